What follows belongs to an exercise in optimizing a design on an open flow for small area, a short achievable clock period and few clock cycles per item; a production flow would make more cautious choices.
Where RTL was checked, it was by simulation tests only, not by an equivalence proof against the original.
The runs stand in the order in which they began. Some may have run side by side, so a run need not build on the results above it, and the first need not be the original design.
Not every run is shown, and edits may drop behaviour that the tests do not exercise.
No functional check of the RTL was part of runs 3 to 14, 19, 21, 24, 25, 33, 34, 39, 40 and 48.

==> flow/design.v <==
`default_nettype none
module eigen2x2_fx #(
  parameter int WIDTH = 32,
  parameter int FRAC  = 16
) (
  input  logic             clk,
  input  logic             rst,
  input  logic             start,
  input  logic [WIDTH-1:0] a1,
  input  logic [WIDTH-1:0] a2,
  input  logic [WIDTH-1:0] a3,
  input  logic [WIDTH-1:0] a4,
  output logic             busy,
  output logic             done,
  output logic [WIDTH-1:0] v1,
  output logic [WIDTH-1:0] v2,
  output logic             complex,
  output logic             ovf
);
  localparam int MW = 2*WIDTH + 2;   
  localparam int DW = 2*WIDTH + 4;   
  localparam int RW = WIDTH + 5;     
  localparam int XW = WIDTH + 3;     
  localparam int CW = $clog2(WIDTH + 1);
  if (WIDTH < 8 || WIDTH > 32 || FRAC < 0 || FRAC >= WIDTH) begin : g_param_check
    $error("eigen2x2_fx: WIDTH must be 8..32 and FRAC in 0..WIDTH-1");
  end
  typedef enum logic [2:0] {
    S_IDLE = 3'd0,
    S_CALC = 3'd1,
    S_DISC = 3'd2,
    S_SQRT = 3'd3,
    S_FIN  = 3'd4
  } state_t;
  state_t state_q, state_d;
  logic signed [WIDTH-1:0]   a1_q, a2_q, a3_q, a4_q;
  logic signed [WIDTH:0]     sum_q, diff_q;
  logic signed [2*WIDTH-1:0] prod_q;
  logic                      cplx_q;
  logic [MW-1:0]             mag_q;
  logic [RW-1:0]             rem_q;
  logic [WIDTH:0]            root_q;
  logic [CW-1:0]             cnt_q;
  logic                      busy_q, done_q, complex_q, ovf_q;
  logic [WIDTH-1:0]          v1_q, v2_q;
  logic signed [DW-1:0] w_diff_x, w_prod_x, w_disc;
  logic [MW-1:0]        w_mag;
  logic [1:0]           w_pair;
  logic [RW-1:0]        w_rem_sh, w_root4, w_rem_n;
  logic signed [XW-1:0] w_sum_x, w_root_x, w_r1, w_r2, w_h1, w_h2;
  logic [WIDTH-1:0]     w_s1, w_s2;
  logic                 w_o1, w_o2;
  function automatic logic [WIDTH:0] sat_fn(input logic [XW-1:0] v);
    if ((&v[XW-1:WIDTH-1]) || !(|v[XW-1:WIDTH-1]))
      sat_fn = {1'b0, v[WIDTH-1:0]};
    else
      sat_fn = {1'b1, v[XW-1], {(WIDTH-1){~v[XW-1]}}};
  endfunction
  always_comb begin
    w_diff_x = DW'(diff_q);
    w_prod_x = DW'(prod_q);
    w_disc   = (w_diff_x * w_diff_x) + (w_prod_x <<< 2);
    w_mag    = MW'(w_disc[DW-1] ? -w_disc : w_disc);
    w_pair   = mag_q[MW-1 -: 2];
    w_rem_sh = (rem_q << 2) | RW'(w_pair);
    w_root4  = RW'(root_q) << 2;
    w_rem_n  = rem_q[RW-1] ? (w_rem_sh + (w_root4 | RW'(3)))
                           : (w_rem_sh - (w_root4 | RW'(1)));
    w_sum_x  = XW'(sum_q);
    w_root_x = $signed({2'b00, root_q});
    w_r1     = cplx_q ? w_sum_x  : (w_sum_x + w_root_x);
    w_r2     = cplx_q ? w_root_x : (w_sum_x - w_root_x);
    w_h1     = w_r1 >>> 1;
    w_h2     = w_r2 >>> 1;
    {w_o1, w_s1} = sat_fn(w_h1);
    {w_o2, w_s2} = sat_fn(w_h2);
  end
  always_ff @(posedge clk or posedge rst) begin
    if (rst) state_q <= S_IDLE;
    else     state_q <= state_d;
  end
  always_comb begin
    state_d = state_q;
    case (state_q)
      S_IDLE:  if (start) state_d = S_CALC;
      S_CALC:  state_d = S_DISC;
      S_DISC:  state_d = S_SQRT;
      S_SQRT:  if (cnt_q == '0) state_d = S_FIN;
      S_FIN:   state_d = S_IDLE;
      default: state_d = S_IDLE;
    endcase
  end
  always_ff @(posedge clk or posedge rst) begin
    if (rst) begin
      a1_q <= '0; a2_q <= '0; a3_q <= '0; a4_q <= '0;
      sum_q <= '0; diff_q <= '0; prod_q <= '0;
      cplx_q <= 1'b0; mag_q <= '0; rem_q <= '0; root_q <= '0; cnt_q <= '0;
      busy_q <= 1'b0; done_q <= 1'b0; complex_q <= 1'b0; ovf_q <= 1'b0;
      v1_q <= '0; v2_q <= '0;
    end else begin
      done_q <= 1'b0;
      case (state_q)
        S_IDLE: begin
          if (start) begin
            a1_q <= a1; a2_q <= a2; a3_q <= a3; a4_q <= a4;
            busy_q <= 1'b1;
          end
        end
        S_CALC: begin
          sum_q  <= a1_q + a4_q;
          diff_q <= a1_q - a4_q;
          prod_q <= a2_q * a3_q;
        end
        S_DISC: begin
          cplx_q <= w_disc[DW-1];
          mag_q  <= w_mag;
          rem_q  <= '0;
          root_q <= '0;
          cnt_q  <= CW'(WIDTH);
        end
        S_SQRT: begin
          rem_q  <= w_rem_n;
          root_q <= (root_q << 1) | {{WIDTH{1'b0}}, ~w_rem_n[RW-1]};
          mag_q  <= mag_q << 2;
          if (cnt_q != '0) cnt_q <= cnt_q - CW'(1);
        end
        S_FIN: begin
          v1_q      <= w_s1;
          v2_q      <= w_s2;
          complex_q <= cplx_q;
          ovf_q     <= w_o1 | w_o2;
          done_q    <= 1'b1;
          busy_q    <= 1'b0;
        end
        default: ;
      endcase
    end
  end
  assign busy    = busy_q;
  assign done    = done_q;
  assign v1      = v1_q;
  assign v2      = v2_q;
  assign complex = complex_q;
  assign ovf     = ovf_q;
endmodule
`default_nettype wire
==> flow/run.sh <==
#!/bin/bash
# synth_recipe.tcl (not shown) runs the flow's synth.tcl, then flattens the netlist and writes it again
# the make line also repeats each setting of config.mk as NAME=value (left out here)
make -C /OpenROAD-flow-scripts/flow DESIGN_CONFIG=/design/flow/config.mk WORK_HOME=/design/flow/orfs CLKGATE_MAP_FILE= SYNTH_SCRIPT=/design/flow/synth_recipe.tcl finish
==> flow/config.mk <==
export PLATFORM = sky130hd
export DESIGN_NAME = eigen2x2_fx
export DESIGN_NICKNAME = eigen2x2_fx
export VERILOG_FILES = /design/flow/design.v
export SDC_FILE = /design/flow/constraint.sdc
export NUM_CORES = 4
export LEC_CHECK = 0
export CAP_MARGIN = 20
export CORE_MARGIN = 2
export CORE_UTILIZATION = 40
export SLEW_MARGIN = 20
==> flow/constraint.sdc <==
create_clock -name core_clock -period 10.0 [get_ports {clk}]
set_input_delay 2.0000 -clock core_clock [delete_from_list [all_inputs] [get_ports {clk}]]
set_output_delay 2.0000 -clock core_clock [all_outputs]
set_load 0.01 [all_outputs]
==> flow_summary_export.csv, run 1 <==
group,metric,value,unit
die,start_util,40.2,%
yosys,synth-seq-area-share,11.4,%
cts,hold_buffers,0,
detailed_routing,drc,0,
timing,holdWs,476,ps
critical_path,crit_buf_inv,9,
global_route,track_usage,24.6,%
finish,drive_above_1_share,5.44,%
critical_path,r2r_end,"mag_q[64]",
critical_path,crit_type,"reg2reg",
detailed_routing,drt-total-wl,315,mm
timing,finalSetupTns,0,ps
finish,fin_cells,14748,
min_path,hold_depth,2,
critical_path,rrSetupSlack,360,ps
die,fp.dieW,511,um
yosys,async_reset_ff_share,100,%
placed_design,dpl.hpwl,265,mm
critical_path,crit_top_cell,"fa_1",
die,core_area,256000,um^2
global_route,grt.overflow.total,0,
yosys,ys.flop_type,"dfrtp_1",
timing,hold_viol_final,0,
finish,final_common_cell,"inv_1",
critical_path,timing.rr.start,"diff_q[1]",
timing,rsz0062_at_grt,"no",
critical_path,crit_required,10570,ps
cts,clock-sinks,470,
critical_path,worstSetupEndpointType,"register",
critical_path,cpMaxStageDelayCell,"dfrtp_1",
yosys,yosys_warnings,1,
yosys,syn-cell-area,103000,um^2
timing,setup_viol,0,
placed_design,gp_congestion,0.950,
cts,cts_root_buf,"clkbuf_16",
timing,min_period,9640,ps
die,die_area,262000,um^2
detailed_routing,dr.pass1.iters,7,
finish,fillCellCount,24990,
critical_path,max_stage_delay,650,ps
global_route,grt_pass1_vias,83919,
placed_design,place_inst,14631,
cts,cts_resized,0,
detailed_routing,vias,76491,
critical_path,crit_arrival,10210,ps
die,rows,186,
timing,period_share,96.4,%
timing,drv_slew,0,
cts,path_clk_slew,60,ps
cts,cts_setup_buffers,0,
timing,skew,57.9,ps
yosys,syn_inst,11253,
cts,clock_path_buffers,3,
finish,regArea,11800,um^2
global_route,grt_antenna_before_repair,19,
timing,worst_slew_pin_slew,1110,ps
finish,area.growth.synth_to_final,8.76,%
yosys,ys_ff_latch,470,
finish,nets,14299,
min_path,hold_path.startpoint,"mag_q[52]",
die,io_pins,199,
status,status,"complete, no violations",
detailed_routing,ant_nets,0,
timing,slew_headroom,25.9,%
cts,htreeDepth,2,
finish,multi_input_area,79100,um^2
cts,cts_tree,"built",
global_route,grt_pass1_wl,498,mm
yosys,syn_avg_cell_area,9.15,um^2
timing,timing.fmax,0.104,GHz
critical_path,rr_worst_depth,32,
finish,layout_common_cells,"inv_1, fa_1, nand2_1",
yosys,synth.distinct_cells,109,
placed_design,port_buffers,198,
critical_path,critPathMaxFanout,12,
detailed_routing,wire_per_inst,21.4,um
cts,numCtsBuffers,61,
global_route,grt_max_degree,153,
cts,clk_latency,730,ps
min_path,hold_path_end,"mag_q[52]",
die,die_h,511,um
detailed_routing,drtIter0Drc,5188,
min_path,hp-class,"reg2reg",
yosys,synth_edf_count,0,
critical_path,start_kind,"register",
detailed_routing,vias_per_cell,5.19,
run,max_cap_violations,0,
yosys,syn-num-nets,14241,
critical_path,crit_family,"adder cells",
==> area by class of cell <==
class                      count  area share [%]
clock buffer                  81            1.54
sequential                   470            10.5
inverter                    2717            9.11
multi-input combinational   7555            70.6
tap                         3384            3.78
antenna                        2         0.00447
timing repair buffer         506            4.04
clock inverter                33           0.365
==> cell families (layout without fill, tap and decap cells) <==
kind of cell               Yosys count  after routing  share of synthesized area (%)
and+or+nand+nor                   2841           2841                           12.6
DFF                                470            470                           11.4
adders and majority gates         2857           2857                           51.2
AOI/OAI and AO/OA                 1336           1336                           8.28
muxes                              153            153                           1.61
other                                0              2                              0
buffers and inverters             3228           3337                           11.8
xor gates and xnor gates           368            368                           3.13
==> worst register-to-register path, delay by kind of cell, from the launching register on <==
family	cells	cell delay, ps
flops	1	650
fa+ha+maj	9	4060
compound gates	8	1910
simple gates	5	1720
buf+inv	9	1050
xor+xnor	1	150
==> synth_stat cells, types with 8 or more instances <==
| cell | count | area, um^2 |
|---|---|---|
| o31ai_1 | 39 | 293 |
| nor3_1 | 73 | 365 |
| and3_1 | 30 | 188 |
| nor4_1 | 17 | 106 |
| o21ai_0 | 368 | 1840 |
| a221oi_1 | 11 | 96.3 |
| nor3b_1 | 11 | 82.6 |
| a31oi_1 | 44 | 275 |
| nand4_1 | 31 | 194 |
| o22ai_1 | 9 | 56.3 |
| nor2b_1 | 33 | 206 |
| mux2i_1 | 53 | 531 |
| xor2_1 | 96 | 841 |
| o22a_1 | 63 | 552 |
| and4_1 | 12 | 105 |
| a211oi_1 | 38 | 285 |
| ha_1 | 601 | 7520 |
| nor2_1 | 443 | 1660 |
| o21a_1 | 31 | 233 |
| o21ai_1 | 30 | 150 |
| nand2b_1 | 78 | 488 |
| fa_1 | 2256 | 45200 |
| a211o_1 | 15 | 131 |
| buf_1 | 11 | 41.3 |
| or3_1 | 39 | 244 |
| inv_1 | 2706 | 10200 |
| dfrtp_1 | 470 | 11800 |
| a21oi_1 | 348 | 1740 |
| clkbuf_1 | 463 | 1740 |
| or4_1 | 9 | 67.6 |
| xnor2_1 | 272 | 2380 |
| nand3_1 | 89 | 445 |
| clkinv_1 | 9 | 33.8 |
| nand2_1 | 1495 | 5610 |
| o211ai_1 | 20 | 150 |
| a31o_2 | 8 | 70.1 |
| o21bai_1 | 54 | 405 |
| a41oi_1 | 12 | 105 |
| mux2_2 | 100 | 1130 |
| or2_2 | 12 | 75.1 |
| and2_1 | 427 | 2670 |
| o31a_1 | 11 | 96.3 |
| a21o_1 | 136 | 1020 |
| buf_2 | 32 | 160 |
==> sequential cells by signal (all words and copies together), names as in the netlist, 33 cells and up <==
signal	flops
mag_q	66
prod_q	64
rem_q	36
diff_q	33
root_q	33
==> metal layers <==
metal | track usage (%) | share of wire [%] | wire length, um
met4 | 8.03 | 3.8 | 12000
met5 | 0 | 0.047 | 147
met3 | 3.79 | 7.1 | 22300
met2 | 39.8 | 46 | 145000
met1 | 33.8 | 43 | 136000
==> stage by stage <==
step / setup slack, ps / area [um^2] / utilization, %
after floorplan: 915 / 103000 / -
after global placement: 344 / 110000 / 42.8
after detailed placement: 335 / 110000 / 42.8
after CTS: 262 / 112000 / 43.7
after global routing: 16.6 / 112000 / 43.7
final: 360 / 112000 / 43.7
==> worst max path at each step <==
stage,start,end,cells past startpoint
final,diff_q[1],mag_q[64],32
after global routing,diff_q[0],mag_q[54],36
after CTS,a3_q[2],prod_q[63],30
after detailed placement,a3_q[2],prod_q[63],30
after global placement,diff_q[25],mag_q[64],30
after floorplan,diff_q[0],mag_q[64],29
Testbench counts, summed over its fixed seeds: cycles 118,400, items 3,200.
Power of run 1 is left out: the tool's default activity adds up to more than one toggle a clock period on the data nets, which glitch-free logic cannot reach.
==> run 2, diff against run 1 <==
==> flow/design.v (replaced) <==
`default_nettype none
module eigen2x2_fx #(
  parameter int WIDTH = 32,
  parameter int FRAC  = 16
) (
  input  logic             clk,
  input  logic             rst,
  input  logic             start,
  input  logic [WIDTH-1:0] a1,
  input  logic [WIDTH-1:0] a2,
  input  logic [WIDTH-1:0] a3,
  input  logic [WIDTH-1:0] a4,
  output logic             busy,
  output logic             done,
  output logic [WIDTH-1:0] v1,
  output logic [WIDTH-1:0] v2,
  output logic             complex,
  output logic             ovf
);
  localparam int CW = 37;    
  localparam logic [2:0] S_IDLE = 3'd0, S_DIFF = 3'd1, S_MUL1 = 3'd2,
                         S_MUL  = 3'd3, S_ABS  = 3'd4, S_SQRT = 3'd5,
                         S_F1   = 3'd6, S_F2   = 3'd7;
  logic [2:0]         state_q, state_d;
  logic               busy_q, done_q;
  logic [5:0]         cnt_q;
  logic [2:0]         jt_q;           
  logic signed [33:0] acc_q;          
  logic [33:0]        y_q;            
  logic signed [34:0] x_q;            
  logic signed [35:0] z_q;            
  logic signed [31:0] w_q;            
  logic signed [32:0] s_q;            
  logic               py_q, pw_q;     
  logic               neg_q, ovf_q, c_q;
  localparam int NK = 5;
  logic [NK-1:0] fit;
  for (genvar i = 0; i < NK; i++) begin : g_fit
    localparam int K = 7 + 2*i;
    wire [34-(2*K-1):0] xs = x_q[34:2*K-1];
    wire [31-(2*K-3):0] ws = w_q[31:2*K-3];
    assign fit[i] = ((&xs) | ~(|xs)) & ((&ws) | ~(|ws));
  end
  logic [2:0] jt_d;
  always_comb begin
    jt_d = 3'(NK);
    for (int i = NK-1; i >= 0; i--)
      if (fit[i]) jt_d = 3'(i);
  end
  function automatic logic [5:0] jof(input logic [2:0] t);
    jof = 6'(7 + 2*int'(t));
  endfunction
  logic         sq_s;                     
  logic [1:0]   pair_n;                   
  logic         b2_one, b2_two, b2_neg;   
  logic         b3_one, b3_neg;           
  logic         b3_two;
  logic         in1_acc, in1_s2;
  logic         sqrt_row;
  logic         corr2;                    
  logic [CW-1:0] in1, in2, in3, csa_s, csa_c, cpa;
  logic [CW-1:0] xe, ze;
  assign sq_s   = z_q[35];
  assign pair_n = acc_q[31:30] ^ {2{(state_q == S_ABS) ? acc_q[33] : neg_q}};
  always_comb begin
    in1_acc = 1'b0; in1_s2 = 1'b0; sqrt_row = 1'b0;
    b2_one = 1'b0; b2_two = 1'b0; b2_neg = 1'b0;
    b3_one = 1'b0; b3_two = 1'b0; b3_neg = 1'b0;
    corr2  = 1'b0;
    case (state_q)
      S_DIFF: begin in1_acc = 1'b1; b2_one = 1'b1; b2_neg = 1'b1; end
      S_MUL1, S_MUL: begin
        in1_acc = 1'b1;
        b2_one = y_q[0] ^ py_q;
        b2_two = (y_q[1] & ~y_q[0] & ~py_q) | (~y_q[1] & y_q[0] & py_q);
        b2_neg = y_q[1];
        b3_one = w_q[0] ^ pw_q;
        b3_two = (w_q[1] & ~w_q[0] & ~pw_q) | (~w_q[1] & w_q[0] & pw_q);
        b3_neg = w_q[1];
      end
      S_ABS:  begin in1_s2 = 1'b1; b2_one = 1'b1; end
      S_SQRT: begin sqrt_row = 1'b1; b3_one = 1'b1; end
      S_F1:   begin in1_s2 = 1'b1; b2_one = ~neg_q; end
      S_F2:   begin in1_s2 = ~neg_q; b2_one = 1'b1; b2_neg = ~neg_q; corr2 = neg_q & c_q; end
      default: ;
    endcase
  end
  assign xe = CW'(x_q);
  assign ze = CW'(z_q);
  always_comb begin
    logic [CW-1:0] m2, m3;
    in1 = in1_acc ? CW'(acc_q) : (in1_s2 ? CW'($signed({s_q, 1'b0})) : '0);
    m2 = (b2_one ? xe : '0) | (b2_two ? {xe[CW-2:0], 1'b0} : '0);
    if (sqrt_row) in2 = ({xe[CW-2:0], 1'b0} ^ {CW{~sq_s}}) | CW'(3);
    else          in2 = m2 ^ {CW{b2_neg}};
    m3 = (b3_one ? {ze[CW-3:0], 2'b00} : '0) | (b3_two ? {ze[CW-4:0], 3'b000} : '0);
    in3 = (m3 ^ {{(CW-2){b3_neg}}, 2'b00});
    if (sqrt_row) in3[1:0] = pair_n;
    else          in3[1:0] = {b3_neg | corr2, b2_neg};
    csa_s = in1 ^ in2 ^ in3;
    csa_c = {((in1 & in2) | (in1 & in3) | (in2 & in3)), b3_neg} ;
    cpa   = csa_s + csa_c + CW'(b3_neg);
  end
  logic [34:0] h;
  logic        h_ovf;
  logic [31:0] h_sat;
  assign h     = cpa[CW-1:2];
  assign h_ovf = ~((&h[34:31]) | ~(|h[34:31]));
  assign h_sat = h_ovf ? {h[34], {31{~h[34]}}} : h[31:0];
  logic c_d;
  assign c_d = sq_s ? (&z_q) : (z_q == 36'(x_q));
  logic [2:0] rem0;
  assign rem0 = {1'b0, pair_n} - 3'd1;
  always_comb begin
    state_d = state_q;
    case (state_q)
      S_IDLE: if (start) state_d = S_DIFF;
      S_DIFF: state_d = S_MUL1;
      S_MUL1: state_d = S_MUL;
      S_MUL:  if (cnt_q == '0) state_d = S_ABS;
      S_ABS:  state_d = S_SQRT;
      S_SQRT: if (cnt_q == '0) state_d = S_F1;
      S_F1:   state_d = S_F2;
      S_F2:   state_d = S_IDLE;
      default: state_d = S_IDLE;
    endcase
  end
  always_ff @(posedge clk or posedge rst) begin
    if (rst) begin
      state_q <= S_IDLE;
      busy_q  <= 1'b0;
      done_q  <= 1'b0;
    end else begin
      state_q <= state_d;
      busy_q  <= (state_d != S_IDLE);
      done_q  <= (state_q == S_F2);
    end
  end
  always_ff @(posedge clk) begin
    c_q <= c_d;
    case (state_q)
      S_IDLE: begin
        acc_q <= 34'($signed(a1));
        x_q   <= 35'($signed(a4));
        s_q   <= 33'($signed(a4));
        z_q   <= 36'($signed(a2));
        w_q   <= a3;
      end
      S_DIFF: begin
        acc_q <= '0;
        x_q   <= cpa[34:0];
        y_q   <= cpa[33:0];
        py_q  <= 1'b0;
        pw_q  <= 1'b0;
      end
      S_MUL1, S_MUL: begin
        acc_q <= cpa[35:2];
        y_q   <= {cpa[1:0], y_q[33:2]};
        w_q   <= {{2{w_q[31]}}, w_q[31:2]};
        py_q  <= y_q[1];
        pw_q  <= w_q[1];
        if (state_q == S_MUL1) begin
          cnt_q <= jof(jt_d) - 6'd2;
          jt_q  <= jt_d;
        end else begin
          cnt_q <= cnt_q - 6'd1;
        end
      end
      S_ABS: begin
        s_q   <= cpa[32:0];
        neg_q <= acc_q[33];
        acc_q <= {acc_q[31:0], y_q[33:32]};
        y_q   <= {y_q[31:0], 2'b00};
        z_q   <= 36'($signed(rem0));
        x_q   <= {33'd0, |pair_n, 1'b0};
        cnt_q <= jof(jt_q) + 6'd14;
      end
      S_SQRT: begin
        acc_q <= {acc_q[31:0], y_q[33:32]};
        y_q   <= {y_q[31:0], 2'b00};
        z_q   <= cpa[35:0];
        x_q   <= {x_q[33:1], ~cpa[CW-1], 1'b0};
        cnt_q <= cnt_q - 6'd1;
      end
      S_F1: begin
        w_q   <= h_sat;
        ovf_q <= h_ovf;
      end
      S_F2: begin
        z_q   <= 36'(h_sat);
        ovf_q <= ovf_q | h_ovf;
      end
      default: ;
    endcase
  end
  assign busy    = busy_q;
  assign done    = done_q;
  assign v1      = w_q;
  assign v2      = z_q[31:0];
  assign complex = neg_q;
  assign ovf     = ovf_q;
endmodule
`default_nettype wire
==> run 2 against run 1 <==
- worst hold slack improved by 96 ps
- clock-buffer cell count shrank 50
- highest routed layer unchanged
- utilization up 4.1 points
- critical endpoint is now w_q[3]
- critical path type unchanged
- sequential share of layout area increased by 22 points
- non-clock buffer count fell by 267
==> flow_summary_export.csv, run 2 <==
group,metric,value,unit
status,status,"complete, no violations",
critical_path,worstPathCellList,"inv_1 -> ha_4 -> a21boi_0 -> nand3_1 -> nand2_1 -> buf_4 -> a21oi_1 -> fa_1 -> inv_1 -> ha_1 -> and3_1 -> and3_1 -> o311a_4 -> o211ai_2 -> a311oi_2 -> nor4b_2 -> nor3_4 -> o31a_2 -> buf_4 -> nor2_1 -> o21ai_0",
yosys,synth.distinct_cells,79,
global_route,grt.overflow.total,0,
die,die_area,44800,um^2
finish,nets,2258,
yosys,synth_edf_count,216,
yosys,synth_area_leader_cell,"edfxtp_1",
timing,rsz0062_at_grt,"no",
timing,timing.fmax,0.120,GHz
global_route,grt_antenna_before_repair,1,
finish,largest_reg_flops,36,
timing,setup_viol,0,
yosys,syn_inst,1964,
yosys,synth_area_leaders,"edfxtp_1, a21oi_1, a22oi_1, nand2_1, fa_1",
finish,area.growth.synth_to_final,18.5,%
critical_path,crit_arrival,8790,ps
timing,finalSetupTns,0,ps
run,max_cap_violations,0,
placed_design,dpl.hpwl,51.7,mm
die,core_area,42800,um^2
die,fp.dieW,212,um
detailed_routing,vias,16585,
timing,holdWs,573,ps
die,die_h,212,um
finish,fillCellCount,4166,
finish,n_antenna_cell,0,
min_path,hp-class,"reg2reg",
die,start_util,40.3,%
detailed_routing,ant_nets,0,
global_route,grt_pass1_vias,15747,
yosys,syn-num-nets,2177,
detailed_routing,wire_per_inst,27.3,um
cts,clk_latency,600,ps
critical_path,worstSetupEndpointType,"register",
cts,cts_tree,"built",
critical_path,crit_type,"reg2reg",
yosys,synth_commonest_cells,"a21oi_1, edfxtp_1, nand2_1",
yosys,syn-cell-area,17300,um^2
global_route,grt_pass1_wl,105,mm
global_route,track_usage,31.6,%
detailed_routing,drt-total-wl,71.5,mm
finish,regArea,6650,um^2
yosys,yosys_warnings,1,
placed_design,gp_congestion,0.971,
timing,slew_headroom,20.6,%
finish,layout_common_cells,"a21oi_1, edfxtp_1, nand2_1",
detailed_routing,drtIter0Drc,2078,
die,io_pins,199,
finish,final_common_cell,"a21oi_1",
cts,hold_buffers,0,
placed_design,dp_slack,1880,ps
detailed_routing,drc,0,
timing,hold_viol_final,0,
timing,finalWorstSetupSlack,1630,ps
cts,clock_path_buffers,3,
finish,design_area,20500,um^2
cts,cts_resized,0,
yosys,async_reset_ff_share,2.24,%
critical_path,cpMaxStageDelayCell,"ha_4",
timing,drv_slew,0,
finish,multi_input_area,9550,um^2
yosys,yosysTopAreaCellShare,37.6,%
yosys,synth-seq-area-share,38.5,%
detailed_routing,vias_per_cell,6.35,
timing,skew,33.4,ps
finish,regMostFlops,"z_q",
placed_design,port_buffers,198,
die,rows,76,
critical_path,critPathMaxFanout,66,
cts,clock-sinks,223,
cts,cts_setup_buffers,0,
finish,drive_above_1_share,6.29,%
cts,numCtsBuffers,28,
yosys,synth_most_common_cell,"a21oi_1",
timing,worst_slew_pin_slew,1190,ps
yosys,ys_ff_latch,223,
timing,min_period,8370,ps
finish,top_regs,"z_q: 36 flops, x_q: 35 flops",
cts,cts_root_buf,"clkbuf_16",
cts,htreeDepth,1,
critical_path,start_kind,"register",
yosys,ys.flop_type,"edfxtp_1",
cts,path_clk_slew,60,ps
placed_design,placedInstanceArea,19500,um^2
critical_path,crit_required,10420,ps
yosys,syn_avg_cell_area,8.79,um^2
detailed_routing,dr.pass1.iters,6,
timing,period_share,83.7,%
global_route,grt_max_degree,75,
critical_path,max_stage_delay,740,ps
-- run 2: worst max-delay path, delay by kind of cell, from the launching register on --
kind            cells  cell delay [ps]
compound gates      7             2570
simple gates        7             2020
fa+ha+maj           3             1730
buf+inv             4             1270
flops               1              580
-- run 2: stage by stage --
| stage | util (%) | instances |
|---|---|---|
| 2_1_floorplan | - | 1964 |
| 3_3_place_gp | 45.5 | 2560 |
| 3_5_place_dp | 45.6 | 2561 |
| 4_1_cts | 47.8 | 2613 |
| 5_1_grt | 47.8 | 2613 |
| 6_report | 47.8 | 2613 |
-- run 2: final timing paths --
kind / from / to / slack [ps] / cells past startpoint
max: state_q[2] / w_q[3] / 1630 / 21
max reg2reg: state_q[2] / w_q[3] / 1630 / 21
min: y_q[2] / y_q[0] / 570 / 1
min in group asynchronous: rst / state_q[1] / 1630 / 2
max in group asynchronous: rst / state_q[0] / 8160 / 2
min reg2reg: y_q[2] / y_q[0] / 570 / 1
-- run 2: cells by family after synthesis --
logic type | after synthesis | synth area share [%]
AOI/OAI and AO/OA | 682 | 24.8
and+or+nand+nor | 541 | 13.9
buffers and inverters | 277 | 6.95
DFF | 223 | 38.5
xor gates and xnor gates | 123 | 6.24
adders and majority gates | 82 | 7.55
muxes | 36 | 2.09
-- run 2: layout make-up --
class                           instances  share of cell area, %
Clock buffer                           31                   3.53
Clock inverter                         21                   1.11
Inverter                               89                   1.63
Multi-Input combinational cell       1464                   46.7
Sequential cell                       223                   32.5
Tap cell                              546                   3.34
Timing Repair Buffer                  239                   11.2
-- run 2: layer usage --
| layer | routed length (um) | vias up | global-route usage [%] |
|---|---|---|---|
| met5 | 13 | - | 0 |
| met2 | 31500 | 967 | 48.7 |
| li1 | - | 7309 | - |
| met3 | 6600 | 192 | 5.03 |
| met1 | 29200 | 8115 | 43.3 |
| met4 | 4130 | 2 | 15.3 |
Testbench counts for the RTL of run 2, summed over its fixed seeds: cycles 153,472, items 3,200.
Power of run 2 is left out for the same reason.
==> run 3, diff against run 2 <==
==> flow/design.v (replaced) <==
`default_nettype none
module eigen2x2_fx #(
  parameter int WIDTH = 32,
  parameter int FRAC  = 16
) (
  input  logic             clk,
  input  logic             rst,
  input  logic             start,
  input  logic [WIDTH-1:0] a1,
  input  logic [WIDTH-1:0] a2,
  input  logic [WIDTH-1:0] a3,
  input  logic [WIDTH-1:0] a4,
  output logic             busy,
  output logic             done,
  output logic [WIDTH-1:0] v1,
  output logic [WIDTH-1:0] v2,
  output logic             complex,
  output logic             ovf
);
  localparam int CW = 36;    
  logic busy_q, done_q;
  logic p_diff, p_mul1, p_mul, p_abs, p_sqrt, p_f1, p_f2;
  logic [5:0] cnt_q;
  logic [2:0] jt_q;             
  logic s1_acc, s1_s2;          
  logic b2_one, b2_two, b2_neg;
  logic b3_one, b3_two, b3_neg;
  logic corr_q;                 
  logic signed [33:0] acc_q;    
  logic [33:0]        y_q;      
  logic signed [34:0] x_q;      
  logic signed [35:0] z_q;      
  logic signed [31:0] w_q;      
  logic signed [32:0] s_q;      
  logic               neg_q, ovf_q;
  localparam int NK = 5;
  logic [NK-1:0] fit;
  for (genvar i = 0; i < NK; i++) begin : g_fit
    localparam int K = 7 + 2*i;
    wire [34-(2*K-1):0] xs = x_q[34:2*K-1];
    wire [31-(2*K-3):0] ws = w_q[31:2*K-3];
    assign fit[i] = ((&xs) | ~(|xs)) & ((&ws) | ~(|ws));
  end
  logic [2:0] jt_d;
  always_comb begin
    jt_d = 3'(NK);
    for (int i = NK-1; i >= 0; i--)
      if (fit[i]) jt_d = 3'(i);
  end
  function automatic logic [5:0] jof(input logic [2:0] t);
    jof = 6'(7 + 2*int'(t));
  endfunction
  logic [1:0]    pair_n;        
  logic          n2;            
  logic [CW-1:0] in1, in2, in3, csa_s, csa_c, cpa;
  logic [CW-1:0] xe, ze, m2, m3;
  assign pair_n = acc_q[31:30] ^ {2{p_abs ? acc_q[33] : neg_q}};
  assign n2     = b2_neg ^ (p_sqrt & z_q[35]);
  assign xe = CW'(x_q);
  assign ze = CW'(z_q);
  always_comb begin
    in1 = ({CW{s1_acc}} & CW'(acc_q)) | ({CW{s1_s2}} & CW'($signed({s_q, 1'b0})));
    m2  = ({CW{b2_one}} & xe) | ({CW{b2_two}} & {xe[CW-2:0], 1'b0});
    in2 = m2 ^ {CW{n2}};
    if (p_sqrt) in2[1:0] = 2'b11;
    m3  = ({CW{b3_one}} & {ze[CW-3:0], 2'b00}) | ({CW{b3_two}} & {ze[CW-4:0], 3'b000});
    in3 = m3 ^ {{(CW-2){b3_neg}}, 2'b00};
    if (p_sqrt) in3[1:0] = pair_n;
    else        in3[1:0] = {b3_neg | corr_q, b2_neg};
    csa_s = in1 ^ in2 ^ in3;
    csa_c = {((in1[CW-2:0] & in2[CW-2:0]) | (in1[CW-2:0] & in3[CW-2:0]) |
              (in2[CW-2:0] & in3[CW-2:0])), b3_neg};
    cpa   = csa_s + csa_c + CW'(b3_neg);
  end
  logic [33:0] h;
  logic        h_ovf;
  logic [31:0] h_sat;
  assign h     = cpa[CW-1:2];
  assign h_ovf = ~((&h[33:31]) | ~(|h[33:31]));
  assign h_sat = h_ovf ? {h[33], {31{~h[33]}}} : h[31:0];
  logic c_d;
  assign c_d = z_q[35] ? (&z_q) : (z_q == 36'(x_q));
  logic [2:0] rem0;
  assign rem0 = {1'b0, pair_n} - 3'd1;
  logic acc_start, cnt0;
  logic n_diff, n_mul1, n_mul, n_abs, n_sqrt, n_f1, n_f2;
  assign acc_start = ~busy_q & start;
  assign cnt0      = (cnt_q == '0);
  assign n_diff    = acc_start;
  assign n_mul1    = p_diff;
  assign n_mul     = p_mul1 | (p_mul & ~cnt0);
  assign n_abs     = p_mul & cnt0;
  assign n_sqrt    = p_abs | (p_sqrt & ~cnt0);
  assign n_f1      = p_sqrt & cnt0;
  assign n_f2      = p_f1;
  always_ff @(posedge clk or posedge rst) begin
    if (rst) begin
      busy_q <= 1'b0; done_q <= 1'b0;
      p_diff <= 1'b0; p_mul1 <= 1'b0; p_mul <= 1'b0; p_abs <= 1'b0;
      p_sqrt <= 1'b0; p_f1 <= 1'b0; p_f2 <= 1'b0;
    end else begin
      busy_q <= acc_start | (busy_q & ~p_f2);
      done_q <= p_f2;
      p_diff <= n_diff; p_mul1 <= n_mul1; p_mul <= n_mul; p_abs <= n_abs;
      p_sqrt <= n_sqrt; p_f1 <= n_f1; p_f2 <= n_f2;
    end
  end
  always_ff @(posedge clk) begin
    s1_acc <= n_diff | n_mul1 | n_mul;
    s1_s2  <= n_abs | n_f1 | (n_f2 & ~neg_q);
    b2_one <= 1'b0; b2_two <= 1'b0; b2_neg <= 1'b0;
    b3_one <= 1'b0; b3_two <= 1'b0; b3_neg <= 1'b0;
    corr_q <= 1'b0;
    if (n_diff) begin
      b2_one <= 1'b1; b2_neg <= 1'b1;
    end
    if (n_mul1) begin    
      b2_one <= cpa[0];
      b2_two <= cpa[1] & ~cpa[0];
      b2_neg <= cpa[1];
      b3_one <= w_q[0];
      b3_two <= w_q[1] & ~w_q[0];
      b3_neg <= w_q[1];
    end
    if (n_mul) begin
      b2_one <= y_q[2] ^ y_q[1];
      b2_two <= (y_q[3] & ~y_q[2] & ~y_q[1]) | (~y_q[3] & y_q[2] & y_q[1]);
      b2_neg <= y_q[3];
      b3_one <= w_q[2] ^ w_q[1];
      b3_two <= (w_q[3] & ~w_q[2] & ~w_q[1]) | (~w_q[3] & w_q[2] & w_q[1]);
      b3_neg <= w_q[3];
    end
    if (n_abs) b2_one <= 1'b1;
    if (n_sqrt) begin
      b2_two <= 1'b1; b2_neg <= 1'b1; b3_one <= 1'b1;
    end
    if (n_f1) b2_one <= ~neg_q;
    if (n_f2) begin
      b2_one <= 1'b1; b2_neg <= ~neg_q; corr_q <= neg_q & c_d;
    end
  end
  always_ff @(posedge clk) begin
    if (!busy_q)               acc_q <= 34'($signed(a1));
    else if (p_diff)           acc_q <= '0;
    else if (p_mul1 | p_mul)   acc_q <= cpa[35:2];
    else                       acc_q <= {acc_q[31:0], y_q[33:32]};
    if (p_diff)                y_q <= cpa[33:0];
    else if (p_mul1 | p_mul)   y_q <= {cpa[1:0], y_q[33:2]};
    else                       y_q <= {y_q[31:0], 2'b00};
    if (!busy_q)               x_q <= 35'($signed(a4));
    else if (p_diff)           x_q <= cpa[34:0];
    else if (p_abs)            x_q <= {33'd0, |pair_n, 1'b0};
    else if (p_sqrt)           x_q <= {x_q[33:1], ~cpa[CW-1], 1'b0};
    if (!busy_q)               z_q <= 36'($signed(a2));
    else if (p_abs)            z_q <= 36'($signed(rem0));
    else if (p_sqrt)           z_q <= cpa;
    else if (p_f2)             z_q[33:2] <= h_sat;
    if (!busy_q)               w_q <= a3;
    else if (p_mul1 | p_mul)   w_q <= {{2{w_q[31]}}, w_q[31:2]};
    else if (p_f1)             w_q <= h_sat;
    if (!busy_q)               s_q <= 33'($signed(a4));
    else if (p_abs)            s_q <= cpa[32:0];
    if (p_abs)                 neg_q <= acc_q[33];
    if (p_f1)                  ovf_q <= h_ovf;
    else if (p_f2)             ovf_q <= ovf_q | h_ovf;
    if (p_mul1) begin
      cnt_q <= jof(jt_d) - 6'd2;
      jt_q  <= jt_d;
    end else if (p_abs) begin
      cnt_q <= jof(jt_q) + 6'd14;
    end else begin
      cnt_q <= cnt_q - 6'd1;
    end
  end
  assign busy    = busy_q;
  assign done    = done_q;
  assign v1      = w_q;
  assign v2      = z_q[33:2];
  assign complex = neg_q;
  assign ovf     = ovf_q;
endmodule
`default_nettype wire
--- a/flow/config.mk
+++ b/flow/config.mk
@@ -8,4 +8,5 @@
 export CAP_MARGIN = 20
 export CORE_MARGIN = 2
 export CORE_UTILIZATION = 40
+export SETUP_SLACK_MARGIN = 5
 export SLEW_MARGIN = 20
==> run 3 against run 2 <==
- synthesized area down 6.7%
- clock-buffer cell count up 7
- non-clock buffer count up 28
- synthesized cell count down 13%
- maximum frequency up 69%
- global-route usage down 3.0 points
- highest routed layer is now met4
- sequential cell count up 10
- final area down 1.6%
- routed wire length down 14%
- register-to-register slack better by 3400 ps
- clock skew down 18 ps
- die area down 6.6%
==> flow_summary_export.csv, run 3 <==
group,metric,value,unit
finish,n_antenna_cell,0,
global_route,grt_antenna_before_repair,0,
global_route,grt.overflow.total,0,
timing,drv_slew,0,
finish,finish.utilization,50.7,%
yosys,synth_edf_count,140,
detailed_routing,dr.pass1.iters,5,
yosys,ys.flop_type,"edfxtp_1",
die,io_pins,199,
critical_path,worstSetupEndpointType,"register",
detailed_routing,ant_nets,0,
global_route,grt_pass1_vias,14338,
critical_path,crit_required,10270,ps
detailed_routing,drt-total-wl,61.8,mm
finish,layout_common_cells,"clkdlybuf4s50_1, edfxtp_1, nor2_1",
cts,htreeDepth,1,
die,die_area,41900,um^2
cts,cts_tree,"built",
timing,worst_slew_pin_slew,1110,ps
timing,skew,15.0,ps
critical_path,r2r_end,"z_q[15]",
status,status,"complete, no violations",
timing,rsz0062_at_grt,"yes",
finish,design_area,20100,um^2
timing,hold_viol_final,0,
yosys,yosys_warnings,1,
finish,final_common_cell,"clkdlybuf4s50_1",
timing,finalSetupTns,0,ps
yosys,synth_commonest_cells,"edfxtp_1, nand2_1, nor2_1",
global_route,grt_max_degree,61,
yosys,syn_inst,1712,
placed_design,gp_congestion,0.935,
finish,largest_reg_flops,36,
die,fp.dieW,205,um
critical_path,critPathMaxFanout,8,
global_route,grt_pass1_wl,90.1,mm
finish,regMostFlops,"z_q",
yosys,synth_area_leaders,"edfxtp_1, dfxtp_1, fa_1, a22oi_1, xnor2_1",
cts,clock-sinks,233,
yosys,synth_most_common_cell,"edfxtp_1",
cts,path_clk_slew,60,ps
die,core_area,39700,um^2
yosys,ys_ff_latch,233,
finish,top_regs,"z_q: 36 flops, x_q: 35 flops",
min_path,hold_path.startpoint,"p_f2",
placed_design,dpl.hpwl,43.6,mm
finish,area.growth.synth_to_final,25.1,%
timing,period_share,49.5,%
critical_path,start_kind,"register",
global_route,track_usage,28.6,%
detailed_routing,vias,14467,
yosys,synth.distinct_cells,79,
placed_design,port_buffers,198,
timing,min_period,4950,ps
placed_design,placedInstanceArea,18300,um^2
critical_path,rr_worst_depth,21,
die,rows,73,
timing,setup_viol,0,
critical_path,crit_path_start,"p_abs",
cts,cts_root_buf,"clkbuf_16",
cts,numCtsBuffers,27,
critical_path,crit_arrival,5220,ps
critical_path,timing.rr.start,"p_abs",
min_path,hold_path_end,"done_q",
yosys,synth-seq-area-share,38.0,%
timing,timing.fmax,0.202,GHz
finish,drive_above_1_share,12.9,%
yosys,syn-num-nets,1921,
finish,nets,2075,
critical_path,rrSetupSlack,5050,ps
die,start_util,40.5,%
yosys,syn_avg_cell_area,9.40,um^2
detailed_routing,wire_per_inst,25.6,um
run,max_cap_violations,0,
detailed_routing,drtIter0Drc,1439,
detailed_routing,vias_per_cell,6.00,
timing,slew_headroom,26.2,%
min_path,hold_depth,0,
yosys,async_reset_ff_share,3.86,%
yosys,synth_area_leader_cell,"edfxtp_1",
cts,clock_path_buffers,3,
yosys,syn-cell-area,16100,um^2
die,die_h,205,um
yosys,yosysTopAreaCellShare,26.1,%
cts,clk_latency,560,ps
critical_path,crit_type,"reg2reg",
detailed_routing,drc,0,
min_path,hp-class,"reg2reg",
timing,holdWs,483,ps
==> run 3: metal layers <==
metal / routed length [um] / share of wire, % / track usage (%)
met2: 28800 / 47 / 46.8
met4: 2520 / 4.1 / 10.8
met5: 0 / 0 / 0
met3: 4540 / 7.3 / 3.58
met1: 26000 / 42 / 38.7
==> run 3: worst max path at each step <==
stage,endpoint,depth (start not counted)
5_1_grt,z_q[31],21
6_report,z_q[15],21
3_5_place_dp,z_q[17],19
2_1_floorplan,w_q[19],20
4_1_cts,z_q[7],18
3_3_place_gp,z_q[21],19
==> run 3: timing repair <==
item                       in CTS  in global routing
hold buffers                    0                  0
cloned                          4                  2
pin swaps                      11                 19
setup buffers                  19                 23
gates resized for setup        34                 52
setup endpoints to repair     138                 77
==> run 3: area by class of cell <==
class / count / area, um^2
Clock inverter: 12 / 119
Sequential cell: 233 / 6130
Fill cell: 3743 / 19600
Inverter: 134 / 503
Multi-Input combinational cell: 1203 / 9220
Clock buffer: 38 / 797
Tap cell: 525 / 657
Timing Repair Buffer: 267 / 2720
==> run 3: cell families (layout without fill, tap and decap cells) <==
kind of cell               after synthesis  after routing  synth area share, %
buffers and inverters                  277            451                 7.43
and+or+nand+nor                        420            420                 12.0
AOI/OAI and AO/OA                      475            476                 21.4
DFF                                    233            233                 38.0
xor gates and xnor gates               145            145                 8.07
muxes                                   84             84                 5.45
adders and majority gates               78             78                 7.74
==> run 3: stage by stage <==
step | setup WS (ps) | cells
2_1_floorplan | 5020 | 1712
3_3_place_gp | 3800 | 2314
3_5_place_dp | 3690 | 2314
4_1_cts | 5010 | 2387
5_1_grt | 4920 | 2412
6_report | 5050 | 2412
==> run 3: critical path, stage by stage (launching register included) <==
cell	delay, ps
dfrtp_2	440
mux2i_4	210
xnor2_2	170
mux2_4	290
fa_1	570
inv_1	50
ha_2	170
or2_4	230
fa_2	360
a21o_1	200
a221oi_4	250
o21a_2	240
a21oi_4	90
o211ai_2	220
and3b_2	260
buf_6	110
o31ai_4	70
buf_12	170
o21bai_4	150
buf_12	160
clkbuf_16	170
o221ai_1	100
Power of run 3 is not shown: the default activity estimate is doubtful for this run.
==> run 4, diff against run 3 <==
--- a/flow/design.v
+++ b/flow/design.v
@@ -26,13 +26,17 @@
   logic b2_one, b2_two, b2_neg;
   logic b3_one, b3_two, b3_neg;
   logic corr_q;                 
+  logic [1:0] lo3_q;            
+  logic n2_q;                   
+  logic pend3_q;                
   logic signed [33:0] acc_q;    
   logic [33:0]        y_q;      
   logic signed [34:0] x_q;      
   logic signed [35:0] z_q;      
   logic signed [31:0] w_q;      
   logic signed [32:0] s_q;      
-  logic               neg_q, ovf_q;
+  logic               neg_q;
+  logic               o1_q, o2_q;    
   localparam int NK = 5;
   logic [NK-1:0] fit;
   for (genvar i = 0; i < NK; i++) begin : g_fit
@@ -54,8 +58,8 @@
   logic          n2;            
   logic [CW-1:0] in1, in2, in3, csa_s, csa_c, cpa;
   logic [CW-1:0] xe, ze, m2, m3;
-  assign pair_n = acc_q[31:30] ^ {2{p_abs ? acc_q[33] : neg_q}};
-  assign n2     = b2_neg ^ (p_sqrt & z_q[35]);
+  assign pair_n = acc_q[31:30] ^ {2{neg_q}};
+  assign n2     = n2_q;
   assign xe = CW'(x_q);
   assign ze = CW'(z_q);
   always_comb begin
@@ -65,19 +69,36 @@
     if (p_sqrt) in2[1:0] = 2'b11;
     m3  = ({CW{b3_one}} & {ze[CW-3:0], 2'b00}) | ({CW{b3_two}} & {ze[CW-4:0], 3'b000});
     in3 = m3 ^ {{(CW-2){b3_neg}}, 2'b00};
-    if (p_sqrt) in3[1:0] = pair_n;
-    else        in3[1:0] = {b3_neg | corr_q, b2_neg};
+    in3[1:0] = lo3_q;
     csa_s = in1 ^ in2 ^ in3;
     csa_c = {((in1[CW-2:0] & in2[CW-2:0]) | (in1[CW-2:0] & in3[CW-2:0]) |
-              (in2[CW-2:0] & in3[CW-2:0])), b3_neg};
-    cpa   = csa_s + csa_c + CW'(b3_neg);
+              (in2[CW-2:0] & in3[CW-2:0])), pend3_q};
+  end
+  logic [CW-1:0] pg_g [0:6];
+  logic [CW-1:0] pg_p [0:6];
+  logic [CW-1:0] hs;
+  always_comb begin
+    hs = csa_s ^ csa_c;
+    pg_g[0] = csa_s & csa_c;
+    pg_p[0] = hs;
+    for (int l = 0; l < 6; l++) begin
+      for (int i = 0; i < CW; i++) begin
+        if (i >= (1 << l)) begin
+          pg_g[l+1][i] = pg_g[l][i] | (pg_p[l][i] & pg_g[l][i - (1 << l)]);
+          pg_p[l+1][i] = pg_p[l][i] & pg_p[l][i - (1 << l)];
+        end else begin
+          pg_g[l+1][i] = pg_g[l][i];
+          pg_p[l+1][i] = pg_p[l][i];
+        end
+      end
+    end
+    cpa[0] = hs[0];
+    for (int i = 1; i < CW; i++) cpa[i] = hs[i] ^ pg_g[6][i-1];
   end
   logic [33:0] h;
   logic        h_ovf;
-  logic [31:0] h_sat;
   assign h     = cpa[CW-1:2];
   assign h_ovf = ~((&h[33:31]) | ~(|h[33:31]));
-  assign h_sat = h_ovf ? {h[33], {31{~h[33]}}} : h[31:0];
   logic c_d;
   assign c_d = z_q[35] ? (&z_q) : (z_q == 36'(x_q));
   logic [2:0] rem0;
@@ -125,10 +146,10 @@
     if (n_mul) begin
       b2_one <= y_q[2] ^ y_q[1];
       b2_two <= (y_q[3] & ~y_q[2] & ~y_q[1]) | (~y_q[3] & y_q[2] & y_q[1]);
-      b2_neg <= y_q[3];
+      b2_neg <= y_q[3] & ~(y_q[2] & y_q[1]);
       b3_one <= w_q[2] ^ w_q[1];
       b3_two <= (w_q[3] & ~w_q[2] & ~w_q[1]) | (~w_q[3] & w_q[2] & w_q[1]);
-      b3_neg <= w_q[3];
+      b3_neg <= w_q[3] & ~(w_q[2] & w_q[1]);
     end
     if (n_abs) b2_one <= 1'b1;
     if (n_sqrt) begin
@@ -138,6 +159,19 @@
     if (n_f2) begin
       b2_one <= 1'b1; b2_neg <= ~neg_q; corr_q <= neg_q & c_d;
     end
+    pend3_q <= b3_neg;
+    n2_q <= 1'b0;
+    if (n_diff) n2_q <= 1'b1;
+    if (n_mul1) n2_q <= cpa[1];
+    if (n_mul)  n2_q <= y_q[3] & ~(y_q[2] & y_q[1]);
+    if (n_sqrt) n2_q <= p_abs ? (|pair_n) : ~cpa[CW-1];
+    if (n_f2)   n2_q <= ~neg_q;
+    lo3_q <= 2'b00;
+    if (n_diff) lo3_q <= 2'b01;
+    if (n_mul1) lo3_q <= {1'b0, cpa[1]};
+    if (n_mul)  lo3_q <= {1'b0, y_q[3] & ~(y_q[2] & y_q[1])};
+    if (n_sqrt) lo3_q <= acc_q[29:28] ^ {2{neg_q}};
+    if (n_f2)   lo3_q <= {neg_q & c_d, ~neg_q};
   end
   always_ff @(posedge clk) begin
     if (!busy_q)               acc_q <= 34'($signed(a1));
@@ -154,15 +188,15 @@
     if (!busy_q)               z_q <= 36'($signed(a2));
     else if (p_abs)            z_q <= 36'($signed(rem0));
     else if (p_sqrt)           z_q <= cpa;
-    else if (p_f2)             z_q[33:2] <= h_sat;
+    else if (p_f2)             z_q[33:2] <= h[31:0];
     if (!busy_q)               w_q <= a3;
     else if (p_mul1 | p_mul)   w_q <= {{2{w_q[31]}}, w_q[31:2]};
-    else if (p_f1)             w_q <= h_sat;
+    else if (p_f1)             w_q <= h[31:0];
     if (!busy_q)               s_q <= 33'($signed(a4));
     else if (p_abs)            s_q <= cpa[32:0];
-    if (p_abs)                 neg_q <= acc_q[33];
-    if (p_f1)                  ovf_q <= h_ovf;
-    else if (p_f2)             ovf_q <= ovf_q | h_ovf;
+    if (p_mul & cnt0)          neg_q <= cpa[CW-1];
+    if (p_f1)                  o1_q <= h_ovf;
+    if (p_f2)                  o2_q <= h_ovf;
     if (p_mul1) begin
       cnt_q <= jof(jt_d) - 6'd2;
       jt_q  <= jt_d;
@@ -174,9 +208,9 @@
   end
   assign busy    = busy_q;
   assign done    = done_q;
-  assign v1      = w_q;
-  assign v2      = z_q[33:2];
+  assign v1      = o1_q ? 32'h7fff_ffff : w_q;
+  assign v2      = o2_q ? {~neg_q, {31{neg_q}}} : z_q[33:2];
   assign complex = neg_q;
-  assign ovf     = ovf_q;
+  assign ovf     = o1_q | o2_q;
 endmodule
 `default_nettype wire
==> flow/flow/run.sh (new file) <==
#!/bin/bash
set -euo pipefail
MARGIN=7
bash standard.sh SETUP_SLACK_MARGIN=$MARGIN finish > standard_flow.log 2>&1
==> flow/standard.sh (new file) <==
#!/bin/bash
# synth_recipe.tcl (not shown) runs the flow's synth.tcl, then flattens the netlist and writes it again
# the make line also repeats each setting of config.mk as NAME=value (left out here)
make -C /OpenROAD-flow-scripts/flow DESIGN_CONFIG=/design/flow/config.mk WORK_HOME=/design/flow/orfs CLKGATE_MAP_FILE= SYNTH_SCRIPT=/design/flow/synth_recipe.tcl "${@:-finish}"
--- a/flow/config.mk
+++ b/flow/config.mk
@@ -8,5 +8,4 @@
 export CAP_MARGIN = 20
 export CORE_MARGIN = 2
 export CORE_UTILIZATION = 40
-export SETUP_SLACK_MARGIN = 5
 export SLEW_MARGIN = 20
removed: flow/run.sh
==> run 4 against run 3 <==
- first-iteration DRC count is 12% higher
- critical path depth is 5 lower
- setup slack better by 680 ps
- critical path type unchanged
- critical endpoint is now o1_q
==> flow_summary_export.csv, run 4 <==
group,metric,value,unit
yosys,syn-num-nets,1986,
critical_path,rr_worst_depth,16,
finish,regMostFlops,"z_q",
detailed_routing,vias,16026,
placed_design,gp_congestion,0.932,
yosys,synth_most_common_cell,"nand2_1",
placed_design,port_buffers,198,
min_path,hp-class,"reg2reg",
detailed_routing,dr.pass1.iters,8,
timing,drv_slew,0,
cts,clock_path_buffers,3,
global_route,track_usage,33.4,%
cts,clock-sinks,236,
detailed_routing,drtIter0Drc,1612,
yosys,synth_commonest_cells,"nand2_1, edfxtp_1, nor2_1",
detailed_routing,drc,0,
yosys,synth.distinct_cells,60,
yosys,ys_ff_latch,236,
timing,timing.fmax,0.234,GHz
yosys,yosys_warnings,3,
yosys,syn_inst,1776,
finish,final_common_cell,"edfxtp_1",
cts,cts_tree,"built",
yosys,synth-seq-area-share,38.7,%
timing,min_period,4270,ps
cts,hold_buffers,0,
die,start_util,40.4,%
detailed_routing,ant_nets,0,
timing,hold_viol_final,0,
timing,skew,23.1,ps
global_route,grt_antenna_before_repair,0,
run,max_cap_violations,0,
yosys,synth_area_leader_cell,"edfxtp_1",
die,io_pins,199,
min_path,hold_depth,0,
yosys,ys.flop_type,"edfxtp_1",
cts,htreeDepth,1,
finish,area.growth.synth_to_final,50.4,%
cts,cts_root_buf,"clkbuf_16",
global_route,grt_max_degree,87,
cts,numCtsBuffers,27,
global_route,grt_pass1_wl,102,mm
die,rows,73,
detailed_routing,wire_per_inst,26.6,um
finish,drive_above_1_share,33.2,%
global_route,grt_pass1_vias,15650,
finish,n_antenna_cell,0,
cts,clk_latency,580,ps
timing,period_share,42.7,%
yosys,synth_edf_count,142,
timing,slew_headroom,35.5,%
min_path,hold_path.startpoint,"p_f2",
yosys,async_reset_ff_share,3.81,%
critical_path,critPathMaxFanout,10,
finish,nets,2337,
min_path,hold_path_end,"done_q",
timing,rsz0062_at_grt,"yes",
die,core_area,39600,um^2
detailed_routing,vias_per_cell,6.00,
yosys,syn-cell-area,16000,um^2
yosys,synth_area_leaders,"edfxtp_1, dfxtp_1, xor2_1, a22oi_1, fa_1",
detailed_routing,drt-total-wl,71.2,mm
critical_path,crit_required,10410,ps
die,die_area,41600,um^2
cts,path_clk_slew,60,ps
die,die_h,204,um
yosys,yosysTopAreaCellShare,26.6,%
yosys,syn_avg_cell_area,9.01,um^2
timing,setup_viol,0,
global_route,grt.overflow.total,0,
finish,largest_reg_flops,36,
die,fp.dieW,204,um
critical_path,start_kind,"register",
critical_path,timing.rr.start,"b2_one",
critical_path,crit_type,"reg2reg",
finish,top_regs,"z_q: 36 flops, x_q: 35 flops",
finish,layout_common_cells,"edfxtp_1, nand2_1, clkdlybuf4s50_1",
critical_path,worstSetupEndpointType,"register",
critical_path,rrSetupSlack,5730,ps
status,status,"complete, no violations",
critical_path,crit_arrival,4680,ps
placed_design,dpl.hpwl,45.5,mm
timing,worst_slew_pin_slew,968,ps
critical_path,r2r_end,"o1_q",
timing,finalSetupTns,0,ps
run 4: changes by cell type after synthesis, moves of 25 or more:
cell,delta
a31oi_1,+25
o221ai_1,-27
buf_4,-35
o21ai_0,+44
nand3_1,+30
a21oi_1,+27
xor2_1,+33
or2_2,+27
run 4: cell families (layout without fill, tap and decap cells):
family / Yosys count / after routing / synth area share (%)
adders and majority gates: 79 / 79 / 7.87
buffers and inverters: 243 / 611 / 5.75
and+or+nand+nor: 484 / 488 / 14.1
DFF: 236 / 236 / 38.7
xor gates and xnor gates: 159 / 159 / 8.75
muxes: 72 / 72 / 4.71
AOI/OAI and AO/OA: 503 / 503 / 20.1
run 4: worst max-delay path: stages, from the launching register on:
cell       delay (ps)
dfxtp_4           430
buf_12            170
and3_4            200
o21bai_4           60
fa_1              450
ha_2              220
fa_2              380
a21oi_4           190
nor2_4             80
o31ai_4           310
o2111ai_4         210
nand4_1           190
nand3_4           120
o31a_1            320
or3_4             430
nand2_4           100
mux2i_4           230
run 4: stage by stage:
stage	util, %	setup slack [ps]	instance area [um^2]	hold slack [ps]	instances
after floorplan	-	6060	16400	330	1776
after global placement	47.0	5250	18600	478	2398
after detailed placement	47.0	5180	18600	492	2398
after CTS	57.3	5800	22700	498	2613
after global routing	60.7	5610	24100	511	2673
final	60.7	5730	24100	509	2673
run 4: area by class of cell:
cell class	count	area [um^2]
fill	3361	15600
inverter	120	454
multi-input combinational	1301	11200
clock inverter	10	57.6
clock buffer	40	816
tap	525	657
sequential	236	6220
timing repair buffer	441	4670
run 4: repair_timing:
item	CTS	global route
setup endpoints to repair	281	265
setup buffers	149	59
cloned	16	1
pin swaps	98	108
gates resized for setup	638	206
run 4: how the worst max path moves through the flow:
stage / start / endpoint / slack, ps
after global routing: b2_one / x_q[34] / 5610
after detailed placement: n2_q / x_q[34] / 5180
final: b2_one / o1_q / 5730
after CTS: b2_one / o1_q / 5800
after floorplan: b3_one / x_q[33] / 6060
after global placement: n2_q / x_q[34] / 5250
run 4: per-layer routing:
metal | up-vias | track usage, % | wire, um
li1 | 7062 | - | -
met2 | 888 | 53.1 | 32400
met5 | - | 0 | 0
met1 | 7837 | 43.4 | 27800
met4 | 0 | 18.6 | 4930
met3 | 239 | 5.52 | 6110
Power of run 4 is not shown: the default activity estimate is doubtful for this run.
==> run 5, diff against run 4 <==
==> flow/run.sh (new file) <==
#!/bin/bash
# synth_recipe.tcl (not shown) runs the flow's synth.tcl, then flattens the netlist and writes it again
# the make line also repeats each setting of config.mk as NAME=value (left out here)
make -C /OpenROAD-flow-scripts/flow DESIGN_CONFIG=/design/flow/config.mk WORK_HOME=/design/flow/orfs CLKGATE_MAP_FILE= SYNTH_SCRIPT=/design/flow/synth_recipe.tcl finish
--- a/flow/config.mk
+++ b/flow/config.mk
@@ -8,4 +8,5 @@
 export CAP_MARGIN = 20
 export CORE_MARGIN = 2
 export CORE_UTILIZATION = 40
+export SETUP_SLACK_MARGIN = 5
 export SLEW_MARGIN = 20
removed: flow/flow/run.sh
removed: flow/standard.sh
==> run 5 against run 4 <==
- setup slack worse by 540 ps
- final cell count down 8.4%
- register-to-register slack worse by 540 ps
- non-clock buffer count down 220
- final area down 20%
- routed wire length down 13%
- sequential cell count unchanged
==> flow_summary_export.csv, run 5 <==
group,metric,value,unit
yosys,yosysTopAreaCellShare,26.6,%
timing,worst_slew_pin_slew,1030,ps
finish,fillCellCount,3862,
placed_design,gp_congestion,0.962,
detailed_routing,dr.pass1.iters,7,
finish,layout_common_cells,"clkdlybuf4s50_1, nand2_1, edfxtp_1",
die,die_area,41600,um^2
critical_path,max_stage_delay,480,ps
cts,clk_latency,570,ps
die,fp.dieW,204,um
yosys,ys.flop_type,"edfxtp_1",
global_route,track_usage,29.6,%
yosys,synth_compound_area_share,20.1,%
yosys,synth.distinct_cells,60,
finish,finish.utilization,48.6,%
critical_path,crit_top_cell,"fa_1",
finish,multi_input_area,8950,um^2
finish,nets,2113,
timing,setup_viol,0,
detailed_routing,vias,14408,
finish,final_common_cell,"clkdlybuf4s50_1",
yosys,synthMuxAreaShare,4.71,%
die,start_util,40.4,%
critical_path,crit_type,"reg2reg",
yosys,yosys.area_share.simple,14.1,%
yosys,syn-cell-area,16000,um^2
detailed_routing,drc,0,
cts,htreeDepth,1,
die,core_area,39600,um^2
cts,path_clk_slew,60,ps
cts,clock_path_buffers,3,
timing,drv_slew,0,
timing,min_period,4810,ps
cts,cts_root_buf,"clkbuf_16",
yosys,synthAdderAreaFrac,7.87,%
yosys,synth_area_leader_cell,"edfxtp_1",
detailed_routing,drt-total-wl,61.8,mm
detailed_routing,ant_nets,0,
yosys,async_reset_ff_share,3.81,%
min_path,hold_path.startpoint,"y_q[0]",
yosys,synth_commonest_cells,"nand2_1, edfxtp_1, nor2_1",
run,max_cap_violations,0,
global_route,grt_pass1_vias,14037,
timing,hold_viol_final,0,
critical_path,start_kind,"register",
timing,slew_headroom,31.5,%
critical_path,crit_required,10360,ps
yosys,synth_area_leaders,"edfxtp_1, dfxtp_1, xor2_1, a22oi_1, fa_1",
yosys,ys_ff_latch,236,
status,status,"complete, no violations",
yosys,synth_edf_count,142,
finish,n_antenna_cell,0,
cts,cts_setup_buffers,0,
timing,finalSetupTns,0,ps
finish,area.growth.synth_to_final,20.5,%
cts,numCtsBuffers,27,
global_route,grt_pass1_wl,91.5,mm
yosys,syn_inst,1776,
global_route,grt_antenna_before_repair,0,
cts,clock-sinks,236,
critical_path,timing.rr.start,"b2_one",
critical_path,crit_path_start,"b2_one",
timing,rsz0062_at_grt,"no",
finish,regArea,6200,um^2
timing,period_share,48.1,%
detailed_routing,vias_per_cell,5.89,
die,die_h,204,um
critical_path,crit_arrival,5170,ps
yosys,syn-num-nets,1986,
yosys,syn_avg_cell_area,9.01,um^2
yosys,synth_comb_area_leader,"compound AO/OA/AOI/OAI gates",
timing,skew,31.3,ps
yosys,synth_most_common_cell,"nand2_1",
detailed_routing,drtIter0Drc,1253,
finish,regMostFlops,"z_q",
global_route,grt.overflow.total,0,
yosys,yosys_warnings,3,
critical_path,cpMaxStageDelayCell,"fa_1",
finish,largest_reg_flops,36,
die,io_pins,199,
placed_design,port_buffers,198,
critical_path,worstSetupEndpointType,"register",
global_route,grt_max_degree,85,
critical_path,crit_buf_inv,1,
placed_design,dpl.hpwl,45.4,mm
cts,cts_tree,"built",
yosys,synth-seq-area-share,38.7,%
min_path,hp-class,"reg2reg",
timing,timing.fmax,0.208,GHz
die,rows,73,
cts,hold_buffers,0,
critical_path,worstPathCellList,"buf_6 -> and3_1 -> o21bai_1 -> fa_1 -> ha_1 -> fa_1 -> a21oi_1 -> nor2_1 -> o31ai_1 -> o2111ai_2 -> nand4_1 -> nand3_1 -> o31a_1 -> or3_1 -> nand2_1 -> mux2i_1",
critical_path,critPathMaxFanout,37,
finish,drive_above_1_share,7.54,%
critical_path,crit_family,"compound AO/OA/AOI/OAI gates",
detailed_routing,wire_per_inst,25.2,um
finish,top_regs,"z_q: 36 flops, x_q: 35 flops",
yosys,synth_xor_area_share,8.75,%
-- run 5: cell count changes in the layout (fill, tap and decap cells not counted), moves of 34 or more --
cell / previous run / this run
o21ai_1: 41 / 5
o21ai_0: 36 / 121
a21oi_1: 73 / 107
o21ai_2: 43 / 0
clkdlybuf4s50_1: 130 / 198
buf_6: 112 / 2
buf_4: 119 / 20
-- run 5: kinds of logic after synthesis --
logic type / Yosys count
AO/OA/AOI/OAI: 503
XOR/XNOR: 159
adder cells (fa/ha/maj): 79
buffers and inverters: 243
flip-flops: 236
multiplexers: 72
AND/OR/NAND/NOR: 484
-- run 5: routing by layer --
metal | wire, um | GRT usage [%]
met1 | 25800 | 40.1
met2 | 28500 | 47.9
met3 | 4540 | 3.56
met4 | 2850 | 12.1
met5 | 0 | 0
-- run 5: worst register-to-register path, cell delays in order (launching register included) --
cell and delay (ps):
dfxtp_1 330, buf_6 280, and3_1 210, o21bai_1 80, fa_1 480, ha_1 230
fa_1 470, a21oi_1 200, nor2_1 140, o31ai_1 420, o2111ai_2 240, nand4_1 140
nand3_1 260, o31a_1 360, or3_1 400, nand2_1 120, mux2i_1 280
-- run 5: path summary, 6_finish.rpt --
kind	to	slack, ps	cells past startpoint
hold reg to reg	y_q[2]	520	2
min in group asynchronous	busy_q	1740	2
setup reg to reg	o1_q	5190	16
setup / recovery	o1_q	5190	16
hold / removal	y_q[2]	520	2
max in group asynchronous	busy_q	7940	2
-- run 5: what timing repair did --
action | in CTS | in global routing
gates resized for setup | 2 | 12
gates cloned | 0 | 0
setup endpoints to repair | 7 | 42
-- run 5: area by class of cell --
cell class | count | share of cell area [%]
Timing Repair Buffer | 221 | 11.3
Inverter | 120 | 2.35
Clock buffer | 38 | 3.93
Tap cell | 525 | 3.41
Multi-Input combinational cell | 1297 | 46.4
Sequential cell | 236 | 32.1
Clock inverter | 11 | 0.448
-- run 5: metrics by stage --
| stage | hold WS, ps | instance area [um^2] | setup slack (ps) | instances |
|---|---|---|---|---|
| 6_report | 518 | 19300 | 5190 | 2448 |
| 5_1_grt | 540 | 19300 | 5010 | 2448 |
| 4_1_cts | 512 | 19200 | 5110 | 2448 |
| 3_5_place_dp | 491 | 18400 | 4870 | 2399 |
| 3_3_place_gp | 493 | 18400 | 4960 | 2399 |
| 2_1_floorplan | 329 | 16000 | 5550 | 1776 |
Power of run 5 is not shown: the default activity estimate is doubtful for this run.
==> run 6, diff against run 5 <==
--- a/flow/design.v
+++ b/flow/design.v
@@ -33,16 +33,16 @@
   logic [33:0]        y_q;      
   logic signed [34:0] x_q;      
   logic signed [35:0] z_q;      
-  logic signed [31:0] w_q;      
+  logic signed [33:0] w_q;      
   logic signed [32:0] s_q;      
   logic               neg_q;
-  logic               o1_q, o2_q;    
+  logic               o1_q;          
   localparam int NK = 5;
   logic [NK-1:0] fit;
   for (genvar i = 0; i < NK; i++) begin : g_fit
     localparam int K = 7 + 2*i;
     wire [34-(2*K-1):0] xs = x_q[34:2*K-1];
-    wire [31-(2*K-3):0] ws = w_q[31:2*K-3];
+    wire [33-(2*K-3):0] ws = w_q[33:2*K-3];
     assign fit[i] = ((&xs) | ~(|xs)) & ((&ws) | ~(|ws));
   end
   logic [2:0] jt_d;
@@ -96,9 +96,7 @@
     for (int i = 1; i < CW; i++) cpa[i] = hs[i] ^ pg_g[6][i-1];
   end
   logic [33:0] h;
-  logic        h_ovf;
   assign h     = cpa[CW-1:2];
-  assign h_ovf = ~((&h[33:31]) | ~(|h[33:31]));
   logic c_d;
   assign c_d = z_q[35] ? (&z_q) : (z_q == 36'(x_q));
   logic [2:0] rem0;
@@ -188,15 +186,14 @@
     if (!busy_q)               z_q <= 36'($signed(a2));
     else if (p_abs)            z_q <= 36'($signed(rem0));
     else if (p_sqrt)           z_q <= cpa;
-    else if (p_f2)             z_q[33:2] <= h[31:0];
-    if (!busy_q)               w_q <= a3;
-    else if (p_mul1 | p_mul)   w_q <= {{2{w_q[31]}}, w_q[31:2]};
-    else if (p_f1)             w_q <= h[31:0];
+    else if (p_f2)             z_q <= cpa;
+    if (!busy_q)               w_q <= 34'($signed(a3));
+    else if (p_mul1 | p_mul)   w_q <= {{2{w_q[33]}}, w_q[33:2]};
+    else if (p_f1)             w_q <= h;
     if (!busy_q)               s_q <= 33'($signed(a4));
     else if (p_abs)            s_q <= cpa[32:0];
     if (p_mul & cnt0)          neg_q <= cpa[CW-1];
-    if (p_f1)                  o1_q <= h_ovf;
-    if (p_f2)                  o2_q <= h_ovf;
+    o1_q <= ~((&w_q[33:31]) | ~(|w_q[33:31]));
     if (p_mul1) begin
       cnt_q <= jof(jt_d) - 6'd2;
       jt_q  <= jt_d;
@@ -208,9 +205,11 @@
   end
   assign busy    = busy_q;
   assign done    = done_q;
-  assign v1      = o1_q ? 32'h7fff_ffff : w_q;
-  assign v2      = o2_q ? {~neg_q, {31{neg_q}}} : z_q[33:2];
+  logic o2;
+  assign o2      = ~((&z_q[35:33]) | ~(|z_q[35:33]));
+  assign v1      = o1_q ? 32'h7fff_ffff : w_q[31:0];
+  assign v2      = o2 ? {~neg_q, {31{neg_q}}} : z_q[33:2];
   assign complex = neg_q;
-  assign ovf     = o1_q | o2_q;
+  assign ovf     = o1_q | o2;
 endmodule
 `default_nettype wire
==> run 6 against run 5 <==
- via count increased by 3.7%
- final area increased by 1.7%
- worst hold slack got worse by 60 ps
- utilization increased by 0.49 points
- die area increased by 1.4%
- register-to-register slack got worse by 30 ps
- first-iteration DRC count increased by 40%
- sequential share of layout area decreased by 0.41 points
- largest cell class unchanged
- maximum frequency decreased by 1.4%
- synthesized area increased by 1.4%
- critical path type is now reg2out
- clock-buffer cell count unchanged
==> flow_summary_export.csv, run 6 <==
group,metric,value,unit
global_route,track_usage,29.2,%
cts,cts_tree,"built",
cts,path_clk_slew,60,ps
finish,largest_reg_flops,36,
timing,skew,40.6,ps
yosys,yosysTopAreaCellShare,26.3,%
yosys,syn-num-nets,1997,
finish,top_regs,"z_q: 36 flops, x_q: 35 flops",
timing,worst_slew_pin_slew,1090,ps
critical_path,crit_type,"reg2out",
cts,clock-sinks,237,
detailed_routing,drt-total-wl,62.4,mm
yosys,async_reset_ff_share,3.80,%
status,status,"complete, no violations",
die,start_util,40.7,%
yosys,synth_area_leaders,"edfxtp_1, dfxtp_1, xor2_1, a22oi_1, fa_1",
timing,timing.fmax,0.205,GHz
die,core_area,39900,um^2
critical_path,crit_arrival,2880,ps
detailed_routing,drc,0,
yosys,synth_commonest_cells,"nand2_1, edfxtp_1, nor2_1",
finish,area.growth.synth_to_final,20.8,%
global_route,grt.overflow.total,0,
die,fp.dieW,205,um
critical_path,worstSetupEndpointType,"output pin",
finish,multi_input_area,9240,um^2
placed_design,gp_congestion,0.929,
finish,nets,2125,
yosys,synth_most_common_cell,"nand2_1",
timing,rsz0062_at_grt,"yes",
critical_path,crit_required,8000,ps
cts,cts_root_buf,"clkbuf_16",
timing,drv_slew,0,
cts,clk_latency,590,ps
placed_design,port_buffers,198,
yosys,syn-cell-area,16200,um^2
cts,htreeDepth,1,
run,max_cap_violations,0,
yosys,syn_avg_cell_area,9.08,um^2
yosys,synth_edf_count,142,
timing,hold_viol_final,0,
timing,setup_viol,0,
detailed_routing,drtIter0Drc,1755,
yosys,ys.flop_type,"edfxtp_1",
finish,final_common_cell,"clkdlybuf4s50_1",
detailed_routing,wire_per_inst,25.4,um
global_route,grt_pass1_vias,14397,
finish,fillCellCount,3797,
yosys,synth-seq-area-share,38.3,%
critical_path,critPathMaxFanout,33,
yosys,synth.distinct_cells,80,
yosys,synth_area_leader_cell,"edfxtp_1",
finish,layout_common_cells,"clkdlybuf4s50_1, nand2_1, edfxtp_1",
timing,period_share,48.8,%
timing,finalSetupTns,0,ps
detailed_routing,vias,14948,
global_route,grt_antenna_before_repair,0,
yosys,syn_inst,1787,
yosys,yosys_warnings,3,
finish,drive_above_1_share,8.72,%
die,rows,73,
yosys,ys_ff_latch,237,
critical_path,start_kind,"register",
finish,regMostFlops,"z_q",
global_route,grt_max_degree,185,
finish,regArea,6220,um^2
die,die_area,42200,um^2
timing,slew_headroom,27.4,%
detailed_routing,vias_per_cell,6.07,
detailed_routing,ant_nets,0,
die,io_pins,199,
cts,numCtsBuffers,28,
timing,min_period,4880,ps
detailed_routing,dr.pass1.iters,5,
global_route,grt_pass1_wl,92.1,mm
min_path,hp-class,"reg2reg",
cts,hold_buffers,0,
placed_design,dpl.hpwl,45.5,mm
die,die_h,205,um
cts,clock_path_buffers,3,
[run 6: cell types whose count changed after synthesis, moves of 14 or more]
cell | previous run | this run
o21ai_0 | 121 | 92
inv_1 | 117 | 86
a21o_1 | 17 | 51
a21oi_1 | 108 | 129
nor3_1 | 9 | 24
xnor2_1 | 61 | 40
nand2_1 | 153 | 167
[run 6: through the flow]
step	hold slack [ps]	instances	setup WS (ps)	utilization [%]	instance area [um^2]
detailed placement	436	2408	4760	46.6	18600
finish	459	2463	5120	49.1	19600
global route	468	2462	4950	49.1	19600
global placement	423	2408	4890	46.6	18600
CTS	456	2460	5030	48.9	19500
floorplan	329	1787	5680	-	16200
[run 6: area by class of cell]
class                           count  area share (%)
Sequential cell                   237            31.7
Timing Repair Buffer              225            11.3
Tap cell                          525            3.35
Clock buffer                       38            4.03
Antenna cell                        1          0.0128
Clock inverter                     14           0.747
Multi-Input combinational cell   1335            47.1
Inverter                           88            1.68
[run 6: cells by family (layout without fill, tap and decap cells)]
logic type	count (synthesis)	in the layout	synth area share [%]
AOI/OAI and AO/OA	540	540	22.2
xor gates and xnor gates	148	148	8.08
adders and majority gates	79	79	7.75
buffers and inverters	215	365	5.10
DFF	237	237	38.3
muxes	59	59	3.82
other	0	1	0
and+or+nand+nor	509	509	14.7
[run 6: timing repair]
action / 4_1_cts / 5_1_grt
setup buffers: 0 / 2
pin swaps: 0 / 1
endpoints found under the setup margin: 36 / 84
resized for setup: 1 / 7
[run 6: worst paths after layout]
path                              start      end  slack, ps  depth (start not counted)
worst max-delay path            z_q[33]   v2[28]       5120                          7
worst min-delay path               p_f2   done_q        460                          0
worst max register to register   b2_one  w_q[14]       5160                         13
worst min register to register     p_f2   done_q        460                          0
max in group asynchronous           rst   busy_q       7990                          2
min in group asynchronous           rst   done_q       1720                          2
[run 6: metal layers]
layer  track usage, %  wire [um]  up-vias
met5                0          0        -
met4             9.20       2120        0
met3             6.05       6430       96
met2             42.1      26300      798
met1             43.4      27600     7342
li1                 -          -     6712
[run 6: worst max-delay path, stage by stage (launching register included)]
cell	delay (ps)
edfxtp_1	530
or3_1	410
nand2_1	80
clkbuf_8	290
nor2_2	50
buf_4	240
a21o_1	200
clkdlybuf4s50_1	480
Power of run 6 is not shown: the default activity estimate is doubtful for this run.
==> run 7, diff against run 6 <==
--- a/flow/design.v
+++ b/flow/design.v
@@ -30,7 +30,7 @@
   logic n2_q;                   
   logic pend3_q;                
   logic signed [33:0] acc_q;    
-  logic [33:0]        y_q;      
+  logic               py_q;     
   logic signed [34:0] x_q;      
   logic signed [35:0] z_q;      
   logic signed [33:0] w_q;      
@@ -101,16 +101,17 @@
   assign c_d = z_q[35] ? (&z_q) : (z_q == 36'(x_q));
   logic [2:0] rem0;
   assign rem0 = {1'b0, pair_n} - 3'd1;
-  logic acc_start, cnt0;
+  logic acc_start, mul_end, sq_end;
   logic n_diff, n_mul1, n_mul, n_abs, n_sqrt, n_f1, n_f2;
   assign acc_start = ~busy_q & start;
-  assign cnt0      = (cnt_q == '0);
+  assign mul_end   = (cnt_q == jof(jt_q));
+  assign sq_end    = (cnt_q == 6'(2*jof(jt_q) + 6'd16));
   assign n_diff    = acc_start;
   assign n_mul1    = p_diff;
-  assign n_mul     = p_mul1 | (p_mul & ~cnt0);
-  assign n_abs     = p_mul & cnt0;
-  assign n_sqrt    = p_abs | (p_sqrt & ~cnt0);
-  assign n_f1      = p_sqrt & cnt0;
+  assign n_mul     = p_mul1 | (p_mul & ~mul_end);
+  assign n_abs     = p_mul & mul_end;
+  assign n_sqrt    = p_abs | (p_sqrt & ~sq_end);
+  assign n_f1      = p_sqrt & sq_end;
   assign n_f2      = p_f1;
   always_ff @(posedge clk or posedge rst) begin
     if (rst) begin
@@ -124,6 +125,9 @@
       p_sqrt <= n_sqrt; p_f1 <= n_f1; p_f2 <= n_f2;
     end
   end
+  logic xo, xv;
+  assign xo = x_q[{cnt_q[4:0], 1'b1}];
+  assign xv = x_q[{cnt_q[4:0], 1'b0}];
   always_ff @(posedge clk) begin
     s1_acc <= n_diff | n_mul1 | n_mul;
     s1_s2  <= n_abs | n_f1 | (n_f2 & ~neg_q);
@@ -142,9 +146,9 @@
       b3_neg <= w_q[1];
     end
     if (n_mul) begin
-      b2_one <= y_q[2] ^ y_q[1];
-      b2_two <= (y_q[3] & ~y_q[2] & ~y_q[1]) | (~y_q[3] & y_q[2] & y_q[1]);
-      b2_neg <= y_q[3] & ~(y_q[2] & y_q[1]);
+      b2_one <= xv ^ py_q;
+      b2_two <= (xo & ~xv & ~py_q) | (~xo & xv & py_q);
+      b2_neg <= xo & ~(xv & py_q);
       b3_one <= w_q[2] ^ w_q[1];
       b3_two <= (w_q[3] & ~w_q[2] & ~w_q[1]) | (~w_q[3] & w_q[2] & w_q[1]);
       b3_neg <= w_q[3] & ~(w_q[2] & w_q[1]);
@@ -161,13 +165,13 @@
     n2_q <= 1'b0;
     if (n_diff) n2_q <= 1'b1;
     if (n_mul1) n2_q <= cpa[1];
-    if (n_mul)  n2_q <= y_q[3] & ~(y_q[2] & y_q[1]);
+    if (n_mul)  n2_q <= xo & ~(xv & py_q);
     if (n_sqrt) n2_q <= p_abs ? (|pair_n) : ~cpa[CW-1];
     if (n_f2)   n2_q <= ~neg_q;
     lo3_q <= 2'b00;
     if (n_diff) lo3_q <= 2'b01;
     if (n_mul1) lo3_q <= {1'b0, cpa[1]};
-    if (n_mul)  lo3_q <= {1'b0, y_q[3] & ~(y_q[2] & y_q[1])};
+    if (n_mul)  lo3_q <= {1'b0, xo & ~(xv & py_q)};
     if (n_sqrt) lo3_q <= acc_q[29:28] ^ {2{neg_q}};
     if (n_f2)   lo3_q <= {neg_q & c_d, ~neg_q};
   end
@@ -175,10 +179,8 @@
     if (!busy_q)               acc_q <= 34'($signed(a1));
     else if (p_diff)           acc_q <= '0;
     else if (p_mul1 | p_mul)   acc_q <= cpa[35:2];
-    else                       acc_q <= {acc_q[31:0], y_q[33:32]};
-    if (p_diff)                y_q <= cpa[33:0];
-    else if (p_mul1 | p_mul)   y_q <= {cpa[1:0], y_q[33:2]};
-    else                       y_q <= {y_q[31:0], 2'b00};
+    else                       acc_q <= {acc_q[31:0], w_q[33:32]};
+    py_q <= p_diff ? cpa[1] : xo;
     if (!busy_q)               x_q <= 35'($signed(a4));
     else if (p_diff)           x_q <= cpa[34:0];
     else if (p_abs)            x_q <= {33'd0, |pair_n, 1'b0};
@@ -188,20 +190,15 @@
     else if (p_sqrt)           z_q <= cpa;
     else if (p_f2)             z_q <= cpa;
     if (!busy_q)               w_q <= 34'($signed(a3));
-    else if (p_mul1 | p_mul)   w_q <= {{2{w_q[33]}}, w_q[33:2]};
+    else if (p_mul1 | p_mul)   w_q <= {cpa[1:0], w_q[33:2]};
+    else if (p_abs | p_sqrt)   w_q <= {w_q[31:0], 2'b00};
     else if (p_f1)             w_q <= h;
     if (!busy_q)               s_q <= 33'($signed(a4));
     else if (p_abs)            s_q <= cpa[32:0];
-    if (p_mul & cnt0)          neg_q <= cpa[CW-1];
+    if (p_mul & mul_end)       neg_q <= cpa[CW-1];
     o1_q <= ~((&w_q[33:31]) | ~(|w_q[33:31]));
-    if (p_mul1) begin
-      cnt_q <= jof(jt_d) - 6'd2;
-      jt_q  <= jt_d;
-    end else if (p_abs) begin
-      cnt_q <= jof(jt_q) + 6'd14;
-    end else begin
-      cnt_q <= cnt_q - 6'd1;
-    end
+    if (p_mul1) jt_q <= jt_d;
+    cnt_q <= p_diff ? 6'd1 : cnt_q + 6'd1;
   end
   assign busy    = busy_q;
   assign done    = done_q;
==> flow/flow/run.sh (new file) <==
#!/bin/bash
set -euo pipefail
MARGIN=6
bash standard.sh SETUP_SLACK_MARGIN=$MARGIN finish > standard_flow.log 2>&1
==> flow/standard.sh (new file) <==
#!/bin/bash
# synth_recipe.tcl (not shown) runs the flow's synth.tcl, then flattens the netlist and writes it again
# the make line also repeats each setting of config.mk as NAME=value (left out here)
make -C /OpenROAD-flow-scripts/flow DESIGN_CONFIG=/design/flow/config.mk WORK_HOME=/design/flow/orfs CLKGATE_MAP_FILE= SYNTH_SCRIPT=/design/flow/synth_recipe.tcl "${@:-finish}"
--- a/flow/config.mk
+++ b/flow/config.mk
@@ -8,5 +8,4 @@
 export CAP_MARGIN = 20
 export CORE_MARGIN = 2
 export CORE_UTILIZATION = 40
-export SETUP_SLACK_MARGIN = 5
 export SLEW_MARGIN = 20
removed: flow/run.sh
==> run 7 against run 6 <==
- clock skew is 20 ps lower
- critical path type unchanged
- register-to-register slack better by 640 ps
- global-route usage is 4.0 points higher
==> flow_summary_export.csv, run 7 <==
group,metric,value,unit
yosys,syn-num-nets,1921,
cts,htreeDepth,1,
detailed_routing,ant_nets,0,
finish,top_regs,"z_q: 36 flops, x_q: 35 flops",
timing,skew,20.4,ps
yosys,synth-seq-area-share,35.4,%
timing,rsz0062_at_grt,"yes",
die,die_h,202,um
global_route,use_met1,43.7,%
yosys,synth_area_leader_cell,"edfxtp_1",
finish,final_common_cell,"clkdlybuf4s50_1",
critical_path,timing.rr.start,"b3_one",
timing,hold_viol_final,0,
status,status,"complete, no violations",
detailed_routing,drc,0,
yosys,syn-cell-area,15700,um^2
finish,nets,2194,
global_route,grt-busiest-layer,"met2",
die,core_area,38600,um^2
timing,min_period,4210,ps
finish,drive_above_1_share,25.5,%
yosys,synth.distinct_cells,83,
yosys,yosys_warnings,3,
yosys,async_reset_ff_share,4.41,%
critical_path,start_kind,"register",
timing,finalSetupTns,0,ps
finish,largest_reg_flops,36,
finish,layout_common_cells,"clkdlybuf4s50_1, edfxtp_1, nand2_1",
die,die_area,40800,um^2
critical_path,rrSetupSlack,5800,ps
critical_path,endpoint,"v2[22]",
die,fp.dieW,202,um
critical_path,crit_required,8000,ps
timing,setup_viol,0,
yosys,synth_commonest_cells,"edfxtp_1, nand2_1, nor2_1",
yosys,syn_avg_cell_area,9.16,um^2
placed_design,dpl.hpwl,47.1,mm
cts,clk_latency,550,ps
detailed_routing,drt-total-wl,71.8,mm
timing,slew_headroom,30.4,%
global_route,grt_max_degree,74,
finish,area.growth.synth_to_final,39.1,%
cts,path_clk_slew,60,ps
detailed_routing,drtIter0Drc,2093,
die,rows,72,
finish,fillCellCount,3357,
critical_path,critPathMaxFanout,6,
global_route,grt.overflow.total,0,
cts,cts_root_buf,"clkbuf_16",
cts,clock_path_buffers,3,
cts,cts_tree,"built",
yosys,yosysTopAreaCellShare,27.2,%
placed_design,gp_congestion,1.01,
yosys,ys_ff_latch,204,
global_route,met3_usage,5.50,%
placed_design,port_buffers,198,
yosys,synth_most_common_cell,"edfxtp_1",
timing,timing.fmax,0.238,GHz
timing,period_share,42.1,%
detailed_routing,vias,16040,
critical_path,crit_type,"reg2out",
die,start_util,40.6,%
critical_path,worstSetupEndpointType,"output pin",
yosys,synth_area_leaders,"edfxtp_1, dfxtp_1, xor2_1, fa_1, a22oi_1",
detailed_routing,vias_per_cell,6.36,
global_route,met2_usage,52.9,%
cts,clock-sinks,204,
run,max_cap_violations,0,
timing,drv_slew,0,
finish,regMostFlops,"z_q",
finish,regArea,5580,um^2
critical_path,crit_path_start,"z_q[34]",
global_route,grt_antenna_before_repair,3,
timing,worst_slew_pin_slew,1040,ps
detailed_routing,dr.pass1.iters,5,
global_route,track_usage,33.2,%
global_route,grt_pass1_vias,15264,
critical_path,r2r_end,"z_q[35]",
yosys,synth_edf_count,142,
critical_path,rr_worst_depth,17,
cts,numCtsBuffers,25,
yosys,ys.flop_type,"edfxtp_1",
yosys,syn_inst,1712,
critical_path,crit_arrival,2210,ps
finish,multi_input_area,10700,um^2
min_path,hp-class,"reg2reg",
die,io_pins,199,
detailed_routing,wire_per_inst,28.5,um
global_route,grt_pass1_wl,101,mm
cts,hold_buffers,0,
-- run 7: cell count changes after synthesis, sizes merged, moves of 11 or more --
cell and change:
nand2 -38, dfxtp -33, o21ai -16, a31oi -15, o2bb2ai +13, buf +12
nor2 -12, a21oi -11, mux2i -11
-- run 7: how the worst min path moves through the flow --
stage	startpoint	end	cells after the start
after floorplan	b3_neg	pend3_q	0
after global placement	p_f2	done_q	0
after detailed placement	p_f2	done_q	0
after CTS	p_f2	done_q	0
after global routing	p_f2	done_q	0
final	p_f2	done_q	0
-- run 7: metrics by stage --
step / worst slack (ps) / hold slack [ps] / util (%) / instance area, um^2 / cells
floorplan: 6030 / 329 / - / 15700 / 1712
global placement: 4900 / 382 / 46.7 / 18000 / 2328
detailed placement: 4780 / 389 / 46.7 / 18000 / 2328
CTS: 5770 / 403 / 52.8 / 20400 / 2464
global route: 5710 / 416 / 56.4 / 21800 / 2520
finish: 5790 / 404 / 56.4 / 21800 / 2521
-- run 7: cell type report --
cell class | instances | share of cell area [%]
repair buffers | 375 | 17.1
clock buffers | 31 | 2.97
flip-flops and latches | 204 | 25.6
diodes | 1 | 0.0115
clock inverters | 13 | 0.534
well taps | 518 | 2.97
inverters | 90 | 1.55
multi-input cells | 1289 | 49.3
-- run 7: cells by family (layout without fill, tap and decap cells) --
group	count (synthesis)	in the layout	share of synthesized area, %
other	0	1	0
adders and majority gates	78	78	7.95
muxes	59	59	4.91
and+or+nand+nor	470	470	14.7
xor gates and xnor gates	153	153	8.59
buffers and inverters	219	509	5.43
AOI/OAI and AO/OA	529	529	23.1
DFF	204	204	35.4
-- run 7: repair_timing --
action | in CTS | in global routing
cloned | 8 | 6
pin swaps | 39 | 79
setup endpoints to repair | 214 | 165
resized for setup | 300 | 159
setup buffers | 84 | 50
-- run 7: routing by layer --
metal  wire length, um  part of all wire (%)
met3              7510                    10
met4              4680                   6.5
met1             27300                    38
met2             32400                    45
met5                10                 0.014
-- run 7: worst max-delay path, stage by stage (launching register included) --
cell and delay (ps):
edfxtp_1 460, or3_4 430, nand2_8 100, buf_8 120
buf_12 100, buf_16 120, buf_6 100, a21o_1 100
buf_2 120
Power of run 7 is not shown: the default activity estimate is doubtful for this run.
==> run 8, diff against run 7 <==
==> flow/run.sh (new file) <==
#!/bin/bash
# synth_recipe.tcl (not shown) runs the flow's synth.tcl, then flattens the netlist and writes it again
# the make line also repeats each setting of config.mk as NAME=value (left out here)
make -C /OpenROAD-flow-scripts/flow DESIGN_CONFIG=/design/flow/config.mk WORK_HOME=/design/flow/orfs CLKGATE_MAP_FILE= SYNTH_SCRIPT=/design/flow/synth_recipe.tcl finish
--- a/flow/config.mk
+++ b/flow/config.mk
@@ -8,4 +8,5 @@
 export CAP_MARGIN = 20
 export CORE_MARGIN = 2
 export CORE_UTILIZATION = 40
+export SETUP_SLACK_MARGIN = 5
 export SLEW_MARGIN = 20
removed: flow/flow/run.sh
removed: flow/standard.sh
==> run 8 against run 7 <==
- synthesized area is the same
- clock-buffer cell count grew 8
- register-to-register slack lost 640 ps
- final area shrank 13%
- worst hold slack gained 3.9 ps
- final cell count shrank 5.7%
- critical endpoint is now w_q[12]
==> flow_summary_export.csv, run 8 <==
group,metric,value,unit
status,status,"complete, no violations",
global_route,met3_usage,6.63,%
critical_path,rrSetupSlack,5160,ps
critical_path,crit_family,"compound AO/OA/AOI/OAI gates",
global_route,grt-busiest-layer,"met2",
min_path,hp-class,"reg2reg",
timing,min_period,4840,ps
critical_path,crit_path_start,"n2_q",
yosys,synth.distinct_cells,83,
critical_path,crit_buf_inv,1,
critical_path,timing.rr.start,"n2_q",
detailed_routing,vias,14752,
yosys,syn-cell-area,15700,um^2
yosys,synth-seq-area-share,35.4,%
cts,clock_path_buffers,3,
placed_design,placedInstanceArea,18000,um^2
global_route,grt_max_degree,78,
timing,worst_slew_pin_slew,1140,ps
cts,numCtsBuffers,26,
global_route,use_met1,42.2,%
detailed_routing,drt-total-wl,65.5,mm
die,start_util,40.6,%
yosys,synth_area_leaders,"edfxtp_1, dfxtp_1, xor2_1, fa_1, a22oi_1",
cts,cts_root_buf,"clkbuf_16",
finish,drive_above_1_share,9.90,%
global_route,track_usage,31.7,%
critical_path,crit_required,10390,ps
finish,final_common_cell,"clkdlybuf4s50_1",
critical_path,critPathMaxFanout,20,
cts,clk_latency,570,ps
timing,finalSetupTns,0,ps
timing,rsz0062_at_grt,"yes",
yosys,syn_avg_cell_area,9.16,um^2
run,max_cap_violations,0,
critical_path,crit_arrival,5230,ps
die,core_area,38600,um^2
detailed_routing,ant_nets,0,
cts,clock-sinks,204,
timing,timing.fmax,0.206,GHz
critical_path,max_stage_delay,880,ps
cts,cts_tree,"built",
finish,regMostFlops,"z_q",
timing,slew_headroom,23.1,%
finish,area.growth.synth_to_final,21.4,%
yosys,synth_commonest_cells,"edfxtp_1, nand2_1, nor2_1",
critical_path,crit_cells,15,
placed_design,dpl.hpwl,47.3,mm
finish,design_area,19000,um^2
yosys,ys.flop_type,"edfxtp_1",
detailed_routing,drc,0,
critical_path,start_kind,"register",
timing,hold_viol_final,0,
global_route,grt.overflow.total,0,
finish,largest_reg_flops,36,
global_route,grt_pass1_wl,96.8,mm
global_route,grt_pass1_vias,14507,
cts,htreeDepth,1,
die,rows,72,
critical_path,worstSetupEndpointType,"register",
die,io_pins,199,
yosys,syn-num-nets,1921,
yosys,syn_inst,1712,
timing,setup_viol,0,
finish,top_regs,"z_q: 36 flops, x_q: 35 flops",
detailed_routing,drtIter0Drc,1401,
die,die_h,202,um
yosys,synth_edf_count,142,
yosys,synth_area_leader_cell,"edfxtp_1",
yosys,yosys_warnings,3,
global_route,grt_antenna_before_repair,3,
critical_path,r2r_end,"w_q[12]",
finish,layout_common_cells,"clkdlybuf4s50_1, edfxtp_1, nand2_1",
yosys,ys_ff_latch,204,
placed_design,port_buffers,198,
yosys,yosysTopAreaCellShare,27.2,%
placed_design,gp_congestion,0.989,
detailed_routing,dr.pass1.iters,5,
detailed_routing,wire_per_inst,27.5,um
detailed_routing,vias_per_cell,6.20,
timing,skew,22.9,ps
finish,nets,2047,
critical_path,rr_worst_depth,15,
critical_path,worstPathCellList,"buf_6 -> and3_1 -> o21bai_1 -> fa_1 -> ha_1 -> fa_1 -> a21oi_1 -> o22ai_1 -> o2111ai_1 -> and3_1 -> xnor2_1 -> nand2_1 -> nand3_1 -> o211ai_1 -> o21ai_0",
yosys,synth_most_common_cell,"edfxtp_1",
critical_path,endpoint,"w_q[12]",
cts,path_clk_slew,60,ps
timing,period_share,48.4,%
die,fp.dieW,202,um
critical_path,crit_type,"reg2reg",
die,die_area,40800,um^2
yosys,async_reset_ff_share,4.41,%
global_route,met2_usage,50.9,%
cts,hold_buffers,0,
min_path,hold_path.startpoint,"p_f2",
timing,drv_slew,0,
critical_path,cpMaxStageDelayCell,"xnor2_1",
run 8: cell counts after synthesis:
No cell type changed its count.
run 8: repair_timing:
| item | 4_1_cts | 5_1_grt |
|---|---|---|
| endpoints found under the setup margin | 53 | 79 |
| pin swaps | 0 | 2 |
| gates resized for setup | 8 | 10 |
| setup buffers | 0 | 1 |
run 8: final cells by class:
| cell class | count | area (um^2) |
|---|---|---|
| Clock buffer | 39 | 761 |
| Tap cell | 518 | 648 |
| Antenna cell | 2 | 5.00 |
| Timing Repair Buffer | 227 | 2200 |
| Fill cell | 3599 | 19600 |
| Sequential cell | 204 | 5560 |
| Inverter | 90 | 338 |
| Clock inverter | 9 | 126 |
| Multi-Input combinational cell | 1289 | 9400 |
run 8: per-stage QoR:
stage | utilization [%] | worst slack (ps) | hold WS (ps) | instances
after floorplan | - | 5910 | 329 | 1712
after global placement | 46.6 | 4590 | 395 | 2327
after detailed placement | 46.7 | 4840 | 399 | 2327
after CTS | 49.1 | 5010 | 407 | 2375
after global routing | 49.3 | 4950 | 430 | 2376
final | 49.3 | 5160 | 408 | 2378
run 8: worst register-to-register path, cell delays in order, from the launching register on:
cell       delay (ps)
dfxtp_4           540
buf_6             310
and3_1            220
o21bai_1           80
fa_1              520
ha_1              190
fa_1              270
a21oi_1           120
o22ai_1           420
o2111ai_1         190
and3_1            190
xnor2_1           880
nand2_1           320
nand3_1           180
o211ai_1          100
o21ai_0           130
run 8: layer usage:
| layer | part of all wire (%) | vias to the layer above |
|---|---|---|
| li1 | - | 6542 |
| met1 | 42 | 7277 |
| met2 | 45 | 775 |
| met3 | 8.6 | 154 |
| met4 | 4.2 | 4 |
| met5 | 0.032 | - |
run 8: cell families after synthesis:
kind of cell	count (synthesis)	synth area share, %
AOI/OAI and AO/OA	529	23.1
and+or+nand+nor	470	14.7
buffers and inverters	219	5.43
DFF	204	35.4
xor gates and xnor gates	153	8.59
adders and majority gates	78	7.95
muxes	59	4.91
run 8: worst min path at each step:
stage | to | slack, ps | cells past startpoint
after detailed placement | done_q | 400 | 0
final | done_q | 410 | 0
after CTS | done_q | 410 | 0
after global placement | done_q | 390 | 0
after floorplan | pend3_q | 330 | 0
after global routing | done_q | 430 | 0
Power of run 8 is not shown: the default activity estimate is doubtful for this run.
==> run 9, diff against run 8 <==
==> flow/flow/run.sh (new file) <==
#!/bin/bash
set -euo pipefail
bash standard.sh "BUFFER_PORTS_ARGS=-buffer_cell sky130_fd_sc_hd__buf_1" finish > standard_flow.log 2>&1
==> flow/standard.sh (new file) <==
#!/bin/bash
# synth_recipe.tcl (not shown) runs the flow's synth.tcl, then flattens the netlist and writes it again
# the make line also repeats each setting of config.mk as NAME=value (left out here)
make -C /OpenROAD-flow-scripts/flow DESIGN_CONFIG=/design/flow/config.mk WORK_HOME=/design/flow/orfs CLKGATE_MAP_FILE= SYNTH_SCRIPT=/design/flow/synth_recipe.tcl "${@:-finish}"
removed: flow/run.sh
==> run 9 against run 8 <==
- non-clock buffer count up 1
- critical endpoint unchanged
- clock skew down 9.7 ps
- clock-buffer cell count down 7
- via count down 0.66%
- synthesized area unchanged
- critical path type unchanged
- routed wire length down 3.9%
- highest routed layer is now met4
- sequential cell count unchanged
- synthesized cell count unchanged
- final cell count unchanged
- largest cell class unchanged
==> flow_summary_export.csv, run 9 <==
group,metric,value,unit
critical_path,worstSetupEndpointType,"register",
die,fp.dieW,202,um
cts,clk_latency,550,ps
cts,cts_root_buf,"clkbuf_16",
detailed_routing,dr.pass1.iters,5,
yosys,ys_ff_latch,204,
timing,finalSetupTns,0,ps
cts,clock_path_buffers,3,
yosys,yosys_warnings,3,
cts,htreeDepth,1,
detailed_routing,met2RoutedLength,28.3,mm
status,status,"complete, no violations",
finish,drive_above_1_share,10.1,%
finish,regArea,5560,um^2
cts,cts_tree,"built",
placed_design,place_inst,2328,
detailed_routing,vias,14654,
yosys,syn_inst,1712,
detailed_routing,wl_met3,5.82,mm
critical_path,endpoint,"w_q[12]",
global_route,grt_pass1_wl,92.2,mm
detailed_routing,top_layer,"met4",
detailed_routing,vias_per_cell,6.16,
yosys,ys.flop_type,"edfxtp_1",
detailed_routing,ant_nets,0,
yosys,synth-seq-area-share,35.4,%
detailed_routing,drt-total-wl,62.9,mm
yosys,synth_area_leaders,"edfxtp_1, dfxtp_1, xor2_1, fa_1, a22oi_1",
die,rows,72,
timing,skew,13.1,ps
critical_path,crit_arrival,5190,ps
yosys,yosysTopAreaCellShare,27.2,%
timing,min_period,4810,ps
critical_path,rrSetupSlack,5190,ps
cts,clock-sinks,204,
timing,period_share,48.1,%
critical_path,rr_worst_depth,15,
detailed_routing,wl_met1,26.1,mm
placed_design,port_buffers,198,
detailed_routing,wire_per_inst,26.5,um
die,die_h,202,um
critical_path,worstPathCellList,"buf_4 -> a22oi_1 -> xor2_1 -> fa_1 -> inv_1 -> ha_1 -> a21oi_1 -> o22ai_1 -> o2111ai_1 -> and3_1 -> xnor2_1 -> nand2_1 -> nand3_1 -> o211ai_1 -> o21ai_0",
critical_path,crit_type,"reg2reg",
timing,holdWs,419,ps
min_path,hp-class,"reg2reg",
yosys,synth.distinct_cells,83,
finish,regMostFlops,"z_q",
yosys,syn-num-nets,1921,
global_route,track_usage,30.2,%
timing,hold_viol_final,0,
yosys,syn-cell-area,15700,um^2
finish,multi_input_area,9380,um^2
critical_path,crit_required,10380,ps
critical_path,crit_path_start,"b3_two",
detailed_routing,drtIter0Drc,1628,
cts,cts_setup_buffers,0,
timing,timing.fmax,0.208,GHz
critical_path,cpMaxStageDelayCell,"xnor2_1",
critical_path,max_stage_delay,810,ps
critical_path,critPathMaxFanout,33,
yosys,synth_commonest_cells,"edfxtp_1, nand2_1, nor2_1",
critical_path,start_kind,"register",
die,io_pins,199,
global_route,grt_pass1_vias,14029,
finish,nets,2048,
yosys,synth_edf_count,142,
critical_path,r2r_end,"w_q[12]",
cts,path_clk_slew,60,ps
finish,fillCellCount,3832,
yosys,syn_avg_cell_area,9.16,um^2
finish,layout_common_cells,"buf_1, edfxtp_1, nand2_1",
die,die_area,40800,um^2
timing,rsz0062_at_grt,"yes",
finish,final_common_cell,"buf_1",
global_route,grt_max_degree,66,
timing,worst_slew_pin_slew,1170,ps
timing,setup_viol,0,
finish,top_regs,"z_q: 36 flops, x_q: 35 flops",
timing,slew_headroom,21.2,%
finish,largest_reg_flops,36,
yosys,synth_area_leader_cell,"edfxtp_1",
placed_design,gp_congestion,0.980,
critical_path,timing.rr.start,"b3_two",
yosys,async_reset_ff_share,4.41,%
cts,numCtsBuffers,26,
finish,fin_cells,2378,
timing,drv_slew,0,
global_route,grt.overflow.total,0,
detailed_routing,drc,0,
global_route,grt_antenna_before_repair,2,
die,core_area,38600,um^2
run,max_cap_violations,0,
yosys,synth_most_common_cell,"edfxtp_1",
placed_design,dpl.hpwl,46.1,mm
finish,area.growth.synth_to_final,12.9,%
die,start_util,40.6,%
## run 9: cell counts after synthesis
No cell type changed its count.
## run 9: layer usage
metal,track usage [%],up-vias
met5,0,-
met4,11.6,0
met3,5.48,148
met2,47.4,802
met1,41.3,7166
li1,-,6538
## run 9: how the worst min path moves through the flow
stage	from	to	slack, ps	depth (start not counted)
floorplan	b3_neg	pend3_q	330	0
global placement	p_f2	done_q	400	0
detailed placement	p_f2	done_q	400	0
CTS	p_f2	done_q	410	0
global route	p_f2	done_q	420	0
finish	p_f2	done_q	420	0
## run 9: worst max-delay path: cells and delay by family (launching register included)
family | cells | cell delay, ps
AO/OA/AOI/OAI | 6 | 1260
XOR/XNOR | 2 | 990
adder cells (fa/ha/maj) | 2 | 930
buffers and inverters | 2 | 400
flip-flops | 1 | 310
AND/OR/NAND/NOR | 3 | 740
## run 9: logic make-up (layout without fill, tap and decap cells)
kind of cell / after synthesis / count (layout) / share of synthesized area (%)
AO/OA/AOI/OAI: 529 / 529 / 23.1
AND/OR/NAND/NOR: 470 / 470 / 14.7
buffers and inverters: 219 / 366 / 5.43
flip-flops: 204 / 204 / 35.4
XOR/XNOR: 153 / 153 / 8.59
adder cells (fa/ha/maj): 78 / 78 / 7.95
multiplexers: 59 / 59 / 4.91
other: 0 / 1 / 0
## run 9: final cells by class
class	instances	share of cell area (%)
clock buffer	32	3.92
multi-input combinational	1289	53.0
antenna	1	0.0141
timing repair buffer	228	5.50
clock inverter	16	0.629
tap	518	3.66
sequential	204	31.4
inverter	90	1.91
## run 9: through the flow
step | area [um^2] | util (%) | setup WS, ps
6_report | 17700 | 45.8 | 5190
5_1_grt | 17700 | 45.8 | 4980
4_1_cts | 17600 | 45.6 | 5000
3_5_place_dp | 16800 | 43.5 | 4730
3_3_place_gp | 16800 | 43.5 | 4780
2_1_floorplan | 15700 | - | 5910
## run 9: timing repair
action,in CTS,in global routing
endpoints found under the setup margin,1,54
gates resized for setup,1,16
hold endpoints to repair,0,0
hold buffers,0,0
pin swaps,0,1
cloned,0,0
Power of run 9 is not shown: the default activity estimate is doubtful for this run.
==> run 10, diff against run 9 <==
--- a/flow/config.mk
+++ b/flow/config.mk
@@ -7,6 +7,6 @@
 export LEC_CHECK = 0
 export CAP_MARGIN = 20
 export CORE_MARGIN = 2
-export CORE_UTILIZATION = 40
+export CORE_UTILIZATION = 65
 export SETUP_SLACK_MARGIN = 5
 export SLEW_MARGIN = 20
==> run 10 against run 9 <==
- still clean on timing, DRC and antenna
- register-to-register slack gained 30 ps
- non-clock buffer count is 2 lower
- worst hold slack better by 1.1 ps
- die area fell by 38%
- setup slack improved by 7.6 ps
- utilization is 28 points higher
==> flow_summary_export.csv, run 10 <==
group,metric,value,unit
global_route,grt_pass1_vias,14266,
cts,path_clk_slew,60,ps
timing,setup_viol,0,
yosys,yosys_warnings,3,
timing,finalWorstSetupSlack,5200,ps
yosys,synth-seq-area-share,35.4,%
cts,clk_latency,540,ps
detailed_routing,wire_per_inst,26.5,um
placed_design,gp_congestion,1.03,
detailed_routing,vias_per_cell,6.95,
placed_design,dp_slack,5100,ps
placed_design,port_buffers,198,
detailed_routing,drc,0,
cts,cts_setup_buffers,0,
finish,drive_above_1_share,8.81,%
finish,n_antenna_cell,0,
detailed_routing,ant_nets,0,
timing,slew_headroom,24.9,%
critical_path,critPathMaxFanout,31,
cts,cts_root_buf,"clkbuf_16",
cts,hold_buffers,0,
yosys,syn-num-nets,1921,
finish,top_regs,"z_q: 36 flops, x_q: 35 flops",
detailed_routing,drtIter0Drc,2496,
timing,min_period,4800,ps
critical_path,worstSetupEndpointType,"output pin",
global_route,grt_max_degree,71,
yosys,synth.distinct_cells,83,
cts,cts_tree,"built",
finish,largest_reg_flops,36,
cts,clock_path_buffers,3,
finish,final_common_cell,"buf_1",
die,rows,56,
timing,drv_slew,0,
timing,worst_slew_pin_slew,1120,ps
global_route,grt_antenna_before_repair,1,
timing,period_share,48.0,%
yosys,ys.flop_type,"edfxtp_1",
run,max_cap_violations,0,
yosys,yosysTopAreaCellShare,27.2,%
yosys,synth_edf_count,142,
finish,regMostFlops,"z_q",
finish,nets,2043,
timing,finalSetupTns,0,ps
global_route,track_usage,44.4,%
detailed_routing,dr.pass1.iters,7,
timing,holdWs,421,ps
detailed_routing,drt-total-wl,57.5,mm
timing,skew,19.9,ps
finish,layout_common_cells,"buf_1, edfxtp_1, nand2_1",
yosys,synth_commonest_cells,"edfxtp_1, nand2_1, nor2_1",
finish,area.growth.synth_to_final,10.2,%
placed_design,dpl.hpwl,40.7,mm
yosys,synth_area_leaders,"edfxtp_1, dfxtp_1, xor2_1, fa_1, a22oi_1",
cts,numCtsBuffers,23,
critical_path,crit_type,"reg2out",
cts,htreeDepth,1,
cts,clock-sinks,204,
yosys,async_reset_ff_share,4.41,%
die,die_h,159,um
critical_path,start_kind,"register",
detailed_routing,vias,15092,
yosys,synth_area_leader_cell,"edfxtp_1",
die,die_area,25400,um^2
min_path,hp-class,"reg2reg",
yosys,syn-cell-area,15700,um^2
die,io_pins,199,
timing,timing.fmax,0.208,GHz
timing,rsz0062_at_grt,"no",
yosys,syn_avg_cell_area,9.16,um^2
die,start_util,66.6,%
global_route,grt.overflow.total,0,
global_route,grt_pass1_wl,86.4,mm
yosys,synth_most_common_cell,"edfxtp_1",
yosys,syn_inst,1712,
die,fp.dieW,159,um
timing,hold_viol_final,0,
status,status,"complete, no violations",
critical_path,crit_required,8000,ps
critical_path,crit_arrival,2800,ps
die,core_area,23500,um^2
yosys,ys_ff_latch,204,
==> run 10: critical path, stage by stage (launching register included) <==
cell and delay [ps]:
edfxtp_1 510, or3_1 430, nand2_2 300, buf_4 370, nor2_2 50, buf_4 260
a21o_1 210, buf_1 120
==> run 10: layout make-up <==
class | count | area [um^2]
Multi-Input combinational cell | 1289 | 9300
Fill cell | 1893 | 6270
Timing Repair Buffer | 226 | 957
Sequential cell | 204 | 5560
Clock buffer | 35 | 672
Clock inverter | 7 | 41.3
Inverter | 90 | 338
Tap cell | 319 | 399
==> run 10: repair_timing <==
action,4_1_cts,5_1_grt
hold endpoints to repair,0,0
setup endpoints to repair,0,77
resized for setup,0,7
==> run 10: cell families after synthesis <==
kind of cell	Yosys count	share of synthesized area [%]
AO/OA/AOI/OAI	529	23.1
XOR/XNOR	153	8.59
adder cells (fa/ha/maj)	78	7.95
buffers and inverters	219	5.43
flip-flops	204	35.4
multiplexers	59	4.91
AND/OR/NAND/NOR	470	14.7
==> run 10: final timing paths <==
check	startpoint	end	slack, ps	cells after the start
worst max-delay path	z_q[33]	v2[11]	5200	7
worst min-delay path	p_f2	done_q	420	0
worst max register to register	x_q[0]	x_q[26]	5220	14
worst min register to register	p_f2	done_q	420	0
max in group asynchronous	rst	busy_q	8340	2
min in group asynchronous	rst	busy_q	1390	2
==> run 10: routing by layer <==
metal | GRT usage (%) | part of all wire, %
met3 | 8.10 | 13
met2 | 68.2 | 44
met5 | 0 | 0
met1 | 59.9 | 37
met4 | 24.2 | 6.8
==> run 10: through the flow <==
| step | instances | area, um^2 | util, % |
|---|---|---|---|
| final | 2170 | 17300 | 73.4 |
| after global routing | 2170 | 17300 | 73.4 |
| after CTS | 2170 | 17300 | 73.3 |
| after detailed placement | 2128 | 16500 | 70.2 |
| after global placement | 2128 | 16500 | 70.2 |
| after floorplan | 1712 | 15700 | - |
Power of run 10 is not shown: the default activity estimate is doubtful for this run.
==> run 11, diff against run 10 <==
--- a/flow/design.v
+++ b/flow/design.v
@@ -31,6 +31,7 @@
   logic pend3_q;                
   logic signed [33:0] acc_q;    
   logic               py_q;     
+  logic               zr_q;     
   logic signed [34:0] x_q;      
   logic signed [35:0] z_q;      
   logic signed [33:0] w_q;      
@@ -101,11 +102,14 @@
   assign c_d = z_q[35] ? (&z_q) : (z_q == 36'(x_q));
   logic [2:0] rem0;
   assign rem0 = {1'b0, pair_n} - 3'd1;
+  logic skip;
+  assign skip = (p_abs | (p_sqrt & zr_q)) & ~(|(acc_q[31:26] ^ {6{neg_q}}));
   logic acc_start, mul_end, sq_end;
   logic n_diff, n_mul1, n_mul, n_abs, n_sqrt, n_f1, n_f2;
   assign acc_start = ~busy_q & start;
   assign mul_end   = (cnt_q == jof(jt_q));
-  assign sq_end    = (cnt_q == 6'(2*jof(jt_q) + 6'd16));
+  assign sq_end    = skip ? (cnt_q >= 6'(2*jof(jt_q) + 6'd14))
+                          : (cnt_q >= 6'(2*jof(jt_q) + 6'd16));
   assign n_diff    = acc_start;
   assign n_mul1    = p_diff;
   assign n_mul     = p_mul1 | (p_mul & ~mul_end);
@@ -172,13 +176,14 @@
     if (n_diff) lo3_q <= 2'b01;
     if (n_mul1) lo3_q <= {1'b0, cpa[1]};
     if (n_mul)  lo3_q <= {1'b0, xo & ~(xv & py_q)};
-    if (n_sqrt) lo3_q <= acc_q[29:28] ^ {2{neg_q}};
+    if (n_sqrt) lo3_q <= (skip ? acc_q[25:24] : acc_q[29:28]) ^ {2{neg_q}};
     if (n_f2)   lo3_q <= {neg_q & c_d, ~neg_q};
   end
   always_ff @(posedge clk) begin
     if (!busy_q)               acc_q <= 34'($signed(a1));
     else if (p_diff)           acc_q <= '0;
     else if (p_mul1 | p_mul)   acc_q <= cpa[35:2];
+    else if (skip)             acc_q <= {acc_q[27:0], w_q[33:28]};
     else                       acc_q <= {acc_q[31:0], w_q[33:32]};
     py_q <= p_diff ? cpa[1] : xo;
     if (!busy_q)               x_q <= 35'($signed(a4));
@@ -191,6 +196,7 @@
     else if (p_f2)             z_q <= cpa;
     if (!busy_q)               w_q <= 34'($signed(a3));
     else if (p_mul1 | p_mul)   w_q <= {cpa[1:0], w_q[33:2]};
+    else if (skip)             w_q <= {w_q[27:0], 6'b00};
     else if (p_abs | p_sqrt)   w_q <= {w_q[31:0], 2'b00};
     else if (p_f1)             w_q <= h;
     if (!busy_q)               s_q <= 33'($signed(a4));
@@ -198,7 +204,8 @@
     if (p_mul & mul_end)       neg_q <= cpa[CW-1];
     o1_q <= ~((&w_q[33:31]) | ~(|w_q[33:31]));
     if (p_mul1) jt_q <= jt_d;
-    cnt_q <= p_diff ? 6'd1 : cnt_q + 6'd1;
+    cnt_q <= p_diff ? 6'd1 : cnt_q + (skip ? 6'd3 : 6'd1);
+    zr_q  <= p_abs ? ~(|pair_n) : (zr_q & cpa[CW-1]);
   end
   assign busy    = busy_q;
   assign done    = done_q;
==> run 11 against run 10 <==
- worst hold slack better by 27 ps
- first-iteration DRC count is 16% higher
- synthesized area is 4.5% higher
- global-route usage is 1.4 points higher
- register-to-register slack worse by 50 ps
- clock-buffer cell count is 2 higher
- critical endpoint is now x_q[31]
==> flow_summary_export.csv, run 11 <==
group,metric,value,unit
status,status,"complete, no violations",
finish,largest_reg_flops,36,
yosys,syn_inst,1913,
run,max_cap_violations,0,
cts,clock-sinks,205,
timing,period_share,48.3,%
finish,regArea,5590,um^2
global_route,grt_antenna_before_repair,3,
detailed_routing,vias,16616,
timing,setup_viol,0,
yosys,syn-num-nets,2125,
yosys,syn-cell-area,16400,um^2
detailed_routing,dr.pass1.iters,8,
critical_path,r2r_end,"x_q[31]",
cts,cts_tree,"built",
yosys,syn_avg_cell_area,8.56,um^2
die,io_pins,199,
global_route,grt.overflow.total,0,
min_path,hold_path_end,"done_q",
finish,area.growth.synth_to_final,10.2,%
timing,skew,10.0,ps
critical_path,rr_worst_depth,15,
cts,clock_path_buffers,3,
yosys,async_reset_ff_share,4.39,%
yosys,synth_area_leader_cell,"edfxtp_1",
timing,rsz0062_at_grt,"no",
critical_path,crit_type,"reg2reg",
yosys,ys.flop_type,"edfxtp_1",
global_route,grt_pass1_wl,91.5,mm
detailed_routing,vias_per_cell,7.01,
die,die_h,163,um
die,die_area,26500,um^2
yosys,synth_most_common_cell,"a21oi_1",
detailed_routing,drtIter0Drc,2905,
timing,worst_slew_pin_slew,1190,ps
critical_path,rrSetupSlack,5170,ps
finish,layout_common_cells,"a21oi_1, buf_1, nand2_1",
critical_path,crit_required,10380,ps
yosys,synth_edf_count,142,
cts,hold_buffers,0,
cts,htreeDepth,1,
cts,cts_root_buf,"clkbuf_16",
yosys,synth.distinct_cells,71,
min_path,hold_path.startpoint,"p_f2",
min_path,hp-class,"reg2reg",
yosys,synth-seq-area-share,34.0,%
placed_design,dpl.hpwl,44.1,mm
finish,regMostFlops,"z_q",
cts,path_clk_slew,60,ps
yosys,yosysTopAreaCellShare,26.0,%
cts,numCtsBuffers,23,
placed_design,gp_congestion,1.04,
global_route,track_usage,45.8,%
critical_path,crit_arrival,5210,ps
timing,finalSetupTns,0,ps
finish,nets,2231,
timing,slew_headroom,20.4,%
yosys,synth_area_leaders,"edfxtp_1, a21oi_1, dfxtp_1, xor2_1, fa_1",
die,fp.dieW,163,um
finish,multi_input_area,9920,um^2
placed_design,port_buffers,198,
yosys,synth_commonest_cells,"a21oi_1, nand2_1, nor2_1",
finish,final_common_cell,"a21oi_1",
die,core_area,25000,um^2
timing,hold_viol_final,0,
detailed_routing,wire_per_inst,26.0,um
finish,fillCellCount,2028,
detailed_routing,ant_nets,0,
critical_path,timing.rr.start,"b3_one",
finish,drive_above_1_share,8.20,%
timing,drv_slew,0,
cts,clk_latency,550,ps
yosys,ys_ff_latch,205,
timing,min_period,4830,ps
global_route,grt_max_degree,82,
timing,timing.fmax,0.207,GHz
min_path,hold_depth,0,
detailed_routing,drc,0,
finish,top_regs,"z_q: 36 flops, x_q: 35 flops",
global_route,grt_pass1_vias,15479,
critical_path,critPathMaxFanout,34,
detailed_routing,drt-total-wl,61.7,mm
critical_path,start_kind,"register",
yosys,yosys_warnings,3,
critical_path,worstSetupEndpointType,"register",
die,rows,58,
die,start_util,65.6,%
[run 11: worst max path at each step]
stage | from | endpoint | slack (ps)
detailed placement | b2_one | z_q[28] | 4730
global route | b3_one | w_q[30] | 5020
global placement | b2_one | z_q[28] | 4820
CTS | b2_one | z_q[28] | 5070
finish | b3_one | x_q[31] | 5170
floorplan | b2_one | z_q[28] | 5850
[run 11: metrics by stage]
step | utilization, % | std cells | setup WS [ps] | hold slack [ps] | area (um^2)
6_report | 72.3 | 2369 | 5170 | 447 | 18100
5_1_grt | 72.3 | 2366 | 5020 | 446 | 18100
4_1_cts | 72.1 | 2365 | 5070 | 443 | 18000
3_5_place_dp | 68.9 | 2323 | 4730 | 427 | 17200
3_3_place_gp | 68.9 | 2323 | 4820 | 411 | 17200
2_1_floorplan | - | 1913 | 5850 | 329 | 16400
[run 11: logic make-up (layout without fill, tap and decap cells)]
| logic type | after synthesis | in the layout | share of synthesized area (%) |
|---|---|---|---|
| compound gates | 616 | 616 | 24.2 |
| xor+xnor | 144 | 144 | 7.74 |
| fa+ha+maj | 81 | 81 | 7.88 |
| buf+inv | 241 | 364 | 5.66 |
| flops | 205 | 205 | 34.0 |
| mux | 56 | 56 | 4.35 |
| other cells | 0 | 3 | 0 |
| simple gates | 570 | 570 | 16.2 |
[run 11: cell type report]
class / count / area share (%)
multi-input cells: 1467 / 54.9
well taps: 330 / 2.29
flip-flops and latches: 205 / 30.9
repair buffers: 227 / 5.43
clock buffers: 37 / 4.03
inverters: 95 / 1.97
clock inverters: 5 / 0.353
diodes: 3 / 0.0416
[run 11: what timing repair did]
action,4_1_cts,5_1_grt
resized for setup,3,5
endpoints found under the setup margin,42,42
pin swaps,0,0
setup buffers,0,1
[run 11: layer usage]
metal | share of wire (%) | routed length (um) | global-route usage [%] | vias up
li1 | - | - | - | 7155
met4 | 5.8 | 3590 | 21.1 | 0
met1 | 36 | 22000 | 60.6 | 7727
met5 | 0 | 0 | 0 | -
met2 | 43 | 26300 | 69.3 | 1449
met3 | 16 | 9770 | 13.8 | 285
[run 11: critical path: stages (launching register included)]
cell and delay (ps):
dfxtp_1 310, buf_4 380, a22oi_1 180, xor2_1 190
fa_1 560, inv_1 40, ha_1 320, o21ai_1 100
o21ai_1 290, nand3_2 170, a211o_1 420, a21oi_2 330
o21ai_0 210, xnor2_1 790, nor2_1 120, nor3_1 230
Power of run 11 is left out: the tool's default activity adds up to more than one toggle a clock period on the data nets, which glitch-free logic cannot reach.
==> run 12, diff against run 11 <==
==> flow/flow/run.sh (replaced) <==
#!/bin/bash
set -euo pipefail
bash standard.sh "BUFFER_PORTS_ARGS=-buffer_cell sky130_fd_sc_hd__buf_1" SETUP_SLACK_MARGIN=5.5 finish > standard_flow.log 2>&1
--- a/flow/config.mk
+++ b/flow/config.mk
@@ -8,5 +8,4 @@
 export CAP_MARGIN = 20
 export CORE_MARGIN = 2
 export CORE_UTILIZATION = 65
-export SETUP_SLACK_MARGIN = 5
 export SLEW_MARGIN = 20
==> run 12 against run 11 <==
- setup slack improved by 350 ps
- highest routed layer unchanged
- synthesized area did not move
- critical path depth fell by 11
- clock skew barely moved
- register-to-register slack improved by 400 ps
- synthesized cell count did not move
- final area rose by 1.7%
==> flow_summary_export.csv, run 12 <==
group,metric,value,unit
critical_path,critPathMaxFanout,16,
global_route,track_usage,45.9,%
detailed_routing,ant_nets,0,
finish,largest_reg_flops,36,
detailed_routing,vias_per_cell,7.02,
critical_path,crit_required,8000,ps
timing,slew_headroom,29.0,%
yosys,ys.flop_type,"edfxtp_1",
detailed_routing,drtIter0Drc,2918,
timing,skew,10.2,ps
yosys,yosys_warnings,3,
finish,nets,2247,
critical_path,start_kind,"register",
yosys,synth-seq-area-share,34.0,%
die,die_area,26500,um^2
finish,design_area,18400,um^2
detailed_routing,vias,16738,
timing,worst_slew_pin_slew,1060,ps
yosys,synth.distinct_cells,71,
cts,clock_path_buffers,3,
timing,drv_slew,0,
yosys,syn_avg_cell_area,8.56,um^2
critical_path,rrSetupSlack,5570,ps
critical_path,worstPathCellList,"inv_1 -> nor2_4 -> a21o_1 -> buf_1",
yosys,synth_xor_area_share,7.74,%
global_route,grt_antenna_before_repair,3,
timing,min_period,4490,ps
finish,multi_input_area,10100,um^2
critical_path,cpMaxStageDelayCell,"edfxtp_1",
timing,holdWs,456,ps
die,core_area,25000,um^2
yosys,synthAdderAreaFrac,7.88,%
critical_path,max_stage_delay,770,ps
die,io_pins,199,
timing,timing.fmax,0.223,GHz
cts,cts_tree,"built",
global_route,grt_max_degree,82,
finish,drive_above_1_share,9.89,%
timing,setup_viol,0,
placed_design,placedInstanceArea,17200,um^2
yosys,synth_comb_area_leader,"compound AO/OA/AOI/OAI gates",
placed_design,gp_congestion,1.04,
critical_path,crit_type,"reg2out",
finish,fillCellCount,1986,
finish,top_regs,"z_q: 36 flops, x_q: 35 flops",
yosys,syn_inst,1913,
yosys,synth_most_common_cell,"a21oi_1",
yosys,synth_area_leaders,"edfxtp_1, a21oi_1, dfxtp_1, xor2_1, fa_1",
placed_design,port_buffers,198,
yosys,synthMuxAreaShare,4.35,%
critical_path,worstSetupEndpointType,"output pin",
yosys,syn-num-nets,2125,
die,start_util,65.6,%
critical_path,crit_family,"flip-flops",
timing,finalSetupTns,0,ps
yosys,synth_edf_count,142,
finish,regArea,5590,um^2
finish,layout_common_cells,"a21oi_1, buf_1, nand2_1",
timing,hold_viol_final,0,
yosys,synth_commonest_cells,"a21oi_1, nand2_1, nor2_1",
yosys,async_reset_ff_share,4.39,%
finish,regMostFlops,"z_q",
cts,numCtsBuffers,23,
die,die_h,163,um
cts,clk_latency,550,ps
cts,htreeDepth,1,
yosys,ys_ff_latch,205,
die,rows,58,
yosys,yosys.area_share.simple,16.2,%
finish,area.growth.synth_to_final,12.1,%
yosys,synth_compound_area_share,24.2,%
detailed_routing,drc,0,
yosys,yosysTopAreaCellShare,26.0,%
timing,rsz0062_at_grt,"yes",
run,max_cap_violations,0,
yosys,syn-cell-area,16400,um^2
finish,final_common_cell,"a21oi_1",
critical_path,crit_buf_inv,2,
status,status,"complete, no violations",
cts,path_clk_slew,60,ps
detailed_routing,wire_per_inst,26.3,um
yosys,synth_area_leader_cell,"edfxtp_1",
detailed_routing,drt-total-wl,62.6,mm
global_route,grt_pass1_wl,91.7,mm
timing,period_share,44.9,%
critical_path,crit_arrival,2490,ps
cts,cts_root_buf,"clkbuf_16",
placed_design,dpl.hpwl,44.1,mm
cts,clock-sinks,205,
die,fp.dieW,163,um
min_path,hp-class,"reg2reg",
global_route,grt_pass1_vias,15580,
detailed_routing,dr.pass1.iters,7,
global_route,grt.overflow.total,0,
==> run 12: cell types whose count changed in the layout (fill, tap and decap cells not counted), moves of 3 or more <==
| cell | before | now |
|---|---|---|
| buf_6 | 0 | 5 |
| xor2_2 | 1 | 6 |
| xnor2_2 | 3 | 6 |
| buf_4 | 28 | 36 |
| xor2_1 | 98 | 93 |
| o21ai_0 | 59 | 56 |
| xnor2_1 | 42 | 38 |
==> run 12: worst paths after layout <==
kind	startpoint	to	cells past startpoint
worst max-delay path	neg_q	v2[28]	4
worst min-delay path	p_f2	done_q	0
worst max register to register	x_q[1]	w_q[17]	13
worst min register to register	p_f2	done_q	0
max in group asynchronous	rst	busy_q	2
min in group asynchronous	rst	busy_q	2
==> run 12: final cells by class <==
type	count	area share (%)
timing repair buffer	242	6.17
multi-input combinational	1468	54.9
sequential	205	30.4
tap	330	2.25
clock inverter	5	0.347
antenna	2	0.0272
clock buffer	37	3.96
inverter	95	1.94
==> run 12: repair_timing <==
item	4_1_cts	5_1_grt
gates resized for setup	14	28
pin swaps	2	6
setup endpoints to repair	158	101
cloned	0	1
setup buffers	6	10
hold buffers	0	0
==> run 12: worst reg2reg max path, delay by kind of cell (launching register included) <==
kind                       cells  cell delay [ps]
xor gates and xnor gates       2              600
AOI/OAI and AO/OA              7             1970
adders and majority gates      2              840
and+or+nand+nor                2              240
DFF                            1              510
==> run 12: metal layers <==
metal	track usage, %	wire length [um]
met4	20.6	3410
met2	69.8	27000
met1	59.8	22200
met5	0	0
met3	15.2	9980
==> run 12: cell families after synthesis <==
| family | after synthesis |
|---|---|
| DFF | 205 |
| muxes | 56 |
| xor gates and xnor gates | 144 |
| and+or+nand+nor | 570 |
| adders and majority gates | 81 |
| AOI/OAI and AO/OA | 616 |
| buffers and inverters | 241 |
==> run 12: through the flow <==
stage                     instances  utilization (%)  setup WS [ps]
after floorplan                1913                -           5850
after global placement         2323             68.9           4820
after detailed placement       2323             68.9           4730
after CTS                      2371             72.6           5510
after global routing           2382             73.6           5410
final                          2384             73.6           5510
Power of run 12 is left out for the same reason.
==> run 13, diff against run 12 <==
==> flow/design.v: back to that of run 7 <==
==> run 13 against run 12 <==
- sequential cell count down 1
- register-to-register slack about the same
- critical path depth up 9
- routed wire length down 7.6%
- synthesized cell count down 11%
- non-clock buffer count up 1
- still clean
- maximum frequency up 0.98%
- clock skew up 6.5 ps
- worst hold slack worse by 32 ps
- global-route usage down 1.3 points
- sequential share of layout area up 1.1 points
- critical path type is now reg2reg
- clock-buffer cell count down 2
==> flow_summary_export.csv, run 13 <==
group,metric,value,unit
critical_path,max_stage_delay,580,ps
yosys,ys_ff_latch,204,
critical_path,crit_buf_inv,1,
global_route,grt_max_degree,71,
yosys,syn-cell-area,15700,um^2
critical_path,crit_family,"compound AO/OA/AOI/OAI gates",
global_route,grt.overflow.total,0,
critical_path,cpMaxStageDelayCell,"a311oi_2",
die,fp.dieW,159,um
die,die_h,159,um
placed_design,gp_congestion,1.03,
run,max_cap_violations,0,
cts,clock-sinks,204,
cts,cts_root_buf,"clkbuf_16",
timing,worst_slew_pin_slew,1110,ps
yosys,synth_commonest_cells,"edfxtp_1, nand2_1, nor2_1",
yosys,yosysTopAreaCellShare,27.2,%
die,rows,56,
timing,setup_viol,0,
critical_path,worstSetupEndpointType,"register",
die,die_area,25400,um^2
cts,htreeDepth,1,
cts,numCtsBuffers,23,
min_path,hp-class,"reg2reg",
detailed_routing,vias_per_cell,6.95,
timing,min_period,4440,ps
yosys,synth_area_leaders,"edfxtp_1, dfxtp_1, xor2_1, fa_1, a22oi_1",
cts,path_clk_slew,60,ps
die,core_area,23500,um^2
global_route,grt_pass1_wl,86.7,mm
finish,fillCellCount,1830,
finish,layout_common_cells,"buf_1, edfxtp_1, nand2_1",
critical_path,critPathMaxFanout,6,
finish,drive_above_1_share,10.7,%
die,start_util,66.6,%
yosys,synth.distinct_cells,83,
finish,nets,2060,
detailed_routing,ant_nets,0,
placed_design,placedInstanceArea,16500,um^2
placed_design,port_buffers,198,
yosys,synth_edf_count,142,
yosys,syn-num-nets,1921,
placed_design,dpl.hpwl,40.7,mm
detailed_routing,vias,15217,
timing,skew,16.7,ps
finish,area.growth.synth_to_final,12.6,%
yosys,syn_inst,1712,
critical_path,crit_arrival,4730,ps
detailed_routing,drtIter0Drc,2446,
cts,clock_path_buffers,3,
cts,clk_latency,540,ps
finish,design_area,17700,um^2
timing,finalSetupTns,0,ps
timing,drv_slew,0,
yosys,async_reset_ff_share,4.41,%
finish,regMostFlops,"z_q",
yosys,synth_area_leader_cell,"edfxtp_1",
critical_path,worstPathCellList,"a22oi_1 -> xor2_1 -> fa_1 -> inv_1 -> ha_1 -> a21oi_2 -> o21ai_0 -> a311oi_2 -> a211oi_2 -> or4b_1 -> nand3_2 -> nor2_1 -> o22a_1",
finish,largest_reg_flops,36,
detailed_routing,drc,0,
finish,final_common_cell,"buf_1",
cts,cts_tree,"built",
timing,rsz0062_at_grt,"yes",
global_route,track_usage,44.5,%
critical_path,crit_type,"reg2reg",
status,status,"complete, no violations",
timing,period_share,44.4,%
timing,slew_headroom,25.7,%
critical_path,start_kind,"register",
global_route,grt_antenna_before_repair,0,
finish,top_regs,"z_q: 36 flops, x_q: 35 flops",
timing,hold_viol_final,0,
yosys,syn_avg_cell_area,9.16,um^2
yosys,synth_most_common_cell,"edfxtp_1",
timing,timing.fmax,0.225,GHz
detailed_routing,wire_per_inst,26.4,um
detailed_routing,dr.pass1.iters,8,
yosys,synth-seq-area-share,35.4,%
critical_path,crit_required,10290,ps
die,io_pins,199,
yosys,ys.flop_type,"edfxtp_1",
detailed_routing,drt-total-wl,57.9,mm
yosys,yosys_warnings,3,
global_route,grt_pass1_vias,14325,
## run 13: stage by stage
| stage | setup slack (ps) | cells | hold slack [ps] | util, % |
|---|---|---|---|---|
| floorplan | 5910 | 1712 | 329 | - |
| global placement | 5140 | 2128 | 400 | 70.2 |
| global route | 5480 | 2187 | 437 | 75.0 |
| CTS | 5480 | 2171 | 413 | 73.7 |
| finish | 5560 | 2188 | 424 | 75.0 |
| detailed placement | 5100 | 2128 | 400 | 70.2 |
## run 13: timing repair
item / 4_1_cts / 5_1_grt
setup buffers: 1 / 16
pin swaps: 0 / 6
resized for setup: 16 / 33
setup endpoints to repair: 124 / 122
hold buffers: 0 / 0
## run 13: path summary, 6_finish.rpt
kind                          from      end  slack, ps  cells after the start
max                        z_q[12]  z_q[35]       5560                     13
min                           p_f2   done_q        420                      0
max reg2reg                z_q[12]  z_q[35]       5560                     13
min reg2reg                   p_f2   done_q        420                      0
max in group asynchronous      rst   busy_q       8340                      2
min in group asynchronous      rst   busy_q       1390                      2
## run 13: layer usage
layer	vias to the layer above	wire (um)	part of all wire (%)	GRT usage (%)
met4	0	4100	7.1	24.6
met3	230	7620	13	8.54
li1	6562	-	-	-
met2	1228	25200	43	68.3
met5	-	0	0	0
met1	7197	21000	36	59.9
## run 13: cell type report
type | instances | area (um^2) | area share, %
sequential | 204 | 5560 | 31.5
timing repair buffer | 243 | 1170 | 6.64
antenna | 1 | 2.50 | 0.0142
multi-input combinational | 1289 | 9470 | 53.6
tap | 319 | 399 | 2.26
inverter | 90 | 338 | 1.91
clock buffer | 35 | 672 | 3.81
clock inverter | 7 | 41.3 | 0.234
## run 13: kinds of logic after synthesis
group | Yosys count | share of synthesized area, %
flops | 204 | 35.4
simple gates | 470 | 14.7
fa+ha+maj | 78 | 7.95
compound gates | 529 | 23.1
xor+xnor | 153 | 8.59
mux | 59 | 4.91
buf+inv | 219 | 5.43
Power of run 13 is not shown: the default activity estimate is doubtful for this run.
==> run 14, diff against run 13 <==
==> flow/design.v: back to that of run 11 <==
==> flow/flow/run.sh (replaced) <==
#!/bin/bash
set -euo pipefail
bash standard.sh "BUFFER_PORTS_ARGS=-buffer_cell sky130_fd_sc_hd__buf_1" SETUP_SLACK_MARGIN=5.75 finish > standard_flow.log 2>&1
==> run 14 against run 13 <==
- still clean
- critical path depth grew 2
- sequential cell count grew 1
- non-clock buffer count grew 70
- setup slack gained 200 ps
- synthesized cell count grew 12%
- routed wire length grew 12%
- critical path type unchanged
- largest cell class unchanged
==> flow_summary_export.csv, run 14 <==
group,metric,value,unit
timing,drv_slew,0,
yosys,async_reset_ff_share,4.39,%
timing,skew,10.1,ps
finish,drive_above_1_share,15.6,%
timing,hold_viol_final,0,
global_route,grt_pass1_vias,15757,
placed_design,dpl.hpwl,44.1,mm
critical_path,worstSetupEndpointType,"register",
cts,numCtsBuffers,23,
timing,worst_slew_pin_slew,1060,ps
critical_path,critPathMaxFanout,34,
detailed_routing,drt-total-wl,64.9,mm
timing,period_share,42.4,%
critical_path,crit_required,10450,ps
finish,regArea,5600,um^2
detailed_routing,ant_nets,0,
die,die_area,26500,um^2
die,rows,58,
timing,timing.fmax,0.236,GHz
global_route,grt_antenna_before_repair,3,
yosys,synth_area_leader_cell,"edfxtp_1",
cts,clk_latency,560,ps
detailed_routing,drtIter0Drc,3269,
cts,htreeDepth,1,
yosys,yosys_warnings,3,
finish,regMostFlops,"z_q",
detailed_routing,wire_per_inst,26.4,um
yosys,synth_most_common_cell,"a21oi_1",
yosys,yosysTopAreaCellShare,26.0,%
cts,clock_path_buffers,3,
critical_path,cpMaxStageDelayCell,"a22oi_1",
finish,fin_cells,2454,
global_route,track_usage,46.7,%
placed_design,port_buffers,198,
die,start_util,65.6,%
yosys,syn-cell-area,16400,um^2
placed_design,gp_congestion,1.04,
die,core_area,25000,um^2
timing,setup_viol,0,
timing,rsz0062_at_grt,"yes",
critical_path,start_kind,"register",
cts,path_clk_slew,60,ps
detailed_routing,dr.pass1.iters,7,
yosys,syn-num-nets,2125,
yosys,synth_commonest_cells,"a21oi_1, nand2_1, nor2_1",
critical_path,max_stage_delay,580,ps
critical_path,crit_arrival,4690,ps
detailed_routing,drc,0,
yosys,synth_edf_count,142,
global_route,grt.overflow.total,0,
status,status,"complete, no violations",
cts,clock-sinks,205,
cts,cts_tree,"built",
global_route,grt_pass1_wl,93.1,mm
finish,layout_common_cells,"a21oi_1, buf_1, nand2_1",
detailed_routing,vias,17331,
finish,final_common_cell,"a21oi_1",
finish,top_regs,"z_q: 36 flops, x_q: 35 flops",
critical_path,crit_family,"compound AO/OA/AOI/OAI gates",
timing,finalSetupTns,0,ps
yosys,syn_avg_cell_area,8.56,um^2
yosys,ys.flop_type,"edfxtp_1",
finish,largest_reg_flops,36,
run,max_cap_violations,0,
finish,area.growth.synth_to_final,18.2,%
critical_path,crit_type,"reg2reg",
yosys,synth_area_leaders,"edfxtp_1, a21oi_1, dfxtp_1, xor2_1, fa_1",
finish,multi_input_area,10400,um^2
yosys,ys_ff_latch,205,
critical_path,worstPathCellList,"buf_12 -> a22oi_1 -> fa_1 -> inv_1 -> ha_2 -> a21oi_1 -> nor2_1 -> o21a_1 -> a311oi_4 -> buf_4 -> nand3_2 -> o21ai_4 -> xnor2_4 -> a311o_1 -> a22o_1",
die,io_pins,199,
die,die_h,163,um
global_route,grt_max_degree,82,
cts,cts_root_buf,"clkbuf_16",
yosys,syn_inst,1913,
finish,nets,2318,
timing,min_period,4240,ps
timing,slew_headroom,29.1,%
min_path,hp-class,"reg2reg",
placed_design,place_inst,2323,
critical_path,crit_buf_inv,3,
die,fp.dieW,163,um
yosys,synth-seq-area-share,34.0,%
finish,fillCellCount,1831,
detailed_routing,vias_per_cell,7.06,
yosys,synth.distinct_cells,71,
-- run 14: layout make-up --
type / count / area share [%]
Antenna cell: 1 / 0.0129
Clock buffer: 37 / 3.76
Clock inverter: 5 / 0.329
Inverter: 95 / 1.84
Multi-Input combinational cell: 1468 / 53.8
Sequential cell: 205 / 28.9
Tap cell: 330 / 2.13
Timing Repair Buffer: 313 / 9.25
-- run 14: cell families (layout without fill, tap and decap cells) --
family / count (synthesis) / after routing / synth area share (%)
multiplexers: 56 / 56 / 4.35
other: 0 / 1 / 0
XOR/XNOR: 144 / 144 / 7.74
AND/OR/NAND/NOR: 570 / 571 / 16.2
adder cells (fa/ha/maj): 81 / 81 / 7.88
buffers and inverters: 241 / 450 / 5.66
flip-flops: 205 / 205 / 34.0
AO/OA/AOI/OAI: 616 / 616 / 24.2
-- run 14: layer usage --
layer / routed length [um] / global-route usage (%) / vias up
met5: 29 / 0 / -
met4: 3930 / 20.5 / 2
met3: 10700 / 13.9 / 332
met2: 27900 / 71.3 / 1617
met1: 22400 / 61.9 / 8065
li1: - / - / 7315
-- run 14: worst paths after layout --
path / from / to / cells after the start / slack [ps]
worst max-delay path: s1_acc / n2_q / 15 / 5760
worst min-delay path: p_f2 / done_q / 0 / 460
worst max register to register: s1_acc / n2_q / 15 / 5760
worst min register to register: p_f2 / done_q / 0 / 460
max in group asynchronous: rst / busy_q / 2 / 8290
min in group asynchronous: rst / busy_q / 2 / 1400
-- run 14: per-stage QoR --
stage	worst slack, ps	hold slack, ps	utilization (%)	cell area, um^2
after CTS	5750	443	73.5	18400
after detailed placement	4730	427	68.9	17200
after global placement	4820	411	68.9	17200
after global routing	5690	444	77.6	19400
after floorplan	5850	329	-	16400
final	5760	457	77.6	19400
-- run 14: timing repair --
action                                  CTS  global route
pin swaps                                 9            34
endpoints found under the setup margin  172           121
hold buffers                              0             0
gates cloned                              1             2
resized for setup                        37            86
setup buffers                            17            68
Power of run 14 is not shown: default switching activity piles up to over one toggle a cycle in this logic, so the estimate is an artifact.
==> run 15, diff against run 14 <==
--- a/flow/design.v
+++ b/flow/design.v
@@ -212,7 +212,7 @@
   logic o2;
   assign o2      = ~((&z_q[35:33]) | ~(|z_q[35:33]));
   assign v1      = o1_q ? 32'h7fff_ffff : w_q[31:0];
-  assign v2      = o2 ? {~neg_q, {31{neg_q}}} : z_q[33:2];
+  assign v2      = o2 ? {z_q[35], {31{~z_q[35]}}} : z_q[33:2];
   assign complex = neg_q;
   assign ovf     = o1_q | o2;
 endmodule
==> flow/flow/run.sh (replaced) <==
#!/bin/bash
set -euo pipefail
bash standard.sh "BUFFER_PORTS_ARGS=-buffer_cell sky130_fd_sc_hd__buf_1" SETUP_SLACK_MARGIN=5.5 finish > standard_flow.log 2>&1
==> run 15 against run 14 <==
- worst hold slack gained 7.8 ps
- highest routed layer is now met4
- final cell count shrank 3.3%
- critical path depth is 2 lower
- maximum frequency is 5.3% lower
- sequential cell count did not move
- register-to-register slack got worse by 240 ps
- clock skew rose by 1.6 ps
- utilization decreased by 4.3 points
==> flow_summary_export.csv, run 15 <==
group,metric,value,unit
finish,largest_reg_flops,36,
die,start_util,66.2,%
placed_design,dpl.hpwl,45.3,mm
detailed_routing,dr.pass1.iters,7,
detailed_routing,drc,0,
yosys,synth-seq-area-share,33.5,%
timing,hold_viol_final,0,
timing,drv_slew,0,
global_route,track_usage,46.7,%
detailed_routing,wire_per_inst,26.8,um
die,die_h,164,um
placed_design,gp_congestion,0.978,
placed_design,port_buffers,198,
finish,final_common_cell,"a21oi_1",
detailed_routing,vias_per_cell,7.14,
timing,rsz0062_at_grt,"yes",
detailed_routing,drtIter0Drc,3053,
yosys,syn_avg_cell_area,8.71,um^2
die,rows,58,
critical_path,crit_arrival,4740,ps
critical_path,worstPathCellList,"a22oi_1 -> xor2_1 -> fa_1 -> inv_1 -> ha_2 -> a211o_1 -> a21oi_2 -> o21ai_1 -> a31oi_1 -> o21ai_1 -> or3_1 -> a31oi_1 -> nor2_1",
yosys,synth_area_leader_cell,"edfxtp_1",
critical_path,start_kind,"register",
cts,clk_latency,530,ps
yosys,yosys_warnings,3,
cts,clock-sinks,205,
placed_design,dp_slack,4780,ps
detailed_routing,ant_nets,0,
critical_path,crit_buf_inv,1,
yosys,ys.flop_type,"edfxtp_1",
critical_path,crit_required,10270,ps
yosys,yosys.area_share.simple,16.4,%
die,core_area,25100,um^2
global_route,grt_pass1_vias,16008,
yosys,synth_commonest_cells,"a21oi_1, nand2_1, nor2_1",
finish,drive_above_1_share,9.99,%
yosys,synth_xor_area_share,7.67,%
min_path,hp-class,"reg2reg",
die,die_area,26900,um^2
critical_path,crit_family,"compound AO/OA/AOI/OAI gates",
timing,min_period,4480,ps
timing,finalSetupTns,0,ps
finish,nets,2239,
finish,fillCellCount,1960,
yosys,syn_inst,1908,
yosys,async_reset_ff_share,4.39,%
timing,period_share,44.8,%
timing,finalWorstSetupSlack,5520,ps
global_route,grt_pass1_wl,94.1,mm
finish,top_regs,"z_q: 36 flops, x_q: 35 flops",
yosys,yosysTopAreaCellShare,25.7,%
die,io_pins,199,
cts,cts_root_buf,"clkbuf_16",
critical_path,worstSetupEndpointType,"register",
yosys,ys_ff_latch,205,
critical_path,cpMaxStageDelayCell,"edfxtp_1",
cts,htreeDepth,1,
detailed_routing,vias,16941,
global_route,grt_max_degree,98,
detailed_routing,drt-total-wl,63.7,mm
timing,slew_headroom,13.2,%
finish,n_antenna_cell,0,
finish,regMostFlops,"z_q",
yosys,synth.distinct_cells,92,
die,fp.dieW,164,um
finish,area.growth.synth_to_final,10.8,%
yosys,synth_most_common_cell,"a21oi_1",
yosys,synth_comb_area_leader,"compound AO/OA/AOI/OAI gates",
critical_path,crit_type,"reg2reg",
yosys,synthAdderAreaFrac,7.77,%
finish,layout_common_cells,"a21oi_1, buf_1, nand2_1",
cts,path_clk_slew,60,ps
critical_path,max_stage_delay,570,ps
status,status,"complete, no violations",
yosys,syn-cell-area,16600,um^2
timing,worst_slew_pin_slew,1300,ps
global_route,grt_antenna_before_repair,0,
yosys,syn-num-nets,2120,
cts,numCtsBuffers,23,
yosys,synth_area_leaders,"edfxtp_1, a21oi_1, dfxtp_1, xor2_1, a22oi_1",
run,max_cap_violations,0,
timing,timing.fmax,0.223,GHz
timing,skew,11.7,ps
cts,cts_tree,"built",
cts,clock_path_buffers,3,
global_route,grt.overflow.total,0,
timing,setup_viol,0,
yosys,synthMuxAreaShare,3.99,%
critical_path,critPathMaxFanout,9,
yosys,synth_compound_area_share,25.0,%
yosys,synth_edf_count,142,
## run 15: cell count changes after synthesis, moves of 7 or more
| cell | change |
|---|---|
| o21a_1 | +29 |
| a21o_1 | -28 |
| a21oi_1 | -28 |
| clkbuf_1 | -26 |
| nand2_1 | -23 |
| buf_2 | +16 |
| o21ai_0 | +10 |
| mux2_2 | -8 |
| o21ai_1 | +8 |
| a31oi_1 | +7 |
## run 15: final timing paths
check	startpoint	endpoint	slack [ps]	depth (start not counted)
setup / recovery	x_q[20]	z_q[31]	5520	13
hold / removal	p_f2	done_q	460	0
setup reg to reg	x_q[20]	z_q[31]	5520	13
hold reg to reg	p_f2	done_q	460	0
max in group asynchronous	rst	busy_q	8280	2
min in group asynchronous	rst	p_f2	1420	2
## run 15: final cells by class
cell class	count	area [um^2]	area share [%]
sequential	205	5590	30.4
multi-input combinational	1470	10300	55.7
tap	330	413	2.24
clock inverter	9	70.1	0.381
clock buffer	32	619	3.37
inverter	89	334	1.82
timing repair buffer	238	1120	6.07
## run 15: worst reg2reg max path, delay by kind of cell (launching register included)
family                     cells  cell delay, ps
DFF                            1             570
buffers and inverters          1              70
xor gates and xnor gates       1             220
and+or+nand+nor                2             580
adders and majority gates      2             770
AOI/OAI and AO/OA              7            2010
## run 15: through the flow
step | util [%] | hold WS [ps] | area [um^2] | instances
6_report | 73.3 | 465 | 18400 | 2373
5_1_grt | 73.3 | 466 | 18400 | 2373
4_1_cts | 72.2 | 450 | 18100 | 2359
3_5_place_dp | 69.1 | 440 | 17300 | 2314
3_3_place_gp | 69.1 | 456 | 17300 | 2314
2_1_floorplan | - | 329 | 16600 | 1908
## run 15: metal layers
metal / global-route usage [%] / part of all wire [%] / vias up
met1: 61.9 / 35 / 7826
li1: - / - / 7211
met3: 13.1 / 16 / 329
met4: 22.5 / 6.2 / 0
met5: 0 / 0 / -
met2: 70.8 / 43 / 1575
## run 15: cell families after synthesis
group           after synthesis
compound gates              628
xor+xnor                    143
fa+ha+maj                    81
buf+inv                     234
flops                       205
mux                          52
simple gates                565
## run 15: what timing repair did
| action | CTS | global route |
|---|---|---|
| hold buffers | 0 | 0 |
| resized for setup | 13 | 23 |
| pin swaps | 4 | 6 |
| setup endpoints to repair | 149 | 90 |
| gates cloned | 1 | 0 |
| setup buffers | 3 | 14 |
Testbench counts for the RTL of run 15, summed over its fixed seeds: cycles 145,942, items 3,200.
Power of run 15 is not shown: the default activity estimate is doubtful for this run.
==> run 16, diff against run 15 <==
==> flow/flow/run.sh (replaced) <==
#!/bin/bash
set -euo pipefail
bash standard.sh "BUFFER_PORTS_ARGS=-buffer_cell sky130_fd_sc_hd__buf_1" SETUP_SLACK_MARGIN=5.75 finish > standard_flow.log 2>&1
==> run 16 against run 15 <==
- sequential cell count did not move
- clock skew increased by 2.5 ps
- maximum frequency up 3.6%
- global-route usage rose by 0.28 points
- via count up 3.0%
- routed wire length rose by 3.6%
- setup slack improved by 150 ps
==> flow_summary_export.csv, run 16 <==
group,metric,value,unit
status,status,"complete, no violations",
run,max_cap_violations,0,
yosys,synth_edf_count,142,
finish,nets,2287,
cts,cts_root_buf,"clkbuf_16",
global_route,grt_max_degree,98,
critical_path,start_kind,"register",
die,die_h,164,um
yosys,async_reset_ff_share,4.39,%
finish,n_antenna_cell,0,
yosys,synth_most_common_cell,"a21oi_1",
cts,clock_path_buffers,3,
die,io_pins,199,
finish,final_common_cell,"a21oi_1",
yosys,syn-num-nets,2120,
timing,drv_slew,0,
detailed_routing,dr.pass1.iters,11,
global_route,grt.overflow.total,0,
placed_design,gp_congestion,0.978,
timing,worst_slew_pin_slew,1310,ps
die,core_area,25100,um^2
cts,cts_tree,"built",
die,start_util,66.2,%
timing,timing.fmax,0.231,GHz
yosys,yosysTopAreaCellShare,25.7,%
cts,clock-sinks,205,
critical_path,crit_required,10220,ps
yosys,ys_ff_latch,205,
finish,top_regs,"z_q: 36 flops, x_q: 35 flops",
timing,rsz0062_at_grt,"yes",
cts,numCtsBuffers,23,
detailed_routing,vias,17445,
yosys,yosys_warnings,3,
detailed_routing,vias_per_cell,7.21,
critical_path,crit_type,"reg2reg",
global_route,grt_pass1_wl,94.6,mm
global_route,grt_antenna_before_repair,0,
timing,skew,14.2,ps
finish,layout_common_cells,"a21oi_1, buf_1, nand2_1",
global_route,grt_pass1_vias,16040,
detailed_routing,wire_per_inst,27.3,um
cts,clk_latency,530,ps
yosys,syn_avg_cell_area,8.71,um^2
timing,hold_viol_final,0,
timing,period_share,43.2,%
min_path,hold_path_end,"done_q",
min_path,hold_path.startpoint,"p_f2",
detailed_routing,drtIter0Drc,3053,
critical_path,rrSetupSlack,5680,ps
critical_path,worstSetupEndpointType,"register",
placed_design,dpl.hpwl,45.3,mm
detailed_routing,drt-total-wl,66.0,mm
finish,drive_above_1_share,13.5,%
die,fp.dieW,164,um
yosys,synth.distinct_cells,92,
yosys,ys.flop_type,"edfxtp_1",
critical_path,r2r_end,"z_q[24]",
critical_path,critPathMaxFanout,6,
min_path,hold_depth,0,
timing,holdWs,461,ps
die,die_area,26900,um^2
detailed_routing,drc,0,
timing,finalSetupTns,0,ps
yosys,synth_commonest_cells,"a21oi_1, nand2_1, nor2_1",
critical_path,rr_worst_depth,12,
critical_path,crit_arrival,4540,ps
detailed_routing,ant_nets,0,
placed_design,port_buffers,198,
yosys,synth_area_leaders,"edfxtp_1, a21oi_1, dfxtp_1, xor2_1, a22oi_1",
yosys,synth-seq-area-share,33.5,%
timing,setup_viol,0,
cts,htreeDepth,1,
yosys,syn_inst,1908,
die,rows,58,
timing,min_period,4320,ps
cts,path_clk_slew,60,ps
timing,slew_headroom,12.1,%
global_route,track_usage,47.0,%
finish,area.growth.synth_to_final,15.1,%
yosys,syn-cell-area,16600,um^2
yosys,synth_area_leader_cell,"edfxtp_1",
min_path,hp-class,"reg2reg",
finish,regMostFlops,"z_q",
finish,largest_reg_flops,36,
critical_path,timing.rr.start,"x_q[7]",
==> run 16: cell counts after synthesis <==
Identical to the previous run, type by type.
==> run 16: cell families after synthesis <==
logic type	synth area share [%]
AO/OA/AOI/OAI	25.0
AND/OR/NAND/NOR	16.4
buffers and inverters	5.72
flip-flops	33.5
XOR/XNOR	7.67
adder cells (fa/ha/maj)	7.77
multiplexers	3.99
==> run 16: final cells by class <==
| class | instances | area [um^2] |
|---|---|---|
| multi-input combinational | 1470 | 10500 |
| fill | 1866 | 5980 |
| sequential | 205 | 5590 |
| timing repair buffer | 286 | 1580 |
| clock buffer | 32 | 619 |
| tap | 330 | 413 |
| inverter | 89 | 334 |
| clock inverter | 9 | 70.1 |
==> run 16: per-stage QoR <==
stage | area (um^2) | setup WS [ps] | utilization (%) | instances
after floorplan | 16600 | 6030 | - | 1908
after global placement | 17300 | 4790 | 69.1 | 2314
after detailed placement | 17300 | 4780 | 69.1 | 2314
after CTS | 18300 | 5730 | 72.9 | 2370
after global routing | 19100 | 5620 | 76.2 | 2421
final | 19100 | 5680 | 76.2 | 2421
==> run 16: worst max path at each step <==
stage / from / end / slack (ps) / cells past startpoint
global placement: n2_q / w_q[22] / 4790 / 13
CTS: b2_one / s_q[32] / 5730 / 16
finish: x_q[7] / z_q[24] / 5680 / 12
global route: x_q[7] / z_q[24] / 5620 / 12
detailed placement: n2_q / s_q[32] / 4780 / 13
floorplan: b3_neg / z_q[29] / 6030 / 14
==> run 16: worst max-delay path, stage by stage, from the launching register on <==
cell and delay (ps):
edfxtp_1 540, a22oi_1 300, xnor2_1 190, fa_1 450, ha_1 400, a31o_1 200
a221o_1 280, nand3_1 160, o21a_4 250, o22ai_1 470, nor2_1 300, a21oi_1 320
a21oi_1 130
==> run 16: layer usage <==
| layer | track usage [%] | vias up | share of wire, % |
|---|---|---|---|
| met5 | 0 | - | 0 |
| met4 | 22.7 | 0 | 6.6 |
| met3 | 13.7 | 384 | 16 |
| met2 | 71.1 | 1765 | 43 |
| met1 | 62.0 | 7992 | 34 |
| li1 | - | 7304 | - |
==> run 16: repair_timing <==
action                     in CTS  in global routing
setup endpoints to repair     169                135
gates resized for setup        28                 61
pin swaps                       7                 20
hold buffers                    0                  0
setup buffers                  14                 50
gates cloned                    1                  1
Power of run 16 is not shown: the default activity estimate is doubtful for this run.
==> run 17, diff against run 16 <==
==> flow/flow/run.sh (replaced) <==
#!/bin/bash
set -euo pipefail
bash standard.sh "BUFFER_PORTS_ARGS=-buffer_cell sky130_fd_sc_hd__buf_1" SETUP_SLACK_MARGIN=5.5 finish > standard_flow.log 2>&1
--- a/flow/config.mk
+++ b/flow/config.mk
@@ -8,4 +8,6 @@
 export CAP_MARGIN = 20
 export CORE_MARGIN = 2
 export CORE_UTILIZATION = 65
+export CTS_BUF_LIST = sky130_fd_sc_hd__clkbuf_4 sky130_fd_sc_hd__clkbuf_8
+export CTS_CLUSTER_SIZE = 20
 export SLEW_MARGIN = 20
==> run 17 against run 16 <==
- worst hold slack lost 1.7 ps
- routed wire length shrank 4.3%
- register-to-register slack worse by 80 ps
- synthesized area did not move
- final cell count fell by 0.95%
- utilization decreased by 2.6 points
==> flow_summary_export.csv, run 17 <==
group,metric,value,unit
detailed_routing,drt-total-wl,63.2,mm
global_route,grt_pass1_wl,93.6,mm
detailed_routing,vias_per_cell,7.11,
global_route,track_usage,46.6,%
critical_path,rrSetupSlack,5590,ps
yosys,synth_area_leaders,"edfxtp_1, a21oi_1, dfxtp_1, xor2_1, a22oi_1",
critical_path,crit_arrival,4810,ps
yosys,async_reset_ff_share,4.39,%
die,rows,58,
critical_path,r2r_end,"w_q[18]",
finish,top_regs,"z_q: 36 flops, x_q: 35 flops",
die,die_h,164,um
yosys,ys.flop_type,"edfxtp_1",
yosys,syn-cell-area,16600,um^2
timing,drv_slew,0,
yosys,synth_commonest_cells,"a21oi_1, nand2_1, nor2_1",
finish,area.growth.synth_to_final,11.1,%
cts,cts_tree,"built",
yosys,synth_edf_count,142,
detailed_routing,ant_nets,0,
timing,slew_headroom,20.3,%
detailed_routing,wire_per_inst,26.3,um
placed_design,dpl.hpwl,45.3,mm
cts,clk_latency,560,ps
timing,min_period,4410,ps
yosys,syn-num-nets,2120,
finish,drive_above_1_share,11.2,%
die,start_util,66.2,%
yosys,ys_ff_latch,205,
finish,final_common_cell,"a21oi_1",
yosys,yosys_warnings,3,
critical_path,start_kind,"register",
critical_path,timing.rr.start,"n2_q",
min_path,hp-class,"reg2reg",
die,io_pins,199,
global_route,grt_max_degree,98,
min_path,hold_path.startpoint,"p_f2",
critical_path,critPathMaxFanout,20,
yosys,syn_avg_cell_area,8.71,um^2
critical_path,worstPathCellList,"and3_1 -> o21bai_1 -> fa_1 -> ha_1 -> fa_1 -> a21o_1 -> and4_2 -> nor3_4 -> o21a_4 -> o21ai_0 -> xor2_1 -> mux2i_1 -> a31oi_1",
min_path,hold_depth,0,
timing,rsz0062_at_grt,"yes",
yosys,synth_most_common_cell,"a21oi_1",
timing,setup_viol,0,
global_route,grt_antenna_before_repair,0,
detailed_routing,drc,0,
yosys,yosysTopAreaCellShare,25.7,%
critical_path,crit_top_cell,"fa_1",
critical_path,crit_family,"adder cells",
timing,timing.fmax,0.227,GHz
yosys,syn_inst,1908,
timing,worst_slew_pin_slew,1190,ps
finish,regMostFlops,"z_q",
critical_path,rr_worst_depth,13,
global_route,grt_pass1_vias,16007,
critical_path,worstSetupEndpointType,"register",
cts,cts_root_buf,"clkbuf_8",
yosys,synth-seq-area-share,33.5,%
placed_design,port_buffers,198,
cts,numCtsBuffers,37,
yosys,synth_area_leader_cell,"edfxtp_1",
die,die_area,26900,um^2
run,max_cap_violations,0,
detailed_routing,drtIter0Drc,2858,
critical_path,crit_required,10400,ps
cts,htreeDepth,2,
die,core_area,25100,um^2
cts,clock-sinks,205,
detailed_routing,dr.pass1.iters,8,
cts,path_clk_slew,60,ps
finish,fillCellCount,1976,
cts,hold_buffers,0,
status,status,"complete, no violations",
critical_path,crit_type,"reg2reg",
detailed_routing,vias,17038,
global_route,grt.overflow.total,0,
cts,clock_path_buffers,3,
critical_path,crit_buf_inv,0,
placed_design,gp_congestion,0.978,
timing,finalSetupTns,0,ps
yosys,synth.distinct_cells,92,
finish,nets,2250,
critical_path,max_stage_delay,680,ps
timing,hold_viol_final,0,
finish,largest_reg_flops,36,
die,fp.dieW,164,um
min_path,hold_path_end,"done_q",
critical_path,cpMaxStageDelayCell,"xor2_1",
finish,layout_common_cells,"a21oi_1, buf_1, nand2_1",
timing,skew,26.2,ps
timing,period_share,44.1,%
run 17: final cells by class:
| type | instances | area (um^2) | share of cell area [%] |
|---|---|---|---|
| diodes | 1 | 2.50 | 0.0136 |
| clock buffers | 59 | 718 | 3.89 |
| clock inverters | 9 | 106 | 0.576 |
| inverters | 89 | 334 | 1.81 |
| multi-input cells | 1470 | 10200 | 55.4 |
| flip-flops and latches | 205 | 5590 | 30.3 |
| well taps | 330 | 413 | 2.24 |
| repair buffers | 235 | 1080 | 5.84 |
run 17: worst max path at each step:
stage | from | endpoint | slack, ps | cells past startpoint
2_1_floorplan | b3_neg | z_q[29] | 6030 | 14
3_3_place_gp | n2_q | w_q[22] | 4790 | 13
3_5_place_dp | n2_q | s_q[32] | 4780 | 13
4_1_cts | n2_q | w_q[22] | 5410 | 14
5_1_grt | s1_s2 | w_q[22] | 5410 | 14
6_report | n2_q | w_q[18] | 5590 | 13
run 17: cell families (layout without fill, tap and decap cells):
| logic type | Yosys count | count (layout) | synth area share (%) |
|---|---|---|---|
| buffers and inverters | 234 | 392 | 5.72 |
| adders and majority gates | 81 | 81 | 7.77 |
| muxes | 52 | 52 | 3.99 |
| DFF | 205 | 205 | 33.5 |
| and+or+nand+nor | 565 | 566 | 16.4 |
| other | 0 | 1 | 0 |
| xor gates and xnor gates | 143 | 143 | 7.67 |
| AOI/OAI and AO/OA | 628 | 628 | 25.0 |
run 17: through the flow:
stage	hold WS, ps	setup WS [ps]	util [%]	cells	cell area (um^2)
4_1_cts	451	5410	72.8	2386	18300
3_3_place_gp	456	4790	69.1	2314	17300
3_5_place_dp	440	4780	69.1	2314	17300
5_1_grt	461	5410	73.5	2397	18500
2_1_floorplan	329	6030	-	1908	16600
6_report	459	5590	73.5	2398	18500
run 17: routing by layer:
metal / share of wire, % / vias to the layer above / track usage (%)
met5: 0 / - / 0
met4: 5.8 / 0 / 22.7
met3: 16 / 309 / 13.9
met2: 43 / 1550 / 70.8
met1: 36 / 7928 / 60.8
li1: - / 7251 / -
run 17: timing repair:
action                                  4_1_cts  5_1_grt
endpoints found under the setup margin      149       91
gates resized for setup                      13       15
setup buffers                                 3       11
pin swaps                                     3        5
cloned                                        1        0
run 17: worst register-to-register path, stage by stage, from the launching register on:
cell and delay, ps:
dfxtp_4 590, and3_1 250, o21bai_1 80, fa_1 460
ha_1 260, fa_1 490, a21o_1 200, and4_2 300
nor3_4 210, o21a_4 220, o21ai_0 140, xor2_1 680
mux2i_1 180, a31oi_1 220
Power of run 17 is not shown: the default activity estimate is doubtful for this run.
==> run 18, diff against run 17 <==
--- a/flow/config.mk
+++ b/flow/config.mk
@@ -7,7 +7,5 @@
 export LEC_CHECK = 0
 export CAP_MARGIN = 20
 export CORE_MARGIN = 2
-export CORE_UTILIZATION = 65
-export CTS_BUF_LIST = sky130_fd_sc_hd__clkbuf_4 sky130_fd_sc_hd__clkbuf_8
-export CTS_CLUSTER_SIZE = 20
+export CORE_UTILIZATION = 75
 export SLEW_MARGIN = 20
==> run 18 against run 17 <==
- critical endpoint is now w_q[22]
- final cell count decreased by 3.4%
- synthesized area stayed put
- sequential cell count unchanged
- clock skew is 3.2 ps higher
- utilization increased by 11 points
- via count increased by 5.2%
- synthesized cell count unchanged
==> flow_summary_export.csv, run 18 <==
group,metric,value,unit
status,status,"complete, no violations",
timing,hold_viol_final,0,
yosys,synth.distinct_cells,92,
finish,nets,2230,
timing,finalSetupTns,0,ps
yosys,syn-cell-area,16600,um^2
timing,skew,29.4,ps
yosys,synth_area_leader_cell,"edfxtp_1",
placed_design,port_buffers,198,
finish,regMostFlops,"z_q",
yosys,synthAdderAreaFrac,7.77,%
global_route,grt_max_degree,80,
yosys,syn-num-nets,2120,
yosys,yosys_warnings,3,
critical_path,worstSetupEndpointType,"register",
cts,clock_path_buffers,3,
die,die_area,23400,um^2
timing,drv_slew,0,
cts,clk_latency,550,ps
critical_path,crit_type,"reg2reg",
detailed_routing,dr.pass1.iters,14,
detailed_routing,vias,17928,
detailed_routing,drtIter0Drc,4254,
critical_path,critPathMaxFanout,5,
timing,setup_viol,0,
die,die_h,153,um
cts,htreeDepth,1,
timing,timing.fmax,0.221,GHz
yosys,synth_xor_area_share,7.67,%
timing,holdWs,492,ps
detailed_routing,wire_per_inst,28.3,um
finish,area.growth.synth_to_final,10.1,%
detailed_routing,vias_per_cell,7.74,
die,io_pins,199,
die,start_util,76.4,%
yosys,ys_ff_latch,205,
finish,drive_above_1_share,9.58,%
placed_design,gp_congestion,1.05,
yosys,synth_edf_count,142,
cts,numCtsBuffers,23,
placed_design,dp_slack,4880,ps
finish,final_common_cell,"a21oi_1",
detailed_routing,ant_nets,0,
timing,period_share,45.2,%
global_route,track_usage,53.8,%
min_path,hp-class,"reg2reg",
detailed_routing,drc,0,
finish,layout_common_cells,"a21oi_1, buf_1, nand2_1",
die,fp.dieW,153,um
yosys,synthMuxAreaShare,3.99,%
cts,path_clk_slew,70,ps
die,rows,54,
finish,largest_reg_flops,36,
critical_path,start_kind,"register",
timing,finalWorstSetupSlack,5480,ps
global_route,grt.overflow.total,0,
yosys,synth_most_common_cell,"a21oi_1",
yosys,syn_avg_cell_area,8.71,um^2
yosys,async_reset_ff_share,4.39,%
global_route,grt_pass1_wl,97.7,mm
detailed_routing,drt-total-wl,65.6,mm
cts,clock-sinks,205,
yosys,synth_area_leaders,"edfxtp_1, a21oi_1, dfxtp_1, xor2_1, a22oi_1",
global_route,grt_pass1_vias,17167,
timing,min_period,4520,ps
critical_path,crit_required,10240,ps
run,max_cap_violations,0,
yosys,yosys.area_share.simple,16.4,%
yosys,synth-seq-area-share,33.5,%
yosys,ys.flop_type,"edfxtp_1",
finish,top_regs,"z_q: 36 flops, x_q: 35 flops",
cts,cts_root_buf,"clkbuf_16",
die,core_area,21800,um^2
timing,slew_headroom,16.1,%
cts,cts_tree,"built",
yosys,syn_inst,1908,
placed_design,dpl.hpwl,44.1,mm
finish,finish.utilization,84.1,%
yosys,synth_compound_area_share,25.0,%
critical_path,crit_arrival,4760,ps
yosys,yosysTopAreaCellShare,25.7,%
finish,fillCellCount,1230,
timing,worst_slew_pin_slew,1250,ps
yosys,synth_comb_area_leader,"compound AO/OA/AOI/OAI gates",
yosys,synth_commonest_cells,"a21oi_1, nand2_1, nor2_1",
global_route,grt_antenna_before_repair,0,
timing,rsz0062_at_grt,"yes",
## run 18: cell counts after synthesis
No cell type changed its count.
## run 18: metrics by stage
stage | cell area, um^2 | cells
after global placement | 17300 | 2265
after detailed placement | 17300 | 2265
after floorplan | 16600 | 1908
after CTS | 18200 | 2311
final | 18300 | 2317
after global routing | 18300 | 2315
## run 18: logic make-up (layout without fill, tap and decap cells)
| family | after synthesis | count (layout) |
|---|---|---|
| adder cells (fa/ha/maj) | 81 | 81 |
| multiplexers | 52 | 52 |
| buffers and inverters | 234 | 360 |
| AO/OA/AOI/OAI | 628 | 628 |
| XOR/XNOR | 143 | 143 |
| other | 0 | 2 |
| flip-flops | 205 | 205 |
| AND/OR/NAND/NOR | 565 | 566 |
## run 18: worst max-delay path: stages (launching register included)
cell,delay [ps]
edfxtp_1,500
and3_1,240
o21bai_1,200
fa_1,450
ha_1,250
fa_1,480
a21o_1,200
and4_2,290
nor3_4,300
o21ai_1,210
o311ai_2,300
buf_4,180
nor2_1,130
a221oi_2,330
a21oi_1,130
## run 18: timing repair
item | 4_1_cts | 5_1_grt
gates resized for setup | 14 | 18
hold buffers | 0 | 0
setup endpoints to repair | 153 | 116
setup buffers | 3 | 4
pin swaps | 3 | 4
gates cloned | 1 | 0
hold endpoints to repair | 0 | 0
## run 18: layout make-up
type                       count  area [um^2]  share of cell area, %
antenna                        2         5.00                 0.0274
clock buffer                  31          657                   3.59
inverter                      89          334                   1.83
multi-input combinational   1470        10200                   55.9
clock inverter                11          116                  0.636
tap                          280          350                   1.91
sequential                   205         5600                   30.6
timing repair buffer         229         1010                   5.50
## run 18: routing by layer
| layer | share of wire [%] | vias up | wire length (um) | GRT usage (%) |
|---|---|---|---|---|
| met5 | 0 | - | 0 | 0 |
| met4 | 10 | 0 | 6570 | 34.0 |
| met3 | 20 | 722 | 12900 | 23.1 |
| met2 | 40 | 2125 | 25900 | 77.1 |
| met1 | 31 | 7882 | 20200 | 66.9 |
| li1 | - | 7199 | - | - |
## run 18: worst paths after layout
check | slack (ps) | end | depth (start not counted) | from
max in group asynchronous | 8200 | busy_q | 2 | rst
setup reg to reg | 5480 | w_q[22] | 14 | x_q[0]
min in group asynchronous | 1440 | p_diff | 2 | rst
hold reg to reg | 490 | done_q | 0 | p_f2
hold / removal | 490 | done_q | 0 | p_f2
setup / recovery | 5480 | w_q[22] | 14 | x_q[0]
Power of run 18 is not shown: the default activity estimate is doubtful for this run.
==> run 19, diff against run 18 <==
--- a/flow/design.v
+++ b/flow/design.v
@@ -182,7 +182,8 @@
   always_ff @(posedge clk) begin
     if (!busy_q)               acc_q <= 34'($signed(a1));
     else if (p_diff)           acc_q <= '0;
-    else if (p_mul1 | p_mul)   acc_q <= cpa[35:2];
+    else if (p_mul1 | p_mul | p_f1) acc_q <= cpa[35:2];
+    else if (p_f2)             acc_q <= acc_q;
     else if (skip)             acc_q <= {acc_q[27:0], w_q[33:28]};
     else                       acc_q <= {acc_q[31:0], w_q[33:32]};
     py_q <= p_diff ? cpa[1] : xo;
@@ -198,11 +199,10 @@
     else if (p_mul1 | p_mul)   w_q <= {cpa[1:0], w_q[33:2]};
     else if (skip)             w_q <= {w_q[27:0], 6'b00};
     else if (p_abs | p_sqrt)   w_q <= {w_q[31:0], 2'b00};
-    else if (p_f1)             w_q <= h;
     if (!busy_q)               s_q <= 33'($signed(a4));
     else if (p_abs)            s_q <= cpa[32:0];
     if (p_mul & mul_end)       neg_q <= cpa[CW-1];
-    o1_q <= ~((&w_q[33:31]) | ~(|w_q[33:31]));
+    o1_q <= ~((&acc_q[33:31]) | ~(|acc_q[33:31]));
     if (p_mul1) jt_q <= jt_d;
     cnt_q <= p_diff ? 6'd1 : cnt_q + (skip ? 6'd3 : 6'd1);
     zr_q  <= p_abs ? ~(|pair_n) : (zr_q & cpa[CW-1]);
@@ -211,7 +211,7 @@
   assign done    = done_q;
   logic o2;
   assign o2      = ~((&z_q[35:33]) | ~(|z_q[35:33]));
-  assign v1      = o1_q ? 32'h7fff_ffff : w_q[31:0];
+  assign v1      = o1_q ? 32'h7fff_ffff : acc_q[31:0];
   assign v2      = o2 ? {z_q[35], {31{~z_q[35]}}} : z_q[33:2];
   assign complex = neg_q;
   assign ovf     = o1_q | o2;
--- a/flow/config.mk
+++ b/flow/config.mk
@@ -7,5 +7,5 @@
 export LEC_CHECK = 0
 export CAP_MARGIN = 20
 export CORE_MARGIN = 2
-export CORE_UTILIZATION = 75
+export CORE_UTILIZATION = 65
 export SLEW_MARGIN = 20
==> run 19 against run 18 <==
- still clean
- maximum frequency grew 0.24%
- sequential cell count unchanged
- synthesized cell count shrank 4.7%
- die area increased by 16%
- final cell count fell by 1.7%
- register-to-register slack about the same
- clock skew is 4.8 ps higher
- clock-buffer cell count increased by 1
- critical path depth is 1 lower
- first-iteration DRC count down 20%
- synthesized area rose by 0.75%
==> flow_summary_export.csv, run 19 <==
group,metric,value,unit
status,status,"complete, no violations",
global_route,grt_antenna_before_repair,4,
yosys,synth_most_common_cell,"edfxtp_1",
timing,finalSetupTns,0,ps
die,die_area,27000,um^2
cts,hold_buffers,0,
global_route,grt_pass1_vias,14927,
yosys,async_reset_ff_share,4.39,%
yosys,synth_commonest_cells,"edfxtp_1, nand2_1, nor2_1",
cts,clk_latency,560,ps
finish,fin_cells,2277,
placed_design,place_inst,2226,
yosys,synth_edf_count,176,
finish,layout_common_cells,"buf_1, edfxtp_1, nand2_1",
cts,numCtsBuffers,24,
critical_path,start_kind,"register",
detailed_routing,drt-total-wl,64.5,mm
global_route,grt_max_degree,82,
critical_path,crit_arrival,4900,ps
timing,hold_viol_final,0,
die,io_pins,199,
finish,fillCellCount,1946,
yosys,syn-cell-area,16700,um^2
cts,htreeDepth,1,
critical_path,crit_top_cell,"fa_1",
die,start_util,66.3,%
yosys,syn_inst,1819,
yosys,synth_area_leaders,"edfxtp_1, xor2_1, fa_1, a22oi_1, a21oi_1",
yosys,syn-num-nets,2030,
critical_path,crit_buf_inv,1,
detailed_routing,vias_per_cell,7.23,
timing,min_period,4510,ps
critical_path,max_stage_delay,470,ps
timing,drv_slew,0,
detailed_routing,dr.pass1.iters,6,
finish,final_common_cell,"buf_1",
placed_design,gp_congestion,1.05,
critical_path,crit_family,"simple AND/OR/NAND/NOR gates",
global_route,grt.overflow.total,0,
critical_path,cpMaxStageDelayCell,"fa_1",
die,die_h,164,um
placed_design,port_buffers,198,
finish,area.growth.synth_to_final,11.0,%
detailed_routing,vias,16455,
yosys,synth_area_leader_cell,"edfxtp_1",
timing,worst_slew_pin_slew,1190,ps
run,max_cap_violations,0,
global_route,track_usage,46.9,%
finish,drive_above_1_share,9.60,%
placed_design,placedInstanceArea,17500,um^2
yosys,ys_ff_latch,205,
timing,setup_viol,0,
die,fp.dieW,164,um
cts,path_clk_slew,60,ps
finish,largest_reg_flops,36,
yosys,yosys_warnings,3,
die,rows,58,
critical_path,critPathMaxFanout,34,
timing,timing.fmax,0.222,GHz
cts,cts_root_buf,"clkbuf_16",
placed_design,dpl.hpwl,46.0,mm
yosys,ys.flop_type,"edfxtp_1",
finish,nets,2140,
finish,top_regs,"z_q: 36 flops, x_q: 35 flops",
timing,slew_headroom,20.6,%
finish,design_area,18600,um^2
detailed_routing,drc,0,
cts,cts_tree,"built",
yosys,yosysTopAreaCellShare,31.6,%
cts,clock_path_buffers,3,
cts,clock-sinks,205,
min_path,hp-class,"reg2reg",
timing,rsz0062_at_grt,"yes",
detailed_routing,ant_nets,0,
critical_path,worstPathCellList,"clkbuf_8 -> and2_2 -> fa_1 -> ha_1 -> fa_1 -> a21o_1 -> and3_1 -> nor3_4 -> nand4bb_1 -> nand4_1 -> nand3_1 -> or4b_1 -> a41oi_1",
die,core_area,25300,um^2
critical_path,crit_type,"reg2reg",
timing,period_share,45.1,%
finish,regMostFlops,"z_q",
global_route,grt_pass1_wl,93.6,mm
yosys,syn_avg_cell_area,9.20,um^2
detailed_routing,wire_per_inst,28.3,um
detailed_routing,drtIter0Drc,3398,
yosys,synth-seq-area-share,35.3,%
finish,n_antenna_cell,0,
critical_path,worstSetupEndpointType,"register",
timing,skew,34.1,ps
critical_path,crit_required,10390,ps
yosys,synth.distinct_cells,88,
-- run 19: cell types whose count changed after synthesis, sizes merged, moves of 13 or more --
cell	delta
a21oi	-99
dfxtp	-34
edfxtp	+34
o21ai	-25
a21o	+24
mux2i	+21
nand2	-19
buf	-13
-- run 19: area by class of cell --
cell class              instances  area (um^2)  area share (%)
clock inverters                12          141           0.761
well taps                     330          413            2.22
clock buffers                  32          703            3.79
flip-flops and latches        205         5930            31.9
repair buffers                228         1030            5.54
multi-input cells            1386        10000            54.1
inverters                      84          317            1.70
-- run 19: final timing paths --
kind	slack, ps	cells after the start	start	end
max	5490	13	s1_acc	x_q[34]
min	480	0	p_f2	done_q
max reg2reg	5490	13	s1_acc	x_q[34]
min reg2reg	480	0	p_f2	done_q
max in group asynchronous	8370	2	rst	busy_q
min in group asynchronous	1360	2	rst	p_mul
-- run 19: cells by family after synthesis --
group	Yosys count	synth area share [%]
simple gates	536	15.7
compound gates	549	22.9
xor+xnor	144	7.58
buf+inv	228	5.32
fa+ha+maj	80	7.64
mux	77	5.55
flops	205	35.3
-- run 19: stage by stage --
step / util (%) / hold WS (ps) / setup slack, ps
floorplan: - / 329 / 5880
global placement: 69.4 / 461 / 4990
detailed placement: 69.4 / 435 / 4960
CTS: 72.9 / 471 / 5500
global route: 73.6 / 475 / 5480
finish: 73.6 / 481 / 5490
-- run 19: worst reg2reg max path: stages, from the launching register on --
cell	delay, ps
dfxtp_1	330
clkbuf_8	330
and2_2	340
fa_1	450
ha_1	250
fa_1	470
a21o_1	190
and3_1	250
nor3_4	280
nand4bb_1	250
nand4_1	270
nand3_1	240
or4b_1	450
a41oi_1	230
-- run 19: metal layers --
metal | vias to the layer above | track usage (%) | wire, um
met5 | - | 0 | 86
met4 | 8 | 19.8 | 3190
met3 | 248 | 18.8 | 11700
met2 | 1486 | 64.9 | 26200
met1 | 7764 | 65.2 | 23300
li1 | 6949 | - | -
-- run 19: repair_timing --
action / in CTS / in global routing
setup buffers: 1 / 5
endpoints found under the setup margin: 130 / 95
gates cloned: 0 / 0
resized for setup: 8 / 19
pin swaps: 0 / 1
Power of run 19 is not shown: the default activity estimate is doubtful for this run.
==> run 20, diff against run 19 <==
--- a/flow/design.v
+++ b/flow/design.v
@@ -182,8 +182,7 @@
   always_ff @(posedge clk) begin
     if (!busy_q)               acc_q <= 34'($signed(a1));
     else if (p_diff)           acc_q <= '0;
-    else if (p_mul1 | p_mul | p_f1) acc_q <= cpa[35:2];
-    else if (p_f2)             acc_q <= acc_q;
+    else if (p_mul1 | p_mul)   acc_q <= cpa[35:2];
     else if (skip)             acc_q <= {acc_q[27:0], w_q[33:28]};
     else                       acc_q <= {acc_q[31:0], w_q[33:32]};
     py_q <= p_diff ? cpa[1] : xo;
@@ -199,10 +198,11 @@
     else if (p_mul1 | p_mul)   w_q <= {cpa[1:0], w_q[33:2]};
     else if (skip)             w_q <= {w_q[27:0], 6'b00};
     else if (p_abs | p_sqrt)   w_q <= {w_q[31:0], 2'b00};
+    else if (p_f1)             w_q <= h;
     if (!busy_q)               s_q <= 33'($signed(a4));
     else if (p_abs)            s_q <= cpa[32:0];
     if (p_mul & mul_end)       neg_q <= cpa[CW-1];
-    o1_q <= ~((&acc_q[33:31]) | ~(|acc_q[33:31]));
+    o1_q <= ~((&w_q[33:31]) | ~(|w_q[33:31]));
     if (p_mul1) jt_q <= jt_d;
     cnt_q <= p_diff ? 6'd1 : cnt_q + (skip ? 6'd3 : 6'd1);
     zr_q  <= p_abs ? ~(|pair_n) : (zr_q & cpa[CW-1]);
@@ -211,7 +211,7 @@
   assign done    = done_q;
   logic o2;
   assign o2      = ~((&z_q[35:33]) | ~(|z_q[35:33]));
-  assign v1      = o1_q ? 32'h7fff_ffff : acc_q[31:0];
+  assign v1      = o1_q ? 32'h7fff_ffff : w_q[31:0];
   assign v2      = o2 ? {z_q[35], {31{~z_q[35]}}} : z_q[33:2];
   assign complex = neg_q;
   assign ovf     = o1_q | o2;
--- a/flow/config.mk
+++ b/flow/config.mk
@@ -8,4 +8,5 @@
 export CAP_MARGIN = 20
 export CORE_MARGIN = 2
 export CORE_UTILIZATION = 65
+export GPL_TIMING_DRIVEN = 1
 export SLEW_MARGIN = 20
==> run 20 against run 19 <==
- sequential share of layout area fell by 1.5 points
- final area decreased by 0.96%
- utilization fell by 0.28 points
- maximum frequency rose by 0.71%
- sequential cell count stayed put
- first-iteration DRC count fell by 10%
- highest routed layer is now met4
- via count is 3.0% higher
- synthesized area shrank 0.74%
- global-route usage is 0.23 points lower
- critical path depth is the same
- still clean
- worst hold slack lost 16 ps
==> flow_summary_export.csv, run 20 <==
group,metric,value,unit
yosys,synth.distinct_cells,92,
finish,regArea,5590,um^2
yosys,synth_area_leader_cell,"edfxtp_1",
cts,clk_latency,530,ps
finish,final_common_cell,"a21oi_1",
cts,clock-sinks,205,
critical_path,start_kind,"register",
cts,clock_path_buffers,3,
detailed_routing,drt-total-wl,63.7,mm
global_route,track_usage,46.7,%
status,status,"complete, no violations",
yosys,syn-cell-area,16600,um^2
cts,cts_root_buf,"clkbuf_16",
detailed_routing,wire_per_inst,26.8,um
finish,n_antenna_cell,0,
cts,cts_tree,"built",
yosys,synth-seq-area-share,33.5,%
global_route,grt_max_degree,98,
timing,worst_slew_pin_slew,1300,ps
global_route,grt.overflow.total,0,
yosys,synth_edf_count,142,
die,die_h,164,um
yosys,synth_commonest_cells,"a21oi_1, nand2_1, nor2_1",
critical_path,worstSetupEndpointType,"register",
die,rows,58,
global_route,grt_antenna_before_repair,0,
finish,largest_reg_flops,36,
die,fp.dieW,164,um
yosys,yosysTopAreaCellShare,25.7,%
detailed_routing,drtIter0Drc,3053,
timing,min_period,4480,ps
yosys,synth_most_common_cell,"a21oi_1",
detailed_routing,ant_nets,0,
timing,period_share,44.8,%
critical_path,critPathMaxFanout,9,
cts,htreeDepth,1,
placed_design,gp_congestion,0.978,
yosys,syn_avg_cell_area,8.71,um^2
yosys,async_reset_ff_share,4.39,%
finish,multi_input_area,10300,um^2
run,max_cap_violations,0,
timing,finalWorstSetupSlack,5520,ps
critical_path,crit_arrival,4740,ps
timing,hold_viol_final,0,
finish,nets,2239,
detailed_routing,vias_per_cell,7.14,
critical_path,crit_type,"reg2reg",
timing,slew_headroom,13.2,%
timing,drv_slew,0,
die,core_area,25100,um^2
placed_design,dpl.hpwl,45.3,mm
timing,finalSetupTns,0,ps
yosys,ys.flop_type,"edfxtp_1",
placed_design,dp_slack,4780,ps
critical_path,worstPathCellList,"a22oi_1 -> xor2_1 -> fa_1 -> inv_1 -> ha_2 -> a211o_1 -> a21oi_2 -> o21ai_1 -> a31oi_1 -> o21ai_1 -> or3_1 -> a31oi_1 -> nor2_1",
min_path,hp-class,"reg2reg",
critical_path,crit_required,10270,ps
global_route,grt_pass1_wl,94.1,mm
finish,area.growth.synth_to_final,10.8,%
finish,top_regs,"z_q: 36 flops, x_q: 35 flops",
placed_design,port_buffers,198,
finish,design_area,18400,um^2
yosys,ys_ff_latch,205,
timing,rsz0062_at_grt,"yes",
yosys,syn-num-nets,2120,
cts,path_clk_slew,60,ps
timing,holdWs,465,ps
placed_design,placedInstanceArea,17300,um^2
critical_path,cpMaxStageDelayCell,"edfxtp_1",
timing,timing.fmax,0.223,GHz
detailed_routing,vias,16941,
yosys,syn_inst,1908,
timing,skew,11.7,ps
detailed_routing,dr.pass1.iters,7,
finish,drive_above_1_share,9.99,%
die,io_pins,199,
die,start_util,66.2,%
critical_path,rr_worst_depth,13,
timing,setup_viol,0,
critical_path,max_stage_delay,570,ps
global_route,grt_pass1_vias,16008,
finish,fillCellCount,1960,
yosys,synth_area_leaders,"edfxtp_1, a21oi_1, dfxtp_1, xor2_1, a22oi_1",
detailed_routing,drc,0,
die,die_area,26900,um^2
finish,regMostFlops,"z_q",
min_path,hold_depth,0,
finish,layout_common_cells,"a21oi_1, buf_1, nand2_1",
cts,numCtsBuffers,23,
yosys,yosys_warnings,3,
==> run 20: layout make-up <==
class / instances / area share [%]
inverters: 89 / 1.82
flip-flops and latches: 205 / 30.4
clock buffers: 32 / 3.37
clock inverters: 9 / 0.381
well taps: 330 / 2.24
repair buffers: 238 / 6.07
multi-input cells: 1470 / 55.7
==> run 20: path summary, 6_finish.rpt <==
| path | slack [ps] | end | startpoint |
|---|---|---|---|
| worst min register to register | 460 | done_q | p_f2 |
| worst max-delay path | 5520 | z_q[31] | x_q[20] |
| worst min-delay path | 460 | done_q | p_f2 |
| worst max register to register | 5520 | z_q[31] | x_q[20] |
| max in group asynchronous | 8280 | busy_q | rst |
| min in group asynchronous | 1420 | p_f2 | rst |
==> run 20: metrics by stage <==
stage          cells  utilization [%]
6_report        2373             73.3
5_1_grt         2373             73.3
4_1_cts         2359             72.2
3_5_place_dp    2314             69.1
3_3_place_gp    2314             69.1
2_1_floorplan   1908                -
==> run 20: kinds of logic (layout without fill, tap and decap cells) <==
family	Yosys count	count (layout)	synth area share (%)
xor+xnor	143	143	7.67
compound gates	628	628	25.0
flops	205	205	33.5
buf+inv	234	368	5.72
simple gates	565	566	16.4
fa+ha+maj	81	81	7.77
mux	52	52	3.99
==> run 20: what timing repair did <==
item | in CTS | in global routing
setup buffers | 3 | 14
pin swaps | 4 | 6
cloned | 1 | 0
setup endpoints to repair | 149 | 90
hold buffers | 0 | 0
resized for setup | 13 | 23
==> run 20: metal layers <==
layer	global-route usage, %	up-vias	wire length (um)
li1	-	7211	-
met1	61.9	7826	22300
met2	70.8	1575	27100
met3	13.1	329	10400
met4	22.5	0	3920
met5	0	-	0
==> run 20: critical path: cells and delay by family (launching register included) <==
kind / cells / cell delay (ps)
XOR/XNOR: 1 / 220
adder cells (fa/ha/maj): 2 / 770
AND/OR/NAND/NOR: 2 / 580
buffers and inverters: 1 / 70
AO/OA/AOI/OAI: 7 / 2010
flip-flops: 1 / 570
Testbench counts for the RTL of run 20, summed over its fixed seeds: cycles 145,942, items 3,200.
Power of run 20 is not shown: the default activity estimate is doubtful for this run.
==> run 21, diff against run 20 <==
--- a/flow/design.v
+++ b/flow/design.v
@@ -84,9 +84,9 @@
     pg_p[0] = hs;
     for (int l = 0; l < 6; l++) begin
       for (int i = 0; i < CW; i++) begin
-        if (i >= (1 << l)) begin
-          pg_g[l+1][i] = pg_g[l][i] | (pg_p[l][i] & pg_g[l][i - (1 << l)]);
-          pg_p[l+1][i] = pg_p[l][i] & pg_p[l][i - (1 << l)];
+        if (i[l]) begin
+          pg_g[l+1][i] = pg_g[l][i] | (pg_p[l][i] & pg_g[l][((i >> l) << l) - 1]);
+          pg_p[l+1][i] = pg_p[l][i] & pg_p[l][((i >> l) << l) - 1];
         end else begin
           pg_g[l+1][i] = pg_g[l][i];
           pg_p[l+1][i] = pg_p[l][i];
--- a/flow/config.mk
+++ b/flow/config.mk
@@ -8,5 +8,4 @@
 export CAP_MARGIN = 20
 export CORE_MARGIN = 2
 export CORE_UTILIZATION = 65
-export GPL_TIMING_DRIVEN = 1
 export SLEW_MARGIN = 20
==> run 21 against run 20 <==
- still clean on timing, DRC and antenna
- utilization up 3.6 points
- maximum frequency decreased by 5.2%
- global-route usage up 1.9 points
- sequential cell count is the same
- synthesized cell count fell by 5.4%
- via count is 3.1% lower
- worst hold slack worse by 56 ps
- largest cell class unchanged
==> flow_summary_export.csv, run 21 <==
group,metric,value,unit
critical_path,crit_family,"compound AO/OA/AOI/OAI gates",
yosys,synth_area_leaders,"edfxtp_1, dfxtp_1, a21oi_1, xor2_1, fa_1",
yosys,ys_ff_latch,205,
cts,path_clk_slew,70,ps
critical_path,crit_buf_inv,3,
detailed_routing,drc,0,
cts,clock-sinks,205,
die,die_area,25800,um^2
detailed_routing,wire_per_inst,27.4,um
die,core_area,24200,um^2
finish,largest_reg_flops,36,
timing,setup_viol,0,
yosys,syn_inst,1805,
detailed_routing,ant_nets,0,
timing,hold_viol_final,0,
placed_design,gp_congestion,1.01,
cts,htreeDepth,1,
critical_path,critPathMaxFanout,8,
critical_path,start_kind,"register",
timing,finalSetupTns,0,ps
global_route,grt.overflow.total,0,
timing,skew,12.1,ps
critical_path,crit_required,10270,ps
yosys,yosysTopAreaCellShare,26.8,%
critical_path,max_stage_delay,480,ps
finish,final_common_cell,"buf_1",
yosys,yosys_warnings,3,
yosys,synth_compound_area_share,22.6,%
finish,area.growth.synth_to_final,16.8,%
yosys,syn_avg_cell_area,8.82,um^2
timing,worst_slew_pin_slew,1200,ps
detailed_routing,vias_per_cell,7.04,
yosys,synth-seq-area-share,35.0,%
timing,timing.fmax,0.212,GHz
finish,top_regs,"z_q: 36 flops, x_q: 35 flops",
timing,period_share,47.2,%
placed_design,port_buffers,198,
cts,hold_buffers,0,
global_route,grt_pass1_wl,94.4,mm
global_route,track_usage,48.6,%
yosys,synth_comb_area_leader,"compound AO/OA/AOI/OAI gates",
die,io_pins,199,
global_route,grt_antenna_before_repair,4,
timing,slew_headroom,19.5,%
cts,cts_tree,"built",
finish,layout_common_cells,"buf_1, nand2_1, a21oi_1",
die,rows,57,
yosys,yosys.area_share.simple,16.6,%
critical_path,crit_arrival,5000,ps
timing,min_period,4720,ps
placed_design,dpl.hpwl,43.4,mm
yosys,synth_edf_count,142,
die,fp.dieW,161,um
finish,drive_above_1_share,13.4,%
die,die_h,161,um
yosys,synth.distinct_cells,78,
yosys,syn-cell-area,15900,um^2
global_route,grt_pass1_vias,15423,
min_path,hp-class,"reg2reg",
finish,regMostFlops,"z_q",
status,status,"complete, no violations",
cts,cts_root_buf,"clkbuf_16",
critical_path,worstPathCellList,"buf_12 -> nand2_2 -> xnor2_2 -> nor2_2 -> fa_1 -> inv_1 -> ha_2 -> fa_2 -> a211oi_4 -> o211ai_4 -> buf_6 -> a31oi_4 -> a21boi_4 -> o2111ai_4 -> a21boi_2 -> or2_4 -> fa_2 -> xnor2_2 -> nand2_1 -> o211ai_1 -> a21oi_1 -> a21oi_1 -> o21ai_1",
critical_path,worstSetupEndpointType,"register",
cts,clk_latency,550,ps
yosys,async_reset_ff_share,4.39,%
finish,finish.utilization,76.9,%
finish,nets,2206,
global_route,grt_max_degree,80,
yosys,ys.flop_type,"edfxtp_1",
run,max_cap_violations,0,
yosys,synth_xor_area_share,7.75,%
yosys,syn-num-nets,2021,
detailed_routing,drt-total-wl,63.9,mm
detailed_routing,dr.pass1.iters,6,
timing,drv_slew,0,
yosys,synthAdderAreaFrac,8.66,%
cts,clock_path_buffers,3,
yosys,synthMuxAreaShare,3.45,%
die,start_util,65.9,%
cts,numCtsBuffers,23,
timing,rsz0062_at_grt,"yes",
yosys,synth_most_common_cell,"nand2_1",
critical_path,crit_type,"reg2reg",
detailed_routing,vias,16422,
critical_path,cpMaxStageDelayCell,"fa_1",
detailed_routing,drtIter0Drc,2990,
yosys,synth_area_leader_cell,"edfxtp_1",
yosys,synth_commonest_cells,"nand2_1, a21oi_1, edfxtp_1",
==> run 21: metrics by stage <==
| step | setup slack (ps) | instance area [um^2] | cells | hold WS [ps] |
|---|---|---|---|---|
| 4_1_cts | 5410 | 18200 | 2317 | 408 |
| 3_5_place_dp | 4890 | 16800 | 2226 | 383 |
| 2_1_floorplan | 5500 | 16000 | 1805 | 329 |
| 3_3_place_gp | 5010 | 16800 | 2226 | 377 |
| 6_report | 5280 | 18600 | 2333 | 409 |
| 5_1_grt | 5100 | 18600 | 2331 | 429 |
==> run 21: layout make-up <==
class,instances,area (um^2)
Fill cell,1750,5580
Clock buffer,33,738
Clock inverter,9,100
Multi-Input combinational cell,1370,9740
Sequential cell,205,5590
Antenna cell,2,5.00
Timing Repair Buffer,290,1640
Tap cell,324,405
Inverter,100,377
==> run 21: path summary, 6_finish.rpt <==
check	from	end	cells past startpoint	slack [ps]
min	p_f2	done_q	0	410
max in group asynchronous	rst	busy_q	2	8310
max reg2reg	b2_one	w_q[31]	23	5280
max	b2_one	w_q[31]	23	5280
min in group asynchronous	rst	p_f2	2	1400
min reg2reg	p_f2	done_q	0	410
==> run 21: timing repair <==
action,CTS,global route
cloned,3,0
endpoints found under the setup margin,100,96
pin swaps,14,31
resized for setup,45,46
setup buffers,46,14
==> run 21: cells by family (layout without fill, tap and decap cells) <==
group / count (synthesis) / after routing
buffers and inverters: 231 / 432
and+or+nand+nor: 553 / 554
DFF: 205 / 205
AOI/OAI and AO/OA: 550 / 550
muxes: 40 / 40
xor gates and xnor gates: 141 / 141
adders and majority gates: 85 / 85
other: 0 / 2
==> run 21: layer usage <==
metal	up-vias	routed length [um]	track usage [%]
met5	-	24	0
met4	4	5040	29.4
met3	341	10700	17.0
met2	1494	26400	70.2
met1	7671	21800	63.0
li1	6912	-	-
Power of run 21 is not shown: the default activity estimate is doubtful for this run.
==> run 22, diff against run 21 <==
--- a/flow/design.v
+++ b/flow/design.v
@@ -84,9 +84,9 @@
     pg_p[0] = hs;
     for (int l = 0; l < 6; l++) begin
       for (int i = 0; i < CW; i++) begin
-        if (i[l]) begin
-          pg_g[l+1][i] = pg_g[l][i] | (pg_p[l][i] & pg_g[l][((i >> l) << l) - 1]);
-          pg_p[l+1][i] = pg_p[l][i] & pg_p[l][((i >> l) << l) - 1];
+        if (i >= (1 << l)) begin
+          pg_g[l+1][i] = pg_g[l][i] | (pg_p[l][i] & pg_g[l][i - (1 << l)]);
+          pg_p[l+1][i] = pg_p[l][i] & pg_p[l][i - (1 << l)];
         end else begin
           pg_g[l+1][i] = pg_g[l][i];
           pg_p[l+1][i] = pg_p[l][i];
==> flow/flow/run.sh (replaced) <==
#!/bin/bash
set -euo pipefail
bash standard.sh "BUFFER_PORTS_ARGS=-buffer_cell sky130_fd_sc_hd__buf_1" SETUP_SLACK_MARGIN=5.6 finish > standard_flow.log 2>&1
--- a/flow/config.mk
+++ b/flow/config.mk
@@ -8,4 +8,6 @@
 export CAP_MARGIN = 20
 export CORE_MARGIN = 2
 export CORE_UTILIZATION = 65
+export CTS_BUF_LIST = sky130_fd_sc_hd__clkbuf_4 sky130_fd_sc_hd__clkbuf_8
+export CTS_CLUSTER_SIZE = 20
 export SLEW_MARGIN = 20
==> run 22 against run 21 <==
- utilization is 2.3 points lower
- synthesized area is 4.3% higher
- clock-buffer cell count is 26 higher
- non-clock buffer count is 35 lower
- worst hold slack better by 52 ps
- final cell count is 3.6% higher
- still clean
- final area is 0.77% higher
- first-iteration DRC count is 1.1% lower
- critical path depth is 18 lower
==> flow_summary_export.csv, run 22 <==
group,metric,value,unit
yosys,synth_edf_count,142,
detailed_routing,drtIter0Drc,2956,
finish,area.growth.synth_to_final,12.8,%
timing,min_period,4360,ps
run,max_cap_violations,0,
cts,clock_path_buffers,3,
detailed_routing,dr.pass1.iters,11,
die,core_area,25100,um^2
detailed_routing,drt-total-wl,64.2,mm
critical_path,crit_type,"reg2out",
yosys,synth_area_leaders,"edfxtp_1, a21oi_1, dfxtp_1, xor2_1, a22oi_1",
detailed_routing,vias,17040,
timing,timing.fmax,0.229,GHz
yosys,syn-cell-area,16600,um^2
critical_path,critPathMaxFanout,31,
timing,rsz0062_at_grt,"yes",
timing,skew,28.1,ps
placed_design,gp_congestion,0.978,
global_route,grt_pass1_wl,94.1,mm
yosys,synth_compound_area_share,25.0,%
yosys,syn_avg_cell_area,8.71,um^2
die,rows,58,
yosys,synthMuxAreaShare,3.99,%
placed_design,dpl.hpwl,45.3,mm
yosys,yosys.area_share.simple,16.4,%
yosys,synthAdderAreaFrac,7.77,%
cts,clk_latency,570,ps
cts,cts_root_buf,"clkbuf_8",
die,io_pins,199,
timing,hold_viol_final,0,
detailed_routing,ant_nets,0,
global_route,grt_pass1_vias,16043,
yosys,synth_xor_area_share,7.67,%
cts,cts_tree,"built",
placed_design,port_buffers,198,
global_route,grt.overflow.total,0,
status,status,"complete, no violations",
timing,setup_viol,0,
finish,fillCellCount,1931,
cts,path_clk_slew,60,ps
detailed_routing,vias_per_cell,7.05,
critical_path,crit_required,8000,ps
yosys,syn-num-nets,2120,
yosys,async_reset_ff_share,4.39,%
critical_path,crit_arrival,2360,ps
finish,largest_reg_flops,36,
die,die_area,26900,um^2
die,die_h,164,um
finish,nets,2270,
yosys,yosys_warnings,3,
finish,final_common_cell,"a21oi_1",
finish,drive_above_1_share,12.5,%
yosys,synth_commonest_cells,"a21oi_1, nand2_1, nor2_1",
cts,numCtsBuffers,37,
timing,period_share,43.6,%
finish,regMostFlops,"z_q",
yosys,synth_comb_area_leader,"compound AO/OA/AOI/OAI gates",
cts,clock-sinks,205,
critical_path,worstSetupEndpointType,"output pin",
finish,top_regs,"z_q: 36 flops, x_q: 35 flops",
yosys,synth.distinct_cells,92,
die,fp.dieW,164,um
timing,drv_slew,0,
global_route,grt_antenna_before_repair,1,
global_route,track_usage,46.8,%
critical_path,worstPathCellList,"nor3_2 -> nor2_4 -> nand2_4 -> o21a_1 -> buf_1",
yosys,yosysTopAreaCellShare,25.7,%
finish,layout_common_cells,"a21oi_1, buf_1, nand2_1",
critical_path,max_stage_delay,560,ps
yosys,ys_ff_latch,205,
critical_path,rrSetupSlack,5660,ps
critical_path,cpMaxStageDelayCell,"edfxtp_1",
finish,regArea,5590,um^2
die,start_util,66.2,%
timing,slew_headroom,21.1,%
timing,worst_slew_pin_slew,1180,ps
yosys,ys.flop_type,"edfxtp_1",
yosys,synth-seq-area-share,33.5,%
detailed_routing,wire_per_inst,26.5,um
cts,htreeDepth,2,
finish,multi_input_area,10300,um^2
yosys,synth_most_common_cell,"a21oi_1",
global_route,grt_max_degree,98,
min_path,hp-class,"reg2reg",
yosys,synth_area_leader_cell,"edfxtp_1",
detailed_routing,drc,0,
yosys,syn_inst,1908,
timing,finalSetupTns,0,ps
critical_path,start_kind,"register",
==> run 22: cell types whose count changed after synthesis, sizes merged, moves of 11 or more <==
cell   delta
buf      +15
nand2    -18
and3     +27
inv      -11
nor2     +22
a31oi    +13
nor3b    -22
a21o     +11
a21oi    +38
==> run 22: worst max-delay path: cells and delay by family, from the launching register on <==
family | cells | cell delay (ps)
AO/OA/AOI/OAI | 1 | 180
buffers and inverters | 1 | 150
flip-flops | 1 | 560
AND/OR/NAND/NOR | 3 | 930
==> run 22: timing repair <==
action	4_1_cts	5_1_grt
setup buffers	6	28
hold buffers	0	0
cloned	1	0
pin swaps	3	11
endpoints found under the setup margin	162	78
resized for setup	20	25
==> run 22: cell type report <==
class,count,share of cell area [%]
clock buffer,59,3.83
tap,330,2.20
multi-input combinational,1470,54.9
sequential,205,29.8
timing repair buffer,255,6.85
antenna,1,0.0134
inverter,89,1.78
clock inverter,9,0.568
==> run 22: final timing paths <==
path,endpoint,startpoint,cells after the start
max,v2[4],z_q[35],5
min,done_q,p_f2,0
max reg2reg,w_q[22],x_q[1],14
min reg2reg,done_q,p_f2,0
max in group asynchronous,busy_q,rst,2
min in group asynchronous,busy_q,rst,2
==> run 22: cells by family (layout without fill, tap and decap cells) <==
group                      after synthesis  count (layout)
AOI/OAI and AO/OA                      628             628
and+or+nand+nor                        565             566
buffers and inverters                  234             412
DFF                                    205             205
xor gates and xnor gates               143             143
adders and majority gates               81              81
muxes                                   52              52
other                                    0               1
==> run 22: per-stage QoR <==
step	util (%)	hold slack [ps]	area (um^2)	instances	setup slack, ps
finish	74.6	460	18700	2418	5640
CTS	73.0	451	18300	2389	5510
global placement	69.1	456	17300	2314	4790
detailed placement	69.1	440	17300	2314	4780
floorplan	-	329	16600	1908	6030
global route	74.6	461	18700	2417	5450
==> run 22: metal layers <==
| metal | share of wire, % | track usage [%] |
|---|---|---|
| met5 | 0.039 | 0 |
| met4 | 6.1 | 23.6 |
| met3 | 16 | 14.4 |
| met2 | 43 | 71.1 |
| met1 | 35 | 60.6 |
Testbench counts for the RTL of run 22, summed over its fixed seeds: cycles 145,942, items 3,200.
Power of run 22 is not shown: the default activity estimate is doubtful for this run.
==> run 23, diff against run 22 <==
--- a/flow/config.mk
+++ b/flow/config.mk
@@ -7,7 +7,5 @@
 export LEC_CHECK = 0
 export CAP_MARGIN = 20
 export CORE_MARGIN = 2
-export CORE_UTILIZATION = 65
-export CTS_BUF_LIST = sky130_fd_sc_hd__clkbuf_4 sky130_fd_sc_hd__clkbuf_8
-export CTS_CLUSTER_SIZE = 20
+export CORE_UTILIZATION = 55
 export SLEW_MARGIN = 20
==> run 23 against run 22 <==
- synthesized cell count unchanged
- die area increased by 18%
- final area increased by 0.21%
- largest cell class unchanged
- sequential share of layout area decreased by 0.070 points
- still clean
- synthesized area unchanged
- first-iteration DRC count decreased by 21%
- critical path depth increased by 9
- highest routed layer is now met4
- non-clock buffer count decreased by 10
- setup slack improved by 66 ps
- via count decreased by 2.8%
- clock skew decreased by 11 ps
- final cell count increased by 1.1%
==> flow_summary_export.csv, run 23 <==
group,metric,value,unit
finish,fillCellCount,2639,
placed_design,dp_slack,4790,ps
yosys,synth.distinct_cells,92,
timing,period_share,43.0,%
global_route,grt_pass1_wl,96.2,mm
finish,top_regs,"z_q: 36 flops, x_q: 35 flops",
critical_path,worstSetupEndpointType,"register",
critical_path,worstPathCellList,"buf_4 -> a22oi_1 -> xor2_1 -> nand2b_1 -> fa_1 -> ha_1 -> a211oi_2 -> nor2_2 -> a21oi_1 -> o211a_1 -> nor2_1 -> or3_1 -> a31oi_1 -> a21oi_1",
placed_design,dpl.hpwl,47.8,mm
timing,drv_slew,0,
timing,slew_headroom,16.7,%
cts,path_clk_slew,60,ps
yosys,synth_area_leaders,"edfxtp_1, a21oi_1, dfxtp_1, xor2_1, a22oi_1",
yosys,yosys_warnings,3,
critical_path,crit_required,10260,ps
critical_path,crit_type,"reg2reg",
detailed_routing,vias_per_cell,6.78,
status,status,"complete, no violations",
die,io_pins,199,
finish,n_antenna_cell,0,
die,die_h,178,um
finish,regArea,5590,um^2
finish,regMostFlops,"z_q",
global_route,grt.overflow.total,0,
finish,largest_reg_flops,36,
yosys,synth_area_leader_cell,"edfxtp_1",
critical_path,max_stage_delay,540,ps
timing,setup_viol,0,
critical_path,crit_top_cell,"a21oi_1",
critical_path,cpMaxStageDelayCell,"or3_1",
global_route,grt_max_degree,82,
finish,nets,2248,
critical_path,crit_family,"compound AO/OA/AOI/OAI gates",
die,start_util,55.9,%
yosys,ys_ff_latch,205,
cts,hold_buffers,0,
timing,finalSetupTns,0,ps
global_route,track_usage,40.9,%
critical_path,crit_buf_inv,1,
detailed_routing,drt-total-wl,66.2,mm
cts,cts_tree,"built",
critical_path,critPathMaxFanout,5,
global_route,grt_pass1_vias,15246,
yosys,synth_commonest_cells,"a21oi_1, nand2_1, nor2_1",
yosys,yosysTopAreaCellShare,25.7,%
timing,timing.fmax,0.233,GHz
timing,finalWorstSetupSlack,5700,ps
timing,hold_viol_final,0,
yosys,synth_most_common_cell,"a21oi_1",
detailed_routing,wire_per_inst,27.1,um
global_route,grt_antenna_before_repair,0,
cts,numCtsBuffers,25,
yosys,syn_avg_cell_area,8.71,um^2
timing,rsz0062_at_grt,"yes",
finish,multi_input_area,10300,um^2
finish,area.growth.synth_to_final,13.0,%
cts,clk_latency,550,ps
detailed_routing,drc,0,
cts,cts_root_buf,"clkbuf_16",
yosys,synth-seq-area-share,33.5,%
yosys,syn_inst,1908,
critical_path,crit_arrival,4550,ps
critical_path,start_kind,"register",
yosys,ys.flop_type,"edfxtp_1",
timing,min_period,4300,ps
detailed_routing,drtIter0Drc,2350,
die,fp.dieW,178,um
placed_design,gp_congestion,0.949,
die,core_area,29700,um^2
timing,worst_slew_pin_slew,1250,ps
yosys,async_reset_ff_share,4.39,%
detailed_routing,dr.pass1.iters,8,
cts,clock-sinks,205,
finish,layout_common_cells,"a21oi_1, buf_1, nand2_1",
yosys,syn-cell-area,16600,um^2
yosys,syn-num-nets,2120,
detailed_routing,vias,16569,
finish,final_common_cell,"a21oi_1",
cts,clock_path_buffers,3,
cts,htreeDepth,1,
finish,drive_above_1_share,10.9,%
placed_design,port_buffers,198,
die,die_area,31600,um^2
die,rows,63,
detailed_routing,ant_nets,0,
yosys,synth_edf_count,142,
timing,skew,17.4,ps
min_path,hp-class,"reg2reg",
run,max_cap_violations,0,
==> run 23: cell counts after synthesis <==
Identical to the previous run, type by type.
==> run 23: through the flow <==
step,cell area (um^2),hold slack (ps),cells,util [%]
2_1_floorplan,16600,329,1908,-
3_3_place_gp,17500,383,2381,58.8
3_5_place_dp,17500,400,2381,58.8
4_1_cts,18500,415,2433,62.3
5_1_grt,18800,436,2444,63.2
6_report,18800,416,2444,63.2
==> run 23: worst reg2reg max path, delay by kind of cell, from the launching register on <==
kind / cells / cell delay [ps]
buf+inv: 1 / 190
compound gates: 6 / 1480
fa+ha+maj: 2 / 860
xor+xnor: 1 / 160
simple gates: 4 / 870
flops: 1 / 450
==> run 23: timing repair <==
item	4_1_cts	5_1_grt
pin swaps	4	8
setup buffers	6	10
gates cloned	1	1
setup endpoints to repair	148	93
gates resized for setup	21	25
==> run 23: cells by family after synthesis <==
kind of cell	Yosys count	synth area share (%)
AO/OA/AOI/OAI	628	25.0
AND/OR/NAND/NOR	565	16.4
buffers and inverters	234	5.72
flip-flops	205	33.5
XOR/XNOR	143	7.67
adder cells (fa/ha/maj)	81	7.77
multiplexers	52	3.99
==> run 23: metal layers <==
layer	global-route usage, %	share of wire, %
met3	9.02	13
met1	57.6	39
met4	15.9	4.7
met5	0	0
met2	61.3	43
==> run 23: cell type report <==
type | instances | share of cell area, %
timing repair buffer | 245 | 6.47
tap | 390 | 2.60
clock inverter | 9 | 0.426
clock buffer | 36 | 4.05
multi-input combinational | 1470 | 54.9
inverter | 89 | 1.78
sequential | 205 | 29.8
==> run 23: final timing paths <==
check	from	to	slack, ps	cells past startpoint
worst min register to register	p_f2	done_q	420	0
max in group asynchronous	rst	busy_q	8220	2
min in group asynchronous	rst	done_q	1430	2
worst max-delay path	x_q[0]	x_q[31]	5700	14
worst min-delay path	p_f2	done_q	420	0
worst max register to register	x_q[0]	x_q[31]	5700	14
Power of run 23 is not shown: the default activity estimate is doubtful for this run.
==> run 24, diff against run 23 <==
--- a/flow/design.v
+++ b/flow/design.v
@@ -38,10 +38,10 @@
   logic signed [32:0] s_q;      
   logic               neg_q;
   logic               o1_q;          
-  localparam int NK = 5;
+  localparam int NK = 3;
   logic [NK-1:0] fit;
   for (genvar i = 0; i < NK; i++) begin : g_fit
-    localparam int K = 7 + 2*i;
+    localparam int K = 11 + 2*i;
     wire [34-(2*K-1):0] xs = x_q[34:2*K-1];
     wire [33-(2*K-3):0] ws = w_q[33:2*K-3];
     assign fit[i] = ((&xs) | ~(|xs)) & ((&ws) | ~(|ws));
@@ -53,7 +53,7 @@
       if (fit[i]) jt_d = 3'(i);
   end
   function automatic logic [5:0] jof(input logic [2:0] t);
-    jof = 6'(7 + 2*int'(t));
+    jof = 6'(11 + 2*int'(t));
   endfunction
   logic [1:0]    pair_n;        
   logic          n2;            
==> run 24 against run 23 <==
- final cell count is 1.5% lower
- sequential cell count is 1 lower
- global-route usage is 2.0 points lower
- non-clock buffer count is 51 higher
- synthesized cell count is 4.4% lower
- utilization is 3.4 points higher
- register-to-register slack worse by 160 ps
- largest cell class unchanged
==> flow_summary_export.csv, run 24 <==
group,metric,value,unit
timing,timing.fmax,0.224,GHz
cts,numCtsBuffers,25,
die,fp.dieW,174,um
status,status,"complete, no violations",
finish,final_common_cell,"a21oi_1",
timing,drv_slew,0,
detailed_routing,drc,0,
yosys,synth-seq-area-share,34.7,%
critical_path,timing.rr.start,"x_q[0]",
placed_design,place_inst,2295,
finish,largest_reg_flops,36,
placed_design,gp_congestion,0.926,
die,io_pins,199,
yosys,syn_inst,1825,
cts,cts_root_buf,"clkbuf_16",
detailed_routing,ant_nets,0,
detailed_routing,dr.pass1.iters,6,
timing,worst_slew_pin_slew,1310,ps
timing,hold_viol_final,0,
detailed_routing,vias_per_cell,6.59,
cts,htreeDepth,1,
yosys,syn-num-nets,2036,
global_route,grt_antenna_before_repair,2,
yosys,yosys_warnings,3,
cts,hold_buffers,0,
global_route,grt_pass1_wl,90.2,mm
cts,clk_latency,550,ps
finish,layout_common_cells,"a21oi_1, buf_1, nand2_1",
detailed_routing,drtIter0Drc,2218,
critical_path,worstSetupEndpointType,"register",
global_route,grt_max_degree,96,
finish,top_regs,"z_q: 36 flops, x_q: 35 flops",
critical_path,crit_type,"reg2reg",
die,core_area,28600,um^2
yosys,syn_avg_cell_area,8.74,um^2
yosys,async_reset_ff_share,4.41,%
cts,path_clk_slew,60,ps
finish,fin_cells,2408,
critical_path,start_kind,"register",
global_route,track_usage,38.9,%
timing,rsz0062_at_grt,"yes",
timing,min_period,4450,ps
critical_path,crit_required,10290,ps
min_path,hold_path.startpoint,"p_f2",
die,die_area,30400,um^2
global_route,grt_pass1_vias,14689,
placed_design,port_buffers,198,
timing,period_share,44.5,%
die,rows,62,
critical_path,crit_arrival,4750,ps
finish,drive_above_1_share,15.7,%
cts,clock_path_buffers,3,
critical_path,crit_path_start,"x_q[0]",
cts,clock-sinks,204,
min_path,hp-class,"reg2reg",
detailed_routing,wire_per_inst,25.4,um
die,start_util,55.7,%
detailed_routing,vias,15865,
finish,regMostFlops,"z_q",
yosys,yosysTopAreaCellShare,26.5,%
cts,cts_tree,"built",
yosys,syn-cell-area,16000,um^2
yosys,synth_commonest_cells,"a21oi_1, nand2_1, nor2_1",
finish,area.growth.synth_to_final,19.5,%
yosys,ys.flop_type,"edfxtp_1",
yosys,synth_area_leader_cell,"edfxtp_1",
critical_path,critPathMaxFanout,5,
detailed_routing,drt-total-wl,61.2,mm
die,die_h,174,um
yosys,synth_most_common_cell,"a21oi_1",
timing,skew,19.1,ps
yosys,synth_edf_count,141,
timing,slew_headroom,12.6,%
timing,setup_viol,0,
global_route,grt.overflow.total,0,
yosys,synth.distinct_cells,81,
placed_design,dpl.hpwl,42.6,mm
yosys,ys_ff_latch,204,
finish,nets,2215,
run,max_cap_violations,0,
yosys,synth_area_leaders,"edfxtp_1, a21oi_1, dfxtp_1, xor2_1, a22oi_1",
timing,finalSetupTns,0,ps
[run 24: changes by cell type after synthesis, sizes merged, moves of 8 or more]
cell / change
o21ai: -27
buf: -21
clkbuf: +20
a31oi: -18
a21oi: +12
a221oi: +12
and3: -10
nor2: +10
mux2: +9
nand3: -8
[run 24: per-stage QoR]
stage | hold slack [ps] | cell area [um^2] | worst slack (ps) | util, %
3_5_place_dp | 436 | 16900 | 4440 | 59.0
6_report | 446 | 19100 | 5550 | 66.6
3_3_place_gp | 432 | 16900 | 4500 | 59.0
5_1_grt | 468 | 19100 | 5400 | 66.6
2_1_floorplan | 329 | 16000 | 5660 | -
4_1_cts | 451 | 18300 | 5560 | 63.9
[run 24: path summary, 6_finish.rpt]
| path | endpoint | slack, ps | cells past startpoint |
|---|---|---|---|
| setup / recovery | w_q[29] | 5550 | 19 |
| hold / removal | done_q | 450 | 0 |
| setup reg to reg | w_q[29] | 5550 | 19 |
| hold reg to reg | done_q | 450 | 0 |
| max in group asynchronous | busy_q | 8260 | 2 |
| min in group asynchronous | done_q | 1410 | 2 |
[run 24: layout make-up]
cell class / count / area [um^2]
multi-input combinational: 1391 / 10100
fill: 2398 / 9560
sequential: 204 / 5570
timing repair buffer: 296 / 1640
clock buffer: 29 / 683
tap: 384 / 480
inverter: 86 / 323
clock inverter: 17 / 223
antenna: 1 / 2.50
[run 24: timing repair]
item	in CTS	in global routing
setup buffers	21	43
hold endpoints to repair	0	0
endpoints found under the setup margin	155	93
gates cloned	1	1
pin swaps	5	34
gates resized for setup	44	77
[run 24: worst max-delay path: stages (launching register included)]
cell      delay, ps
edfxtp_1        450
buf_6           150
a22oi_2         120
xor2_1          150
nand2b_1         90
fa_2            570
ha_4            210
a211oi_2        240
o21bai_2        100
a41oi_2         300
nor4b_4          90
buf_4           160
a311oi_4        420
buf_4           190
o31ai_4          70
buf_6           140
xor2_4          180
mux2i_1         170
o21ai_1          90
mux2_4          290
[run 24: per-layer routing]
metal | routed length [um] | track usage [%] | part of all wire (%) | up-vias
li1 | - | - | - | 6974
met1 | 24600 | 56.6 | 40 | 7534
met2 | 26500 | 59.2 | 43 | 1205
met3 | 8000 | 8.05 | 13 | 150
met4 | 2020 | 10.3 | 3.3 | 2
met5 | 12 | 0 | 0.020 | -
[run 24: cell families after synthesis]
logic type	Yosys count	synth area share, %
AO/OA/AOI/OAI	583	23.9
AND/OR/NAND/NOR	527	15.4
buffers and inverters	230	5.44
flip-flops	204	34.7
XOR/XNOR	147	8.17
adder cells (fa/ha/maj)	80	8.02
multiplexers	54	4.35
Power of run 24 is not shown: the default activity estimate is doubtful for this run.
==> run 25, diff against run 24 <==
==> flow/flow/run.sh (replaced) <==
#!/bin/bash
set -euo pipefail
bash standard.sh "BUFFER_PORTS_ARGS=-buffer_cell sky130_fd_sc_hd__buf_1" SETUP_SLACK_MARGIN=5.75 finish > standard_flow.log 2>&1
==> run 25 against run 24 <==
- still clean on timing, DRC and antenna
- sequential cell count unchanged
- utilization up 2.1 points
- worst hold slack worse by 8.3 ps
- setup slack better by 92 ps
==> flow_summary_export.csv, run 25 <==
group,metric,value,unit
critical_path,crit_arrival,4670,ps
detailed_routing,drtIter0Drc,2281,
critical_path,critPathMaxFanout,4,
yosys,synthAdderAreaFrac,8.02,%
yosys,yosys_warnings,3,
finish,n_antenna_cell,0,
yosys,synth_edf_count,141,
timing,rsz0062_at_grt,"yes",
yosys,synthMuxAreaShare,4.35,%
global_route,grt_pass1_vias,14798,
die,die_area,30400,um^2
global_route,track_usage,39.9,%
die,rows,62,
timing,worst_slew_pin_slew,1170,ps
finish,largest_reg_flops,36,
yosys,syn-cell-area,16000,um^2
yosys,synth_area_leaders,"edfxtp_1, a21oi_1, dfxtp_1, xor2_1, a22oi_1",
die,io_pins,199,
detailed_routing,dr.pass1.iters,8,
global_route,grt_antenna_before_repair,1,
yosys,syn_inst,1825,
critical_path,start_kind,"register",
yosys,syn_avg_cell_area,8.74,um^2
timing,drv_slew,0,
cts,clk_latency,570,ps
yosys,synth_most_common_cell,"a21oi_1",
detailed_routing,wire_per_inst,25.8,um
global_route,grt_max_degree,96,
critical_path,crit_type,"reg2reg",
finish,final_common_cell,"a21oi_1",
yosys,ys.flop_type,"edfxtp_1",
yosys,synth.distinct_cells,81,
die,die_h,174,um
yosys,yosysTopAreaCellShare,26.5,%
detailed_routing,drc,0,
finish,top_regs,"z_q: 36 flops, x_q: 35 flops",
finish,area.growth.synth_to_final,23.4,%
cts,htreeDepth,1,
critical_path,worstSetupEndpointType,"register",
yosys,synth_comb_area_leader,"compound AO/OA/AOI/OAI gates",
yosys,synth_xor_area_share,8.17,%
yosys,syn-num-nets,2036,
yosys,synth_compound_area_share,23.9,%
timing,holdWs,438,ps
yosys,synth_area_leader_cell,"edfxtp_1",
placed_design,dpl.hpwl,42.8,mm
placed_design,port_buffers,198,
cts,clock-sinks,204,
detailed_routing,vias_per_cell,6.58,
critical_path,worstPathCellList,"a22oi_1 -> xor2_1 -> fa_1 -> inv_1 -> ha_4 -> o21ai_1 -> o21bai_2 -> a41oi_2 -> nor4b_4 -> a311oi_4 -> buf_4 -> o31ai_4 -> buf_6 -> xor2_4 -> mux2i_1 -> o21ai_1 -> mux2_4",
finish,layout_common_cells,"a21oi_1, buf_1, nand2_1",
critical_path,crit_family,"compound AO/OA/AOI/OAI gates",
cts,cts_root_buf,"clkbuf_16",
detailed_routing,vias,16089,
global_route,grt_pass1_wl,91.9,mm
placed_design,gp_congestion,0.896,
yosys,yosys.area_share.simple,15.4,%
min_path,hp-class,"reg2reg",
critical_path,cpMaxStageDelayCell,"fa_1",
timing,setup_viol,0,
yosys,synth_commonest_cells,"a21oi_1, nand2_1, nor2_1",
cts,clock_path_buffers,3,
timing,min_period,4360,ps
finish,nets,2253,
critical_path,crit_required,10310,ps
timing,skew,14.3,ps
cts,numCtsBuffers,26,
yosys,ys_ff_latch,204,
yosys,synth-seq-area-share,34.7,%
die,core_area,28600,um^2
timing,period_share,43.6,%
finish,regMostFlops,"z_q",
finish,drive_above_1_share,18.5,%
global_route,grt.overflow.total,0,
status,status,"complete, no violations",
timing,timing.fmax,0.229,GHz
detailed_routing,drt-total-wl,63.1,mm
die,start_util,55.7,%
timing,hold_viol_final,0,
cts,cts_tree,"built",
timing,slew_headroom,21.5,%
critical_path,crit_top_cell,"o21ai_1",
critical_path,max_stage_delay,520,ps
cts,path_clk_slew,60,ps
yosys,async_reset_ff_share,4.41,%
timing,finalSetupTns,0,ps
detailed_routing,ant_nets,0,
run,max_cap_violations,0,
critical_path,crit_buf_inv,3,
die,fp.dieW,174,um
## run 25: cell types whose count changed in the layout (fill, tap and decap cells not counted), sizes merged
cell      previous run  this run
buf                294       328
bufinv               5         2
clkinvlp             2         0
inv                 89        86
clkbuf              30        39
clkinv               7        11
diode                1         0
## run 25: worst paths after layout
| path | depth (start not counted) | endpoint | from | slack, ps |
|---|---|---|---|---|
| hold reg to reg | 0 | done_q | p_f2 | 440 |
| min in group asynchronous | 2 | p_mul1 | rst | 1390 |
| hold / removal | 0 | done_q | p_f2 | 440 |
| max in group asynchronous | 2 | busy_q | rst | 8260 |
| setup reg to reg | 17 | w_q[29] | x_q[2] | 5640 |
| setup / recovery | 17 | w_q[29] | x_q[2] | 5640 |
## run 25: cells by family (layout without fill, tap and decap cells)
| family | Yosys count | in the layout |
|---|---|---|
| compound gates | 583 | 583 |
| xor+xnor | 147 | 147 |
| fa+ha+maj | 80 | 80 |
| buf+inv | 230 | 467 |
| flops | 204 | 204 |
| mux | 54 | 54 |
| simple gates | 527 | 527 |
## run 25: through the flow
stage          setup slack, ps  util, %  cell area, um^2  std cells
2_1_floorplan             5770        -            16000       1825
3_3_place_gp              4460     58.9            16900       2293
3_5_place_dp              4460     58.9            16900       2293
4_1_cts                   5710     65.2            18700       2396
5_1_grt                   5560     68.7            19700       2446
6_report                  5640     68.7            19700       2446
## run 25: cell type report
| cell class | count | area, um^2 |
|---|---|---|
| clock buffer | 35 | 756 |
| clock inverter | 13 | 139 |
| fill | 2363 | 8950 |
| inverter | 86 | 323 |
| multi-input combinational | 1391 | 10400 |
| sequential | 204 | 5570 |
| tap | 384 | 480 |
| timing repair buffer | 333 | 2040 |
## run 25: repair_timing
| item | in CTS | in global routing |
|---|---|---|
| pin swaps | 22 | 41 |
| hold endpoints to repair | 0 | 0 |
| gates cloned | 2 | 2 |
| resized for setup | 67 | 101 |
| hold buffers | 0 | 0 |
| setup buffers | 53 | 48 |
| setup endpoints to repair | 169 | 103 |
## run 25: worst register-to-register path: cells and delay by family (launching register included)
kind / cells / cell delay [ps]
AOI/OAI and AO/OA: 7 / 1260
adders and majority gates: 2 / 820
DFF: 1 / 470
muxes: 2 / 450
and+or+nand+nor: 1 / 450
buffers and inverters: 3 / 410
xor gates and xnor gates: 2 / 230
## run 25: metal layers
| layer | wire [um] | up-vias | GRT usage [%] |
|---|---|---|---|
| met5 | 55 | - | 0 |
| met4 | 2030 | 2 | 11.0 |
| met2 | 27700 | 1181 | 60.6 |
| met1 | 24800 | 7696 | 56.6 |
| li1 | - | 7061 | - |
| met3 | 8480 | 149 | 10.0 |
Power of run 25 is not shown: the default activity estimate is doubtful for this run.
==> run 26, diff against run 25 <==
--- a/flow/design.v
+++ b/flow/design.v
@@ -37,7 +37,6 @@
   logic signed [33:0] w_q;      
   logic signed [32:0] s_q;      
   logic               neg_q;
-  logic               o1_q;          
   localparam int NK = 3;
   logic [NK-1:0] fit;
   for (genvar i = 0; i < NK; i++) begin : g_fit
@@ -96,8 +95,6 @@
     cpa[0] = hs[0];
     for (int i = 1; i < CW; i++) cpa[i] = hs[i] ^ pg_g[6][i-1];
   end
-  logic [33:0] h;
-  assign h     = cpa[CW-1:2];
   logic c_d;
   assign c_d = z_q[35] ? (&z_q) : (z_q == 36'(x_q));
   logic [2:0] rem0;
@@ -133,7 +130,7 @@
   assign xo = x_q[{cnt_q[4:0], 1'b1}];
   assign xv = x_q[{cnt_q[4:0], 1'b0}];
   always_ff @(posedge clk) begin
-    s1_acc <= n_diff | n_mul1 | n_mul;
+    s1_acc <= n_diff | n_mul;          
     s1_s2  <= n_abs | n_f1 | (n_f2 & ~neg_q);
     b2_one <= 1'b0; b2_two <= 1'b0; b2_neg <= 1'b0;
     b3_one <= 1'b0; b3_two <= 1'b0; b3_neg <= 1'b0;
@@ -181,8 +178,7 @@
   end
   always_ff @(posedge clk) begin
     if (!busy_q)               acc_q <= 34'($signed(a1));
-    else if (p_diff)           acc_q <= '0;
-    else if (p_mul1 | p_mul)   acc_q <= cpa[35:2];
+    else if (p_mul1 | p_mul | p_f2) acc_q <= cpa[35:2];
     else if (skip)             acc_q <= {acc_q[27:0], w_q[33:28]};
     else                       acc_q <= {acc_q[31:0], w_q[33:32]};
     py_q <= p_diff ? cpa[1] : xo;
@@ -192,28 +188,26 @@
     else if (p_sqrt)           x_q <= {x_q[33:1], ~cpa[CW-1], 1'b0};
     if (!busy_q)               z_q <= 36'($signed(a2));
     else if (p_abs)            z_q <= 36'($signed(rem0));
-    else if (p_sqrt)           z_q <= cpa;
-    else if (p_f2)             z_q <= cpa;
+    else if (p_sqrt | p_f1)    z_q <= cpa;
     if (!busy_q)               w_q <= 34'($signed(a3));
     else if (p_mul1 | p_mul)   w_q <= {cpa[1:0], w_q[33:2]};
     else if (skip)             w_q <= {w_q[27:0], 6'b00};
     else if (p_abs | p_sqrt)   w_q <= {w_q[31:0], 2'b00};
-    else if (p_f1)             w_q <= h;
     if (!busy_q)               s_q <= 33'($signed(a4));
     else if (p_abs)            s_q <= cpa[32:0];
     if (p_mul & mul_end)       neg_q <= cpa[CW-1];
-    o1_q <= ~((&w_q[33:31]) | ~(|w_q[33:31]));
     if (p_mul1) jt_q <= jt_d;
     cnt_q <= p_diff ? 6'd1 : cnt_q + (skip ? 6'd3 : 6'd1);
     zr_q  <= p_abs ? ~(|pair_n) : (zr_q & cpa[CW-1]);
   end
   assign busy    = busy_q;
   assign done    = done_q;
-  logic o2;
-  assign o2      = ~((&z_q[35:33]) | ~(|z_q[35:33]));
-  assign v1      = o1_q ? 32'h7fff_ffff : w_q[31:0];
-  assign v2      = o2 ? {z_q[35], {31{~z_q[35]}}} : z_q[33:2];
+  logic o1, o2;
+  assign o1      = ~((&z_q[35:33]) | ~(|z_q[35:33]));
+  assign o2      = ~((&acc_q[33:31]) | ~(|acc_q[33:31]));
+  assign v1      = o1 ? {z_q[35], {31{~z_q[35]}}} : z_q[33:2];
+  assign v2      = o2 ? {acc_q[33], {31{~acc_q[33]}}} : acc_q[31:0];
   assign complex = neg_q;
-  assign ovf     = o1_q | o2;
+  assign ovf     = o1 | o2;
 endmodule
 `default_nettype wire
==> flow/flow/run.sh (replaced) <==
#!/bin/bash
set -euo pipefail
bash standard.sh "BUFFER_PORTS_ARGS=-buffer_cell sky130_fd_sc_hd__buf_1" SETUP_SLACK_MARGIN=5.6 finish > standard_flow.log 2>&1
==> run 26 against run 25 <==
- non-clock buffer count fell by 90
- final cell count shrank 3.5%
- register-to-register slack lost 30 ps
- sequential cell count fell by 1
- critical path depth shrank 3
- final area down 8.2%
- utilization is 5.6 points lower
- setup slack lost 27 ps
- die area fell by 0.15%
- clock-buffer cell count up 1
- critical endpoint is now x_q[34]
- largest cell class unchanged
==> flow_summary_export.csv, run 26 <==
group,metric,value,unit
cts,clock-sinks,203,
critical_path,start_kind,"register",
timing,slew_headroom,35.3,%
min_path,hp-class,"reg2reg",
finish,largest_reg_flops,36,
finish,drive_above_1_share,9.21,%
yosys,synth_comb_area_leader,"compound AO/OA/AOI/OAI gates",
timing,worst_slew_pin_slew,970,ps
detailed_routing,drt-total-wl,60.8,mm
yosys,synthAdderAreaFrac,7.95,%
yosys,ys.flop_type,"edfxtp_1",
cts,clk_latency,560,ps
yosys,synth.distinct_cells,73,
timing,setup_viol,0,
die,rows,62,
detailed_routing,dr.pass1.iters,6,
yosys,synth_most_common_cell,"nor2_1",
critical_path,timing.rr.start,"s1_acc",
detailed_routing,wire_per_inst,25.7,um
cts,clock_path_buffers,3,
critical_path,max_stage_delay,550,ps
finish,top_regs,"z_q: 36 flops, x_q: 35 flops",
detailed_routing,drc,0,
die,die_h,174,um
critical_path,crit_family,"compound AO/OA/AOI/OAI gates",
die,io_pins,199,
timing,hold_viol_final,0,
yosys,synth_xor_area_share,8.19,%
yosys,syn_avg_cell_area,8.68,um^2
global_route,track_usage,38.7,%
die,start_util,55.6,%
critical_path,crit_buf_inv,2,
critical_path,crit_path_start,"s1_acc",
timing,finalSetupTns,0,ps
timing,rsz0062_at_grt,"yes",
min_path,hold_path.startpoint,"zr_q",
yosys,yosys.area_share.simple,16.1,%
timing,period_share,43.9,%
global_route,grt_pass1_vias,14353,
detailed_routing,drtIter0Drc,1900,
cts,htreeDepth,1,
critical_path,crit_arrival,4650,ps
finish,regMostFlops,"z_q",
critical_path,cpMaxStageDelayCell,"a22oi_1",
timing,min_period,4390,ps
yosys,yosysTopAreaCellShare,26.6,%
timing,skew,17.0,ps
finish,area.growth.synth_to_final,13.5,%
die,die_area,30300,um^2
yosys,syn-num-nets,2044,
finish,multi_input_area,9740,um^2
critical_path,worstPathCellList,"buf_4 -> a22oi_1 -> fa_1 -> inv_1 -> ha_1 -> nand2_1 -> o21ai_0 -> nor2_1 -> o2111ai_4 -> a311oi_2 -> o21ai_1 -> a221oi_2 -> xor2_2 -> a211oi_1",
global_route,grt.overflow.total,0,
critical_path,worstSetupEndpointType,"register",
yosys,syn_inst,1834,
critical_path,critPathMaxFanout,16,
finish,fillCellCount,2488,
yosys,syn-cell-area,15900,um^2
cts,cts_tree,"built",
status,status,"complete, no violations",
run,max_cap_violations,0,
cts,cts_root_buf,"clkbuf_16",
global_route,grt_antenna_before_repair,0,
yosys,async_reset_ff_share,4.43,%
detailed_routing,ant_nets,0,
yosys,synthMuxAreaShare,3.90,%
die,fp.dieW,174,um
finish,regArea,5550,um^2
placed_design,gp_congestion,0.961,
yosys,synth-seq-area-share,34.7,%
cts,numCtsBuffers,25,
timing,drv_slew,0,
detailed_routing,vias_per_cell,6.56,
timing,timing.fmax,0.228,GHz
placed_design,port_buffers,198,
cts,path_clk_slew,60,ps
yosys,synth_area_leader_cell,"edfxtp_1",
detailed_routing,vias,15480,
global_route,grt_max_degree,90,
yosys,synth_compound_area_share,23.3,%
global_route,grt_pass1_wl,88.7,mm
finish,nets,2167,
placed_design,dpl.hpwl,44.4,mm
die,core_area,28600,um^2
yosys,synth_area_leaders,"edfxtp_1, dfxtp_1, xor2_1, nor2_1, fa_1",
yosys,ys_ff_latch,203,
finish,layout_common_cells,"nor2_1, buf_1, nand2_1",
yosys,synth_commonest_cells,"nor2_1, nand2_1, edfxtp_1",
yosys,synth_edf_count,141,
yosys,yosys_warnings,3,
critical_path,crit_required,10260,ps
critical_path,crit_type,"reg2reg",
==> run 26: cell types whose count changed in the layout (fill, tap and decap cells not counted), sizes merged, moves of 16 or more <==
| cell | previous run | this run |
|---|---|---|
| a21o | 18 | 67 |
| a21oi | 235 | 133 |
| a311oi | 8 | 27 |
| buf | 328 | 243 |
| nand2 | 165 | 181 |
| nor2 | 154 | 204 |
| o21ai | 59 | 77 |
| o2bb2ai | 21 | 2 |
| or2 | 35 | 3 |
==> run 26: per-stage QoR <==
stage	setup slack [ps]	instances	util (%)	hold WS, ps	cell area [um^2]
detailed placement	4620	2290	58.6	510	16800
finish	5610	2361	63.1	547	18100
CTS	5570	2342	61.9	528	17700
global placement	4750	2290	58.6	511	16800
floorplan	5790	1834	-	329	15900
global route	5460	2360	63.1	537	18100
==> run 26: what timing repair did <==
item / CTS / global route
hold buffers: 0 / 0
pin swaps: 1 / 10
setup buffers: 6 / 17
resized for setup: 29 / 28
endpoints found under the setup margin: 149 / 92
==> run 26: worst paths after layout <==
kind	end	slack [ps]	cells past startpoint
min in group asynchronous	p_f2	1400	2
max in group asynchronous	busy_q	8260	2
min	zr_q	550	1
min reg2reg	zr_q	550	1
max	x_q[34]	5610	14
max reg2reg	x_q[34]	5610	14
==> run 26: worst reg2reg max path: stages, from the launching register on <==
cell	delay (ps)
dfxtp_4	340
buf_4	200
a22oi_1	560
fa_1	520
inv_1	60
ha_1	330
nand2_1	110
o21ai_0	160
nor2_1	320
o2111ai_4	230
a311oi_2	350
o21ai_1	210
a221oi_2	330
xor2_2	260
a211oi_1	120
==> run 26: area by class of cell <==
class,count,share of cell area [%]
Tap cell,384,2.66
Antenna cell,1,0.0138
Sequential cell,203,30.7
Clock inverter,10,0.422
Timing Repair Buffer,243,6.47
Multi-Input combinational cell,1386,53.9
Clock buffer,36,3.80
Inverter,98,2.06
==> run 26: layer usage <==
metal / wire [um] / track usage, % / part of all wire, %
met1: 24000 / 53.6 / 39
met2: 27500 / 60.6 / 45
met3: 6920 / 8.42 / 11
met4: 2320 / 12.1 / 3.8
met5: 0 / 0 / 0
==> run 26: kinds of logic after synthesis <==
logic type / count (synthesis)
muxes: 46
and+or+nand+nor: 566
xor gates and xnor gates: 149
DFF: 203
buffers and inverters: 245
adders and majority gates: 79
AOI/OAI and AO/OA: 546
Testbench counts for the RTL of run 26, summed over its fixed seeds: cycles 145,962, items 3,200.
Power of run 26 is not shown: the default activity estimate is doubtful for this run.
==> run 27, diff against run 26 <==
==> flow/flow/run.sh (replaced) <==
#!/bin/bash
set -euo pipefail
bash standard.sh "BUFFER_PORTS_ARGS=-buffer_cell sky130_fd_sc_hd__buf_1" SETUP_SLACK_MARGIN=5.5 finish > standard_flow.log 2>&1
==> run 27 against run 26 <==
- maximum frequency fell by 2.4%
- clock skew fell by 2.9 ps
- synthesized cell count did not move
- clock-buffer cell count did not move
- sequential cell count did not move
- critical path depth rose by 1
- still clean on timing, DRC and antenna
- synthesized area did not move
- first-iteration DRC count rose by 2.2%
- global-route usage fell by 0.099 points
- non-clock buffer count fell by 10
- critical endpoint is now x_q[25]
- via count fell by 0.28%
- worst hold slack got worse by 4.4 ps
==> flow_summary_export.csv, run 27 <==
group,metric,value,unit
die,start_util,55.6,%
yosys,synth_area_leader_cell,"edfxtp_1",
timing,rsz0062_at_grt,"yes",
finish,top_regs,"z_q: 36 flops, x_q: 35 flops",
critical_path,crit_required,10400,ps
global_route,grt-busiest-layer,"met2",
critical_path,worstPathCellList,"buf_6 -> a22oi_1 -> xor2_1 -> fa_1 -> inv_1 -> ha_1 -> and3_1 -> nand3_1 -> a211oi_1 -> nor2_2 -> o21ai_2 -> a21oi_2 -> xnor2_1 -> a21oi_1 -> a21oi_1",
global_route,grt_pass1_wl,88.4,mm
finish,nets,2157,
placed_design,gp_congestion,0.961,
timing,hold_viol_final,0,
global_route,met2_usage,60.6,%
yosys,ys_ff_latch,203,
yosys,syn-cell-area,15900,um^2
timing,slew_headroom,22.7,%
critical_path,start_kind,"register",
detailed_routing,drtIter0Drc,1941,
cts,cts_tree,"built",
cts,path_clk_slew,60,ps
detailed_routing,vias_per_cell,6.57,
die,rows,62,
global_route,grt_antenna_before_repair,0,
timing,timing.fmax,0.222,GHz
global_route,grt_max_degree,90,
finish,layout_common_cells,"nor2_1, buf_1, nand2_1",
global_route,track_usage,38.6,%
global_route,grt_pass1_vias,14262,
yosys,synth_edf_count,141,
timing,finalWorstSetupSlack,5500,ps
global_route,grt.overflow.total,0,
cts,cts_root_buf,"clkbuf_16",
yosys,syn_inst,1834,
critical_path,crit_top_cell,"a21oi_1",
cts,clk_latency,560,ps
placed_design,dp_slack,4620,ps
timing,period_share,45.0,%
die,io_pins,199,
run,max_cap_violations,0,
die,fp.dieW,174,um
detailed_routing,wire_per_inst,25.7,um
global_route,met3_usage,7.28,%
detailed_routing,vias,15437,
critical_path,max_stage_delay,540,ps
detailed_routing,drt-total-wl,60.3,mm
placed_design,port_buffers,198,
critical_path,crit_arrival,4900,ps
die,core_area,28600,um^2
critical_path,crit_path_start,"b3_one",
yosys,synth-seq-area-share,34.7,%
detailed_routing,drc,0,
yosys,synth_most_common_cell,"nor2_1",
critical_path,worstSetupEndpointType,"register",
timing,setup_viol,0,
yosys,synth.distinct_cells,73,
global_route,use_met1,54.4,%
yosys,ys.flop_type,"edfxtp_1",
finish,largest_reg_flops,36,
detailed_routing,dr.pass1.iters,8,
finish,regMostFlops,"z_q",
yosys,async_reset_ff_share,4.43,%
critical_path,critPathMaxFanout,34,
yosys,synth_commonest_cells,"nor2_1, nand2_1, edfxtp_1",
detailed_routing,ant_nets,0,
finish,finish.utilization,62.5,%
yosys,syn-num-nets,2044,
critical_path,crit_type,"reg2reg",
critical_path,cpMaxStageDelayCell,"fa_1",
status,status,"complete, no violations",
yosys,yosys_warnings,3,
placed_design,dpl.hpwl,44.4,mm
timing,worst_slew_pin_slew,1160,ps
cts,clock_path_buffers,3,
die,die_area,30300,um^2
cts,numCtsBuffers,25,
finish,drive_above_1_share,8.39,%
timing,min_period,4500,ps
min_path,hold_path.startpoint,"zr_q",
yosys,syn_avg_cell_area,8.68,um^2
yosys,synth_area_leaders,"edfxtp_1, dfxtp_1, xor2_1, nor2_1, fa_1",
timing,skew,14.1,ps
die,die_h,174,um
timing,drv_slew,0,
cts,htreeDepth,1,
min_path,hp-class,"reg2reg",
yosys,yosysTopAreaCellShare,26.6,%
timing,finalSetupTns,0,ps
critical_path,timing.rr.start,"b3_one",
finish,area.growth.synth_to_final,12.4,%
cts,clock-sinks,203,
[run 27: logic make-up (layout without fill, tap and decap cells)]
group	Yosys count	in the layout	share of synthesized area, %
other	0	1	0
adders and majority gates	79	79	7.95
AOI/OAI and AO/OA	546	546	23.3
buffers and inverters	245	377	5.89
DFF	203	203	34.7
muxes	46	46	3.90
and+or+nand+nor	566	566	16.1
xor gates and xnor gates	149	149	8.19
[run 27: final cells by class]
cell class / instances / area (um^2)
clock inverters: 10 / 76.3
repair buffers: 233 / 1070
multi-input cells: 1386 / 9670
fillers: 2501 / 10700
well taps: 384 / 480
inverters: 98 / 370
flip-flops and latches: 203 / 5550
clock buffers: 36 / 687
diodes: 1 / 2.50
[run 27: per-layer routing]
metal	part of all wire, %	wire length [um]
met4	3.5	2130
met1	40	24000
met5	0	0
met2	45	27300
met3	11	6860
[run 27: final timing paths]
check,endpoint,slack (ps),cells after the start
max,x_q[25],5500,15
min,zr_q,540,1
max reg2reg,x_q[25],5500,15
min reg2reg,zr_q,540,1
max in group asynchronous,busy_q,8260,2
min in group asynchronous,p_f2,1400,2
[run 27: repair_timing]
item / 4_1_cts / 5_1_grt
pin swaps: 1 / 6
setup buffers: 4 / 9
resized for setup: 19 / 22
hold buffers: 0 / 0
setup endpoints to repair: 140 / 85
[run 27: metrics by stage]
step / hold WS (ps) / cells / instance area, um^2
2_1_floorplan: 329 / 1834 / 15900
3_3_place_gp: 511 / 2290 / 16800
3_5_place_dp: 510 / 2290 / 16800
4_1_cts: 528 / 2340 / 17700
5_1_grt: 537 / 2350 / 17900
6_report: 543 / 2351 / 17900
[run 27: worst max-delay path: cells and delay by family (launching register included)]
kind	cells	cell delay [ps]
flip-flops	1	320
buffers and inverters	2	320
AND/OR/NAND/NOR	3	470
XOR/XNOR	2	690
AO/OA/AOI/OAI	6	1480
adder cells (fa/ha/maj)	2	1040
Power of run 27 is not shown: the default activity estimate is doubtful for this run.
==> run 28, diff against run 27 <==
==> flow/flow/run.sh (replaced) <==
#!/bin/bash
set -euo pipefail
bash standard.sh "BUFFER_PORTS_ARGS=-buffer_cell sky130_fd_sc_hd__buf_1" SETUP_SLACK_MARGIN=5.6 finish > standard_flow.log 2>&1
==> run 28 against run 27 <==
- synthesized cell count unchanged
- setup slack improved by 110 ps
- still clean
- worst hold slack improved by 4.4 ps
- highest routed layer unchanged
- via count rose by 0.28%
- maximum frequency rose by 2.5%
- non-clock buffer count rose by 10
- final cell count is 0.43% higher
- clock-buffer cell count did not move
- sequential share of layout area fell by 0.29 points
- register-to-register slack better by 110 ps
==> flow_summary_export.csv, run 28 <==
group,metric,value,unit
run,max_cap_violations,0,
global_route,track_usage,38.7,%
finish,drive_above_1_share,9.21,%
timing,worst_slew_pin_slew,970,ps
finish,layout_common_cells,"nor2_1, buf_1, nand2_1",
finish,fillCellCount,2488,
detailed_routing,drtIter0Drc,1900,
global_route,grt_pass1_wl,88.7,mm
timing,rsz0062_at_grt,"yes",
die,start_util,55.6,%
critical_path,crit_type,"reg2reg",
yosys,synthMuxAreaShare,3.90,%
timing,slew_headroom,35.3,%
yosys,synth_xor_area_share,8.19,%
detailed_routing,dr.pass1.iters,6,
die,die_h,174,um
timing,min_period,4390,ps
critical_path,max_stage_delay,550,ps
finish,regArea,5550,um^2
critical_path,crit_arrival,4650,ps
global_route,grt_pass1_vias,14353,
yosys,yosysTopAreaCellShare,26.6,%
cts,cts_tree,"built",
placed_design,dpl.hpwl,44.4,mm
finish,design_area,18100,um^2
global_route,grt_max_degree,90,
timing,setup_viol,0,
critical_path,worstSetupEndpointType,"register",
yosys,synth_area_leaders,"edfxtp_1, dfxtp_1, xor2_1, nor2_1, fa_1",
critical_path,crit_family,"compound AO/OA/AOI/OAI gates",
yosys,syn-cell-area,15900,um^2
status,status,"complete, no violations",
detailed_routing,ant_nets,0,
finish,regMostFlops,"z_q",
timing,holdWs,547,ps
global_route,grt.overflow.total,0,
yosys,synth-seq-area-share,34.7,%
critical_path,cpMaxStageDelayCell,"a22oi_1",
global_route,grt_antenna_before_repair,0,
critical_path,worstPathCellList,"buf_4 -> a22oi_1 -> fa_1 -> inv_1 -> ha_1 -> nand2_1 -> o21ai_0 -> nor2_1 -> o2111ai_4 -> a311oi_2 -> o21ai_1 -> a221oi_2 -> xor2_2 -> a211oi_1",
yosys,synth_compound_area_share,23.3,%
critical_path,critPathMaxFanout,16,
yosys,synth_most_common_cell,"nor2_1",
die,rows,62,
yosys,synth_edf_count,141,
detailed_routing,vias_per_cell,6.56,
finish,area.growth.synth_to_final,13.5,%
die,fp.dieW,174,um
yosys,yosys.area_share.simple,16.1,%
detailed_routing,drt-total-wl,60.8,mm
finish,nets,2167,
die,core_area,28600,um^2
yosys,ys_ff_latch,203,
timing,period_share,43.9,%
detailed_routing,drc,0,
cts,htreeDepth,1,
cts,numCtsBuffers,25,
yosys,yosys_warnings,3,
yosys,synthAdderAreaFrac,7.95,%
critical_path,crit_buf_inv,2,
placed_design,place_inst,2290,
yosys,ys.flop_type,"edfxtp_1",
cts,path_clk_slew,60,ps
yosys,syn_avg_cell_area,8.68,um^2
placed_design,placedInstanceArea,16800,um^2
yosys,synth_commonest_cells,"nor2_1, nand2_1, edfxtp_1",
finish,top_regs,"z_q: 36 flops, x_q: 35 flops",
cts,clock_path_buffers,3,
placed_design,gp_congestion,0.961,
cts,clock-sinks,203,
timing,drv_slew,0,
cts,cts_root_buf,"clkbuf_16",
die,die_area,30300,um^2
yosys,synth_comb_area_leader,"compound AO/OA/AOI/OAI gates",
yosys,synth_area_leader_cell,"edfxtp_1",
finish,multi_input_area,9740,um^2
critical_path,start_kind,"register",
detailed_routing,wire_per_inst,25.7,um
yosys,async_reset_ff_share,4.43,%
yosys,syn-num-nets,2044,
timing,finalSetupTns,0,ps
finish,largest_reg_flops,36,
yosys,synth.distinct_cells,73,
timing,hold_viol_final,0,
finish,fin_cells,2361,
timing,timing.fmax,0.228,GHz
die,io_pins,199,
yosys,syn_inst,1834,
min_path,hp-class,"reg2reg",
placed_design,port_buffers,198,
timing,skew,17.0,ps
detailed_routing,vias,15480,
critical_path,crit_required,10260,ps
cts,clk_latency,560,ps
-- run 28: cell count changes in the layout (fill, tap and decap cells not counted), sizes merged --
cell | before | now
inv | 98 | 99
clkinv | 9 | 8
buf | 233 | 243
-- run 28: cells by family after synthesis --
kind of cell | count (synthesis)
adders and majority gates | 79
DFF | 203
muxes | 46
buffers and inverters | 245
AOI/OAI and AO/OA | 546
and+or+nand+nor | 566
xor gates and xnor gates | 149
-- run 28: per-stage QoR --
stage / utilization, % / setup slack [ps]
finish: 63.1 / 5610
global route: 63.1 / 5460
floorplan: - / 5790
detailed placement: 58.6 / 4620
CTS: 61.9 / 5570
global placement: 58.6 / 4750
-- run 28: final timing paths --
kind / endpoint / startpoint / slack, ps / depth (start not counted)
min reg2reg: zr_q / zr_q / 550 / 1
max in group asynchronous: busy_q / rst / 8260 / 2
max reg2reg: x_q[34] / s1_acc / 5610 / 14
max: x_q[34] / s1_acc / 5610 / 14
min in group asynchronous: p_f2 / rst / 1400 / 2
min: zr_q / zr_q / 550 / 1
-- run 28: repair_timing --
action                     in CTS  in global routing
setup buffers                   6                 17
resized for setup              29                 28
pin swaps                       1                 10
hold buffers                    0                  0
setup endpoints to repair     149                 92
-- run 28: area by class of cell --
cell class / count / area share (%)
multi-input combinational: 1386 / 53.9
sequential: 203 / 30.7
timing repair buffer: 243 / 6.47
clock buffer: 36 / 3.80
tap: 384 / 2.66
inverter: 98 / 2.06
clock inverter: 10 / 0.422
antenna: 1 / 0.0138
-- run 28: routing by layer --
layer  vias up  wire [um]  global-route usage (%)
met1      7454      24000                    53.6
li1       6880          -                       -
met2       985      27500                    60.6
met4         0       2320                    12.1
met5         -          0                       0
met3       161       6920                    8.42
Power of run 28 is not shown: the default activity estimate is doubtful for this run.
==> run 29, diff against run 28 <==
--- a/flow/design.v
+++ b/flow/design.v
@@ -31,6 +31,7 @@
   logic pend3_q;                
   logic signed [33:0] acc_q;    
   logic               py_q;     
+  logic               pw_q;     
   logic               zr_q;     
   logic signed [34:0] x_q;      
   logic signed [35:0] z_q;      
@@ -42,7 +43,7 @@
   for (genvar i = 0; i < NK; i++) begin : g_fit
     localparam int K = 11 + 2*i;
     wire [34-(2*K-1):0] xs = x_q[34:2*K-1];
-    wire [33-(2*K-3):0] ws = w_q[33:2*K-3];
+    wire [31-(2*K-5):0] ws = w_q[31:2*K-5];    
     assign fit[i] = ((&xs) | ~(|xs)) & ((&ws) | ~(|ws));
   end
   logic [2:0] jt_d;
@@ -150,9 +151,9 @@
       b2_one <= xv ^ py_q;
       b2_two <= (xo & ~xv & ~py_q) | (~xo & xv & py_q);
       b2_neg <= xo & ~(xv & py_q);
-      b3_one <= w_q[2] ^ w_q[1];
-      b3_two <= (w_q[3] & ~w_q[2] & ~w_q[1]) | (~w_q[3] & w_q[2] & w_q[1]);
-      b3_neg <= w_q[3] & ~(w_q[2] & w_q[1]);
+      b3_one <= w_q[0] ^ pw_q;
+      b3_two <= (w_q[1] & ~w_q[0] & ~pw_q) | (~w_q[1] & w_q[0] & pw_q);
+      b3_neg <= w_q[1] & ~(w_q[0] & pw_q);
     end
     if (n_abs) b2_one <= 1'b1;
     if (n_sqrt) begin
@@ -190,9 +191,10 @@
     else if (p_abs)            z_q <= 36'($signed(rem0));
     else if (p_sqrt | p_f1)    z_q <= cpa;
     if (!busy_q)               w_q <= 34'($signed(a3));
-    else if (p_mul1 | p_mul)   w_q <= {cpa[1:0], w_q[33:2]};
+    else if (p_diff | p_mul1 | p_mul) w_q <= {cpa[1:0], w_q[33:2]};   
     else if (skip)             w_q <= {w_q[27:0], 6'b00};
-    else if (p_abs | p_sqrt)   w_q <= {w_q[31:0], 2'b00};
+    else                       w_q <= {w_q[31:0], 2'b00};
+    pw_q <= w_q[1];
     if (!busy_q)               s_q <= 33'($signed(a4));
     else if (p_abs)            s_q <= cpa[32:0];
     if (p_mul & mul_end)       neg_q <= cpa[CW-1];
==> run 29 against run 28 <==
- still clean
- non-clock buffer count decreased by 10
- clock skew increased by 11 ps
- via count decreased by 2.1%
- critical path depth decreased by 8
==> flow_summary_export.csv, run 29 <==
group,metric,value,unit
placed_design,dpl.hpwl,42.6,mm
global_route,grt_pass1_wl,88.6,mm
min_path,hp-class,"reg2reg",
placed_design,gp_congestion,0.993,
finish,final_common_cell,"buf_1",
detailed_routing,vias_per_cell,6.51,
yosys,synth_most_common_cell,"nand2_1",
timing,rsz0062_at_grt,"yes",
yosys,yosysTopAreaCellShare,20.3,%
placed_design,placedInstanceArea,16700,um^2
timing,finalSetupTns,0,ps
yosys,ys_ff_latch,204,
die,die_area,30200,um^2
global_route,grt_pass1_vias,14344,
finish,n_antenna_cell,0,
critical_path,timing.rr.start,"s1_acc",
min_path,hold_depth,0,
yosys,synth_edf_count,107,
timing,period_share,43.4,%
yosys,syn-cell-area,15900,um^2
yosys,synth.distinct_cells,76,
timing,hold_viol_final,0,
timing,slew_headroom,30.7,%
detailed_routing,ant_nets,0,
timing,min_period,4340,ps
yosys,syn-num-nets,2022,
die,fp.dieW,174,um
timing,drv_slew,0,
min_path,hold_path.startpoint,"w_q[1]",
yosys,syn_avg_cell_area,8.75,um^2
critical_path,worstSetupEndpointType,"output pin",
finish,top_regs,"z_q: 36 flops, x_q: 35 flops",
yosys,synth_area_leaders,"edfxtp_1, dfxtp_1, xor2_1, fa_1, a22oi_1",
yosys,synth_area_leader_cell,"edfxtp_1",
global_route,grt_antenna_before_repair,0,
global_route,grt_max_degree,74,
yosys,yosys_warnings,3,
detailed_routing,drc,0,
cts,htreeDepth,1,
cts,clock_path_buffers,3,
die,core_area,28500,um^2
die,io_pins,199,
detailed_routing,drt-total-wl,58.8,mm
finish,regMostFlops,"z_q",
cts,cts_root_buf,"clkbuf_16",
global_route,track_usage,38.2,%
critical_path,crit_type,"reg2out",
detailed_routing,top_layer,"met4",
detailed_routing,vias,15159,
finish,area.growth.synth_to_final,12.1,%
die,start_util,55.6,%
critical_path,critPathMaxFanout,32,
placed_design,port_buffers,198,
global_route,grt.overflow.total,0,
cts,clock-sinks,204,
detailed_routing,wl_met3,5.49,mm
yosys,synth_commonest_cells,"nand2_1, nor2_1, clkbuf_1, inv_1, edfxtp_1",
finish,drive_above_1_share,7.86,%
critical_path,crit_required,8000,ps
detailed_routing,wl_met1,24.6,mm
min_path,hold_path_end,"pw_q",
cts,path_clk_slew,60,ps
yosys,synth-seq-area-share,32.8,%
finish,layout_common_cells,"buf_1, nand2_1, nor2_1",
finish,largest_reg_flops,36,
finish,finish.utilization,62.3,%
timing,timing.fmax,0.230,GHz
status,status,"complete, no violations",
detailed_routing,wire_per_inst,25.2,um
detailed_routing,dr.pass1.iters,6,
critical_path,start_kind,"register",
yosys,syn_inst,1812,
critical_path,r2r_end,"s_q[32]",
finish,design_area,17800,um^2
cts,numCtsBuffers,24,
die,rows,62,
cts,cts_tree,"built",
timing,worst_slew_pin_slew,1040,ps
cts,clk_latency,560,ps
yosys,ys.flop_type,"edfxtp_1",
critical_path,rr_worst_depth,13,
detailed_routing,met2RoutedLength,26.0,mm
timing,setup_viol,0,
yosys,async_reset_ff_share,4.41,%
timing,skew,27.8,ps
finish,nets,2138,
critical_path,crit_arrival,2340,ps
die,die_h,174,um
detailed_routing,drtIter0Drc,1760,
run,max_cap_violations,0,
critical_path,rrSetupSlack,5720,ps
run 29: changes by cell type in the layout (fill, tap and decap cells not counted), sizes merged, moves of 24 or more:
cell / before / now
o21a: 39 / 63
a21oi: 133 / 96
nor2: 204 / 133
edfxtp: 141 / 107
mux2i: 8 / 68
a21o: 67 / 26
o22ai: 3 / 29
a311oi: 27 / 0
dfxtp: 53 / 88
run 29: cell type report:
cell class                      count  area [um^2]
Sequential cell                   204         5220
Timing Repair Buffer              233         1070
Clock inverter                     14          128
Inverter                          118          448
Clock buffer                       30          633
Fill cell                        2605        10800
Tap cell                          384          480
Multi-Input combinational cell   1347         9810
run 29: how the worst max path moves through the flow:
stage / from / end / slack (ps) / depth (start not counted)
6_report: z_q[34] / v1[11] / 5660 / 6
5_1_grt: b3_one / x_q[31] / 5550 / 14
3_3_place_gp: s1_acc / z_q[28] / 4870 / 13
2_1_floorplan: b2_one / z_q[28] / 5640 / 15
4_1_cts: b2_one / x_q[32] / 5610 / 14
3_5_place_dp: s1_acc / z_q[28] / 4790 / 13
run 29: worst max-delay path, stage by stage (launching register included):
cell and delay [ps]:
edfxtp_1 520, and3_1 270, nor2_2 120, buf_6 300
nand2_8 220, o21a_1 190, buf_1 140
run 29: per-layer routing:
metal	vias up	track usage, %
met4	0	15.0
li1	6805	-
met3	156	4.10
met1	7319	55.0
met2	879	59.4
met5	-	0
run 29: kinds of logic (layout without fill, tap and decap cells):
kind of cell | after synthesis | after routing | share of synthesized area, %
AO/OA/AOI/OAI | 549 | 549 | 23.6
AND/OR/NAND/NOR | 478 | 478 | 14.2
buffers and inverters | 261 | 395 | 6.46
flip-flops | 204 | 204 | 32.8
XOR/XNOR | 138 | 138 | 7.62
multiplexers | 103 | 103 | 7.44
adder cells (fa/ha/maj) | 79 | 79 | 7.98
run 29: per-stage QoR:
stage | instances | hold WS, ps | setup slack, ps
3_3_place_gp | 2275 | 422 | 4870
5_1_grt | 2330 | 436 | 5550
6_report | 2330 | 436 | 5660
3_5_place_dp | 2275 | 422 | 4790
2_1_floorplan | 1812 | 329 | 5640
4_1_cts | 2323 | 428 | 5610
run 29: repair_timing:
item | CTS | global route
resized for setup | 24 | 23
hold buffers | 0 | 0
pin swaps | 2 | 1
setup buffers | 4 | 6
cloned | 0 | 1
endpoints found under the setup margin | 113 | 74
Testbench counts for the RTL of run 29, summed over its fixed seeds: cycles 145,962, items 3,200.
Power of run 29 is not shown: the default activity estimate is doubtful for this run.
==> run 30, diff against run 29 <==
==> flow/flow/run.sh (replaced) <==
#!/bin/bash
set -euo pipefail
bash standard.sh "BUFFER_PORTS_ARGS=-buffer_cell sky130_fd_sc_hd__buf_1" SETUP_SLACK_MARGIN=5.8 finish > standard_flow.log 2>&1
==> run 30 against run 29 <==
- synthesized cell count did not move
- routed wire length is 0.92% higher
- sequential share of layout area is 0.79 points lower
- still clean on timing, DRC and antenna
- die area unchanged
- final cell count grew 1.2%
- global-route usage is 0.23 points lower
- utilization up 1.7 points
- via count increased by 1.1%
==> flow_summary_export.csv, run 30 <==
group,metric,value,unit
cts,hold_buffers,0,
finish,regMostFlops,"z_q",
yosys,synth_commonest_cells,"nand2_1, nor2_1, clkbuf_1, inv_1, edfxtp_1",
timing,finalSetupTns,0,ps
yosys,syn_inst,1812,
critical_path,crit_path_start,"z_q[35]",
die,rows,62,
critical_path,endpoint,"v1[29]",
cts,path_clk_slew,60,ps
detailed_routing,vias_per_cell,6.50,
timing,min_period,4150,ps
die,die_h,174,um
status,status,"complete, no violations",
min_path,hp-class,"reg2reg",
critical_path,max_stage_delay,450,ps
finish,area.growth.synth_to_final,15.2,%
critical_path,timing.rr.start,"b3_neg",
timing,period_share,41.5,%
critical_path,start_kind,"register",
timing,skew,8.85,ps
yosys,ys_ff_latch,204,
detailed_routing,wire_per_inst,25.2,um
detailed_routing,drtIter0Drc,1850,
global_route,grt_pass1_vias,14365,
yosys,syn_avg_cell_area,8.75,um^2
finish,largest_reg_flops,36,
yosys,synth_area_leader_cell,"edfxtp_1",
detailed_routing,dr.pass1.iters,6,
yosys,synth_most_common_cell,"nand2_1",
global_route,grt_antenna_before_repair,0,
yosys,synth.distinct_cells,76,
cts,clk_latency,540,ps
global_route,grt_pass1_wl,88.1,mm
timing,timing.fmax,0.241,GHz
critical_path,r2r_end,"s_q[32]",
yosys,yosys_warnings,3,
cts,cts_tree,"built",
cts,numCtsBuffers,24,
detailed_routing,drt-total-wl,59.3,mm
placed_design,gp_congestion,0.955,
detailed_routing,vias,15320,
run,max_cap_violations,0,
timing,setup_viol,0,
finish,finish.utilization,64.0,%
placed_design,port_buffers,198,
critical_path,worstPathCellList,"and3_1 -> nor2_2 -> buf_12 -> nand2_4 -> o21a_1 -> buf_1",
cts,clock-sinks,204,
finish,fillCellCount,2527,
yosys,synth-seq-area-share,32.8,%
die,die_area,30200,um^2
timing,hold_viol_final,0,
cts,htreeDepth,1,
yosys,async_reset_ff_share,4.41,%
timing,rsz0062_at_grt,"yes",
yosys,ys.flop_type,"edfxtp_1",
placed_design,dpl.hpwl,42.2,mm
finish,n_antenna_cell,0,
detailed_routing,drc,0,
finish,drive_above_1_share,10.2,%
cts,clock_path_buffers,3,
yosys,yosysTopAreaCellShare,20.3,%
finish,nets,2166,
placed_design,placedInstanceArea,16700,um^2
die,core_area,28500,um^2
critical_path,rrSetupSlack,5880,ps
timing,slew_headroom,15.6,%
critical_path,worstSetupEndpointType,"output pin",
critical_path,rr_worst_depth,13,
yosys,synth_edf_count,107,
timing,holdWs,441,ps
timing,worst_slew_pin_slew,1260,ps
yosys,syn-num-nets,2022,
cts,cts_root_buf,"clkbuf_16",
die,fp.dieW,174,um
finish,layout_common_cells,"buf_1, nand2_1, nor2_1",
die,io_pins,199,
critical_path,crit_required,8000,ps
critical_path,crit_type,"reg2out",
global_route,grt.overflow.total,0,
finish,final_common_cell,"buf_1",
yosys,syn-cell-area,15900,um^2
timing,drv_slew,0,
global_route,track_usage,38.0,%
finish,top_regs,"z_q: 36 flops, x_q: 35 flops",
critical_path,cpMaxStageDelayCell,"edfxtp_1",
detailed_routing,ant_nets,0,
critical_path,crit_arrival,2150,ps
global_route,grt_max_degree,92,
critical_path,critPathMaxFanout,33,
finish,design_area,18300,um^2
yosys,synth_area_leaders,"edfxtp_1, dfxtp_1, xor2_1, fa_1, a22oi_1",
die,start_util,55.6,%
==> run 30: cell counts after synthesis <==
No cell type changed its count.
==> run 30: per-stage QoR <==
step / instances / setup WS (ps)
floorplan: 1812 / 5800
global placement: 2273 / 5170
detailed placement: 2273 / 5070
CTS: 2334 / 5800
global route: 2358 / 5750
finish: 2358 / 5850
==> run 30: how the worst min path moves through the flow <==
stage          startpoint      end  slack [ps]  cells after the start
6_report           w_q[1]     pw_q         440                      0
5_1_grt            w_q[1]     pw_q         460                      0
4_1_cts            w_q[1]     pw_q         440                      0
3_5_place_dp       w_q[1]     pw_q         430                      0
3_3_place_gp       w_q[1]     pw_q         420                      0
2_1_floorplan      b3_neg  pend3_q         330                      0
==> run 30: layer usage <==
| metal | GRT usage, % | part of all wire [%] | wire, um | vias to the layer above |
|---|---|---|---|---|
| met5 | 0 | 0 | 0 | - |
| met4 | 16.2 | 4.7 | 2810 | 0 |
| met3 | 5.22 | 10 | 5920 | 141 |
| met2 | 58.0 | 44 | 26100 | 918 |
| met1 | 54.2 | 41 | 24500 | 7402 |
| li1 | - | - | - | 6859 |
==> run 30: kinds of logic (layout without fill, tap and decap cells) <==
group                      count (synthesis)  in the layout  share of synthesized area [%]
AOI/OAI and AO/OA                        549            549                           23.6
and+or+nand+nor                          478            479                           14.2
buffers and inverters                    261            422                           6.46
DFF                                      204            204                           32.8
xor gates and xnor gates                 138            138                           7.62
muxes                                    103            103                           7.44
adders and majority gates                 79             79                           7.98
==> run 30: worst max-delay path: cells and delay by family, from the launching register on <==
family | cells | cell delay (ps)
AOI/OAI and AO/OA | 1 | 170
buffers and inverters | 2 | 350
DFF | 1 | 450
and+or+nand+nor | 3 | 610
==> run 30: cell type report <==
type / instances / area (um^2) / share of cell area (%)
Inverter: 118 / 448 / 2.45
Clock inverter: 2 / 21.3 / 0.116
Sequential cell: 204 / 5210 / 28.5
Multi-Input combinational cell: 1348 / 9980 / 54.6
Clock buffer: 42 / 751 / 4.11
Tap cell: 384 / 480 / 2.63
Timing Repair Buffer: 260 / 1370 / 7.52
==> run 30: timing repair <==
| action | 4_1_cts | 5_1_grt |
|---|---|---|
| resized for setup | 48 | 46 |
| setup buffers | 15 | 22 |
| pin swaps | 5 | 22 |
| cloned | 2 | 2 |
| setup endpoints to repair | 124 | 113 |
Power of run 30 is not shown: the default activity estimate is doubtful for this run.
==> run 31, diff against run 30 <==
==> flow/flow/run.sh (replaced) <==
#!/bin/bash
set -euo pipefail
bash standard.sh "BUFFER_PORTS_ARGS=-buffer_cell sky130_fd_sc_hd__buf_1" SETUP_SLACK_MARGIN=6.0 finish > standard_flow.log 2>&1
==> run 31 against run 30 <==
- critical path depth up 2
- synthesized area unchanged
- non-clock buffer count up 59
- sequential cell count unchanged
- first-iteration DRC count up 7.9%
==> flow_summary_export.csv, run 31 <==
group,metric,value,unit
status,status,"complete, no violations",
timing,hold_viol_final,0,
timing,worst_slew_pin_slew,1090,ps
placed_design,port_buffers,198,
die,start_util,55.6,%
timing,min_period,4250,ps
cts,clk_latency,550,ps
finish,nets,2224,
yosys,ys_ff_latch,204,
timing,holdWs,451,ps
yosys,async_reset_ff_share,4.41,%
global_route,grt_pass1_wl,91.6,mm
critical_path,r2r_end,"x_q[32]",
cts,clock_path_buffers,3,
finish,regMostFlops,"z_q",
placed_design,gp_congestion,0.984,
critical_path,crit_arrival,2250,ps
yosys,syn_avg_cell_area,8.75,um^2
min_path,hold_depth,0,
yosys,synth.distinct_cells,76,
cts,htreeDepth,1,
yosys,synth_edf_count,107,
cts,path_clk_slew,60,ps
die,core_area,28500,um^2
yosys,synth_most_common_cell,"nand2_1",
critical_path,rr_worst_depth,14,
yosys,ys.flop_type,"edfxtp_1",
min_path,hold_path.startpoint,"w_q[1]",
global_route,grt_antenna_before_repair,0,
global_route,track_usage,39.9,%
timing,setup_viol,0,
die,die_area,30200,um^2
global_route,grt_pass1_vias,14964,
critical_path,timing.rr.start,"b2_two",
global_route,grt.overflow.total,0,
yosys,yosysTopAreaCellShare,20.3,%
yosys,synth_area_leaders,"edfxtp_1, dfxtp_1, xor2_1, fa_1, a22oi_1",
timing,rsz0062_at_grt,"yes",
critical_path,rrSetupSlack,5850,ps
global_route,grt_max_degree,72,
yosys,synth_area_leader_cell,"edfxtp_1",
detailed_routing,dr.pass1.iters,5,
detailed_routing,drt-total-wl,62.7,mm
timing,skew,12.7,ps
finish,top_regs,"z_q: 36 flops, x_q: 35 flops",
finish,final_common_cell,"buf_1",
yosys,yosys_warnings,3,
cts,numCtsBuffers,24,
placed_design,dpl.hpwl,41.6,mm
detailed_routing,vias,15884,
timing,drv_slew,0,
yosys,synth_commonest_cells,"nand2_1, nor2_1, clkbuf_1, inv_1, edfxtp_1",
timing,finalSetupTns,0,ps
detailed_routing,ant_nets,0,
die,fp.dieW,174,um
die,io_pins,199,
finish,layout_common_cells,"buf_1, nand2_1, nor2_1",
detailed_routing,wire_per_inst,25.9,um
detailed_routing,drc,0,
min_path,hp-class,"reg2reg",
detailed_routing,vias_per_cell,6.57,
detailed_routing,drtIter0Drc,1996,
run,max_cap_violations,0,
cts,cts_root_buf,"clkbuf_16",
critical_path,worstSetupEndpointType,"output pin",
critical_path,crit_type,"reg2out",
min_path,hold_path_end,"pw_q",
yosys,syn-num-nets,2022,
timing,slew_headroom,27.3,%
finish,fillCellCount,2445,
die,rows,62,
finish,drive_above_1_share,17.1,%
cts,clock-sinks,204,
critical_path,crit_required,8000,ps
finish,largest_reg_flops,36,
die,die_h,174,um
timing,timing.fmax,0.235,GHz
critical_path,start_kind,"register",
yosys,synth-seq-area-share,32.8,%
yosys,syn_inst,1812,
cts,cts_tree,"built",
finish,area.growth.synth_to_final,22.5,%
timing,period_share,42.5,%
finish,multi_input_area,10400,um^2
cts,hold_buffers,0,
yosys,syn-cell-area,15900,um^2
finish,regArea,5240,um^2
critical_path,critPathMaxFanout,6,
[run 31: cell counts after synthesis]
No cell type changed its count.
[run 31: cells by family (layout without fill, tap and decap cells)]
logic type / after synthesis / after routing / synth area share, %
flip-flops: 204 / 204 / 32.8
other: 0 / 1 / 0
adder cells (fa/ha/maj): 79 / 79 / 7.98
AND/OR/NAND/NOR: 478 / 478 / 14.2
buffers and inverters: 261 / 481 / 6.46
XOR/XNOR: 138 / 138 / 7.62
AO/OA/AOI/OAI: 549 / 549 / 23.6
multiplexers: 103 / 103 / 7.44
[run 31: cell type report]
type / instances / area share [%]
Tap cell: 384 / 2.47
Clock inverter: 3 / 0.155
Sequential cell: 204 / 26.9
Antenna cell: 1 / 0.0129
Clock buffer: 41 / 3.79
Multi-Input combinational cell: 1347 / 53.3
Inverter: 118 / 2.35
Timing Repair Buffer: 319 / 11.0
[run 31: worst max-delay path, cell delays in order, from the launching register on]
cell and delay [ps]:
edfxtp_1 520, nor3_4 300, nor2_4 70, buf_12 130, nand2_8 100, buf_6 120, buf_12 110, o21a_1 180
buf_2 150
[run 31: what timing repair did]
item | CTS | global route
pin swaps | 17 | 51
resized for setup | 98 | 126
setup buffers | 36 | 53
gates cloned | 7 | 3
setup endpoints to repair | 167 | 132
[run 31: worst max-delay path by stage]
stage	start	end	slack [ps]	cells past startpoint
6_report	z_q[35]	v1[0]	5750	8
4_1_cts	z_q[34]	v1[0]	5830	8
2_1_floorplan	n2_q	z_q[28]	5960	15
5_1_grt	z_q[35]	v1[0]	5730	8
3_5_place_dp	s1_s2	z_q[27]	4750	12
3_3_place_gp	n2_q	z_q[34]	4840	13
[run 31: metal layers]
metal  global-route usage [%]  vias to the layer above  part of all wire [%]
met1                     53.2                     7686                    39
met4                     15.1                        0                   5.0
met5                        0                        -                     0
met2                     61.3                      991                    44
met3                     11.7                      224                    12
li1                         -                     6983                     -
[run 31: stage by stage]
| stage | std cells | setup WS, ps | cell area [um^2] | utilization (%) |
|---|---|---|---|---|
| after CTS | 2360 | 5830 | 18400 | 64.4 |
| after global placement | 2273 | 4840 | 16700 | 58.5 |
| after global routing | 2416 | 5730 | 19400 | 68.1 |
| final | 2417 | 5750 | 19400 | 68.1 |
| after detailed placement | 2273 | 4750 | 16700 | 58.6 |
| after floorplan | 1812 | 5960 | 15900 | - |
Power of run 31 is not shown: the default activity estimate is doubtful for this run.
==> run 32, diff against run 31 <==
==> flow/flow/run.sh (replaced) <==
#!/bin/bash
set -euo pipefail
bash standard.sh "BUFFER_PORTS_ARGS=-buffer_cell sky130_fd_sc_hd__buf_1" SETUP_SLACK_MARGIN=6.2 finish > standard_flow.log 2>&1
==> run 32 against run 31 <==
- critical path depth is 2 lower
- critical endpoint unchanged
- largest cell class unchanged
- setup slack better by 190 ps
- final area increased by 4.2%
- synthesized area unchanged
- worst hold slack better by 3.3 ps
==> flow_summary_export.csv, run 32 <==
group,metric,value,unit
detailed_routing,dr.pass1.iters,6,
die,start_util,55.6,%
yosys,synthMuxAreaShare,7.44,%
timing,finalSetupTns,0,ps
timing,min_period,4050,ps
critical_path,r2r_end,"z_q[32]",
global_route,grt.overflow.total,0,
placed_design,dpl.hpwl,41.7,mm
cts,cts_tree,"built",
yosys,synthAdderAreaFrac,7.98,%
critical_path,crit_arrival,2050,ps
finish,n_antenna_cell,0,
placed_design,port_buffers,198,
die,io_pins,199,
yosys,synth_edf_count,107,
cts,htreeDepth,1,
global_route,use_met1,54.9,%
yosys,synth_area_leaders,"edfxtp_1, dfxtp_1, xor2_1, fa_1, a22oi_1",
timing,rsz0062_at_grt,"yes",
critical_path,worstPathCellList,"and3_4 -> nor2_4 -> buf_12 -> nand2_8 -> o21a_1 -> buf_2",
critical_path,crit_required,8000,ps
yosys,synth_commonest_cells,"nand2_1, nor2_1, clkbuf_1, inv_1, edfxtp_1",
cts,clk_latency,550,ps
yosys,synth_comb_area_leader,"compound AO/OA/AOI/OAI gates",
global_route,met3_usage,6.75,%
cts,numCtsBuffers,25,
global_route,track_usage,40.2,%
cts,clock-sinks,204,
timing,slew_headroom,23.1,%
timing,timing.fmax,0.247,GHz
finish,drive_above_1_share,22.0,%
detailed_routing,drc,0,
critical_path,start_kind,"register",
critical_path,timing.rr.start,"b2_one",
yosys,synth_compound_area_share,23.6,%
global_route,grt_max_degree,94,
min_path,hp-class,"reg2reg",
yosys,ys_ff_latch,204,
global_route,grt_antenna_before_repair,0,
finish,regMostFlops,"z_q",
finish,regArea,5230,um^2
finish,fillCellCount,2329,
detailed_routing,vias,15976,
cts,cts_root_buf,"clkbuf_16",
yosys,syn_avg_cell_area,8.75,um^2
global_route,grt-busiest-layer,"met2",
yosys,yosysTopAreaCellShare,20.3,%
timing,worst_slew_pin_slew,1150,ps
global_route,grt_pass1_wl,93.0,mm
timing,hold_viol_final,0,
yosys,synth-seq-area-share,32.8,%
yosys,yosys.area_share.simple,14.2,%
run,max_cap_violations,0,
critical_path,crit_type,"reg2out",
die,fp.dieW,174,um
placed_design,gp_congestion,0.986,
critical_path,rr_worst_depth,14,
die,die_area,30200,um^2
yosys,syn-cell-area,15900,um^2
finish,largest_reg_flops,36,
yosys,synth_most_common_cell,"nand2_1",
finish,area.growth.synth_to_final,27.6,%
critical_path,critPathMaxFanout,8,
finish,final_common_cell,"buf_1",
detailed_routing,drt-total-wl,63.4,mm
yosys,syn-num-nets,2022,
yosys,yosys_warnings,3,
critical_path,worstSetupEndpointType,"output pin",
critical_path,cpMaxStageDelayCell,"edfxtp_1",
critical_path,max_stage_delay,480,ps
timing,drv_slew,0,
die,core_area,28500,um^2
global_route,met2_usage,63.2,%
yosys,synth.distinct_cells,76,
finish,nets,2244,
die,rows,62,
cts,hold_buffers,0,
detailed_routing,wire_per_inst,26.0,um
yosys,synth_area_leader_cell,"edfxtp_1",
detailed_routing,drtIter0Drc,1859,
global_route,grt_pass1_vias,15173,
detailed_routing,vias_per_cell,6.56,
critical_path,endpoint,"v1[0]",
cts,path_clk_slew,70,ps
finish,top_regs,"z_q: 36 flops, x_q: 35 flops",
yosys,syn_inst,1812,
finish,layout_common_cells,"buf_1, nand2_1, nor2_1",
timing,period_share,40.5,%
timing,skew,13.1,ps
yosys,async_reset_ff_share,4.41,%
cts,clock_path_buffers,3,
critical_path,rrSetupSlack,5970,ps
yosys,ys.flop_type,"edfxtp_1",
finish,multi_input_area,11100,um^2
die,die_h,174,um
status,status,"complete, no violations",
timing,setup_viol,0,
critical_path,crit_path_start,"z_q[35]",
detailed_routing,ant_nets,0,
yosys,synth_xor_area_share,7.62,%
[run 32: how the worst min path moves through the flow]
| stage | from | end | slack [ps] | depth (start not counted) |
|---|---|---|---|---|
| 3_3_place_gp | w_q[1] | pw_q | 420 | 0 |
| 2_1_floorplan | b3_neg | pend3_q | 330 | 0 |
| 5_1_grt | w_q[1] | pw_q | 460 | 0 |
| 4_1_cts | w_q[1] | pw_q | 430 | 0 |
| 3_5_place_dp | w_q[1] | pw_q | 420 | 0 |
| 6_report | w_q[1] | pw_q | 450 | 0 |
[run 32: kinds of logic after synthesis]
kind of cell / count (synthesis)
AO/OA/AOI/OAI: 549
XOR/XNOR: 138
adder cells (fa/ha/maj): 79
buffers and inverters: 261
flip-flops: 204
multiplexers: 103
AND/OR/NAND/NOR: 478
[run 32: what timing repair did]
item | in CTS | in global routing
pin swaps | 36 | 84
cloned | 9 | 1
endpoints found under the setup margin | 178 | 156
resized for setup | 192 | 164
setup buffers | 59 | 49
[run 32: area by class of cell]
type                            count  area share, %
Clock buffer                       36           3.44
Clock inverter                     10          0.377
Inverter                          118           2.25
Multi-Input combinational cell   1350           54.7
Sequential cell                   204           25.8
Tap cell                          384           2.37
Timing Repair Buffer              335           11.0
[run 32: metrics by stage]
stage	worst slack (ps)	cells	instance area (um^2)	utilization (%)	hold slack, ps
global placement	5200	2272	16700	58.6	417
detailed placement	5150	2272	16700	58.6	424
global route	5870	2437	20200	70.9	465
floorplan	6210	1812	15900	-	329
finish	5950	2437	20200	70.9	454
CTS	6000	2386	19100	66.8	435
[run 32: layer usage]
metal | up-vias | share of wire (%) | routed length, um
met2 | 966 | 45 | 28400
met4 | 0 | 5.5 | 3510
met3 | 205 | 10 | 6320
li1 | 7034 | - | -
met5 | - | 0 | 0
met1 | 7771 | 40 | 25100
[run 32: worst max-delay path, delay by kind of cell, from the launching register on]
kind	cells	cell delay (ps)
buffers and inverters	2	350
flip-flops	1	480
AND/OR/NAND/NOR	3	480
AO/OA/AOI/OAI	1	170
Power of run 32 is not shown: the default activity estimate is doubtful for this run.
==> run 33, diff against run 32 <==
--- a/flow/design.v
+++ b/flow/design.v
@@ -75,26 +75,24 @@
     csa_c = {((in1[CW-2:0] & in2[CW-2:0]) | (in1[CW-2:0] & in3[CW-2:0]) |
               (in2[CW-2:0] & in3[CW-2:0])), pend3_q};
   end
-  logic [CW-1:0] pg_g [0:6];
-  logic [CW-1:0] pg_p [0:6];
-  logic [CW-1:0] hs;
+  logic [CW-1:0] hs, gg, pp;
   always_comb begin
     hs = csa_s ^ csa_c;
-    pg_g[0] = csa_s & csa_c;
-    pg_p[0] = hs;
-    for (int l = 0; l < 6; l++) begin
-      for (int i = 0; i < CW; i++) begin
-        if (i >= (1 << l)) begin
-          pg_g[l+1][i] = pg_g[l][i] | (pg_p[l][i] & pg_g[l][i - (1 << l)]);
-          pg_p[l+1][i] = pg_p[l][i] & pg_p[l][i - (1 << l)];
-        end else begin
-          pg_g[l+1][i] = pg_g[l][i];
-          pg_p[l+1][i] = pg_p[l][i];
-        end
+    gg = csa_s & csa_c;
+    pp = hs;
+    for (int i = 1; i < CW; i += 2) begin
+      gg[i] = gg[i] | (pp[i] & gg[i-1]);
+      pp[i] = pp[i] & pp[i-1];
+    end
+    for (int d = 2; d < CW; d *= 2)
+      for (int i = CW - 1; i > d; i -= 2) begin
+        gg[i] = gg[i] | (pp[i] & gg[i-d]);
+        pp[i] = pp[i] & pp[i-d];
       end
-    end
+    for (int i = 2; i < CW; i += 2)
+      gg[i] = gg[i] | (pp[i] & gg[i-1]);
     cpa[0] = hs[0];
-    for (int i = 1; i < CW; i++) cpa[i] = hs[i] ^ pg_g[6][i-1];
+    for (int i = 1; i < CW; i++) cpa[i] = hs[i] ^ gg[i-1];
   end
   logic c_d;
   assign c_d = z_q[35] ? (&z_q) : (z_q == 36'(x_q));
==> flow/flow/run.sh (replaced) <==
#!/bin/bash
set -euo pipefail
bash standard.sh "BUFFER_PORTS_ARGS=-buffer_cell sky130_fd_sc_hd__buf_1" SETUP_SLACK_MARGIN=5.6 finish > standard_flow.log 2>&1
==> run 33 against run 32 <==
- register-to-register slack got worse by 610 ps
- die area decreased by 5.3%
- synthesized cell count decreased by 9.1%
- first-iteration DRC count increased by 3.9%
- setup slack got worse by 590 ps
- global-route usage decreased by 1.3 points
- final area decreased by 9.1%
- worst hold slack got worse by 28 ps
==> flow_summary_export.csv, run 33 <==
group,metric,value,unit
status,status,"complete, no violations",
yosys,syn_inst,1648,
finish,area.growth.synth_to_final,22.7,%
yosys,synth_commonest_cells,"nor2_1, nand2_1, edfxtp_1, xor2_1, inv_1",
yosys,synth_comb_area_leader,"compound AO/OA/AOI/OAI gates",
die,die_area,28600,um^2
yosys,synth_edf_count,107,
detailed_routing,vias_per_cell,6.45,
detailed_routing,met2RoutedLength,24.3,mm
finish,largest_reg_flops,36,
timing,period_share,46.4,%
global_route,grt_pass1_vias,13578,
timing,finalSetupTns,0,ps
finish,top_regs,"z_q: 36 flops, x_q: 35 flops",
critical_path,crit_type,"reg2reg",
yosys,synth_compound_area_share,20.5,%
detailed_routing,ant_nets,0,
yosys,synth_most_common_cell,"nor2_1",
timing,timing.fmax,0.215,GHz
die,io_pins,199,
min_path,hold_path.startpoint,"p_f2",
cts,cts_tree,"built",
detailed_routing,dr.pass1.iters,6,
die,core_area,26900,um^2
global_route,grt_max_degree,93,
critical_path,worstSetupEndpointType,"register",
finish,drive_above_1_share,16.8,%
global_route,track_usage,38.9,%
finish,layout_common_cells,"buf_1, nor2_1, nand2_1",
die,start_util,55.8,%
finish,nets,2079,
cts,cts_root_buf,"clkbuf_16",
critical_path,start_kind,"register",
yosys,synthMuxAreaShare,6.48,%
yosys,synth.distinct_cells,73,
run,max_cap_violations,0,
yosys,synth-seq-area-share,34.7,%
yosys,yosys_warnings,1,
yosys,yosys.area_share.simple,13.7,%
cts,htreeDepth,1,
timing,skew,25.6,ps
cts,numCtsBuffers,26,
timing,min_period,4640,ps
yosys,synth_xor_area_share,7.80,%
cts,clock_path_buffers,3,
detailed_routing,wire_per_inst,25.8,um
yosys,syn-cell-area,15000,um^2
timing,slew_headroom,29.2,%
yosys,syn_avg_cell_area,9.11,um^2
detailed_routing,drtIter0Drc,1931,
timing,setup_viol,0,
yosys,synthAdderAreaFrac,10.5,%
yosys,async_reset_ff_share,4.41,%
cts,path_clk_slew,60,ps
detailed_routing,top_layer,"met4",
timing,hold_viol_final,0,
timing,drv_slew,0,
critical_path,timing.rr.start,"x_q[12]",
die,fp.dieW,169,um
critical_path,crit_required,10410,ps
finish,regMostFlops,"z_q",
critical_path,crit_arrival,5050,ps
finish,final_common_cell,"buf_1",
placed_design,port_buffers,198,
global_route,grt.overflow.total,0,
yosys,yosysTopAreaCellShare,21.4,%
yosys,ys_ff_latch,204,
yosys,ys.flop_type,"edfxtp_1",
critical_path,crit_path_start,"x_q[12]",
yosys,synth_area_leader_cell,"edfxtp_1",
placed_design,gp_congestion,0.969,
yosys,syn-num-nets,1873,
cts,clk_latency,560,ps
yosys,synth_area_leaders,"edfxtp_1, dfxtp_1, fa_1, xor2_1, a22oi_1",
detailed_routing,vias,14289,
timing,rsz0062_at_grt,"yes",
global_route,grt_pass1_wl,83.5,mm
critical_path,critPathMaxFanout,5,
detailed_routing,drc,0,
die,rows,60,
placed_design,dpl.hpwl,38.9,mm
global_route,grt_antenna_before_repair,2,
min_path,hp-class,"reg2reg",
cts,clock-sinks,204,
detailed_routing,drt-total-wl,57.1,mm
timing,worst_slew_pin_slew,1060,ps
detailed_routing,wl_met1,22.9,mm
detailed_routing,wl_met3,7.88,mm
die,die_h,169,um
run 33: changes by cell type in the layout (fill, tap and decap cells not counted), moves of 12 or more:
cell and change:
inv_1 -17, nor2_1 +53, nor3b_1 -17, nand3_1 +13, a22o_1 +12, a311oi_1 +20, buf_2 -17, nand2_1 -19
a22oi_2 +12, clkbuf_2 -14, buf_1 +31, nand2b_1 -15, a21oi_1 -26
run 33: worst paths after layout:
check | to | cells past startpoint | slack [ps]
max | n2_q | 20 | 5360
min | done_q | 0 | 430
max reg2reg | n2_q | 20 | 5360
min reg2reg | done_q | 0 | 430
max in group asynchronous | busy_q | 2 | 8290
min in group asynchronous | busy_q | 2 | 1400
run 33: critical path: stages (launching register included):
cell and delay (ps):
edfxtp_1 570, a22oi_1 290, xor2_1 210, fa_1 430, inv_1 110, ha_4 220, nand4_1 130, buf_4 150
nor2_2 40, a21boi_2 210, o221ai_4 150, a211oi_4 430, o31ai_4 90, fa_2 370, xnor2_2 160, xnor2_2 160
xnor2_2 260, buf_4 170, nand2_2 50, o221ai_2 170, o211ai_1 110
run 33: layout make-up:
cell class / instances / area (um^2)
Inverter: 102 / 385
Clock buffer: 33 / 708
Antenna cell: 1 / 2.50
Fill cell: 2198 / 8460
Tap cell: 341 / 427
Sequential cell: 204 / 5220
Multi-Input combinational cell: 1215 / 9720
Timing Repair Buffer: 305 / 1780
Clock inverter: 15 / 181
run 33: what timing repair did:
action / CTS / global route
gates cloned: 4 / 2
hold buffers: 0 / 0
setup endpoints to repair: 123 / 117
pin swaps: 34 / 65
hold endpoints to repair: 0 / 0
setup buffers: 41 / 37
gates resized for setup: 91 / 95
run 33: kinds of logic (layout without fill, tap and decap cells):
| group | count (synthesis) | in the layout |
|---|---|---|
| AND/OR/NAND/NOR | 456 | 456 |
| XOR/XNOR | 132 | 132 |
| AO/OA/AOI/OAI | 443 | 443 |
| other | 0 | 1 |
| multiplexers | 90 | 90 |
| flip-flops | 204 | 204 |
| adder cells (fa/ha/maj) | 94 | 94 |
| buffers and inverters | 229 | 455 |
run 33: stage by stage:
stage | utilization [%] | instance area, um^2 | hold WS [ps] | instances | setup slack, ps
after global routing | 68.5 | 18400 | 443 | 2215 | 5200
after CTS | 65.5 | 17600 | 426 | 2176 | 5480
after floorplan | - | 15100 | 330 | 1648 | 5610
after detailed placement | 58.9 | 15800 | 413 | 2083 | 4770
final | 68.5 | 18400 | 426 | 2216 | 5360
after global placement | 58.9 | 15800 | 406 | 2083 | 4750
run 33: per-layer routing:
metal,global-route usage (%),up-vias
met1,55.2,6852
met5,0,-
li1,-,6317
met2,55.7,976
met3,12.7,144
met4,13.5,0
Power of run 33 is not shown: default switching activity piles up to over one toggle a cycle in this logic, so the estimate is an artifact.
==> run 34, diff against run 33 <==
==> flow/flow/run.sh (replaced) <==
#!/bin/bash
set -euo pipefail
bash standard.sh "BUFFER_PORTS_ARGS=-buffer_cell sky130_fd_sc_hd__buf_1" SETUP_SLACK_MARGIN=5.8 finish > standard_flow.log 2>&1
==> run 34 against run 33 <==
- final cell count up 1.4%
- clock skew is 9.8 ps lower
- still clean
- sequential share of layout area down 0.88 points
- global-route usage rose by 0.20 points
- clock-buffer cell count fell by 2
- sequential cell count stayed put
==> flow_summary_export.csv, run 34 <==
group,metric,value,unit
status,status,"complete, no violations",
timing,finalSetupTns,0,ps
yosys,synth_most_common_cell,"nor2_1",
cts,numCtsBuffers,25,
critical_path,start_kind,"register",
critical_path,crit_arrival,5010,ps
critical_path,crit_required,10420,ps
finish,largest_reg_flops,36,
die,rows,60,
cts,path_clk_slew,70,ps
finish,top_regs,"z_q: 36 flops, x_q: 35 flops",
detailed_routing,ant_nets,0,
yosys,yosys_warnings,1,
finish,fillCellCount,2169,
die,fp.dieW,169,um
cts,cts_root_buf,"clkbuf_16",
critical_path,worstSetupEndpointType,"register",
die,io_pins,199,
detailed_routing,wire_per_inst,26.0,um
yosys,async_reset_ff_share,4.41,%
timing,setup_viol,0,
finish,nets,2112,
global_route,grt_pass1_wl,83.7,mm
global_route,grt_pass1_vias,13268,
die,core_area,26900,um^2
yosys,syn-cell-area,15000,um^2
cts,clock-sinks,204,
yosys,synth_commonest_cells,"nor2_1, nand2_1, edfxtp_1, xor2_1, inv_1",
yosys,synth_area_leaders,"edfxtp_1, dfxtp_1, fa_1, xor2_1, a22oi_1",
timing,worst_slew_pin_slew,1020,ps
timing,min_period,4590,ps
yosys,synth-seq-area-share,34.7,%
yosys,syn_inst,1648,
cts,clk_latency,570,ps
cts,clock_path_buffers,3,
finish,regArea,5220,um^2
detailed_routing,dr.pass1.iters,6,
timing,slew_headroom,32.0,%
finish,regMostFlops,"z_q",
timing,drv_slew,0,
global_route,grt_max_degree,77,
placed_design,gp_congestion,0.935,
die,start_util,55.8,%
cts,htreeDepth,1,
run,max_cap_violations,0,
yosys,ys_ff_latch,204,
cts,cts_tree,"built",
timing,period_share,45.9,%
detailed_routing,vias,14600,
yosys,synth.distinct_cells,73,
finish,layout_common_cells,"buf_1, nor2_1, nand2_1",
yosys,syn_avg_cell_area,9.11,um^2
die,die_area,28600,um^2
timing,skew,15.9,ps
finish,final_common_cell,"buf_1",
yosys,yosysTopAreaCellShare,21.4,%
finish,multi_input_area,9970,um^2
global_route,track_usage,39.1,%
yosys,syn-num-nets,1873,
min_path,hp-class,"reg2reg",
detailed_routing,drc,0,
yosys,synth_edf_count,107,
timing,hold_viol_final,0,
global_route,grt.overflow.total,0,
finish,area.growth.synth_to_final,26.7,%
detailed_routing,drtIter0Drc,1820,
global_route,grt_antenna_before_repair,2,
cts,hold_buffers,0,
detailed_routing,drt-total-wl,58.5,mm
critical_path,critPathMaxFanout,18,
placed_design,dpl.hpwl,40.2,mm
timing,rsz0062_at_grt,"yes",
critical_path,crit_type,"reg2reg",
yosys,synth_area_leader_cell,"edfxtp_1",
detailed_routing,vias_per_cell,6.49,
timing,timing.fmax,0.218,GHz
finish,drive_above_1_share,20.3,%
placed_design,port_buffers,198,
die,die_h,169,um
yosys,ys.flop_type,"edfxtp_1",
==> run 34: critical path, stage by stage, from the launching register on <==
cell and delay [ps]:
dfxtp_4 380, buf_12 130, buf_16 150, a22oi_1 220
xor2_1 140, fa_1 510, inv_1 40, ha_1 390
a21oi_1 180, o21ai_0 150, a21oi_2 190, a21oi_2 100
a211oi_4 340, o31ai_2 110, fa_2 370, xnor2_2 170
xnor2_2 160, xnor2_2 190, buf_4 160, nand2_2 50
o221ai_2 170, o211ai_1 150
==> run 34: routing by layer <==
| metal | vias to the layer above | track usage (%) | share of wire [%] |
|---|---|---|---|
| li1 | 6396 | - | - |
| met1 | 7048 | 58.9 | 42 |
| met2 | 1033 | 55.7 | 42 |
| met3 | 123 | 9.12 | 13 |
| met4 | 0 | 11.8 | 3.6 |
| met5 | - | 0 | 0 |
==> run 34: cell families (layout without fill, tap and decap cells) <==
| logic type | Yosys count | after routing | synth area share, % |
|---|---|---|---|
| AOI/OAI and AO/OA | 443 | 443 | 20.5 |
| xor gates and xnor gates | 132 | 132 | 7.80 |
| adders and majority gates | 94 | 94 | 10.5 |
| buffers and inverters | 229 | 486 | 6.27 |
| DFF | 204 | 204 | 34.7 |
| muxes | 90 | 90 | 6.48 |
| other | 0 | 1 | 0 |
| and+or+nand+nor | 456 | 457 | 13.7 |
==> run 34: worst paths after layout <==
check / endpoint / cells past startpoint / slack (ps) / startpoint
hold / removal: done_q / 0 / 460 / p_f2
max in group asynchronous: busy_q / 2 / 8350 / rst
setup reg to reg: n2_q / 21 / 5410 / b2_one
setup / recovery: n2_q / 21 / 5410 / b2_one
min in group asynchronous: p_mul1 / 2 / 1360 / rst
hold reg to reg: done_q / 0 / 460 / p_f2
==> run 34: final cells by class <==
class | instances | share of cell area (%)
timing repair buffer | 338 | 11.3
multi-input combinational | 1216 | 52.5
inverter | 102 | 2.03
antenna | 1 | 0.0132
clock buffer | 31 | 3.62
clock inverter | 15 | 0.895
sequential | 204 | 27.5
tap | 341 | 2.24
==> run 34: timing repair <==
item | 4_1_cts | 5_1_grt
setup buffers | 59 | 50
hold endpoints to repair | 0 | 0
cloned | 5 | 3
resized for setup | 141 | 112
pin swaps | 46 | 53
setup endpoints to repair | 140 | 125
==> run 34: per-stage QoR <==
step	area [um^2]	hold slack, ps	utilization [%]	instances	setup slack (ps)
after floorplan	15100	330	-	1648	5620
after global placement	15900	424	59.1	2084	4960
after detailed placement	15900	429	59.1	2084	4890
after CTS	18000	453	67.1	2194	5530
after global routing	19000	484	70.7	2247	5240
final	19000	457	70.7	2248	5410
Power of run 34 is left out for the same reason.
==> run 35, diff against run 34 <==
--- a/flow/design.v
+++ b/flow/design.v
@@ -38,6 +38,7 @@
   logic signed [33:0] w_q;      
   logic signed [32:0] s_q;      
   logic               neg_q;
+  logic               o1_q;     
   localparam int NK = 3;
   logic [NK-1:0] fit;
   for (genvar i = 0; i < NK; i++) begin : g_fit
@@ -75,24 +76,26 @@
     csa_c = {((in1[CW-2:0] & in2[CW-2:0]) | (in1[CW-2:0] & in3[CW-2:0]) |
               (in2[CW-2:0] & in3[CW-2:0])), pend3_q};
   end
-  logic [CW-1:0] hs, gg, pp;
+  logic [CW-1:0] pg_g [0:6];
+  logic [CW-1:0] pg_p [0:6];
+  logic [CW-1:0] hs;
   always_comb begin
     hs = csa_s ^ csa_c;
-    gg = csa_s & csa_c;
-    pp = hs;
-    for (int i = 1; i < CW; i += 2) begin
-      gg[i] = gg[i] | (pp[i] & gg[i-1]);
-      pp[i] = pp[i] & pp[i-1];
-    end
-    for (int d = 2; d < CW; d *= 2)
-      for (int i = CW - 1; i > d; i -= 2) begin
-        gg[i] = gg[i] | (pp[i] & gg[i-d]);
-        pp[i] = pp[i] & pp[i-d];
+    pg_g[0] = csa_s & csa_c;
+    pg_p[0] = hs;
+    for (int l = 0; l < 6; l++) begin
+      for (int i = 0; i < CW; i++) begin
+        if (i >= (1 << l)) begin
+          pg_g[l+1][i] = pg_g[l][i] | (pg_p[l][i] & pg_g[l][i - (1 << l)]);
+          pg_p[l+1][i] = pg_p[l][i] & pg_p[l][i - (1 << l)];
+        end else begin
+          pg_g[l+1][i] = pg_g[l][i];
+          pg_p[l+1][i] = pg_p[l][i];
+        end
       end
-    for (int i = 2; i < CW; i += 2)
-      gg[i] = gg[i] | (pp[i] & gg[i-1]);
+    end
     cpa[0] = hs[0];
-    for (int i = 1; i < CW; i++) cpa[i] = hs[i] ^ gg[i-1];
+    for (int i = 1; i < CW; i++) cpa[i] = hs[i] ^ pg_g[6][i-1];
   end
   logic c_d;
   assign c_d = z_q[35] ? (&z_q) : (z_q == 36'(x_q));
@@ -193,6 +196,7 @@
     else if (skip)             w_q <= {w_q[27:0], 6'b00};
     else                       w_q <= {w_q[31:0], 2'b00};
     pw_q <= w_q[1];
+    o1_q <= ~((&z_q[35:33]) | ~(|z_q[35:33]));
     if (!busy_q)               s_q <= 33'($signed(a4));
     else if (p_abs)            s_q <= cpa[32:0];
     if (p_mul & mul_end)       neg_q <= cpa[CW-1];
@@ -202,12 +206,11 @@
   end
   assign busy    = busy_q;
   assign done    = done_q;
-  logic o1, o2;
-  assign o1      = ~((&z_q[35:33]) | ~(|z_q[35:33]));
+  logic o2;
   assign o2      = ~((&acc_q[33:31]) | ~(|acc_q[33:31]));
-  assign v1      = o1 ? {z_q[35], {31{~z_q[35]}}} : z_q[33:2];
+  assign v1      = o1_q ? {z_q[35], {31{~z_q[35]}}} : z_q[33:2];
   assign v2      = o2 ? {acc_q[33], {31{~acc_q[33]}}} : acc_q[31:0];
   assign complex = neg_q;
-  assign ovf     = o1 | o2;
+  assign ovf     = o1_q | o2;
 endmodule
 `default_nettype wire
==> flow/flow/run.sh (replaced) <==
#!/bin/bash
set -euo pipefail
bash standard.sh "BUFFER_PORTS_ARGS=-buffer_cell sky130_fd_sc_hd__buf_1" SETUP_SLACK_MARGIN=6.0 finish > standard_flow.log 2>&1
==> run 35 against run 34 <==
- via count up 5.7%
- final area fell by 3.3%
- critical path depth shrank 7
- synthesized area increased by 3.0%
- global-route usage increased by 0.56 points
- utilization shrank 4.4 points
- sequential cell count rose by 1
- die area up 3.0%
- register-to-register slack better by 500 ps
- critical endpoint is now z_q[32]
- largest cell class unchanged
==> flow_summary_export.csv, run 35 <==
group,metric,value,unit
status,status,"complete, no violations",
min_path,hold_path_end,"pw_q",
critical_path,crit_arrival,4360,ps
timing,slew_headroom,22.0,%
finish,largest_reg_flops,36,
finish,top_regs,"z_q: 36 flops, x_q: 35 flops",
critical_path,start_kind,"register",
finish,final_common_cell,"buf_1",
timing,hold_viol_final,0,
critical_path,crit_required,10260,ps
critical_path,crit_cells,14,
cts,hold_buffers,0,
timing,setup_viol,0,
die,fp.dieW,172,um
finish,n_antenna_cell,0,
yosys,syn-cell-area,15500,um^2
cts,clk_latency,560,ps
placed_design,placedInstanceArea,16400,um^2
global_route,grt_antenna_before_repair,0,
critical_path,crit_type,"reg2reg",
detailed_routing,vias_per_cell,6.60,
finish,finish.utilization,66.3,%
timing,period_share,40.9,%
die,io_pins,199,
cts,clock-sinks,205,
yosys,async_reset_ff_share,4.39,%
critical_path,worstSetupEndpointType,"register",
detailed_routing,vias,15430,
run,max_cap_violations,0,
timing,finalSetupTns,0,ps
detailed_routing,drtIter0Drc,1852,
min_path,hold_depth,0,
timing,rsz0062_at_grt,"yes",
yosys,synth_most_common_cell,"nand2_1",
critical_path,crit_buf_inv,0,
timing,skew,31.6,ps
critical_path,crit_top_cell,"fa_1",
critical_path,cpMaxStageDelayCell,"fa_1",
global_route,grt_pass1_vias,14173,
yosys,synth_area_leader_cell,"edfxtp_1",
global_route,grt.overflow.total,0,
timing,worst_slew_pin_slew,1170,ps
timing,min_period,4090,ps
finish,design_area,18400,um^2
die,start_util,55.8,%
yosys,synth_commonest_cells,"nand2_1, nor2_1, clkbuf_1, edfxtp_1, xor2_1",
placed_design,dp_slack,5210,ps
cts,path_clk_slew,70,ps
min_path,hold_path.startpoint,"w_q[1]",
yosys,synth-seq-area-share,33.8,%
finish,layout_common_cells,"buf_1, nand2_1, nor2_1",
timing,finalWorstSetupSlack,5910,ps
global_route,grt_pass1_wl,86.9,mm
cts,clock_path_buffers,3,
placed_design,dpl.hpwl,40.1,mm
yosys,ys_ff_latch,205,
yosys,synth.distinct_cells,82,
min_path,hp-class,"reg2reg",
die,core_area,27700,um^2
yosys,yosysTopAreaCellShare,20.8,%
yosys,synth_edf_count,107,
critical_path,crit_family,"compound AO/OA/AOI/OAI gates",
critical_path,rrSetupSlack,5910,ps
die,die_area,29500,um^2
critical_path,max_stage_delay,480,ps
critical_path,r2r_end,"z_q[32]",
placed_design,gp_congestion,0.981,
die,die_h,172,um
detailed_routing,ant_nets,0,
critical_path,rr_worst_depth,14,
cts,htreeDepth,1,
critical_path,worstPathCellList,"and3_1 -> o21ai_2 -> fa_1 -> ha_1 -> fa_1 -> a21oi_2 -> o32ai_4 -> o22a_2 -> nand4_4 -> nand2_4 -> a21oi_4 -> nor2_1 -> nor3_2 -> o21ai_0",
yosys,ys.flop_type,"edfxtp_1",
yosys,synth_area_leaders,"edfxtp_1, dfxtp_1, xor2_1, fa_1, nand2_1",
yosys,yosys_warnings,3,
detailed_routing,dr.pass1.iters,8,
cts,cts_root_buf,"clkbuf_16",
critical_path,timing.rr.start,"x_q[0]",
detailed_routing,drc,0,
finish,drive_above_1_share,13.9,%
yosys,syn_avg_cell_area,8.75,um^2
detailed_routing,wire_per_inst,26.2,um
yosys,syn-num-nets,1977,
global_route,grt_max_degree,175,
global_route,track_usage,39.6,%
die,rows,61,
timing,timing.fmax,0.244,GHz
detailed_routing,drt-total-wl,61.2,mm
finish,area.growth.synth_to_final,18.8,%
cts,numCtsBuffers,24,
yosys,syn_inst,1767,
placed_design,port_buffers,198,
critical_path,critPathMaxFanout,4,
timing,drv_slew,0,
finish,regMostFlops,"z_q",
finish,nets,2151,
cts,cts_tree,"built",
run 35: metal layers:
| metal | up-vias | share of wire [%] | GRT usage [%] |
|---|---|---|---|
| li1 | 6700 | - | - |
| met1 | 7406 | 38 | 54.4 |
| met2 | 1097 | 43 | 60.1 |
| met3 | 227 | 12 | 7.41 |
| met4 | 0 | 6.3 | 19.5 |
| met5 | - | 0 | 0 |
run 35: what timing repair did:
item,in CTS,in global routing
gates resized for setup,61,84
cloned,2,1
setup buffers,38,19
endpoints found under the setup margin,111,123
pin swaps,13,31
run 35: worst max-delay path by stage:
stage	start	slack, ps	end
3_3_place_gp	b2_one	5390	x_q[32]
3_5_place_dp	b2_one	5210	z_q[32]
5_1_grt	x_q[0]	5760	x_q[32]
6_report	x_q[0]	5910	z_q[32]
2_1_floorplan	b3_one	5990	z_q[33]
4_1_cts	b3_one	5980	x_q[33]
run 35: layout make-up:
| cell class | count | area (um^2) |
|---|---|---|
| multi-input combinational | 1324 | 9970 |
| fill | 2393 | 9330 |
| sequential | 205 | 5250 |
| timing repair buffer | 283 | 1570 |
| clock buffer | 35 | 662 |
| tap | 378 | 473 |
| inverter | 103 | 388 |
| clock inverter | 9 | 61.3 |
run 35: logic make-up after synthesis:
family	count (synthesis)	share of synthesized area (%)
fa+ha+maj	79	8.19
xor+xnor	145	8.26
buf+inv	238	5.98
compound gates	536	23.7
flops	205	33.8
simple gates	496	14.7
mux	68	5.40
run 35: worst reg2reg max path, cell delays in order (launching register included):
cell and delay [ps]:
edfxtp_1 440, and3_1 220, o21ai_2 140, fa_1 460
ha_1 240, fa_1 480, a21oi_2 250, o32ai_4 120
o22a_2 300, nand4_4 170, nand2_4 100, a21oi_4 310
nor2_1 110, nor3_2 310, o21ai_0 160
run 35: per-stage QoR:
step | hold slack (ps) | std cells
after global routing | 443 | 2337
after floorplan | 329 | 1767
after global placement | 430 | 2233
final | 434 | 2337
after CTS | 432 | 2317
after detailed placement | 422 | 2233
Testbench counts for the RTL of run 35, summed over its fixed seeds: cycles 145,962, items 3,200.
Power of run 35 is not shown: the default activity estimate is doubtful for this run.
==> run 36, diff against run 35 <==
==> flow/flow/run.sh (replaced) <==
#!/bin/bash
set -euo pipefail
bash standard.sh "BUFFER_PORTS_ARGS=-buffer_cell sky130_fd_sc_hd__buf_1" SETUP_SLACK_MARGIN=5.8 finish > standard_flow.log 2>&1
==> run 36 against run 35 <==
- worst hold slack gained 12 ps
- sequential share of layout area grew 0.47 points
- first-iteration DRC count shrank 7.8%
- final cell count shrank 0.13%
- critical path type unchanged
- critical endpoint is now z_q[35]
- via count shrank 1.7%
- global-route usage shrank 0.53 points
- final area shrank 1.6%
- utilization shrank 1.1 points
- synthesized cell count is the same
==> flow_summary_export.csv, run 36 <==
group,metric,value,unit
status,status,"complete, no violations",
yosys,synth_area_leader_cell,"edfxtp_1",
die,die_h,172,um
yosys,synth_commonest_cells,"nand2_1, nor2_1, clkbuf_1, edfxtp_1, xor2_1",
critical_path,crit_required,10300,ps
die,io_pins,199,
cts,cts_root_buf,"clkbuf_16",
timing,period_share,41.6,%
critical_path,r2r_end,"z_q[35]",
global_route,grt.overflow.total,0,
yosys,ys.flop_type,"edfxtp_1",
finish,area.growth.synth_to_final,16.9,%
global_route,grt-busiest-layer,"met2",
placed_design,gp_congestion,1.00,
cts,cts_tree,"built",
critical_path,rr_worst_depth,14,
run,max_cap_violations,0,
detailed_routing,vias_per_cell,6.50,
finish,regMostFlops,"z_q",
timing,timing.fmax,0.240,GHz
placed_design,dpl.hpwl,40.8,mm
yosys,ys_ff_latch,205,
finish,layout_common_cells,"buf_1, nand2_1, nor2_1",
timing,worst_slew_pin_slew,1200,ps
yosys,yosys_warnings,3,
detailed_routing,wire_per_inst,25.5,um
timing,holdWs,446,ps
yosys,syn-num-nets,1977,
detailed_routing,drtIter0Drc,1707,
global_route,grt_pass1_vias,13913,
yosys,syn_inst,1767,
critical_path,start_kind,"register",
critical_path,timing.rr.start,"x_q[7]",
timing,setup_viol,0,
min_path,hold_path_end,"pw_q",
global_route,met2_usage,59.5,%
global_route,track_usage,39.1,%
placed_design,port_buffers,198,
detailed_routing,ant_nets,0,
finish,top_regs,"z_q: 36 flops, x_q: 35 flops",
yosys,synth_most_common_cell,"nand2_1",
detailed_routing,drt-total-wl,59.6,mm
finish,largest_reg_flops,36,
global_route,met3_usage,7.57,%
finish,fillCellCount,2433,
detailed_routing,dr.pass1.iters,6,
timing,min_period,4160,ps
global_route,grt_max_degree,72,
global_route,grt_pass1_wl,86.1,mm
cts,path_clk_slew,60,ps
timing,hold_viol_final,0,
critical_path,crit_arrival,4460,ps
detailed_routing,vias,15166,
cts,clock-sinks,205,
die,fp.dieW,172,um
yosys,yosysTopAreaCellShare,20.8,%
timing,finalSetupTns,0,ps
min_path,hp-class,"reg2reg",
finish,nets,2146,
yosys,syn_avg_cell_area,8.75,um^2
yosys,synth-seq-area-share,33.8,%
timing,rsz0062_at_grt,"yes",
yosys,syn-cell-area,15500,um^2
die,core_area,27700,um^2
finish,drive_above_1_share,11.9,%
timing,slew_headroom,19.8,%
critical_path,worstSetupEndpointType,"register",
global_route,use_met1,54.2,%
die,rows,61,
yosys,synth.distinct_cells,82,
cts,numCtsBuffers,24,
die,start_util,55.8,%
timing,drv_slew,0,
critical_path,crit_type,"reg2reg",
critical_path,critPathMaxFanout,4,
cts,htreeDepth,1,
finish,final_common_cell,"buf_1",
cts,clock_path_buffers,3,
detailed_routing,drc,0,
global_route,grt_antenna_before_repair,0,
timing,skew,17.7,ps
critical_path,rrSetupSlack,5840,ps
yosys,async_reset_ff_share,4.39,%
yosys,synth_edf_count,107,
cts,hold_buffers,0,
min_path,hold_depth,0,
cts,clk_latency,550,ps
die,die_area,29500,um^2
yosys,synth_area_leaders,"edfxtp_1, dfxtp_1, xor2_1, fa_1, nand2_1",
min_path,hold_path.startpoint,"w_q[1]",
-- run 36: worst max path at each step --
stage	from	end	slack [ps]
2_1_floorplan	n2_q	z_q[33]	5840
3_3_place_gp	b2_two	z_q[29]	5460
3_5_place_dp	b2_two	z_q[24]	5360
4_1_cts	b2_one	x_q[33]	5800
5_1_grt	b3_one	z_q[29]	5700
6_report	x_q[7]	z_q[35]	5840
-- run 36: kinds of logic after synthesis --
family                   Yosys count  synth area share [%]
adder cells (fa/ha/maj)           79                  8.19
AND/OR/NAND/NOR                  496                  14.7
multiplexers                      68                  5.40
buffers and inverters            238                  5.98
flip-flops                       205                  33.8
XOR/XNOR                         145                  8.26
AO/OA/AOI/OAI                    536                  23.7
-- run 36: layout make-up --
type / instances / area (um^2) / area share [%]
Inverter: 103 / 392 / 2.17
Sequential cell: 205 / 5250 / 29.1
Timing Repair Buffer: 278 / 1480 / 8.20
Multi-Input combinational cell: 1324 / 9700 / 53.7
Clock inverter: 4 / 56.3 / 0.312
Antenna cell: 2 / 5.00 / 0.0277
Tap cell: 378 / 473 / 2.62
Clock buffer: 40 / 712 / 3.94
-- run 36: routing by layer --
layer / part of all wire (%) / up-vias
li1: - / 6704
met1: 40 / 7307
met2: 44 / 993
met3: 11 / 162
met4: 4.7 / 0
met5: 0 / -
-- run 36: repair_timing --
action	4_1_cts	5_1_grt
resized for setup	29	59
setup endpoints to repair	99	68
endpoints found under the hold margin	0	0
setup buffers	9	41
pin swaps	5	30
gates cloned	1	2
-- run 36: through the flow --
step	cell area, um^2	util, %	setup WS (ps)	cells
after floorplan	15500	-	5840	1767
after global placement	16400	59.1	5460	2235
after global routing	18100	65.2	5700	2332
after detailed placement	16400	59.1	5360	2235
after CTS	17400	62.7	5800	2289
final	18100	65.2	5840	2334
-- run 36: critical path, cell delays in order (launching register included) --
cell      delay [ps]
edfxtp_1         500
a22oi_2          250
xor2_1           230
fa_1             460
inv_1            120
ha_4             220
and4_4           190
and3_1           180
a2111o_1         550
a21o_1           270
a21boi_4         260
o41ai_4          110
xor2_2           200
and2_4           210
o22a_1           180
Power of run 36 is not shown: the default activity estimate is doubtful for this run.
==> run 37, diff against run 36 <==
--- a/flow/config.mk
+++ b/flow/config.mk
@@ -7,5 +7,5 @@
 export LEC_CHECK = 0
 export CAP_MARGIN = 20
 export CORE_MARGIN = 2
-export CORE_UTILIZATION = 55
+export CORE_UTILIZATION = 50
 export SLEW_MARGIN = 20
==> run 37 against run 36 <==
- synthesized cell count is the same
- final area grew 0.21%
- global-route usage shrank 1.7 points
- critical endpoint is now s_q[25]
- critical path type unchanged
- routed wire length increased by 6.3%
==> flow_summary_export.csv, run 37 <==
group,metric,value,unit
yosys,synth_area_leader_cell,"edfxtp_1",
yosys,ys_ff_latch,205,
global_route,grt_pass1_wl,92.4,mm
global_route,track_usage,37.4,%
yosys,synth_commonest_cells,"nand2_1, nor2_1, clkbuf_1, edfxtp_1, xor2_1",
critical_path,rrSetupSlack,5860,ps
critical_path,r2r_end,"s_q[25]",
die,die_area,32300,um^2
cts,clock_path_buffers,3,
cts,htreeDepth,1,
yosys,yosys_warnings,3,
critical_path,critPathMaxFanout,17,
timing,rsz0062_at_grt,"yes",
global_route,grt_antenna_before_repair,0,
cts,cts_tree,"built",
cts,cts_root_buf,"clkbuf_16",
detailed_routing,drt-total-wl,63.4,mm
min_path,hp-class,"reg2reg",
cts,path_clk_slew,60,ps
min_path,hold_path_end,"pw_q",
finish,area.growth.synth_to_final,17.1,%
cts,clk_latency,560,ps
placed_design,gp_congestion,0.993,
critical_path,timing.rr.start,"b3_two",
finish,drive_above_1_share,11.5,%
yosys,syn_inst,1767,
yosys,syn-cell-area,15500,um^2
timing,skew,20.9,ps
min_path,hold_path.startpoint,"w_q[1]",
global_route,grt_max_degree,76,
finish,regMostFlops,"z_q",
yosys,syn-num-nets,1977,
detailed_routing,wire_per_inst,27.2,um
die,start_util,50.7,%
yosys,synth.distinct_cells,82,
timing,timing.fmax,0.241,GHz
finish,layout_common_cells,"buf_1, nand2_1, nor2_1",
status,status,"complete, no violations",
die,io_pins,199,
yosys,synth_area_leaders,"edfxtp_1, dfxtp_1, xor2_1, fa_1, nand2_1",
yosys,synthMuxAreaShare,5.40,%
finish,fillCellCount,2802,
yosys,synth_xor_area_share,8.26,%
timing,finalSetupTns,0,ps
finish,top_regs,"z_q: 36 flops, x_q: 35 flops",
yosys,yosysTopAreaCellShare,20.8,%
critical_path,crit_required,10310,ps
detailed_routing,dr.pass1.iters,6,
yosys,synth_edf_count,107,
timing,slew_headroom,27.2,%
die,rows,64,
finish,nets,2128,
timing,hold_viol_final,0,
global_route,grt.overflow.total,0,
timing,period_share,41.4,%
yosys,synth_compound_area_share,23.7,%
yosys,synthAdderAreaFrac,8.19,%
cts,numCtsBuffers,24,
critical_path,crit_arrival,4460,ps
critical_path,start_kind,"register",
critical_path,crit_path_start,"b3_two",
detailed_routing,vias,15147,
global_route,grt_pass1_vias,14439,
yosys,synth_most_common_cell,"nand2_1",
critical_path,crit_type,"reg2reg",
yosys,async_reset_ff_share,4.39,%
finish,final_common_cell,"buf_1",
die,die_h,180,um
finish,n_antenna_cell,0,
yosys,synth_comb_area_leader,"compound AO/OA/AOI/OAI gates",
placed_design,port_buffers,198,
detailed_routing,vias_per_cell,6.50,
cts,clock-sinks,205,
yosys,yosys.area_share.simple,14.7,%
min_path,hold_depth,0,
timing,drv_slew,0,
yosys,syn_avg_cell_area,8.75,um^2
detailed_routing,drc,0,
detailed_routing,drtIter0Drc,1861,
timing,holdWs,443,ps
die,fp.dieW,180,um
critical_path,worstSetupEndpointType,"register",
finish,largest_reg_flops,36,
placed_design,dpl.hpwl,43.9,mm
timing,worst_slew_pin_slew,1090,ps
die,core_area,30500,um^2
yosys,synth-seq-area-share,33.8,%
run,max_cap_violations,0,
timing,min_period,4140,ps
cts,hold_buffers,0,
yosys,ys.flop_type,"edfxtp_1",
critical_path,rr_worst_depth,15,
timing,setup_viol,0,
finish,fin_cells,2332,
detailed_routing,ant_nets,0,
placed_design,place_inst,2255,
[run 37: cell count changes in the layout (fill, tap and decap cells not counted), sizes merged]
cell      delta
buf         -22
clkinv       +3
clkinvlp     +1
diode        -2
[run 37: layer usage]
| layer | GRT usage, % | part of all wire, % | vias to the layer above |
|---|---|---|---|
| met5 | 0 | 0 | - |
| met4 | 13.6 | 4.6 | 0 |
| met3 | 6.22 | 10 | 150 |
| met2 | 58.5 | 44 | 940 |
| met1 | 52.2 | 41 | 7389 |
| li1 | - | - | 6668 |
[run 37: worst max-delay path by stage]
| stage | to | slack, ps |
|---|---|---|
| after global placement | x_q[32] | 5450 |
| final | s_q[25] | 5860 |
| after global routing | acc_q[24] | 5770 |
| after CTS | x_q[28] | 5780 |
| after floorplan | z_q[33] | 5840 |
| after detailed placement | z_q[32] | 5390 |
[run 37: critical path: stages (launching register included)]
cell	delay, ps
dfxtp_4	420
buf_12	200
a22oi_2	80
xor2_1	170
fa_1	550
inv_1	40
ha_1	340
and4_4	180
and3_1	190
a2111o_1	480
a21oi_4	240
a31oi_4	160
a21o_1	260
buf_4	160
xor2_1	140
mux2_2	260
[run 37: cell families after synthesis]
group | Yosys count
compound gates | 536
simple gates | 496
buf+inv | 238
flops | 205
xor+xnor | 145
fa+ha+maj | 79
mux | 68
[run 37: stage by stage]
stage | util (%) | setup slack [ps] | instance area, um^2
after floorplan | - | 5840 | 15500
after global placement | 53.8 | 5450 | 16400
after detailed placement | 53.8 | 5390 | 16400
after CTS | 57.1 | 5780 | 17400
after global routing | 59.4 | 5770 | 18100
final | 59.4 | 5860 | 18100
[run 37: cell type report]
class | instances | area, um^2 | share of cell area (%)
Timing Repair Buffer | 260 | 1450 | 7.98
Inverter | 103 | 388 | 2.14
Tap cell | 396 | 495 | 2.74
Clock buffer | 36 | 727 | 4.01
Sequential cell | 205 | 5240 | 29.0
Multi-Input combinational cell | 1324 | 9720 | 53.7
Clock inverter | 8 | 95.1 | 0.525
[run 37: repair_timing]
item	in CTS	in global routing
setup endpoints to repair	91	114
resized for setup	27	70
setup buffers	7	19
cloned	1	6
pin swaps	3	20
Power of run 37 is not shown: the default activity estimate is doubtful for this run.
==> run 38, diff against run 37 <==
--- a/flow/config.mk
+++ b/flow/config.mk
@@ -7,5 +7,5 @@
 export LEC_CHECK = 0
 export CAP_MARGIN = 20
 export CORE_MARGIN = 2
-export CORE_UTILIZATION = 50
+export CORE_UTILIZATION = 60
 export SLEW_MARGIN = 20
==> run 38 against run 37 <==
- critical path depth shrank 2
- non-clock buffer count grew 20
- highest routed layer unchanged
- worst hold slack gained 13 ps
- critical endpoint is now x_q[23]
- die area shrank 16%
- clock-buffer cell count shrank 1
- routed wire length shrank 4.7%
==> flow_summary_export.csv, run 38 <==
group,metric,value,unit
critical_path,crit_buf_inv,1,
cts,clock-sinks,205,
cts,cts_tree,"built",
placed_design,gp_congestion,0.998,
global_route,grt_pass1_vias,14174,
critical_path,rrSetupSlack,5840,ps
timing,finalSetupTns,0,ps
timing,slew_headroom,16.0,%
yosys,ys_ff_latch,205,
finish,multi_input_area,9680,um^2
status,status,"complete, no violations",
placed_design,dp_slack,5370,ps
yosys,synth-seq-area-share,33.8,%
cts,clk_latency,560,ps
yosys,synth_edf_count,107,
cts,numCtsBuffers,24,
timing,rsz0062_at_grt,"yes",
die,core_area,25300,um^2
timing,hold_viol_final,0,
cts,cts_root_buf,"clkbuf_16",
finish,regMostFlops,"z_q",
global_route,track_usage,42.8,%
global_route,grt_antenna_before_repair,0,
critical_path,critPathMaxFanout,17,
die,fp.dieW,165,um
detailed_routing,ant_nets,0,
global_route,grt_pass1_wl,86.6,mm
critical_path,cpMaxStageDelayCell,"fa_1",
detailed_routing,drc,0,
critical_path,worstPathCellList,"buf_12 -> a22oi_1 -> xnor2_1 -> fa_1 -> ha_2 -> a21oi_4 -> o211ai_2 -> a2111o_1 -> a21o_1 -> a21boi_4 -> a21boi_1 -> a21oi_1 -> a21oi_1",
finish,area.growth.synth_to_final,16.9,%
timing,period_share,41.6,%
critical_path,worstSetupEndpointType,"register",
die,die_area,27100,um^2
detailed_routing,vias_per_cell,6.81,
critical_path,crit_required,10410,ps
placed_design,dpl.hpwl,40.0,mm
yosys,syn-cell-area,15500,um^2
yosys,syn-num-nets,1977,
min_path,hp-class,"reg2reg",
detailed_routing,wire_per_inst,26.4,um
detailed_routing,dr.pass1.iters,6,
finish,finish.utilization,71.6,%
finish,drive_above_1_share,12.0,%
finish,nets,2148,
finish,design_area,18100,um^2
timing,min_period,4160,ps
yosys,syn_inst,1767,
yosys,syn_avg_cell_area,8.75,um^2
global_route,use_met1,58.3,%
finish,layout_common_cells,"buf_1, nand2_1, nor2_1",
cts,htreeDepth,1,
timing,skew,18.0,ps
cts,path_clk_slew,70,ps
finish,largest_reg_flops,36,
critical_path,crit_arrival,4570,ps
global_route,grt_max_degree,77,
cts,clock_path_buffers,3,
yosys,synth_most_common_cell,"nand2_1",
yosys,yosysTopAreaCellShare,20.8,%
timing,drv_slew,0,
global_route,met3_usage,11.2,%
finish,regArea,5250,um^2
yosys,synth_commonest_cells,"nand2_1, nor2_1, clkbuf_1, edfxtp_1, xor2_1",
global_route,met2_usage,63.5,%
die,start_util,61.2,%
timing,worst_slew_pin_slew,1260,ps
timing,setup_viol,0,
yosys,yosys_warnings,3,
die,io_pins,199,
critical_path,max_stage_delay,570,ps
critical_path,crit_type,"reg2reg",
placed_design,placedInstanceArea,16300,um^2
min_path,hold_path.startpoint,"w_q[1]",
critical_path,start_kind,"register",
global_route,grt-busiest-layer,"met2",
timing,finalWorstSetupSlack,5840,ps
timing,timing.fmax,0.241,GHz
die,rows,58,
critical_path,crit_top_cell,"a21oi_1",
critical_path,crit_family,"compound AO/OA/AOI/OAI gates",
global_route,grt.overflow.total,0,
yosys,async_reset_ff_share,4.39,%
detailed_routing,drt-total-wl,60.4,mm
placed_design,port_buffers,198,
finish,final_common_cell,"buf_1",
cts,hold_buffers,0,
yosys,ys.flop_type,"edfxtp_1",
critical_path,crit_path_start,"b3_one",
yosys,synth.distinct_cells,82,
detailed_routing,vias,15557,
detailed_routing,drtIter0Drc,2256,
finish,top_regs,"z_q: 36 flops, x_q: 35 flops",
yosys,synth_area_leaders,"edfxtp_1, dfxtp_1, xor2_1, fa_1, nand2_1",
yosys,synth_area_leader_cell,"edfxtp_1",
critical_path,timing.rr.start,"b3_one",
die,die_h,165,um
finish,fillCellCount,2047,
run,max_cap_violations,0,
finish,n_antenna_cell,0,
run 38: cell count changes in the layout (fill, tap and decap cells not counted), sizes merged:
cell,change
clkinv,+1
buf,+21
clkbuf,-2
run 38: through the flow:
step,hold WS [ps],instances
3_3_place_gp,429,2188
4_1_cts,444,2242
6_report,456,2286
5_1_grt,453,2286
3_5_place_dp,436,2188
2_1_floorplan,329,1767
run 38: final timing paths:
path | endpoint | cells after the start
min | pw_q | 0
max reg2reg | x_q[23] | 13
min in group asynchronous | done_q | 2
max | x_q[23] | 13
min reg2reg | pw_q | 0
max in group asynchronous | busy_q | 2
run 38: cell families (layout without fill, tap and decap cells):
group | Yosys count | after routing | synth area share (%)
and+or+nand+nor | 496 | 496 | 14.7
adders and majority gates | 79 | 79 | 8.19
xor gates and xnor gates | 145 | 145 | 8.26
muxes | 68 | 68 | 5.40
buffers and inverters | 238 | 427 | 5.98
DFF | 205 | 205 | 33.8
AOI/OAI and AO/OA | 536 | 536 | 23.7
run 38: per-layer routing:
metal	up-vias	wire length, um
met5	-	0
met4	0	3940
met3	262	8500
met2	1218	25400
met1	7371	22500
li1	6706	-
run 38: repair_timing:
action	4_1_cts	5_1_grt
endpoints found under the hold margin	0	0
gates resized for setup	32	61
gates cloned	1	5
endpoints found under the setup margin	132	91
pin swaps	2	24
setup buffers	9	39
run 38: layout make-up:
class,instances,area share (%)
clock inverter,9,0.464
inverter,103,2.14
timing repair buffer,280,8.59
tap,330,2.28
sequential,205,29.0
multi-input combinational,1324,53.5
clock buffer,35,4.00
Power of run 38 is not shown: the default activity estimate is doubtful for this run.
==> run 39, diff against run 38 <==
--- a/flow/design.v
+++ b/flow/design.v
@@ -208,7 +208,7 @@
   assign done    = done_q;
   logic o2;
   assign o2      = ~((&acc_q[33:31]) | ~(|acc_q[33:31]));
-  assign v1      = o1_q ? {z_q[35], {31{~z_q[35]}}} : z_q[33:2];
+  assign v1      = o1_q ? 32'h7fff_ffff : z_q[33:2];
   assign v2      = o2 ? {acc_q[33], {31{~acc_q[33]}}} : acc_q[31:0];
   assign complex = neg_q;
   assign ovf     = o1_q | o2;
--- a/flow/config.mk
+++ b/flow/config.mk
@@ -7,5 +7,5 @@
 export LEC_CHECK = 0
 export CAP_MARGIN = 20
 export CORE_MARGIN = 2
-export CORE_UTILIZATION = 60
+export CORE_UTILIZATION = 50
 export SLEW_MARGIN = 20
==> run 39 against run 38 <==
- setup slack better by 13 ps
- first-iteration DRC count is 26% lower
- critical path type unchanged
- clock-buffer cell count is 1 higher
==> flow_summary_export.csv, run 39 <==
group,metric,value,unit
cts,numCtsBuffers,24,
yosys,syn_inst,1751,
finish,regArea,5240,um^2
critical_path,start_kind,"register",
cts,hold_buffers,0,
placed_design,gp_congestion,0.950,
detailed_routing,drt-total-wl,58.9,mm
finish,final_common_cell,"buf_1",
finish,largest_reg_flops,36,
finish,layout_common_cells,"buf_1, nand2_1, nor2_1",
status,status,"complete, no violations",
finish,n_antenna_cell,0,
cts,clk_latency,550,ps
die,fp.dieW,180,um
cts,clock_path_buffers,3,
timing,drv_slew,0,
die,core_area,30600,um^2
yosys,synth_most_common_cell,"nand2_1",
finish,area.growth.synth_to_final,16.9,%
detailed_routing,vias,14653,
critical_path,crit_type,"reg2reg",
finish,regMostFlops,"z_q",
global_route,grt_pass1_wl,87.8,mm
yosys,async_reset_ff_share,4.39,%
timing,skew,11.9,ps
yosys,synth.distinct_cells,74,
finish,drive_above_1_share,14.1,%
die,rows,64,
timing,period_share,41.4,%
yosys,yosysTopAreaCellShare,20.7,%
die,die_area,32500,um^2
timing,worst_slew_pin_slew,1130,ps
timing,timing.fmax,0.241,GHz
yosys,synth_area_leader_cell,"edfxtp_1",
timing,rsz0062_at_grt,"yes",
die,start_util,50.7,%
critical_path,worstSetupEndpointType,"register",
global_route,track_usage,35.0,%
yosys,syn_avg_cell_area,8.86,um^2
finish,multi_input_area,9750,um^2
cts,cts_root_buf,"clkbuf_16",
placed_design,dpl.hpwl,41.1,mm
cts,htreeDepth,1,
min_path,hp-class,"reg2reg",
global_route,grt.overflow.total,0,
detailed_routing,ant_nets,0,
yosys,synth_area_leaders,"edfxtp_1, dfxtp_1, xor2_1, fa_1, a22oi_1",
timing,finalSetupTns,0,ps
timing,slew_headroom,24.3,%
timing,hold_viol_final,0,
yosys,syn-num-nets,1961,
critical_path,crit_arrival,4450,ps
critical_path,crit_required,10300,ps
detailed_routing,drtIter0Drc,1665,
critical_path,critPathMaxFanout,5,
die,die_h,180,um
detailed_routing,dr.pass1.iters,5,
finish,nets,2124,
global_route,grt_antenna_before_repair,2,
yosys,syn-cell-area,15500,um^2
detailed_routing,vias_per_cell,6.29,
placed_design,port_buffers,198,
global_route,grt_pass1_vias,13962,
yosys,synth_commonest_cells,"nand2_1, nor2_1, clkbuf_1",
global_route,grt_max_degree,87,
yosys,ys_ff_latch,205,
cts,clock-sinks,205,
yosys,ys.flop_type,"edfxtp_1",
detailed_routing,drc,0,
timing,setup_viol,0,
finish,top_regs,"z_q: 36 flops, x_q: 35 flops",
yosys,yosys_warnings,3,
detailed_routing,wire_per_inst,25.3,um
finish,fillCellCount,2800,
yosys,synth_edf_count,107,
cts,cts_tree,"built",
cts,path_clk_slew,60,ps
die,io_pins,199,
timing,min_period,4140,ps
yosys,synth-seq-area-share,33.6,%
run,max_cap_violations,0,
-- run 39: cell count changes after synthesis, sizes merged, moves of 8 or more --
cell	before	now
a21boi	14	3
clkbuf	107	115
mux2	20	33
mux2i	38	57
nand2	196	156
o211ai	11	20
o21a	64	33
o21ai	74	63
or2	4	34
-- run 39: critical path, cell delays in order (launching register included) --
cell and delay [ps]:
edfxtp_1 560, a22oi_1 230, xor2_1 120, fa_1 550, inv_1 40, ha_1 340, a21o_1 200, nand3_1 150
a31oi_4 150, o211ai_1 270, a21oi_2 80, buf_4 160, o21ai_4 270, o21ai_2 110, or4_1 470, and3_1 190
-- run 39: final cells by class --
class,count,share of cell area (%)
timing repair buffer,273,7.99
tap,396,2.73
inverter,105,2.17
clock buffer,36,3.90
clock inverter,8,0.579
multi-input combinational,1305,53.8
sequential,205,28.9
-- run 39: final timing paths --
check / start / slack (ps) / depth (start not counted) / to
max: z_q[3] / 5860 / 15 / z_q[33]
min: w_q[1] / 450 / 0 / pw_q
max reg2reg: z_q[3] / 5860 / 15 / z_q[33]
min reg2reg: w_q[1] / 450 / 0 / pw_q
max in group asynchronous: rst / 8330 / 2 / busy_q
min in group asynchronous: rst / 1380 / 2 / p_mul1
-- run 39: stage by stage --
stage | std cells | instance area [um^2] | worst slack [ps] | utilization (%) | hold slack (ps)
2_1_floorplan | 1751 | 15500 | 5810 | - | 329
5_1_grt | 2328 | 18100 | 5690 | 59.3 | 458
3_5_place_dp | 2234 | 16500 | 5000 | 53.8 | 440
4_1_cts | 2302 | 17700 | 5770 | 57.8 | 449
3_3_place_gp | 2234 | 16500 | 5110 | 53.8 | 434
6_report | 2328 | 18100 | 5860 | 59.3 | 447
-- run 39: per-layer routing --
| metal | vias to the layer above | routed length [um] | global-route usage (%) |
|---|---|---|---|
| li1 | 6632 | - | - |
| met4 | 0 | 2050 | 10.2 |
| met1 | 7115 | 24500 | 48.7 |
| met5 | - | 0 | 0 |
| met2 | 793 | 26500 | 56.0 |
| met3 | 113 | 5800 | 6.33 |
-- run 39: cell families (layout without fill, tap and decap cells) --
| group | count (synthesis) | count (layout) | synth area share [%] |
|---|---|---|---|
| flip-flops | 205 | 205 | 33.6 |
| AND/OR/NAND/NOR | 493 | 493 | 15.2 |
| multiplexers | 100 | 100 | 7.52 |
| AO/OA/AOI/OAI | 484 | 484 | 21.2 |
| buffers and inverters | 241 | 422 | 5.87 |
| adder cells (fa/ha/maj) | 79 | 79 | 8.16 |
| XOR/XNOR | 149 | 149 | 8.41 |
-- run 39: timing repair --
item / CTS / global route
pin swaps: 8 / 21
gates cloned: 2 / 1
setup buffers: 22 / 25
resized for setup: 42 / 53
endpoints found under the setup margin: 91 / 73
Power of run 39 is not shown: the default activity estimate is doubtful for this run.
==> run 40, diff against run 39 <==
--- a/flow/config.mk
+++ b/flow/config.mk
@@ -7,5 +7,5 @@
 export LEC_CHECK = 0
 export CAP_MARGIN = 20
 export CORE_MARGIN = 2
-export CORE_UTILIZATION = 50
+export CORE_UTILIZATION = 55
 export SLEW_MARGIN = 20
==> run 40 against run 39 <==
- still clean on timing, DRC and antenna
- register-to-register slack lost 50 ps
- via count grew 1.3%
- clock-buffer cell count shrank 6
- non-clock buffer count grew 4
- clock skew grew 9.0 ps
- critical path type unchanged
- largest cell class unchanged
- highest routed layer unchanged
==> flow_summary_export.csv, run 40 <==
group,metric,value,unit
yosys,yosysTopAreaCellShare,20.7,%
placed_design,port_buffers,198,
yosys,ys.flop_type,"edfxtp_1",
cts,cts_root_buf,"clkbuf_16",
global_route,track_usage,37.9,%
cts,path_clk_slew,60,ps
yosys,synth.distinct_cells,74,
cts,clk_latency,560,ps
min_path,hp-class,"reg2reg",
timing,slew_headroom,23.9,%
yosys,syn_avg_cell_area,8.86,um^2
critical_path,crit_required,10310,ps
detailed_routing,dr.pass1.iters,6,
timing,period_share,42.0,%
yosys,syn-cell-area,15500,um^2
yosys,synth_area_leader_cell,"edfxtp_1",
finish,nets,2128,
critical_path,worstSetupEndpointType,"register",
timing,timing.fmax,0.238,GHz
die,core_area,27800,um^2
critical_path,critPathMaxFanout,6,
run,max_cap_violations,0,
yosys,synth_commonest_cells,"nand2_1, nor2_1, clkbuf_1",
yosys,synth_area_leaders,"edfxtp_1, dfxtp_1, xor2_1, fa_1, a22oi_1",
placed_design,dpl.hpwl,39.5,mm
cts,numCtsBuffers,24,
status,status,"complete, no violations",
timing,drv_slew,0,
yosys,synth_edf_count,107,
detailed_routing,top_layer,"met4",
die,fp.dieW,172,um
global_route,grt_max_degree,80,
timing,worst_slew_pin_slew,1140,ps
detailed_routing,wl_met3,5.75,mm
cts,htreeDepth,1,
detailed_routing,ant_nets,0,
timing,skew,21.0,ps
detailed_routing,drt-total-wl,57.9,mm
timing,rsz0062_at_grt,"yes",
timing,min_period,4200,ps
finish,n_antenna_cell,0,
yosys,async_reset_ff_share,4.39,%
detailed_routing,drc,0,
cts,clock-sinks,205,
finish,largest_reg_flops,36,
global_route,grt_pass1_wl,84.2,mm
finish,fillCellCount,2364,
timing,hold_viol_final,0,
die,die_area,29600,um^2
die,die_h,172,um
yosys,syn_inst,1751,
die,start_util,55.9,%
global_route,grt_pass1_vias,13842,
yosys,synth-seq-area-share,33.6,%
cts,hold_buffers,0,
die,io_pins,199,
yosys,yosys_warnings,3,
finish,regMostFlops,"z_q",
timing,holdWs,457,ps
detailed_routing,vias_per_cell,6.42,
detailed_routing,wire_per_inst,25.0,um
critical_path,crit_type,"reg2reg",
finish,area.growth.synth_to_final,18.0,%
detailed_routing,met2RoutedLength,25.3,mm
global_route,grt.overflow.total,0,
timing,finalSetupTns,0,ps
yosys,synth_most_common_cell,"nand2_1",
detailed_routing,vias,14848,
timing,setup_viol,0,
detailed_routing,drtIter0Drc,1708,
cts,cts_tree,"built",
finish,top_regs,"z_q: 36 flops, x_q: 35 flops",
finish,final_common_cell,"buf_1",
yosys,ys_ff_latch,205,
critical_path,crit_arrival,4510,ps
finish,layout_common_cells,"buf_1, nand2_1, nor2_1",
die,rows,61,
yosys,syn-num-nets,1961,
detailed_routing,wl_met1,23.7,mm
placed_design,gp_congestion,0.966,
critical_path,start_kind,"register",
cts,clock_path_buffers,3,
finish,drive_above_1_share,15.1,%
global_route,grt_antenna_before_repair,0,
[run 40: cell counts after synthesis]
No cell type changed its count.
[run 40: layout make-up]
cell class / count / area (um^2) / share of cell area, %
clock buffer: 30 / 697 / 3.80
clock inverter: 14 / 195 / 1.07
inverter: 105 / 394 / 2.15
multi-input combinational: 1305 / 9800 / 53.5
sequential: 205 / 5250 / 28.7
tap: 378 / 473 / 2.58
timing repair buffer: 277 / 1510 / 8.24
[run 40: path summary, 6_finish.rpt]
kind | slack, ps | cells past startpoint | from | endpoint
max reg2reg | 5800 | 14 | z_q[11] | x_q[26]
min reg2reg | 460 | 0 | p_f2 | done_q
min | 460 | 0 | p_f2 | done_q
min in group asynchronous | 1390 | 2 | rst | p_abs
max in group asynchronous | 8330 | 2 | rst | busy_q
max | 5800 | 14 | z_q[11] | x_q[26]
[run 40: kinds of logic (layout without fill, tap and decap cells)]
| logic type | Yosys count | count (layout) | share of synthesized area [%] |
|---|---|---|---|
| buffers and inverters | 241 | 426 | 5.87 |
| multiplexers | 100 | 100 | 7.52 |
| flip-flops | 205 | 205 | 33.6 |
| AND/OR/NAND/NOR | 493 | 493 | 15.2 |
| adder cells (fa/ha/maj) | 79 | 79 | 8.16 |
| XOR/XNOR | 149 | 149 | 8.41 |
| AO/OA/AOI/OAI | 484 | 484 | 21.2 |
[run 40: layer usage]
metal / global-route usage (%) / up-vias
li1: - / 6632
met1: 52.3 / 7223
met2: 57.7 / 833
met3: 6.94 / 160
met4: 18.2 / 0
met5: 0 / -
[run 40: timing repair]
| item | in CTS | in global routing |
|---|---|---|
| setup buffers | 11 | 41 |
| cloned | 1 | 2 |
| gates resized for setup | 37 | 68 |
| endpoints found under the setup margin | 92 | 59 |
| pin swaps | 6 | 22 |
| endpoints found under the hold margin | 0 | 0 |
[run 40: stage by stage]
| step | setup WS (ps) | utilization [%] | cells | cell area (um^2) |
|---|---|---|---|---|
| 2_1_floorplan | 5810 | - | 1751 | 15500 |
| 3_3_place_gp | 4810 | 59.2 | 2215 | 16400 |
| 3_5_place_dp | 4980 | 59.2 | 2215 | 16400 |
| 4_1_cts | 5760 | 63.3 | 2271 | 17600 |
| 5_1_grt | 5680 | 65.9 | 2314 | 18300 |
| 6_report | 5800 | 65.9 | 2314 | 18300 |
[run 40: worst max-delay path, stage by stage, from the launching register on]
cell and delay, ps:
edfxtp_1 540, a22oi_2 250, xor2_1 110, fa_1 550, inv_1 40, ha_1 360, a211oi_2 240, o211ai_1 160
a221oi_2 420, nand2_2 140, a21o_1 270, a21oi_4 210, o21bai_2 140, xor2_1 200, a221o_1 310
Power of run 40 is not shown: the default activity estimate is doubtful for this run.
==> run 41, diff against run 40 <==
--- a/flow/design.v
+++ b/flow/design.v
@@ -208,7 +208,7 @@
   assign done    = done_q;
   logic o2;
   assign o2      = ~((&acc_q[33:31]) | ~(|acc_q[33:31]));
-  assign v1      = o1_q ? 32'h7fff_ffff : z_q[33:2];
+  assign v1      = o1_q ? {z_q[35], {31{~z_q[35]}}} : z_q[33:2];
   assign v2      = o2 ? {acc_q[33], {31{~acc_q[33]}}} : acc_q[31:0];
   assign complex = neg_q;
   assign ovf     = o1_q | o2;
==> flow/flow/run.sh (replaced) <==
#!/bin/bash
set -euo pipefail
bash standard.sh "BUFFER_PORTS_ARGS=-buffer_cell sky130_fd_sc_hd__buf_1" SETUP_SLACK_MARGIN=5.9 finish > standard_flow.log 2>&1
--- a/flow/config.mk
+++ b/flow/config.mk
@@ -7,5 +7,5 @@
 export LEC_CHECK = 0
 export CAP_MARGIN = 20
 export CORE_MARGIN = 2
-export CORE_UTILIZATION = 55
+export CORE_UTILIZATION = 50
 export SLEW_MARGIN = 20
==> run 41 against run 40 <==
- still clean
- clock skew shrank 8.4 ps
- setup slack gained 21 ps
- synthesized area shrank 0.34%
- critical path depth grew 1
- first-iteration DRC count grew 11%
- utilization shrank 4.1 points
- synthesized cell count grew 0.91%
- sequential share of layout area shrank 0.87 points
- die area grew 9.4%
- worst hold slack lost 21 ps
- routed wire length grew 12%
- critical endpoint is now x_q[33]
==> flow_summary_export.csv, run 41 <==
group,metric,value,unit
global_route,grt.overflow.total,0,
timing,rsz0062_at_grt,"yes",
timing,setup_viol,0,
yosys,syn-cell-area,15500,um^2
finish,final_common_cell,"buf_1",
yosys,ys.flop_type,"edfxtp_1",
die,rows,64,
detailed_routing,drc,0,
detailed_routing,drtIter0Drc,1902,
cts,clock_path_buffers,3,
yosys,synth.distinct_cells,82,
critical_path,crit_arrival,4440,ps
timing,drv_slew,0,
timing,timing.fmax,0.239,GHz
detailed_routing,ant_nets,0,
cts,path_clk_slew,60,ps
status,status,"complete, no violations",
global_route,track_usage,38.0,%
detailed_routing,vias_per_cell,6.48,
global_route,grt-busiest-layer,"met2",
cts,cts_tree,"built",
die,io_pins,199,
finish,layout_common_cells,"buf_1, nand2_1, nor2_1",
detailed_routing,vias,15321,
yosys,yosysTopAreaCellShare,20.8,%
global_route,grt_antenna_before_repair,1,
cts,clock-sinks,205,
yosys,syn_avg_cell_area,8.75,um^2
finish,drive_above_1_share,15.9,%
yosys,syn-num-nets,1977,
yosys,synth_commonest_cells,"nand2_1, nor2_1, clkbuf_1, edfxtp_1, xor2_1",
cts,clk_latency,560,ps
cts,cts_root_buf,"clkbuf_16",
global_route,grt_max_degree,68,
yosys,ys_ff_latch,205,
cts,htreeDepth,1,
critical_path,crit_required,10260,ps
timing,worst_slew_pin_slew,1200,ps
placed_design,gp_congestion,0.972,
detailed_routing,drt-total-wl,64.6,mm
critical_path,rr_worst_depth,15,
yosys,async_reset_ff_share,4.39,%
critical_path,critPathMaxFanout,10,
finish,fillCellCount,2673,
yosys,synth_area_leader_cell,"edfxtp_1",
timing,period_share,41.8,%
global_route,grt_pass1_wl,93.4,mm
cts,numCtsBuffers,25,
yosys,synth_edf_count,107,
critical_path,rrSetupSlack,5820,ps
critical_path,crit_type,"reg2reg",
die,die_area,32300,um^2
min_path,hp-class,"reg2reg",
yosys,synth_area_leaders,"edfxtp_1, dfxtp_1, xor2_1, fa_1, nand2_1",
yosys,synth-seq-area-share,33.8,%
global_route,met3_usage,7.96,%
yosys,syn_inst,1767,
timing,finalSetupTns,0,ps
timing,skew,12.5,ps
global_route,use_met1,53.5,%
timing,slew_headroom,19.6,%
detailed_routing,wire_per_inst,27.3,um
finish,nets,2159,
min_path,hold_depth,0,
finish,regMostFlops,"z_q",
die,core_area,30500,um^2
die,start_util,50.7,%
die,fp.dieW,180,um
detailed_routing,dr.pass1.iters,5,
critical_path,start_kind,"register",
yosys,synth_most_common_cell,"nand2_1",
finish,area.growth.synth_to_final,22.1,%
timing,hold_viol_final,0,
critical_path,worstSetupEndpointType,"register",
finish,largest_reg_flops,36,
die,die_h,180,um
global_route,grt_pass1_vias,14363,
finish,top_regs,"z_q: 36 flops, x_q: 35 flops",
timing,min_period,4180,ps
placed_design,port_buffers,198,
placed_design,dpl.hpwl,44.3,mm
run,max_cap_violations,0,
yosys,yosys_warnings,3,
global_route,met2_usage,57.1,%
-- run 41: cell families after synthesis --
group / share of synthesized area, %
fa+ha+maj: 8.19
simple gates: 14.7
mux: 5.40
xor+xnor: 8.26
buf+inv: 5.98
compound gates: 23.7
flops: 33.8
-- run 41: area by class of cell --
class	instances	area, um^2	area share [%]
Multi-Input combinational cell	1324	10100	53.8
Timing Repair Buffer	290	1740	9.24
Inverter	103	388	2.05
Clock inverter	17	148	0.782
Antenna cell	2	5.00	0.0265
Sequential cell	205	5250	27.8
Tap cell	396	495	2.62
Clock buffer	29	703	3.72
-- run 41: worst max-delay path: stages, from the launching register on --
cell      delay, ps
dfxtp_4         380
buf_12          160
a22oi_2         180
xor2_1          260
fa_1            450
inv_2            80
ha_4            210
and4_4          200
and3_4          170
a2111o_1        520
a21oi_4         250
a31oi_4         170
a21o_4          310
a21oi_4         160
xor2_2          260
a211oi_2        110
-- run 41: worst paths after layout --
check                           startpoint      end
worst max register to register      b2_two  x_q[33]
worst min-delay path                  p_f2   done_q
max in group asynchronous              rst   busy_q
worst max-delay path                b2_two  x_q[33]
worst min register to register        p_f2   done_q
min in group asynchronous              rst   p_mul1
-- run 41: repair_timing --
item | 4_1_cts | 5_1_grt
cloned | 4 | 5
resized for setup | 72 | 110
hold buffers | 0 | 0
setup buffers | 20 | 33
setup endpoints to repair | 167 | 99
pin swaps | 22 | 55
-- run 41: routing by layer --
metal  wire [um]  part of all wire [%]  up-vias
met5           0                     0        -
met2       27700                    43      969
met3        6910                    11      195
met4        3240                   5.0        0
li1            -                     -     6713
met1       26700                    41     7444
-- run 41: stage by stage --
stage	util, %	hold WS [ps]	setup WS, ps	area [um^2]	instances
2_1_floorplan	-	329	5920	15500	1767
3_3_place_gp	53.8	429	5290	16400	2255
3_5_place_dp	53.8	423	5280	16400	2256
4_1_cts	58.7	436	5860	17900	2326
5_1_grt	61.9	467	5710	18900	2364
6_report	61.9	435	5820	18900	2366
Testbench counts for the RTL of run 41, summed over its fixed seeds: cycles 145,962, items 3,200.
Power of run 41 is not shown: the default activity estimate is doubtful for this run.
==> run 42, diff against run 41 <==
==> flow/flow/run.sh (replaced) <==
#!/bin/bash
set -euo pipefail
bash standard.sh "BUFFER_PORTS_ARGS=-buffer_cell sky130_fd_sc_hd__buf_1" SETUP_SLACK_MARGIN=5.8 finish > standard_flow.log 2>&1
--- a/flow/config.mk
+++ b/flow/config.mk
@@ -8,4 +8,5 @@
 export CAP_MARGIN = 20
 export CORE_MARGIN = 2
 export CORE_UTILIZATION = 50
+export CTS_CLUSTER_SIZE = 25
 export SLEW_MARGIN = 20
==> run 42 against run 41 <==
- still clean
- sequential cell count unchanged
- final area shrank 4.1%
- register-to-register slack improved by 30 ps
- sequential share of layout area increased by 1.2 points
- synthesized cell count unchanged
- routed wire length decreased by 1.8%
- global-route usage is 0.65 points lower
- non-clock buffer count is 30 lower
- final cell count is 1.4% lower
- via count shrank 1.1%
- die area did not move
- highest routed layer unchanged
==> flow_summary_export.csv, run 42 <==
group,metric,value,unit
status,status,"complete, no violations",
yosys,syn_avg_cell_area,8.75,um^2
timing,timing.fmax,0.241,GHz
cts,cts_tree,"built",
min_path,hold_depth,0,
yosys,synth_commonest_cells,"nand2_1, nor2_1, clkbuf_1, edfxtp_1, xor2_1",
placed_design,dpl.hpwl,43.9,mm
yosys,synth.distinct_cells,82,
yosys,syn_inst,1767,
min_path,hp-class,"reg2reg",
critical_path,crit_buf_inv,3,
detailed_routing,vias_per_cell,6.50,
critical_path,crit_cells,15,
critical_path,crit_required,10310,ps
detailed_routing,vias,15147,
min_path,hold_path_end,"pw_q",
critical_path,worstSetupEndpointType,"register",
die,die_h,180,um
yosys,synth_area_leader_cell,"edfxtp_1",
critical_path,crit_arrival,4460,ps
yosys,yosysTopAreaCellShare,20.8,%
critical_path,max_stage_delay,550,ps
timing,min_period,4140,ps
finish,regMostFlops,"z_q",
yosys,synth-seq-area-share,33.8,%
cts,htreeDepth,1,
placed_design,port_buffers,198,
finish,drive_above_1_share,11.5,%
detailed_routing,dr.pass1.iters,6,
finish,final_common_cell,"buf_1",
critical_path,start_kind,"register",
global_route,grt.overflow.total,0,
detailed_routing,wire_per_inst,27.2,um
yosys,yosys_warnings,3,
placed_design,gp_congestion,0.993,
min_path,hold_path.startpoint,"w_q[1]",
yosys,synth_area_leaders,"edfxtp_1, dfxtp_1, xor2_1, fa_1, nand2_1",
run,max_cap_violations,0,
cts,clk_latency,560,ps
finish,area.growth.synth_to_final,17.1,%
detailed_routing,drtIter0Drc,1861,
cts,numCtsBuffers,24,
cts,cts_root_buf,"clkbuf_16",
global_route,track_usage,37.4,%
yosys,syn-cell-area,15500,um^2
critical_path,crit_type,"reg2reg",
detailed_routing,drc,0,
yosys,syn-num-nets,1977,
timing,hold_viol_final,0,
yosys,ys_ff_latch,205,
global_route,grt_antenna_before_repair,0,
yosys,ys.flop_type,"edfxtp_1",
timing,slew_headroom,27.2,%
timing,finalSetupTns,0,ps
critical_path,cpMaxStageDelayCell,"fa_1",
yosys,async_reset_ff_share,4.39,%
critical_path,timing.rr.start,"b3_two",
critical_path,critPathMaxFanout,17,
timing,rsz0062_at_grt,"yes",
die,start_util,50.7,%
critical_path,worstPathCellList,"buf_12 -> a22oi_2 -> xor2_1 -> fa_1 -> inv_1 -> ha_1 -> and4_4 -> and3_1 -> a2111o_1 -> a21oi_4 -> a31oi_4 -> a21o_1 -> buf_4 -> xor2_1 -> mux2_2",
die,die_area,32300,um^2
global_route,grt_pass1_wl,92.4,mm
critical_path,crit_top_cell,"xor2_1",
yosys,synth_most_common_cell,"nand2_1",
cts,hold_buffers,0,
finish,top_regs,"z_q: 36 flops, x_q: 35 flops",
finish,fillCellCount,2802,
global_route,grt_max_degree,76,
critical_path,rrSetupSlack,5860,ps
detailed_routing,drt-total-wl,63.4,mm
die,rows,64,
finish,n_antenna_cell,0,
cts,clock-sinks,205,
timing,period_share,41.4,%
cts,path_clk_slew,60,ps
timing,setup_viol,0,
critical_path,crit_family,"compound AO/OA/AOI/OAI gates",
die,core_area,30500,um^2
critical_path,rr_worst_depth,15,
yosys,synth_edf_count,107,
global_route,grt_pass1_vias,14439,
cts,clock_path_buffers,3,
timing,skew,20.9,ps
detailed_routing,ant_nets,0,
finish,largest_reg_flops,36,
finish,nets,2128,
timing,worst_slew_pin_slew,1090,ps
die,io_pins,199,
finish,layout_common_cells,"buf_1, nand2_1, nor2_1",
timing,drv_slew,0,
die,fp.dieW,180,um
critical_path,r2r_end,"s_q[25]",
## run 42: cell types whose count changed in the layout (fill, tap and decap cells not counted), sizes merged
cell | previous run | this run
buf | 281 | 253
bufbuf | 4 | 1
diode | 2 | 0
inv | 103 | 100
clkinv | 12 | 9
clkbuf | 34 | 42
clkinvlp | 4 | 1
## run 42: area by class of cell
type                            count  area, um^2  area share [%]
Clock buffer                       36         727            4.01
Timing Repair Buffer              260        1450            7.98
Multi-Input combinational cell   1324        9720            53.7
Tap cell                          396         495            2.74
Clock inverter                      8        95.1           0.525
Inverter                          103         388            2.14
Sequential cell                   205        5240            29.0
## run 42: worst max-delay path by stage
| stage | slack [ps] | start | endpoint |
|---|---|---|---|
| 6_report | 5860 | b3_two | s_q[25] |
| 5_1_grt | 5770 | b3_one | acc_q[24] |
| 4_1_cts | 5780 | n2_q | x_q[28] |
| 3_5_place_dp | 5390 | n2_q | z_q[32] |
| 3_3_place_gp | 5450 | n2_q | x_q[32] |
| 2_1_floorplan | 5840 | n2_q | z_q[33] |
## run 42: layer usage
layer	GRT usage [%]	vias to the layer above	share of wire, %
li1	-	6668	-
met1	52.2	7389	41
met2	58.5	940	44
met3	6.22	150	10
met4	13.6	0	4.6
met5	0	-	0
## run 42: worst register-to-register path: cells and delay by family, from the launching register on
kind / cells / cell delay (ps)
AOI/OAI and AO/OA: 5 / 1240
adders and majority gates: 2 / 890
DFF: 1 / 420
buffers and inverters: 3 / 400
and+or+nand+nor: 2 / 370
xor gates and xnor gates: 2 / 310
muxes: 1 / 260
## run 42: cells by family after synthesis
group | share of synthesized area [%]
AO/OA/AOI/OAI | 23.7
adder cells (fa/ha/maj) | 8.19
buffers and inverters | 5.98
XOR/XNOR | 8.26
AND/OR/NAND/NOR | 14.7
flip-flops | 33.8
multiplexers | 5.40
## run 42: metrics by stage
step	setup WS [ps]	instances	instance area, um^2	util [%]	hold slack [ps]
after global routing	5770	2332	18100	59.4	454
after CTS	5780	2307	17400	57.1	437
after floorplan	5840	1767	15500	-	329
final	5860	2332	18100	59.4	443
after global placement	5450	2255	16400	53.8	418
after detailed placement	5390	2255	16400	53.8	427
## run 42: what timing repair did
item                                    in CTS  in global routing
setup buffers                                7                 19
resized for setup                           27                 70
endpoints found under the setup margin      91                114
pin swaps                                    3                 20
cloned                                       1                  6
Power of run 42 is not shown: the default activity estimate is doubtful for this run.
==> run 43, diff against run 42 <==
--- a/flow/config.mk
+++ b/flow/config.mk
@@ -8,5 +8,6 @@
 export CAP_MARGIN = 20
 export CORE_MARGIN = 2
 export CORE_UTILIZATION = 50
-export CTS_CLUSTER_SIZE = 25
+export CTS_CLUSTER_DIAMETER = 100
+export CTS_CLUSTER_SIZE = 30
 export SLEW_MARGIN = 20
==> run 43 against run 42 <==
- synthesized area unchanged
- via count down 0.30%
- clock skew up 1.6 ps
- clock-buffer cell count down 22
- maximum frequency about the same
- largest cell class unchanged
==> flow_summary_export.csv, run 43 <==
group,metric,value,unit
die,io_pins,199,
min_path,hp-class,"reg2reg",
timing,hold_viol_final,0,
cts,clock-sinks,205,
timing,worst_slew_pin_slew,1100,ps
timing,timing.fmax,0.241,GHz
cts,cts_tree,"built",
die,core_area,30500,um^2
global_route,grt_pass1_vias,14312,
die,die_h,180,um
yosys,synthMuxAreaShare,5.40,%
detailed_routing,drtIter0Drc,1719,
detailed_routing,drc,0,
finish,area.growth.synth_to_final,14.7,%
finish,top_regs,"z_q: 36 flops, x_q: 35 flops",
global_route,grt_pass1_wl,91.7,mm
yosys,synth_area_leaders,"edfxtp_1, dfxtp_1, xor2_1, fa_1, nand2_1",
timing,drv_slew,0,
global_route,grt_max_degree,76,
global_route,met2_usage,57.4,%
yosys,syn_inst,1767,
cts,path_clk_slew,110,ps
placed_design,gp_congestion,0.993,
global_route,track_usage,37.0,%
timing,finalWorstSetupSlack,5850,ps
die,fp.dieW,180,um
placed_design,dp_slack,5390,ps
cts,numCtsBuffers,13,
yosys,async_reset_ff_share,4.39,%
yosys,synth_edf_count,107,
detailed_routing,drt-total-wl,63.3,mm
finish,nets,2116,
placed_design,port_buffers,198,
finish,layout_common_cells,"buf_1, nand2_1, nor2_1",
timing,finalSetupTns,0,ps
cts,htreeDepth,1,
yosys,syn_avg_cell_area,8.75,um^2
die,rows,64,
detailed_routing,vias,15101,
yosys,yosys.area_share.simple,14.7,%
timing,holdWs,447,ps
critical_path,crit_required,10270,ps
yosys,synthAdderAreaFrac,8.19,%
detailed_routing,ant_nets,0,
critical_path,crit_type,"reg2reg",
finish,design_area,17700,um^2
yosys,synth_compound_area_share,23.7,%
finish,regArea,5240,um^2
yosys,syn-num-nets,1977,
yosys,yosysTopAreaCellShare,20.8,%
critical_path,start_kind,"register",
detailed_routing,dr.pass1.iters,6,
finish,n_antenna_cell,0,
yosys,ys.flop_type,"edfxtp_1",
cts,clock_path_buffers,3,
timing,period_share,41.5,%
die,die_area,32300,um^2
global_route,met3_usage,5.81,%
timing,min_period,4150,ps
finish,largest_reg_flops,36,
run,max_cap_violations,0,
critical_path,worstSetupEndpointType,"register",
placed_design,placedInstanceArea,16400,um^2
finish,regMostFlops,"z_q",
placed_design,dpl.hpwl,43.9,mm
cts,cts_root_buf,"clkbuf_16",
finish,final_common_cell,"buf_1",
timing,slew_headroom,26.5,%
global_route,grt_antenna_before_repair,0,
detailed_routing,vias_per_cell,6.54,
finish,fillCellCount,2825,
global_route,grt-busiest-layer,"met2",
cts,clk_latency,500,ps
yosys,synth-seq-area-share,33.8,%
timing,rsz0062_at_grt,"yes",
yosys,synth.distinct_cells,82,
yosys,ys_ff_latch,205,
global_route,grt.overflow.total,0,
yosys,syn-cell-area,15500,um^2
finish,multi_input_area,9770,um^2
global_route,use_met1,52.4,%
die,start_util,50.7,%
finish,drive_above_1_share,11.0,%
yosys,yosys_warnings,3,
yosys,synth_most_common_cell,"nand2_1",
status,status,"complete, no violations",
detailed_routing,wire_per_inst,27.4,um
yosys,synth_comb_area_leader,"compound AO/OA/AOI/OAI gates",
yosys,synth_commonest_cells,"nand2_1, nor2_1, clkbuf_1, edfxtp_1, xor2_1",
timing,skew,22.5,ps
critical_path,critPathMaxFanout,5,
critical_path,crit_arrival,4410,ps
timing,setup_viol,0,
yosys,synth_xor_area_share,8.26,%
yosys,synth_area_leader_cell,"edfxtp_1",
[run 43: cell counts after synthesis]
Identical to the previous run, type by type.
[run 43: area by class of cell]
type	instances	area share (%)
multi-input combinational	1324	55.1
sequential	205	29.5
timing repair buffer	259	8.06
tap	396	2.79
inverter	103	2.19
clock buffer	14	1.85
clock inverter	7	0.501
[run 43: metal layers]
metal  up-vias  wire length, um
met3       154             6420
met2       947            28100
met4         0             2800
met1      7378            25900
li1       6622                -
met5         -                0
[run 43: cell families after synthesis]
group,count (synthesis)
AOI/OAI and AO/OA,536
adders and majority gates,79
buffers and inverters,238
xor gates and xnor gates,145
and+or+nand+nor,496
DFF,205
muxes,68
[run 43: final timing paths]
| check | startpoint | to | slack, ps | cells after the start |
|---|---|---|---|---|
| hold / removal | w_q[1] | pw_q | 450 | 0 |
| setup / recovery | x_q[6] | s_q[25] | 5850 | 14 |
| hold reg to reg | w_q[1] | pw_q | 450 | 0 |
| setup reg to reg | x_q[6] | s_q[25] | 5850 | 14 |
| min in group asynchronous | rst | p_f1 | 1420 | 2 |
| max in group asynchronous | rst | busy_q | 8280 | 2 |
[run 43: critical path, stage by stage, from the launching register on]
cell and delay, ps:
edfxtp_1 560, a22oi_1 250, xor2_1 260, fa_1 460, inv_1 100, ha_4 220
and4_4 190, a21o_1 170, a2111o_1 510, a21oi_4 240, a31oi_4 150, a21o_1 240
buf_4 160, xor2_1 130, mux2_2 270
[run 43: through the flow]
stage | util [%] | std cells
after floorplan | - | 1767
after global placement | 53.8 | 2255
after detailed placement | 53.8 | 2255
after CTS | 55.7 | 2283
after global routing | 58.2 | 2308
final | 58.2 | 2308
[run 43: timing repair]
action / 4_1_cts / 5_1_grt
hold buffers: 0 / 0
setup endpoints to repair: 93 / 98
setup buffers: 7 / 18
pin swaps: 4 / 14
gates resized for setup: 28 / 77
gates cloned: 0 / 7
Power of run 43 is not shown: the default activity estimate is doubtful for this run.
==> run 44, diff against run 43 <==
--- a/flow/config.mk
+++ b/flow/config.mk
@@ -8,6 +8,6 @@
 export CAP_MARGIN = 20
 export CORE_MARGIN = 2
 export CORE_UTILIZATION = 50
-export CTS_CLUSTER_DIAMETER = 100
+export CTS_CLUSTER_DIAMETER = 80
 export CTS_CLUSTER_SIZE = 30
 export SLEW_MARGIN = 20
==> run 44 against run 43 <==
- via count is 0.74% lower
- sequential cell count did not move
- still clean on timing, DRC and antenna
- sequential share of layout area fell by 0.27 points
- clock skew down 0.65 ps
- non-clock buffer count grew 1
- critical path depth grew 1
- final cell count grew 0.22%
- die area stayed put
==> flow_summary_export.csv, run 44 <==
group,metric,value,unit
critical_path,crit_required,10270,ps
die,start_util,50.7,%
cts,clock_path_buffers,3,
placed_design,gp_congestion,0.993,
detailed_routing,ant_nets,0,
die,die_h,180,um
yosys,synth_edf_count,107,
timing,rsz0062_at_grt,"yes",
yosys,syn-cell-area,15500,um^2
placed_design,port_buffers,198,
timing,min_period,4160,ps
detailed_routing,drtIter0Drc,1869,
cts,hold_buffers,0,
min_path,hp-class,"reg2reg",
critical_path,worstSetupEndpointType,"register",
critical_path,critPathMaxFanout,19,
placed_design,dpl.hpwl,43.9,mm
finish,multi_input_area,9790,um^2
critical_path,timing.rr.start,"b2_one",
finish,fillCellCount,2813,
finish,top_regs,"z_q: 36 flops, x_q: 35 flops",
yosys,synth_most_common_cell,"nand2_1",
yosys,yosysTopAreaCellShare,20.8,%
detailed_routing,drc,0,
die,die_area,32300,um^2
yosys,async_reset_ff_share,4.39,%
timing,hold_viol_final,0,
min_path,hold_path_end,"pw_q",
critical_path,crit_arrival,4440,ps
global_route,grt_antenna_before_repair,0,
placed_design,dp_slack,5390,ps
timing,finalSetupTns,0,ps
yosys,ys.flop_type,"edfxtp_1",
finish,fin_cells,2313,
finish,drive_above_1_share,11.4,%
finish,nets,2119,
placed_design,place_inst,2255,
cts,clk_latency,520,ps
finish,n_antenna_cell,0,
yosys,syn-num-nets,1977,
yosys,syn_avg_cell_area,8.75,um^2
die,io_pins,199,
critical_path,crit_type,"reg2reg",
cts,path_clk_slew,110,ps
critical_path,r2r_end,"s_q[25]",
yosys,synth-seq-area-share,33.8,%
timing,finalWorstSetupSlack,5840,ps
die,core_area,30500,um^2
detailed_routing,wire_per_inst,27.4,um
timing,slew_headroom,29.8,%
min_path,hold_depth,0,
min_path,hold_path.startpoint,"w_q[1]",
detailed_routing,dr.pass1.iters,5,
status,status,"complete, no violations",
yosys,synth_commonest_cells,"nand2_1, nor2_1, clkbuf_1, edfxtp_1, xor2_1",
cts,cts_tree,"built",
finish,largest_reg_flops,36,
finish,regMostFlops,"z_q",
yosys,syn_inst,1767,
detailed_routing,vias,14989,
yosys,yosys_warnings,3,
yosys,synth_area_leaders,"edfxtp_1, dfxtp_1, xor2_1, fa_1, nand2_1",
detailed_routing,drt-total-wl,63.3,mm
finish,area.growth.synth_to_final,15.8,%
cts,clock-sinks,205,
global_route,grt_pass1_wl,92.0,mm
finish,layout_common_cells,"buf_1, nand2_1, nor2_1",
timing,setup_viol,0,
timing,drv_slew,0,
die,fp.dieW,180,um
global_route,grt_max_degree,76,
yosys,synth.distinct_cells,82,
cts,numCtsBuffers,15,
die,rows,64,
global_route,grt_pass1_vias,14318,
yosys,ys_ff_latch,205,
timing,skew,21.9,ps
finish,regArea,5240,um^2
critical_path,rr_worst_depth,15,
cts,htreeDepth,1,
timing,worst_slew_pin_slew,1050,ps
timing,period_share,41.6,%
critical_path,rrSetupSlack,5840,ps
cts,cts_root_buf,"clkbuf_16",
run,max_cap_violations,0,
global_route,track_usage,37.2,%
timing,timing.fmax,0.240,GHz
critical_path,start_kind,"register",
global_route,grt.overflow.total,0,
yosys,synth_area_leader_cell,"edfxtp_1",
detailed_routing,vias_per_cell,6.48,
finish,final_common_cell,"buf_1",
==> run 44: cell counts after synthesis <==
Identical to the previous run, type by type.
==> run 44: worst max-delay path, stage by stage, from the launching register on <==
cell and delay (ps):
dfxtp_4 390, buf_12 160, a22oi_2 200, xor2_1 180
nand2_1 90, fa_1 470, ha_1 310, a21oi_2 220
o211ai_2 160, a2111o_1 520, a21oi_4 250, a31oi_4 150
a21o_1 270, buf_6 140, xor2_1 130, mux2_2 270
==> run 44: final cells by class <==
cell class | instances | share of cell area (%)
repair buffers | 260 | 8.18
inverters | 103 | 2.17
clock inverters | 10 | 0.825
flip-flops and latches | 205 | 29.3
clock buffers | 15 | 2.10
well taps | 396 | 2.77
multi-input cells | 1324 | 54.7
==> run 44: repair_timing <==
action,in CTS,in global routing
pin swaps,5,23
cloned,1,6
setup buffers,7,19
resized for setup,30,82
endpoints found under the setup margin,94,100
==> run 44: metrics by stage <==
step | hold slack, ps | cell area, um^2 | utilization [%]
3_3_place_gp | 418 | 16400 | 53.8
5_1_grt | 468 | 17900 | 58.7
3_5_place_dp | 427 | 16400 | 53.8
6_report | 447 | 17900 | 58.7
2_1_floorplan | 329 | 15500 | -
4_1_cts | 446 | 17200 | 56.2
==> run 44: cell families (layout without fill, tap and decap cells) <==
family / Yosys count / after routing / share of synthesized area (%)
adders and majority gates: 79 / 79 / 8.19
muxes: 68 / 68 / 5.40
buffers and inverters: 238 / 388 / 5.98
AOI/OAI and AO/OA: 536 / 536 / 23.7
and+or+nand+nor: 496 / 496 / 14.7
DFF: 205 / 205 / 33.8
xor gates and xnor gates: 145 / 145 / 8.26
==> run 44: worst max-delay path by stage <==
stage / start / slack [ps] / endpoint
after global routing: b2_one / 5740 / x_q[34]
after floorplan: n2_q / 5840 / z_q[33]
final: b2_one / 5840 / s_q[25]
after detailed placement: n2_q / 5390 / z_q[32]
after global placement: n2_q / 5450 / x_q[32]
after CTS: n2_q / 5790 / x_q[28]
==> run 44: per-layer routing <==
layer / track usage [%] / vias to the layer above / part of all wire [%]
li1: - / 6633 / -
met1: 52.2 / 7297 / 41
met2: 58.1 / 897 / 44
met3: 6.30 / 162 / 10
met4: 13.0 / 0 / 4.7
met5: 0 / - / 0
Power of run 44 is not shown: the default activity estimate is doubtful for this run.
==> run 45, diff against run 44 <==
==> flow/flow/run.sh (replaced) <==
#!/bin/bash
set -euo pipefail
bash standard.sh "BUFFER_PORTS_ARGS=-buffer_cell sky130_fd_sc_hd__buf_1" SETUP_SLACK_MARGIN=5.6 finish > standard_flow.log 2>&1
--- a/flow/config.mk
+++ b/flow/config.mk
@@ -8,6 +8,6 @@
 export CAP_MARGIN = 20
 export CORE_MARGIN = 2
 export CORE_UTILIZATION = 50
-export CTS_CLUSTER_DIAMETER = 80
+export CTS_CLUSTER_DIAMETER = 100
 export CTS_CLUSTER_SIZE = 30
 export SLEW_MARGIN = 20
==> run 45 against run 44 <==
- worst hold slack worse by 4.1 ps
- still clean
- utilization shrank 2.7 points
- critical path type unchanged
- clock-buffer cell count down 1
- critical path depth did not move
- final area fell by 4.6%
==> flow_summary_export.csv, run 45 <==
group,metric,value,unit
status,status,"complete, no violations",
finish,largest_reg_flops,36,
finish,nets,2092,
run,max_cap_violations,0,
finish,drive_above_1_share,7.47,%
min_path,hold_path.startpoint,"w_q[1]",
critical_path,crit_type,"reg2reg",
finish,n_antenna_cell,0,
die,die_area,32300,um^2
critical_path,r2r_end,"x_q[34]",
detailed_routing,wire_per_inst,26.9,um
detailed_routing,drt-total-wl,61.5,mm
detailed_routing,drtIter0Drc,1732,
detailed_routing,drc,0,
timing,slew_headroom,27.8,%
timing,skew,21.7,ps
placed_design,port_buffers,198,
detailed_routing,vias,14851,
die,rows,64,
finish,multi_input_area,9450,um^2
critical_path,critPathMaxFanout,19,
yosys,syn_inst,1767,
critical_path,crit_required,10220,ps
critical_path,rr_worst_depth,15,
cts,clock-sinks,205,
global_route,grt_pass1_wl,91.5,mm
die,start_util,50.7,%
timing,rsz0062_at_grt,"yes",
timing,hold_viol_final,0,
min_path,hold_path_end,"pw_q",
cts,cts_tree,"built",
yosys,yosysTopAreaCellShare,20.8,%
yosys,ys_ff_latch,205,
critical_path,rrSetupSlack,5730,ps
cts,hold_buffers,0,
placed_design,gp_congestion,0.993,
yosys,yosys_warnings,3,
yosys,synth_area_leader_cell,"edfxtp_1",
yosys,synth-seq-area-share,33.8,%
min_path,hold_depth,0,
timing,finalSetupTns,0,ps
timing,timing.fmax,0.234,GHz
yosys,synth.distinct_cells,82,
yosys,syn_avg_cell_area,8.75,um^2
detailed_routing,dr.pass1.iters,6,
global_route,grt.overflow.total,0,
critical_path,crit_path_start,"b2_one",
die,die_h,180,um
min_path,hp-class,"reg2reg",
finish,regArea,5230,um^2
critical_path,crit_arrival,4490,ps
detailed_routing,ant_nets,0,
die,io_pins,199,
finish,area.growth.synth_to_final,10.5,%
timing,drv_slew,0,
yosys,async_reset_ff_share,4.39,%
yosys,synth_most_common_cell,"nand2_1",
yosys,syn-num-nets,1977,
timing,finalWorstSetupSlack,5730,ps
timing,worst_slew_pin_slew,1080,ps
finish,regMostFlops,"z_q",
critical_path,start_kind,"register",
yosys,syn-cell-area,15500,um^2
global_route,track_usage,37.0,%
timing,min_period,4270,ps
finish,layout_common_cells,"buf_1, nand2_1, nor2_1",
cts,clk_latency,500,ps
timing,holdWs,443,ps
placed_design,dp_slack,5390,ps
die,core_area,30500,um^2
global_route,grt_max_degree,76,
cts,htreeDepth,1,
cts,cts_root_buf,"clkbuf_16",
global_route,grt_pass1_vias,14251,
timing,period_share,42.7,%
yosys,synth_commonest_cells,"nand2_1, nor2_1, clkbuf_1, edfxtp_1, xor2_1",
detailed_routing,vias_per_cell,6.50,
finish,fillCellCount,2896,
yosys,ys.flop_type,"edfxtp_1",
finish,top_regs,"z_q: 36 flops, x_q: 35 flops",
finish,final_common_cell,"buf_1",
cts,path_clk_slew,110,ps
cts,clock_path_buffers,3,
placed_design,dpl.hpwl,43.9,mm
critical_path,timing.rr.start,"b2_one",
die,fp.dieW,180,um
timing,setup_viol,0,
yosys,synth_area_leaders,"edfxtp_1, dfxtp_1, xor2_1, fa_1, nand2_1",
yosys,synth_edf_count,107,
global_route,grt_antenna_before_repair,0,
critical_path,worstSetupEndpointType,"register",
cts,numCtsBuffers,13,
-- run 45: cells by family (layout without fill, tap and decap cells) --
family	after synthesis	count (layout)	synth area share [%]
adders and majority gates	79	79	8.19
DFF	205	205	33.8
AOI/OAI and AO/OA	536	536	23.7
buffers and inverters	238	359	5.98
xor gates and xnor gates	145	145	8.26
muxes	68	68	5.40
and+or+nand+nor	496	496	14.7
-- run 45: area by class of cell --
cell class,count,area share (%)
Inverter,103,2.27
Tap cell,396,2.90
Clock inverter,7,0.520
Clock buffer,14,1.93
Multi-Input combinational cell,1324,55.3
Timing Repair Buffer,235,6.49
Sequential cell,205,30.6
-- run 45: how the worst max path moves through the flow --
stage / end / cells after the start
3_5_place_dp: z_q[32] / 15
2_1_floorplan: z_q[33] / 15
4_1_cts: z_q[34] / 15
3_3_place_gp: x_q[32] / 15
5_1_grt: z_q[34] / 15
6_report: x_q[34] / 15
-- run 45: per-layer routing --
metal,GRT usage (%),share of wire [%],vias up
met3,5.85,9.7,149
met1,52.4,41,7265
met2,57.1,44,869
met4,13.7,4.4,0
met5,0,0,-
li1,-,-,6568
-- run 45: through the flow --
stage	std cells	instance area, um^2	util (%)
global placement	2255	16400	53.8
CTS	2276	16900	55.4
detailed placement	2255	16400	53.8
finish	2284	17100	56.0
floorplan	1767	15500	-
global route	2284	17100	56.0
-- run 45: what timing repair did --
item                       4_1_cts  5_1_grt
setup buffers                    0        7
setup endpoints to repair       28       71
cloned                           0        1
gates resized for setup         12       30
pin swaps                        0        6
-- run 45: worst max-delay path, stage by stage (launching register included) --
cell      delay, ps
dfxtp_2         470
buf_12          200
a22oi_1         120
xor2_1          170
fa_1            520
inv_1            40
ha_1            350
a21oi_2         190
o21ai_0         150
a2111o_1        460
nand3_1         220
nand2_1         240
a21oi_4         240
o21ai_0         130
xnor2_1         310
a211oi_1        140
Power of run 45 is not shown: the default activity estimate is doubtful for this run.
==> run 46, diff against run 45 <==
==> flow/flow/run.sh (replaced) <==
#!/bin/bash
set -euo pipefail
bash standard.sh "BUFFER_PORTS_ARGS=-buffer_cell sky130_fd_sc_hd__buf_1" SETUP_SLACK_MARGIN=5.75 finish > standard_flow.log 2>&1
==> run 46 against run 45 <==
- register-to-register slack barely moved
- maximum frequency rose by 0.29%
- sequential cell count did not move
- still clean on timing, DRC and antenna
- non-clock buffer count rose by 18
- synthesized area did not move
- via count rose by 1.2%
- final area rose by 2.0%
- first-iteration DRC count rose by 4.6%
==> flow_summary_export.csv, run 46 <==
group,metric,value,unit
timing,finalSetupTns,0,ps
finish,nets,2110,
global_route,grt.overflow.total,0,
finish,drive_above_1_share,9.29,%
cts,cts_root_buf,"clkbuf_16",
detailed_routing,drtIter0Drc,1811,
finish,top_regs,"z_q: 36 flops, x_q: 35 flops",
critical_path,crit_type,"reg2reg",
critical_path,crit_family,"compound AO/OA/AOI/OAI gates",
yosys,synth_area_leaders,"edfxtp_1, dfxtp_1, xor2_1, fa_1, nand2_1",
critical_path,critPathMaxFanout,19,
cts,numCtsBuffers,13,
critical_path,crit_buf_inv,1,
finish,fillCellCount,2855,
timing,worst_slew_pin_slew,1060,ps
yosys,synth_commonest_cells,"nand2_1, nor2_1, clkbuf_1, edfxtp_1, xor2_1",
detailed_routing,dr.pass1.iters,6,
die,io_pins,199,
timing,skew,23.6,ps
die,core_area,30500,um^2
min_path,hp-class,"reg2reg",
critical_path,start_kind,"register",
global_route,grt_antenna_before_repair,0,
timing,rsz0062_at_grt,"yes",
cts,clk_latency,510,ps
yosys,syn_avg_cell_area,8.75,um^2
timing,drv_slew,0,
detailed_routing,ant_nets,0,
yosys,ys.flop_type,"edfxtp_1",
critical_path,crit_required,10230,ps
finish,regMostFlops,"z_q",
global_route,track_usage,37.0,%
yosys,synth_most_common_cell,"nand2_1",
detailed_routing,drc,0,
placed_design,port_buffers,198,
timing,hold_viol_final,0,
cts,clock-sinks,205,
placed_design,dpl.hpwl,43.9,mm
finish,final_common_cell,"buf_1",
global_route,grt_max_degree,76,
timing,timing.fmax,0.235,GHz
finish,area.growth.synth_to_final,12.7,%
finish,n_antenna_cell,0,
run,max_cap_violations,0,
yosys,synth.distinct_cells,82,
placed_design,gp_congestion,0.993,
yosys,syn_inst,1767,
detailed_routing,vias_per_cell,6.53,
yosys,synth_edf_count,107,
timing,period_share,42.6,%
yosys,synth-seq-area-share,33.8,%
cts,path_clk_slew,110,ps
global_route,use_met1,52.4,%
timing,min_period,4260,ps
global_route,met3_usage,5.92,%
critical_path,worstSetupEndpointType,"register",
die,start_util,50.7,%
die,rows,64,
yosys,synth_area_leader_cell,"edfxtp_1",
yosys,syn-num-nets,1977,
finish,layout_common_cells,"buf_1, nand2_1, nor2_1",
finish,regArea,5240,um^2
critical_path,worstPathCellList,"buf_12 -> a22oi_2 -> xor2_1 -> nand2_1 -> fa_1 -> ha_1 -> a21oi_2 -> o211ai_2 -> a2111o_1 -> a21oi_2 -> a31oi_2 -> a21o_1 -> a21oi_2 -> xor2_2 -> a211oi_1",
die,die_area,32300,um^2
die,die_h,180,um
global_route,grt-busiest-layer,"met2",
timing,slew_headroom,29.6,%
detailed_routing,drt-total-wl,62.4,mm
die,fp.dieW,180,um
yosys,ys_ff_latch,205,
yosys,yosysTopAreaCellShare,20.8,%
critical_path,rrSetupSlack,5740,ps
cts,cts_tree,"built",
timing,setup_viol,0,
global_route,met2_usage,57.0,%
detailed_routing,vias,15034,
detailed_routing,wire_per_inst,27.1,um
cts,htreeDepth,1,
critical_path,max_stage_delay,540,ps
status,status,"complete, no violations",
global_route,grt_pass1_vias,14310,
yosys,yosys_warnings,3,
cts,clock_path_buffers,3,
critical_path,crit_top_cell,"a21oi_2",
finish,multi_input_area,9550,um^2
yosys,async_reset_ff_share,4.39,%
critical_path,cpMaxStageDelayCell,"a2111o_1",
yosys,syn-cell-area,15500,um^2
finish,largest_reg_flops,36,
critical_path,crit_arrival,4490,ps
global_route,grt_pass1_wl,91.7,mm
## run 46: cell count changes in the layout (fill, tap and decap cells not counted), moves of 2 or more
cell and change:
a22oi_1 -3, a22oi_2 +3, buf_4 +12, clkbuf_16 +4, dfxtp_1 -3, dfxtp_4 +4
o21ai_0 -2, xnor2_1 -3, xnor2_2 +3
## run 46: metal layers
layer / share of wire (%) / vias to the layer above
li1: - / 6599
met1: 41 / 7343
met2: 44 / 934
met3: 10 / 158
met4: 4.4 / 0
met5: 0 / -
## run 46: layout make-up
cell class	instances	area share [%]
multi-input cells	1324	54.8
clock buffers	14	1.89
repair buffers	253	7.65
clock inverters	7	0.510
well taps	396	2.84
flip-flops and latches	205	30.1
inverters	103	2.23
## run 46: final timing paths
kind / cells after the start / from / end
max: 15 / b2_one / x_q[33]
min in group asynchronous: 2 / rst / p_abs
min: 0 / w_q[1] / pw_q
max in group asynchronous: 2 / rst / busy_q
max reg2reg: 15 / b2_one / x_q[33]
min reg2reg: 0 / w_q[1] / pw_q
## run 46: cells by family (layout without fill, tap and decap cells)
logic type                 after synthesis  in the layout  share of synthesized area, %
and+or+nand+nor                        496            496                          14.7
xor gates and xnor gates               145            145                          8.26
AOI/OAI and AO/OA                      536            536                          23.7
adders and majority gates               79             79                          8.19
buffers and inverters                  238            377                          5.98
muxes                                   68             68                          5.40
DFF                                    205            205                          33.8
## run 46: what timing repair did
action                                  in CTS  in global routing
resized for setup                           26                 44
gates cloned                                 0                  5
pin swaps                                    2                 10
setup buffers                                8                 13
hold buffers                                 0                  0
endpoints found under the setup margin      84                 66
## run 46: metrics by stage
stage | setup WS [ps] | hold slack (ps) | instances | util, % | cell area, um^2
floorplan | 5840 | 329 | 1767 | - | 15500
global placement | 5450 | 418 | 2255 | 53.8 | 16400
detailed placement | 5390 | 427 | 2255 | 53.8 | 16400
CTS | 5760 | 446 | 2284 | 55.7 | 17000
global route | 5660 | 468 | 2302 | 57.1 | 17400
finish | 5740 | 441 | 2302 | 57.1 | 17400
Power of run 46 is not shown: the default activity estimate is doubtful for this run.
==> run 47, diff against run 46 <==
==> flow/flow/run.sh (replaced) <==
#!/bin/bash
set -euo pipefail
bash standard.sh "BUFFER_PORTS_ARGS=-buffer_cell sky130_fd_sc_hd__buf_1" SETUP_SLACK_MARGIN=5.7 finish > standard_flow.log 2>&1
==> run 47 against run 46 <==
- critical path depth down 8
- non-clock buffer count down 13
- synthesized cell count unchanged
- clock-buffer cell count unchanged
- register-to-register slack better by 80 ps
- clock skew up 3.0 ps
- maximum frequency up 1.9%
- still clean
- synthesized area unchanged
- final cell count down 0.56%
==> flow_summary_export.csv, run 47 <==
group,metric,value,unit
status,status,"complete, no violations",
timing,setup_viol,0,
cts,clock_path_buffers,3,
yosys,synth_most_common_cell,"nand2_1",
die,core_area,30500,um^2
timing,skew,26.7,ps
timing,drv_slew,0,
yosys,ys.flop_type,"edfxtp_1",
detailed_routing,wire_per_inst,27.1,um
placed_design,placedInstanceArea,16400,um^2
die,die_area,32300,um^2
timing,timing.fmax,0.239,GHz
timing,worst_slew_pin_slew,1100,ps
placed_design,gp_congestion,0.993,
die,rows,64,
cts,numCtsBuffers,13,
global_route,grt_pass1_vias,14279,
placed_design,port_buffers,198,
timing,rsz0062_at_grt,"yes",
timing,slew_headroom,26.5,%
detailed_routing,drt-total-wl,62.0,mm
critical_path,crit_type,"reg2reg",
yosys,syn-num-nets,1977,
critical_path,crit_arrival,4390,ps
cts,cts_root_buf,"clkbuf_16",
finish,top_regs,"z_q: 36 flops, x_q: 35 flops",
yosys,yosysTopAreaCellShare,20.8,%
placed_design,dpl.hpwl,43.9,mm
detailed_routing,ant_nets,0,
timing,hold_viol_final,0,
global_route,grt_max_degree,76,
detailed_routing,drc,0,
yosys,synth_edf_count,107,
global_route,track_usage,37.0,%
timing,min_period,4180,ps
detailed_routing,dr.pass1.iters,6,
finish,final_common_cell,"buf_1",
finish,layout_common_cells,"buf_1, nand2_1, nor2_1",
cts,clk_latency,510,ps
detailed_routing,vias_per_cell,6.52,
critical_path,critPathMaxFanout,43,
cts,cts_tree,"built",
yosys,async_reset_ff_share,4.39,%
yosys,synth_commonest_cells,"nand2_1, nor2_1, clkbuf_1, edfxtp_1, xor2_1",
detailed_routing,drtIter0Drc,1832,
timing,finalSetupTns,0,ps
critical_path,start_kind,"register",
yosys,synth-seq-area-share,33.8,%
finish,largest_reg_flops,36,
cts,clock-sinks,205,
finish,n_antenna_cell,0,
timing,holdWs,445,ps
finish,regMostFlops,"z_q",
timing,period_share,41.8,%
critical_path,crit_required,10210,ps
run,max_cap_violations,0,
finish,design_area,17200,um^2
die,die_h,180,um
min_path,hp-class,"reg2reg",
global_route,grt_pass1_wl,91.6,mm
yosys,ys_ff_latch,205,
global_route,grt_antenna_before_repair,0,
die,fp.dieW,180,um
die,start_util,50.7,%
global_route,grt.overflow.total,0,
yosys,synth_area_leaders,"edfxtp_1, dfxtp_1, xor2_1, fa_1, nand2_1",
finish,drive_above_1_share,8.24,%
yosys,synth.distinct_cells,82,
yosys,syn-cell-area,15500,um^2
yosys,syn_inst,1767,
cts,path_clk_slew,110,ps
yosys,synth_area_leader_cell,"edfxtp_1",
detailed_routing,vias,14928,
finish,fillCellCount,2872,
finish,nets,2097,
cts,htreeDepth,1,
yosys,yosys_warnings,3,
finish,area.growth.synth_to_final,11.5,%
die,io_pins,199,
critical_path,worstSetupEndpointType,"register",
yosys,syn_avg_cell_area,8.75,um^2
run 47: per-stage QoR:
stage	utilization (%)	worst slack, ps	std cells
2_1_floorplan	-	5840	1767
3_3_place_gp	53.8	5450	2255
3_5_place_dp	53.8	5390	2255
4_1_cts	55.5	5700	2277
5_1_grt	56.5	5650	2289
6_report	56.5	5820	2289
run 47: layout make-up:
cell class                 count  area, um^2  area share [%]
tap                          396         495            2.87
clock inverter                 7        88.8           0.515
clock buffer                  14         329            1.91
timing repair buffer         240        1180            6.86
sequential                   205        5240            30.4
inverter                     103         388            2.25
multi-input combinational   1324        9520            55.2
run 47: worst max-delay path, cell delays in order (launching register included):
cell      delay (ps)
dfrtp_4          640
clkinv_2         570
nor2_2           740
clkinv_1         140
buf_4            390
nor2_1           230
nand2_1          580
buf_4            490
run 47: path summary, 6_finish.rpt:
kind,startpoint,endpoint,slack (ps),depth (start not counted)
max in group asynchronous,rst,busy_q,8290,2
hold reg to reg,w_q[1],pw_q,450,0
min in group asynchronous,rst,p_abs,1410,2
hold / removal,w_q[1],pw_q,450,0
setup / recovery,busy_q,x_q[17],5820,7
setup reg to reg,busy_q,x_q[17],5820,7
run 47: routing by layer:
metal / share of wire (%) / global-route usage (%) / up-vias
li1: - / - / 6573
met1: 41 / 52.5 / 7280
met2: 45 / 57.1 / 930
met3: 10 / 5.81 / 145
met4: 4.4 / 13.9 / 0
met5: 0 / 0 / -
run 47: cell families (layout without fill, tap and decap cells):
| kind of cell | Yosys count | after routing | synth area share [%] |
|---|---|---|---|
| flip-flops | 205 | 205 | 33.8 |
| XOR/XNOR | 145 | 145 | 8.26 |
| adder cells (fa/ha/maj) | 79 | 79 | 8.19 |
| multiplexers | 68 | 68 | 5.40 |
| buffers and inverters | 238 | 364 | 5.98 |
| AND/OR/NAND/NOR | 496 | 496 | 14.7 |
| AO/OA/AOI/OAI | 536 | 536 | 23.7 |
run 47: timing repair:
item                       CTS  global route
setup endpoints to repair   74            67
gates resized for setup     21            40
setup buffers                1             9
gates cloned                 0             3
pin swaps                    1             7
hold buffers                 0             0
Power of run 47 is not shown: the default activity estimate is doubtful for this run.
==> run 48, diff against run 47 <==
--- a/flow/design.v
+++ b/flow/design.v
@@ -208,7 +208,7 @@
   assign done    = done_q;
   logic o2;
   assign o2      = ~((&acc_q[33:31]) | ~(|acc_q[33:31]));
-  assign v1      = o1_q ? {z_q[35], {31{~z_q[35]}}} : z_q[33:2];
+  assign v1      = o1_q ? 32'h7fff_ffff : z_q[33:2];
   assign v2      = o2 ? {acc_q[33], {31{~acc_q[33]}}} : acc_q[31:0];
   assign complex = neg_q;
   assign ovf     = o1_q | o2;
==> run 48 against run 47 <==
- still clean on timing, DRC and antenna
- routed wire length is 7.3% lower
- final area is 2.8% higher
- clock skew is 17 ps higher
- setup slack lost 140 ps
==> flow_summary_export.csv, run 48 <==
group,metric,value,unit
detailed_routing,wire_per_inst,25.0,um
finish,top_regs,"z_q: 36 flops, x_q: 35 flops",
detailed_routing,ant_nets,0,
cts,clock_path_buffers,3,
yosys,synth_commonest_cells,"nand2_1, nor2_1, clkbuf_1",
global_route,grt_pass1_wl,85.7,mm
critical_path,start_kind,"register",
run,max_cap_violations,0,
die,start_util,50.7,%
die,core_area,30600,um^2
finish,drive_above_1_share,13.0,%
yosys,ys_ff_latch,205,
critical_path,critPathMaxFanout,17,
timing,finalSetupTns,0,ps
cts,cts_tree,"built",
global_route,track_usage,34.1,%
timing,worst_slew_pin_slew,1050,ps
finish,fillCellCount,2834,
detailed_routing,vias,14708,
critical_path,worstSetupEndpointType,"register",
placed_design,dpl.hpwl,40.4,mm
min_path,hp-class,"reg2reg",
yosys,syn_avg_cell_area,8.86,um^2
placed_design,gp_congestion,0.970,
finish,area.growth.synth_to_final,14.3,%
yosys,synth_edf_count,107,
yosys,yosys_warnings,3,
die,die_h,180,um
global_route,grt_pass1_vias,13747,
status,status,"complete, no violations",
finish,largest_reg_flops,36,
critical_path,crit_type,"reg2reg",
timing,period_share,43.2,%
detailed_routing,vias_per_cell,6.40,
finish,layout_common_cells,"buf_1, nand2_1, nor2_1",
finish,regMostFlops,"z_q",
yosys,ys.flop_type,"edfxtp_1",
finish,nets,2105,
timing,setup_viol,0,
timing,hold_viol_final,0,
die,io_pins,199,
cts,numCtsBuffers,12,
yosys,synth.distinct_cells,74,
timing,timing.fmax,0.232,GHz
cts,path_clk_slew,120,ps
yosys,syn-cell-area,15500,um^2
yosys,syn_inst,1751,
detailed_routing,drt-total-wl,57.5,mm
die,fp.dieW,180,um
finish,final_common_cell,"buf_1",
cts,clk_latency,510,ps
yosys,async_reset_ff_share,4.39,%
yosys,synth_area_leader_cell,"edfxtp_1",
cts,htreeDepth,1,
yosys,synth-seq-area-share,33.6,%
global_route,grt_antenna_before_repair,1,
yosys,synth_area_leaders,"edfxtp_1, dfxtp_1, xor2_1, fa_1, a22oi_1",
global_route,grt_max_degree,87,
die,rows,64,
finish,n_antenna_cell,0,
global_route,grt.overflow.total,0,
cts,cts_root_buf,"clkbuf_16",
timing,skew,43.9,ps
detailed_routing,drc,0,
yosys,yosysTopAreaCellShare,20.7,%
die,die_area,32500,um^2
timing,slew_headroom,29.9,%
critical_path,crit_required,10470,ps
detailed_routing,dr.pass1.iters,8,
timing,rsz0062_at_grt,"yes",
detailed_routing,drtIter0Drc,1561,
yosys,synth_most_common_cell,"nand2_1",
timing,drv_slew,0,
yosys,syn-num-nets,1961,
critical_path,crit_arrival,4780,ps
timing,min_period,4320,ps
placed_design,port_buffers,198,
cts,clock-sinks,205,
run 48: worst paths after layout:
kind	startpoint	endpoint	slack [ps]	cells past startpoint
setup / recovery	b3_one	acc_q[31]	5680	16
hold / removal	w_q[7]	w_q[5]	450	2
setup reg to reg	b3_one	acc_q[31]	5680	16
hold reg to reg	w_q[7]	w_q[5]	450	2
max in group asynchronous	rst	busy_q	8260	2
min in group asynchronous	rst	p_f1	1440	2
run 48: cell type report:
type,count,area [um^2],share of cell area [%]
clock inverters,4,58.8,0.332
multi-input cells,1305,9760,55.0
clock buffers,16,358,2.02
inverters,105,394,2.22
well taps,396,495,2.79
flip-flops and latches,205,5250,29.6
repair buffers,266,1420,8.00
run 48: repair_timing:
item,4_1_cts,5_1_grt
setup endpoints to repair,74,55
setup buffers,10,29
cloned,1,4
pin swaps,8,22
hold buffers,0,0
gates resized for setup,31,63
run 48: cell families after synthesis:
| family | count (synthesis) | synth area share (%) |
|---|---|---|
| flops | 205 | 33.6 |
| simple gates | 493 | 15.2 |
| buf+inv | 241 | 5.87 |
| compound gates | 484 | 21.2 |
| mux | 100 | 7.52 |
| fa+ha+maj | 79 | 8.16 |
| xor+xnor | 149 | 8.41 |
run 48: worst max-delay path, cell delays in order, from the launching register on:
cell	delay [ps]
dfxtp_4	400
buf_12	160
a22oi_1	200
xor2_1	130
fa_1	550
inv_1	40
ha_2	400
nand4_1	250
nor4b_4	430
o211ai_1	240
a21oi_2	210
buf_4	160
o21ai_4	100
buf_4	170
or3_1	350
a32oi_2	260
mux2_2	190
run 48: metrics by stage:
stage | instance area [um^2] | util (%) | std cells | setup slack, ps | hold WS [ps]
after floorplan | 15500 | - | 1751 | 5760 | 329
after global placement | 16500 | 53.8 | 2233 | 4870 | 433
after detailed placement | 16500 | 53.8 | 2233 | 4880 | 439
after CTS | 17100 | 55.9 | 2264 | 5690 | 455
after global routing | 17700 | 58.0 | 2297 | 5610 | 469
final | 17700 | 58.0 | 2297 | 5680 | 453
run 48: layer usage:
| layer | track usage, % | wire length, um |
|---|---|---|
| met2 | 53.0 | 25600 |
| met5 | 0 | 0 |
| met3 | 4.53 | 5330 |
| met4 | 11.0 | 2200 |
| met1 | 49.1 | 24400 |
Power of run 48 is not shown: the default activity estimate is doubtful for this run.
==> run 49, diff against run 48 <==
--- a/flow/design.v
+++ b/flow/design.v
@@ -208,7 +208,7 @@
   assign done    = done_q;
   logic o2;
   assign o2      = ~((&acc_q[33:31]) | ~(|acc_q[33:31]));
-  assign v1      = o1_q ? 32'h7fff_ffff : z_q[33:2];
+  assign v1      = o1_q ? {z_q[35], {31{~z_q[35]}}} : z_q[33:2];
   assign v2      = o2 ? {acc_q[33], {31{~acc_q[33]}}} : acc_q[31:0];
   assign complex = neg_q;
   assign ovf     = o1_q | o2;
--- a/flow/config.mk
+++ b/flow/config.mk
@@ -7,7 +7,7 @@
 export LEC_CHECK = 0
 export CAP_MARGIN = 20
 export CORE_MARGIN = 2
-export CORE_UTILIZATION = 50
+export CORE_UTILIZATION = 45
 export CTS_CLUSTER_DIAMETER = 100
 export CTS_CLUSTER_SIZE = 30
 export SLEW_MARGIN = 20
==> run 49 against run 48 <==
- clock-buffer cell count down 3
- final area down 0.92%
- setup slack better by 62 ps
- sequential share of layout area up 0.23 points
- still clean on timing, DRC and antenna
- non-clock buffer count down 11
- largest cell class unchanged
- synthesized cell count up 0.91%
- critical path depth down 2
- via count up 2.5%
==> flow_summary_export.csv, run 49 <==
group,metric,value,unit
global_route,grt_max_degree,85,
cts,clock_path_buffers,3,
cts,numCtsBuffers,13,
detailed_routing,vias_per_cell,6.40,
yosys,syn_avg_cell_area,8.75,um^2
yosys,yosys_warnings,3,
timing,worst_slew_pin_slew,1180,ps
detailed_routing,ant_nets,0,
critical_path,timing.rr.start,"n2_q",
timing,timing.fmax,0.235,GHz
critical_path,rr_worst_depth,14,
yosys,synth_edf_count,107,
finish,final_common_cell,"buf_1",
min_path,hp-class,"reg2reg",
timing,min_period,4250,ps
timing,slew_headroom,21.2,%
global_route,grt.overflow.total,0,
status,status,"complete, no violations",
critical_path,critPathMaxFanout,19,
die,io_pins,199,
critical_path,worstSetupEndpointType,"register",
cts,hold_buffers,0,
finish,regMostFlops,"z_q",
timing,rsz0062_at_grt,"yes",
placed_design,gp_congestion,1.00,
cts,path_clk_slew,110,ps
timing,finalSetupTns,0,ps
finish,top_regs,"z_q: 36 flops, x_q: 35 flops",
cts,cts_root_buf,"clkbuf_16",
yosys,yosysTopAreaCellShare,20.8,%
yosys,synth.distinct_cells,82,
die,fp.dieW,189,um
finish,nets,2112,
critical_path,crit_buf_inv,1,
critical_path,cpMaxStageDelayCell,"fa_1",
yosys,syn-cell-area,15500,um^2
die,start_util,45.9,%
cts,htreeDepth,1,
finish,layout_common_cells,"buf_1, nand2_1, nor2_1",
die,core_area,33700,um^2
timing,skew,40.8,ps
timing,drv_slew,0,
critical_path,crit_arrival,4510,ps
min_path,hold_path_end,"pw_q",
detailed_routing,dr.pass1.iters,6,
yosys,synth_commonest_cells,"nand2_1, nor2_1, clkbuf_1, edfxtp_1, xor2_1",
placed_design,dp_slack,5310,ps
placed_design,port_buffers,198,
global_route,grt_pass1_wl,90.6,mm
cts,clk_latency,530,ps
detailed_routing,drt-total-wl,63.5,mm
detailed_routing,drc,0,
critical_path,crit_required,10260,ps
die,die_area,35900,um^2
critical_path,crit_path_start,"n2_q",
die,rows,67,
critical_path,worstPathCellList,"buf_12 -> and3_1 -> o21ai_1 -> fa_1 -> ha_1 -> fa_1 -> a21oi_2 -> o32ai_2 -> o22a_2 -> nand4_4 -> a211oi_4 -> o21ai_0 -> xnor2_2 -> a221o_1",
run,max_cap_violations,0,
finish,area.growth.synth_to_final,13.6,%
cts,clock-sinks,205,
min_path,hold_path.startpoint,"w_q[1]",
critical_path,max_stage_delay,520,ps
placed_design,dpl.hpwl,44.8,mm
global_route,grt_pass1_vias,14075,
critical_path,crit_type,"reg2reg",
global_route,grt_antenna_before_repair,0,
detailed_routing,drtIter0Drc,2122,
cts,cts_tree,"built",
critical_path,crit_top_cell,"fa_1",
timing,hold_viol_final,0,
min_path,hold_depth,0,
detailed_routing,wire_per_inst,26.9,um
detailed_routing,vias,15080,
finish,drive_above_1_share,9.74,%
yosys,synth-seq-area-share,33.8,%
yosys,syn-num-nets,1977,
yosys,synth_most_common_cell,"nand2_1",
timing,finalWorstSetupSlack,5750,ps
die,die_h,189,um
timing,setup_viol,0,
yosys,syn_inst,1767,
critical_path,start_kind,"register",
global_route,track_usage,33.5,%
yosys,synth_area_leader_cell,"edfxtp_1",
timing,period_share,42.5,%
yosys,async_reset_ff_share,4.39,%
yosys,ys_ff_latch,205,
finish,largest_reg_flops,36,
yosys,synth_area_leaders,"edfxtp_1, dfxtp_1, xor2_1, fa_1, nand2_1",
yosys,ys.flop_type,"edfxtp_1",
critical_path,rrSetupSlack,5750,ps
critical_path,r2r_end,"x_q[28]",
critical_path,crit_family,"compound AO/OA/AOI/OAI gates",
-- run 49: changes by cell type after synthesis, moves of 9 or more --
cell,previous run,this run
mux2_2,33,20
or2_2,34,4
a21boi_0,3,12
o21a_1,33,64
o211ai_1,20,9
nand2_1,156,196
o21ai_0,51,64
mux2i_1,57,38
-- run 49: layout make-up --
type / instances / area [um^2]
antenna: 1 / 2.50
clock buffer: 13 / 325
clock inverter: 9 / 98.8
fill: 3300 / 16100
inverter: 103 / 392
multi-input combinational: 1324 / 9610
sequential: 205 / 5240
tap: 448 / 561
timing repair buffer: 255 / 1340
-- run 49: worst register-to-register path, stage by stage, from the launching register on --
cell and delay, ps:
dfxtp_2 430, buf_12 210, and3_1 180, o21ai_1 80
fa_1 520, ha_1 210, fa_1 260, a21oi_2 90
o32ai_2 400, o22a_2 310, nand4_4 160, a211oi_4 370
o21ai_0 230, xnor2_2 230, a221o_1 310
-- run 49: stage by stage --
| stage | instances | cell area, um^2 | util, % | hold slack [ps] |
|---|---|---|---|---|
| after CTS | 2331 | 17000 | 50.5 | 441 |
| after floorplan | 1767 | 15500 | - | 329 |
| after detailed placement | 2306 | 16500 | 48.9 | 427 |
| after global routing | 2357 | 17600 | 52.1 | 456 |
| final | 2358 | 17600 | 52.1 | 445 |
| after global placement | 2306 | 16500 | 48.9 | 421 |
-- run 49: how the worst max path moves through the flow --
stage / depth (start not counted) / to
detailed placement: 15 / x_q[32]
global route: 15 / z_q[34]
CTS: 15 / x_q[33]
floorplan: 15 / z_q[33]
finish: 14 / x_q[28]
global placement: 15 / x_q[32]
-- run 49: what timing repair did --
| action | 4_1_cts | 5_1_grt |
|---|---|---|
| gates resized for setup | 23 | 53 |
| setup buffers | 3 | 21 |
| endpoints found under the setup margin | 67 | 124 |
| cloned | 0 | 5 |
| pin swaps | 1 | 14 |
-- run 49: cells by family after synthesis --
kind of cell | after synthesis | share of synthesized area, %
flip-flops | 205 | 33.8
multiplexers | 68 | 5.40
adder cells (fa/ha/maj) | 79 | 8.19
AND/OR/NAND/NOR | 496 | 14.7
XOR/XNOR | 145 | 8.26
buffers and inverters | 238 | 5.98
AO/OA/AOI/OAI | 536 | 23.7
-- run 49: routing by layer --
layer,part of all wire [%],GRT usage (%),vias up
li1,-,-,6610
met1,40,45.6,7311
met2,45,54.4,995
met3,11,5.65,164
met4,3.9,11.1,0
met5,0,0,-
Testbench counts for the RTL of run 49, summed over its fixed seeds: cycles 145,962, items 3,200.
Power of run 49 is not shown: the default activity estimate is doubtful for this run.

port drivers added, routing unchanged:
The flow's constraints put no driver on any port. The routed layouts listed below were extracted and timed again, unchanged, in two steps.
Step 1: set_driving_cell puts a clkbuf_16 on clk and a buf_2 on each other input, an assumption about the parent block.
Step 2 adds t to the input delays and takes it off the output delays; t is the mean of the earliest and latest rising clock arrival at the registers after step 1. Input paths then give back, and output paths get back, about the clock's delay inside the block.
a / b / c = ideal ports / drivers / drivers and shift; a / b = the first two.
| run | t, ns | setup WS [ns] | worst hold slack (ns) |
|---|---|---|---|
| run 1 | 0.772 | 0.360 / 0.360 / 0.360 | 0.476 / 0.476 / 0.476 |
| run 2 | 0.633 | 1.632 / 1.632 / 1.632 | 0.573 / 0.573 / 0.573 |
| run 3 | 0.603 | 5.050 / 5.050 / 5.050 | 0.483 / 0.483 / 0.483 |
| run 4 | 0.627 | 5.731 / 5.731 / 5.731 | 0.509 / 0.509 / 0.509 |
| run 5 | 0.605 | 5.187 / 5.187 / 5.187 | 0.518 / 0.518 / 0.518 |
| run 6 | 0.625 | 5.121 / 5.064 / 5.161 | 0.459 / 0.459 / 0.459 |
| run 7 | 0.599 | 5.794 / 5.736 / 5.796 | 0.404 / 0.404 / 0.404 |
| run 8 | 0.609 | 5.156 / 5.118 / 5.156 | 0.408 / 0.408 / 0.408 |
| run 9 | 0.593 | 5.194 / 5.194 / 5.194 | 0.419 / 0.419 / 0.419 |
| run 10 | 0.578 | 5.201 / 5.151 / 5.221 | 0.421 / 0.421 / 0.421 |
| run 11 | 0.606 | 5.167 / 5.167 / 5.167 | 0.447 / 0.447 / 0.447 |
| run 12 | 0.601 | 5.513 / 5.457 / 5.570 | 0.456 / 0.456 / 0.456 |
| run 13 | 0.583 | 5.557 / 5.557 / 5.557 | 0.424 / 0.424 / 0.424 |
| run 14 | 0.606 | 5.758 / 5.753 / 5.758 | 0.457 / 0.457 / 0.457 |
| run 15 | 0.573 | 5.522 / 5.522 / 5.522 | 0.465 / 0.465 / 0.465 |
| run 16 | 0.575 | 5.677 / 5.677 / 5.677 | 0.461 / 0.461 / 0.461 |
| run 17 | 0.595 | 5.592 / 5.592 / 5.592 | 0.459 / 0.459 / 0.459 |
| run 18 | 0.589 | 5.480 / 5.480 / 5.480 | 0.492 / 0.492 / 0.492 |
| run 19 | 0.599 | 5.490 / 5.490 / 5.490 | 0.481 / 0.481 / 0.481 |
| run 20 | 0.573 | 5.522 / 5.522 / 5.522 | 0.465 / 0.465 / 0.465 |
| run 21 | 0.592 | 5.276 / 5.276 / 5.276 | 0.409 / 0.409 / 0.409 |
| run 22 | 0.601 | 5.637 / 5.588 / 5.665 | 0.460 / 0.460 / 0.460 |
| run 23 | 0.597 | 5.703 / 5.703 / 5.703 | 0.416 / 0.416 / 0.416 |
| run 24 | 0.593 | 5.545 / 5.545 / 5.545 | 0.446 / 0.446 / 0.446 |
| run 25 | 0.614 | 5.638 / 5.638 / 5.638 | 0.438 / 0.438 / 0.438 |
| run 26 | 0.601 | 5.611 / 5.611 / 5.611 | 0.547 / 0.547 / 0.547 |
| run 27 | 0.598 | 5.502 / 5.502 / 5.502 | 0.543 / 0.543 / 0.543 |
| run 28 | 0.601 | 5.611 / 5.611 / 5.611 | 0.547 / 0.547 / 0.547 |
| run 29 | 0.597 | 5.660 / 5.605 / 5.716 | 0.436 / 0.436 / 0.436 |
| run 30 | 0.588 | 5.850 / 5.795 / 5.879 | 0.441 / 0.441 / 0.441 |
| run 31 | 0.591 | 5.753 / 5.705 / 5.854 | 0.451 / 0.451 / 0.451 |
| run 32 | 0.595 | 5.947 / 5.897 / 5.966 | 0.454 / 0.454 / 0.454 |
| run 33 | 0.603 | 5.357 / 5.357 / 5.357 | 0.426 / 0.426 / 0.426 |
| run 34 | 0.610 | 5.409 / 5.409 / 5.409 | 0.457 / 0.457 / 0.457 |
| run 35 | 0.597 | 5.907 / 5.907 / 5.907 | 0.434 / 0.434 / 0.434 |
| run 36 | 0.600 | 5.839 / 5.839 / 5.839 | 0.446 / 0.446 / 0.446 |
| run 37 | 0.599 | 5.856 / 5.856 / 5.856 | 0.443 / 0.443 / 0.443 |
| run 38 | 0.593 | 5.844 / 5.844 / 5.844 | 0.456 / 0.456 / 0.456 |
| run 39 | 0.596 | 5.857 / 5.857 / 5.857 | 0.447 / 0.447 / 0.447 |
| run 40 | 0.603 | 5.802 / 5.802 / 5.802 | 0.457 / 0.457 / 0.457 |
| run 41 | 0.611 | 5.823 / 5.823 / 5.823 | 0.435 / 0.435 / 0.435 |
| run 42 | 0.599 | 5.856 / 5.856 / 5.856 | 0.443 / 0.443 / 0.443 |
| run 43 | 0.545 | 5.853 / 5.853 / 5.853 | 0.447 / 0.447 / 0.447 |
| run 44 | 0.558 | 5.838 / 5.838 / 5.838 | 0.447 / 0.447 / 0.447 |
| run 45 | 0.546 | 5.727 / 5.727 / 5.727 | 0.443 / 0.443 / 0.443 |
| run 46 | 0.549 | 5.739 / 5.739 / 5.739 | 0.441 / 0.441 / 0.441 |
| run 47 | 0.548 | 5.819 / 5.807 / 5.819 | 0.445 / 0.445 / 0.445 |
| run 48 | 0.540 | 5.684 / 5.684 / 5.684 | 0.453 / 0.453 / 0.453 |
| run 49 | 0.568 | 5.746 / 5.746 / 5.746 | 0.445 / 0.445 / 0.445 |
After both steps every run listed still meets setup and hold.
